Source: an optimization exercise on an open RTL-to-GDS flow (aim: small area and a short achievable clock period). Production flows keep margins and buffers that such runs may drop.
RTL that was checked went through simulation tests only; none was proved equivalent to the original.
Order is by start time. A run may have started before the one above it ended, and the first run may already hold edits.
The series may have gaps, and a smaller design here may also do less where the tests do not look.
No functional check of the RTL was part of runs 3 to 12, 16 to 19 and 21.
Power is estimated from default activity; no workload was simulated.

## flow/design.v

```verilog
module awb_gain_est #(
    parameter int ACC_W = 24,
    parameter int CNT_W = 16
) (
    input  logic            clk,
    input  logic            rst,
    input  logic            pix_valid_i,
    input  logic [1:0]      pix_color_i,
    input  logic [7:0]      pix_value_i,
    input  logic            pix_last_i,
    output logic [15:0]     K_R,
    output logic [15:0]     K_G,
    output logic [15:0]     K_B,
    output logic            valid_gain_o,
    output logic            busy_o,
    output logic            overrun_o
);
    localparam int PW = ACC_W + CNT_W;   
    localparam int DW = PW + 16;         
    typedef enum logic [1:0] {ACCUM, DIV_R, DIV_B, UPDATE} state_t;
    state_t            state_reg, state_next;
    logic [3:0]        iter_reg;
    logic              close_w;
    logic [ACC_W-1:0]  sum_fin [3];
    logic [CNT_W-1:0]  cnt_fin [3];
    assign close_w = pix_valid_i & pix_last_i;
    assign K_G     = 16'h0100;
    for (genvar gi = 0; gi < 3; gi++) begin : g_chan
        logic             hit;
        logic [ACC_W-1:0] sum_reg;
        logic [CNT_W-1:0] cnt_reg;
        assign hit         = pix_valid_i && (pix_color_i == 2'(gi));
        assign sum_fin[gi] = sum_reg + (hit ? ACC_W'(pix_value_i) : '0);
        assign cnt_fin[gi] = cnt_reg + (hit ? CNT_W'(1) : '0);
        always_ff @(posedge clk or posedge rst) begin
            if (rst) begin
                sum_reg <= '0;
                cnt_reg <= '0;
            end else if (close_w) begin
                sum_reg <= '0;
                cnt_reg <= '0;
            end else begin
                sum_reg <= sum_fin[gi];
                cnt_reg <= cnt_fin[gi];
            end
        end
    end
    logic [PW-1:0] n_r_w, d_r_w, n_b_w, d_b_w;
    assign n_r_w = PW'(sum_fin[1]) * PW'(cnt_fin[0]);
    assign d_r_w = PW'(sum_fin[0]) * PW'(cnt_fin[1]);
    assign n_b_w = PW'(sum_fin[1]) * PW'(cnt_fin[2]);
    assign d_b_w = PW'(sum_fin[2]) * PW'(cnt_fin[1]);
    logic [PW-1:0] n_b_reg, d_b_reg;
    logic [DW-1:0] rem_reg, dsh_reg;
    logic [15:0]   q_reg, q_r_reg, q_b_reg;
    logic          ovf_reg, dz_reg;
    logic          div_load;
    logic [PW-1:0] ld_n, ld_d;
    logic          ld_ovf, ld_dz;
    assign div_load = ((state_reg == ACCUM) && close_w) ||
                      ((state_reg == DIV_R) && (iter_reg == 4'd15));
    assign ld_n     = (state_reg == ACCUM) ? n_r_w : n_b_reg;
    assign ld_d     = (state_reg == ACCUM) ? d_r_w : d_b_reg;
    assign ld_ovf   = ({8'd0, ld_n} >= {ld_d, 8'd0});
    assign ld_dz    = (ld_d == '0);
    logic          ge_w;
    logic [DW-1:0] rem_step;
    logic [15:0]   q_step;
    assign ge_w     = (rem_reg >= dsh_reg);
    assign rem_step = ge_w ? (rem_reg - dsh_reg) : rem_reg;
    assign q_step   = {q_reg[14:0], ge_w};
    function automatic logic [15:0] finish_q(input logic [15:0] q,
                                             input logic ovf, input logic dz);
        logic [15:0] r;
        if (dz)
            r = 16'h0100;
        else if (ovf || (q > 16'h0FFF))
            r = 16'h0FFF;
        else
            r = q;
        finish_q = r;
    endfunction
    always_comb begin
        state_next = state_reg;
        busy_o     = (state_reg != ACCUM);
        case (state_reg)
            ACCUM:   if (close_w) state_next = DIV_R;
            DIV_R:   if (iter_reg == 4'd15) state_next = DIV_B;
            DIV_B:   if (iter_reg == 4'd15) state_next = UPDATE;
            UPDATE:  state_next = ACCUM;
            default: state_next = ACCUM;
        endcase
    end
    always_ff @(posedge clk or posedge rst) begin
        if (rst)
            state_reg <= ACCUM;
        else
            state_reg <= state_next;
    end
    always_ff @(posedge clk or posedge rst) begin
        if (rst) begin
            iter_reg     <= '0;
            n_b_reg      <= '0;
            d_b_reg      <= '0;
            rem_reg      <= '0;
            dsh_reg      <= '0;
            q_reg        <= '0;
            ovf_reg      <= 1'b0;
            dz_reg       <= 1'b0;
            q_r_reg      <= '0;
            q_b_reg      <= '0;
            K_R          <= 16'h0100;
            K_B          <= 16'h0100;
            valid_gain_o <= 1'b0;
            overrun_o    <= 1'b0;
        end else begin
            if (close_w && (state_reg != ACCUM))
                overrun_o <= 1'b1;
            if ((state_reg == ACCUM) && close_w) begin
                n_b_reg <= n_b_w;
                d_b_reg <= d_b_w;
            end
            if (div_load) begin
                rem_reg  <= DW'(ld_n) << 8;
                dsh_reg  <= DW'(ld_d) << 15;
                q_reg    <= '0;
                ovf_reg  <= ld_ovf;
                dz_reg   <= ld_dz;
                iter_reg <= '0;
            end else if ((state_reg == DIV_R) || (state_reg == DIV_B)) begin
                rem_reg  <= rem_step;
                dsh_reg  <= dsh_reg >> 1;
                q_reg    <= q_step;
                iter_reg <= iter_reg + 4'd1;
            end
            if ((state_reg == DIV_R) && (iter_reg == 4'd15))
                q_r_reg <= finish_q(q_step, ovf_reg, dz_reg);
            if ((state_reg == DIV_B) && (iter_reg == 4'd15))
                q_b_reg <= finish_q(q_step, ovf_reg, dz_reg);
            if (state_reg == UPDATE) begin
                K_R          <= q_r_reg;
                K_B          <= q_b_reg;
                valid_gain_o <= 1'b1;
            end
        end
    end
endmodule
```

## flow/config.mk

```make
export PLATFORM = sky130hd
export DESIGN_NAME = awb_gain_est
export DESIGN_NICKNAME = awb_gain_est
export VERILOG_FILES = /design/flow/design.v
export SDC_FILE = /design/flow/constraint.sdc
export NUM_CORES = 4
export LEC_CHECK = 0
export CAP_MARGIN = 20
export CORE_MARGIN = 2
export CORE_UTILIZATION = 40
export SLEW_MARGIN = 20
```

## flow/run.sh

```bash
#!/bin/bash
# synth_recipe.tcl (not shown) runs the flow's synth.tcl, then flattens the netlist and writes it again
# the make line also repeats each setting of config.mk as NAME=value (left out here)
make -C /OpenROAD-flow-scripts/flow DESIGN_CONFIG=/design/flow/config.mk WORK_HOME=/design/flow/orfs CLKGATE_MAP_FILE= SYNTH_SCRIPT=/design/flow/synth_recipe.tcl finish
```

## flow/constraint.sdc

```tcl
create_clock -name core_clock -period 13.0 [get_ports {clk}]
set_input_delay 2.6000 -clock core_clock [delete_from_list [all_inputs] [get_ports {clk}]]
set_output_delay 2.6000 -clock core_clock [all_outputs]
set_load 0.01 [all_outputs]
```

==> results of run 1 <==
layout by cell type (no fill, tap or decap), types with 46 or more instances in the layout:
| cell type | synthesis | routed |
|---|---|---|
| sky130_fd_sc_hd__nand2_1 | 1297 | 1295 |
| sky130_fd_sc_hd__mux2i_1 | 66 | 64 |
| sky130_fd_sc_hd__and3_1 | 47 | 46 |
| sky130_fd_sc_hd__xnor2_1 | 232 | 201 |
| sky130_fd_sc_hd__a21oi_1 | 291 | 286 |
| sky130_fd_sc_hd__buf_4 | 21 | 713 |
| sky130_fd_sc_hd__clkbuf_16 | 0 | 53 |
| sky130_fd_sc_hd__clkdlybuf4s50_1 | 0 | 48 |
| sky130_fd_sc_hd__inv_1 | 1431 | 1430 |
| sky130_fd_sc_hd__nand3_1 | 72 | 71 |
| sky130_fd_sc_hd__nand4_1 | 51 | 51 |
| sky130_fd_sc_hd__a21o_1 | 147 | 147 |
| sky130_fd_sc_hd__fa_1 | 1228 | 1228 |
| sky130_fd_sc_hd__and2_1 | 181 | 179 |
| sky130_fd_sc_hd__mux2_2 | 68 | 68 |
| sky130_fd_sc_hd__dfrtp_1 | 398 | 398 |
| sky130_fd_sc_hd__ha_1 | 570 | 568 |
| sky130_fd_sc_hd__nor2_1 | 730 | 724 |
| sky130_fd_sc_hd__nor2b_1 | 75 | 75 |
| sky130_fd_sc_hd__xor2_1 | 132 | 109 |
| sky130_fd_sc_hd__o21bai_1 | 58 | 58 |
| sky130_fd_sc_hd__o21ai_0 | 189 | 186 |
what timing repair did:
action,in CTS,in global routing
setup buffers,0,5
gates resized for setup,0,36
setup endpoints to repair,0,2
worst reg2reg max path, delay by kind of cell, from the launching register on:
| family | cells | cell delay (ps) |
|---|---|---|
| simple gates | 9 | 1290 |
| compound gates | 18 | 2540 |
| fa+ha+maj | 9 | 3890 |
| flops | 1 | 390 |
| mux | 1 | 280 |
| buf+inv | 6 | 660 |
| xor+xnor | 2 | 630 |
cell usage after synthesis (51+ instances only):
cell type and number:
sky130_fd_sc_hd__inv_1 1431, sky130_fd_sc_hd__dfrtp_1 398, sky130_fd_sc_hd__mux2i_1 66, sky130_fd_sc_hd__a21oi_1 291
sky130_fd_sc_hd__xnor2_1 232, sky130_fd_sc_hd__o21ai_0 189, sky130_fd_sc_hd__nor2_1 730, sky130_fd_sc_hd__nand4_1 51
sky130_fd_sc_hd__o21bai_1 58, sky130_fd_sc_hd__nand2_1 1297, sky130_fd_sc_hd__nor2b_1 75, sky130_fd_sc_hd__xor2_1 132
sky130_fd_sc_hd__ha_1 570, sky130_fd_sc_hd__fa_1 1228, sky130_fd_sc_hd__a21o_1 147, sky130_fd_sc_hd__clkbuf_1 308
sky130_fd_sc_hd__nand3_1 72, sky130_fd_sc_hd__and2_1 181, sky130_fd_sc_hd__mux2_2 68
layer usage:
| metal | part of all wire [%] | track usage [%] | vias to the layer above |
|---|---|---|---|
| li1 | - | - | 26050 |
| met1 | 41 | 31.03 | 28750 |
| met2 | 47 | 39.99 | 1666 |
| met3 | 7.4 | 5.596 | 399 |
| met4 | 4.2 | 8.787 | 6 |
| met5 | 0.012 | 0 | - |
per-stage QoR:
step           hold WS (ps)  power (W)  TNS [ps]  setup slack [ps]
6_report              466.7   0.007218         0             515.0
5_1_grt               480.1   0.007773         0             14.42
4_1_cts               475.4   0.007249         0             272.9
3_5_place_dp          458.6   0.005546    -450.9            -373.4
3_3_place_gp          452.6   0.005469    -227.8            -227.8
2_1_floorplan         442.2   0.004543         0             600.9
worst max-delay path by stage:
stage | from | to | slack [ps] | cells after the start
2_1_floorplan | pix_color_i[1] | ovf_reg$_DFFE_PP0N_ | 600 | 48
3_3_place_gp | pix_valid_i | ovf_reg$_DFFE_PP0N_ | -230 | 48
3_5_place_dp | pix_valid_i | ovf_reg$_DFFE_PP0N_ | -370 | 50
4_1_cts | pix_valid_i | ovf_reg$_DFFE_PP0N_ | 270 | 50
5_1_grt | pix_valid_i | ovf_reg$_DFFE_PP0N_ | 10 | 50
6_report | pix_color_i[0] | ovf_reg$_DFFE_PP0N_ | 510 | 49
kinds of logic (layout without fill, tap and decap cells):
family | after synthesis | after routing | synth area share, %
and+or+nand+nor | 2610 | 2610 | 15.76
buffers and inverters | 1816 | 2307 | 9.764
adders and majority gates | 1798 | 1798 | 44.56
AOI/OAI and AO/OA | 1007 | 1007 | 9.307
DFF | 400 | 400 | 14.07
xor gates and xnor gates | 366 | 366 | 4.525
muxes | 134 | 134 | 2.004
other | 2 | 18 | 0.01055
layout make-up:
class	instances	area (um2)	area share [%]
flip-flops and latches	400	10010	12.34
well taps	2340	2928	3.609
clock inverters	24	417.9	0.5151
multi-input cells	5931	54850	67.60
inverters	1433	5383	6.635
repair buffers	774	6045	7.450
clock buffers	76	1493	1.840
diodes	2	5.005	0.006169
power by group through the flow:
stage	sequential [W]	clock (W)	combinational, W
floorplan	0.00165	0	0.00289
global placement	0.00169	0	0.00378
detailed placement	0.00170	0	0.00385
CTS	0.00168	0.00170	0.00387
global route	0.00171	0.00175	0.00431
finish	0.00168	0.00166	0.00388
==> impl_metrics.sql, run 1 <==
INSERT INTO impl_metrics (metric_group, metric, value, unit) VALUES
('outcome', 'run_status', 'no timing/DRC/antenna violations', ''),
('worst_setup_path', 'start_kind', 'input port', ''),
('final_layout', 'largest_register_ffs', '72', ''),
('worst_hold_path', 'hold-path-cell-count', '1', ''),
('clocking', 'cts-buffers-inserted', '53', ''),
('sta', 'setup_violations', '0', ''),
('clocking', 'clock_tree.buffer_depth', '3', ''),
('synthesis', 'netlist.top_cell.by_area', 'sky130_fd_sc_hd__fa_1', ''),
('placement', 'gp_congestion', '0.9455', ''),
('clocking', 'cts.hold.buffers_added', '0', ''),
('worst_setup_path', 'rr_endpoint', 'ovf_reg$_DFFE_PP0N_', ''),
('clocking', 'h_tree_levels', '2', ''),
('final_layout', 'num-nets-final', '10410', ''),
('floorplanning', 'die-area', '181300', 'um2'),
('synthesis', 'synth_ff_type', 'sky130_fd_sc_hd__dfrtp_1', ''),
('clocking', 'worstSkewPairLatency', '730', 'ps'),
('worst_setup_path', 'critical_path_required', '13530', 'ps'),
('pwr', 'intPower', '0.004025', 'W'),
('sta', 'final_min_period', '12490', 'ps'),
('routing', 'drt-total-wl', '216.3', 'mm'),
('global_route', 'largest_net_degree_at_the_start_of_global_routing', '74', ''),
('worst_setup_path', 'critical-path-top-cell-by-count', 'sky130_fd_sc_hd__fa_1', ''),
('global_route', 'grt_pass1_vias', '60610', ''),
('worst_setup_path', 'setup.worst_path.end_class', 'flip-flop', ''),
('worst_setup_path', 'critical_path.reg2reg.startpoint', 'g_chan[1].sum_reg[1]$_DFF_PP0_', ''),
('routing', 'drt-pass1-iter-count', '6', ''),
('routing', 'initialDrtViolationCount', '3449', ''),
('final_layout', 'n_fill_cell', '17390', ''),
('final_layout', 'layout.cells.non_filler', '10980', ''),
('routing', 'vias_per_cell', '5.179', ''),
('synthesis', 'synth-edff-count', '0', ''),
('global_route', 'globalRouteOverflowTotal', '0', ''),
('sta', 'timing.clock.skew', '88.38', 'ps'),
('synthesis', 'synth.yosys.warnings', '3', ''),
('synthesis', 'synth_largest_type_area_fraction', '34.54', '%'),
('routing', 'drc_errors', '0', ''),
('final_layout', 'final_area', '81130', 'um2'),
('floorplanning', 'placeableCoreArea', '176500', 'um2'),
('synthesis', 'synth.avg_cell_area', '8.751', 'um2'),
('placement', 'placed_area', '79040', 'um2'),
('pwr', 'power.clock.fraction', '23.0', '%'),
('final_layout', 'final_layout_size_suffix_gt1_share', '11.84', '%'),
('final_layout', 'finalCoreUtilization', '45.97', '%'),
('worst_setup_path', 'cp_top_family', 'adder cells', ''),
('synthesis', 'mapped_cells', '8133', ''),
('synthesis', 'netlist-cell-type-count', '100', ''),
('pwr', 'power_frac_seq', '23.2', '%'),
('job', 'max-cap-violations', '0', ''),
('floorplanning', 'chipHeight', '425.8', 'um'),
('pwr', 'share_comb_of_total_power', '53.7', '%'),
('worst_setup_path', 'critical_path.slowest_cell', 'sky130_fd_sc_hd__fa_1', ''),
('floorplanning', 'die_width', '425.8', 'um'),
('sta', 'max_slew.worst_pin.slew', '1137', 'ps'),
('clocking', 'clock-sinks', '400', ''),
('sta', 'timing.slew.headroom', '22.06', '%'),
('floorplanning', 'io-pin-count', '65', ''),
('global_route', 'track_usage', '24.23', '%'),
('clocking', 'cts_root_buf', 'sky130_fd_sc_hd__clkbuf_16', ''),
('pwr', 'pwr_density_cell', '88.97', 'nW/um2'),
('pwr', 'switching_part_of_the_total', '44.24', '%'),
('sta', 'finalCritPeriodShare', '96.04', '%'),
('routing', 'via_count', '56870', ''),
('sta', 'fmax', '80.10', 'MHz'),
('final_layout', 'area_delta_synth_final', '13.99', '%'),
('pwr', 'static-leakage-power', '39.48', 'nW'),
('synthesis', 'synth.area.top_cells', 'sky130_fd_sc_hd__fa_1, sky130_fd_sc_hd__dfrtp_1, sky130_fd_sc_hd__ha_1, sky130_fd_sc_hd__inv_1, sky130_fd_sc_hd__nand2_1', ''),
('routing', 'antenna_violating_nets_post_route', '0', ''),
('worst_setup_path', 'worstRegToRegCells', '45', ''),
('sta', 'timing_max_transition_violations_final', '0', ''),
('synthesis', 'ys_async_rst_share', '100.0', '%'),
('synthesis', 'yosysSeqAreaShare', '14.07', '%');
==> inputs of run 2 (changes only) <==
==> flow/design.v (replaced) <==
module awb_gain_est #(
    parameter int ACC_W = 24,
    parameter int CNT_W = 16
) (
    input  logic            clk,
    input  logic            rst,
    input  logic            pix_valid_i,
    input  logic [1:0]      pix_color_i,
    input  logic [7:0]      pix_value_i,
    input  logic            pix_last_i,
    output logic [15:0]     K_R,
    output logic [15:0]     K_G,
    output logic [15:0]     K_B,
    output logic            valid_gain_o,
    output logic            busy_o,
    output logic            overrun_o
);
    localparam int SW = 13;    
    localparam int NW = 6;     
    assign K_G = 16'h0100;
    logic close_w;
    assign close_w = pix_valid_i & pix_last_i;
    logic [2:0] p_hit;      
    logic [7:0] p_val;
    logic       p_ovr;      
    always_ff @(posedge clk or posedge rst) begin
        if (rst) begin
            p_hit <= '0;
            p_ovr <= 1'b0;
        end else begin
            p_hit[0] <= pix_valid_i & (pix_color_i == 2'd0);
            p_hit[1] <= pix_valid_i & (pix_color_i == 2'd1);
            p_hit[2] <= pix_valid_i & (pix_color_i == 2'd2);
            p_ovr    <= close_w & busy_o;
        end
    end
    always_ff @(posedge clk)
        p_val <= pix_value_i;
    logic [5:0] ctr;
    logic       ld;         
    logic       last_c, mul, div, acc_en;
    assign last_c = (ctr == 6'd32);
    assign mul    = busy_o & (ctr >= 6'd3) & (ctr <= 6'd18);
    assign div    = busy_o & (ctr >= 6'd19);
    assign acc_en = ~busy_o | (ctr == 6'd0);
    always_ff @(posedge clk or posedge rst) begin
        if (rst) begin
            busy_o       <= 1'b0;
            ctr          <= '0;
            ld           <= 1'b0;
            overrun_o    <= 1'b0;
            valid_gain_o <= 1'b0;
        end else begin
            ld <= busy_o & last_c;
            if (close_w & busy_o)
                overrun_o <= 1'b1;
            if (busy_o) begin
                ctr <= ctr + 6'd1;
                if (last_c) begin
                    busy_o       <= 1'b0;
                    valid_gain_o <= 1'b1;
                end
            end else if (close_w) begin
                busy_o <= 1'b1;
                ctr    <= '0;
            end
        end
    end
    logic [SW-1:0] side_s [3];
    logic [NW-1:0] side_n [3];
    for (genvar c = 0; c < 3; c++) begin : g_side
        always_ff @(posedge clk) begin
            if ((ctr == 6'd0) | p_ovr) begin
                side_s[c] <= '0;
                side_n[c] <= '0;
            end else begin
                side_s[c] <= side_s[c] + (p_hit[c] ? SW'(p_val) : '0);
                side_n[c] <= side_n[c] + NW'(p_hit[c]);
            end
        end
    end
    logic [23:0] S_R, S_G, S_B;
    logic [15:0] N_R, N_G, N_B;
    logic [23:0] s_nx [3];
    logic [15:0] n_nx [3];
    logic take;           
    logic zap;            
    assign take = (acc_en | ld) & ~(ld & p_ovr);
    assign zap  = ld & p_ovr;
    logic [23:0] s_cur [3];
    logic [15:0] n_cur [3];
    assign s_cur[0] = S_R; assign s_cur[1] = S_G; assign s_cur[2] = S_B;
    assign n_cur[0] = N_R; assign n_cur[1] = N_G; assign n_cur[2] = N_B;
    for (genvar c = 0; c < 3; c++) begin : g_main
        logic [23:0] sb;
        logic [15:0] nb;
        assign sb = zap ? '0 : ld ? 24'(side_s[c]) : s_cur[c];
        assign nb = zap ? '0 : ld ? 16'(side_n[c]) : n_cur[c];
        assign s_nx[c] = sb + ((take & p_hit[c]) ? 24'(p_val) : 24'd0);
        assign n_nx[c] = nb + 16'(take & p_hit[c]);
    end
    logic [23:0] P_AR, P_AB, P_BR, P_BB;
    logic [15:0] X_BB;
    logic [24:0] m_ar, m_ab, m_br, m_bb;
    assign m_ar = {1'b0, P_AR} + (N_R[0] ? {1'b0, S_G} : 25'd0);
    assign m_ab = {1'b0, P_AB} + (N_B[0] ? {1'b0, S_G} : 25'd0);
    assign m_br = {1'b0, P_BR} + (N_G[0] ? {1'b0, S_R} : 25'd0);
    assign m_bb = {1'b0, P_BB} + (N_G[0] ? {1'b0, S_B} : 25'd0);
    logic [4:0]  E_R, E_B;
    logic [44:0] rem_r, rem_b;
    logic [39:0] d_r, d_b;
    logic [41:0] df_r, df_b;
    logic        ge_r, ge_b;
    logic [44:0] rn_r, rn_b;
    assign rem_r = {E_R, P_AR, N_R};
    assign rem_b = {E_B, P_AB, N_B};
    assign d_r   = {P_BR, N_G};
    assign d_b   = {P_BB, X_BB};
    assign df_r  = {1'b0, rem_r[44:4]} - {2'b0, d_r};
    assign df_b  = {1'b0, rem_b[44:4]} - {2'b0, d_b};
    assign ge_r  = ~df_r[41];
    assign ge_b  = ~df_b[41];
    assign rn_r  = ge_r ? {df_r[40:0], rem_r[3:0]} : rem_r;
    assign rn_b  = ge_b ? {df_b[40:0], rem_b[3:0]} : rem_b;
    logic [12:0] q_r, q_b;     
    always_ff @(posedge clk) begin
        q_r <= {q_r[11:0], ge_r};
        q_b <= {q_b[11:0], ge_b};
    end
    always_ff @(posedge clk or posedge rst) begin
        if (rst) begin
            S_R <= '0; S_G <= '0; S_B <= '0;
            N_R <= '0; N_G <= '0; N_B <= '0;
        end else begin
            S_R <= s_nx[0];
            S_G <= s_nx[1];
            S_B <= s_nx[2];
            N_G <= mul ? {m_br[0], N_G[15:1]} : n_nx[1];
            if (mul) begin
                N_R <= {m_ar[0], N_R[15:1]};
                N_B <= {m_ab[0], N_B[15:1]};
            end else if (div) begin
                N_R <= {rn_r[14:0], 1'b0};
                N_B <= {rn_b[14:0], 1'b0};
            end else begin
                N_R <= n_nx[0];
                N_B <= n_nx[2];
            end
        end
    end
    always_ff @(posedge clk) begin
        if (mul) begin
            P_AR <= m_ar[24:1];
            P_AB <= m_ab[24:1];
            P_BR <= m_br[24:1];
            P_BB <= m_bb[24:1];
            X_BB <= {m_bb[0], X_BB[15:1]};
        end else if (div) begin
            P_AR <= rn_r[38:15];
            P_AB <= rn_b[38:15];
        end else begin
            P_AR <= '0;
            P_AB <= '0;
            P_BR <= '0;
            P_BB <= '0;
        end
        if (div) begin
            E_R <= rn_r[43:39];
            E_B <= rn_b[43:39];
        end else begin
            E_R <= '0;
            E_B <= '0;
        end
    end
    logic dz_r, dz_b;
    assign dz_r = (d_r == '0);
    assign dz_b = (d_b == '0);
    function automatic logic [11:0] fin(input logic [12:0] q, input logic dz);
        if (dz)
            fin = 12'h100;
        else if (q[12])
            fin = 12'hFFF;
        else
            fin = q[11:0];
    endfunction
    logic [11:0] kr, kb;
    always_ff @(posedge clk or posedge rst) begin
        if (rst) begin
            kr <= 12'h100;
            kb <= 12'h100;
        end else if (busy_o & last_c) begin
            kr <= fin(q_r, dz_r);
            kb <= fin(q_b, dz_b);
        end
    end
    assign K_R = {4'h0, kr};
    assign K_B = {4'h0, kb};
endmodule
==> run 2 against run 1 <==
Against the previous run:
- still clean on timing, DRC and antenna
- global-route usage decreased by 3.9 points
- non-clock buffer count decreased by 707
- final area decreased by 64%
- sequential power increased by about 20%
- sequential share of layout area increased by 18 points
- critical endpoint is now S_G[13]$_DFF_PP0_
- largest cell class unchanged
- largest power group unchanged
==> impl_metrics.sql, run 2 <==
INSERT INTO impl_metrics (metric_group, metric, value, unit) VALUES
('global_route', 'grt_pass1_vias', '20530', ''),
('synthesis', 'synth_largest_type_area_fraction', '14.66', '%'),
('global_route', 'track_usage', '20.34', '%'),
('clocking', 'clkSlewWorstSetupHoldPaths', '60', 'ps'),
('placement', 'gp_congestion', '0.8743', ''),
('pwr', 'static-leakage-power', '13.24', 'nW'),
('worst_setup_path', 'start_kind', 'flip-flop', ''),
('synthesis', 'mapped_cells', '3115', ''),
('clocking', 'cts-buffers-inserted', '44', ''),
('global_route', 'grt_pass1_wl', '112.0', 'mm'),
('synthesis', 'netlist.top_cell.by_area', 'sky130_fd_sc_hd__dfrtp_1', ''),
('worst_setup_path', 'crit_type', 'reg2reg', ''),
('synthesis', 'ys_async_rst_share', '42.59', '%'),
('worst_setup_path', 'critical_path_peak_fanout', '54', ''),
('synthesis', 'synth-edff-count', '64', ''),
('placement', 'place_worst_setup_slack', '7953', 'ps'),
('synthesis', 'synth.avg_cell_area', '8.549', 'um2'),
('floorplanning', 'die_width', '262.0', 'um'),
('floorplanning', 'chipHeight', '262.0', 'um'),
('synthesis', 'synth.cell_area', '26630', 'um2'),
('outcome', 'run_status', 'no timing/DRC/antenna violations', ''),
('clocking', 'post-cts-setup-buffer-count', '0', ''),
('synthesis', 'synth.yosys.warnings', '7', ''),
('placement', 'placed_area', '27830', 'um2'),
('sta', 'hold_viol', '0', ''),
('routing', 'met3_wire_length', '3.349', 'mm'),
('routing', 'met2_routed_wl', '29.92', 'mm'),
('synthesis', 'netlist-cell-type-count', '92', ''),
('sta', 'setup_ws', '8198', 'ps'),
('worst_setup_path', 'worst-endpoint-arrival', '5270', 'ps'),
('worst_setup_path', 'internal_reg_to_reg_setup_slack', '8200', 'ps'),
('clocking', 'worstSkewPairLatency', '580', 'ps'),
('sta', 'fmax', '208.3', 'MHz'),
('placement', 'placed_cells', '3938', ''),
('final_layout', 'layout.cells.non_filler', '4021', ''),
('synthesis', 'synth.area.top_cells', 'sky130_fd_sc_hd__dfrtp_1, sky130_fd_sc_hd__ha_1, sky130_fd_sc_hd__dfxtp_1, sky130_fd_sc_hd__edfxtp_1, sky130_fd_sc_hd__xnor2_1', ''),
('sta', 'timing.slew.headroom', '26.29', '%'),
('floorplanning', 'num_rows', '94', ''),
('synthesis', 'yosysSeqAreaShare', '33.28', '%'),
('routing', 'route.detailed.wl_per_inst', '17.33', 'um'),
('sta', 'finalSetupTns', '0', 'ps'),
('worst_hold_path', 'hold_path_class', 'reg2reg', ''),
('sta', 'finalCritPeriodShare', '36.93', '%'),
('synthesis', 'simple_gate_share_of_the_synthesized_area', '19.59', '%'),
('worst_setup_path', 'critical_path.reg2reg.startpoint', 'ld$_DFF_PP0_', ''),
('sta', 'timing.clock.skew', '19.97', 'ps'),
('routing', 'highest-signal-layer', 'met4', ''),
('worst_hold_path', 'min_delay_worst_endpoint', 'q_r[7]$_DFF_P_', ''),
('pwr', 'power.ir.vdd_worst', '140.2', 'uV'),
('job', 'max-cap-violations', '0', ''),
('final_layout', 'final_area', '29300', 'um2'),
('final_layout', 'mostFrequentLayoutCell', 'sky130_fd_sc_hd__nor2_1', ''),
('routing', 'drt-total-wl', '69.67', 'mm'),
('global_route', 'largest_net_degree_at_the_start_of_global_routing', '64', ''),
('routing', 'via_count', '21800', ''),
('routing', 'drc_errors', '0', ''),
('clocking', 'clock_tree.buffer_depth', '3', ''),
('sta', 'final_min_period', '4802', 'ps'),
('routing', 'antenna_violating_nets_post_route', '0', ''),
('worst_hold_path', 'hold-path-cell-count', '0', ''),
('synthesis', 'synth_ff_type', 'sky130_fd_sc_hd__dfrtp_1', ''),
('synthesis', 'yosys.cell_count.top_type', 'sky130_fd_sc_hd__nor2_1', ''),
('placement', 'detailed_place_hpwl', '51.18', 'mm'),
('final_layout', 'n_fill_cell', '6570', ''),
('final_layout', 'final_layout_size_suffix_gt1_share', '4.751', '%'),
('clocking', 'tritoncts', 'done', ''),
('synthesis', 'seq_cells_post_synth', '371', ''),
('global_route', 'number_of_antenna_violations_at_the_first_check_in_global_routing', '3', ''),
('final_layout', 'largest_register_ffs', '39', ''),
('routing', 'detail_route.wirelength.met1', '35.14', 'mm'),
('worst_setup_path', 'setup.worst_path.end_class', 'flip-flop', ''),
('clocking', 'cts.hold.buffers_added', '0', ''),
('floorplanning', 'initial_utilization', '40.43', '%'),
('clocking', 'clock-sinks', '371', ''),
('clocking', 'cts-resized-gates', '0', ''),
('final_layout', 'area_delta_synth_final', '10.02', '%'),
('routing', 'initialDrtViolationCount', '1384', ''),
('final_layout', 'layout_common_cells', 'sky130_fd_sc_hd__nor2_1, sky130_fd_sc_hd__ha_1, sky130_fd_sc_hd__nand2_1', ''),
('synthesis', 'ys_top_cells_by_count', 'sky130_fd_sc_hd__nor2_1, sky130_fd_sc_hd__ha_1, sky130_fd_sc_hd__nand2_1, sky130_fd_sc_hd__a21oi_1', ''),
('sta', 'max_slew.worst_pin.slew', '1096', 'ps'),
('worst_hold_path', 'min_from', 'q_r[6]$_DFF_P_', ''),
('global_route', 'globalRouteOverflowTotal', '0', ''),
('placement', 'portBuffers', '40', ''),
('pwr', 'pwr_density_cell', '245.7', 'nW/um2'),
('worst_setup_path', 'worstRegToRegCells', '15', ''),
('floorplanning', 'io-pin-count', '65', ''),
('final_layout', 'antenna_cells_inserted', '0', ''),
('routing', 'drt-pass1-iter-count', '5', ''),
('synthesis', 'largest_family_of_logic_cells_by_synthesized_area', 'simple AND/OR/NAND/NOR gates', ''),
('final_layout', 'num-nets-final', '3387', ''),
('synthesis', 'share_of_cell_area_taken_by_muxes_after_synthesis', '1.734', '%'),
('synthesis', 'synth_compound_gate_area_share', '19.35', '%'),
('clocking', 'h_tree_levels', '2', ''),
('synthesis', 'yosys.area_share.xor_xnor', '8.815', '%'),
('floorplanning', 'placeableCoreArea', '65860', 'um2'),
('worst_setup_path', 'critical_path_required', '13470', 'ps'),
('sta', 'setup_violations', '0', ''),
('synthesis', 'yosys.area_share.adder', '12.18', '%'),
('sta', 'grt_setup_unrepaired', 'false', ''),
('worst_setup_path', 'rr_endpoint', 'S_G[13]$_DFF_PP0_', ''),
('clocking', 'cts_root_buf', 'sky130_fd_sc_hd__clkbuf_16', ''),
('routing', 'vias_per_cell', '5.420', ''),
('sta', 'timing_max_transition_violations_final', '0', ''),
('floorplanning', 'die-area', '68650', 'um2');
-- run 2: changes by cell type after synthesis, sizes merged, moves of 232 or more --
cell	delta
clkbuf	-232
dfrtp	-242
fa	-1216
ha	-330
inv	-1241
nand2	-1069
nor2	-430
-- run 2: layer usage --
layer,GRT usage [%],up-vias
met2,31.44,423
met3,3.231,67
met1,29.79,10270
met4,4.488,0
li1,-,11040
met5,0,-
-- run 2: metrics by stage --
stage,total power [W],util (%),hold WS [ps]
2_1_floorplan,0.004891,-,331.7
5_1_grt,0.007791,44.48,355.3
3_5_place_dp,0.005914,42.25,338.0
6_report,0.007197,44.48,350.0
4_1_cts,0.007204,44.46,350.2
3_3_place_gp,0.005885,42.25,335.5
-- run 2: power breakdown --
part | internal, W | switching (W) | leakage (nW)
Combinational | 0.00155 | 0.00238 | 8.57
Clock | 0.000735 | 0.000520 | 0.715
Sequential | 0.00163 | 0.000383 | 3.95
-- run 2: cell families (layout without fill, tap and decap cells) --
group,after synthesis,in the layout
flip-flops,371,371
AO/OA/AOI/OAI,799,799
adder cells (fa/ha/maj),252,252
XOR/XNOR,268,268
multiplexers,45,45
AND/OR/NAND/NOR,1056,1056
buffers and inverters,322,342
other,2,24
-- run 2: worst max-delay path, stage by stage (launching register included) --
cell and delay [ps]:
sky130_fd_sc_hd__dfrtp_4 790, sky130_fd_sc_hd__buf_4 490, sky130_fd_sc_hd__clkinv_1 410, sky130_fd_sc_hd__or3_1 410, sky130_fd_sc_hd__o21ai_0 150, sky130_fd_sc_hd__ha_1 300
sky130_fd_sc_hd__a21o_1 170, sky130_fd_sc_hd__a21o_1 200, sky130_fd_sc_hd__a21oi_1 160, sky130_fd_sc_hd__o21bai_1 110, sky130_fd_sc_hd__a21o_1 200, sky130_fd_sc_hd__a21o_1 200
sky130_fd_sc_hd__a21oi_1 620, sky130_fd_sc_hd__or2_2 250, sky130_fd_sc_hd__nor2_1 50, sky130_fd_sc_hd__xnor2_1 150
-- run 2: area by class of cell --
class                      instances  area [um2]  area share [%]
clock buffer                      63        1296           4.424
clock inverter                    19       158.9          0.5424
inverter                         193       730.7           2.494
multi-input combinational       2444       16560           56.51
sequential                       371        8865           30.26
tap                              864        1081           3.690
timing repair buffer              67       610.6           2.084
-- run 2: how the worst max path moves through the flow --
stage                           startpoint                endpoint  slack [ps]  cells past startpoint
after floorplan                        rst        N_B[0]$_DFF_PP0_        6140                      1
after global placement                 rst            ld$_DFF_PP0_        7960                      4
final                         ld$_DFF_PP0_       S_G[13]$_DFF_PP0_        8200                     15
after global routing          ld$_DFF_PP0_       S_B[20]$_DFF_PP0_        7820                     16
after detailed placement               rst            ld$_DFF_PP0_        7950                      4
after CTS                 N_G[0]$_DFF_PP0_  P_BR[21]$_SDFFCE_PN0P_        8050                     15
==> inputs of run 3 (changes only) <==
==> flow/design.v (replaced) <==
module awb_gain_est #(
    parameter int ACC_W = 24,
    parameter int CNT_W = 16
) (
    input  logic            clk,
    input  logic            rst,
    input  logic            pix_valid_i,
    input  logic [1:0]      pix_color_i,
    input  logic [7:0]      pix_value_i,
    input  logic            pix_last_i,
    output logic [15:0]     K_R,
    output logic [15:0]     K_G,
    output logic [15:0]     K_B,
    output logic            valid_gain_o,
    output logic            busy_o,
    output logic            overrun_o
);
    localparam int SW = 13;    
    localparam int NW = 6;     
    assign K_G = 16'h0100;
    logic close_w;
    assign close_w = pix_valid_i & pix_last_i;
    logic [2:0] p_hit;      
    logic [7:0] p_val;
    logic       p_ovr;      
    always_ff @(posedge clk) begin
        p_hit[0] <= pix_valid_i & (pix_color_i == 2'd0);
        p_hit[1] <= pix_valid_i & (pix_color_i == 2'd1);
        p_hit[2] <= pix_valid_i & (pix_color_i == 2'd2);
        p_ovr    <= close_w & busy_o;
        p_val    <= pix_value_i;
    end
    logic [5:0] ctr;
    logic       ld;         
    logic       fresh;      
    logic       last_c, mul, div, acc_en;
    assign last_c = (ctr == 6'd32);
    assign mul    = busy_o & (ctr >= 6'd3) & (ctr <= 6'd18);
    assign div    = busy_o & (ctr >= 6'd19);
    assign acc_en = ~busy_o | (ctr == 6'd0);
    always_ff @(posedge clk or posedge rst) begin
        if (rst) begin
            busy_o       <= 1'b0;
            ld           <= 1'b0;
            fresh        <= 1'b1;
            overrun_o    <= 1'b0;
            valid_gain_o <= 1'b0;
        end else begin
            fresh <= 1'b0;
            ld    <= busy_o & last_c;
            if (close_w & busy_o)
                overrun_o <= 1'b1;
            if (busy_o) begin
                if (last_c) begin
                    busy_o       <= 1'b0;
                    valid_gain_o <= 1'b1;
                end
            end else if (close_w) begin
                busy_o <= 1'b1;
            end
        end
    end
    always_ff @(posedge clk)
        ctr <= busy_o ? ctr + 6'd1 : 6'd0;
    logic [SW-1:0] side_s [3];
    logic [NW-1:0] side_n [3];
    for (genvar c = 0; c < 3; c++) begin : g_side
        always_ff @(posedge clk) begin
            if ((ctr == 6'd0) | p_ovr) begin
                side_s[c] <= '0;
                side_n[c] <= '0;
            end else begin
                side_s[c] <= side_s[c] + (p_hit[c] ? SW'(p_val) : '0);
                side_n[c] <= side_n[c] + NW'(p_hit[c]);
            end
        end
    end
    logic [23:0] S_R, S_G, S_B;
    logic [15:0] N_R, N_G, N_B;
    logic [23:0] s_nx [3];
    logic [15:0] n_nx [3];
    logic take;           
    logic zap;            
    assign zap  = fresh | (ld & p_ovr);
    assign take = (acc_en | ld) & ~zap;
    logic [23:0] s_cur [3];
    logic [15:0] n_cur [3];
    assign s_cur[0] = S_R; assign s_cur[1] = S_G; assign s_cur[2] = S_B;
    assign n_cur[0] = N_R; assign n_cur[1] = N_G; assign n_cur[2] = N_B;
    for (genvar c = 0; c < 3; c++) begin : g_main
        logic [23:0] sb;
        logic [15:0] nb;
        assign sb = zap ? '0 : ld ? 24'(side_s[c]) : s_cur[c];
        assign nb = zap ? '0 : ld ? 16'(side_n[c]) : n_cur[c];
        assign s_nx[c] = sb + ((take & p_hit[c]) ? 24'(p_val) : 24'd0);
        assign n_nx[c] = nb + 16'(take & p_hit[c]);
    end
    logic [23:0] P_AR, P_AB, P_BR, P_BB;
    logic [15:0] X_BB;
    logic [24:0] m_br, m_bb;
    assign m_br = {1'b0, P_BR} + (N_G[0] ? {1'b0, S_R} : 25'd0);
    assign m_bb = {1'b0, P_BB} + (N_G[0] ? {1'b0, S_B} : 25'd0);
    logic [5:0]  E_R, E_B;
    logic [45:0] rem_r, rem_b;
    logic [39:0] d_r, d_b;
    logic [44:4] op_r, op_b, sm_r, sm_b;
    logic        sg_r, sg_b;
    assign rem_r = {E_R, P_AR, N_R};
    assign rem_b = {E_B, P_AB, N_B};
    assign d_r   = {P_BR, N_G};
    assign d_b   = {P_BB, X_BB};
    assign sg_r  = E_R[5];
    assign sg_b  = E_B[5];
    always_comb begin
        op_r = '0;
        op_b = '0;
        if (div) begin
            op_r = {1'b0, d_r} ^ {41{~sg_r}};
            op_b = {1'b0, d_b} ^ {41{~sg_b}};
        end else if (mul) begin
            op_r[39:16] = N_R[0] ? S_G : 24'd0;
            op_b[39:16] = N_B[0] ? S_G : 24'd0;
        end
    end
    assign sm_r = rem_r[44:4] + op_r + 41'(div & ~sg_r);
    assign sm_b = rem_b[44:4] + op_b + 41'(div & ~sg_b);
    logic [12:0] q_r, q_b;     
    always_ff @(posedge clk) begin
        q_r <= {q_r[11:0], ~sm_r[44]};
        q_b <= {q_b[11:0], ~sm_b[44]};
    end
    always_ff @(posedge clk) begin
        S_R <= s_nx[0];
        S_G <= s_nx[1];
        S_B <= s_nx[2];
        N_G <= mul ? {m_br[0], N_G[15:1]} : n_nx[1];
        if (mul) begin
            N_R <= {sm_r[16], N_R[15:1]};
            N_B <= {sm_b[16], N_B[15:1]};
        end else if (div) begin
            N_R <= {sm_r[14:4], N_R[3:0], 1'b0};
            N_B <= {sm_b[14:4], N_B[3:0], 1'b0};
        end else begin
            N_R <= n_nx[0];
            N_B <= n_nx[2];
        end
    end
    always_ff @(posedge clk) begin
        if (mul) begin
            P_AR <= sm_r[40:17];
            P_AB <= sm_b[40:17];
            P_BR <= m_br[24:1];
            P_BB <= m_bb[24:1];
            X_BB <= {m_bb[0], X_BB[15:1]};
        end else if (div) begin
            P_AR <= sm_r[38:15];
            P_AB <= sm_b[38:15];
        end else begin
            P_AR <= '0;
            P_AB <= '0;
            P_BR <= '0;
            P_BB <= '0;
        end
        if (div) begin
            E_R <= sm_r[44:39];
            E_B <= sm_b[44:39];
        end else begin
            E_R <= '0;
            E_B <= '0;
        end
    end
    logic dz_r, dz_b;
    assign dz_r = (d_r == '0);
    assign dz_b = (d_b == '0);
    function automatic logic [11:0] fin(input logic [12:0] q, input logic dz);
        if (dz)
            fin = 12'h100;
        else if (q[12])
            fin = 12'hFFF;
        else
            fin = q[11:0];
    endfunction
    logic [11:0] kr, kb;
    always_ff @(posedge clk or posedge rst) begin
        if (rst) begin
            kr <= 12'h100;
            kb <= 12'h100;
        end else if (busy_o & last_c) begin
            kr <= fin(q_r, dz_r);
            kb <= fin(q_b, dz_b);
        end
    end
    assign K_R = {4'h0, kr};
    assign K_B = {4'h0, kb};
endmodule
==> flow/flow/run.sh (new file) <==
#!/bin/bash
# Standard layout, with repair_timing asked for extra setup slack so the
# achieved period shrinks. Each make target's log lands in orfs/logs.
set -euo pipefail
bash standard.sh SETUP_SLACK_MARGIN=9 finish > make_finish.log 2>&1
==> flow/standard.sh (new file) <==
#!/bin/bash
# synth_recipe.tcl (not shown) runs the flow's synth.tcl, then flattens the netlist and writes it again
# the make line also repeats each setting of config.mk as NAME=value (left out here)
make -C /OpenROAD-flow-scripts/flow DESIGN_CONFIG=/design/flow/config.mk WORK_HOME=/design/flow/orfs CLKGATE_MAP_FILE= SYNTH_SCRIPT=/design/flow/synth_recipe.tcl "${@:-finish}"
removed: flow/run.sh
==> run 3 against run 2 <==
Against the previous run:
- still clean
- hold slack lost 2.2 ps
- maximum frequency is 16% higher
- synthesized area is 6.6% lower
- first-iteration DRC count grew 23%
- final area increased by 6.4%
- sequential cell count up 3
- utilization up 6.1 points
- cell count is 0.12% higher
- combinational power grew 63%
- critical path type unchanged
- largest cell class unchanged
- largest power group unchanged
- highest routed layer is now met5
==> impl_metrics.sql, run 3 <==
INSERT INTO impl_metrics (metric_group, metric, value, unit) VALUES
('worst_hold_path', 'hold_path_class', 'reg2reg', ''),
('routing', 'vias_per_cell', '5.627', ''),
('synthesis', 'synth.yosys.warnings', '7', ''),
('routing', 'highest-signal-layer', 'met5', ''),
('synthesis', 'seq_cells_post_synth', '374', ''),
('floorplanning', 'num_rows', '91', ''),
('global_route', 'number_of_antenna_violations_at_the_first_check_in_global_routing', '1', ''),
('synthesis', 'yosysSeqAreaShare', '33.26', '%'),
('placement', 'portBuffers', '40', ''),
('final_layout', 'antenna_cells_inserted', '0', ''),
('synthesis', 'yosys.cell_count.top_type', 'sky130_fd_sc_hd__nor2_1', ''),
('sta', 'fmax', '241.5', 'MHz'),
('synthesis', 'mapped_cells', '2973', ''),
('sta', 'finalCritPeriodShare', '31.85', '%'),
('routing', 'via_count', '22650', ''),
('sta', 'finalSetupTns', '0', 'ps'),
('worst_setup_path', 'timing.critical_path.slowest_cell_delay', '360', 'ps'),
('placement', 'placed_area', '25920', 'um2'),
('worst_setup_path', 'worst_setup_path_startpoint', 'ctr[0]$_SDFF_PN0_', ''),
('sta', 'grt_setup_unrepaired', 'true', ''),
('worst_setup_path', 'critical-path-top-cell-by-count', 'sky130_fd_sc_hd__a21o_1', ''),
('pwr', 'static-leakage-power', '13.46', 'nW'),
('routing', 'met2_routed_wl', '36.09', 'mm'),
('sta', 'max_slew.worst_pin.slew', '1089', 'ps'),
('worst_hold_path', 'hold-path-cell-count', '0', ''),
('synthesis', 'synth.area.top_cells', 'sky130_fd_sc_hd__dfxtp_1, sky130_fd_sc_hd__ha_1, sky130_fd_sc_hd__edfxtp_1, sky130_fd_sc_hd__xor2_1, sky130_fd_sc_hd__nor2_1', ''),
('final_layout', 'num-nets-final', '3370', ''),
('clocking', 'tritoncts', 'done', ''),
('synthesis', 'ys_top_cells_by_count', 'sky130_fd_sc_hd__nor2_1, sky130_fd_sc_hd__nand2_1, sky130_fd_sc_hd__dfxtp_1, sky130_fd_sc_hd__o21ai_0, sky130_fd_sc_hd__ha_1', ''),
('pwr', 'power.ir.vdd_worst', '172.5', 'uV'),
('routing', 'drc_errors', '0', ''),
('synthesis', 'netlist.top_cell.by_area', 'sky130_fd_sc_hd__dfxtp_1', ''),
('floorplanning', 'chipHeight', '253.4', 'um'),
('final_layout', 'finalCoreUtilization', '50.62', '%'),
('worst_hold_path', 'min_from', 'q_r[5]$_DFF_P_', ''),
('global_route', 'globalRouteOverflowTotal', '0', ''),
('worst_setup_path', 'rr_endpoint', 'P_AB[16]$_DFF_P_', ''),
('routing', 'detail_route.wirelength.met1', '33.84', 'mm'),
('global_route', 'grt_pass1_vias', '21170', ''),
('synthesis', 'synth_ff_type', 'sky130_fd_sc_hd__dfxtp_1', ''),
('global_route', 'grt_pass1_wl', '115.5', 'mm'),
('routing', 'drt-pass1-iter-count', '5', ''),
('worst_hold_path', 'min_delay_worst_endpoint', 'q_r[6]$_DFF_P_', ''),
('clocking', 'cts_root_buf', 'sky130_fd_sc_hd__clkbuf_16', ''),
('clocking', 'worstSkewPairLatency', '610', 'ps'),
('sta', 'timing.slew.headroom', '27.16', '%'),
('worst_setup_path', 'setup.worst_path.end_class', 'flip-flop', ''),
('sta', 'setup_ws', '8859', 'ps'),
('clocking', 'cts-buffers-inserted', '46', ''),
('placement', 'gp_congestion', '0.9098', ''),
('final_layout', 'largest_register_ffs', '39', ''),
('worst_setup_path', 'crit_type', 'reg2reg', ''),
('routing', 'route.detailed.wl_per_inst', '19.52', 'um'),
('floorplanning', 'die_width', '253.4', 'um'),
('worst_setup_path', 'critical_path.slowest_cell', 'sky130_fd_sc_hd__dfxtp_4', ''),
('worst_setup_path', 'critical_path_peak_fanout', '8', ''),
('worst_setup_path', 'crit_chain', 'ha_4, or3_4, and2_4, o21ai_4, buf_12, buf_16, and3_4, nand2_2, o21ai_2, ha_1, a21o_1, a21o_1, a21o_1, a21o_1, a211oi_2, o41a_1, o21ai_1, xor2_1, a22o_1', ''),
('worst_setup_path', 'internal_reg_to_reg_setup_slack', '8860', 'ps'),
('floorplanning', 'placeableCoreArea', '61600', 'um2'),
('synthesis', 'synth-edff-count', '64', ''),
('floorplanning', 'initial_utilization', '40.40', '%'),
('worst_setup_path', 'critical_path_required', '13490', 'ps'),
('global_route', 'largest_net_degree_at_the_start_of_global_routing', '52', ''),
('outcome', 'run_status', 'no timing/DRC/antenna violations', ''),
('worst_setup_path', 'worst-endpoint-arrival', '4630', 'ps'),
('final_layout', 'area_delta_synth_final', '25.31', '%'),
('worst_setup_path', 'critical_path.n_buffers_inverters', '2', ''),
('job', 'max-cap-violations', '0', ''),
('sta', 'timing.clock.skew', '24.97', 'ps'),
('sta', 'hold_viol', '0', ''),
('worst_setup_path', 'critical_path.reg2reg.startpoint', 'ctr[0]$_SDFF_PN0_', ''),
('sta', 'setup_violations', '0', ''),
('synthesis', 'synth.cell_area', '24880', 'um2'),
('worst_setup_path', 'cp_top_family', 'compound AO/OA/AOI/OAI gates', ''),
('routing', 'initialDrtViolationCount', '1706', ''),
('synthesis', 'synth.avg_cell_area', '8.370', 'um2'),
('sta', 'final_min_period', '4141', 'ps'),
('routing', 'drt-total-wl', '78.60', 'mm'),
('final_layout', 'mostFrequentLayoutCell', 'sky130_fd_sc_hd__nor2_1', ''),
('clocking', 'clkSlewWorstSetupHoldPaths', '70', 'ps'),
('final_layout', 'final_area', '31180', 'um2'),
('routing', 'met3_wire_length', '5.473', 'mm'),
('floorplanning', 'die-area', '64220', 'um2'),
('pwr', 'pwr_density_cell', '313.6', 'nW/um2'),
('sta', 'timing_max_transition_violations_final', '0', ''),
('global_route', 'track_usage', '22.71', '%'),
('clocking', 'clock_tree.buffer_depth', '3', ''),
('final_layout', 'layout_common_cells', 'sky130_fd_sc_hd__nor2_1, sky130_fd_sc_hd__dfxtp_1, sky130_fd_sc_hd__nand2_1', ''),
('synthesis', 'netlist-cell-type-count', '89', ''),
('routing', 'antenna_violating_nets_post_route', '0', ''),
('clocking', 'h_tree_levels', '2', ''),
('worst_setup_path', 'worstRegToRegCells', '19', ''),
('placement', 'detailed_place_hpwl', '50.96', 'mm'),
('placement', 'place_worst_setup_slack', '6994', 'ps'),
('final_layout', 'final_layout_size_suffix_gt1_share', '19.38', '%'),
('floorplanning', 'io-pin-count', '65', ''),
('clocking', 'clock-sinks', '374', ''),
('synthesis', 'ys_async_rst_share', '7.754', '%'),
('synthesis', 'synth_largest_type_area_fraction', '22.61', '%'),
('worst_setup_path', 'start_kind', 'flip-flop', '');
==> run 3: cell types whose count changed after synthesis, sizes merged, moves of 48 or more <==
cell / delta
a21oi: -56
dfrtp: -130
dfxtp: +132
ha: -48
inv: -97
nand2: +62
xor2: +50
==> run 3: logic make-up (layout without fill, tap and decap cells) <==
| group | count (synthesis) | count (layout) | share of synthesized area [%] |
|---|---|---|---|
| AND/OR/NAND/NOR | 1090 | 1093 | 20.93 |
| AO/OA/AOI/OAI | 693 | 693 | 17.83 |
| flip-flops | 374 | 374 | 33.26 |
| XOR/XNOR | 304 | 304 | 10.70 |
| buffers and inverters | 249 | 439 | 4.264 |
| adder cells (fa/ha/maj) | 204 | 204 | 10.62 |
| multiplexers | 57 | 57 | 2.358 |
| other | 2 | 25 | 0.03018 |
==> run 3: area by class of cell <==
| class | count | area (um2) |
|---|---|---|
| fill | 5618 | 30420 |
| multi-input combinational | 2376 | 17340 |
| sequential | 374 | 8302 |
| timing repair buffer | 259 | 2475 |
| clock buffer | 65 | 1366 |
| tap | 837 | 1047 |
| inverter | 93 | 375.4 |
| clock inverter | 20 | 250.2 |
| timing repair inverter | 2 | 27.53 |
==> run 3: power breakdown <==
group | total (W) | leakage [nW] | internal, W | switching (W)
Combinational | 0.00639 | 9.31 | 0.00292 | 0.00347
Clock | 0.00138 | 0.788 | 0.000835 | 0.000544
Sequential | 0.00201 | 3.37 | 0.00165 | 0.000362
==> run 3: timing repair <==
action	4_1_cts	5_1_grt
gates resized for setup	181	298
pin swaps	65	161
hold buffers	0	0
endpoints found under the setup margin	170	94
setup buffers	79	107
cloned	13	4
==> run 3: per-stage QoR <==
| step | hold WS (ps) | std cells | total power (W) |
|---|---|---|---|
| 2_1_floorplan | 331.7 | 2996 | 0.005124 |
| 3_3_place_gp | 339.0 | 3738 | 0.006139 |
| 3_5_place_dp | 338.6 | 3738 | 0.006195 |
| 4_1_cts | 349.2 | 3915 | 0.008419 |
| 5_1_grt | 350.7 | 4026 | 0.01030 |
| 6_report | 347.8 | 4026 | 0.009777 |
==> run 3: per-layer routing <==
layer / up-vias / global-route usage [%]
met3: 197 / 4.657
met5: - / 0
met1: 10880 / 29.79
met2: 752 / 36.02
met4: 2 / 9.890
li1: 10820 / -
==> run 3: worst max-delay path by stage <==
stage | endpoint | depth (start not counted)
6_report | P_AB[16]$_DFF_P_ | 19
5_1_grt | E_B[4]$_SDFF_PP0_ | 20
4_1_cts | P_AB[18]$_DFF_P_ | 19
3_5_place_dp | P_AB[12]$_DFF_P_ | 19
3_3_place_gp | P_AB[12]$_DFF_P_ | 19
2_1_floorplan | P_AR[23]$_DFF_P_ | 20
==> inputs of run 4 (changes only) <==
==> flow/run.sh (new file) <==
#!/bin/bash
# synth_recipe.tcl (not shown) runs the flow's synth.tcl, then flattens the netlist and writes it again
# the make line also repeats each setting of config.mk as NAME=value (left out here)
make -C /OpenROAD-flow-scripts/flow DESIGN_CONFIG=/design/flow/config.mk WORK_HOME=/design/flow/orfs CLKGATE_MAP_FILE= SYNTH_SCRIPT=/design/flow/synth_recipe.tcl finish
removed: flow/flow/run.sh
removed: flow/standard.sh
==> run 4 against run 3 <==
Against the previous run:
- synthesized area unchanged
- sequential power down 2%
- first-iteration DRC count down 23%
- sequential share of layout area up 3.5 points
- critical path depth unchanged
- hold slack better by 1.4 ps
- setup slack worse by 2200 ps
- die area unchanged
- clock skew down 12 ps
- utilization down 5.9 points
==> impl_metrics.sql, run 4 <==
INSERT INTO impl_metrics (metric_group, metric, value, unit) VALUES
('outcome', 'run_status', 'no timing/DRC/antenna violations', ''),
('routing', 'via_count', '20840', ''),
('floorplanning', 'initial_utilization', '40.40', '%'),
('floorplanning', 'num_rows', '91', ''),
('sta', 'finalCritPeriodShare', '48.85', '%'),
('final_layout', 'mostFrequentLayoutCell', 'sky130_fd_sc_hd__nor2_1', ''),
('worst_setup_path', 'crit_chain', 'ha_1, or3_1, o2111ai_4, buf_4, clkinv_2, buf_4, and3_1, nand2_1, o21ai_0, ha_1, and2_1, nand4_1, a21oi_1, nor2_1, o31a_1, o31ai_1, a41oi_1, xnor2_1, a22o_1', ''),
('pwr', 'static-leakage-power', '11.87', 'nW'),
('final_layout', 'multi_input_comb_area', '15670', 'um2'),
('sta', 'final_min_period', '6350', 'ps'),
('synthesis', 'synth_largest_type_area_fraction', '22.61', '%'),
('clocking', 'post-cts-setup-buffer-count', '0', ''),
('synthesis', 'ys_async_rst_share', '7.754', '%'),
('final_layout', 'largest_register_ffs', '39', ''),
('floorplanning', 'die_width', '253.4', 'um'),
('global_route', 'largest_net_degree_at_the_start_of_global_routing', '81', ''),
('clocking', 'cts-buffers-inserted', '46', ''),
('routing', 'route.detailed.wl_per_inst', '17.55', 'um'),
('clocking', 'cts_root_buf', 'sky130_fd_sc_hd__clkbuf_16', ''),
('sta', 'finalSetupTns', '0', 'ps'),
('clocking', 'cts-resized-gates', '0', ''),
('sta', 'timing.clock.skew', '13.18', 'ps'),
('sta', 'setup_violations', '0', ''),
('clocking', 'clock_tree.buffer_depth', '3', ''),
('pwr', 'pwr_density_cell', '273.7', 'nW/um2'),
('sta', 'timing.slew.headroom', '27.40', '%'),
('global_route', 'globalRouteOverflowTotal', '0', ''),
('clocking', 'h_tree_levels', '2', ''),
('pwr', 'power.ir.vdd_worst', '138.9', 'uV'),
('sta', 'timing_max_transition_violations_final', '0', ''),
('floorplanning', 'io-pin-count', '65', ''),
('worst_setup_path', 'worst-endpoint-arrival', '6810', 'ps'),
('worst_hold_path', 'hold_path_class', 'reg2reg', ''),
('worst_setup_path', 'setup.worst_path.end_class', 'flip-flop', ''),
('floorplanning', 'die-area', '64220', 'um2'),
('clocking', 'clkSlewWorstSetupHoldPaths', '60', 'ps'),
('clocking', 'worstSkewPairLatency', '580', 'ps'),
('routing', 'drt-pass1-iter-count', '5', ''),
('sta', 'fmax', '157.5', 'MHz'),
('routing', 'vias_per_cell', '5.447', ''),
('routing', 'drt-total-wl', '67.13', 'mm'),
('worst_setup_path', 'critical_path_required', '13460', 'ps'),
('worst_setup_path', 'timing.critical_path.slowest_cell_delay', '650', 'ps'),
('job', 'max-cap-violations', '0', ''),
('worst_setup_path', 'start_kind', 'flip-flop', ''),
('synthesis', 'yosys.cell_count.top_type', 'sky130_fd_sc_hd__nor2_1', ''),
('final_layout', 'area_delta_synth_final', '10.62', '%'),
('final_layout', 'final_layout_size_suffix_gt1_share', '5.022', '%'),
('routing', 'drc_errors', '0', ''),
('worst_setup_path', 'critical_path_peak_fanout', '80', ''),
('synthesis', 'netlist.top_cell.by_area', 'sky130_fd_sc_hd__dfxtp_1', ''),
('placement', 'placed_area', '25930', 'um2'),
('global_route', 'number_of_antenna_violations_at_the_first_check_in_global_routing', '2', ''),
('final_layout', 'final_area', '27530', 'um2'),
('routing', 'antenna_violating_nets_post_route', '0', ''),
('final_layout', 'n_fill_cell', '6039', ''),
('placement', 'gp_congestion', '0.9191', ''),
('final_layout', 'seq_area', '8283', 'um2'),
('synthesis', 'ys_top_cells_by_count', 'sky130_fd_sc_hd__nor2_1, sky130_fd_sc_hd__nand2_1, sky130_fd_sc_hd__dfxtp_1, sky130_fd_sc_hd__o21ai_0, sky130_fd_sc_hd__ha_1', ''),
('worst_setup_path', 'critical_path.slowest_cell', 'sky130_fd_sc_hd__clkinv_2', ''),
('global_route', 'track_usage', '20.95', '%'),
('worst_setup_path', 'crit_type', 'reg2reg', ''),
('clocking', 'cts.hold.buffers_added', '0', ''),
('sta', 'grt_setup_unrepaired', 'false', ''),
('sta', 'hold_viol', '0', ''),
('global_route', 'grt_pass1_vias', '20480', ''),
('floorplanning', 'placeableCoreArea', '61600', 'um2'),
('synthesis', 'synth_ff_type', 'sky130_fd_sc_hd__dfxtp_1', ''),
('synthesis', 'mapped_cells', '2973', ''),
('clocking', 'clock-sinks', '374', ''),
('synthesis', 'synth.cell_area', '24880', 'um2'),
('synthesis', 'netlist-cell-type-count', '89', ''),
('synthesis', 'yosysSeqAreaShare', '33.26', '%'),
('synthesis', 'synth.yosys.warnings', '7', ''),
('clocking', 'tritoncts', 'done', ''),
('global_route', 'grt_pass1_wl', '108.7', 'mm'),
('synthesis', 'seq_cells_post_synth', '374', ''),
('final_layout', 'num-nets-final', '3168', ''),
('placement', 'detailed_place_hpwl', '48.89', 'mm'),
('sta', 'max_slew.worst_pin.slew', '1089', 'ps'),
('floorplanning', 'chipHeight', '253.4', 'um'),
('placement', 'portBuffers', '40', ''),
('routing', 'initialDrtViolationCount', '1312', ''),
('synthesis', 'synth.area.top_cells', 'sky130_fd_sc_hd__dfxtp_1, sky130_fd_sc_hd__ha_1, sky130_fd_sc_hd__edfxtp_1, sky130_fd_sc_hd__xor2_1, sky130_fd_sc_hd__nor2_1', ''),
('final_layout', 'layout_common_cells', 'sky130_fd_sc_hd__nor2_1, sky130_fd_sc_hd__nand2_1, sky130_fd_sc_hd__dfxtp_1', ''),
('synthesis', 'synth-edff-count', '64', ''),
('synthesis', 'synth.avg_cell_area', '8.370', 'um2');
[run 4: final cells by class]
cell class,instances,area share [%]
Tap cell,837,3.804
Clock buffer,69,5.059
Inverter,93,1.273
Clock inverter,16,0.7091
Sequential cell,374,30.09
Antenna cell,2,0.01818
Multi-Input combinational cell,2373,56.92
Timing Repair Buffer,62,2.127
[run 4: logic make-up after synthesis]
group | share of synthesized area (%)
flip-flops | 33.26
AO/OA/AOI/OAI | 17.83
other | 0.03018
AND/OR/NAND/NOR | 20.93
adder cells (fa/ha/maj) | 10.62
XOR/XNOR | 10.70
multiplexers | 2.358
buffers and inverters | 4.264
[run 4: metrics by stage]
step	hold slack [ps]	std cells	util [%]	setup slack, ps	total power [W]
floorplan	331.7	2996	-	8375	0.005096
global placement	338.1	3738	42.05	6752	0.006130
detailed placement	336.7	3739	42.10	6694	0.006166
CTS	349.6	3824	44.68	6661	0.007550
global route	350.4	3825	44.69	6069	0.008150
finish	349.1	3826	44.69	6650	0.007535
[run 4: worst paths after layout]
check                                       start                  endpoint  slack [ps]  cells past startpoint
worst max-delay path            ctr[0]$_SDFF_PN0_          P_AB[12]$_DFF_P_        6650                     19
worst max register to register  ctr[0]$_SDFF_PN0_          P_AB[12]$_DFF_P_        6650                     19
worst min register to register    q_b[11]$_DFF_P_           q_b[12]$_DFF_P_         350                      0
min in group asynchronous                     rst  valid_gain_o$_DFFE_PP0P_        2420                      2
max in group asynchronous                     rst         kb[8]$_DFFE_PP1P_       10000                      3
worst min-delay path              q_b[11]$_DFF_P_           q_b[12]$_DFF_P_         350                      0
[run 4: where the power goes]
part / switching, W / leakage, nW / total, W / internal [W]
clock: 0.000522 / 0.782 / 0.00134 / 0.000821
sequential: 0.000325 / 3.37 / 0.00197 / 0.00164
combinational: 0.00259 / 7.72 / 0.00422 / 0.00164
[run 4: metal layers]
layer	wire length, um	part of all wire, %	vias up	global-route usage (%)
li1	-	-	10380	-
met1	31330	47	9897	28.33
met3	3631	5.4	93	3.320
met5	0	0	-	0
met4	1594	2.4	0	5.697
met2	30570	46	471	34.52
[run 4: worst max-delay path: cells and delay by family (launching register included)]
family / cells / cell delay [ps]
adder cells (fa/ha/maj): 2 / 650
AO/OA/AOI/OAI: 7 / 1690
flip-flops: 1 / 330
buffers and inverters: 3 / 1740
XOR/XNOR: 1 / 190
AND/OR/NAND/NOR: 6 / 1560
==> inputs of run 5 (changes only) <==
==> flow/design.v (replaced) <==
module awb_gain_est #(
    parameter int ACC_W = 24,
    parameter int CNT_W = 16
) (
    input  logic            clk,
    input  logic            rst,
    input  logic            pix_valid_i,
    input  logic [1:0]      pix_color_i,
    input  logic [7:0]      pix_value_i,
    input  logic            pix_last_i,
    output logic [15:0]     K_R,
    output logic [15:0]     K_G,
    output logic [15:0]     K_B,
    output logic            valid_gain_o,
    output logic            busy_o,
    output logic            overrun_o
);
    localparam int SW = 13;    
    localparam int NW = 6;     
    assign K_G = 16'h0100;
    logic close_w;
    assign close_w = pix_valid_i & pix_last_i;
    logic [2:0] p_hit;      
    logic [7:0] p_val;
    logic       p_ovr;      
    always_ff @(posedge clk) begin
        p_hit[0] <= pix_valid_i & (pix_color_i == 2'd0);
        p_hit[1] <= pix_valid_i & (pix_color_i == 2'd1);
        p_hit[2] <= pix_valid_i & (pix_color_i == 2'd2);
        p_ovr    <= close_w & busy_o;
        p_val    <= pix_value_i;
    end
    logic [5:0] ctr, ctr_nx;
    logic       ld;         
    logic       fresh;      
    logic       last_c;     
    logic       first_c;    
    logic       mul, div;   
    assign ctr_nx = busy_o ? ctr + 6'd1 : 6'd0;
    always_ff @(posedge clk or posedge rst) begin
        if (rst) begin
            busy_o       <= 1'b0;
            ld           <= 1'b0;
            fresh        <= 1'b1;
            overrun_o    <= 1'b0;
            valid_gain_o <= 1'b0;
            last_c       <= 1'b0;
            first_c      <= 1'b0;
            mul          <= 1'b0;
            div          <= 1'b0;
        end else begin
            fresh   <= 1'b0;
            ld      <= last_c;
            first_c <= ~busy_o & close_w;
            last_c  <= busy_o & (ctr == 6'd31);
            mul     <= busy_o & (ctr >= 6'd2) & (ctr <= 6'd17);
            div     <= busy_o & (ctr >= 6'd18) & (ctr <= 6'd31);
            if (close_w & busy_o)
                overrun_o <= 1'b1;
            if (busy_o) begin
                if (last_c) begin
                    busy_o       <= 1'b0;
                    valid_gain_o <= 1'b1;
                end
            end else if (close_w) begin
                busy_o <= 1'b1;
            end
        end
    end
    always_ff @(posedge clk)
        ctr <= ctr_nx;
    logic [SW-1:0] side_s [3];
    logic [NW-1:0] side_n [3];
    for (genvar c = 0; c < 3; c++) begin : g_side
        logic [SW-1:0] ss;
        logic [NW-1:0] sn;
        logic          co_s, co_n;
        awb_bk_add #(SW) u_s (.a(side_s[c]), .b(p_hit[c] ? SW'(p_val) : '0),
                              .ci(1'b0), .s(ss), .co(co_s));
        awb_bk_add #(NW) u_n (.a(side_n[c]), .b('0), .ci(p_hit[c]),
                              .s(sn), .co(co_n));
        always_ff @(posedge clk) begin
            if (first_c | p_ovr) begin
                side_s[c] <= '0;
                side_n[c] <= '0;
            end else begin
                side_s[c] <= ss;
                side_n[c] <= sn;
            end
        end
    end
    logic [23:0] S_R, S_G, S_B;
    logic [15:0] N_R, N_G, N_B;
    logic [23:0] s_nx [3];
    logic [15:0] n_nx [3];
    logic take;           
    logic zap;            
    assign zap  = fresh | (ld & p_ovr);
    assign take = (~busy_o | first_c | ld) & ~zap;
    logic [23:0] s_cur [3];
    logic [15:0] n_cur [3];
    assign s_cur[0] = S_R; assign s_cur[1] = S_G; assign s_cur[2] = S_B;
    assign n_cur[0] = N_R; assign n_cur[1] = N_G; assign n_cur[2] = N_B;
    for (genvar c = 0; c < 3; c++) begin : g_main
        logic [23:0] sb;
        logic [15:0] nb;
        logic        hit, co_s, co_n;
        assign hit = take & p_hit[c];
        assign sb  = zap ? '0 : ld ? 24'(side_s[c]) : s_cur[c];
        assign nb  = zap ? '0 : ld ? 16'(side_n[c]) : n_cur[c];
        awb_bk_add #(24) u_s (.a(sb), .b(hit ? 24'(p_val) : 24'd0), .ci(1'b0),
                              .s(s_nx[c]), .co(co_s));
        awb_bk_add #(16) u_n (.a(nb), .b(16'd0), .ci(hit), .s(n_nx[c]), .co(co_n));
    end
    logic [23:0] P_AR, P_AB, P_BR, P_BB;
    logic [15:0] X_BB;
    logic [24:0] m_br, m_bb;
    awb_bk_add #(24) u_mbr (.a(P_BR), .b(N_G[0] ? S_R : 24'd0), .ci(1'b0),
                            .s(m_br[23:0]), .co(m_br[24]));
    awb_bk_add #(24) u_mbb (.a(P_BB), .b(N_G[0] ? S_B : 24'd0), .ci(1'b0),
                            .s(m_bb[23:0]), .co(m_bb[24]));
    logic [5:0]  E_R, E_B;
    logic [45:0] rem_r, rem_b;
    logic [39:0] d_r, d_b;
    logic [40:0] op_r, op_b, sm_r, sm_b;    
    logic        sg_r, sg_b, co_r, co_b;
    assign rem_r = {E_R, P_AR, N_R};
    assign rem_b = {E_B, P_AB, N_B};
    assign d_r   = {P_BR, N_G};
    assign d_b   = {P_BB, X_BB};
    assign sg_r  = E_R[5];
    assign sg_b  = E_B[5];
    always_comb begin
        op_r = '0;
        op_b = '0;
        if (div) begin
            op_r = {1'b0, d_r} ^ {41{~sg_r}};
            op_b = {1'b0, d_b} ^ {41{~sg_b}};
        end else if (mul) begin
            op_r[35:12] = N_R[0] ? S_G : 24'd0;
            op_b[35:12] = N_B[0] ? S_G : 24'd0;
        end
    end
    awb_bk_add #(41) u_ar (.a(rem_r[44:4]), .b(op_r), .ci(div & ~sg_r),
                           .s(sm_r), .co(co_r));
    awb_bk_add #(41) u_ab (.a(rem_b[44:4]), .b(op_b), .ci(div & ~sg_b),
                           .s(sm_b), .co(co_b));
    always_ff @(posedge clk) begin
        S_G <= s_nx[1];
        if (div) begin
            S_R <= {s_nx[0][23:13], S_R[11:0], ~sm_r[40]};
            S_B <= {s_nx[2][23:13], S_B[11:0], ~sm_b[40]};
        end else begin
            S_R <= s_nx[0];
            S_B <= s_nx[2];
        end
        N_G <= mul ? {m_br[0], N_G[15:1]} : n_nx[1];
        if (mul) begin
            N_R <= {sm_r[12], N_R[15:1]};
            N_B <= {sm_b[12], N_B[15:1]};
        end else if (div) begin
            N_R <= {sm_r[10:0], N_R[3:0], 1'b0};
            N_B <= {sm_b[10:0], N_B[3:0], 1'b0};
        end else begin
            N_R <= n_nx[0];
            N_B <= n_nx[2];
        end
    end
    always_ff @(posedge clk) begin
        if (mul) begin
            P_AR <= sm_r[36:13];
            P_AB <= sm_b[36:13];
            P_BR <= m_br[24:1];
            P_BB <= m_bb[24:1];
            X_BB <= {m_bb[0], X_BB[15:1]};
        end else if (div) begin
            P_AR <= sm_r[34:11];
            P_AB <= sm_b[34:11];
        end else if (~last_c) begin
            P_AR <= '0;
            P_AB <= '0;
            P_BR <= '0;
            P_BB <= '0;
        end
        if (div) begin
            E_R <= sm_r[40:35];
            E_B <= sm_b[40:35];
        end else begin
            E_R <= '0;
            E_B <= '0;
        end
    end
    logic dz_r, dz_b;
    assign dz_r = (d_r == '0);
    assign dz_b = (d_b == '0);
    function automatic logic [11:0] fin(input logic [12:0] q, input logic dz);
        if (dz)
            fin = 12'h100;
        else if (q[12])
            fin = 12'hFFF;
        else
            fin = q[11:0];
    endfunction
    logic [11:0] kr, kb;
    always_ff @(posedge clk or posedge rst) begin
        if (rst) begin
            kr <= 12'h100;
            kb <= 12'h100;
        end else if (last_c) begin
            kr <= fin(S_R[12:0], dz_r);
            kb <= fin(S_B[12:0], dz_b);
        end
    end
    assign K_R = {4'h0, kr};
    assign K_B = {4'h0, kb};
endmodule
module awb_bk_add #(
    parameter int W = 8
) (
    input  logic [W-1:0] a,
    input  logic [W-1:0] b,
    input  logic         ci,
    output logic [W-1:0] s,
    output logic         co
);
    localparam int N = W + 1;           
    localparam int L = $clog2(N);
    logic [W:0] g, p, x;
    always_comb begin
        g[0] = ci;
        p[0] = 1'b0;
        x[0] = 1'b0;
        for (int i = 0; i < W; i++) begin
            g[i+1] = a[i] & b[i];
            p[i+1] = a[i] ^ b[i];
            x[i+1] = a[i] ^ b[i];
        end
        for (int l = 0; l < L; l++)
            for (int i = (2 << l) - 1; i < N; i += (2 << l)) begin
                g[i] = g[i] | (p[i] & g[i - (1 << l)]);
                p[i] = p[i] & p[i - (1 << l)];
            end
        for (int l = L - 2; l >= 0; l--)
            for (int i = (3 << l) - 1; i < N; i += (2 << l)) begin
                g[i] = g[i] | (p[i] & g[i - (1 << l)]);
                p[i] = p[i] & p[i - (1 << l)];
            end
    end
    for (genvar i = 0; i < W; i++) begin : g_s
        assign s[i] = x[i+1] ^ g[i];
    end
    assign co = g[W];
endmodule
==> flow/flow/run.sh (new file) <==
#!/bin/bash
# Standard layout, with repair_timing asked for extra setup slack so the
# achieved period shrinks. Each make target's log lands in orfs/logs.
set -euo pipefail
bash standard.sh SETUP_SLACK_MARGIN=9 finish > make_finish.log 2>&1
==> flow/standard.sh (new file) <==
#!/bin/bash
# synth_recipe.tcl (not shown) runs the flow's synth.tcl, then flattens the netlist and writes it again
# the make line also repeats each setting of config.mk as NAME=value (left out here)
make -C /OpenROAD-flow-scripts/flow DESIGN_CONFIG=/design/flow/config.mk WORK_HOME=/design/flow/orfs CLKGATE_MAP_FILE= SYNTH_SCRIPT=/design/flow/synth_recipe.tcl "${@:-finish}"
removed: flow/run.sh
==> run 5 against run 4 <==
Against the previous run:
- critical path depth shrank 3
- highest routed layer is now met5
- maximum frequency grew 58%
- critical path type unchanged
- clock skew grew 7.9 ps
- global-route usage shrank 0.31 points
- utilization grew 1.9 points
- largest power group unchanged
- clock-buffer cell count shrank 9
- setup slack gained 2300 ps
- still clean on timing, DRC and antenna
- synthesized area shrank 5.5%
==> impl_metrics.sql, run 5 <==
INSERT INTO impl_metrics (metric_group, metric, value, unit) VALUES
('outcome', 'run_status', 'no timing/DRC/antenna violations', ''),
('worst_setup_path', 'cp.depth', '16', ''),
('synthesis', 'synth.avg_cell_area', '9.656', 'um2'),
('floorplanning', 'num_rows', '88', ''),
('routing', 'route.detailed.wl_per_inst', '19.34', 'um'),
('final_layout', 'mostFrequentLayoutCell', 'sky130_fd_sc_hd__ha_1', ''),
('clocking', 'tritoncts', 'done', ''),
('synthesis', 'synth.area.top_cells', 'sky130_fd_sc_hd__dfxtp_1, sky130_fd_sc_hd__edfxtp_1, sky130_fd_sc_hd__ha_1, sky130_fd_sc_hd__fa_1, sky130_fd_sc_hd__xnor2_1', ''),
('clocking', 'worstSkewPairLatency', '580', 'ps'),
('global_route', 'globalRouteOverflowTotal', '0', ''),
('sta', 'hold_viol', '0', ''),
('synthesis', 'yosys.cell_count.top_type', 'sky130_fd_sc_hd__ha_1', ''),
('synthesis', 'ys_async_rst_share', '9.375', '%'),
('synthesis', 'yosysSeqAreaShare', '35.46', '%'),
('placement', 'gp_congestion', '0.8308', ''),
('synthesis', 'mapped_cells', '2435', ''),
('floorplanning', 'initial_utilization', '40.60', '%'),
('routing', 'via_count', '17760', ''),
('synthesis', 'netlist.top_cell.by_area', 'sky130_fd_sc_hd__dfxtp_1', ''),
('synthesis', 'netlist-cell-type-count', '63', ''),
('global_route', 'grt_pass1_wl', '98.40', 'mm'),
('synthesis', 'seq_cells_post_synth', '352', ''),
('worst_setup_path', 'critical-path-top-cell-by-count', 'sky130_fd_sc_hd__xnor2_2', ''),
('routing', 'drt-total-wl', '63.48', 'mm'),
('sta', 'whs', '458.2', 'ps'),
('floorplanning', 'die-area', '60730', 'um2'),
('clocking', 'cts.hold.buffers_added', '0', ''),
('synthesis', 'ys_top_cells_by_count', 'sky130_fd_sc_hd__ha_1, sky130_fd_sc_hd__nand2_1, sky130_fd_sc_hd__dfxtp_1, sky130_fd_sc_hd__nor2_1, sky130_fd_sc_hd__and2_1', ''),
('sta', 'timing.clock.skew', '21.07', 'ps'),
('placement', 'portBuffers', '40', ''),
('final_layout', 'num-nets-final', '2821', ''),
('final_layout', 'largest_register_ffs', '39', ''),
('final_layout', 'layout.cells.non_filler', '3283', ''),
('synthesis', 'synth-edff-count', '112', ''),
('global_route', 'grt_pass1_vias', '17980', ''),
('job', 'max-cap-violations', '0', ''),
('routing', 'vias_per_cell', '5.410', ''),
('worst_setup_path', 'worst-endpoint-arrival', '4480', 'ps'),
('sta', 'timing.slew.headroom', '23.48', '%'),
('global_route', 'largest_net_degree_at_the_start_of_global_routing', '72', ''),
('pwr', 'pwr_density_cell', '191.6', 'nW/um2'),
('sta', 'finalCritPeriodShare', '30.91', '%'),
('floorplanning', 'io-pin-count', '65', ''),
('sta', 'final_min_period', '4019', 'ps'),
('pwr', 'power.ir.vdd_worst', '104.0', 'uV'),
('clocking', 'clock-sinks', '352', ''),
('sta', 'grt_setup_unrepaired', 'true', ''),
('worst_setup_path', 'crit_type', 'reg2reg', ''),
('final_layout', 'layout_common_cells', 'sky130_fd_sc_hd__ha_1, sky130_fd_sc_hd__nand2_1, sky130_fd_sc_hd__dfxtp_1', ''),
('sta', 'finalSetupTns', '0', 'ps'),
('global_route', 'number_of_antenna_violations_at_the_first_check_in_global_routing', '2', ''),
('floorplanning', 'placeableCoreArea', '57920', 'um2'),
('routing', 'drc_errors', '0', ''),
('worst_setup_path', 'crit_chain', 'inv_8, bufbuf_16, nor2_1, ha_1, a21oi_2, o21ai_1, a221oi_4, o31ai_4, a22o_4, a21oi_4, o31ai_2, a31o_2, fa_2, xnor2_2, xnor2_2, mux2_2', ''),
('clocking', 'clkSlewWorstSetupHoldPaths', '60', 'ps'),
('clocking', 'clock_tree.buffer_depth', '3', ''),
('worst_setup_path', 'timing.critical_path.slowest_cell_delay', '520', 'ps'),
('clocking', 'cts-buffers-inserted', '42', ''),
('worst_setup_path', 'critical_path_peak_fanout', '11', ''),
('global_route', 'track_usage', '20.64', '%'),
('worst_setup_path', 'start_kind', 'flip-flop', ''),
('floorplanning', 'die_width', '246.4', 'um'),
('synthesis', 'synth.cell_area', '23510', 'um2'),
('routing', 'drt-pass1-iter-count', '5', ''),
('pwr', 'static-leakage-power', '12.77', 'nW'),
('placement', 'detailed_place_hpwl', '42.67', 'mm'),
('worst_setup_path', 'critical_path_required', '13460', 'ps'),
('synthesis', 'synth_largest_type_area_fraction', '17.63', '%'),
('sta', 'fmax', '248.8', 'MHz'),
('final_layout', 'final_layout_size_suffix_gt1_share', '10.01', '%'),
('clocking', 'cts_root_buf', 'sky130_fd_sc_hd__clkbuf_16', ''),
('final_layout', 'area_delta_synth_final', '14.80', '%'),
('placement', 'placed_cells', '3153', ''),
('sta', 'timing_max_transition_violations_final', '0', ''),
('clocking', 'h_tree_levels', '2', ''),
('sta', 'setup_violations', '0', ''),
('synthesis', 'synth_ff_type', 'sky130_fd_sc_hd__dfxtp_1', ''),
('worst_setup_path', 'cp_top_family', 'compound AO/OA/AOI/OAI gates', ''),
('worst_hold_path', 'hold-path-cell-count', '1', ''),
('worst_setup_path', 'setup.worst_path.end_class', 'flip-flop', ''),
('synthesis', 'synth.yosys.warnings', '16', ''),
('routing', 'initialDrtViolationCount', '982', ''),
('worst_setup_path', 'critical_path.slowest_cell', 'sky130_fd_sc_hd__dfrtp_4', ''),
('worst_hold_path', 'hold_path_class', 'reg2reg', ''),
('worst_setup_path', 'critical_path.n_buffers_inverters', '2', ''),
('routing', 'antenna_violating_nets_post_route', '0', ''),
('floorplanning', 'chipHeight', '246.4', 'um'),
('sta', 'max_slew.worst_pin.slew', '1145', 'ps'),
('worst_setup_path', 'worstRegToRegCells', '16', '');
run 5: area by class of cell:
class	instances	area (um2)
multi-input cells	1864	14670
diodes	1	2.502
well taps	765	957.2
inverters	113	431.7
fillers	5488	30920
clock inverters	18	117.6
repair buffers	110	1170
clock buffers	60	1285
flip-flops and latches	352	8361
run 5: per-stage QoR:
step	utilization (%)	worst slack (ps)	area [um2]	total power (W)
after floorplan	-	8903	23640	0.003150
after global placement	42.41	7677	24560	0.003650
after detailed placement	42.41	7615	24560	0.003712
after CTS	45.82	8913	26540	0.005070
final	46.60	8981	26990	0.005172
after global routing	46.60	8838	26990	0.005509
run 5: power breakdown:
part | total (W) | leakage, nW | switching (W) | internal [W]
clock network | 0.00121 | 0.697 | 0.000497 | 0.000708
registers | 0.00182 | 3.40 | 0.000328 | 0.00149
logic | 0.00214 | 8.67 | 0.00122 | 0.000920
run 5: logic make-up (layout without fill, tap and decap cells):
group / Yosys count / after routing / share of synthesized area, %
AO/OA/AOI/OAI: 441 / 441 / 11.97
multiplexers: 66 / 66 / 2.954
other: 2 / 26 / 0.03194
AND/OR/NAND/NOR: 774 / 777 / 16.47
XOR/XNOR: 231 / 231 / 8.605
buffers and inverters: 245 / 301 / 4.396
flip-flops: 352 / 352 / 35.46
adder cells (fa/ha/maj): 324 / 324 / 20.12
run 5: worst reg2reg max path: stages (launching register included):
cell                        delay, ps
sky130_fd_sc_hd__dfrtp_4          520
sky130_fd_sc_hd__inv_8            110
sky130_fd_sc_hd__bufbuf_16        300
sky130_fd_sc_hd__nor2_1            70
sky130_fd_sc_hd__ha_1             370
sky130_fd_sc_hd__a21oi_2          180
sky130_fd_sc_hd__o21ai_1          130
sky130_fd_sc_hd__a221oi_4         370
sky130_fd_sc_hd__o31ai_4          160
sky130_fd_sc_hd__a22o_4           280
sky130_fd_sc_hd__a21oi_4          150
sky130_fd_sc_hd__o31ai_2          110
sky130_fd_sc_hd__a31o_2           270
sky130_fd_sc_hd__fa_2             360
sky130_fd_sc_hd__xnor2_2          160
sky130_fd_sc_hd__xnor2_2          140
sky130_fd_sc_hd__mux2_2           260
run 5: per-layer routing:
metal | vias up | share of wire [%] | GRT usage [%]
li1 | 8476 | - | -
met4 | 2 | 3.3 | 7.300
met3 | 116 | 5.4 | 3.007
met5 | - | 0.020 | 0
met1 | 8703 | 44 | 27.29
met2 | 463 | 47 | 34.34
run 5: what timing repair did:
action	in CTS	in global routing
endpoints found under the hold margin	0	0
setup buffers	26	16
pin swaps	17	29
endpoints found under the setup margin	156	54
cloned	6	3
resized for setup	90	63
run 5: worst paths after layout:
check / start / end / slack, ps
worst max-delay path: div$_DFF_PP0_ / S_B[0]$_DFF_P_ / 8980
worst min-delay path: valid_gain_o$_DFFE_PP0P_ / valid_gain_o$_DFFE_PP0P_ / 460
worst max register to register: div$_DFF_PP0_ / S_B[0]$_DFF_P_ / 8980
worst min register to register: valid_gain_o$_DFFE_PP0P_ / valid_gain_o$_DFFE_PP0P_ / 460
max in group asynchronous: rst / div$_DFF_PP0_ / 10150
min in group asynchronous: rst / kr[9]$_DFFE_PP0P_ / 2460
==> inputs of run 6 (changes only) <==
--- a/flow/design.v
+++ b/flow/design.v
@@ -36,6 +36,7 @@
     logic       last_c;     
     logic       first_c;    
     logic       mul, div;   
+    logic       mulb;       
     assign ctr_nx = busy_o ? ctr + 6'd1 : 6'd0;
     always_ff @(posedge clk or posedge rst) begin
         if (rst) begin
@@ -47,6 +48,7 @@
             last_c       <= 1'b0;
             first_c      <= 1'b0;
             mul          <= 1'b0;
+            mulb         <= 1'b0;
             div          <= 1'b0;
         end else begin
             fresh   <= 1'b0;
@@ -54,6 +56,7 @@
             first_c <= ~busy_o & close_w;
             last_c  <= busy_o & (ctr == 6'd31);
             mul     <= busy_o & (ctr >= 6'd2) & (ctr <= 6'd17);
+            mulb    <= busy_o & (ctr >= 6'd6) & (ctr <= 6'd17);
             div     <= busy_o & (ctr >= 6'd18) & (ctr <= 6'd31);
             if (close_w & busy_o)
                 overrun_o <= 1'b1;
@@ -112,13 +115,28 @@
                               .s(s_nx[c]), .co(co_s));
         awb_bk_add #(16) u_n (.a(nb), .b(16'd0), .ci(hit), .s(n_nx[c]), .co(co_n));
     end
-    logic [23:0] P_AR, P_AB, P_BR, P_BB;
-    logic [15:0] X_BB;
-    logic [24:0] m_br, m_bb;
-    awb_bk_add #(24) u_mbr (.a(P_BR), .b(N_G[0] ? S_R : 24'd0), .ci(1'b0),
-                            .s(m_br[23:0]), .co(m_br[24]));
-    awb_bk_add #(24) u_mbb (.a(P_BB), .b(N_G[0] ? S_B : 24'd0), .ci(1'b0),
-                            .s(m_bb[23:0]), .co(m_bb[24]));
+    logic [23:0] P_AR, P_AB;
+    logic [15:0] P_BR, P_BB;
+    logic [17:0] t_br, t_bb;
+    logic [16:0] x0_r, x1_r, x2_r, cs_s_r, cs_c_r;
+    logic [16:0] x0_b, x1_b, x2_b, cs_s_b, cs_c_b;
+    assign x0_r = {1'b0, P_BR};
+    assign x1_r = {1'b0, S_R[0] ? N_G : 16'd0};
+    assign x2_r = {S_R[1] ? N_G : 16'd0, 1'b0};
+    assign x0_b = {1'b0, P_BB};
+    assign x1_b = {1'b0, S_B[0] ? N_G : 16'd0};
+    assign x2_b = {S_B[1] ? N_G : 16'd0, 1'b0};
+    assign cs_s_r = x0_r ^ x1_r ^ x2_r;
+    assign cs_c_r = (x0_r & x1_r) | (x0_r & x2_r) | (x1_r & x2_r);
+    assign cs_s_b = x0_b ^ x1_b ^ x2_b;
+    assign cs_c_b = (x0_b & x1_b) | (x0_b & x2_b) | (x1_b & x2_b);
+    logic co_br, co_bb;
+    awb_bk_add #(17) u_mbr (.a({1'b0, cs_s_r[16:1]}), .b(cs_c_r), .ci(1'b0),
+                            .s(t_br[17:1]), .co(co_br));
+    awb_bk_add #(17) u_mbb (.a({1'b0, cs_s_b[16:1]}), .b(cs_c_b), .ci(1'b0),
+                            .s(t_bb[17:1]), .co(co_bb));
+    assign t_br[0] = cs_s_r[0];
+    assign t_bb[0] = cs_s_b[0];
     logic [5:0]  E_R, E_B;
     logic [45:0] rem_r, rem_b;
     logic [39:0] d_r, d_b;
@@ -126,8 +144,8 @@
     logic        sg_r, sg_b, co_r, co_b;
     assign rem_r = {E_R, P_AR, N_R};
     assign rem_b = {E_B, P_AB, N_B};
-    assign d_r   = {P_BR, N_G};
-    assign d_b   = {P_BB, X_BB};
+    assign d_r   = {P_BR, S_R};
+    assign d_b   = {P_BB, S_B};
     assign sg_r  = E_R[5];
     assign sg_b  = E_B[5];
     always_comb begin
@@ -146,15 +164,20 @@
     awb_bk_add #(41) u_ab (.a(rem_b[44:4]), .b(op_b), .ci(div & ~sg_b),
                            .s(sm_b), .co(co_b));
     always_ff @(posedge clk) begin
-        S_G <= s_nx[1];
-        if (div) begin
-            S_R <= {s_nx[0][23:13], S_R[11:0], ~sm_r[40]};
-            S_B <= {s_nx[2][23:13], S_B[11:0], ~sm_b[40]};
+        if (mulb) begin
+            S_R <= {t_br[1:0], S_R[23:2]};
+            S_B <= {t_bb[1:0], S_B[23:2]};
         end else begin
             S_R <= s_nx[0];
             S_B <= s_nx[2];
         end
-        N_G <= mul ? {m_br[0], N_G[15:1]} : n_nx[1];
+        if (div) begin
+            S_G <= {s_nx[1][23:13], S_G[11:0], ~sm_b[40]};
+            N_G <= {n_nx[1][15:13], N_G[11:0], ~sm_r[40]};
+        end else begin
+            S_G <= s_nx[1];
+            N_G <= n_nx[1];
+        end
         if (mul) begin
             N_R <= {sm_r[12], N_R[15:1]};
             N_B <= {sm_b[12], N_B[15:1]};
@@ -170,15 +193,17 @@
         if (mul) begin
             P_AR <= sm_r[36:13];
             P_AB <= sm_b[36:13];
-            P_BR <= m_br[24:1];
-            P_BB <= m_bb[24:1];
-            X_BB <= {m_bb[0], X_BB[15:1]};
         end else if (div) begin
             P_AR <= sm_r[34:11];
             P_AB <= sm_b[34:11];
-        end else if (~last_c) begin
+        end else begin
             P_AR <= '0;
             P_AB <= '0;
+        end
+        if (mulb) begin
+            P_BR <= t_br[17:2];
+            P_BB <= t_bb[17:2];
+        end else if (~div) begin
             P_BR <= '0;
             P_BB <= '0;
         end
@@ -207,8 +232,8 @@
             kr <= 12'h100;
             kb <= 12'h100;
         end else if (last_c) begin
-            kr <= fin(S_R[12:0], dz_r);
-            kb <= fin(S_B[12:0], dz_b);
+            kr <= fin(N_G[12:0], dz_r);
+            kb <= fin(S_G[12:0], dz_b);
         end
     end
     assign K_R = {4'h0, kr};
==> run 6 against run 5 <==
Against the previous run:
- still clean on timing, DRC and antenna
- first-iteration DRC count is 4.8% lower
- clock skew decreased by 7.8 ps
- utilization up 0.36 points
- final area fell by 3.9%
- sequential share of layout area is 4.1 points lower
- non-clock buffer count rose by 23
- maximum frequency fell by 4.3%
- total power fell by 5.1%
- combinational power increased by 2%
- cell count down 1.9%
- largest power group unchanged
- highest routed layer is now met4
==> impl_metrics.sql, run 6 <==
INSERT INTO impl_metrics (metric_group, metric, value, unit) VALUES
('outcome', 'run_status', 'no timing/DRC/antenna violations', ''),
('job', 'max-cap-violations', '0', ''),
('synthesis', 'synth.area.top_cells', 'sky130_fd_sc_hd__dfxtp_1, sky130_fd_sc_hd__ha_1, sky130_fd_sc_hd__fa_1, sky130_fd_sc_hd__and2_1, sky130_fd_sc_hd__xor2_1', ''),
('pwr', 'netSwitchingPower', '0.001975', 'W'),
('worst_setup_path', 'crit_chain', 'inv_8, and3_4, nand2_2, o21ai_2, ha_1, a21o_1, a21o_1, a211oi_2, o211ai_1, a21oi_2, nand2_2, a221o_1, a41o_1, o41a_1, fa_2, xnor2_2, xnor2_1, mux2_2', ''),
('floorplanning', 'initial_utilization', '40.57', '%'),
('clocking', 'worstSkewPairLatency', '560', 'ps'),
('placement', 'gp_congestion', '0.8652', ''),
('sta', 'final_min_period', '4200', 'ps'),
('worst_hold_path', 'hold-path-cell-count', '1', ''),
('floorplanning', 'placeableCoreArea', '55200', 'um2'),
('final_layout', 'final_area', '25930', 'um2'),
('synthesis', 'synth.yosys.warnings', '17', ''),
('synthesis', 'synth.avg_cell_area', '9.382', 'um2'),
('synthesis', 'synth.cell_area', '22390', 'um2'),
('final_layout', 'num-nets-final', '2789', ''),
('floorplanning', 'die_width', '240.6', 'um'),
('worst_hold_path', 'hold_path_class', 'reg2reg', ''),
('synthesis', 'netlist.top_cell.by_area', 'sky130_fd_sc_hd__dfxtp_1', ''),
('global_route', 'track_usage', '21.36', '%'),
('sta', 'setup_violations', '0', ''),
('worst_setup_path', 'critical_path_required', '13450', 'ps'),
('sta', 'finalCritPeriodShare', '32.31', '%'),
('worst_setup_path', 'setup.worst_path.end_class', 'flip-flop', ''),
('clocking', 'cts-buffers-inserted', '37', ''),
('routing', 'initialDrtViolationCount', '935', ''),
('routing', 'drt-total-wl', '61.38', 'mm'),
('routing', 'drt-pass1-iter-count', '5', ''),
('sta', 'whs', '462.0', 'ps'),
('clocking', 'h_tree_levels', '2', ''),
('worst_setup_path', 'worst-endpoint-arrival', '4650', 'ps'),
('clocking', 'clock-sinks', '321', ''),
('clocking', 'tritoncts', 'done', ''),
('pwr', 'static-leakage-power', '12.43', 'nW'),
('sta', 'timing.clock.skew', '13.26', 'ps'),
('final_layout', 'final_layout_size_suffix_gt1_share', '12.02', '%'),
('clocking', 'cts_root_buf', 'sky130_fd_sc_hd__clkbuf_16', ''),
('sta', 'timing.slew.headroom', '43.80', '%'),
('synthesis', 'synth_largest_type_area_fraction', '22.80', '%'),
('global_route', 'grt_pass1_vias', '17260', ''),
('pwr', 'power.ir.vdd_worst', '134.8', 'uV'),
('floorplanning', 'num_rows', '86', ''),
('pwr', 'switching_part_of_the_total', '40.23', '%'),
('synthesis', 'synth-edff-count', '32', ''),
('global_route', 'grt_pass1_wl', '96.95', 'mm'),
('pwr', 'power.clock.fraction', '23.1', '%'),
('global_route', 'number_of_antenna_violations_at_the_first_check_in_global_routing', '0', ''),
('synthesis', 'ys_top_cells_by_count', 'sky130_fd_sc_hd__dfxtp_1, sky130_fd_sc_hd__ha_1, sky130_fd_sc_hd__nand2_1, sky130_fd_sc_hd__and2_1, sky130_fd_sc_hd__nor2_1', ''),
('sta', 'grt_setup_unrepaired', 'true', ''),
('placement', 'portBuffers', '40', ''),
('synthesis', 'synth_ff_type', 'sky130_fd_sc_hd__dfxtp_1', ''),
('placement', 'placed_area', '23410', 'um2'),
('sta', 'fmax', '238.1', 'MHz'),
('routing', 'vias_per_cell', '5.374', ''),
('routing', 'route.detailed.wl_per_inst', '19.06', 'um'),
('global_route', 'largest_net_degree_at_the_start_of_global_routing', '63', ''),
('pwr', 'power_frac_seq', '32.5', '%'),
('final_layout', 'mostFrequentLayoutCell', 'sky130_fd_sc_hd__dfxtp_1', ''),
('placement', 'placed_cells', '3078', ''),
('pwr', 'pwr_density_cell', '189.4', 'nW/um2'),
('sta', 'max_slew.worst_pin.slew', '843.0', 'ps'),
('sta', 'hold_viol', '0', ''),
('routing', 'via_count', '17310', ''),
('synthesis', 'mapped_cells', '2387', ''),
('clocking', 'clock_tree.buffer_depth', '3', ''),
('clocking', 'clkSlewWorstSetupHoldPaths', '60', 'ps'),
('global_route', 'globalRouteOverflowTotal', '0', ''),
('synthesis', 'netlist-cell-type-count', '77', ''),
('final_layout', 'layout.cells.non_filler', '3220', ''),
('synthesis', 'ys_async_rst_share', '10.59', '%'),
('final_layout', 'area_delta_synth_final', '15.77', '%'),
('routing', 'antenna_violating_nets_post_route', '0', ''),
('pwr', 'intPower', '0.002934', 'W'),
('worst_setup_path', 'start_kind', 'flip-flop', ''),
('sta', 'finalSetupTns', '0', 'ps'),
('worst_setup_path', 'crit_type', 'reg2reg', ''),
('pwr', 'share_comb_of_total_power', '44.4', '%'),
('floorplanning', 'die-area', '57890', 'um2'),
('worst_setup_path', 'timing.critical_path.slowest_cell_delay', '540', 'ps'),
('synthesis', 'seq_cells_post_synth', '321', ''),
('final_layout', 'layout_common_cells', 'sky130_fd_sc_hd__dfxtp_1, sky130_fd_sc_hd__ha_1, sky130_fd_sc_hd__nand2_1', ''),
('sta', 'timing_max_transition_violations_final', '0', ''),
('placement', 'detailed_place_hpwl', '41.12', 'mm'),
('final_layout', 'largest_register_ffs', '39', ''),
('floorplanning', 'chipHeight', '240.6', 'um'),
('worst_setup_path', 'critical_path_peak_fanout', '6', ''),
('clocking', 'cts.hold.buffers_added', '0', ''),
('worst_setup_path', 'worstRegToRegCells', '18', ''),
('synthesis', 'yosys.cell_count.top_type', 'sky130_fd_sc_hd__dfxtp_1', ''),
('worst_setup_path', 'critical_path.slowest_cell', 'sky130_fd_sc_hd__dfrtp_4', ''),
('synthesis', 'yosysSeqAreaShare', '30.90', '%'),
('floorplanning', 'io-pin-count', '65', ''),
('routing', 'drc_errors', '0', '');
run 6: changes by cell type after synthesis, sizes merged, moves of 22 or more:
cell,delta
edfxtp,-80
fa,+22
and2,+29
xnor2,-22
nor2,-24
dfxtp,+48
run 6: cell type report:
class                           count  area (um2)
Clock inverter                     13       181.4
Clock buffer                       54        1132
Tap cell                          748       935.9
Sequential cell                   321        6957
Timing Repair Buffer              133        1430
Inverter                           98       375.4
Fill cell                        5167       29270
Multi-Input combinational cell   1852       14910
Antenna cell                        1       2.502
run 6: layer usage:
layer | track usage (%) | share of wire (%) | up-vias
met5 | 0 | 0 | -
li1 | - | - | 8259
met1 | 28.77 | 45 | 8561
met2 | 35.59 | 48 | 403
met3 | 2.722 | 4.5 | 82
met4 | 6.870 | 2.8 | 0
run 6: worst paths after layout:
path	start	endpoint	slack, ps
max in group asynchronous	rst	ld$_DFF_PP0_	10130
min in group asynchronous	rst	kb[4]$_DFFE_PP0P_	2470
hold / removal	valid_gain_o$_DFFE_PP0P_	valid_gain_o$_DFFE_PP0P_	460
hold reg to reg	valid_gain_o$_DFFE_PP0P_	valid_gain_o$_DFFE_PP0P_	460
setup / recovery	div$_DFF_PP0_	N_G[0]$_DFF_P_	8800
setup reg to reg	div$_DFF_PP0_	N_G[0]$_DFF_P_	8800
run 6: worst max-delay path, delay by kind of cell, from the launching register on:
kind	cells	cell delay (ps)
AO/OA/AOI/OAI	9	1850
adder cells (fa/ha/maj)	2	610
flip-flops	1	540
AND/OR/NAND/NOR	3	410
XOR/XNOR	2	290
multiplexers	1	260
buffers and inverters	1	100
run 6: power by group through the flow:
stage | logic [W] | clock network [W] | registers, W
after floorplan | 0.00151 | 0 | 0.00147
after global placement | 0.00183 | 0 | 0.00162
after detailed placement | 0.00188 | 0 | 0.00162
after CTS | 0.00206 | 0.00115 | 0.00159
after global routing | 0.00242 | 0.00119 | 0.00163
final | 0.00218 | 0.00113 | 0.00159
run 6: cells by family (layout without fill, tap and decap cells):
group	after synthesis	after routing	synth area share (%)
other	2	26	0.03354
adder cells (fa/ha/maj)	332	332	22.30
buffers and inverters	240	298	4.548
flip-flops	321	321	30.90
multiplexers	89	89	4.213
AND/OR/NAND/NOR	761	764	17.32
AO/OA/AOI/OAI	419	419	11.96
XOR/XNOR	223	223	8.722
run 6: per-stage QoR:
step           total power, W  util (%)  worst slack, ps
2_1_floorplan        0.002980         -             8841
3_3_place_gp         0.003453     42.41             7791
3_5_place_dp         0.003507     42.41             7724
4_1_cts              0.004805     46.13             8735
5_1_grt              0.005246     46.96             8621
6_report             0.004909     46.97             8800
run 6: what timing repair did:
item	4_1_cts	5_1_grt
gates cloned	10	2
resized for setup	92	60
setup endpoints to repair	154	54
pin swaps	14	11
setup buffers	41	20
==> inputs of run 7 (changes only) <==
--- a/flow/design.v
+++ b/flow/design.v
@@ -138,12 +138,11 @@
     assign t_br[0] = cs_s_r[0];
     assign t_bb[0] = cs_s_b[0];
     logic [5:0]  E_R, E_B;
-    logic [45:0] rem_r, rem_b;
+    logic [45:0] rem_r, rem_b, op_r, op_b, sm_r, sm_b;
     logic [39:0] d_r, d_b;
-    logic [40:0] op_r, op_b, sm_r, sm_b;    
     logic        sg_r, sg_b, co_r, co_b;
-    assign rem_r = {E_R, P_AR, N_R};
-    assign rem_b = {E_B, P_AB, N_B};
+    assign rem_r = {E_R, N_R, P_AR};
+    assign rem_b = {E_B, N_B, P_AB};
     assign d_r   = {P_BR, S_R};
     assign d_b   = {P_BB, S_B};
     assign sg_r  = E_R[5];
@@ -152,17 +151,19 @@
         op_r = '0;
         op_b = '0;
         if (div) begin
-            op_r = {1'b0, d_r} ^ {41{~sg_r}};
-            op_b = {1'b0, d_b} ^ {41{~sg_b}};
+            op_r = {1'b0, d_r, 5'd0} ^ {46{~sg_r}};
+            op_b = {1'b0, d_b, 5'd0} ^ {46{~sg_b}};
         end else if (mul) begin
-            op_r[35:12] = N_R[0] ? S_G : 24'd0;
-            op_b[35:12] = N_B[0] ? S_G : 24'd0;
-        end
-    end
-    awb_bk_add #(41) u_ar (.a(rem_r[44:4]), .b(op_r), .ci(div & ~sg_r),
+            op_r[23:0] = N_R[15] ? S_G : 24'd0;
+            op_b[23:0] = N_B[15] ? S_G : 24'd0;
+        end
+    end
+    awb_bk_add #(46) u_ar (.a({rem_r[44:0], 1'b0}), .b(op_r), .ci(div & ~sg_r),
                            .s(sm_r), .co(co_r));
-    awb_bk_add #(41) u_ab (.a(rem_b[44:4]), .b(op_b), .ci(div & ~sg_b),
+    awb_bk_add #(46) u_ab (.a({rem_b[44:0], 1'b0}), .b(op_b), .ci(div & ~sg_b),
                            .s(sm_b), .co(co_b));
+    logic cmp;
+    assign cmp = mul | div;
     always_ff @(posedge clk) begin
         if (mulb) begin
             S_R <= {t_br[1:0], S_R[23:2]};
@@ -172,47 +173,26 @@
             S_B <= s_nx[2];
         end
         if (div) begin
-            S_G <= {s_nx[1][23:13], S_G[11:0], ~sm_b[40]};
-            N_G <= {n_nx[1][15:13], N_G[11:0], ~sm_r[40]};
+            S_G <= {s_nx[1][23:13], S_G[11:0], ~sm_b[45]};
+            N_G <= {n_nx[1][15:13], N_G[11:0], ~sm_r[45]};
         end else begin
             S_G <= s_nx[1];
             N_G <= n_nx[1];
         end
-        if (mul) begin
-            N_R <= {sm_r[12], N_R[15:1]};
-            N_B <= {sm_b[12], N_B[15:1]};
-        end else if (div) begin
-            N_R <= {sm_r[10:0], N_R[3:0], 1'b0};
-            N_B <= {sm_b[10:0], N_B[3:0], 1'b0};
-        end else begin
-            N_R <= n_nx[0];
-            N_B <= n_nx[2];
-        end
+        N_R <= cmp ? sm_r[39:24] : n_nx[0];
+        N_B <= cmp ? sm_b[39:24] : n_nx[2];
     end
     always_ff @(posedge clk) begin
-        if (mul) begin
-            P_AR <= sm_r[36:13];
-            P_AB <= sm_b[36:13];
-        end else if (div) begin
-            P_AR <= sm_r[34:11];
-            P_AB <= sm_b[34:11];
-        end else begin
-            P_AR <= '0;
-            P_AB <= '0;
-        end
+        P_AR <= cmp ? sm_r[23:0] : 24'd0;
+        P_AB <= cmp ? sm_b[23:0] : 24'd0;
+        E_R  <= div ? sm_r[45:40] : 6'd0;
+        E_B  <= div ? sm_b[45:40] : 6'd0;
         if (mulb) begin
             P_BR <= t_br[17:2];
             P_BB <= t_bb[17:2];
         end else if (~div) begin
             P_BR <= '0;
             P_BB <= '0;
-        end
-        if (div) begin
-            E_R <= sm_r[40:35];
-            E_B <= sm_b[40:35];
-        end else begin
-            E_R <= '0;
-            E_B <= '0;
         end
     end
     logic dz_r, dz_b;
==> run 7 against run 6 <==
Against the previous run:
- critical endpoint is now E_R[3]$_SDFF_PN0_
- clock power barely moved
- combinational power grew 13%
- critical path type unchanged
- maximum frequency grew 2.6%
- still clean on timing, DRC and antenna
==> impl_metrics.sql, run 7 <==
INSERT INTO impl_metrics (metric_group, metric, value, unit) VALUES
('sta', 'setup_violations', '0', ''),
('synthesis', 'seq_cells_post_synth', '321', ''),
('clocking', 'clock_tree.buffer_depth', '3', ''),
('global_route', 'grt_pass1_wl', '95.83', 'mm'),
('synthesis', 'ys_async_rst_share', '10.59', '%'),
('global_route', 'largest_net_degree_at_the_start_of_global_routing', '76', ''),
('worst_setup_path', 'critical_path.n_buffers_inverters', '2', ''),
('placement', 'gp_congestion', '0.8436', ''),
('final_layout', 'finalCoreUtilization', '46.96', '%'),
('synthesis', 'synth-edff-count', '32', ''),
('clocking', 'clkSlewWorstSetupHoldPaths', '60', 'ps'),
('worst_setup_path', 'crit_type', 'reg2reg', ''),
('pwr', 'static-leakage-power', '12.67', 'nW'),
('synthesis', 'synth.yosys.warnings', '17', ''),
('final_layout', 'final_area', '26380', 'um2'),
('floorplanning', 'chipHeight', '242.1', 'um'),
('pwr', 'pwr_density_cell', '199.6', 'nW/um2'),
('sta', 'finalSetupTns', '0', 'ps'),
('worst_setup_path', 'internal_reg_to_reg_setup_slack', '8910', 'ps'),
('pwr', 'power.ir.vdd_worst', '127.1', 'uV'),
('worst_setup_path', 'critical_path_required', '13440', 'ps'),
('floorplanning', 'die-area', '58620', 'um2'),
('worst_setup_path', 'setup.worst_path.end_class', 'flip-flop', ''),
('routing', 'drt-pass1-iter-count', '5', ''),
('global_route', 'number_of_antenna_violations_at_the_first_check_in_global_routing', '0', ''),
('worst_hold_path', 'min_from', 'valid_gain_o$_DFFE_PP0P_', ''),
('placement', 'detailed_place_hpwl', '41.91', 'mm'),
('floorplanning', 'num_rows', '87', ''),
('synthesis', 'synth_largest_type_area_fraction', '22.51', '%'),
('routing', 'drc_errors', '0', ''),
('sta', 'hold_viol', '0', ''),
('synthesis', 'netlist.top_cell.by_area', 'sky130_fd_sc_hd__dfxtp_1', ''),
('worst_setup_path', 'start_kind', 'flip-flop', ''),
('routing', 'antenna_violating_nets_post_route', '0', ''),
('floorplanning', 'placeableCoreArea', '56170', 'um2'),
('sta', 'final_min_period', '4094', 'ps'),
('clocking', 'clock-sinks', '321', ''),
('clocking', 'cts_root_buf', 'sky130_fd_sc_hd__clkbuf_16', ''),
('synthesis', 'synth.avg_cell_area', '9.713', 'um2'),
('placement', 'portBuffers', '40', ''),
('clocking', 'h_tree_levels', '2', ''),
('routing', 'initialDrtViolationCount', '810', ''),
('outcome', 'run_status', 'no timing/DRC/antenna violations', ''),
('routing', 'drt-total-wl', '61.04', 'mm'),
('routing', 'via_count', '16810', ''),
('routing', 'route.detailed.wl_per_inst', '19.10', 'um'),
('synthesis', 'yosys.cell_count.top_type', 'sky130_fd_sc_hd__dfxtp_1', ''),
('global_route', 'globalRouteOverflowTotal', '0', ''),
('clocking', 'cts-buffers-inserted', '39', ''),
('global_route', 'grt_pass1_vias', '17140', ''),
('placement', 'placed_area', '23720', 'um2'),
('worst_setup_path', 'timing.critical_path.slowest_cell_delay', '540', 'ps'),
('worst_hold_path', 'hold-path-cell-count', '1', ''),
('worst_setup_path', 'crit_chain', 'buf_8, buf_12, a22o_1, ha_4, and4_4, and3_1, nand4b_1, a2111oi_4, o2111ai_2, nand2_2, a31oi_4, o41ai_2, a21o_1, fa_2, and2_1', ''),
('worst_setup_path', 'critical_path.slowest_cell', 'sky130_fd_sc_hd__dfrtp_4', ''),
('synthesis', 'yosysSeqAreaShare', '30.51', '%'),
('worst_setup_path', 'worst-endpoint-arrival', '4540', 'ps'),
('synthesis', 'ys_top_cells_by_count', 'sky130_fd_sc_hd__dfxtp_1, sky130_fd_sc_hd__and2_1, sky130_fd_sc_hd__ha_1, sky130_fd_sc_hd__nor2_1, sky130_fd_sc_hd__xnor2_1', ''),
('routing', 'vias_per_cell', '5.261', ''),
('worst_hold_path', 'min_delay_worst_endpoint', 'valid_gain_o$_DFFE_PP0P_', ''),
('final_layout', 'largest_register_ffs', '39', ''),
('sta', 'timing.slew.headroom', '37.50', '%'),
('global_route', 'track_usage', '20.57', '%'),
('sta', 'finalCritPeriodShare', '31.49', '%'),
('worst_setup_path', 'critical_path.reg2reg.startpoint', 'div$_DFF_PP0_', ''),
('worst_setup_path', 'worstRegToRegCells', '15', ''),
('sta', 'grt_setup_unrepaired', 'true', ''),
('worst_setup_path', 'critical_path_peak_fanout', '10', ''),
('sta', 'fmax', '244.3', 'MHz'),
('final_layout', 'num-nets-final', '2768', ''),
('worst_setup_path', 'rr_endpoint', 'E_R[3]$_SDFF_PN0_', ''),
('synthesis', 'synth.cell_area', '22680', 'um2'),
('final_layout', 'area_delta_synth_final', '16.31', '%'),
('sta', 'timing.clock.skew', '30.05', 'ps'),
('floorplanning', 'die_width', '242.1', 'um'),
('synthesis', 'synth_ff_type', 'sky130_fd_sc_hd__dfxtp_1', ''),
('final_layout', 'mostFrequentLayoutCell', 'sky130_fd_sc_hd__dfxtp_1', ''),
('final_layout', 'layout_common_cells', 'sky130_fd_sc_hd__dfxtp_1, sky130_fd_sc_hd__and2_1, sky130_fd_sc_hd__ha_1', ''),
('synthesis', 'mapped_cells', '2335', ''),
('clocking', 'worstSkewPairLatency', '580', 'ps'),
('floorplanning', 'io-pin-count', '65', ''),
('worst_hold_path', 'hold_path_class', 'reg2reg', ''),
('floorplanning', 'initial_utilization', '40.38', '%'),
('clocking', 'tritoncts', 'done', ''),
('clocking', 'cts.hold.buffers_added', '0', ''),
('sta', 'max_slew.worst_pin.slew', '935.3', 'ps'),
('final_layout', 'final_layout_size_suffix_gt1_share', '13.26', '%'),
('worst_setup_path', 'cp_top_family', 'compound AO/OA/AOI/OAI gates', ''),
('synthesis', 'netlist-cell-type-count', '82', ''),
('job', 'max-cap-violations', '0', ''),
('synthesis', 'synth.area.top_cells', 'sky130_fd_sc_hd__dfxtp_1, sky130_fd_sc_hd__ha_1, sky130_fd_sc_hd__fa_1, sky130_fd_sc_hd__and2_1, sky130_fd_sc_hd__xnor2_1', ''),
('sta', 'timing_max_transition_violations_final', '0', '');
-- run 7: cell count changes in the layout (fill, tap and decap cells not counted), moves of 20 or more --
cell | before | now
sky130_fd_sc_hd__o22ai_1 | 42 | 22
sky130_fd_sc_hd__xor2_1 | 115 | 77
sky130_fd_sc_hd__nand2_1 | 200 | 116
sky130_fd_sc_hd__o21ai_0 | 117 | 48
sky130_fd_sc_hd__a21o_1 | 72 | 102
sky130_fd_sc_hd__xnor2_1 | 101 | 152
sky130_fd_sc_hd__and2_1 | 182 | 235
-- run 7: power by group --
| group | leakage (nW) | switching (W) | internal (W) |
|---|---|---|---|
| sequential | 2.91 | 0.000339 | 0.00131 |
| combinational | 9.09 | 0.00129 | 0.00117 |
| clock | 0.670 | 0.000465 | 0.000690 |
| total | 12.7 | 0.00210 | 0.00317 |
-- run 7: worst max path at each step --
stage,startpoint,endpoint,slack [ps],cells past startpoint
after detailed placement,div$_DFF_PP0_,E_R[3]$_SDFF_PN0_,7790,14
after CTS,div$_DFF_PP0_,E_R[3]$_SDFF_PN0_,8830,15
after floorplan,ld$_DFF_PP0_,S_B[21]$_DFF_P_,8960,20
after global placement,div$_DFF_PP0_,E_R[3]$_SDFF_PN0_,7910,14
final,div$_DFF_PP0_,E_R[3]$_SDFF_PN0_,8910,15
after global routing,div$_DFF_PP0_,N_B[10]$_DFF_P_,8840,19
-- run 7: metrics by stage --
| stage | total power, W | setup WS, ps | std cells | hold WS [ps] |
|---|---|---|---|---|
| final | 0.005267 | 8906 | 3196 | 455.2 |
| after global routing | 0.005664 | 8835 | 3192 | 481.2 |
| after CTS | 0.005116 | 8835 | 3162 | 457.5 |
| after detailed placement | 0.003791 | 7789 | 3046 | 447.4 |
| after global placement | 0.003717 | 7907 | 3046 | 444.7 |
| after floorplan | 0.003230 | 8961 | 2358 | 351.9 |
-- run 7: kinds of logic (layout without fill, tap and decap cells) --
kind of cell	count (synthesis)	after routing	synth area share [%]
AOI/OAI and AO/OA	359	359	10.98
xor gates and xnor gates	229	229	8.844
adders and majority gates	348	348	22.97
buffers and inverters	229	303	4.320
DFF	321	321	30.51
muxes	98	98	4.618
other	2	29	0.03311
and+or+nand+nor	749	753	17.72
-- run 7: cell type report --
type                    count  area (um2)
multi-input cells        1812       15390
diodes                      4       10.01
flip-flops and latches    321        6963
repair buffers            130        1341
fillers                  5324       29790
clock buffers              54        1166
inverters                 102       387.9
well taps                 756       945.9
clock inverters            17       177.7
-- run 7: metal layers --
layer,vias to the layer above,global-route usage (%),wire length [um]
li1,8099,-,-
met1,8327,27.72,28640
met2,312,34.53,28640
met3,76,2.969,2381
met4,0,5.447,1383
met5,-,0,0
-- run 7: timing repair --
item                       CTS  global route
setup buffers               37            25
hold endpoints to repair     0             0
pin swaps                   22            54
cloned                       8             5
setup endpoints to repair  154            49
resized for setup           97            78
-- run 7: worst register-to-register path, stage by stage (launching register included) --
cell	delay (ps)
sky130_fd_sc_hd__dfrtp_4	540
sky130_fd_sc_hd__buf_8	170
sky130_fd_sc_hd__buf_12	140
sky130_fd_sc_hd__a22o_1	220
sky130_fd_sc_hd__ha_4	290
sky130_fd_sc_hd__and4_4	230
sky130_fd_sc_hd__and3_1	170
sky130_fd_sc_hd__nand4b_1	240
sky130_fd_sc_hd__a2111oi_4	500
sky130_fd_sc_hd__o2111ai_2	170
sky130_fd_sc_hd__nand2_2	150
sky130_fd_sc_hd__a31oi_4	100
sky130_fd_sc_hd__o41ai_2	220
sky130_fd_sc_hd__a21o_1	190
sky130_fd_sc_hd__fa_2	440
sky130_fd_sc_hd__and2_1	180
==> inputs of run 8 (changes only) <==
==> flow/flow/run.sh (replaced) <==
#!/bin/bash
# Standard layout, with repair_timing asked for extra setup slack so the
# achieved period shrinks. Each make target's log lands in orfs/logs.
set -euo pipefail
bash standard.sh SETUP_SLACK_MARGIN=8.7 finish > make_finish.log 2>&1
==> run 8 against run 7 <==
Against the previous run:
- sequential share of layout area increased by 0.74 points
- clock power about the same
- via count decreased by 1.5%
- final area decreased by 2.7%
- wire length decreased by 2.2%
==> impl_metrics.sql, run 8 <==
INSERT INTO impl_metrics (metric_group, metric, value, unit) VALUES
('synthesis', 'largest_family_of_logic_cells_by_synthesized_area', 'adder cells', ''),
('sta', 'max_slew.worst_pin.slew', '974.1', 'ps'),
('routing', 'drt-total-wl', '59.68', 'mm'),
('sta', 'setup_violations', '0', ''),
('synthesis', 'ys_async_rst_share', '10.59', '%'),
('pwr', 'pwr_density_cell', '197.6', 'nW/um2'),
('worst_setup_path', 'critical_path.n_buffers_inverters', '1', ''),
('worst_setup_path', 'worst-endpoint-arrival', '1660', 'ps'),
('global_route', 'grt_pass1_vias', '17020', ''),
('floorplanning', 'initial_utilization', '40.38', '%'),
('pwr', 'static-leakage-power', '12.24', 'nW'),
('floorplanning', 'chipHeight', '242.1', 'um'),
('final_layout', 'final_layout_size_suffix_gt1_share', '9.619', '%'),
('clocking', 'clkSlewWorstSetupHoldPaths', '60', 'ps'),
('job', 'max-cap-violations', '0', ''),
('worst_setup_path', 'critical_path.endpoint', 'busy_o', ''),
('worst_setup_path', 'cp.depth', '1', ''),
('floorplanning', 'placeableCoreArea', '56170', 'um2'),
('clocking', 'cts-buffers-inserted', '38', ''),
('synthesis', 'yosys.area_share.adder', '22.97', '%'),
('worst_setup_path', 'start_kind', 'flip-flop', ''),
('sta', 'grt_setup_unrepaired', 'true', ''),
('worst_setup_path', 'internal_reg_to_reg_setup_slack', '8810', 'ps'),
('global_route', 'largest_net_degree_at_the_start_of_global_routing', '76', ''),
('routing', 'initialDrtViolationCount', '860', ''),
('floorplanning', 'io-pin-count', '65', ''),
('synthesis', 'synth.avg_cell_area', '9.713', 'um2'),
('clocking', 'h_tree_levels', '2', ''),
('synthesis', 'synth.cell_area', '22680', 'um2'),
('worst_setup_path', 'critical_path.slowest_cell', 'sky130_fd_sc_hd__clkdlybuf4s50_1', ''),
('sta', 'finalCritPeriodShare', '32.78', '%'),
('pwr', 'switching_part_of_the_total', '39.75', '%'),
('pwr', 'intPower', '0.003056', 'W'),
('worst_setup_path', 'setup.worst_path.end_class', 'output pin', ''),
('synthesis', 'simple_gate_share_of_the_synthesized_area', '17.72', '%'),
('synthesis', 'mapped_cells', '2335', ''),
('synthesis', 'synth_largest_type_area_fraction', '22.51', '%'),
('sta', 'timing_max_transition_violations_final', '0', ''),
('routing', 'drt-pass1-iter-count', '5', ''),
('placement', 'gp_congestion', '0.8611', ''),
('sta', 'final_min_period', '4262', 'ps'),
('worst_setup_path', 'crit_chain', 'clkdlybuf4s50_1', ''),
('clocking', 'clock_tree.buffer_depth', '3', ''),
('worst_setup_path', 'critical_path_peak_fanout', '13', ''),
('worst_setup_path', 'cp_top_family', 'buffers and inverters', ''),
('routing', 'route.detailed.wl_per_inst', '18.95', 'um'),
('placement', 'detailed_place_hpwl', '42.24', 'mm'),
('floorplanning', 'die_width', '242.1', 'um'),
('clocking', 'cts.hold.buffers_added', '0', ''),
('sta', 'fmax', '234.6', 'MHz'),
('floorplanning', 'num_rows', '87', ''),
('synthesis', 'seq_cells_post_synth', '321', ''),
('sta', 'timing.clock.skew', '19.62', 'ps'),
('routing', 'antenna_violating_nets_post_route', '0', ''),
('synthesis', 'synth.yosys.warnings', '17', ''),
('clocking', 'cts_root_buf', 'sky130_fd_sc_hd__clkbuf_16', ''),
('final_layout', 'area_delta_synth_final', '13.17', '%'),
('synthesis', 'netlist.top_cell.by_area', 'sky130_fd_sc_hd__dfxtp_1', ''),
('synthesis', 'share_of_cell_area_taken_by_muxes_after_synthesis', '4.618', '%'),
('clocking', 'clock-sinks', '321', ''),
('synthesis', 'yosys.cell_count.top_type', 'sky130_fd_sc_hd__dfxtp_1', ''),
('worst_hold_path', 'hold_path_class', 'reg2reg', ''),
('final_layout', 'finalCoreUtilization', '45.69', '%'),
('final_layout', 'n_fill_cell', '5355', ''),
('routing', 'vias_per_cell', '5.262', ''),
('global_route', 'globalRouteOverflowTotal', '0', ''),
('routing', 'drc_errors', '0', ''),
('worst_setup_path', 'worst_setup_path_startpoint', 'busy_o$_DFF_PP0_', ''),
('routing', 'via_count', '16570', ''),
('synthesis', 'synth-edff-count', '32', ''),
('pwr', 'power_frac_seq', '32.3', '%'),
('global_route', 'grt_pass1_wl', '94.61', 'mm'),
('clocking', 'worstSkewPairLatency', '570', 'ps'),
('synthesis', 'netlist-cell-type-count', '82', ''),
('worst_setup_path', 'critical_path.reg2reg.startpoint', 'div$_DFF_PP0_', ''),
('worst_setup_path', 'worstRegToRegCells', '15', ''),
('synthesis', 'synth_compound_gate_area_share', '10.98', '%'),
('synthesis', 'synth.area.top_cells', 'sky130_fd_sc_hd__dfxtp_1, sky130_fd_sc_hd__ha_1, sky130_fd_sc_hd__fa_1, sky130_fd_sc_hd__and2_1, sky130_fd_sc_hd__xnor2_1', ''),
('worst_setup_path', 'critical_path_required', '10400', 'ps'),
('worst_setup_path', 'crit_type', 'reg2out', ''),
('synthesis', 'synth_ff_type', 'sky130_fd_sc_hd__dfxtp_1', ''),
('final_layout', 'num-nets-final', '2724', ''),
('worst_setup_path', 'rr_endpoint', 'E_R[3]$_SDFF_PN0_', ''),
('worst_hold_path', 'hold-path-cell-count', '1', ''),
('global_route', 'number_of_antenna_violations_at_the_first_check_in_global_routing', '1', ''),
('synthesis', 'yosys.area_share.xor_xnor', '8.844', '%'),
('final_layout', 'largest_register_ffs', '39', ''),
('clocking', 'tritoncts', 'done', ''),
('final_layout', 'layout_common_cells', 'sky130_fd_sc_hd__dfxtp_1, sky130_fd_sc_hd__and2_1, sky130_fd_sc_hd__ha_1', ''),
('synthesis', 'yosysSeqAreaShare', '30.51', '%'),
('floorplanning', 'die-area', '58620', 'um2'),
('pwr', 'power.ir.vdd_worst', '99.05', 'uV'),
('synthesis', 'ys_top_cells_by_count', 'sky130_fd_sc_hd__dfxtp_1, sky130_fd_sc_hd__and2_1, sky130_fd_sc_hd__ha_1, sky130_fd_sc_hd__nor2_1, sky130_fd_sc_hd__xnor2_1', ''),
('final_layout', 'mostFrequentLayoutCell', 'sky130_fd_sc_hd__dfxtp_1', ''),
('pwr', 'netSwitchingPower', '0.002016', 'W'),
('pwr', 'share_comb_of_total_power', '45.2', '%'),
('worst_setup_path', 'timing.critical_path.slowest_cell_delay', '590', 'ps'),
('outcome', 'run_status', 'no timing/DRC/antenna violations', ''),
('sta', 'hold_viol', '0', ''),
('pwr', 'power.clock.fraction', '22.5', '%'),
('placement', 'portBuffers', '40', ''),
('sta', 'finalSetupTns', '0', 'ps'),
('global_route', 'track_usage', '20.26', '%'),
('sta', 'timing.slew.headroom', '34.46', '%');
-- run 8: cell counts after synthesis --
No cell type changed its count.
-- run 8: metrics by stage --
stage	power (W)	instance area, um2	setup slack, ps	cells	hold slack, ps
floorplan	0.003227	22790	8737	2358	351.9
CTS	0.005025	25330	8725	3128	467.2
detailed placement	0.003802	23700	7428	3046	443.5
finish	0.005072	25670	8738	3149	462.1
global placement	0.003720	23700	7553	3046	439.4
global route	0.005466	25660	8621	3147	481.2
-- run 8: layer usage --
| metal | global-route usage (%) | wire (um) | vias up |
|---|---|---|---|
| met5 | 0 | 0 | - |
| met4 | 5.683 | 1479 | 0 |
| met3 | 2.138 | 2319 | 72 |
| met2 | 33.72 | 27960 | 303 |
| met1 | 27.90 | 27930 | 8194 |
| li1 | - | - | 8001 |
-- run 8: cells by family after synthesis --
kind of cell	after synthesis
flops	321
compound gates	359
other cells	2
mux	98
xor+xnor	229
buf+inv	229
fa+ha+maj	348
simple gates	749
-- run 8: worst min path at each step --
| stage | from | endpoint | slack [ps] |
|---|---|---|---|
| after floorplan | last_c$_DFF_PP0_ | ld$_DFF_PP0_ | 350 |
| after global placement | valid_gain_o$_DFFE_PP0P_ | valid_gain_o$_DFFE_PP0P_ | 440 |
| after detailed placement | valid_gain_o$_DFFE_PP0P_ | valid_gain_o$_DFFE_PP0P_ | 440 |
| after CTS | valid_gain_o$_DFFE_PP0P_ | valid_gain_o$_DFFE_PP0P_ | 470 |
| after global routing | valid_gain_o$_DFFE_PP0P_ | valid_gain_o$_DFFE_PP0P_ | 480 |
| final | valid_gain_o$_DFFE_PP0P_ | valid_gain_o$_DFFE_PP0P_ | 460 |
-- run 8: power by group through the flow --
stage | logic [W] | clock network, W | registers, W
6_report | 0.00229 | 0.00114 | 0.00164
3_3_place_gp | 0.00205 | 0 | 0.00167
5_1_grt | 0.00259 | 0.00120 | 0.00168
3_5_place_dp | 0.00212 | 0 | 0.00168
4_1_cts | 0.00221 | 0.00116 | 0.00165
2_1_floorplan | 0.00172 | 0 | 0.00151
-- run 8: area by class of cell --
class                           instances  area, um2  area share [%]
Timing Repair Buffer                   88      938.4           3.656
Sequential cell                       321       6964           27.13
Clock inverter                         16      188.9          0.7361
Antenna cell                            2      5.005         0.01950
Tap cell                              756      945.9           3.685
Multi-Input combinational cell       1811      15110           58.86
Clock buffer                           53       1131           4.407
Inverter                              102      385.4           1.501
-- run 8: repair_timing --
action,4_1_cts,5_1_grt
gates resized for setup,39,33
endpoints found under the setup margin,117,36
cloned,4,2
setup buffers,9,17
pin swaps,1,11
==> inputs of run 9 (changes only) <==
==> flow/flow/run.sh (replaced) <==
#!/bin/bash
# Standard layout, with repair_timing asked for extra setup slack so the
# achieved period shrinks. Each make target's log lands in orfs/logs.
set -euo pipefail
bash standard.sh SETUP_SLACK_MARGIN=9.3 finish > make_finish.log 2>&1
==> run 9 against run 8 <==
Against the previous run:
- clock-buffer cell count increased by 7
- still clean
- final area is 5.7% higher
- critical endpoint is now N_R[13]$_DFF_P_
- clock skew increased by 4.5 ps
- global-route usage is 0.95 points higher
- sequential share of layout area decreased by 1.4 points
- critical path type is now reg2reg
- maximum frequency increased by 6.6%
- non-clock buffer count is 97 higher
- die area unchanged
- combinational power rose by 15%
- hold slack improved by 14 ps
- synthesized area is the same
- first-iteration DRC count grew 22%
==> impl_metrics.sql, run 9 <==
INSERT INTO impl_metrics (metric_group, metric, value, unit) VALUES
('floorplanning', 'num_rows', '87', ''),
('clocking', 'cts_root_buf', 'sky130_fd_sc_hd__clkbuf_16', ''),
('final_layout', 'area_delta_synth_final', '19.58', '%'),
('global_route', 'globalRouteMet1Util', '27.78', '%'),
('sta', 'finalSetupTns', '0', 'ps'),
('clocking', 'clkSlewWorstSetupHoldPaths', '60', 'ps'),
('global_route', 'track_usage', '21.20', '%'),
('global_route', 'number_of_antenna_violations_at_the_first_check_in_global_routing', '2', ''),
('sta', 'grt_setup_unrepaired', 'true', ''),
('worst_setup_path', 'worst-endpoint-arrival', '4460', 'ps'),
('synthesis', 'synth.avg_cell_area', '9.713', 'um2'),
('final_layout', 'mostFrequentLayoutCell', 'sky130_fd_sc_hd__dfxtp_1', ''),
('final_layout', 'largest_register_ffs', '39', ''),
('sta', 'whs', '475.8', 'ps'),
('sta', 'fmax', '250.1', 'MHz'),
('clocking', 'h_tree_levels', '2', ''),
('global_route', 'gr-max-usage-layer', 'met2', ''),
('synthesis', 'synth.area.top_cells', 'sky130_fd_sc_hd__dfxtp_1, sky130_fd_sc_hd__ha_1, sky130_fd_sc_hd__fa_1, sky130_fd_sc_hd__and2_1, sky130_fd_sc_hd__xnor2_1', ''),
('floorplanning', 'chipHeight', '242.1', 'um'),
('sta', 'timing.clock.skew', '24.13', 'ps'),
('synthesis', 'yosys.cell_count.top_type', 'sky130_fd_sc_hd__dfxtp_1', ''),
('routing', 'via_count', '17140', ''),
('placement', 'portBuffers', '40', ''),
('worst_setup_path', 'setup.worst_path.end_class', 'flip-flop', ''),
('sta', 'setup_violations', '0', ''),
('worst_setup_path', 'critical_path_peak_fanout', '6', ''),
('synthesis', 'seq_cells_post_synth', '321', ''),
('routing', 'vias_per_cell', '5.273', ''),
('routing', 'drt-pass1-iter-count', '5', ''),
('synthesis', 'ys_top_cells_by_count', 'sky130_fd_sc_hd__dfxtp_1, sky130_fd_sc_hd__and2_1, sky130_fd_sc_hd__ha_1, sky130_fd_sc_hd__nor2_1, sky130_fd_sc_hd__xnor2_1', ''),
('global_route', 'met2_use_gr', '35.78', '%'),
('worst_setup_path', 'crit_type', 'reg2reg', ''),
('job', 'max-cap-violations', '0', ''),
('final_layout', 'n_fill_cell', '5228', ''),
('synthesis', 'synth_largest_type_area_fraction', '22.51', '%'),
('floorplanning', 'initial_utilization', '40.38', '%'),
('sta', 'finalCritPeriodShare', '30.76', '%'),
('sta', 'max_slew.worst_pin.slew', '1016', 'ps'),
('sta', 'final_min_period', '3999', 'ps'),
('synthesis', 'netlist-cell-type-count', '82', ''),
('synthesis', 'netlist.top_cell.by_area', 'sky130_fd_sc_hd__dfxtp_1', ''),
('global_route', 'grt_pass1_vias', '17680', ''),
('floorplanning', 'die_width', '242.1', 'um'),
('clocking', 'cts.hold.buffers_added', '0', ''),
('placement', 'gp_congestion', '0.8429', ''),
('sta', 'timing_max_transition_violations_final', '0', ''),
('placement', 'detailed_place_hpwl', '42.05', 'mm'),
('routing', 'drt-total-wl', '62.13', 'mm'),
('sta', 'timing.slew.headroom', '32.29', '%'),
('final_layout', 'final_layout_size_suffix_gt1_share', '17.96', '%'),
('routing', 'drc_errors', '0', ''),
('synthesis', 'yosysSeqAreaShare', '30.51', '%'),
('sta', 'hold_viol', '0', ''),
('synthesis', 'synth-edff-count', '32', ''),
('floorplanning', 'die-area', '58620', 'um2'),
('global_route', 'grt_util_met3', '3.024', '%'),
('final_layout', 'num-nets-final', '2825', ''),
('worst_setup_path', 'critical_path_required', '13470', 'ps'),
('synthesis', 'synth_ff_type', 'sky130_fd_sc_hd__dfxtp_1', ''),
('pwr', 'power.ir.vdd_worst', '138.6', 'uV'),
('pwr', 'pwr_density_cell', '198.9', 'nW/um2'),
('clocking', 'worstSkewPairLatency', '580', 'ps'),
('synthesis', 'mapped_cells', '2335', ''),
('clocking', 'cts-buffers-inserted', '40', ''),
('global_route', 'grt_pass1_wl', '98.95', 'mm'),
('final_layout', 'antenna_cells_inserted', '0', ''),
('synthesis', 'synth.cell_area', '22680', 'um2'),
('final_layout', 'layout_common_cells', 'sky130_fd_sc_hd__dfxtp_1, sky130_fd_sc_hd__and2_1, sky130_fd_sc_hd__ha_1', ''),
('worst_hold_path', 'hold_path_class', 'reg2reg', ''),
('worst_setup_path', 'start_kind', 'flip-flop', ''),
('pwr', 'static-leakage-power', '12.95', 'nW'),
('global_route', 'largest_net_degree_at_the_start_of_global_routing', '86', ''),
('routing', 'antenna_violating_nets_post_route', '0', ''),
('synthesis', 'synth.yosys.warnings', '17', ''),
('outcome', 'run_status', 'no timing/DRC/antenna violations', ''),
('routing', 'initialDrtViolationCount', '1046', ''),
('routing', 'route.detailed.wl_per_inst', '19.12', 'um'),
('synthesis', 'ys_async_rst_share', '10.59', '%'),
('floorplanning', 'io-pin-count', '65', ''),
('floorplanning', 'placeableCoreArea', '56170', 'um2'),
('clocking', 'clock-sinks', '321', ''),
('clocking', 'tritoncts', 'done', ''),
('clocking', 'clock_tree.buffer_depth', '3', ''),
('global_route', 'globalRouteOverflowTotal', '0', '');
## run 9: cell counts after synthesis
Identical to the previous run, type by type.
## run 9: report_power, final
part / switching, W / internal [W]
combinational: 0.00136 / 0.00127
sequential: 0.000319 / 0.00131
clock: 0.000467 / 0.000671
## run 9: logic make-up (layout without fill, tap and decap cells)
group,Yosys count,after routing,share of synthesized area (%)
buffers and inverters,229,360,4.320
AND/OR/NAND/NOR,749,754,17.72
other,2,25,0.03311
AO/OA/AOI/OAI,359,359,10.98
adder cells (fa/ha/maj),348,348,22.97
flip-flops,321,321,30.51
multiplexers,98,98,4.618
XOR/XNOR,229,229,8.844
## run 9: area by class of cell
class / count / area, um2 / area share [%]
multi-input cells: 1813 / 15710 / 57.93
flip-flops and latches: 321 / 6972 / 25.71
repair buffers: 185 / 1790 / 6.602
clock buffers: 60 / 1187 / 4.378
well taps: 756 / 945.9 / 3.488
inverters: 102 / 390.4 / 1.439
clock inverters: 13 / 123.9 / 0.4567
## run 9: final timing paths
path,from,to,slack [ps],cells after the start
max,div$_DFF_PP0_,N_R[13]$_DFF_P_,9000,16
min,overrun_o$_DFFE_PP0P_,overrun_o$_DFFE_PP0P_,480,1
max reg2reg,div$_DFF_PP0_,N_R[13]$_DFF_P_,9000,16
min reg2reg,overrun_o$_DFFE_PP0P_,overrun_o$_DFFE_PP0P_,480,1
max in group asynchronous,rst,div$_DFF_PP0_,10120,3
min in group asynchronous,rst,kb[9]$_DFFE_PP0P_,2470,3
## run 9: timing repair
action / in CTS / in global routing
gates resized for setup: 248 / 59
endpoints found under the hold margin: 0 / 0
setup endpoints to repair: 176 / 99
cloned: 10 / 2
pin swaps: 76 / 45
setup buffers: 90 / 29
## run 9: worst max-delay path, stage by stage, from the launching register on
cell	delay, ps
sky130_fd_sc_hd__dfrtp_4	530
sky130_fd_sc_hd__buf_16	150
sky130_fd_sc_hd__and3b_4	360
sky130_fd_sc_hd__a22o_1	200
sky130_fd_sc_hd__ha_4	220
sky130_fd_sc_hd__a21o_1	150
sky130_fd_sc_hd__a21o_1	190
sky130_fd_sc_hd__a221oi_4	360
sky130_fd_sc_hd__a2111oi_4	140
sky130_fd_sc_hd__o2111ai_2	250
sky130_fd_sc_hd__nand2_2	90
sky130_fd_sc_hd__buf_6	120
sky130_fd_sc_hd__buf_6	100
sky130_fd_sc_hd__a21o_1	150
sky130_fd_sc_hd__a21o_1	190
sky130_fd_sc_hd__fa_2	410
sky130_fd_sc_hd__mux2_4	270
## run 9: metrics by stage
step | worst slack (ps) | instance area, um2 | std cells | power [W] | util, %
after floorplan | 9061 | 23030 | 2358 | 0.003257 | -
after global placement | 7495 | 23860 | 3045 | 0.003732 | 42.48
after detailed placement | 7444 | 23890 | 3046 | 0.003818 | 42.52
after CTS | 8886 | 26600 | 3219 | 0.005287 | 47.35
after global routing | 8890 | 27120 | 3250 | 0.005803 | 48.28
final | 9001 | 27120 | 3250 | 0.005394 | 48.28
## run 9: per-layer routing
metal,wire length (um),part of all wire [%]
met4,2201,3.5
met2,29250,47
met1,27840,45
met3,2832,4.6
met5,0,0
==> inputs of run 10 (changes only) <==
--- a/flow/design.v
+++ b/flow/design.v
@@ -35,8 +35,8 @@
     logic       fresh;      
     logic       last_c;     
     logic       first_c;    
-    logic       mul, div;   
-    logic       mulb;       
+    logic       mul_r, mul_b, div_r, div_b, div_p, cmp_r, cmp_b;
+    logic       mulb_r, mulb_b;
     assign ctr_nx = busy_o ? ctr + 6'd1 : 6'd0;
     always_ff @(posedge clk or posedge rst) begin
         if (rst) begin
@@ -47,17 +47,31 @@
             valid_gain_o <= 1'b0;
             last_c       <= 1'b0;
             first_c      <= 1'b0;
-            mul          <= 1'b0;
-            mulb         <= 1'b0;
-            div          <= 1'b0;
+            mul_r        <= 1'b0;
+            mul_b        <= 1'b0;
+            div_r        <= 1'b0;
+            div_b        <= 1'b0;
+            div_p        <= 1'b0;
+            cmp_r        <= 1'b0;
+            cmp_b        <= 1'b0;
+            mulb_r       <= 1'b0;
+            mulb_b       <= 1'b0;
         end else begin
             fresh   <= 1'b0;
             ld      <= last_c;
             first_c <= ~busy_o & close_w;
             last_c  <= busy_o & (ctr == 6'd31);
-            mul     <= busy_o & (ctr >= 6'd2) & (ctr <= 6'd17);
-            mulb    <= busy_o & (ctr >= 6'd6) & (ctr <= 6'd17);
-            div     <= busy_o & (ctr >= 6'd18) & (ctr <= 6'd31);
+            mul_r   <= busy_o & (ctr >= 6'd2) & (ctr <= 6'd17);
+            mul_b   <= busy_o & ((~ctr[5] & ~ctr[4] & (ctr[3] | ctr[2] | ctr[1])) |
+                                 (ctr[5:1] == 5'b01000));
+            div_r   <= busy_o & (ctr >= 6'd18) & (ctr <= 6'd31);
+            div_b   <= busy_o & ~ctr[5] & ctr[4] & (ctr[3] | ctr[2] | ctr[1]);
+            div_p   <= busy_o & ((ctr == 6'd18) | (div_p & ~last_c));
+            cmp_r   <= busy_o & (ctr >= 6'd2) & (ctr <= 6'd31);
+            cmp_b   <= busy_o & ~ctr[5] & (ctr[4:1] != 4'd0);
+            mulb_r  <= busy_o & (ctr >= 6'd6) & (ctr <= 6'd17);
+            mulb_b  <= busy_o & ((~ctr[5] & ~ctr[4] & (ctr[3] | (ctr[2] & ctr[1]))) |
+                                 (ctr[5:1] == 5'b01000));
             if (close_w & busy_o)
                 overrun_o <= 1'b1;
             if (busy_o) begin
@@ -150,50 +164,40 @@
     always_comb begin
         op_r = '0;
         op_b = '0;
-        if (div) begin
+        if (div_r)
             op_r = {1'b0, d_r, 5'd0} ^ {46{~sg_r}};
+        else if (mul_r)
+            op_r[23:0] = N_R[15] ? S_G : 24'd0;
+        if (div_b)
             op_b = {1'b0, d_b, 5'd0} ^ {46{~sg_b}};
-        end else if (mul) begin
-            op_r[23:0] = N_R[15] ? S_G : 24'd0;
+        else if (mul_b)
             op_b[23:0] = N_B[15] ? S_G : 24'd0;
-        end
-    end
-    awb_bk_add #(46) u_ar (.a({rem_r[44:0], 1'b0}), .b(op_r), .ci(div & ~sg_r),
+    end
+    awb_bk_add #(46) u_ar (.a({rem_r[44:0], 1'b0}), .b(op_r), .ci(div_r & ~sg_r),
                            .s(sm_r), .co(co_r));
-    awb_bk_add #(46) u_ab (.a({rem_b[44:0], 1'b0}), .b(op_b), .ci(div & ~sg_b),
+    awb_bk_add #(46) u_ab (.a({rem_b[44:0], 1'b0}), .b(op_b), .ci(div_b & ~sg_b),
                            .s(sm_b), .co(co_b));
-    logic cmp;
-    assign cmp = mul | div;
     always_ff @(posedge clk) begin
-        if (mulb) begin
-            S_R <= {t_br[1:0], S_R[23:2]};
-            S_B <= {t_bb[1:0], S_B[23:2]};
-        end else begin
-            S_R <= s_nx[0];
-            S_B <= s_nx[2];
-        end
-        if (div) begin
-            S_G <= {s_nx[1][23:13], S_G[11:0], ~sm_b[45]};
-            N_G <= {n_nx[1][15:13], N_G[11:0], ~sm_r[45]};
-        end else begin
-            S_G <= s_nx[1];
-            N_G <= n_nx[1];
-        end
-        N_R <= cmp ? sm_r[39:24] : n_nx[0];
-        N_B <= cmp ? sm_b[39:24] : n_nx[2];
+        S_R <= mulb_r ? {t_br[1:0], S_R[23:2]} : s_nx[0];
+        S_B <= mulb_b ? {t_bb[1:0], S_B[23:2]} : s_nx[2];
+        S_G <= div_b ? {s_nx[1][23:13], S_G[11:0], ~sm_b[45]} : s_nx[1];
+        N_G <= div_r ? {n_nx[1][15:13], N_G[11:0], ~sm_r[45]} : n_nx[1];
+        N_R <= cmp_r ? sm_r[39:24] : n_nx[0];
+        N_B <= cmp_b ? sm_b[39:24] : n_nx[2];
     end
     always_ff @(posedge clk) begin
-        P_AR <= cmp ? sm_r[23:0] : 24'd0;
-        P_AB <= cmp ? sm_b[23:0] : 24'd0;
-        E_R  <= div ? sm_r[45:40] : 6'd0;
-        E_B  <= div ? sm_b[45:40] : 6'd0;
-        if (mulb) begin
+        P_AR <= cmp_r ? sm_r[23:0] : 24'd0;
+        P_AB <= cmp_b ? sm_b[23:0] : 24'd0;
+        E_R  <= div_p ? sm_r[45:40] : 6'd0;
+        E_B  <= div_p ? sm_b[45:40] : 6'd0;
+        if (mulb_r)
             P_BR <= t_br[17:2];
+        else if (~div_p)
+            P_BR <= '0;
+        if (mulb_b)
             P_BB <= t_bb[17:2];
-        end else if (~div) begin
-            P_BR <= '0;
+        else if (~div_p)
             P_BB <= '0;
-        end
     end
     logic dz_r, dz_b;
     assign dz_r = (d_r == '0);
==> flow/flow/run.sh (replaced) <==
#!/bin/bash
# Standard layout, with repair_timing asked for extra setup slack so the
# achieved period shrinks. Each make target's log lands in orfs/logs.
set -euo pipefail
bash standard.sh SETUP_SLACK_MARGIN=9 finish > make_finish.log 2>&1
==> run 10 against run 9 <==
Against the previous run:
- still clean on timing, DRC and antenna
- hold slack worse by 17 ps
- clock skew rose by 7.5 ps
- combinational power is 4% lower
- final area decreased by 3.1%
- clock-buffer cell count did not move
- utilization fell by 1.9 points
- sequential share of layout area grew 1.3 points
- clock power about the same
- cell count shrank 1.9%
- maximum frequency rose by 0.86%
==> impl_metrics.sql, run 10 <==
INSERT INTO impl_metrics (metric_group, metric, value, unit) VALUES
('worst_setup_path', 'worstRegToRegCells', '17', ''),
('synthesis', 'synth-edff-count', '32', ''),
('worst_setup_path', 'crit_type', 'reg2out', ''),
('pwr', 'netSwitchingPower', '0.002161', 'W'),
('worst_setup_path', 'critical_path_required', '10400', 'ps'),
('final_layout', 'area_delta_synth_final', '14.03', '%'),
('floorplanning', 'io-pin-count', '65', ''),
('floorplanning', 'die_width', '244.0', 'um'),
('sta', 'hold_viol', '0', ''),
('worst_setup_path', 'critical_path.slowest_cell', 'sky130_fd_sc_hd__dfstp_2', ''),
('global_route', 'largest_net_degree_at_the_start_of_global_routing', '53', ''),
('sta', 'max_slew.worst_pin.slew', '998.4', 'ps'),
('routing', 'initialDrtViolationCount', '979', ''),
('clocking', 'cts_root_buf', 'sky130_fd_sc_hd__clkbuf_16', ''),
('routing', 'vias_per_cell', '5.314', ''),
('synthesis', 'netlist.top_cell.by_area', 'sky130_fd_sc_hd__dfxtp_1', ''),
('clocking', 'clock-sinks', '327', ''),
('worst_setup_path', 'internal_reg_to_reg_setup_slack', '9110', 'ps'),
('routing', 'route.detailed.wl_per_inst', '19.72', 'um'),
('sta', 'timing.clock.skew', '31.59', 'ps'),
('pwr', 'intPower', '0.003191', 'W'),
('sta', 'timing.slew.headroom', '32.83', '%'),
('synthesis', 'yosys.cell_count.top_type', 'sky130_fd_sc_hd__and2_1', ''),
('pwr', 'static-leakage-power', '12.50', 'nW'),
('global_route', 'grt_pass1_wl', '96.96', 'mm'),
('worst_setup_path', 'setup.worst_path.end_class', 'output pin', ''),
('sta', 'fmax', '252.2', 'MHz'),
('floorplanning', 'num_rows', '87', ''),
('routing', 'via_count', '16940', ''),
('pwr', 'power.clock.fraction', '21.2', '%'),
('synthesis', 'synth.yosys.warnings', '17', ''),
('clocking', 'cts.hold.buffers_added', '0', ''),
('floorplanning', 'die-area', '59550', 'um2'),
('clocking', 'clock_tree.buffer_depth', '3', ''),
('synthesis', 'ys_async_rst_share', '12.23', '%'),
('synthesis', 'seq_cells_post_synth', '327', ''),
('clocking', 'h_tree_levels', '2', ''),
('worst_setup_path', 'timing.critical_path.slowest_cell_delay', '530', 'ps'),
('synthesis', 'synth_largest_type_area_fraction', '22.15', '%'),
('clocking', 'clkSlewWorstSetupHoldPaths', '60', 'ps'),
('final_layout', 'final_area', '26280', 'um2'),
('global_route', 'grt_pass1_vias', '17230', ''),
('pwr', 'power.ir.vdd_worst', '109.9', 'uV'),
('final_layout', 'layout_common_cells', 'sky130_fd_sc_hd__and2_1, sky130_fd_sc_hd__dfxtp_1, sky130_fd_sc_hd__ha_1', ''),
('worst_hold_path', 'hold_path_class', 'reg2reg', ''),
('routing', 'antenna_violating_nets_post_route', '0', ''),
('worst_setup_path', 'cp.depth', '1', ''),
('synthesis', 'synth_ff_type', 'sky130_fd_sc_hd__dfxtp_1', ''),
('pwr', 'share_comb_of_total_power', '47.3', '%'),
('final_layout', 'final_layout_size_suffix_gt1_share', '11.27', '%'),
('sta', 'grt_setup_unrepaired', 'true', ''),
('placement', 'gp_congestion', '0.8618', ''),
('pwr', 'switching_part_of_the_total', '40.38', '%'),
('synthesis', 'mapped_cells', '2365', ''),
('clocking', 'worstSkewPairLatency', '580', 'ps'),
('floorplanning', 'chipHeight', '244.0', 'um'),
('job', 'max-cap-violations', '0', ''),
('routing', 'drt-pass1-iter-count', '5', ''),
('sta', 'finalCritPeriodShare', '30.50', '%'),
('routing', 'drt-total-wl', '62.86', 'mm'),
('pwr', 'power_frac_seq', '31.4', '%'),
('global_route', 'track_usage', '20.65', '%'),
('worst_setup_path', 'worst-endpoint-arrival', '1360', 'ps'),
('final_layout', 'mostFrequentLayoutCell', 'sky130_fd_sc_hd__and2_1', ''),
('synthesis', 'synth.area.top_cells', 'sky130_fd_sc_hd__dfxtp_1, sky130_fd_sc_hd__ha_1, sky130_fd_sc_hd__fa_1, sky130_fd_sc_hd__and2_1, sky130_fd_sc_hd__xnor2_1', ''),
('placement', 'placed_area', '24070', 'um2'),
('synthesis', 'synth.avg_cell_area', '9.745', 'um2'),
('worst_setup_path', 'crit_chain', 'dlygate4sd2_1', ''),
('synthesis', 'ys_top_cells_by_count', 'sky130_fd_sc_hd__and2_1, sky130_fd_sc_hd__dfxtp_1, sky130_fd_sc_hd__ha_1, sky130_fd_sc_hd__xnor2_1, sky130_fd_sc_hd__nor2_1', ''),
('sta', 'timing_max_transition_violations_final', '0', ''),
('final_layout', 'num-nets-final', '2764', ''),
('floorplanning', 'placeableCoreArea', '56710', 'um2'),
('global_route', 'number_of_antenna_violations_at_the_first_check_in_global_routing', '3', ''),
('sta', 'setup_violations', '0', ''),
('synthesis', 'synth.cell_area', '23050', 'um2'),
('worst_setup_path', 'cp_top_family', 'flip-flops', ''),
('global_route', 'globalRouteOverflowTotal', '0', ''),
('worst_setup_path', 'start_kind', 'flip-flop', ''),
('clocking', 'cts-buffers-inserted', '39', ''),
('placement', 'detailed_place_hpwl', '44.55', 'mm'),
('worst_hold_path', 'hold-path-cell-count', '1', ''),
('sta', 'finalSetupTns', '0', 'ps'),
('synthesis', 'netlist-cell-type-count', '71', ''),
('placement', 'portBuffers', '40', ''),
('final_layout', 'antenna_cells_inserted', '0', ''),
('sta', 'final_min_period', '3965', 'ps'),
('synthesis', 'yosysSeqAreaShare', '30.68', '%'),
('outcome', 'run_status', 'no timing/DRC/antenna violations', ''),
('final_layout', 'largest_register_ffs', '39', ''),
('pwr', 'pwr_density_cell', '203.7', 'nW/um2'),
('sta', 'setup_ws', '9035', 'ps'),
('clocking', 'tritoncts', 'done', ''),
('floorplanning', 'initial_utilization', '40.64', '%'),
('routing', 'drc_errors', '0', ''),
('worst_setup_path', 'critical_path_peak_fanout', '2', ''),
('worst_setup_path', 'critical_path.n_buffers_inverters', '1', ''),
('placement', 'place_worst_setup_slack', '8278', 'ps'),
('sta', 'whs', '459.0', 'ps');
-- run 10: changes by cell type in the layout (fill, tap and decap cells not counted), sizes merged, moves of 9 or more --
| cell | change |
|---|---|
| a21o | -13 |
| and2 | +34 |
| and3 | -14 |
| and3b | -11 |
| buf | -113 |
| dlygate4sd2 | +26 |
| nand2 | +13 |
| nor2 | -36 |
| nor2b | -9 |
| o21ai | +9 |
| xor2 | +11 |
-- run 10: worst paths after layout --
kind | start | to
max | kr[8]$_DFFE_PP1P_ | K_R[8]
min in group asynchronous | rst | kb[0]$_DFFE_PP0P_
min | valid_gain_o$_DFFE_PP0P_ | valid_gain_o$_DFFE_PP0P_
min reg2reg | valid_gain_o$_DFFE_PP0P_ | valid_gain_o$_DFFE_PP0P_
max in group asynchronous | rst | div_r$_DFF_PP0_
max reg2reg | div_b$_DFF_PP0_ | E_B[1]$_SDFF_PN0_
-- run 10: cells by family after synthesis --
group	share of synthesized area [%]
compound gates	10.83
xor+xnor	8.817
fa+ha+maj	22.61
buf+inv	4.311
flops	30.68
mux	4.941
other cells	0.03259
simple gates	17.79
-- run 10: what timing repair did --
action | CTS | global route
resized for setup | 83 | 54
cloned | 3 | 9
setup buffers | 9 | 19
endpoints found under the setup margin | 151 | 49
pin swaps | 5 | 19
-- run 10: metal layers --
| metal | vias to the layer above | wire length, um | track usage (%) |
|---|---|---|---|
| li1 | 8123 | - | - |
| met1 | 8363 | 29430 | 29.02 |
| met2 | 338 | 27950 | 31.87 |
| met3 | 109 | 3216 | 3.007 |
| met4 | 2 | 2251 | 8.250 |
| met5 | - | 13 | 0 |
-- run 10: cell type report --
| class | count | area (um2) |
|---|---|---|
| fill | 5250 | 30430 |
| multi-input combinational | 1830 | 15420 |
| sequential | 327 | 7107 |
| clock buffer | 60 | 1186 |
| timing repair buffer | 102 | 1132 |
| tap | 756 | 945.9 |
| inverter | 102 | 382.9 |
| clock inverter | 10 | 110.1 |
-- run 10: power by group through the flow --
stage	Clock [W]	Sequential [W]	Combinational, W
2_1_floorplan	0	0.00154	0.00180
3_3_place_gp	0	0.00170	0.00222
3_5_place_dp	0	0.00170	0.00230
4_1_cts	0.00116	0.00168	0.00239
5_1_grt	0.00120	0.00173	0.00283
6_report	0.00114	0.00168	0.00253
-- run 10: stage by stage --
stage               power [W]  utilization (%)  instances
floorplan            0.003345                -       2388
global placement     0.003914            42.43       3077
detailed placement   0.003998            42.43       3077
CTS                  0.005223            45.29       3159
global route         0.005758            46.34       3187
finish               0.005352            46.34       3187
==> inputs of run 11 (changes only) <==
==> flow/design.v: back to that of run 7 <==
--- a/flow/config.mk
+++ b/flow/config.mk
@@ -7,5 +7,6 @@
 export LEC_CHECK = 0
 export CAP_MARGIN = 20
 export CORE_MARGIN = 2
-export CORE_UTILIZATION = 40
+export CORE_UTILIZATION = 65
+export PLACE_DENSITY = 0.75
 export SLEW_MARGIN = 20
==> run 11 against run 10 <==
Against the previous run:
- still clean on timing, DRC and antenna
- cell count down 9.2%
- sequential cell count fell by 6
- final area shrank 1.6%
- register-to-register slack got worse by 210 ps
- critical path type is now reg2reg
- largest power group unchanged
==> impl_metrics.sql, run 11 <==
INSERT INTO impl_metrics (metric_group, metric, value, unit) VALUES
('worst_setup_path', 'crit_chain', 'buf_16, and3b_4, a22o_1, ha_4, and4_4, and3_1, nand4b_1, a2111oi_4, o2111ai_2, nand2_2, a31oi_4, o41ai_2, a21o_1, fa_2, and2_1', ''),
('sta', 'setup_violations', '0', ''),
('sta', 'grt_setup_unrepaired', 'true', ''),
('sta', 'timing_max_transition_violations_final', '0', ''),
('placement', 'detailed_place_hpwl', '40.05', 'mm'),
('clocking', 'cts.hold.buffers_added', '0', ''),
('synthesis', 'synth.avg_cell_area', '9.713', 'um2'),
('clocking', 'h_tree_levels', '2', ''),
('floorplanning', 'initial_utilization', '65.82', '%'),
('routing', 'antenna_violating_nets_post_route', '0', ''),
('routing', 'via_count', '17370', ''),
('synthesis', 'synth.yosys.warnings', '17', ''),
('sta', 'hold_viol', '0', ''),
('floorplanning', 'num_rows', '68', ''),
('clocking', 'clock-sinks', '321', ''),
('synthesis', 'synth_ff_type', 'sky130_fd_sc_hd__dfxtp_1', ''),
('synthesis', 'netlist-cell-type-count', '82', ''),
('worst_setup_path', 'start_kind', 'flip-flop', ''),
('synthesis', 'synth_largest_type_area_fraction', '22.51', '%'),
('job', 'max-cap-violations', '0', ''),
('final_layout', 'largest_register_ffs', '39', ''),
('final_layout', 'layout_common_cells', 'sky130_fd_sc_hd__dfxtp_1, sky130_fd_sc_hd__and2_1, sky130_fd_sc_hd__ha_1', ''),
('final_layout', 'num-nets-final', '2771', ''),
('global_route', 'track_usage', '32.95', '%'),
('routing', 'route.detailed.wl_per_inst', '20.62', 'um'),
('floorplanning', 'io-pin-count', '65', ''),
('clocking', 'cts-buffers-inserted', '39', ''),
('final_layout', 'mostFrequentLayoutCell', 'sky130_fd_sc_hd__dfxtp_1', ''),
('routing', 'initialDrtViolationCount', '1255', ''),
('floorplanning', 'placeableCoreArea', '34460', 'um2'),
('clocking', 'worstSkewPairLatency', '570', 'ps'),
('synthesis', 'yosysSeqAreaShare', '30.51', '%'),
('worst_hold_path', 'hold-path-cell-count', '1', ''),
('synthesis', 'synth.area.top_cells', 'sky130_fd_sc_hd__dfxtp_1, sky130_fd_sc_hd__ha_1, sky130_fd_sc_hd__fa_1, sky130_fd_sc_hd__and2_1, sky130_fd_sc_hd__xnor2_1', ''),
('pwr', 'static-leakage-power', '12.61', 'nW'),
('synthesis', 'synth.cell_area', '22680', 'um2'),
('routing', 'vias_per_cell', '6.002', ''),
('sta', 'fmax', '243.7', 'MHz'),
('worst_setup_path', 'critical_path.slowest_cell', 'sky130_fd_sc_hd__dfrtp_4', ''),
('worst_hold_path', 'min_from', 'valid_gain_o$_DFFE_PP0P_', ''),
('global_route', 'globalRouteOverflowTotal', '0', ''),
('synthesis', 'ys_async_rst_share', '10.59', '%'),
('sta', 'finalCritPeriodShare', '31.56', '%'),
('clocking', 'cts_root_buf', 'sky130_fd_sc_hd__clkbuf_16', ''),
('sta', 'max_slew.worst_pin.slew', '1023', 'ps'),
('synthesis', 'ys_top_cells_by_count', 'sky130_fd_sc_hd__dfxtp_1, sky130_fd_sc_hd__and2_1, sky130_fd_sc_hd__ha_1, sky130_fd_sc_hd__nor2_1, sky130_fd_sc_hd__xnor2_1', ''),
('sta', 'final_min_period', '4103', 'ps'),
('final_layout', 'layout.cells.non_filler', '2894', ''),
('clocking', 'clock_tree.buffer_depth', '3', ''),
('synthesis', 'synth-edff-count', '32', ''),
('sta', 'timing.clock.skew', '28.65', 'ps'),
('clocking', 'clkSlewWorstSetupHoldPaths', '60', 'ps'),
('pwr', 'power.ir.vdd_worst', '153.1', 'uV'),
('worst_setup_path', 'critical_path_required', '13460', 'ps'),
('floorplanning', 'die_width', '190.8', 'um'),
('final_layout', 'final_layout_size_suffix_gt1_share', '13.16', '%'),
('synthesis', 'mapped_cells', '2335', ''),
('final_layout', 'area_delta_synth_final', '14.08', '%'),
('placement', 'placed_cells', '2741', ''),
('floorplanning', 'die-area', '36400', 'um2'),
('global_route', 'largest_net_degree_at_the_start_of_global_routing', '72', ''),
('worst_setup_path', 'worst_setup_path_startpoint', 'div$_DFF_PP0_', ''),
('sta', 'timing.slew.headroom', '31.64', '%'),
('routing', 'drt-total-wl', '59.68', 'mm'),
('outcome', 'run_status', 'no timing/DRC/antenna violations', ''),
('synthesis', 'netlist.top_cell.by_area', 'sky130_fd_sc_hd__dfxtp_1', ''),
('global_route', 'grt_pass1_vias', '17270', ''),
('placement', 'portBuffers', '40', ''),
('worst_setup_path', 'crit_type', 'reg2reg', ''),
('routing', 'drt-pass1-iter-count', '6', ''),
('worst_setup_path', 'worst-endpoint-arrival', '4560', 'ps'),
('worst_setup_path', 'timing.critical_path.slowest_cell_delay', '550', 'ps'),
('floorplanning', 'chipHeight', '190.8', 'um'),
('synthesis', 'yosys.cell_count.top_type', 'sky130_fd_sc_hd__dfxtp_1', ''),
('worst_setup_path', 'worstRegToRegCells', '15', ''),
('worst_hold_path', 'hold_path_class', 'reg2reg', ''),
('worst_setup_path', 'critical_path_peak_fanout', '6', ''),
('worst_setup_path', 'critical_path.reg2reg.startpoint', 'div$_DFF_PP0_', ''),
('pwr', 'pwr_density_cell', '202.5', 'nW/um2'),
('sta', 'finalSetupTns', '0', 'ps'),
('final_layout', 'antenna_cells_inserted', '0', ''),
('synthesis', 'seq_cells_post_synth', '321', ''),
('global_route', 'number_of_antenna_violations_at_the_first_check_in_global_routing', '1', ''),
('placement', 'gp_congestion', '0.8996', ''),
('global_route', 'grt_pass1_wl', '93.47', 'mm'),
('routing', 'drc_errors', '0', ''),
('worst_setup_path', 'setup.worst_path.end_class', 'flip-flop', ''),
('clocking', 'tritoncts', 'done', '');
==> run 11: cell count changes after synthesis, sizes merged, moves of 9 or more <==
cell / before / now
a21o: 89 / 102
and2: 272 / 238
and3: 36 / 50
nand2: 135 / 122
nor2: 143 / 179
nor2b: 26 / 35
o21ai: 74 / 65
xor2: 88 / 77
==> run 11: stage by stage <==
step | power [W] | area, um2 | hold WS (ps) | util [%] | setup slack, ps
2_1_floorplan | 0.003230 | 22840 | 351.9 | - | 8961
3_3_place_gp | 0.003693 | 23310 | 441.5 | 67.64 | 7308
3_5_place_dp | 0.003788 | 23310 | 454.7 | 67.64 | 7214
4_1_cts | 0.005082 | 25370 | 465.9 | 73.64 | 8887
5_1_grt | 0.005590 | 25870 | 479.9 | 75.08 | 8806
6_report | 0.005240 | 25870 | 455.0 | 75.08 | 8897
==> run 11: final cells by class <==
| cell class | count | area [um2] |
|---|---|---|
| clock buffer | 57 | 1166 |
| tap | 455 | 569.3 |
| fill | 2444 | 8586 |
| multi-input combinational | 1813 | 15390 |
| inverter | 102 | 385.4 |
| clock inverter | 14 | 87.58 |
| sequential | 321 | 6967 |
| timing repair buffer | 132 | 1310 |
==> run 11: critical path: cells and delay by family (launching register included) <==
| kind | cells | cell delay [ps] |
|---|---|---|
| adder cells (fa/ha/maj) | 2 | 580 |
| flip-flops | 1 | 550 |
| buffers and inverters | 1 | 170 |
| AO/OA/AOI/OAI | 6 | 1380 |
| AND/OR/NAND/NOR | 6 | 1300 |
==> run 11: routing by layer <==
metal / track usage, % / share of wire [%] / wire (um) / vias to the layer above
met2: 50.99 / 45 / 26960 / 627
li1: - / - / - / 8114
met3: 5.944 / 7.6 / 4526 / 114
met1: 45.96 / 44 / 26040 / 8514
met4: 12.55 / 3.6 / 2136 / 2
met5: 0 / 0.030 / 18 / -
==> run 11: path summary, 6_finish.rpt <==
kind	end	slack, ps
max	E_R[3]$_SDFF_PN0_	8900
min	valid_gain_o$_DFFE_PP0P_	460
max reg2reg	E_R[3]$_SDFF_PN0_	8900
min reg2reg	valid_gain_o$_DFFE_PP0P_	460
max in group asynchronous	busy_o$_DFF_PP0_	10130
min in group asynchronous	kb[6]$_DFFE_PP0P_	2460
==> run 11: what timing repair did <==
| action | CTS | global route |
|---|---|---|
| pin swaps | 20 | 44 |
| cloned | 9 | 2 |
| setup endpoints to repair | 174 | 46 |
| endpoints found under the hold margin | 0 | 0 |
| resized for setup | 104 | 48 |
| setup buffers | 41 | 30 |
==> run 11: kinds of logic (layout without fill, tap and decap cells) <==
logic type               Yosys count  in the layout  synth area share, %
XOR/XNOR                         229            229                8.844
adder cells (fa/ha/maj)          348            348                22.97
flip-flops                       321            321                30.51
buffers and inverters            229            305                4.320
AO/OA/AOI/OAI                    359            359                10.98
multiplexers                      98             98                4.618
AND/OR/NAND/NOR                  749            754                17.72
other                              2             25              0.03311
==> run 11: report_power, final <==
part | internal [W] | switching, W | leakage, nW | total [W]
Sequential | 0.00131 | 0.000361 | 2.91 | 0.00167
Clock | 0.000626 | 0.000454 | 0.631 | 0.00108
Combinational | 0.00118 | 0.00131 | 9.06 | 0.00249
==> inputs of run 12 (changes only) <==
--- a/flow/config.mk
+++ b/flow/config.mk
@@ -7,6 +7,7 @@
 export LEC_CHECK = 0
 export CAP_MARGIN = 20
 export CORE_MARGIN = 2
-export CORE_UTILIZATION = 65
-export PLACE_DENSITY = 0.75
+export CORE_UTILIZATION = 40
+export CTS_CLUSTER_DIAMETER = 70
+export CTS_CLUSTER_SIZE = 22
 export SLEW_MARGIN = 20
==> run 12 against run 11 <==
Against the previous run:
- still clean
- maximum frequency grew 0.15%
- cell count grew 9.7%
- synthesized area is the same
- die area grew 61%
- total power shrank 5.4%
- critical path type unchanged
==> impl_metrics.sql, run 12 <==
INSERT INTO impl_metrics (metric_group, metric, value, unit) VALUES
('sta', 'grt_setup_unrepaired', 'true', ''),
('synthesis', 'synth-edff-count', '32', ''),
('worst_setup_path', 'rr_endpoint', 'N_R[9]$_DFF_P_', ''),
('pwr', 'pwr_density_cell', '190.5', 'nW/um2'),
('worst_setup_path', 'worstRegToRegCells', '16', ''),
('routing', 'drt-pass1-iter-count', '5', ''),
('clocking', 'worstSkewPairLatency', '580', 'ps'),
('routing', 'drt-total-wl', '60.30', 'mm'),
('routing', 'drc_errors', '0', ''),
('worst_hold_path', 'min_from', 'valid_gain_o$_DFFE_PP0P_', ''),
('sta', 'finalSetupTns', '0', 'ps'),
('clocking', 'cts.hold.buffers_added', '0', ''),
('outcome', 'run_status', 'no timing/DRC/antenna violations', ''),
('placement', 'portBuffers', '40', ''),
('synthesis', 'synth_largest_type_area_fraction', '22.51', '%'),
('floorplanning', 'chipHeight', '242.1', 'um'),
('final_layout', 'final_area', '26020', 'um2'),
('worst_setup_path', 'critical_path.slowest_cell', 'sky130_fd_sc_hd__dfrtp_4', ''),
('final_layout', 'seq_area', '6963', 'um2'),
('pwr', 'power_frac_seq', '33.0', '%'),
('sta', 'finalCritPeriodShare', '31.52', '%'),
('synthesis', 'ys_top_cells_by_count', 'sky130_fd_sc_hd__dfxtp_1, sky130_fd_sc_hd__and2_1, sky130_fd_sc_hd__ha_1, sky130_fd_sc_hd__nor2_1, sky130_fd_sc_hd__xnor2_1', ''),
('floorplanning', 'die_width', '242.1', 'um'),
('worst_setup_path', 'critical_path_required', '13470', 'ps'),
('placement', 'place_worst_setup_slack', '7789', 'ps'),
('pwr', 'switching_part_of_the_total', '41.48', '%'),
('placement', 'placed_area', '23720', 'um2'),
('routing', 'antenna_violating_nets_post_route', '0', ''),
('synthesis', 'synth.area.top_cells', 'sky130_fd_sc_hd__dfxtp_1, sky130_fd_sc_hd__ha_1, sky130_fd_sc_hd__fa_1, sky130_fd_sc_hd__and2_1, sky130_fd_sc_hd__xnor2_1', ''),
('routing', 'initialDrtViolationCount', '920', ''),
('worst_setup_path', 'crit_chain', 'buf_8, buf_12, a22o_4, ha_4, and4_4, and3_4, nand4b_1, a2111oi_4, buf_4, buf_4, nor2_4, o21bai_1, a21o_1, a21o_1, fa_1, mux2_2', ''),
('routing', 'met2_routed_wl', '28.11', 'mm'),
('sta', 'fmax', '244.1', 'MHz'),
('clocking', 'cts-buffers-inserted', '27', ''),
('final_layout', 'finalCoreUtilization', '46.32', '%'),
('routing', 'route.detailed.wl_per_inst', '18.99', 'um'),
('pwr', 'static-leakage-power', '12.48', 'nW'),
('sta', 'timing.clock.skew', '19.69', 'ps'),
('placement', 'placed_cells', '3046', ''),
('final_layout', 'mostFrequentLayoutCell', 'sky130_fd_sc_hd__dfxtp_1', ''),
('synthesis', 'netlist-cell-type-count', '82', ''),
('worst_setup_path', 'crit_type', 'reg2reg', ''),
('worst_setup_path', 'worst_setup_path_startpoint', 'div$_DFF_PP0_', ''),
('worst_hold_path', 'min_delay_worst_endpoint', 'valid_gain_o$_DFFE_PP0P_', ''),
('routing', 'via_count', '16720', ''),
('pwr', 'power.ir.vdd_worst', '124.8', 'uV'),
('sta', 'setup_ws', '8903', 'ps'),
('global_route', 'number_of_antenna_violations_at_the_first_check_in_global_routing', '0', ''),
('worst_setup_path', 'timing.critical_path.slowest_cell_delay', '540', 'ps'),
('worst_setup_path', 'worst-endpoint-arrival', '4560', 'ps'),
('routing', 'vias_per_cell', '5.267', ''),
('placement', 'gp_congestion', '0.8436', ''),
('clocking', 'clock_tree.buffer_depth', '3', ''),
('sta', 'final_min_period', '4097', 'ps'),
('clocking', 'h_tree_levels', '1', ''),
('synthesis', 'yosysSeqAreaShare', '30.51', '%'),
('final_layout', 'n_fill_cell', '5326', ''),
('pwr', 'power.clock.fraction', '17.7', '%'),
('pwr', 'netSwitchingPower', '0.002056', 'W'),
('clocking', 'clkSlewWorstSetupHoldPaths', '80', 'ps'),
('placement', 'detailed_place_hpwl', '41.91', 'mm'),
('global_route', 'track_usage', '20.14', '%'),
('final_layout', 'multi_input_comb_area', '15410', 'um2'),
('final_layout', 'num-nets-final', '2757', ''),
('synthesis', 'seq_cells_post_synth', '321', ''),
('floorplanning', 'initial_utilization', '40.38', '%'),
('final_layout', 'layout.cells.non_filler', '3175', ''),
('sta', 'max_slew.worst_pin.slew', '938.3', 'ps'),
('worst_setup_path', 'critical_path.n_buffers_inverters', '4', ''),
('worst_setup_path', 'critical_path.reg2reg.startpoint', 'div$_DFF_PP0_', ''),
('worst_setup_path', 'critical_path_peak_fanout', '10', ''),
('pwr', 'intPower', '0.002900', 'W'),
('synthesis', 'synth.avg_cell_area', '9.713', 'um2'),
('routing', 'detail_route.wirelength.met1', '28.13', 'mm'),
('synthesis', 'ys_async_rst_share', '10.59', '%'),
('floorplanning', 'die-area', '58620', 'um2'),
('synthesis', 'netlist.top_cell.by_area', 'sky130_fd_sc_hd__dfxtp_1', ''),
('synthesis', 'synth_ff_type', 'sky130_fd_sc_hd__dfxtp_1', ''),
('pwr', 'share_comb_of_total_power', '49.3', '%'),
('sta', 'timing.slew.headroom', '37.30', '%'),
('synthesis', 'mapped_cells', '2335', ''),
('final_layout', 'area_delta_synth_final', '14.72', '%'),
('floorplanning', 'io-pin-count', '65', ''),
('global_route', 'globalRouteOverflowTotal', '0', ''),
('global_route', 'largest_net_degree_at_the_start_of_global_routing', '76', ''),
('floorplanning', 'num_rows', '87', ''),
('routing', 'met3_wire_length', '2.419', 'mm'),
('worst_setup_path', 'start_kind', 'flip-flop', ''),
('synthesis', 'yosys.cell_count.top_type', 'sky130_fd_sc_hd__dfxtp_1', ''),
('synthesis', 'synth.yosys.warnings', '17', ''),
('sta', 'setup_violations', '0', ''),
('routing', 'highest-signal-layer', 'met4', ''),
('sta', 'hold_viol', '0', ''),
('floorplanning', 'placeableCoreArea', '56170', 'um2'),
('synthesis', 'synth.cell_area', '22680', 'um2'),
('final_layout', 'layout_common_cells', 'sky130_fd_sc_hd__dfxtp_1, sky130_fd_sc_hd__and2_1, sky130_fd_sc_hd__ha_1', ''),
('worst_setup_path', 'internal_reg_to_reg_setup_slack', '8900', 'ps'),
('clocking', 'tritoncts', 'done', ''),
('clocking', 'cts_root_buf', 'sky130_fd_sc_hd__clkbuf_16', ''),
('worst_setup_path', 'setup.worst_path.end_class', 'flip-flop', ''),
('job', 'max-cap-violations', '0', ''),
('global_route', 'grt_pass1_wl', '94.63', 'mm'),
('sta', 'timing_max_transition_violations_final', '0', ''),
('worst_setup_path', 'cp_top_family', 'compound AO/OA/AOI/OAI gates', ''),
('final_layout', 'final_layout_size_suffix_gt1_share', '12.51', '%'),
('final_layout', 'largest_register_ffs', '39', ''),
('worst_hold_path', 'hold_path_class', 'reg2reg', ''),
('global_route', 'grt_pass1_vias', '16950', ''),
('clocking', 'clock-sinks', '321', ''),
('worst_hold_path', 'hold-path-cell-count', '1', '');
-- run 12: cell counts after synthesis --
No cell type changed its count.
-- run 12: worst max path at each step --
stage / end / slack, ps / cells after the start
6_report: N_R[9]$_DFF_P_ / 8900 / 16
3_3_place_gp: E_R[3]$_SDFF_PN0_ / 7910 / 14
3_5_place_dp: E_R[3]$_SDFF_PN0_ / 7790 / 14
4_1_cts: E_R[3]$_SDFF_PN0_ / 8840 / 15
5_1_grt: N_B[10]$_DFF_P_ / 8830 / 19
2_1_floorplan: S_B[21]$_DFF_P_ / 8960 / 20
-- run 12: routing by layer --
metal  vias up  track usage (%)
met4         0            5.392
li1       8055                -
met5         -                0
met1      8285            27.63
met3        80            1.983
met2       304            33.87
-- run 12: layout make-up --
class	instances	share of cell area (%)
multi-input cells	1812	59.21
flip-flops and latches	321	26.76
repair buffers	131	5.285
well taps	756	3.636
clock buffers	33	2.760
inverters	102	1.481
clock inverters	16	0.8224
diodes	4	0.03847
-- run 12: logic make-up after synthesis --
family / after synthesis / synth area share [%]
flip-flops: 321 / 30.51
XOR/XNOR: 229 / 8.844
adder cells (fa/ha/maj): 348 / 22.97
multiplexers: 98 / 4.618
buffers and inverters: 229 / 4.320
AO/OA/AOI/OAI: 359 / 10.98
AND/OR/NAND/NOR: 749 / 17.72
other: 2 / 0.03311
-- run 12: repair_timing --
action                     in CTS  in global routing
setup buffers                  32                 31
pin swaps                      18                 47
resized for setup              94                 81
gates cloned                    8                  5
hold endpoints to repair        0                  0
setup endpoints to repair     154                 47
-- run 12: power groups by stage --
stage | logic, W | registers, W | clock network [W]
6_report | 0.00244 | 0.00164 | 0.000876
3_5_place_dp | 0.00211 | 0.00168 | 0
2_1_floorplan | 0.00172 | 0.00151 | 0
3_3_place_gp | 0.00204 | 0.00167 | 0
4_1_cts | 0.00228 | 0.00164 | 0.000898
5_1_grt | 0.00274 | 0.00168 | 0.000932
-- run 12: metrics by stage --
stage          hold slack (ps)  total power (W)
2_1_floorplan            351.9         0.003230
3_3_place_gp             444.7         0.003717
3_5_place_dp             447.4         0.003791
4_1_cts                  461.2         0.004817
5_1_grt                  485.1         0.005355
6_report                 459.4         0.004955
==> inputs of run 13 (changes only) <==
--- a/flow/design.v
+++ b/flow/design.v
@@ -35,8 +35,8 @@
     logic       fresh;      
     logic       last_c;     
     logic       first_c;    
-    logic       mul, div;   
-    logic       mulb;       
+    logic       mul_r, mul_b, div_r, div_b, div_p, cmp_r, cmp_b;
+    logic       mulb_r, mulb_b;
     assign ctr_nx = busy_o ? ctr + 6'd1 : 6'd0;
     always_ff @(posedge clk or posedge rst) begin
         if (rst) begin
@@ -47,17 +47,31 @@
             valid_gain_o <= 1'b0;
             last_c       <= 1'b0;
             first_c      <= 1'b0;
-            mul          <= 1'b0;
-            mulb         <= 1'b0;
-            div          <= 1'b0;
+            mul_r        <= 1'b0;
+            mul_b        <= 1'b0;
+            div_r        <= 1'b0;
+            div_b        <= 1'b0;
+            div_p        <= 1'b0;
+            cmp_r        <= 1'b0;
+            cmp_b        <= 1'b0;
+            mulb_r       <= 1'b0;
+            mulb_b       <= 1'b0;
         end else begin
             fresh   <= 1'b0;
             ld      <= last_c;
             first_c <= ~busy_o & close_w;
             last_c  <= busy_o & (ctr == 6'd31);
-            mul     <= busy_o & (ctr >= 6'd2) & (ctr <= 6'd17);
-            mulb    <= busy_o & (ctr >= 6'd6) & (ctr <= 6'd17);
-            div     <= busy_o & (ctr >= 6'd18) & (ctr <= 6'd31);
+            mul_r   <= busy_o & (ctr >= 6'd2) & (ctr <= 6'd17);
+            mul_b   <= busy_o & ((~ctr[5] & ~ctr[4] & (ctr[3] | ctr[2] | ctr[1])) |
+                                 (ctr[5:1] == 5'b01000));
+            div_r   <= busy_o & (ctr >= 6'd18) & (ctr <= 6'd31);
+            div_b   <= busy_o & ~ctr[5] & ctr[4] & (ctr[3] | ctr[2] | ctr[1]);
+            div_p   <= busy_o & ((ctr == 6'd18) | (div_p & ~last_c));
+            cmp_r   <= busy_o & (ctr >= 6'd2) & (ctr <= 6'd31);
+            cmp_b   <= busy_o & ~ctr[5] & (ctr[4:1] != 4'd0);
+            mulb_r  <= busy_o & (ctr >= 6'd6) & (ctr <= 6'd17);
+            mulb_b  <= busy_o & ((~ctr[5] & ~ctr[4] & (ctr[3] | (ctr[2] & ctr[1]))) |
+                                 (ctr[5:1] == 5'b01000));
             if (close_w & busy_o)
                 overrun_o <= 1'b1;
             if (busy_o) begin
@@ -150,50 +164,40 @@
     always_comb begin
         op_r = '0;
         op_b = '0;
-        if (div) begin
+        if (div_r)
             op_r = {1'b0, d_r, 5'd0} ^ {46{~sg_r}};
+        else if (mul_r)
+            op_r[23:0] = N_R[15] ? S_G : 24'd0;
+        if (div_b)
             op_b = {1'b0, d_b, 5'd0} ^ {46{~sg_b}};
-        end else if (mul) begin
-            op_r[23:0] = N_R[15] ? S_G : 24'd0;
+        else if (mul_b)
             op_b[23:0] = N_B[15] ? S_G : 24'd0;
-        end
-    end
-    awb_bk_add #(46) u_ar (.a({rem_r[44:0], 1'b0}), .b(op_r), .ci(div & ~sg_r),
+    end
+    awb_bk_add #(46) u_ar (.a({rem_r[44:0], 1'b0}), .b(op_r), .ci(div_r & ~sg_r),
                            .s(sm_r), .co(co_r));
-    awb_bk_add #(46) u_ab (.a({rem_b[44:0], 1'b0}), .b(op_b), .ci(div & ~sg_b),
+    awb_bk_add #(46) u_ab (.a({rem_b[44:0], 1'b0}), .b(op_b), .ci(div_b & ~sg_b),
                            .s(sm_b), .co(co_b));
-    logic cmp;
-    assign cmp = mul | div;
     always_ff @(posedge clk) begin
-        if (mulb) begin
-            S_R <= {t_br[1:0], S_R[23:2]};
-            S_B <= {t_bb[1:0], S_B[23:2]};
-        end else begin
-            S_R <= s_nx[0];
-            S_B <= s_nx[2];
-        end
-        if (div) begin
-            S_G <= {s_nx[1][23:13], S_G[11:0], ~sm_b[45]};
-            N_G <= {n_nx[1][15:13], N_G[11:0], ~sm_r[45]};
-        end else begin
-            S_G <= s_nx[1];
-            N_G <= n_nx[1];
-        end
-        N_R <= cmp ? sm_r[39:24] : n_nx[0];
-        N_B <= cmp ? sm_b[39:24] : n_nx[2];
+        S_R <= mulb_r ? {t_br[1:0], S_R[23:2]} : s_nx[0];
+        S_B <= mulb_b ? {t_bb[1:0], S_B[23:2]} : s_nx[2];
+        S_G <= div_b ? {s_nx[1][23:13], S_G[11:0], ~sm_b[45]} : s_nx[1];
+        N_G <= div_r ? {n_nx[1][15:13], N_G[11:0], ~sm_r[45]} : n_nx[1];
+        N_R <= cmp_r ? sm_r[39:24] : n_nx[0];
+        N_B <= cmp_b ? sm_b[39:24] : n_nx[2];
     end
     always_ff @(posedge clk) begin
-        P_AR <= cmp ? sm_r[23:0] : 24'd0;
-        P_AB <= cmp ? sm_b[23:0] : 24'd0;
-        E_R  <= div ? sm_r[45:40] : 6'd0;
-        E_B  <= div ? sm_b[45:40] : 6'd0;
-        if (mulb) begin
+        P_AR <= cmp_r ? sm_r[23:0] : 24'd0;
+        P_AB <= cmp_b ? sm_b[23:0] : 24'd0;
+        E_R  <= div_p ? sm_r[45:40] : 6'd0;
+        E_B  <= div_p ? sm_b[45:40] : 6'd0;
+        if (mulb_r)
             P_BR <= t_br[17:2];
+        else if (~div_p)
+            P_BR <= '0;
+        if (mulb_b)
             P_BB <= t_bb[17:2];
-        end else if (~div) begin
-            P_BR <= '0;
+        else if (~div_p)
             P_BB <= '0;
-        end
     end
     logic dz_r, dz_b;
     assign dz_r = (d_r == '0);
@@ -229,7 +233,8 @@
     output logic         co
 );
     localparam int N = W + 1;           
-    localparam int L = $clog2(N);
+    localparam int L = (N <= 2) ? 1 : (N <= 4) ? 2 : (N <= 8) ? 3 :
+                       (N <= 16) ? 4 : (N <= 32) ? 5 : (N <= 64) ? 6 : 7;
     logic [W:0] g, p, x;
     always_comb begin
         g[0] = ci;
--- a/flow/config.mk
+++ b/flow/config.mk
@@ -8,6 +8,4 @@
 export CAP_MARGIN = 20
 export CORE_MARGIN = 2
 export CORE_UTILIZATION = 40
-export CTS_CLUSTER_DIAMETER = 70
-export CTS_CLUSTER_SIZE = 22
 export SLEW_MARGIN = 20
==> run 13 against run 12 <==
Against the previous run:
- non-clock buffer count is 29 lower
- clock-buffer cell count is 27 higher
- highest routed layer is now met5
- clock power is about 30% higher
- hold slack hardly changed
- wire length is 4.2% higher
- setup slack better by 130 ps
- still clean on timing, DRC and antenna
- cell count is 0.38% higher
- critical path depth is 15 lower
- utilization hardly changed
==> impl_metrics.sql, run 13 <==
INSERT INTO impl_metrics (metric_group, metric, value, unit) VALUES
('outcome', 'run_status', 'no timing/DRC/antenna violations', ''),
('global_route', 'globalRouteOverflowTotal', '0', ''),
('floorplanning', 'num_rows', '87', ''),
('routing', 'antenna_violating_nets_post_route', '0', ''),
('worst_setup_path', 'critical_path_peak_fanout', '2', ''),
('worst_setup_path', 'critical_path.n_buffers_inverters', '1', ''),
('worst_setup_path', 'critical_path.reg2reg.startpoint', 'div_b$_DFF_PP0_', ''),
('worst_setup_path', 'cp.depth', '1', ''),
('clocking', 'clock_tree.buffer_depth', '3', ''),
('clocking', 'worstSkewPairLatency', '580', 'ps'),
('placement', 'detailed_place_hpwl', '44.55', 'mm'),
('global_route', 'grt_pass1_vias', '17230', ''),
('routing', 'detail_route.wirelength.met1', '29.43', 'mm'),
('synthesis', 'yosys.cell_count.top_type', 'sky130_fd_sc_hd__and2_1', ''),
('routing', 'met3_wire_length', '3.216', 'mm'),
('synthesis', 'synth_largest_type_area_fraction', '22.15', '%'),
('worst_setup_path', 'worstRegToRegCells', '17', ''),
('global_route', 'largest_net_degree_at_the_start_of_global_routing', '53', ''),
('sta', 'timing.slew.headroom', '32.83', '%'),
('synthesis', 'synth.yosys.warnings', '17', ''),
('synthesis', 'netlist-cell-type-count', '71', ''),
('sta', 'finalCritPeriodShare', '30.50', '%'),
('worst_setup_path', 'worst-endpoint-arrival', '1360', 'ps'),
('worst_hold_path', 'hold-path-cell-count', '1', ''),
('floorplanning', 'chipHeight', '244.0', 'um'),
('sta', 'fmax', '252.2', 'MHz'),
('routing', 'drt-total-wl', '62.86', 'mm'),
('global_route', 'number_of_antenna_violations_at_the_first_check_in_global_routing', '3', ''),
('clocking', 'cts.hold.buffers_added', '0', ''),
('synthesis', 'synth.area.top_cells', 'sky130_fd_sc_hd__dfxtp_1, sky130_fd_sc_hd__ha_1, sky130_fd_sc_hd__fa_1, sky130_fd_sc_hd__and2_1, sky130_fd_sc_hd__xnor2_1', ''),
('sta', 'finalSetupTns', '0', 'ps'),
('pwr', 'power.ir.vdd_worst', '109.9', 'uV'),
('floorplanning', 'placeableCoreArea', '56710', 'um2'),
('final_layout', 'antenna_cells_inserted', '0', ''),
('worst_hold_path', 'min_from', 'valid_gain_o$_DFFE_PP0P_', ''),
('sta', 'final_min_period', '3965', 'ps'),
('routing', 'drc_errors', '0', ''),
('final_layout', 'seq_area', '7107', 'um2'),
('worst_setup_path', 'cp_top_family', 'flip-flops', ''),
('final_layout', 'largest_register_ffs', '39', ''),
('pwr', 'static-leakage-power', '12.50', 'nW'),
('clocking', 'tritoncts', 'done', ''),
('worst_setup_path', 'critical_path_required', '10400', 'ps'),
('synthesis', 'seq_cells_post_synth', '327', ''),
('pwr', 'pwr_density_cell', '203.7', 'nW/um2'),
('routing', 'route.detailed.wl_per_inst', '19.72', 'um'),
('floorplanning', 'initial_utilization', '40.64', '%'),
('sta', 'grt_setup_unrepaired', 'true', ''),
('sta', 'hold_viol', '0', ''),
('sta', 'timing_max_transition_violations_final', '0', ''),
('synthesis', 'ys_async_rst_share', '12.23', '%'),
('worst_setup_path', 'crit_chain', 'dlygate4sd2_1', ''),
('placement', 'gp_congestion', '0.8618', ''),
('synthesis', 'synth_ff_type', 'sky130_fd_sc_hd__dfxtp_1', ''),
('routing', 'drt-pass1-iter-count', '5', ''),
('synthesis', 'synth-edff-count', '32', ''),
('pwr', 'power_consumption', '0.005352', 'W'),
('final_layout', 'multi_input_comb_area', '15420', 'um2'),
('worst_setup_path', 'timing.critical_path.slowest_cell_delay', '530', 'ps'),
('worst_hold_path', 'hold_path_class', 'reg2reg', ''),
('floorplanning', 'die-area', '59550', 'um2'),
('clocking', 'clkSlewWorstSetupHoldPaths', '60', 'ps'),
('synthesis', 'synth.avg_cell_area', '9.745', 'um2'),
('routing', 'vias_per_cell', '5.314', ''),
('clocking', 'cts-buffers-inserted', '39', ''),
('routing', 'highest-signal-layer', 'met5', ''),
('synthesis', 'ys_top_cells_by_count', 'sky130_fd_sc_hd__and2_1, sky130_fd_sc_hd__dfxtp_1, sky130_fd_sc_hd__ha_1, sky130_fd_sc_hd__xnor2_1, sky130_fd_sc_hd__nor2_1', ''),
('job', 'max-cap-violations', '0', ''),
('final_layout', 'final_layout_size_suffix_gt1_share', '11.27', '%'),
('final_layout', 'mostFrequentLayoutCell', 'sky130_fd_sc_hd__and2_1', ''),
('synthesis', 'mapped_cells', '2365', ''),
('worst_setup_path', 'start_kind', 'flip-flop', ''),
('clocking', 'clock-sinks', '327', ''),
('floorplanning', 'die_width', '244.0', 'um'),
('synthesis', 'netlist.top_cell.by_area', 'sky130_fd_sc_hd__dfxtp_1', ''),
('synthesis', 'yosysSeqAreaShare', '30.68', '%'),
('sta', 'max_slew.worst_pin.slew', '998.4', 'ps'),
('floorplanning', 'io-pin-count', '65', ''),
('worst_setup_path', 'setup.worst_path.end_class', 'output pin', ''),
('final_layout', 'n_fill_cell', '5250', ''),
('global_route', 'grt_pass1_wl', '96.96', 'mm'),
('clocking', 'cts_root_buf', 'sky130_fd_sc_hd__clkbuf_16', ''),
('final_layout', 'num-nets-final', '2764', ''),
('worst_hold_path', 'min_delay_worst_endpoint', 'valid_gain_o$_DFFE_PP0P_', ''),
('final_layout', 'layout_common_cells', 'sky130_fd_sc_hd__and2_1, sky130_fd_sc_hd__dfxtp_1, sky130_fd_sc_hd__ha_1', ''),
('routing', 'initialDrtViolationCount', '979', ''),
('synthesis', 'synth.cell_area', '23050', 'um2'),
('placement', 'portBuffers', '40', ''),
('sta', 'setup_violations', '0', ''),
('worst_setup_path', 'internal_reg_to_reg_setup_slack', '9110', 'ps'),
('global_route', 'track_usage', '20.65', '%'),
('worst_setup_path', 'crit_type', 'reg2out', ''),
('routing', 'met2_routed_wl', '27.95', 'mm'),
('clocking', 'h_tree_levels', '2', ''),
('final_layout', 'area_delta_synth_final', '14.03', '%'),
('routing', 'via_count', '16940', ''),
('worst_setup_path', 'rr_endpoint', 'E_B[1]$_SDFF_PN0_', ''),
('worst_setup_path', 'critical_path.slowest_cell', 'sky130_fd_sc_hd__dfstp_2', ''),
('sta', 'timing.clock.skew', '31.59', 'ps');
[run 13: cell types whose count changed in the layout (fill, tap and decap cells not counted), moves of 10 or more]
| cell | delta |
|---|---|
| sky130_fd_sc_hd__a21o_1 | -14 |
| sky130_fd_sc_hd__and2_1 | +34 |
| sky130_fd_sc_hd__and3_1 | -10 |
| sky130_fd_sc_hd__buf_4 | -26 |
| sky130_fd_sc_hd__clkbuf_16 | +16 |
| sky130_fd_sc_hd__nand2_1 | +18 |
| sky130_fd_sc_hd__nand3_1 | +10 |
| sky130_fd_sc_hd__nor2_1 | -35 |
| sky130_fd_sc_hd__o21ai_0 | +12 |
| sky130_fd_sc_hd__xor2_1 | +11 |
[run 13: layout make-up]
type,instances,share of cell area [%]
clock buffer,60,4.513
clock inverter,10,0.4190
inverter,102,1.457
multi-input combinational,1830,58.66
sequential,327,27.04
tap,756,3.599
timing repair buffer,102,4.309
[run 13: how the worst max path moves through the flow]
stage                           start           endpoint  slack [ps]
finish              kr[8]$_DFFE_PP1P_             K_R[8]        9040
global placement         ld$_DFF_PP0_    S_G[12]$_DFF_P_        8460
floorplan                ld$_DFF_PP0_    S_R[12]$_DFF_P_        9000
detailed placement    div_b$_DFF_PP0_  E_B[2]$_SDFF_PN0_        8280
global route          div_b$_DFF_PP0_  E_B[2]$_SDFF_PN0_        8980
CTS                   div_b$_DFF_PP0_  E_B[2]$_SDFF_PN0_        8980
[run 13: timing repair]
item,4_1_cts,5_1_grt
gates cloned,3,9
setup buffers,9,19
pin swaps,5,19
endpoints found under the setup margin,151,49
resized for setup,83,54
[run 13: report_power, final]
part	switching (W)	total, W	internal [W]
clock	0.000468	0.00114	0.000668
combinational	0.00135	0.00253	0.00118
sequential	0.000342	0.00168	0.00134
[run 13: kinds of logic after synthesis]
family	after synthesis	share of synthesized area, %
flip-flops	327	30.68
XOR/XNOR	232	8.817
AND/OR/NAND/NOR	753	17.79
adder cells (fa/ha/maj)	348	22.61
buffers and inverters	231	4.311
multiplexers	107	4.941
other	2	0.03259
AO/OA/AOI/OAI	365	10.83
[run 13: metrics by stage]
stage          std cells  hold WS, ps  cell area, um2  util (%)  worst slack (ps)
6_report            3187        459.0           26280     46.34              9035
5_1_grt             3187        491.0           26280     46.34              8976
4_1_cts             3159        462.1           25690     45.29              8984
3_5_place_dp        3077        449.9           24070     42.43              8278
3_3_place_gp        3077        441.6           24070     42.43              8456
2_1_floorplan       2388        372.1           23150         -              8995
[run 13: routing by layer]
metal	track usage [%]	vias to the layer above
met4	8.250	2
met5	0	-
met3	3.007	109
met1	29.02	8363
li1	-	8123
met2	31.87	338
==> inputs of run 14 (changes only) <==
==> flow/flow/run.sh (replaced) <==
#!/bin/bash
# Standard layout, with fast port buffers and repair_timing asked for extra
# setup slack so the achieved period shrinks. Each make step's log lands in
# orfs/logs; make's own output goes to make_finish.log.
set -euo pipefail
bash standard.sh SETUP_SLACK_MARGIN=9 \
  "BUFFER_PORTS_ARGS=-buffer_cell sky130_fd_sc_hd__buf_4" \
  finish > make_finish.log 2>&1
==> run 14 against run 13 <==
Against the previous run:
- still clean on timing, DRC and antenna
- utilization decreased by 0.56 points
- global-route usage about the same
- setup slack improved by 11 ps
- total power fell by 1.0%
- sequential share of layout area up 0.30 points
- synthesized cell count unchanged
- final area is 1.2% lower
- critical path type is now reg2reg
==> impl_metrics.sql, run 14 <==
INSERT INTO impl_metrics (metric_group, metric, value, unit) VALUES
('worst_setup_path', 'critical_path_required', '13440', 'ps'),
('pwr', 'share_comb_of_total_power', '46.5', '%'),
('final_layout', 'largest_register_ffs', '39', ''),
('floorplanning', 'chipHeight', '244.0', 'um'),
('synthesis', 'netlist-cell-type-count', '71', ''),
('sta', 'hold_viol', '0', ''),
('worst_setup_path', 'worstRegToRegCells', '18', ''),
('worst_setup_path', 'critical_path_peak_fanout', '12', ''),
('pwr', 'pwr_density_cell', '204.0', 'nW/um2'),
('worst_setup_path', 'start_kind', 'flip-flop', ''),
('sta', 'finalCritPeriodShare', '30.41', '%'),
('clocking', 'cts.hold.buffers_added', '0', ''),
('sta', 'max_slew.worst_pin.slew', '1034', 'ps'),
('pwr', 'netSwitchingPower', '0.002151', 'W'),
('worst_setup_path', 'worst-endpoint-arrival', '4390', 'ps'),
('sta', 'timing_max_transition_violations_final', '0', ''),
('sta', 'finalSetupTns', '0', 'ps'),
('worst_hold_path', 'hold-path-cell-count', '1', ''),
('global_route', 'track_usage', '20.62', '%'),
('floorplanning', 'die-area', '59550', 'um2'),
('synthesis', 'synth-edff-count', '32', ''),
('sta', 'fmax', '252.9', 'MHz'),
('placement', 'detailed_place_hpwl', '44.64', 'mm'),
('pwr', 'power.clock.fraction', '21.5', '%'),
('pwr', 'power_frac_seq', '32.0', '%'),
('routing', 'drt-total-wl', '61.67', 'mm'),
('floorplanning', 'die_width', '244.0', 'um'),
('clocking', 'clock-sinks', '327', ''),
('floorplanning', 'initial_utilization', '40.64', '%'),
('sta', 'final_min_period', '3953', 'ps'),
('floorplanning', 'io-pin-count', '65', ''),
('job', 'max-cap-violations', '0', ''),
('clocking', 'tritoncts', 'done', ''),
('final_layout', 'final_layout_size_suffix_gt1_share', '11.82', '%'),
('clocking', 'clock_tree.buffer_depth', '3', ''),
('synthesis', 'yosysSeqAreaShare', '30.68', '%'),
('pwr', 'static-leakage-power', '12.34', 'nW'),
('final_layout', 'mostFrequentLayoutCell', 'sky130_fd_sc_hd__and2_1', ''),
('clocking', 'worstSkewPairLatency', '580', 'ps'),
('floorplanning', 'num_rows', '87', ''),
('global_route', 'globalRouteOverflowTotal', '0', ''),
('pwr', 'switching_part_of_the_total', '40.61', '%'),
('worst_hold_path', 'hold_path_class', 'reg2reg', ''),
('routing', 'vias_per_cell', '5.326', ''),
('clocking', 'clkSlewWorstSetupHoldPaths', '60', 'ps'),
('sta', 'timing.slew.headroom', '31.09', '%'),
('synthesis', 'seq_cells_post_synth', '327', ''),
('synthesis', 'ys_top_cells_by_count', 'sky130_fd_sc_hd__and2_1, sky130_fd_sc_hd__dfxtp_1, sky130_fd_sc_hd__ha_1, sky130_fd_sc_hd__xnor2_1, sky130_fd_sc_hd__nor2_1', ''),
('pwr', 'intPower', '0.003146', 'W'),
('placement', 'gp_congestion', '0.8617', ''),
('final_layout', 'area_delta_synth_final', '12.66', '%'),
('clocking', 'cts_root_buf', 'sky130_fd_sc_hd__clkbuf_16', ''),
('synthesis', 'ys_async_rst_share', '12.23', '%'),
('final_layout', 'final_area', '25960', 'um2'),
('clocking', 'h_tree_levels', '2', ''),
('floorplanning', 'placeableCoreArea', '56710', 'um2'),
('outcome', 'run_status', 'no timing/DRC/antenna violations', ''),
('worst_setup_path', 'setup.worst_path.end_class', 'flip-flop', ''),
('placement', 'portBuffers', '40', ''),
('pwr', 'power.ir.vdd_worst', '119.7', 'uV'),
('global_route', 'grt_pass1_vias', '17170', ''),
('routing', 'drt-pass1-iter-count', '5', ''),
('global_route', 'number_of_antenna_violations_at_the_first_check_in_global_routing', '2', ''),
('synthesis', 'yosys.cell_count.top_type', 'sky130_fd_sc_hd__and2_1', ''),
('synthesis', 'synth_largest_type_area_fraction', '22.15', '%'),
('final_layout', 'n_fill_cell', '5310', ''),
('routing', 'initialDrtViolationCount', '1091', ''),
('synthesis', 'synth.avg_cell_area', '9.745', 'um2'),
('synthesis', 'synth.cell_area', '23050', 'um2'),
('clocking', 'cts-buffers-inserted', '40', ''),
('routing', 'via_count', '16910', ''),
('routing', 'drc_errors', '0', ''),
('synthesis', 'netlist.top_cell.by_area', 'sky130_fd_sc_hd__dfxtp_1', ''),
('sta', 'setup_violations', '0', ''),
('synthesis', 'synth.yosys.warnings', '17', ''),
('global_route', 'grt_pass1_wl', '96.43', 'mm'),
('final_layout', 'layout_common_cells', 'sky130_fd_sc_hd__and2_1, sky130_fd_sc_hd__dfxtp_1, sky130_fd_sc_hd__ha_1', ''),
('final_layout', 'num-nets-final', '2749', ''),
('worst_setup_path', 'crit_type', 'reg2reg', ''),
('placement', 'placed_area', '23970', 'um2'),
('sta', 'timing.clock.skew', '20.19', 'ps'),
('sta', 'grt_setup_unrepaired', 'true', ''),
('routing', 'antenna_violating_nets_post_route', '0', ''),
('synthesis', 'synth.area.top_cells', 'sky130_fd_sc_hd__dfxtp_1, sky130_fd_sc_hd__ha_1, sky130_fd_sc_hd__fa_1, sky130_fd_sc_hd__and2_1, sky130_fd_sc_hd__xnor2_1', ''),
('synthesis', 'synth_ff_type', 'sky130_fd_sc_hd__dfxtp_1', ''),
('synthesis', 'mapped_cells', '2365', ''),
('global_route', 'largest_net_degree_at_the_start_of_global_routing', '68', ''),
('routing', 'route.detailed.wl_per_inst', '19.42', 'um');
run 14: path summary, 6_finish.rpt:
check / from / to / slack [ps]
max: mul_b$_DFF_PP0_ / N_B[6]$_DFF_P_ / 9050
min: valid_gain_o$_DFFE_PP0P_ / valid_gain_o$_DFFE_PP0P_ / 470
max reg2reg: mul_b$_DFF_PP0_ / N_B[6]$_DFF_P_ / 9050
min reg2reg: valid_gain_o$_DFFE_PP0P_ / valid_gain_o$_DFFE_PP0P_ / 470
max in group asynchronous: rst / ld$_DFF_PP0_ / 10010
min in group asynchronous: rst / kb[5]$_DFFE_PP0P_ / 2260
run 14: worst max-delay path: stages, from the launching register on:
cell and delay (ps):
sky130_fd_sc_hd__dfrtp_2 480, sky130_fd_sc_hd__nand2_4 110, sky130_fd_sc_hd__nor2_4 70, sky130_fd_sc_hd__buf_4 190
sky130_fd_sc_hd__a22o_1 250, sky130_fd_sc_hd__ha_1 370, sky130_fd_sc_hd__nand4_1 120, sky130_fd_sc_hd__a21oi_1 210
sky130_fd_sc_hd__a211oi_2 90, sky130_fd_sc_hd__buf_4 160, sky130_fd_sc_hd__nor4b_4 480, sky130_fd_sc_hd__nor2_1 160
sky130_fd_sc_hd__o21bai_1 250, sky130_fd_sc_hd__a21o_1 140, sky130_fd_sc_hd__a21oi_1 70, sky130_fd_sc_hd__fa_1 380
sky130_fd_sc_hd__xnor2_1 130, sky130_fd_sc_hd__nand2_1 60, sky130_fd_sc_hd__o21ai_0 80
run 14: kinds of logic (layout without fill, tap and decap cells):
| group | Yosys count | in the layout | share of synthesized area (%) |
|---|---|---|---|
| other | 2 | 26 | 0.03259 |
| XOR/XNOR | 232 | 232 | 8.817 |
| multiplexers | 107 | 107 | 4.941 |
| flip-flops | 327 | 327 | 30.68 |
| AND/OR/NAND/NOR | 753 | 753 | 17.79 |
| adder cells (fa/ha/maj) | 348 | 348 | 22.61 |
| AO/OA/AOI/OAI | 365 | 365 | 10.83 |
| buffers and inverters | 231 | 262 | 4.311 |
run 14: final cells by class:
class | count | area, um2 | share of cell area [%]
clock inverters | 14 | 103.9 | 0.4000
well taps | 756 | 945.9 | 3.643
clock buffers | 60 | 1219 | 4.694
flip-flops and latches | 327 | 7099 | 27.34
multi-input cells | 1830 | 15370 | 59.20
inverters | 102 | 382.9 | 1.475
diodes | 1 | 2.502 | 0.009639
repair buffers | 86 | 839.6 | 3.234
run 14: per-stage QoR:
step | power (W) | hold slack (ps) | util (%) | worst slack [ps] | std cells
2_1_floorplan | 0.003345 | 372.1 | - | 8995 | 2388
3_3_place_gp | 0.003913 | 443.8 | 42.26 | 8520 | 3077
3_5_place_dp | 0.004004 | 451.9 | 42.26 | 8372 | 3077
4_1_cts | 0.005223 | 467.7 | 45.07 | 9009 | 3158
5_1_grt | 0.005700 | 499.6 | 45.77 | 8897 | 3175
6_report | 0.005297 | 467.1 | 45.78 | 9047 | 3176
run 14: what timing repair did:
action	in CTS	in global routing
setup buffers	5	13
cloned	2	4
pin swaps	3	9
endpoints found under the setup margin	112	49
gates resized for setup	48	47
run 14: routing by layer:
metal | part of all wire (%) | routed length [um] | GRT usage [%]
met1 | 47 | 28830 | 28.92
met5 | 0 | 0 | 0
met4 | 2.5 | 1566 | 7.030
met3 | 5.0 | 3111 | 2.853
met2 | 46 | 28150 | 32.53
run 14: power groups by stage:
stage                     Sequential (W)  Combinational, W  Clock [W]
after floorplan                  0.00154           0.00180          0
after global placement           0.00170           0.00221          0
after detailed placement         0.00171           0.00230          0
after CTS                        0.00169           0.00237    0.00116
after global routing             0.00173           0.00276    0.00120
final                            0.00169           0.00246    0.00114
==> inputs of run 15 (changes only) <==
==> flow/flow/run.sh (replaced) <==
#!/bin/bash
# Standard layout, with fast port buffers and repair_timing asked for extra
# setup slack so the achieved period shrinks. Each make step's log lands in
# orfs/logs; make's own output goes to make_finish.log.
set -euo pipefail
bash standard.sh SETUP_SLACK_MARGIN=9.3 \
  "BUFFER_PORTS_ARGS=-buffer_cell sky130_fd_sc_hd__buf_4" \
  finish > make_finish.log 2>&1
==> run 15 against run 14 <==
Against the previous run:
- via count rose by 2.5%
- critical path type is now reg2out
- critical path depth decreased by 17
- clock skew grew 4.7 ps
- critical endpoint is now K_R[8]
- setup slack better by 120 ps
- largest cell class unchanged
- synthesized cell count did not move
- first-iteration DRC count is 11% lower
==> impl_metrics.sql, run 15 <==
INSERT INTO impl_metrics (metric_group, metric, value, unit) VALUES
('pwr', 'static-leakage-power', '12.99', 'nW'),
('global_route', 'track_usage', '21.04', '%'),
('sta', 'timing.slew.headroom', '36.55', '%'),
('global_route', 'grt_pass1_wl', '98.61', 'mm'),
('routing', 'via_count', '17340', ''),
('synthesis', 'synth-edff-count', '32', ''),
('routing', 'route.detailed.wl_per_inst', '19.50', 'um'),
('synthesis', 'synth.yosys.warnings', '17', ''),
('worst_setup_path', 'start_kind', 'flip-flop', ''),
('worst_setup_path', 'critical_path_peak_fanout', '2', ''),
('sta', 'finalSetupTns', '0', 'ps'),
('clocking', 'tritoncts', 'done', ''),
('synthesis', 'synth.area.top_cells', 'sky130_fd_sc_hd__dfxtp_1, sky130_fd_sc_hd__ha_1, sky130_fd_sc_hd__fa_1, sky130_fd_sc_hd__and2_1, sky130_fd_sc_hd__xnor2_1', ''),
('routing', 'drc_errors', '0', ''),
('sta', 'final_min_period', '3832', 'ps'),
('worst_setup_path', 'internal_reg_to_reg_setup_slack', '9180', 'ps'),
('floorplanning', 'chipHeight', '244.0', 'um'),
('routing', 'drt-pass1-iter-count', '5', ''),
('job', 'max-cap-violations', '0', ''),
('synthesis', 'mapped_cells', '2365', ''),
('outcome', 'run_status', 'no timing/DRC/antenna violations', ''),
('floorplanning', 'initial_utilization', '40.64', '%'),
('clocking', 'cts-buffers-inserted', '40', ''),
('routing', 'initialDrtViolationCount', '975', ''),
('sta', 'finalCritPeriodShare', '29.48', '%'),
('routing', 'vias_per_cell', '5.315', ''),
('sta', 'fmax', '260.9', 'MHz'),
('final_layout', 'mostFrequentLayoutCell', 'sky130_fd_sc_hd__and2_1', ''),
('worst_setup_path', 'critical_path_required', '10400', 'ps'),
('floorplanning', 'io-pin-count', '65', ''),
('final_layout', 'multi_input_comb_area', '16120', 'um2'),
('pwr', 'pwr_density_cell', '205.8', 'nW/um2'),
('final_layout', 'area_delta_synth_final', '20.20', '%'),
('worst_setup_path', 'worstRegToRegCells', '16', ''),
('global_route', 'globalRouteOverflowTotal', '0', ''),
('clocking', 'clock_tree.buffer_depth', '3', ''),
('synthesis', 'netlist.top_cell.by_area', 'sky130_fd_sc_hd__dfxtp_1', ''),
('synthesis', 'yosys.cell_count.top_type', 'sky130_fd_sc_hd__and2_1', ''),
('sta', 'hold_viol', '0', ''),
('pwr', 'power_consumption', '0.005702', 'W'),
('sta', 'setup_violations', '0', ''),
('global_route', 'grt_pass1_vias', '17810', ''),
('worst_setup_path', 'crit_chain', 'buf_6', ''),
('routing', 'met3_wire_length', '3.152', 'mm'),
('synthesis', 'synth_ff_type', 'sky130_fd_sc_hd__dfxtp_1', ''),
('final_layout', 'largest_register_ffs', '39', ''),
('placement', 'portBuffers', '40', ''),
('routing', 'detail_route.wirelength.met1', '28.86', 'mm'),
('clocking', 'cts_root_buf', 'sky130_fd_sc_hd__clkbuf_16', ''),
('pwr', 'power.ir.vdd_worst', '131.8', 'uV'),
('final_layout', 'num-nets-final', '2835', ''),
('final_layout', 'seq_area', '7123', 'um2'),
('sta', 'grt_setup_unrepaired', 'true', ''),
('worst_hold_path', 'hold_path_class', 'reg2reg', ''),
('floorplanning', 'num_rows', '87', ''),
('worst_setup_path', 'cp_top_family', 'flip-flops', ''),
('synthesis', 'synth.avg_cell_area', '9.745', 'um2'),
('global_route', 'largest_net_degree_at_the_start_of_global_routing', '53', ''),
('floorplanning', 'placeableCoreArea', '56710', 'um2'),
('sta', 'timing.clock.skew', '24.88', 'ps'),
('routing', 'highest-signal-layer', 'met5', ''),
('clocking', 'clock-sinks', '327', ''),
('worst_setup_path', 'critical_path.n_buffers_inverters', '1', ''),
('routing', 'met2_routed_wl', '29.03', 'mm'),
('floorplanning', 'die-area', '59550', 'um2'),
('worst_hold_path', 'hold-path-cell-count', '0', ''),
('sta', 'max_slew.worst_pin.slew', '951.7', 'ps'),
('clocking', 'h_tree_levels', '2', ''),
('worst_setup_path', 'crit_type', 'reg2out', ''),
('worst_setup_path', 'timing.critical_path.slowest_cell_delay', '550', 'ps'),
('sta', 'setup_ws', '9168', 'ps'),
('clocking', 'worstSkewPairLatency', '590', 'ps'),
('routing', 'drt-total-wl', '63.61', 'mm'),
('clocking', 'clkSlewWorstSetupHoldPaths', '60', 'ps'),
('worst_setup_path', 'worst-endpoint-arrival', '1230', 'ps'),
('worst_setup_path', 'setup.worst_path.end_class', 'output pin', ''),
('final_layout', 'n_fill_cell', '5089', ''),
('synthesis', 'synth.cell_area', '23050', 'um2'),
('global_route', 'number_of_antenna_violations_at_the_first_check_in_global_routing', '1', ''),
('routing', 'antenna_violating_nets_post_route', '0', ''),
('floorplanning', 'die_width', '244.0', 'um'),
('synthesis', 'yosysSeqAreaShare', '30.68', '%'),
('synthesis', 'ys_top_cells_by_count', 'sky130_fd_sc_hd__and2_1, sky130_fd_sc_hd__dfxtp_1, sky130_fd_sc_hd__ha_1, sky130_fd_sc_hd__xnor2_1, sky130_fd_sc_hd__nor2_1', ''),
('final_layout', 'layout_common_cells', 'sky130_fd_sc_hd__and2_1, sky130_fd_sc_hd__dfxtp_1, sky130_fd_sc_hd__ha_1', ''),
('synthesis', 'seq_cells_post_synth', '327', ''),
('synthesis', 'synth_largest_type_area_fraction', '22.15', '%'),
('synthesis', 'ys_async_rst_share', '12.23', '%'),
('placement', 'gp_congestion', '0.8795', ''),
('worst_setup_path', 'cp.depth', '1', ''),
('placement', 'detailed_place_hpwl', '43.01', 'mm'),
('sta', 'timing_max_transition_violations_final', '0', ''),
('placement', 'place_worst_setup_slack', '8195', 'ps'),
('synthesis', 'netlist-cell-type-count', '71', ''),
('worst_setup_path', 'critical_path.slowest_cell', 'sky130_fd_sc_hd__dfstp_2', ''),
('final_layout', 'final_layout_size_suffix_gt1_share', '18.88', '%');
-- run 15: layer usage --
metal / track usage, % / up-vias
li1: - / 8294
met1: 27.80 / 8553
met2: 33.73 / 371
met3: 3.358 / 119
met4: 9.774 / 2
met5: 0 / -
-- run 15: repair_timing --
action	4_1_cts	5_1_grt
pin swaps	37	72
endpoints found under the setup margin	195	96
setup buffers	48	51
cloned	13	2
gates resized for setup	145	114
hold buffers	0	0
-- run 15: report_power, final --
group	switching [W]	internal [W]
clock network	0.000484	0.000680
logic	0.00145	0.00141
registers	0.000337	0.00134
-- run 15: cell type report --
type | count | share of cell area, %
Clock inverter | 21 | 0.8220
Antenna cell | 1 | 0.009033
Sequential cell | 327 | 25.71
Clock buffer | 53 | 4.083
Tap cell | 756 | 3.415
Multi-Input combinational cell | 1834 | 58.20
Inverter | 102 | 1.387
Timing Repair Buffer | 168 | 6.373
-- run 15: per-stage QoR --
step / hold WS (ps) / cells / cell area [um2] / util (%)
global placement: 443.8 / 3073 / 23990 / 42.30
finish: 451.3 / 3262 / 27700 / 48.85
detailed placement: 449.5 / 3073 / 23990 / 42.30
floorplan: 372.1 / 2388 / 23240 / -
global route: 478.2 / 3261 / 27700 / 48.84
CTS: 462.3 / 3208 / 26700 / 47.07
-- run 15: cells by family after synthesis --
| group | synth area share (%) |
|---|---|
| mux | 4.941 |
| flops | 30.68 |
| buf+inv | 4.311 |
| xor+xnor | 8.817 |
| simple gates | 17.79 |
| compound gates | 10.83 |
| other cells | 0.03259 |
| fa+ha+maj | 22.61 |
-- run 15: worst paths after layout --
| path | startpoint | to |
|---|---|---|
| max | kr[8]$_DFFE_PP1P_ | K_R[8] |
| min | last_c$_DFF_PP0_ | ld$_DFF_PP0_ |
| max reg2reg | div_b$_DFF_PP0_ | E_B[1]$_SDFF_PN0_ |
| min reg2reg | last_c$_DFF_PP0_ | ld$_DFF_PP0_ |
| max in group asynchronous | rst | ld$_DFF_PP0_ |
| min in group asynchronous | rst | kb[0]$_DFFE_PP0P_ |
==> inputs of run 16 (changes only) <==
--- a/flow/design.v
+++ b/flow/design.v
@@ -155,6 +155,7 @@
     logic [45:0] rem_r, rem_b, op_r, op_b, sm_r, sm_b;
     logic [39:0] d_r, d_b;
     logic        sg_r, sg_b, co_r, co_b;
+    logic        sx_r, sx_b;      
     assign rem_r = {E_R, N_R, P_AR};
     assign rem_b = {E_B, N_B, P_AB};
     assign d_r   = {P_BR, S_R};
@@ -165,11 +166,11 @@
         op_r = '0;
         op_b = '0;
         if (div_r)
-            op_r = {1'b0, d_r, 5'd0} ^ {46{~sg_r}};
+            op_r = {1'b0, d_r, 5'd0} ^ {{23{~sg_r}}, {23{~sx_r}}};
         else if (mul_r)
             op_r[23:0] = N_R[15] ? S_G : 24'd0;
         if (div_b)
-            op_b = {1'b0, d_b, 5'd0} ^ {46{~sg_b}};
+            op_b = {1'b0, d_b, 5'd0} ^ {{23{~sg_b}}, {23{~sx_b}}};
         else if (mul_b)
             op_b[23:0] = N_B[15] ? S_G : 24'd0;
     end
@@ -190,6 +191,8 @@
         P_AB <= cmp_b ? sm_b[23:0] : 24'd0;
         E_R  <= div_p ? sm_r[45:40] : 6'd0;
         E_B  <= div_p ? sm_b[45:40] : 6'd0;
+        sx_r <= div_r & sm_r[45];
+        sx_b <= div_b & sm_b[45];
         if (mulb_r)
             P_BR <= t_br[17:2];
         else if (~div_p)
@@ -210,18 +213,20 @@
         else
             fin = q[11:0];
     endfunction
-    logic [11:0] kr, kb;
+    logic [11:0] kr, kb, kr_nx, kb_nx;
+    assign kr_nx = fin(N_G[12:0], dz_r) ^ 12'h100;
+    assign kb_nx = fin(S_G[12:0], dz_b) ^ 12'h100;
     always_ff @(posedge clk or posedge rst) begin
         if (rst) begin
-            kr <= 12'h100;
-            kb <= 12'h100;
+            kr <= 12'h000;
+            kb <= 12'h000;
         end else if (last_c) begin
-            kr <= fin(N_G[12:0], dz_r);
-            kb <= fin(S_G[12:0], dz_b);
-        end
-    end
-    assign K_R = {4'h0, kr};
-    assign K_B = {4'h0, kb};
+            kr <= kr_nx;
+            kb <= kb_nx;
+        end
+    end
+    assign K_R = {4'h0, kr ^ 12'h100};
+    assign K_B = {4'h0, kb ^ 12'h100};
 endmodule
 module awb_bk_add #(
     parameter int W = 8
==> flow/flow/run.sh (replaced) <==
#!/bin/bash
# Standard layout, with fast port buffers and repair_timing asked for extra
# setup slack so the achieved period shrinks. Each make step's log lands in
# orfs/logs; make's own output goes to make_finish.log.
set -euo pipefail
bash standard.sh SETUP_SLACK_MARGIN=9.2 \
  "BUFFER_PORTS_ARGS=-buffer_cell sky130_fd_sc_hd__buf_4" \
  finish > make_finish.log 2>&1
==> run 16 against run 15 <==
Against the previous run:
- still clean
- cell count fell by 0.43%
- synthesized cell count is 1.2% higher
- setup slack got worse by 56 ps
- sequential cell count up 2
- largest cell class unchanged
==> impl_metrics.sql, run 16 <==
INSERT INTO impl_metrics (metric_group, metric, value, unit) VALUES
('pwr', 'netSwitchingPower', '0.002096', 'W'),
('pwr', 'power.ir.vdd_worst', '144.3', 'uV'),
('worst_setup_path', 'worstRegToRegCells', '15', ''),
('worst_setup_path', 'critical_path_required', '13340', 'ps'),
('sta', 'finalSetupTns', '0', 'ps'),
('routing', 'drc_errors', '0', ''),
('synthesis', 'netlist.top_cell.by_area', 'sky130_fd_sc_hd__dfxtp_1', ''),
('sta', 'max_slew.worst_pin.slew', '911.9', 'ps'),
('sta', 'grt_setup_unrepaired', 'true', ''),
('final_layout', 'num-nets-final', '2815', ''),
('worst_hold_path', 'hold_path_class', 'reg2reg', ''),
('routing', 'drt-total-wl', '61.12', 'mm'),
('routing', 'route.detailed.wl_per_inst', '18.82', 'um'),
('job', 'max-cap-violations', '0', ''),
('worst_setup_path', 'critical_path.reg2reg.startpoint', 'S_B[0]$_DFF_P_', ''),
('worst_setup_path', 'setup.worst_path.end_class', 'flip-flop', ''),
('routing', 'via_count', '17110', ''),
('worst_setup_path', 'critical_path_peak_fanout', '4', ''),
('synthesis', 'synth.area.top_cells', 'sky130_fd_sc_hd__dfxtp_1, sky130_fd_sc_hd__ha_1, sky130_fd_sc_hd__fa_1, sky130_fd_sc_hd__and2_1, sky130_fd_sc_hd__xnor2_1', ''),
('clocking', 'cts.hold.buffers_added', '0', ''),
('synthesis', 'ys_top_cells_by_count', 'sky130_fd_sc_hd__and2_1, sky130_fd_sc_hd__dfxtp_1, sky130_fd_sc_hd__ha_1, sky130_fd_sc_hd__nand2_1', ''),
('worst_setup_path', 'crit_type', 'reg2reg', ''),
('synthesis', 'synth.cell_area', '23150', 'um2'),
('global_route', 'globalRouteOverflowTotal', '0', ''),
('global_route', 'track_usage', '20.03', '%'),
('pwr', 'pwr_density_cell', '198.6', 'nW/um2'),
('pwr', 'power_frac_seq', '31.4', '%'),
('clocking', 'h_tree_levels', '2', ''),
('worst_setup_path', 'critical_path.slowest_cell', 'sky130_fd_sc_hd__fa_1', ''),
('synthesis', 'synth.avg_cell_area', '9.669', 'um2'),
('global_route', 'grt_pass1_vias', '17390', ''),
('worst_setup_path', 'critical-path-top-cell-by-count', 'sky130_fd_sc_hd__a21o_1', ''),
('final_layout', 'final_layout_size_suffix_gt1_share', '15.51', '%'),
('worst_setup_path', 'start_kind', 'flip-flop', ''),
('synthesis', 'seq_cells_post_synth', '329', ''),
('synthesis', 'netlist-cell-type-count', '77', ''),
('pwr', 'switching_part_of_the_total', '39.40', '%'),
('sta', 'final_min_period', '3888', 'ps'),
('worst_setup_path', 'worst_setup_path_startpoint', 'S_B[0]$_DFF_P_', ''),
('synthesis', 'yosys.cell_count.top_type', 'sky130_fd_sc_hd__and2_1', ''),
('synthesis', 'synth-edff-count', '32', ''),
('worst_setup_path', 'internal_reg_to_reg_setup_slack', '9110', 'ps'),
('synthesis', 'synth_largest_type_area_fraction', '22.23', '%'),
('global_route', 'grt_pass1_wl', '95.10', 'mm'),
('floorplanning', 'num_rows', '88', ''),
('placement', 'place_worst_setup_slack', '8106', 'ps'),
('floorplanning', 'placeableCoreArea', '57480', 'um2'),
('clocking', 'tritoncts', 'done', ''),
('final_layout', 'antenna_cells_inserted', '0', ''),
('placement', 'gp_congestion', '0.8918', ''),
('placement', 'portBuffers', '40', ''),
('final_layout', 'largest_register_ffs', '39', ''),
('floorplanning', 'chipHeight', '244.6', 'um'),
('floorplanning', 'die-area', '59810', 'um2'),
('floorplanning', 'die_width', '244.6', 'um'),
('pwr', 'intPower', '0.003224', 'W'),
('sta', 'timing.clock.skew', '23.63', 'ps'),
('placement', 'detailed_place_hpwl', '41.81', 'mm'),
('pwr', 'power_consumption', '0.005320', 'W'),
('worst_hold_path', 'hold-path-cell-count', '1', ''),
('synthesis', 'yosysSeqAreaShare', '30.71', '%'),
('sta', 'finalCritPeriodShare', '29.91', '%'),
('worst_setup_path', 'rr_endpoint', 'P_BB[14]$_SDFFCE_PN0P_', ''),
('worst_setup_path', 'cp_top_family', 'compound AO/OA/AOI/OAI gates', ''),
('global_route', 'number_of_antenna_violations_at_the_first_check_in_global_routing', '1', ''),
('sta', 'fmax', '257.2', 'MHz'),
('routing', 'vias_per_cell', '5.267', ''),
('pwr', 'power.clock.fraction', '20.8', '%'),
('worst_setup_path', 'worst-endpoint-arrival', '4220', 'ps'),
('floorplanning', 'initial_utilization', '40.28', '%'),
('sta', 'setup_violations', '0', ''),
('worst_setup_path', 'timing.critical_path.slowest_cell_delay', '470', 'ps'),
('synthesis', 'mapped_cells', '2394', ''),
('routing', 'drt-pass1-iter-count', '5', ''),
('clocking', 'clock_tree.buffer_depth', '3', ''),
('synthesis', 'synth_ff_type', 'sky130_fd_sc_hd__dfxtp_1', ''),
('pwr', 'static-leakage-power', '12.99', 'nW'),
('sta', 'timing.slew.headroom', '38.65', '%'),
('routing', 'initialDrtViolationCount', '1017', ''),
('sta', 'whs', '461.8', 'ps'),
('worst_hold_path', 'min_delay_worst_endpoint', 'valid_gain_o$_DFFE_PP0P_', ''),
('clocking', 'clock-sinks', '329', ''),
('final_layout', 'mostFrequentLayoutCell', 'sky130_fd_sc_hd__and2_1', ''),
('global_route', 'largest_net_degree_at_the_start_of_global_routing', '54', ''),
('clocking', 'worstSkewPairLatency', '580', 'ps'),
('clocking', 'cts_root_buf', 'sky130_fd_sc_hd__clkbuf_16', ''),
('synthesis', 'ys_async_rst_share', '12.16', '%'),
('sta', 'timing_max_transition_violations_final', '0', ''),
('final_layout', 'layout_common_cells', 'sky130_fd_sc_hd__and2_1, sky130_fd_sc_hd__dfxtp_1, sky130_fd_sc_hd__ha_1', ''),
('sta', 'setup_ws', '9112', 'ps'),
('pwr', 'share_comb_of_total_power', '47.8', '%'),
('synthesis', 'synth.yosys.warnings', '17', ''),
('routing', 'antenna_violating_nets_post_route', '0', ''),
('clocking', 'clkSlewWorstSetupHoldPaths', '60', 'ps'),
('worst_setup_path', 'crit_chain', 'buf_8, and2_4, fa_1, ha_1, a21o_1, a21oi_2, nor2b_2, o41a_1, a41oi_2, a211oi_2, a31o_2, a21o_1, a21o_1, fa_2, and2_1', ''),
('worst_setup_path', 'critical_path.n_buffers_inverters', '1', ''),
('clocking', 'cts-buffers-inserted', '39', ''),
('worst_hold_path', 'min_from', 'valid_gain_o$_DFFE_PP0P_', ''),
('floorplanning', 'io-pin-count', '65', ''),
('outcome', 'run_status', 'no timing/DRC/antenna violations', ''),
('final_layout', 'area_delta_synth_final', '15.76', '%'),
('sta', 'hold_viol', '0', '');
-- run 16: cell types whose count changed in the layout (fill, tap and decap cells not counted), moves of 6 or more --
cell	change
sky130_fd_sc_hd__nand4_1	+6
sky130_fd_sc_hd__and2_4	+7
sky130_fd_sc_hd__o21ai_1	-8
sky130_fd_sc_hd__a22o_4	-11
sky130_fd_sc_hd__fa_1	+8
sky130_fd_sc_hd__xnor2_2	-8
sky130_fd_sc_hd__fa_2	-8
sky130_fd_sc_hd__a22o_1	+11
sky130_fd_sc_hd__ha_4	-9
sky130_fd_sc_hd__a21o_1	+14
sky130_fd_sc_hd__and3_1	+9
sky130_fd_sc_hd__ha_1	+12
sky130_fd_sc_hd__buf_6	-32
-- run 16: layout make-up --
class                   instances  area, um2
fillers                      5360      30680
multi-input cells            1838      15600
flip-flops and latches        329       7149
repair buffers                137       1415
clock buffers                  53       1079
well taps                     765      957.2
inverters                     108      412.9
clock inverters                18      178.9
-- run 16: worst reg2reg max path, stage by stage, from the launching register on --
cell	delay, ps
sky130_fd_sc_hd__dfxtp_4	380
sky130_fd_sc_hd__buf_8	140
sky130_fd_sc_hd__and2_4	130
sky130_fd_sc_hd__fa_1	470
sky130_fd_sc_hd__ha_1	290
sky130_fd_sc_hd__a21o_1	160
sky130_fd_sc_hd__a21oi_2	170
sky130_fd_sc_hd__nor2b_2	70
sky130_fd_sc_hd__o41a_1	350
sky130_fd_sc_hd__a41oi_2	210
sky130_fd_sc_hd__a211oi_2	120
sky130_fd_sc_hd__a31o_2	260
sky130_fd_sc_hd__a21o_1	180
sky130_fd_sc_hd__a21o_1	180
sky130_fd_sc_hd__fa_2	400
sky130_fd_sc_hd__and2_1	160
-- run 16: logic make-up after synthesis --
| kind of cell | count (synthesis) | share of synthesized area [%] |
|---|---|---|
| flops | 329 | 30.71 |
| buf+inv | 256 | 4.989 |
| fa+ha+maj | 348 | 22.51 |
| other cells | 2 | 0.03244 |
| simple gates | 770 | 17.89 |
| mux | 104 | 4.800 |
| xor+xnor | 229 | 8.664 |
| compound gates | 356 | 10.42 |
-- run 16: how the worst max path moves through the flow --
stage / to / slack (ps) / depth (start not counted)
after floorplan: P_BB[14]$_SDFFCE_PN0P_ / 9150 / 16
after global placement: N_B[13]$_DFF_P_ / 8180 / 15
after detailed placement: N_B[13]$_DFF_P_ / 8110 / 15
after CTS: P_BB[14]$_SDFFCE_PN0P_ / 9020 / 15
after global routing: P_BB[14]$_SDFFCE_PN0P_ / 8980 / 15
final: P_BB[14]$_SDFFCE_PN0P_ / 9110 / 15
-- run 16: metal layers --
metal  up-vias  part of all wire, %  wire [um]  GRT usage, %
li1       8221                    -          -             -
met1      8419                   44      27190         25.88
met4         0                  2.9       1769         6.474
met5         -                    0          0             0
met2       367                   48      29480         34.33
met3       100                  4.4       2684         2.886
-- run 16: power groups by stage --
stage,Combinational [W],Clock [W],Sequential (W)
after detailed placement,0.00219,0,0.00168
final,0.00254,0.00111,0.00167
after CTS,0.00238,0.00113,0.00167
after global routing,0.00285,0.00117,0.00171
after floorplan,0.00177,0,0.00154
after global placement,0.00212,0,0.00168
-- run 16: metrics by stage --
step                      utilization (%)  cell area [um2]  instances
after detailed placement            41.73            23990       3097
after floorplan                         -            23360       2417
after global placement              41.73            23990       3097
final                               46.62            26800       3248
after global routing                46.62            26800       3248
after CTS                           45.31            26040       3210
-- run 16: timing repair --
item | 4_1_cts | 5_1_grt
pin swaps | 21 | 48
setup buffers | 31 | 32
cloned | 11 | 6
gates resized for setup | 85 | 80
endpoints found under the setup margin | 155 | 46
==> inputs of run 17 (changes only) <==
==> flow/flow/run.sh (replaced) <==
#!/bin/bash
# Standard layout, with fast port buffers and repair_timing asked for extra
# setup slack so the achieved period shrinks. Each make step's log lands in
# orfs/logs; make's own output goes to make_finish.log.
set -euo pipefail
bash standard.sh SETUP_SLACK_MARGIN=9 \
  "BUFFER_PORTS_ARGS=-buffer_cell sky130_fd_sc_hd__buf_4" \
  finish > make_finish.log 2>&1
--- a/flow/config.mk
+++ b/flow/config.mk
@@ -8,4 +8,5 @@
 export CAP_MARGIN = 20
 export CORE_MARGIN = 2
 export CORE_UTILIZATION = 40
+export GPL_TIMING_DRIVEN = 1
 export SLEW_MARGIN = 20
==> run 17 against run 16 <==
Against the previous run:
- largest cell class unchanged
- critical path depth unchanged
- synthesized cell count did not move
- synthesized area is the same
==> impl_metrics.sql, run 17 <==
INSERT INTO impl_metrics (metric_group, metric, value, unit) VALUES
('clocking', 'clkSlewWorstSetupHoldPaths', '60', 'ps'),
('synthesis', 'netlist-cell-type-count', '77', ''),
('sta', 'whs', '459.9', 'ps'),
('sta', 'setup_violations', '0', ''),
('sta', 'finalSetupTns', '0', 'ps'),
('routing', 'via_count', '16840', ''),
('global_route', 'largest_net_degree_at_the_start_of_global_routing', '54', ''),
('worst_hold_path', 'hold_path_class', 'reg2reg', ''),
('synthesis', 'ys_top_cells_by_count', 'sky130_fd_sc_hd__and2_1, sky130_fd_sc_hd__dfxtp_1, sky130_fd_sc_hd__ha_1, sky130_fd_sc_hd__nand2_1', ''),
('placement', 'portBuffers', '40', ''),
('pwr', 'switching_part_of_the_total', '39.04', '%'),
('worst_setup_path', 'start_kind', 'flip-flop', ''),
('final_layout', 'largest_register_ffs', '39', ''),
('synthesis', 'synth-edff-count', '32', ''),
('synthesis', 'ys_async_rst_share', '12.16', '%'),
('clocking', 'tritoncts', 'done', ''),
('clocking', 'h_tree_levels', '2', ''),
('floorplanning', 'die_width', '244.6', 'um'),
('synthesis', 'mapped_cells', '2394', ''),
('floorplanning', 'placeableCoreArea', '57480', 'um2'),
('final_layout', 'layout_common_cells', 'sky130_fd_sc_hd__and2_1, sky130_fd_sc_hd__dfxtp_1, sky130_fd_sc_hd__ha_1', ''),
('routing', 'drt-total-wl', '59.06', 'mm'),
('floorplanning', 'num_rows', '88', ''),
('sta', 'timing.slew.headroom', '36.06', '%'),
('synthesis', 'synth_ff_type', 'sky130_fd_sc_hd__dfxtp_1', ''),
('floorplanning', 'die-area', '59810', 'um2'),
('clocking', 'clock_tree.buffer_depth', '3', ''),
('final_layout', 'final_area', '26250', 'um2'),
('synthesis', 'yosys.cell_count.top_type', 'sky130_fd_sc_hd__and2_1', ''),
('synthesis', 'synth.avg_cell_area', '9.669', 'um2'),
('placement', 'placed_cells', '3094', ''),
('pwr', 'power.ir.vdd_worst', '129.1', 'uV'),
('outcome', 'run_status', 'no timing/DRC/antenna violations', ''),
('worst_setup_path', 'crit_type', 'reg2reg', ''),
('final_layout', 'n_fill_cell', '5354', ''),
('pwr', 'static-leakage-power', '12.76', 'nW'),
('worst_setup_path', 'setup.worst_path.end_class', 'flip-flop', ''),
('floorplanning', 'initial_utilization', '40.28', '%'),
('floorplanning', 'chipHeight', '244.6', 'um'),
('synthesis', 'seq_cells_post_synth', '329', ''),
('pwr', 'power_frac_seq', '32.1', '%'),
('global_route', 'globalRouteMet1Util', '26.04', '%'),
('pwr', 'pwr_density_cell', '199.1', 'nW/um2'),
('pwr', 'share_comb_of_total_power', '45.0', '%'),
('sta', 'timing_max_transition_violations_final', '0', ''),
('sta', 'timing.clock.skew', '26.70', 'ps'),
('sta', 'hold_viol', '0', ''),
('worst_setup_path', 'critical_path_required', '13310', 'ps'),
('pwr', 'intPower', '0.003185', 'W'),
('sta', 'fmax', '252.1', 'MHz'),
('worst_setup_path', 'worst_setup_path_startpoint', 'S_R[0]$_DFF_P_', ''),
('floorplanning', 'io-pin-count', '65', ''),
('global_route', 'grt_pass1_wl', '94.18', 'mm'),
('pwr', 'netSwitchingPower', '0.002039', 'W'),
('global_route', 'grt_pass1_vias', '17150', ''),
('final_layout', 'mostFrequentLayoutCell', 'sky130_fd_sc_hd__and2_1', ''),
('final_layout', 'final_layout_size_suffix_gt1_share', '12.68', '%'),
('final_layout', 'num-nets-final', '2783', ''),
('routing', 'drc_errors', '0', ''),
('clocking', 'worstSkewPairLatency', '580', 'ps'),
('global_route', 'globalRouteOverflowTotal', '0', ''),
('sta', 'grt_setup_unrepaired', 'true', ''),
('routing', 'route.detailed.wl_per_inst', '18.36', 'um'),
('sta', 'finalCritPeriodShare', '30.51', '%'),
('synthesis', 'synth_largest_type_area_fraction', '22.23', '%'),
('sta', 'final_min_period', '3966', 'ps'),
('synthesis', 'yosysSeqAreaShare', '30.71', '%'),
('final_layout', 'finalCoreUtilization', '45.67', '%'),
('synthesis', 'synth.area.top_cells', 'sky130_fd_sc_hd__dfxtp_1, sky130_fd_sc_hd__ha_1, sky130_fd_sc_hd__fa_1, sky130_fd_sc_hd__and2_1, sky130_fd_sc_hd__xnor2_1', ''),
('routing', 'vias_per_cell', '5.234', ''),
('final_layout', 'antenna_cells_inserted', '0', ''),
('job', 'max-cap-violations', '0', ''),
('global_route', 'track_usage', '19.86', '%'),
('global_route', 'gr-max-usage-layer', 'met2', ''),
('global_route', 'met2_use_gr', '33.76', '%'),
('routing', 'initialDrtViolationCount', '815', ''),
('worst_setup_path', 'critical_path.reg2reg.startpoint', 'S_R[0]$_DFF_P_', ''),
('final_layout', 'layout.cells.non_filler', '3217', ''),
('final_layout', 'area_delta_synth_final', '13.38', '%'),
('routing', 'antenna_violating_nets_post_route', '0', ''),
('global_route', 'grt_util_met3', '3.106', '%'),
('worst_hold_path', 'min_from', 'valid_gain_o$_DFFE_PP0P_', ''),
('clocking', 'cts_root_buf', 'sky130_fd_sc_hd__clkbuf_16', ''),
('pwr', 'power.clock.fraction', '22.8', '%'),
('worst_setup_path', 'critical_path_peak_fanout', '9', ''),
('sta', 'max_slew.worst_pin.slew', '957.7', 'ps'),
('routing', 'drt-pass1-iter-count', '5', ''),
('global_route', 'number_of_antenna_violations_at_the_first_check_in_global_routing', '2', ''),
('worst_setup_path', 'worst-endpoint-arrival', '4280', 'ps'),
('clocking', 'cts-buffers-inserted', '40', ''),
('placement', 'detailed_place_hpwl', '41.48', 'mm'),
('synthesis', 'synth.cell_area', '23150', 'um2'),
('placement', 'placed_area', '23920', 'um2'),
('placement', 'gp_congestion', '0.8598', ''),
('clocking', 'clock-sinks', '329', ''),
('synthesis', 'netlist.top_cell.by_area', 'sky130_fd_sc_hd__dfxtp_1', ''),
('synthesis', 'synth.yosys.warnings', '17', '');
run 17: cell counts after synthesis:
No cell type changed its count.
run 17: logic make-up (layout without fill, tap and decap cells):
kind of cell,Yosys count,after routing,share of synthesized area (%)
buffers and inverters,256,287,4.989
DFF,329,329,30.71
muxes,104,104,4.800
adders and majority gates,348,348,22.51
AOI/OAI and AO/OA,356,356,10.42
other,2,25,0.03244
xor gates and xnor gates,229,229,8.664
and+or+nand+nor,770,774,17.89
run 17: path summary, 6_finish.rpt:
check                                                end  slack [ps]  cells after the start
max in group asynchronous                mul_r$_DFF_PP0_       10070                      2
worst min-delay path            valid_gain_o$_DFFE_PP0P_         460                      1
min in group asynchronous               busy_o$_DFF_PP0_        2240                      2
worst min register to register  valid_gain_o$_DFFE_PP0P_         460                      1
worst max-delay path              P_BR[14]$_SDFFCE_PN0P_        9030                     15
worst max register to register    P_BR[14]$_SDFFCE_PN0P_        9030                     15
run 17: cell type report:
class / count / area, um2 / share of cell area, %
Multi-Input combinational cell: 1836 / 15270 / 58.17
Sequential cell: 329 / 7147 / 27.23
Clock buffer: 56 / 1215 / 4.629
Timing Repair Buffer: 106 / 1065 / 4.057
Tap cell: 765 / 957.2 / 3.647
Inverter: 108 / 410.4 / 1.564
Clock inverter: 17 / 183.9 / 0.7008
run 17: critical path, cell delays in order (launching register included):
cell and delay, ps:
sky130_fd_sc_hd__dfxtp_2 330, sky130_fd_sc_hd__buf_12 140, sky130_fd_sc_hd__and2_4 160, sky130_fd_sc_hd__fa_1 570, sky130_fd_sc_hd__ha_4 220, sky130_fd_sc_hd__a21o_1 160
sky130_fd_sc_hd__a21oi_2 170, sky130_fd_sc_hd__nor2b_1 80, sky130_fd_sc_hd__o41a_1 400, sky130_fd_sc_hd__nand4_1 170, sky130_fd_sc_hd__a31oi_4 130, sky130_fd_sc_hd__a31o_4 260
sky130_fd_sc_hd__a21o_1 170, sky130_fd_sc_hd__a21o_1 160, sky130_fd_sc_hd__fa_1 420, sky130_fd_sc_hd__and2_1 160
run 17: per-stage QoR:
step | worst slack (ps) | total power (W)
floorplan | 8996 | 0.003306
global placement | 8147 | 0.003797
detailed placement | 8065 | 0.003869
CTS | 8952 | 0.005206
global route | 8950 | 0.005629
finish | 9034 | 0.005224
run 17: power by group through the flow:
stage	Combinational [W]	Sequential [W]	Clock [W]
final	0.00235	0.00168	0.00119
after global routing	0.00265	0.00172	0.00126
after CTS	0.00231	0.00168	0.00122
after detailed placement	0.00218	0.00169	0
after global placement	0.00211	0.00169	0
after floorplan	0.00177	0.00154	0
run 17: layer usage:
metal  routed length (um)  share of wire [%]
met5                    0                  0
met4                 1524                2.6
met3                 2181                3.7
met2                28220                 48
met1                27140                 46
run 17: what timing repair did:
action | CTS | global route
gates resized for setup | 63 | 36
setup buffers | 26 | 15
hold buffers | 0 | 0
cloned | 8 | 1
pin swaps | 8 | 18
endpoints found under the setup margin | 141 | 37
==> inputs of run 18 (changes only) <==
--- a/flow/config.mk
+++ b/flow/config.mk
@@ -8,5 +8,7 @@
 export CAP_MARGIN = 20
 export CORE_MARGIN = 2
 export CORE_UTILIZATION = 40
-export GPL_TIMING_DRIVEN = 1
+export CTS_BUF_LIST = sky130_fd_sc_hd__clkbuf_8
+export CTS_CLUSTER_DIAMETER = 55
+export CTS_CLUSTER_SIZE = 16
 export SLEW_MARGIN = 20
==> run 18 against run 17 <==
Against the previous run:
- via count grew 0.59%
- largest cell class unchanged
- combinational power grew 2%
- hold slack gained 7.6 ps
- total power shrank 6.7%
- critical path depth is the same
- wire length grew 0.18%
- maximum frequency shrank 0.80%
- clock power shrank 32%
- die area is the same
- largest power group unchanged
- cell count grew 0.34%
- global-route usage is essentially flat
- sequential cell count is the same
==> impl_metrics.sql, run 18 <==
INSERT INTO impl_metrics (metric_group, metric, value, unit) VALUES
('clocking', 'cts-buffers-inserted', '37', ''),
('global_route', 'largest_net_degree_at_the_start_of_global_routing', '54', ''),
('outcome', 'run_status', 'no timing/DRC/antenna violations', ''),
('synthesis', 'synth.avg_cell_area', '9.669', 'um2'),
('final_layout', 'layout.cells.non_filler', '3228', ''),
('routing', 'via_count', '16940', ''),
('global_route', 'grt_pass1_wl', '94.12', 'mm'),
('synthesis', 'synth.area.top_cells', 'sky130_fd_sc_hd__dfxtp_1, sky130_fd_sc_hd__ha_1, sky130_fd_sc_hd__fa_1, sky130_fd_sc_hd__and2_1, sky130_fd_sc_hd__xnor2_1', ''),
('global_route', 'number_of_antenna_violations_at_the_first_check_in_global_routing', '3', ''),
('floorplanning', 'chipHeight', '244.6', 'um'),
('synthesis', 'synth.yosys.warnings', '17', ''),
('global_route', 'track_usage', '19.83', '%'),
('floorplanning', 'num_rows', '88', ''),
('routing', 'antenna_violating_nets_post_route', '0', ''),
('final_layout', 'num-nets-final', '2795', ''),
('sta', 'setup_violations', '0', ''),
('placement', 'gp_congestion', '0.8598', ''),
('sta', 'fmax', '250.1', 'MHz'),
('placement', 'portBuffers', '40', ''),
('synthesis', 'synth_largest_type_area_fraction', '22.23', '%'),
('synthesis', 'ys_async_rst_share', '12.16', '%'),
('placement', 'detailed_place_hpwl', '41.48', 'mm'),
('routing', 'vias_per_cell', '5.247', ''),
('sta', 'timing.slew.headroom', '36.19', '%'),
('sta', 'hold_viol', '0', ''),
('placement', 'placed_cells', '3094', ''),
('final_layout', 'seq_area', '7151', 'um2'),
('floorplanning', 'die-area', '59810', 'um2'),
('synthesis', 'share_of_cell_area_taken_by_muxes_after_synthesis', '4.800', '%'),
('sta', 'timing_max_transition_violations_final', '0', ''),
('worst_setup_path', 'critical_path.reg2reg.startpoint', 'S_B[0]$_DFF_P_', ''),
('synthesis', 'netlist-cell-type-count', '77', ''),
('worst_hold_path', 'hold-path-cell-count', '1', ''),
('pwr', 'static-leakage-power', '12.59', 'nW'),
('routing', 'drt-pass1-iter-count', '7', ''),
('synthesis', 'ys_top_cells_by_count', 'sky130_fd_sc_hd__and2_1, sky130_fd_sc_hd__dfxtp_1, sky130_fd_sc_hd__ha_1, sky130_fd_sc_hd__nand2_1', ''),
('clocking', 'tritoncts', 'done', ''),
('synthesis', 'yosysSeqAreaShare', '30.71', '%'),
('worst_setup_path', 'rr_endpoint', 'P_BB[14]$_SDFFCE_PN0P_', ''),
('synthesis', 'synth_compound_gate_area_share', '10.42', '%'),
('final_layout', 'mostFrequentLayoutCell', 'sky130_fd_sc_hd__and2_1', ''),
('pwr', 'pwr_density_cell', '188.9', 'nW/um2'),
('floorplanning', 'placeableCoreArea', '57480', 'um2'),
('worst_setup_path', 'worst-endpoint-arrival', '4430', 'ps'),
('synthesis', 'simple_gate_share_of_the_synthesized_area', '17.89', '%'),
('worst_hold_path', 'min_delay_worst_endpoint', 'valid_gain_o$_DFFE_PP0P_', ''),
('synthesis', 'mapped_cells', '2394', ''),
('clocking', 'clock_tree.buffer_depth', '3', ''),
('final_layout', 'largest_register_ffs', '39', ''),
('synthesis', 'synth-edff-count', '32', ''),
('sta', 'max_slew.worst_pin.slew', '955.7', 'ps'),
('final_layout', 'area_delta_synth_final', '11.41', '%'),
('synthesis', 'yosys.cell_count.top_type', 'sky130_fd_sc_hd__and2_1', ''),
('worst_setup_path', 'start_kind', 'flip-flop', ''),
('sta', 'whs', '467.5', 'ps'),
('final_layout', 'multi_input_comb_area', '15280', 'um2'),
('clocking', 'clkSlewWorstSetupHoldPaths', '100', 'ps'),
('synthesis', 'synth_ff_type', 'sky130_fd_sc_hd__dfxtp_1', ''),
('clocking', 'cts_root_buf', 'sky130_fd_sc_hd__clkbuf_8', ''),
('floorplanning', 'io-pin-count', '65', ''),
('sta', 'grt_setup_unrepaired', 'true', ''),
('worst_setup_path', 'internal_reg_to_reg_setup_slack', '9000', 'ps'),
('synthesis', 'yosys.area_share.adder', '22.51', '%'),
('clocking', 'worstSkewPairLatency', '660', 'ps'),
('routing', 'drc_errors', '0', ''),
('synthesis', 'yosys.area_share.xor_xnor', '8.664', '%'),
('routing', 'route.detailed.wl_per_inst', '18.33', 'um'),
('worst_setup_path', 'critical_path_peak_fanout', '4', ''),
('final_layout', 'final_layout_size_suffix_gt1_share', '13.44', '%'),
('routing', 'initialDrtViolationCount', '825', ''),
('synthesis', 'synth.cell_area', '23150', 'um2'),
('worst_setup_path', 'worstRegToRegCells', '15', ''),
('synthesis', 'netlist.top_cell.by_area', 'sky130_fd_sc_hd__dfxtp_1', ''),
('global_route', 'grt_pass1_vias', '17130', ''),
('worst_setup_path', 'setup.worst_path.end_class', 'flip-flop', ''),
('final_layout', 'n_fill_cell', '5427', ''),
('worst_hold_path', 'min_from', 'valid_gain_o$_DFFE_PP0P_', ''),
('worst_hold_path', 'hold_path_class', 'reg2reg', ''),
('global_route', 'globalRouteOverflowTotal', '0', ''),
('synthesis', 'largest_family_of_logic_cells_by_synthesized_area', 'adder cells', ''),
('floorplanning', 'initial_utilization', '40.28', '%'),
('synthesis', 'seq_cells_post_synth', '329', ''),
('sta', 'finalCritPeriodShare', '30.75', '%'),
('sta', 'final_min_period', '3998', 'ps'),
('routing', 'drt-total-wl', '59.17', 'mm'),
('worst_setup_path', 'crit_type', 'reg2reg', ''),
('clocking', 'h_tree_levels', '2', ''),
('pwr', 'power.ir.vdd_worst', '127.9', 'uV'),
('floorplanning', 'die_width', '244.6', 'um'),
('final_layout', 'layout_common_cells', 'sky130_fd_sc_hd__and2_1, sky130_fd_sc_hd__dfxtp_1, sky130_fd_sc_hd__ha_1', ''),
('sta', 'finalSetupTns', '0', 'ps'),
('clocking', 'clock-sinks', '329', ''),
('sta', 'timing.clock.skew', '50.73', 'ps'),
('worst_setup_path', 'critical_path_required', '13440', 'ps'),
('job', 'max-cap-violations', '0', '');
run 18: cell counts after synthesis:
No cell type changed its count.
run 18: per-layer routing:
| metal | vias up | global-route usage (%) | wire length (um) |
|---|---|---|---|
| li1 | 8173 | - | - |
| met1 | 8360 | 26.09 | 27080 |
| met2 | 319 | 33.75 | 28300 |
| met3 | 85 | 2.952 | 2346 |
| met4 | 0 | 5.524 | 1441 |
| met5 | - | 0 | 0 |
run 18: logic make-up (layout without fill, tap and decap cells):
kind of cell | Yosys count | after routing
multiplexers | 104 | 104
adder cells (fa/ha/maj) | 348 | 348
AO/OA/AOI/OAI | 356 | 356
XOR/XNOR | 229 | 229
other | 2 | 26
flip-flops | 329 | 329
AND/OR/NAND/NOR | 770 | 775
buffers and inverters | 256 | 296
run 18: final cells by class:
| cell class | count | share of cell area (%) |
|---|---|---|
| Multi-Input combinational cell | 1837 | 59.27 |
| Sequential cell | 329 | 27.73 |
| Timing Repair Buffer | 120 | 4.536 |
| Tap cell | 765 | 3.711 |
| Clock buffer | 40 | 2.135 |
| Inverter | 108 | 1.591 |
| Clock inverter | 28 | 1.024 |
| Antenna cell | 1 | 0.009703 |
run 18: what timing repair did:
item,4_1_cts,5_1_grt
cloned,8,2
resized for setup,60,48
hold buffers,0,0
setup endpoints to repair,140,44
setup buffers,36,19
pin swaps,11,28
run 18: worst max-delay path by stage:
stage                               start                endpoint  slack (ps)  cells past startpoint
after floorplan              ld$_DFF_PP0_         S_R[21]$_DFF_P_        9000                     21
after global placement    div_b$_DFF_PP0_         N_B[13]$_DFF_P_        8150                     15
after detailed placement  div_b$_DFF_PP0_         N_B[13]$_DFF_P_        8060                     15
after CTS                  S_B[0]$_DFF_P_  P_BB[14]$_SDFFCE_PN0P_        9010                     15
after global routing       S_B[0]$_DFF_P_  P_BB[14]$_SDFFCE_PN0P_        8890                     15
final                      S_B[0]$_DFF_P_  P_BB[14]$_SDFFCE_PN0P_        9000                     15
run 18: power breakdown:
| part | internal (W) | switching, W | total, W |
|---|---|---|---|
| registers | 0.00134 | 0.000325 | 0.00167 |
| clock network | 0.000349 | 0.000460 | 0.000809 |
| logic | 0.00115 | 0.00125 | 0.00240 |
run 18: critical path, stage by stage, from the launching register on:
cell and delay [ps]:
sky130_fd_sc_hd__dfxtp_2 340, sky130_fd_sc_hd__buf_12 130, sky130_fd_sc_hd__buf_4 140, sky130_fd_sc_hd__and2_1 150
sky130_fd_sc_hd__fa_1 460, sky130_fd_sc_hd__ha_1 350, sky130_fd_sc_hd__a21oi_2 190, sky130_fd_sc_hd__nor2b_2 70
sky130_fd_sc_hd__o41a_1 440, sky130_fd_sc_hd__a41oi_2 260, sky130_fd_sc_hd__a211oi_2 110, sky130_fd_sc_hd__a31o_2 270
sky130_fd_sc_hd__a21o_1 150, sky130_fd_sc_hd__a21o_1 160, sky130_fd_sc_hd__fa_1 420, sky130_fd_sc_hd__and2_1 160
run 18: stage by stage:
stage	power (W)	area, um2	utilization, %	setup WS, ps
CTS	0.004833	25410	44.21	9010
detailed placement	0.003869	23920	41.61	8065
floorplan	0.003306	23250	-	8996
global placement	0.003797	23920	41.61	8147
finish	0.004872	25790	44.87	9002
global route	0.005271	25790	44.87	8888
==> inputs of run 19 (changes only) <==
--- a/flow/config.mk
+++ b/flow/config.mk
@@ -8,7 +8,7 @@
 export CAP_MARGIN = 20
 export CORE_MARGIN = 2
 export CORE_UTILIZATION = 40
-export CTS_BUF_LIST = sky130_fd_sc_hd__clkbuf_8
-export CTS_CLUSTER_DIAMETER = 55
-export CTS_CLUSTER_SIZE = 16
+export CTS_BUF_LIST = sky130_fd_sc_hd__clkbuf_8 sky130_fd_sc_hd__clkbuf_16
+export CTS_CLUSTER_DIAMETER = 60
+export CTS_CLUSTER_SIZE = 20
 export SLEW_MARGIN = 20
==> run 19 against run 18 <==
Against the previous run:
- critical path depth stayed put
- utilization grew 0.61 points
- clock-buffer cell count decreased by 1
- clock skew decreased by 19 ps
- wire length increased by 0.20%
- cell count shrank 0.59%
- sequential cell count unchanged
- critical path type unchanged
- critical endpoint unchanged
==> impl_metrics.sql, run 19 <==
INSERT INTO impl_metrics (metric_group, metric, value, unit) VALUES
('global_route', 'grt_pass1_wl', '94.25', 'mm'),
('clocking', 'h_tree_levels', '2', ''),
('pwr', 'power.ir.vdd_worst', '129.7', 'uV'),
('sta', 'finalSetupTns', '0', 'ps'),
('sta', 'fmax', '251.2', 'MHz'),
('worst_setup_path', 'crit_type', 'reg2reg', ''),
('sta', 'setup_ws', '9019', 'ps'),
('worst_setup_path', 'timing.critical_path.slowest_cell_delay', '570', 'ps'),
('synthesis', 'netlist-cell-type-count', '77', ''),
('routing', 'initialDrtViolationCount', '952', ''),
('routing', 'route.detailed.wl_per_inst', '18.48', 'um'),
('routing', 'highest-signal-layer', 'met4', ''),
('worst_setup_path', 'critical_path.n_buffers_inverters', '1', ''),
('floorplanning', 'initial_utilization', '40.28', '%'),
('worst_hold_path', 'hold-path-cell-count', '1', ''),
('placement', 'portBuffers', '40', ''),
('clocking', 'clkSlewWorstSetupHoldPaths', '70', 'ps'),
('placement', 'gp_congestion', '0.8598', ''),
('synthesis', 'seq_cells_post_synth', '329', ''),
('sta', 'timing.slew.headroom', '35.77', '%'),
('routing', 'drc_errors', '0', ''),
('sta', 'timing.clock.skew', '31.74', 'ps'),
('final_layout', 'finalCoreUtilization', '45.48', '%'),
('synthesis', 'share_of_cell_area_taken_by_muxes_after_synthesis', '4.800', '%'),
('worst_setup_path', 'cp_top_family', 'compound AO/OA/AOI/OAI gates', ''),
('floorplanning', 'num_rows', '88', ''),
('worst_setup_path', 'worst-endpoint-arrival', '4300', 'ps'),
('worst_setup_path', 'critical_path.slowest_cell', 'sky130_fd_sc_hd__fa_2', ''),
('sta', 'setup_violations', '0', ''),
('worst_setup_path', 'critical_path.reg2reg.startpoint', 'S_B[0]$_DFF_P_', ''),
('final_layout', 'seq_area', '7147', 'um2'),
('final_layout', 'n_fill_cell', '5358', ''),
('synthesis', 'synth.yosys.warnings', '17', ''),
('placement', 'detailed_place_hpwl', '41.48', 'mm'),
('clocking', 'cts_root_buf', 'sky130_fd_sc_hd__clkbuf_16', ''),
('routing', 'drt-total-wl', '59.29', 'mm'),
('final_layout', 'largest_register_ffs', '39', ''),
('synthesis', 'netlist.top_cell.by_area', 'sky130_fd_sc_hd__dfxtp_1', ''),
('synthesis', 'simple_gate_share_of_the_synthesized_area', '17.89', '%'),
('worst_setup_path', 'critical_path_required', '13320', 'ps'),
('synthesis', 'mapped_cells', '2394', ''),
('floorplanning', 'die-area', '59810', 'um2'),
('final_layout', 'antenna_cells_inserted', '0', ''),
('sta', 'final_min_period', '3981', 'ps'),
('global_route', 'track_usage', '19.89', '%'),
('final_layout', 'layout.cells.non_filler', '3209', ''),
('synthesis', 'yosys.cell_count.top_type', 'sky130_fd_sc_hd__and2_1', ''),
('worst_setup_path', 'critical_path.endpoint', 'P_BB[14]$_SDFFCE_PN0P_', ''),
('placement', 'place_worst_setup_slack', '8065', 'ps'),
('pwr', 'pwr_density_cell', '197.8', 'nW/um2'),
('clocking', 'clock_tree.buffer_depth', '3', ''),
('worst_setup_path', 'worstRegToRegCells', '15', ''),
('final_layout', 'multi_input_comb_area', '15270', 'um2'),
('sta', 'timing_max_transition_violations_final', '0', ''),
('global_route', 'grt_pass1_vias', '17110', ''),
('pwr', 'power_consumption', '0.005169', 'W'),
('job', 'max-cap-violations', '0', ''),
('synthesis', 'largest_family_of_logic_cells_by_synthesized_area', 'adder cells', ''),
('synthesis', 'synth_compound_gate_area_share', '10.42', '%'),
('synthesis', 'synth_ff_type', 'sky130_fd_sc_hd__dfxtp_1', ''),
('synthesis', 'synth-edff-count', '32', ''),
('synthesis', 'synth.cell_area', '23150', 'um2'),
('clocking', 'clock-sinks', '329', ''),
('sta', 'grt_setup_unrepaired', 'true', ''),
('worst_setup_path', 'cp.depth', '15', ''),
('synthesis', 'yosys.area_share.adder', '22.51', '%'),
('worst_setup_path', 'worst_setup_path_startpoint', 'S_B[0]$_DFF_P_', ''),
('floorplanning', 'die_width', '244.6', 'um'),
('final_layout', 'mostFrequentLayoutCell', 'sky130_fd_sc_hd__and2_1', ''),
('worst_setup_path', 'rr_endpoint', 'P_BB[14]$_SDFFCE_PN0P_', ''),
('synthesis', 'synth.avg_cell_area', '9.669', 'um2'),
('final_layout', 'area_delta_synth_final', '12.92', '%'),
('worst_setup_path', 'start_kind', 'flip-flop', ''),
('placement', 'placed_cells', '3094', ''),
('synthesis', 'yosysSeqAreaShare', '30.71', '%'),
('clocking', 'tritoncts', 'done', ''),
('worst_setup_path', 'setup.worst_path.end_class', 'flip-flop', ''),
('outcome', 'run_status', 'no timing/DRC/antenna violations', ''),
('routing', 'detail_route.wirelength.met1', '27.18', 'mm'),
('global_route', 'number_of_antenna_violations_at_the_first_check_in_global_routing', '2', ''),
('routing', 'antenna_violating_nets_post_route', '0', ''),
('worst_setup_path', 'crit_chain', 'buf_12, and2_4, fa_2, ha_4, a21o_1, a21oi_2, nor2b_2, o41a_1, a41oi_2, a211oi_2, a31o_2, a21o_1, a21o_1, fa_2, and2_1', ''),
('final_layout', 'final_layout_size_suffix_gt1_share', '12.68', '%'),
('synthesis', 'ys_top_cells_by_count', 'sky130_fd_sc_hd__and2_1, sky130_fd_sc_hd__dfxtp_1, sky130_fd_sc_hd__ha_1, sky130_fd_sc_hd__nand2_1', ''),
('floorplanning', 'io-pin-count', '65', ''),
('routing', 'met2_routed_wl', '28.42', 'mm'),
('sta', 'finalCritPeriodShare', '30.63', '%'),
('worst_setup_path', 'internal_reg_to_reg_setup_slack', '9020', 'ps'),
('final_layout', 'num-nets-final', '2780', ''),
('floorplanning', 'placeableCoreArea', '57480', 'um2'),
('sta', 'max_slew.worst_pin.slew', '962.1', 'ps'),
('routing', 'vias_per_cell', '5.233', ''),
('synthesis', 'yosys.area_share.xor_xnor', '8.664', '%'),
('worst_setup_path', 'critical_path_peak_fanout', '6', ''),
('global_route', 'largest_net_degree_at_the_start_of_global_routing', '54', ''),
('synthesis', 'ys_async_rst_share', '12.16', '%'),
('pwr', 'static-leakage-power', '12.71', 'nW'),
('routing', 'met3_wire_length', '2.257', 'mm'),
('clocking', 'cts-buffers-inserted', '35', ''),
('routing', 'drt-pass1-iter-count', '5', ''),
('floorplanning', 'chipHeight', '244.6', 'um'),
('sta', 'hold_viol', '0', ''),
('synthesis', 'synth.area.top_cells', 'sky130_fd_sc_hd__dfxtp_1, sky130_fd_sc_hd__ha_1, sky130_fd_sc_hd__fa_1, sky130_fd_sc_hd__and2_1, sky130_fd_sc_hd__xnor2_1', ''),
('final_layout', 'layout_common_cells', 'sky130_fd_sc_hd__and2_1, sky130_fd_sc_hd__dfxtp_1, sky130_fd_sc_hd__ha_1', ''),
('worst_hold_path', 'hold_path_class', 'reg2reg', ''),
('clocking', 'worstSkewPairLatency', '570', 'ps'),
('routing', 'via_count', '16790', ''),
('global_route', 'globalRouteOverflowTotal', '0', ''),
('worst_setup_path', 'critical-path-top-cell-by-count', 'sky130_fd_sc_hd__a21o_1', ''),
('synthesis', 'synth_largest_type_area_fraction', '22.23', '%');
==> run 19: layer usage <==
| layer | global-route usage [%] | vias to the layer above |
|---|---|---|
| li1 | - | 8142 |
| met1 | 26.24 | 8266 |
| met2 | 34.02 | 299 |
| met3 | 2.766 | 86 |
| met4 | 5.326 | 0 |
| met5 | 0 | - |
==> run 19: what timing repair did <==
item | 4_1_cts | 5_1_grt
cloned | 8 | 1
hold buffers | 0 | 0
setup buffers | 24 | 19
pin swaps | 9 | 24
endpoints found under the setup margin | 141 | 38
gates resized for setup | 61 | 43
==> run 19: worst min path at each step <==
stage	startpoint	endpoint	slack [ps]
final	valid_gain_o$_DFFE_PP0P_	valid_gain_o$_DFFE_PP0P_	460
after global routing	valid_gain_o$_DFFE_PP0P_	valid_gain_o$_DFFE_PP0P_	500
after CTS	valid_gain_o$_DFFE_PP0P_	valid_gain_o$_DFFE_PP0P_	470
after detailed placement	valid_gain_o$_DFFE_PP0P_	valid_gain_o$_DFFE_PP0P_	450
after global placement	valid_gain_o$_DFFE_PP0P_	valid_gain_o$_DFFE_PP0P_	440
after floorplan	last_c$_DFF_PP0_	ld$_DFF_PP0_	370
==> run 19: cell type report <==
class / count / share of cell area [%]
timing repair buffer: 108 / 4.107
tap: 765 / 3.662
clock inverter: 24 / 1.221
sequential: 329 / 27.34
clock buffer: 39 / 3.690
inverter: 108 / 1.570
multi-input combinational: 1836 / 58.41
==> run 19: cell families (layout without fill, tap and decap cells) <==
group | Yosys count | after routing
simple gates | 770 | 774
compound gates | 356 | 356
fa+ha+maj | 348 | 348
flops | 329 | 329
buf+inv | 256 | 279
xor+xnor | 229 | 229
mux | 104 | 104
other cells | 2 | 25
==> run 19: through the flow <==
stage                     area, um2  hold slack [ps]
after floorplan               23250            372.1
after global placement        23920            444.6
after detailed placement      23920            448.6
after CTS                     25800            467.2
after global routing          26140            501.6
final                         26140            463.1
==> run 19: where the power goes <==
part           leakage (nW)  total, W  switching [W]  internal [W]
registers              3.01   0.00167       0.000329       0.00134
clock network         0.640   0.00114       0.000501      0.000639
logic                  9.07   0.00236        0.00124       0.00112
==> run 19: worst reg2reg max path, stage by stage, from the launching register on <==
cell and delay, ps:
sky130_fd_sc_hd__dfxtp_2 330, sky130_fd_sc_hd__buf_12 130, sky130_fd_sc_hd__and2_4 140, sky130_fd_sc_hd__fa_2 570, sky130_fd_sc_hd__ha_4 200, sky130_fd_sc_hd__a21o_1 180
sky130_fd_sc_hd__a21oi_2 180, sky130_fd_sc_hd__nor2b_2 70, sky130_fd_sc_hd__o41a_1 440, sky130_fd_sc_hd__a41oi_2 250, sky130_fd_sc_hd__a211oi_2 110, sky130_fd_sc_hd__a31o_2 260
sky130_fd_sc_hd__a21o_1 150, sky130_fd_sc_hd__a21o_1 160, sky130_fd_sc_hd__fa_2 400, sky130_fd_sc_hd__and2_1 160
==> inputs of run 20 (changes only) <==
--- a/flow/design.v
+++ b/flow/design.v
@@ -31,8 +31,9 @@
         p_val    <= pix_value_i;
     end
     logic [5:0] ctr, ctr_nx;
-    logic       ld;         
-    logic       fresh;      
+    logic       a_main;     
+    logic       a_side;     
+    logic [2:0] m_hit;      
     logic       last_c;     
     logic       first_c;    
     logic       mul_r, mul_b, div_r, div_b, div_p, cmp_r, cmp_b;
@@ -41,8 +42,9 @@
     always_ff @(posedge clk or posedge rst) begin
         if (rst) begin
             busy_o       <= 1'b0;
-            ld           <= 1'b0;
-            fresh        <= 1'b1;
+            a_main       <= 1'b0;
+            a_side       <= 1'b0;
+            m_hit        <= 3'b000;
             overrun_o    <= 1'b0;
             valid_gain_o <= 1'b0;
             last_c       <= 1'b0;
@@ -57,8 +59,11 @@
             mulb_r       <= 1'b0;
             mulb_b       <= 1'b0;
         end else begin
-            fresh   <= 1'b0;
-            ld      <= last_c;
+            a_main  <= ~last_c;
+            a_side  <= last_c & ~(close_w & busy_o);
+            for (int c = 0; c < 3; c++)
+                m_hit[c] <= (~busy_o | (last_c & ~close_w)) & pix_valid_i &
+                            (pix_color_i == 2'(c));
             first_c <= ~busy_o & close_w;
             last_c  <= busy_o & (ctr == 6'd31);
             mul_r   <= busy_o & (ctr >= 6'd2) & (ctr <= 6'd17);
@@ -110,10 +115,6 @@
     logic [15:0] N_R, N_G, N_B;
     logic [23:0] s_nx [3];
     logic [15:0] n_nx [3];
-    logic take;           
-    logic zap;            
-    assign zap  = fresh | (ld & p_ovr);
-    assign take = (~busy_o | first_c | ld) & ~zap;
     logic [23:0] s_cur [3];
     logic [15:0] n_cur [3];
     assign s_cur[0] = S_R; assign s_cur[1] = S_G; assign s_cur[2] = S_B;
@@ -122,9 +123,9 @@
         logic [23:0] sb;
         logic [15:0] nb;
         logic        hit, co_s, co_n;
-        assign hit = take & p_hit[c];
-        assign sb  = zap ? '0 : ld ? 24'(side_s[c]) : s_cur[c];
-        assign nb  = zap ? '0 : ld ? 16'(side_n[c]) : n_cur[c];
+        assign hit = m_hit[c];
+        assign sb  = (a_side ? 24'(side_s[c]) : 24'd0) | (a_main ? s_cur[c] : 24'd0);
+        assign nb  = (a_side ? 16'(side_n[c]) : 16'd0) | (a_main ? n_cur[c] : 16'd0);
         awb_bk_add #(24) u_s (.a(sb), .b(hit ? 24'(p_val) : 24'd0), .ci(1'b0),
                               .s(s_nx[c]), .co(co_s));
         awb_bk_add #(16) u_n (.a(nb), .b(16'd0), .ci(hit), .s(n_nx[c]), .co(co_n));
@@ -174,9 +175,9 @@
         else if (mul_b)
             op_b[23:0] = N_B[15] ? S_G : 24'd0;
     end
-    awb_bk_add #(46) u_ar (.a({rem_r[44:0], 1'b0}), .b(op_r), .ci(div_r & ~sg_r),
+    awb_hc_add #(46) u_ar (.a({rem_r[44:0], 1'b0}), .b(op_r), .ci(div_r & ~sg_r),
                            .s(sm_r), .co(co_r));
-    awb_bk_add #(46) u_ab (.a({rem_b[44:0], 1'b0}), .b(op_b), .ci(div_b & ~sg_b),
+    awb_hc_add #(46) u_ab (.a({rem_b[44:0], 1'b0}), .b(op_b), .ci(div_b & ~sg_b),
                            .s(sm_b), .co(co_b));
     always_ff @(posedge clk) begin
         S_R <= mulb_r ? {t_br[1:0], S_R[23:2]} : s_nx[0];
@@ -266,3 +267,50 @@
     end
     assign co = g[W];
 endmodule
+module awb_hc_add #(
+    parameter int W = 8
+) (
+    input  logic [W-1:0] a,
+    input  logic [W-1:0] b,
+    input  logic         ci,
+    output logic [W-1:0] s,
+    output logic         co
+);
+    localparam int N = W + 1;
+    localparam int L = (N <= 2) ? 1 : (N <= 4) ? 2 : (N <= 8) ? 3 :
+                       (N <= 16) ? 4 : (N <= 32) ? 5 : (N <= 64) ? 6 : 7;
+    logic [W:0] g, p, x, gn, pn;
+    always_comb begin
+        g[0] = ci;
+        p[0] = 1'b0;
+        x[0] = 1'b0;
+        for (int i = 0; i < W; i++) begin
+            g[i+1] = a[i] & b[i];
+            p[i+1] = a[i] ^ b[i];
+            x[i+1] = a[i] ^ b[i];
+        end
+        for (int i = 1; i < N; i += 2) begin
+            g[i] = g[i] | (p[i] & g[i-1]);
+            p[i] = p[i] & p[i-1];
+        end
+        for (int l = 1; l < L; l++) begin
+            gn = g;
+            pn = p;
+            for (int i = 1; i < N; i += 2)
+                if (i - (1 << l) >= 0) begin
+                    gn[i] = g[i] | (p[i] & g[i - (1 << l)]);
+                    pn[i] = p[i] & p[i - (1 << l)];
+                end
+            g = gn;
+            p = pn;
+        end
+        for (int i = 2; i < N; i += 2) begin
+            g[i] = g[i] | (p[i] & g[i-1]);
+            p[i] = p[i] & p[i-1];
+        end
+    end
+    for (genvar i = 0; i < W; i++) begin : g_s
+        assign s[i] = x[i+1] ^ g[i];
+    end
+    assign co = g[W];
+endmodule
==> flow/flow/run.sh (replaced) <==
#!/bin/bash
# Standard layout, with fast port buffers and repair_timing asked for extra
# setup slack so the achieved period shrinks. Each make step's log lands in
# orfs/logs; make's own output goes to make_finish.log.
set -euo pipefail
bash standard.sh SETUP_SLACK_MARGIN=9.25 \
  "BUFFER_PORTS_ARGS=-buffer_cell sky130_fd_sc_hd__buf_4" \
  finish > make_finish.log 2>&1
--- a/flow/config.mk
+++ b/flow/config.mk
@@ -8,7 +8,7 @@
 export CAP_MARGIN = 20
 export CORE_MARGIN = 2
 export CORE_UTILIZATION = 40
-export CTS_BUF_LIST = sky130_fd_sc_hd__clkbuf_8 sky130_fd_sc_hd__clkbuf_16
-export CTS_CLUSTER_DIAMETER = 60
-export CTS_CLUSTER_SIZE = 20
+export CTS_BUF_LIST = sky130_fd_sc_hd__clkbuf_8
+export CTS_CLUSTER_DIAMETER = 55
+export CTS_CLUSTER_SIZE = 16
 export SLEW_MARGIN = 20
==> run 20 against run 19 <==
Against the previous run:
- synthesized area grew 0.38%
- global-route usage grew 0.47 points
- sequential share of layout area shrank 0.70 points
- final area grew 3.8%
- combinational power grew 7%
- sequential power grew 5%
- die area grew 0.38%
- utilization grew 1.7 points
- highest routed layer is now met5
==> impl_metrics.sql, run 20 <==
INSERT INTO impl_metrics (metric_group, metric, value, unit) VALUES
('synthesis', 'synth-edff-count', '32', ''),
('global_route', 'largest_net_degree_at_the_start_of_global_routing', '60', ''),
('routing', 'via_count', '17590', ''),
('worst_hold_path', 'hold_path_class', 'reg2reg', ''),
('floorplanning', 'io-pin-count', '65', ''),
('routing', 'route.detailed.wl_per_inst', '18.58', 'um'),
('pwr', 'netSwitchingPower', '0.002149', 'W'),
('routing', 'initialDrtViolationCount', '999', ''),
('sta', 'setup_violations', '0', ''),
('final_layout', 'largest_register_ffs', '39', ''),
('sta', 'hold_viol', '0', ''),
('routing', 'drt-pass1-iter-count', '5', ''),
('synthesis', 'synth.area.top_cells', 'sky130_fd_sc_hd__dfxtp_1, sky130_fd_sc_hd__ha_1, sky130_fd_sc_hd__fa_1, sky130_fd_sc_hd__and2_1, sky130_fd_sc_hd__xnor2_1', ''),
('synthesis', 'ys_async_rst_share', '12.95', '%'),
('synthesis', 'synth.cell_area', '23240', 'um2'),
('sta', 'timing.clock.skew', '69.17', 'ps'),
('global_route', 'globalRouteOverflowTotal', '0', ''),
('pwr', 'static-leakage-power', '12.81', 'nW'),
('synthesis', 'seq_cells_post_synth', '332', ''),
('worst_setup_path', 'start_kind', 'flip-flop', ''),
('clocking', 'worstSkewPairLatency', '640', 'ps'),
('sta', 'finalCritPeriodShare', '29.71', '%'),
('clocking', 'cts_root_buf', 'sky130_fd_sc_hd__clkbuf_8', ''),
('worst_setup_path', 'crit_type', 'reg2reg', ''),
('pwr', 'pwr_density_cell', '188.5', 'nW/um2'),
('clocking', 'clock_tree.buffer_depth', '3', ''),
('final_layout', 'multi_input_comb_area', '15790', 'um2'),
('clocking', 'clkSlewWorstSetupHoldPaths', '90', 'ps'),
('sta', 'fmax', '258.9', 'MHz'),
('floorplanning', 'num_rows', '88', ''),
('placement', 'placed_cells', '3140', ''),
('sta', 'max_slew.worst_pin.slew', '1139', 'ps'),
('floorplanning', 'die-area', '60040', 'um2'),
('routing', 'vias_per_cell', '5.271', ''),
('pwr', 'intPower', '0.002968', 'W'),
('pwr', 'switching_part_of_the_total', '42.00', '%'),
('final_layout', 'area_delta_synth_final', '16.82', '%'),
('sta', 'timing.slew.headroom', '23.35', '%'),
('synthesis', 'synth_largest_type_area_fraction', '22.14', '%'),
('synthesis', 'synth_ff_type', 'sky130_fd_sc_hd__dfxtp_1', ''),
('pwr', 'share_comb_of_total_power', '49.2', '%'),
('synthesis', 'netlist.top_cell.by_area', 'sky130_fd_sc_hd__dfxtp_1', ''),
('pwr', 'power.ir.vdd_worst', '121.5', 'uV'),
('global_route', 'track_usage', '20.36', '%'),
('synthesis', 'yosys.cell_count.top_type', 'sky130_fd_sc_hd__and2_1', ''),
('global_route', 'grt_pass1_vias', '17790', ''),
('global_route', 'grt_pass1_wl', '96.30', 'mm'),
('routing', 'antenna_violating_nets_post_route', '0', ''),
('worst_setup_path', 'setup.worst_path.end_class', 'flip-flop', ''),
('clocking', 'cts-buffers-inserted', '37', ''),
('routing', 'drt-total-wl', '62.01', 'mm'),
('synthesis', 'netlist-cell-type-count', '71', ''),
('synthesis', 'synth.avg_cell_area', '9.543', 'um2'),
('synthesis', 'mapped_cells', '2435', ''),
('clocking', 'clock-sinks', '332', ''),
('final_layout', 'final_layout_size_suffix_gt1_share', '17.64', '%'),
('placement', 'portBuffers', '40', ''),
('global_route', 'number_of_antenna_violations_at_the_first_check_in_global_routing', '4', ''),
('final_layout', 'layout.cells.non_filler', '3338', ''),
('routing', 'drc_errors', '0', ''),
('final_layout', 'n_fill_cell', '5301', ''),
('pwr', 'power_frac_seq', '34.2', '%'),
('sta', 'timing_max_transition_violations_final', '0', ''),
('floorplanning', 'placeableCoreArea', '57590', 'um2'),
('pwr', 'power_consumption', '0.005117', 'W'),
('placement', 'gp_congestion', '0.8415', ''),
('pwr', 'power.clock.fraction', '16.6', '%'),
('synthesis', 'synth.yosys.warnings', '17', ''),
('final_layout', 'mostFrequentLayoutCell', 'sky130_fd_sc_hd__and2_1', ''),
('worst_setup_path', 'internal_reg_to_reg_setup_slack', '9140', 'ps'),
('worst_setup_path', 'critical_path_peak_fanout', '7', ''),
('floorplanning', 'initial_utilization', '40.35', '%'),
('sta', 'final_min_period', '3862', 'ps'),
('worst_setup_path', 'critical_path_required', '13340', 'ps'),
('final_layout', 'layout_common_cells', 'sky130_fd_sc_hd__and2_1, sky130_fd_sc_hd__dfxtp_1, sky130_fd_sc_hd__ha_1', ''),
('job', 'max-cap-violations', '0', ''),
('clocking', 'tritoncts', 'done', ''),
('clocking', 'h_tree_levels', '2', ''),
('floorplanning', 'die_width', '245.0', 'um'),
('sta', 'grt_setup_unrepaired', 'true', ''),
('sta', 'finalSetupTns', '0', 'ps'),
('floorplanning', 'chipHeight', '245.0', 'um'),
('final_layout', 'seq_area', '7232', 'um2'),
('final_layout', 'num-nets-final', '2902', ''),
('outcome', 'run_status', 'no timing/DRC/antenna violations', ''),
('synthesis', 'ys_top_cells_by_count', 'sky130_fd_sc_hd__and2_1, sky130_fd_sc_hd__dfxtp_1, sky130_fd_sc_hd__ha_1, sky130_fd_sc_hd__nand2_1, sky130_fd_sc_hd__xnor2_1', ''),
('placement', 'detailed_place_hpwl', '42.47', 'mm'),
('worst_setup_path', 'worst-endpoint-arrival', '4200', 'ps'),
('synthesis', 'yosysSeqAreaShare', '30.91', '%');
run 20: cell types whose count changed in the layout (fill, tap and decap cells not counted), moves of 22 or more:
cell                        previous run  this run
sky130_fd_sc_hd__nand2_1             135       190
sky130_fd_sc_hd__a22o_1               38        80
sky130_fd_sc_hd__clkbuf_8              1        41
sky130_fd_sc_hd__clkbuf_16            39         0
sky130_fd_sc_hd__buf_6                 2        39
sky130_fd_sc_hd__buf_4                90       126
sky130_fd_sc_hd__a21o_1              100        65
sky130_fd_sc_hd__mux2i_1              48        13
sky130_fd_sc_hd__inv_1               108       137
sky130_fd_sc_hd__and3_1               45        19
sky130_fd_sc_hd__nor2_1              132       110
sky130_fd_sc_hd__o22ai_1              22         0
sky130_fd_sc_hd__o2bb2ai_1             0        22
run 20: final cells by class:
| cell class | count | share of cell area (%) |
|---|---|---|
| clock buffers | 41 | 2.079 |
| inverters | 139 | 1.927 |
| flip-flops and latches | 332 | 26.64 |
| diodes | 5 | 0.04609 |
| well taps | 765 | 3.526 |
| clock inverters | 26 | 1.152 |
| repair buffers | 181 | 6.476 |
| multi-input cells | 1849 | 58.15 |
run 20: stage by stage:
stage | hold slack [ps] | setup slack [ps] | instance area (um2) | util [%]
2_1_floorplan | 456.0 | 9200 | 23500 | -
3_3_place_gp | 445.5 | 8403 | 24070 | 41.80
6_report | 503.3 | 9138 | 27140 | 47.14
3_5_place_dp | 462.3 | 8339 | 24070 | 41.80
5_1_grt | 542.0 | 9011 | 27130 | 47.12
4_1_cts | 509.5 | 9169 | 26250 | 45.59
run 20: layer usage:
layer / track usage [%] / share of wire (%)
met1: 26.59 / 45
met4: 7.156 / 3.4
met5: 0 / 0.021
met3: 3.204 / 4.5
met2: 34.09 / 47
run 20: repair_timing:
| item | in CTS | in global routing |
|---|---|---|
| gates cloned | 8 | 1 |
| pin swaps | 47 | 64 |
| hold endpoints to repair | 0 | 0 |
| setup buffers | 74 | 43 |
| endpoints found under the setup margin | 108 | 97 |
| hold buffers | 0 | 0 |
| resized for setup | 137 | 110 |
run 20: critical path: stages, from the launching register on:
cell                        delay [ps]
sky130_fd_sc_hd__dfxtp_2           350
sky130_fd_sc_hd__buf_12            150
sky130_fd_sc_hd__nand2_4            50
sky130_fd_sc_hd__fa_1              520
sky130_fd_sc_hd__inv_1              50
sky130_fd_sc_hd__ha_1              270
sky130_fd_sc_hd__a21o_1            180
sky130_fd_sc_hd__a22o_1            230
sky130_fd_sc_hd__o41ai_4           290
sky130_fd_sc_hd__o2111ai_2         190
sky130_fd_sc_hd__a21o_1            210
sky130_fd_sc_hd__a21o_1            200
sky130_fd_sc_hd__buf_4             140
sky130_fd_sc_hd__buf_6             100
sky130_fd_sc_hd__fa_2              340
sky130_fd_sc_hd__xor2_1            140
sky130_fd_sc_hd__and2_1            150
run 20: cells by family (layout without fill, tap and decap cells):
kind of cell | Yosys count | count (layout) | share of synthesized area (%)
other | 2 | 29 | 0.03232
adders and majority gates | 348 | 348 | 22.42
and+or+nand+nor | 765 | 768 | 17.13
DFF | 332 | 332 | 30.91
xor gates and xnor gates | 233 | 233 | 8.841
AOI/OAI and AO/OA | 420 | 420 | 12.68
muxes | 56 | 56 | 2.660
buffers and inverters | 279 | 387 | 5.331
run 20: path summary, 6_finish.rpt:
kind	from	end	cells past startpoint
worst max-delay path	S_B[0]$_DFF_P_	P_BB[11]$_SDFFCE_PN0P_	16
worst min-delay path	S_R[14]$_DFF_P_	S_R[12]$_DFF_P_	2
worst max register to register	S_B[0]$_DFF_P_	P_BB[11]$_SDFFCE_PN0P_	16
worst min register to register	S_R[14]$_DFF_P_	S_R[12]$_DFF_P_	2
max in group asynchronous	rst	busy_o$_DFF_PP0_	2
min in group asynchronous	rst	a_main$_DFF_PP0_	2
run 20: power groups by stage:
stage | Combinational (W) | Sequential (W) | Clock (W)
finish | 0.00252 | 0.00175 | 0.000852
global route | 0.00280 | 0.00179 | 0.000912
CTS | 0.00234 | 0.00174 | 0.000873
detailed placement | 0.00207 | 0.00177 | 0
global placement | 0.00200 | 0.00176 | 0
floorplan | 0.00171 | 0.00156 | 0
==> inputs of run 21 (changes only) <==
--- a/flow/design.v
+++ b/flow/design.v
@@ -31,8 +31,8 @@
         p_val    <= pix_value_i;
     end
     logic [5:0] ctr, ctr_nx;
-    logic       a_main;     
-    logic       a_side;     
+    logic [2:0] a_main;     
+    logic [2:0] a_side;     
     logic [2:0] m_hit;      
     logic       last_c;     
     logic       first_c;    
@@ -42,8 +42,8 @@
     always_ff @(posedge clk or posedge rst) begin
         if (rst) begin
             busy_o       <= 1'b0;
-            a_main       <= 1'b0;
-            a_side       <= 1'b0;
+            a_main       <= 3'b000;
+            a_side       <= 3'b000;
             m_hit        <= 3'b000;
             overrun_o    <= 1'b0;
             valid_gain_o <= 1'b0;
@@ -59,8 +59,12 @@
             mulb_r       <= 1'b0;
             mulb_b       <= 1'b0;
         end else begin
-            a_main  <= ~last_c;
-            a_side  <= last_c & ~(close_w & busy_o);
+            a_main[0] <= ~last_c;
+            a_main[1] <= ~(busy_o & (ctr == 6'd32));
+            a_main[2] <= ~(busy_o & ctr[5] & ~ctr[0]);
+            a_side[0] <= last_c & ~(close_w & busy_o);
+            a_side[1] <= busy_o & (ctr == 6'd32) & ~close_w;
+            a_side[2] <= busy_o & ctr[5] & ~ctr[0] & ~(pix_valid_i & pix_last_i);
             for (int c = 0; c < 3; c++)
                 m_hit[c] <= (~busy_o | (last_c & ~close_w)) & pix_valid_i &
                             (pix_color_i == 2'(c));
@@ -124,8 +128,8 @@
         logic [15:0] nb;
         logic        hit, co_s, co_n;
         assign hit = m_hit[c];
-        assign sb  = (a_side ? 24'(side_s[c]) : 24'd0) | (a_main ? s_cur[c] : 24'd0);
-        assign nb  = (a_side ? 16'(side_n[c]) : 16'd0) | (a_main ? n_cur[c] : 16'd0);
+        assign sb  = (a_side[c] ? 24'(side_s[c]) : 24'd0) | (a_main[c] ? s_cur[c] : 24'd0);
+        assign nb  = (a_side[c] ? 16'(side_n[c]) : 16'd0) | (a_main[c] ? n_cur[c] : 16'd0);
         awb_bk_add #(24) u_s (.a(sb), .b(hit ? 24'(p_val) : 24'd0), .ci(1'b0),
                               .s(s_nx[c]), .co(co_s));
         awb_bk_add #(16) u_n (.a(nb), .b(16'd0), .ci(hit), .s(n_nx[c]), .co(co_n));
==> flow/flow/run.sh (replaced) <==
#!/bin/bash
# Standard layout, with fast port buffers and repair_timing asked for extra
# setup slack so the achieved period shrinks. Each make step's log lands in
# orfs/logs; make's own output goes to make_finish.log.
set -euo pipefail
bash standard.sh SETUP_SLACK_MARGIN=9 \
  "BUFFER_PORTS_ARGS=-buffer_cell sky130_fd_sc_hd__buf_4" \
  finish > make_finish.log 2>&1
==> run 21 against run 20 <==
Against the previous run:
- first-iteration DRC count fell by 5.5%
- synthesized cell count rose by 1.7%
- still clean on timing, DRC and antenna
- sequential power barely moved
- sequential share of layout area rose by 1.2 points
- critical endpoint is now E_R[4]$_SDFF_PN0_
==> impl_metrics.sql, run 21 <==
INSERT INTO impl_metrics (metric_group, metric, value, unit) VALUES
('synthesis', 'synth_largest_type_area_fraction', '22.00', '%'),
('global_route', 'number_of_antenna_violations_at_the_first_check_in_global_routing', '4', ''),
('floorplanning', 'io-pin-count', '65', ''),
('routing', 'drc_errors', '0', ''),
('sta', 'fmax', '243.4', 'MHz'),
('final_layout', 'mostFrequentLayoutCell', 'sky130_fd_sc_hd__dfxtp_1', ''),
('synthesis', 'seq_cells_post_synth', '336', ''),
('worst_setup_path', 'worst-endpoint-arrival', '4640', 'ps'),
('clocking', 'worstSkewPairLatency', '660', 'ps'),
('sta', 'timing.clock.skew', '41.35', 'ps'),
('floorplanning', 'initial_utilization', '40.47', '%'),
('routing', 'drt-total-wl', '59.44', 'mm'),
('sta', 'timing_max_transition_violations_final', '0', ''),
('synthesis', 'synth.avg_cell_area', '9.443', 'um2'),
('synthesis', 'ys_top_cells_by_count', 'sky130_fd_sc_hd__dfxtp_1, sky130_fd_sc_hd__and2_1, sky130_fd_sc_hd__ha_1, sky130_fd_sc_hd__nand2_1, sky130_fd_sc_hd__inv_1', ''),
('global_route', 'track_usage', '19.68', '%'),
('synthesis', 'netlist-cell-type-count', '67', ''),
('worst_setup_path', 'critical_path_peak_fanout', '7', ''),
('final_layout', 'area_delta_synth_final', '12.34', '%'),
('pwr', 'power.ir.vdd_worst', '116.6', 'uV'),
('synthesis', 'synth-edff-count', '32', ''),
('floorplanning', 'die-area', '60430', 'um2'),
('worst_hold_path', 'hold_path_class', 'reg2reg', ''),
('final_layout', 'n_fill_cell', '5461', ''),
('sta', 'timing.slew.headroom', '36.04', '%'),
('clocking', 'clock_tree.buffer_depth', '3', ''),
('sta', 'finalSetupTns', '0', 'ps'),
('final_layout', 'num-nets-final', '2889', ''),
('outcome', 'run_status', 'no timing/DRC/antenna violations', ''),
('final_layout', 'finalCoreUtilization', '45.46', '%'),
('worst_setup_path', 'start_kind', 'flip-flop', ''),
('routing', 'drt-pass1-iter-count', '5', ''),
('routing', 'route.detailed.wl_per_inst', '17.88', 'um'),
('sta', 'finalCritPeriodShare', '31.61', '%'),
('routing', 'via_count', '17470', ''),
('synthesis', 'synth.area.top_cells', 'sky130_fd_sc_hd__dfxtp_1, sky130_fd_sc_hd__ha_1, sky130_fd_sc_hd__fa_1, sky130_fd_sc_hd__and2_1, sky130_fd_sc_hd__dfrtp_1', ''),
('synthesis', 'synth.yosys.warnings', '17', ''),
('clocking', 'cts-buffers-inserted', '40', ''),
('final_layout', 'seq_area', '7320', 'um2'),
('floorplanning', 'placeableCoreArea', '57810', 'um2'),
('clocking', 'tritoncts', 'done', ''),
('pwr', 'pwr_density_cell', '189.8', 'nW/um2'),
('routing', 'antenna_violating_nets_post_route', '0', ''),
('sta', 'hold_viol', '0', ''),
('clocking', 'clkSlewWorstSetupHoldPaths', '100', 'ps'),
('synthesis', 'ys_async_rst_share', '13.99', '%'),
('global_route', 'grt_pass1_wl', '94.54', 'mm'),
('job', 'max-cap-violations', '0', ''),
('clocking', 'h_tree_levels', '2', ''),
('final_layout', 'multi_input_comb_area', '15370', 'um2'),
('sta', 'whs', '481.2', 'ps'),
('global_route', 'grt_pass1_vias', '17430', ''),
('sta', 'final_min_period', '4109', 'ps'),
('clocking', 'cts_root_buf', 'sky130_fd_sc_hd__clkbuf_8', ''),
('sta', 'grt_setup_unrepaired', 'true', ''),
('worst_setup_path', 'timing.critical_path.slowest_cell_delay', '410', 'ps'),
('sta', 'setup_violations', '0', ''),
('worst_setup_path', 'crit_type', 'reg2reg', ''),
('placement', 'placed_area', '24180', 'um2'),
('synthesis', 'yosys.cell_count.top_type', 'sky130_fd_sc_hd__dfxtp_1', ''),
('routing', 'initialDrtViolationCount', '944', ''),
('worst_setup_path', 'critical-path-top-cell-by-count', 'sky130_fd_sc_hd__a21o_1', ''),
('global_route', 'largest_net_degree_at_the_start_of_global_routing', '58', ''),
('placement', 'detailed_place_hpwl', '43.06', 'mm'),
('synthesis', 'synth.cell_area', '23390', 'um2'),
('synthesis', 'mapped_cells', '2477', ''),
('worst_setup_path', 'critical_path.slowest_cell', 'sky130_fd_sc_hd__dfrtp_1', ''),
('clocking', 'clock-sinks', '336', ''),
('final_layout', 'final_area', '26280', 'um2'),
('floorplanning', 'num_rows', '88', ''),
('placement', 'portBuffers', '40', ''),
('worst_setup_path', 'setup.worst_path.end_class', 'flip-flop', ''),
('final_layout', 'final_layout_size_suffix_gt1_share', '12.90', '%'),
('synthesis', 'netlist.top_cell.by_area', 'sky130_fd_sc_hd__dfxtp_1', ''),
('final_layout', 'largest_register_ffs', '39', ''),
('worst_setup_path', 'crit_chain', 'buf_12, clkinvlp_4, and3_4, a21o_1, ha_1, o21ai_0, o21bai_2, o41ai_4, o211ai_1, buf_4, o31ai_4, nand3_1, a21o_1, a31o_2, fa_2, xor2_1, and2_1', ''),
('routing', 'vias_per_cell', '5.256', ''),
('global_route', 'globalRouteOverflowTotal', '0', ''),
('floorplanning', 'chipHeight', '245.8', 'um'),
('synthesis', 'yosysSeqAreaShare', '31.13', '%'),
('pwr', 'static-leakage-power', '12.78', 'nW'),
('placement', 'gp_congestion', '0.8543', ''),
('floorplanning', 'die_width', '245.8', 'um'),
('sta', 'max_slew.worst_pin.slew', '953.5', 'ps'),
('synthesis', 'synth_ff_type', 'sky130_fd_sc_hd__dfxtp_1', ''),
('final_layout', 'layout_common_cells', 'sky130_fd_sc_hd__dfxtp_1, sky130_fd_sc_hd__and2_1, sky130_fd_sc_hd__ha_1', ''),
('worst_setup_path', 'critical_path_required', '13530', 'ps');
run 21: cell types whose count changed in the layout (fill, tap and decap cells not counted), moves of 10 or more:
cell,delta
sky130_fd_sc_hd__ha_4,-11
sky130_fd_sc_hd__and2_1,-23
sky130_fd_sc_hd__ha_1,+17
sky130_fd_sc_hd__nand2_1,+19
sky130_fd_sc_hd__inv_1,+16
sky130_fd_sc_hd__buf_6,-37
sky130_fd_sc_hd__buf_4,-24
sky130_fd_sc_hd__xnor2_1,-40
sky130_fd_sc_hd__o21ai_0,+17
sky130_fd_sc_hd__xor2_1,+37
sky130_fd_sc_hd__a22o_1,-13
sky130_fd_sc_hd__nor3_1,+10
sky130_fd_sc_hd__nor2_1,+11
sky130_fd_sc_hd__a21oi_1,+18
run 21: path summary, 6_finish.rpt:
check | from | endpoint | slack [ps] | cells past startpoint
min reg2reg | valid_gain_o$_DFFE_PP0P_ | valid_gain_o$_DFFE_PP0P_ | 480 | 1
max reg2reg | div_r$_DFF_PP0_ | E_R[4]$_SDFF_PN0_ | 8890 | 17
min in group asynchronous | rst | mul_r$_DFF_PP0_ | 2130 | 3
max in group asynchronous | rst | div_b$_DFF_PP0_ | 10330 | 3
max | div_r$_DFF_PP0_ | E_R[4]$_SDFF_PN0_ | 8890 | 17
min | valid_gain_o$_DFFE_PP0P_ | valid_gain_o$_DFFE_PP0P_ | 480 | 1
run 21: repair_timing:
item,in CTS,in global routing
pin swaps,9,36
gates cloned,6,4
setup endpoints to repair,77,59
hold buffers,0,0
hold endpoints to repair,0,0
resized for setup,57,75
setup buffers,9,46
run 21: worst max-delay path, delay by kind of cell, from the launching register on:
kind	cells	cell delay (ps)
compound gates	8	1780
xor+xnor	1	160
fa+ha+maj	2	650
buf+inv	3	470
flops	1	410
simple gates	3	530
run 21: routing by layer:
layer / up-vias / share of wire [%] / global-route usage [%]
met1: 8495 / 47 / 27.00
met5: - / 0.024 / 0
met3: 91 / 4.7 / 2.914
met2: 368 / 46 / 32.05
met4: 2 / 2.6 / 5.633
li1: 8514 / - / -
run 21: layout make-up:
type / count / share of cell area (%)
antenna: 1 / 0.009523
clock buffer: 43 / 2.252
clock inverter: 31 / 1.300
inverter: 153 / 2.200
multi-input combinational: 1874 / 58.49
sequential: 336 / 27.86
tap: 765 / 3.643
timing repair buffer: 121 / 4.247
run 21: cell families after synthesis:
logic type | synth area share (%)
flip-flops | 31.13
other | 0.03211
AND/OR/NAND/NOR | 16.37
adder cells (fa/ha/maj) | 22.33
AO/OA/AOI/OAI | 13.54
XOR/XNOR | 8.574
buffers and inverters | 5.445
multiplexers | 2.578
run 21: through the flow:
step / std cells / setup slack [ps] / power [W]
floorplan: 2499 / 8935 / 0.003253
global placement: 3184 / 8113 / 0.003759
detailed placement: 3184 / 8138 / 0.003829
CTS: 3273 / 8900 / 0.004838
global route: 3324 / 8759 / 0.005405
finish: 3324 / 8891 / 0.004988
run 21: report_power, final:
group / internal [W] / switching, W / leakage [nW]
Sequential: 0.00137 / 0.000389 / 3.11
Combinational: 0.00111 / 0.00124 / 9.19
Clock: 0.000399 / 0.000485 / 0.485
==> inputs of run 22 (changes only) <==
--- a/flow/design.v
+++ b/flow/design.v
@@ -31,8 +31,8 @@
         p_val    <= pix_value_i;
     end
     logic [5:0] ctr, ctr_nx;
-    logic [2:0] a_main;     
-    logic [2:0] a_side;     
+    logic       a_main;     
+    logic       a_side;     
     logic [2:0] m_hit;      
     logic       last_c;     
     logic       first_c;    
@@ -42,8 +42,8 @@
     always_ff @(posedge clk or posedge rst) begin
         if (rst) begin
             busy_o       <= 1'b0;
-            a_main       <= 3'b000;
-            a_side       <= 3'b000;
+            a_main       <= 1'b0;
+            a_side       <= 1'b0;
             m_hit        <= 3'b000;
             overrun_o    <= 1'b0;
             valid_gain_o <= 1'b0;
@@ -59,12 +59,8 @@
             mulb_r       <= 1'b0;
             mulb_b       <= 1'b0;
         end else begin
-            a_main[0] <= ~last_c;
-            a_main[1] <= ~(busy_o & (ctr == 6'd32));
-            a_main[2] <= ~(busy_o & ctr[5] & ~ctr[0]);
-            a_side[0] <= last_c & ~(close_w & busy_o);
-            a_side[1] <= busy_o & (ctr == 6'd32) & ~close_w;
-            a_side[2] <= busy_o & ctr[5] & ~ctr[0] & ~(pix_valid_i & pix_last_i);
+            a_main  <= ~last_c;
+            a_side  <= last_c & ~(close_w & busy_o);
             for (int c = 0; c < 3; c++)
                 m_hit[c] <= (~busy_o | (last_c & ~close_w)) & pix_valid_i &
                             (pix_color_i == 2'(c));
@@ -128,8 +124,8 @@
         logic [15:0] nb;
         logic        hit, co_s, co_n;
         assign hit = m_hit[c];
-        assign sb  = (a_side[c] ? 24'(side_s[c]) : 24'd0) | (a_main[c] ? s_cur[c] : 24'd0);
-        assign nb  = (a_side[c] ? 16'(side_n[c]) : 16'd0) | (a_main[c] ? n_cur[c] : 16'd0);
+        assign sb  = (a_side ? 24'(side_s[c]) : 24'd0) | (a_main ? s_cur[c] : 24'd0);
+        assign nb  = (a_side ? 16'(side_n[c]) : 16'd0) | (a_main ? n_cur[c] : 16'd0);
         awb_bk_add #(24) u_s (.a(sb), .b(hit ? 24'(p_val) : 24'd0), .ci(1'b0),
                               .s(s_nx[c]), .co(co_s));
         awb_bk_add #(16) u_n (.a(nb), .b(16'd0), .ci(hit), .s(n_nx[c]), .co(co_n));
==> run 22 against run 21 <==
Against the previous run:
- total power fell by 2.0%
- cell count fell by 1.6%
- utilization fell by 0.43 points
- still clean
- sequential cell count fell by 4
- non-clock buffer count fell by 2
- synthesized area fell by 0.66%
- critical endpoint is now busy_o
- wire length rose by 2.3%
- sequential share of layout area barely moved
- critical path depth fell by 16
- largest power group unchanged
- global-route usage rose by 0.66 points
==> impl_metrics.sql, run 22 <==
INSERT INTO impl_metrics (metric_group, metric, value, unit) VALUES
('floorplanning', 'num_rows', '88', ''),
('final_layout', 'finalCoreUtilization', '45.03', '%'),
('final_layout', 'num-nets-final', '2838', ''),
('clocking', 'clock_tree.buffer_depth', '3', ''),
('routing', 'drc_errors', '0', ''),
('final_layout', 'final_layout_size_suffix_gt1_share', '12.93', '%'),
('synthesis', 'synth_largest_type_area_fraction', '22.14', '%'),
('synthesis', 'synth.cell_area', '23240', 'um2'),
('routing', 'drt-pass1-iter-count', '5', ''),
('worst_setup_path', 'critical_path.n_buffers_inverters', '1', ''),
('sta', 'final_min_period', '3930', 'ps'),
('clocking', 'cts.hold.buffers_added', '0', ''),
('placement', 'portBuffers', '40', ''),
('floorplanning', 'chipHeight', '245.0', 'um'),
('synthesis', 'yosysSeqAreaShare', '30.91', '%'),
('synthesis', 'ys_async_rst_share', '12.95', '%'),
('routing', 'antenna_violating_nets_post_route', '0', ''),
('synthesis', 'simple_gate_share_of_the_synthesized_area', '17.13', '%'),
('global_route', 'globalRouteOverflowTotal', '0', ''),
('global_route', 'track_usage', '20.33', '%'),
('synthesis', 'netlist.top_cell.by_area', 'sky130_fd_sc_hd__dfxtp_1', ''),
('sta', 'hold_viol', '0', ''),
('synthesis', 'largest_family_of_logic_cells_by_synthesized_area', 'adder cells', ''),
('sta', 'fmax', '254.5', 'MHz'),
('pwr', 'switching_part_of_the_total', '42.79', '%'),
('worst_setup_path', 'critical_path_peak_fanout', '14', ''),
('floorplanning', 'die_width', '245.0', 'um'),
('synthesis', 'share_of_cell_area_taken_by_muxes_after_synthesis', '2.660', '%'),
('pwr', 'static-leakage-power', '12.34', 'nW'),
('synthesis', 'yosys.cell_count.top_type', 'sky130_fd_sc_hd__and2_1', ''),
('global_route', 'number_of_antenna_violations_at_the_first_check_in_global_routing', '4', ''),
('final_layout', 'largest_register_ffs', '39', ''),
('clocking', 'cts-buffers-inserted', '38', ''),
('sta', 'max_slew.worst_pin.slew', '976.1', 'ps'),
('pwr', 'intPower', '0.002795', 'W'),
('worst_setup_path', 'critical_path.slowest_cell', 'sky130_fd_sc_hd__dfrtp_2', ''),
('sta', 'timing.clock.skew', '57.76', 'ps'),
('sta', 'whs', '476.3', 'ps'),
('clocking', 'cts_root_buf', 'sky130_fd_sc_hd__clkbuf_8', ''),
('clocking', 'h_tree_levels', '2', ''),
('final_layout', 'mostFrequentLayoutCell', 'sky130_fd_sc_hd__and2_1', ''),
('worst_setup_path', 'setup.worst_path.end_class', 'output pin', ''),
('global_route', 'grt_pass1_wl', '96.47', 'mm'),
('routing', 'drt-total-wl', '60.79', 'mm'),
('floorplanning', 'die-area', '60040', 'um2'),
('floorplanning', 'initial_utilization', '40.35', '%'),
('routing', 'route.detailed.wl_per_inst', '18.58', 'um'),
('global_route', 'grt_pass1_vias', '17580', ''),
('synthesis', 'yosys.area_share.adder', '22.42', '%'),
('floorplanning', 'io-pin-count', '65', ''),
('synthesis', 'synth.yosys.warnings', '17', ''),
('pwr', 'pwr_density_cell', '188.5', 'nW/um2'),
('placement', 'detailed_place_hpwl', '42.79', 'mm'),
('floorplanning', 'placeableCoreArea', '57590', 'um2'),
('clocking', 'clkSlewWorstSetupHoldPaths', '100', 'ps'),
('sta', 'timing.slew.headroom', '34.52', '%'),
('worst_setup_path', 'cp_top_family', 'flip-flops', ''),
('worst_hold_path', 'hold_path_class', 'reg2reg', ''),
('final_layout', 'seq_area', '7226', 'um2'),
('sta', 'finalSetupTns', '0', 'ps'),
('synthesis', 'ys_top_cells_by_count', 'sky130_fd_sc_hd__and2_1, sky130_fd_sc_hd__dfxtp_1, sky130_fd_sc_hd__ha_1, sky130_fd_sc_hd__nand2_1, sky130_fd_sc_hd__xnor2_1', ''),
('pwr', 'share_comb_of_total_power', '47.9', '%'),
('final_layout', 'layout_common_cells', 'sky130_fd_sc_hd__and2_1, sky130_fd_sc_hd__dfxtp_1, sky130_fd_sc_hd__ha_1', ''),
('pwr', 'power.ir.vdd_worst', '114.9', 'uV'),
('worst_setup_path', 'timing.critical_path.slowest_cell_delay', '510', 'ps'),
('clocking', 'tritoncts', 'done', ''),
('worst_setup_path', 'worst-endpoint-arrival', '1330', 'ps'),
('global_route', 'largest_net_degree_at_the_start_of_global_routing', '62', ''),
('routing', 'via_count', '17310', ''),
('routing', 'initialDrtViolationCount', '1108', ''),
('synthesis', 'yosys.area_share.xor_xnor', '8.841', '%'),
('synthesis', 'synth.avg_cell_area', '9.543', 'um2'),
('synthesis', 'mapped_cells', '2435', ''),
('pwr', 'netSwitchingPower', '0.002091', 'W'),
('synthesis', 'netlist-cell-type-count', '71', ''),
('final_layout', 'n_fill_cell', '5411', ''),
('final_layout', 'area_delta_synth_final', '11.58', '%'),
('pwr', 'power_frac_seq', '35.7', '%'),
('synthesis', 'seq_cells_post_synth', '332', ''),
('clocking', 'clock-sinks', '332', ''),
('sta', 'setup_violations', '0', ''),
('outcome', 'run_status', 'no timing/DRC/antenna violations', ''),
('worst_setup_path', 'start_kind', 'flip-flop', ''),
('synthesis', 'synth_ff_type', 'sky130_fd_sc_hd__dfxtp_1', ''),
('placement', 'gp_congestion', '0.8376', ''),
('clocking', 'worstSkewPairLatency', '670', 'ps'),
('worst_setup_path', 'crit_type', 'reg2out', ''),
('pwr', 'power.clock.fraction', '16.5', '%'),
('sta', 'timing_max_transition_violations_final', '0', ''),
('routing', 'vias_per_cell', '5.290', ''),
('sta', 'grt_setup_unrepaired', 'true', ''),
('synthesis', 'synth_compound_gate_area_share', '12.67', '%'),
('synthesis', 'synth-edff-count', '32', ''),
('sta', 'finalCritPeriodShare', '30.23', '%'),
('worst_setup_path', 'crit_chain', 'buf_4', ''),
('job', 'max-cap-violations', '0', ''),
('worst_setup_path', 'critical_path_required', '10400', 'ps'),
('final_layout', 'multi_input_comb_area', '15300', 'um2'),
('synthesis', 'synth.area.top_cells', 'sky130_fd_sc_hd__dfxtp_1, sky130_fd_sc_hd__ha_1, sky130_fd_sc_hd__fa_1, sky130_fd_sc_hd__and2_1, sky130_fd_sc_hd__xnor2_1', '');
-- run 22: cell type report --
type | instances | share of cell area, %
clock buffers | 42 | 2.229
multi-input cells | 1846 | 59.02
clock inverters | 28 | 0.9024
inverters | 139 | 2.012
diodes | 1 | 0.009651
well taps | 765 | 3.692
repair buffers | 119 | 4.266
flip-flops and latches | 332 | 27.87
-- run 22: final timing paths --
kind | startpoint | end | slack, ps | cells past startpoint
worst min register to register | valid_gain_o$_DFFE_PP0P_ | valid_gain_o$_DFFE_PP0P_ | 480 | 1
worst max-delay path | busy_o$_DFF_PP0_ | busy_o | 9070 | 1
max in group asynchronous | rst | a_main$_DFF_PP0_ | 10430 | 3
worst min-delay path | valid_gain_o$_DFFE_PP0P_ | valid_gain_o$_DFFE_PP0P_ | 480 | 1
worst max register to register | div_r$_DFF_PP0_ | E_R[4]$_SDFF_PN0_ | 9070 | 16
min in group asynchronous | rst | kb[10]$_DFFE_PP0P_ | 2090 | 3
-- run 22: what timing repair did --
| item | 4_1_cts | 5_1_grt |
|---|---|---|
| setup endpoints to repair | 71 | 47 |
| gates resized for setup | 60 | 52 |
| pin swaps | 9 | 23 |
| setup buffers | 23 | 29 |
| gates cloned | 6 | 2 |
-- run 22: metal layers --
layer / track usage (%) / part of all wire (%) / vias up
li1: - / - / 8321
met1: 26.53 / 45 / 8574
met2: 34.31 / 48 / 322
met3: 2.646 / 4.4 / 93
met4: 7.532 / 3.3 / 0
met5: 0 / 0 / -
-- run 22: cell families after synthesis --
logic type | count (synthesis)
adders and majority gates | 348
xor gates and xnor gates | 233
muxes | 56
buffers and inverters | 279
AOI/OAI and AO/OA | 420
and+or+nand+nor | 765
DFF | 332
other | 2
-- run 22: stage by stage --
step | total power [W] | cells | worst slack (ps) | instance area (um2)
CTS | 0.004789 | 3240 | 8925 | 25410
global placement | 0.003757 | 3141 | 8249 | 24040
detailed placement | 0.003835 | 3141 | 8181 | 24040
finish | 0.004886 | 3272 | 9070 | 25930
floorplan | 0.003248 | 2457 | 8924 | 23370
global route | 0.005278 | 3272 | 8864 | 25930
-- run 22: power groups by stage --
stage	sequential, W	clock, W	combinational, W
2_1_floorplan	0.00156	0	0.00169
6_report	0.00174	0.000804	0.00234
5_1_grt	0.00178	0.000860	0.00264
4_1_cts	0.00174	0.000825	0.00222
3_3_place_gp	0.00176	0	0.00200
3_5_place_dp	0.00176	0	0.00207
==> inputs of run 23 (changes only) <==
--- a/flow/design.v
+++ b/flow/design.v
@@ -38,6 +38,10 @@
     logic       first_c;    
     logic       mul_r, mul_b, div_r, div_b, div_p, cmp_r, cmp_b;
     logic       mulb_r, mulb_b;
+    logic       div_r_d, div_b_d, div_p_d;
+    assign div_r_d = busy_o & (ctr >= 6'd18) & (ctr <= 6'd31);
+    assign div_b_d = busy_o & ~ctr[5] & ctr[4] & (ctr[3] | ctr[2] | ctr[1]);
+    assign div_p_d = busy_o & ((ctr == 6'd18) | (div_p & ~last_c));
     assign ctr_nx = busy_o ? ctr + 6'd1 : 6'd0;
     always_ff @(posedge clk or posedge rst) begin
         if (rst) begin
@@ -69,9 +73,9 @@
             mul_r   <= busy_o & (ctr >= 6'd2) & (ctr <= 6'd17);
             mul_b   <= busy_o & ((~ctr[5] & ~ctr[4] & (ctr[3] | ctr[2] | ctr[1])) |
                                  (ctr[5:1] == 5'b01000));
-            div_r   <= busy_o & (ctr >= 6'd18) & (ctr <= 6'd31);
-            div_b   <= busy_o & ~ctr[5] & ctr[4] & (ctr[3] | ctr[2] | ctr[1]);
-            div_p   <= busy_o & ((ctr == 6'd18) | (div_p & ~last_c));
+            div_r   <= div_r_d;
+            div_b   <= div_b_d;
+            div_p   <= div_p_d;
             cmp_r   <= busy_o & (ctr >= 6'd2) & (ctr <= 6'd31);
             cmp_b   <= busy_o & ~ctr[5] & (ctr[4:1] != 4'd0);
             mulb_r  <= busy_o & (ctr >= 6'd6) & (ctr <= 6'd17);
@@ -152,32 +156,33 @@
                             .s(t_bb[17:1]), .co(co_bb));
     assign t_br[0] = cs_s_r[0];
     assign t_bb[0] = cs_s_b[0];
-    logic [5:0]  E_R, E_B;
-    logic [45:0] rem_r, rem_b, op_r, op_b, sm_r, sm_b;
+    logic [4:0]  E_R, E_B;
+    logic [44:0] rem_r, rem_b;
+    logic [45:0] op_r, op_b, pre_r, pre_b, sm_r, sm_b;
     logic [39:0] d_r, d_b;
-    logic        sg_r, sg_b, co_r, co_b;
-    logic        sx_r, sx_b;      
+    logic        co_r, co_b;
+    logic        iv_r0, iv_r1, iv_b0, iv_b1;
     assign rem_r = {E_R, N_R, P_AR};
     assign rem_b = {E_B, N_B, P_AB};
     assign d_r   = {P_BR, S_R};
     assign d_b   = {P_BB, S_B};
-    assign sg_r  = E_R[5];
-    assign sg_b  = E_B[5];
     always_comb begin
-        op_r = '0;
-        op_b = '0;
+        pre_r = '0;
+        pre_b = '0;
         if (div_r)
-            op_r = {1'b0, d_r, 5'd0} ^ {{23{~sg_r}}, {23{~sx_r}}};
+            pre_r = {1'b0, d_r, 5'd0};
         else if (mul_r)
-            op_r[23:0] = N_R[15] ? S_G : 24'd0;
+            pre_r[23:0] = N_R[15] ? S_G : 24'd0;
         if (div_b)
-            op_b = {1'b0, d_b, 5'd0} ^ {{23{~sg_b}}, {23{~sx_b}}};
+            pre_b = {1'b0, d_b, 5'd0};
         else if (mul_b)
-            op_b[23:0] = N_B[15] ? S_G : 24'd0;
+            pre_b[23:0] = N_B[15] ? S_G : 24'd0;
     end
-    awb_hc_add #(46) u_ar (.a({rem_r[44:0], 1'b0}), .b(op_r), .ci(div_r & ~sg_r),
+    assign op_r = pre_r ^ {{23{iv_r0}}, {23{iv_r1}}};
+    assign op_b = pre_b ^ {{23{iv_b0}}, {23{iv_b1}}};
+    awb_hc_add #(46) u_ar (.a({rem_r, 1'b0}), .b(op_r), .ci(iv_r1),
                            .s(sm_r), .co(co_r));
-    awb_hc_add #(46) u_ab (.a({rem_b[44:0], 1'b0}), .b(op_b), .ci(div_b & ~sg_b),
+    awb_hc_add #(46) u_ab (.a({rem_b, 1'b0}), .b(op_b), .ci(iv_b1),
                            .s(sm_b), .co(co_b));
     always_ff @(posedge clk) begin
         S_R <= mulb_r ? {t_br[1:0], S_R[23:2]} : s_nx[0];
@@ -190,10 +195,12 @@
     always_ff @(posedge clk) begin
         P_AR <= cmp_r ? sm_r[23:0] : 24'd0;
         P_AB <= cmp_b ? sm_b[23:0] : 24'd0;
-        E_R  <= div_p ? sm_r[45:40] : 6'd0;
-        E_B  <= div_p ? sm_b[45:40] : 6'd0;
-        sx_r <= div_r & sm_r[45];
-        sx_b <= div_b & sm_b[45];
+        E_R  <= div_p ? sm_r[44:40] : 5'd0;
+        E_B  <= div_p ? sm_b[44:40] : 5'd0;
+        iv_r0 <= div_r_d & ~sm_r[45];
+        iv_r1 <= div_p_d & ~sm_r[45];
+        iv_b0 <= div_b_d & ~sm_b[45];
+        iv_b1 <= div_p_d & ~sm_b[45];
         if (mulb_r)
             P_BR <= t_br[17:2];
         else if (~div_p)
==> flow/flow/run.sh (replaced) <==
#!/bin/bash
# Standard layout, with fast port buffers and repair_timing asked for extra
# setup slack so the achieved period shrinks. Each make step's log lands in
# orfs/logs; make's own output goes to make_finish.log.
set -euo pipefail
bash standard.sh SETUP_SLACK_MARGIN=9.30 \
  "BUFFER_PORTS_ARGS=-buffer_cell sky130_fd_sc_hd__buf_4" \
  finish > make_finish.log 2>&1
==> run 23 against run 22 <==
Against the previous run:
- combinational power rose by about 10%
- highest routed layer unchanged
- clock-buffer cell count fell by 3
- synthesized area fell by 0.97%
- via count fell by 0.96%
- global-route usage fell by 0.79 points
- largest power group unchanged
==> impl_metrics.sql, run 23 <==
INSERT INTO impl_metrics (metric_group, metric, value, unit) VALUES
('worst_setup_path', 'critical_path.slowest_cell', 'sky130_fd_sc_hd__dfrtp_2', ''),
('worst_setup_path', 'setup.worst_path.end_class', 'output pin', ''),
('global_route', 'track_usage', '19.55', '%'),
('synthesis', 'synth.area.top_cells', 'sky130_fd_sc_hd__dfxtp_1, sky130_fd_sc_hd__ha_1, sky130_fd_sc_hd__fa_1, sky130_fd_sc_hd__and2_1, sky130_fd_sc_hd__xnor2_1', ''),
('worst_hold_path', 'hold_path_class', 'reg2reg', ''),
('worst_setup_path', 'critical_path.n_buffers_inverters', '1', ''),
('worst_setup_path', 'critical_path_required', '10400', 'ps'),
('clocking', 'cts_root_buf', 'sky130_fd_sc_hd__clkbuf_8', ''),
('floorplanning', 'placeableCoreArea', '56600', 'um2'),
('routing', 'antenna_violating_nets_post_route', '0', ''),
('routing', 'via_count', '17140', ''),
('sta', 'fmax', '259.1', 'MHz'),
('routing', 'drt-total-wl', '58.49', 'mm'),
('worst_setup_path', 'critical_path_peak_fanout', '2', ''),
('sta', 'setup_violations', '0', ''),
('final_layout', 'mostFrequentLayoutCell', 'sky130_fd_sc_hd__dfxtp_1', ''),
('synthesis', 'seq_cells_post_synth', '332', ''),
('clocking', 'cts.hold.buffers_added', '0', ''),
('job', 'max-cap-violations', '0', ''),
('sta', 'max_slew.worst_pin.slew', '933.1', 'ps'),
('final_layout', 'finalCoreUtilization', '46.97', '%'),
('final_layout', 'area_delta_synth_final', '15.55', '%'),
('sta', 'finalSetupTns', '0', 'ps'),
('sta', 'finalCritPeriodShare', '29.69', '%'),
('pwr', 'static-leakage-power', '12.75', 'nW'),
('sta', 'hold_viol', '0', ''),
('synthesis', 'yosysSeqAreaShare', '31.21', '%'),
('sta', 'timing_max_transition_violations_final', '0', ''),
('floorplanning', 'initial_utilization', '40.65', '%'),
('global_route', 'number_of_antenna_violations_at_the_first_check_in_global_routing', '2', ''),
('floorplanning', 'chipHeight', '243.9', 'um'),
('floorplanning', 'io-pin-count', '65', ''),
('final_layout', 'num-nets-final', '2874', ''),
('placement', 'gp_congestion', '0.8355', ''),
('synthesis', 'ys_async_rst_share', '12.95', '%'),
('synthesis', 'synth-edff-count', '32', ''),
('outcome', 'run_status', 'no timing/DRC/antenna violations', ''),
('sta', 'whs', '497.9', 'ps'),
('final_layout', 'layout_common_cells', 'sky130_fd_sc_hd__dfxtp_1, sky130_fd_sc_hd__ha_1, sky130_fd_sc_hd__nand2_1', ''),
('worst_setup_path', 'worst-endpoint-arrival', '1260', 'ps'),
('sta', 'timing.slew.headroom', '37.79', '%'),
('synthesis', 'netlist.top_cell.by_area', 'sky130_fd_sc_hd__dfxtp_1', ''),
('synthesis', 'netlist-cell-type-count', '71', ''),
('worst_setup_path', 'timing.critical_path.slowest_cell_delay', '480', 'ps'),
('worst_setup_path', 'start_kind', 'flip-flop', ''),
('synthesis', 'mapped_cells', '2423', ''),
('pwr', 'power.ir.vdd_worst', '84.71', 'uV'),
('clocking', 'clkSlewWorstSetupHoldPaths', '100', 'ps'),
('routing', 'route.detailed.wl_per_inst', '17.73', 'um'),
('placement', 'detailed_place_hpwl', '40.68', 'mm'),
('placement', 'portBuffers', '40', ''),
('floorplanning', 'die-area', '59470', 'um2'),
('sta', 'timing.clock.skew', '44.45', 'ps'),
('global_route', 'grt_pass1_wl', '93.47', 'mm'),
('pwr', 'pwr_density_cell', '193.6', 'nW/um2'),
('synthesis', 'synth.cell_area', '23010', 'um2'),
('routing', 'drt-pass1-iter-count', '5', ''),
('synthesis', 'ys_top_cells_by_count', 'sky130_fd_sc_hd__dfxtp_1, sky130_fd_sc_hd__nand2_1, sky130_fd_sc_hd__ha_1, sky130_fd_sc_hd__and2_1, sky130_fd_sc_hd__inv_1', ''),
('clocking', 'worstSkewPairLatency', '650', 'ps'),
('global_route', 'largest_net_degree_at_the_start_of_global_routing', '69', ''),
('routing', 'drc_errors', '0', ''),
('worst_setup_path', 'cp_top_family', 'flip-flops', ''),
('routing', 'initialDrtViolationCount', '881', ''),
('clocking', 'clock-sinks', '332', ''),
('synthesis', 'synth_ff_type', 'sky130_fd_sc_hd__dfxtp_1', ''),
('clocking', 'cts-buffers-inserted', '36', ''),
('clocking', 'h_tree_levels', '2', ''),
('global_route', 'grt_pass1_vias', '17740', ''),
('worst_setup_path', 'crit_chain', 'buf_6', ''),
('synthesis', 'synth.avg_cell_area', '9.497', 'um2'),
('sta', 'grt_setup_unrepaired', 'true', ''),
('floorplanning', 'num_rows', '87', ''),
('floorplanning', 'die_width', '243.9', 'um'),
('worst_setup_path', 'crit_type', 'reg2out', ''),
('global_route', 'globalRouteMet1Util', '25.05', '%'),
('global_route', 'globalRouteOverflowTotal', '0', ''),
('synthesis', 'synth.yosys.warnings', '17', ''),
('final_layout', 'largest_register_ffs', '39', ''),
('final_layout', 'final_layout_size_suffix_gt1_share', '18.39', '%'),
('routing', 'vias_per_cell', '5.197', ''),
('clocking', 'clock_tree.buffer_depth', '3', ''),
('global_route', 'grt_util_met3', '2.765', '%'),
('clocking', 'tritoncts', 'done', ''),
('global_route', 'gr-max-usage-layer', 'met2', ''),
('global_route', 'met2_use_gr', '33.83', '%'),
('synthesis', 'synth_largest_type_area_fraction', '22.36', '%'),
('synthesis', 'yosys.cell_count.top_type', 'sky130_fd_sc_hd__dfxtp_1', ''),
('sta', 'final_min_period', '3860', 'ps');
-- run 23: changes by cell type after synthesis, moves of 11 or more --
cell	previous run	this run
sky130_fd_sc_hd__o21ai_0	91	76
sky130_fd_sc_hd__a22oi_1	13	48
sky130_fd_sc_hd__inv_1	138	150
sky130_fd_sc_hd__and3_1	19	31
sky130_fd_sc_hd__a22o_1	86	53
sky130_fd_sc_hd__nand2b_1	18	7
sky130_fd_sc_hd__nand2_1	204	239
sky130_fd_sc_hd__and2_1	266	227
-- run 23: cell type report --
cell class	count	area (um2)
clock inverters	27	276.5
inverters	152	588.1
well taps	756	945.9
flip-flops and latches	332	7228
diodes	3	7.507
multi-input cells	1822	15470
repair buffers	168	1534
fillers	5293	30020
clock buffers	39	536.8
-- run 23: where the power goes --
group | switching (W) | leakage, nW | internal, W | total, W
registers | 0.000390 | 3.06 | 0.00136 | 0.00175
logic | 0.00136 | 9.26 | 0.00122 | 0.00258
clock network | 0.000455 | 0.427 | 0.000361 | 0.000816
-- run 23: final timing paths --
| kind | end | start | slack (ps) | cells after the start |
|---|---|---|---|---|
| min in group asynchronous | kr[11]$_DFFE_PP0P_ | rst | 2100 | 2 |
| setup reg to reg | E_B[3]$_SDFF_PN0_ | div_b$_DFF_PP0_ | 9140 | 17 |
| setup / recovery | valid_gain_o | valid_gain_o$_DFFE_PP0P_ | 9140 | 1 |
| hold / removal | ctr[0]$_SDFF_PN0_ | ctr[0]$_SDFF_PN0_ | 500 | 1 |
| max in group asynchronous | div_r$_DFF_PP0_ | rst | 10310 | 2 |
| hold reg to reg | ctr[0]$_SDFF_PN0_ | ctr[0]$_SDFF_PN0_ | 500 | 1 |
-- run 23: repair_timing --
item,in CTS,in global routing
hold endpoints to repair,0,0
gates cloned,8,0
pin swaps,69,72
setup buffers,72,39
gates resized for setup,149,91
setup endpoints to repair,139,106
-- run 23: cell families after synthesis --
group                    count (synthesis)  share of synthesized area, %
AND/OR/NAND/NOR                        739                         16.26
AO/OA/AOI/OAI                          415                         12.72
adder cells (fa/ha/maj)                348                         22.64
flip-flops                             332                         31.21
buffers and inverters                  297                         5.644
XOR/XNOR                               242                         9.211
multiplexers                            48                         2.289
other                                    2                       0.03264
-- run 23: per-layer routing --
| layer | wire (um) | part of all wire [%] |
|---|---|---|
| met1 | 25970 | 44 |
| met2 | 28660 | 49 |
| met3 | 2346 | 4.0 |
| met4 | 1510 | 2.6 |
| met5 | 0 | 0 |
-- run 23: per-stage QoR --
step | power, W | worst slack (ps) | cell area, um2 | std cells
after CTS | 0.005023 | 9090 | 25920 | 3257
after floorplan | 0.003348 | 9249 | 23330 | 2445
after detailed placement | 0.003901 | 7984 | 23870 | 3111
after global placement | 0.003840 | 8030 | 23870 | 3111
after global routing | 0.005549 | 8979 | 26590 | 3298
final | 0.005147 | 9140 | 26590 | 3299
==> inputs of run 24 (changes only) <==
==> flow/flow/run.sh (replaced) <==
#!/bin/bash
# Standard layout, with fast port buffers and repair_timing asked for extra
# setup slack so the achieved period shrinks. Each make step's log lands in
# orfs/logs; make's own output goes to make_finish.log.
set -euo pipefail
bash standard.sh SETUP_SLACK_MARGIN=9.15 \
  "BUFFER_PORTS_ARGS=-buffer_cell sky130_fd_sc_hd__buf_4" \
  finish > make_finish.log 2>&1
==> run 24 against run 23 <==
Against the previous run:
- die area did not move
- synthesized area unchanged
- synthesized cell count stayed put
- utilization decreased by 0.44 points
- non-clock buffer count shrank 24
- sequential power is essentially flat
- clock power up 5.5%
- sequential share of layout area increased by 0.23 points
- global-route usage increased by 0.52 points
- sequential cell count unchanged
- critical endpoint is now E_B[2]$_SDFF_PN0_
- largest cell class unchanged
- highest routed layer unchanged
==> impl_metrics.sql, run 24 <==
INSERT INTO impl_metrics (metric_group, metric, value, unit) VALUES
('global_route', 'grt_pass1_wl', '95.19', 'mm'),
('final_layout', 'mostFrequentLayoutCell', 'sky130_fd_sc_hd__dfxtp_1', ''),
('placement', 'portBuffers', '40', ''),
('pwr', 'power.clock.fraction', '16.8', '%'),
('pwr', 'power_frac_seq', '34.2', '%'),
('worst_setup_path', 'start_kind', 'flip-flop', ''),
('clocking', 'clock_tree.buffer_depth', '3', ''),
('clocking', 'h_tree_levels', '2', ''),
('clocking', 'clkSlewWorstSetupHoldPaths', '90', 'ps'),
('sta', 'hold_viol', '0', ''),
('worst_hold_path', 'hold-path-cell-count', '1', ''),
('final_layout', 'area_delta_synth_final', '14.47', '%'),
('routing', 'antenna_violating_nets_post_route', '0', ''),
('floorplanning', 'die-area', '59470', 'um2'),
('pwr', 'power.ir.vdd_worst', '194.1', 'uV'),
('clocking', 'worstSkewPairLatency', '660', 'ps'),
('worst_setup_path', 'crit_type', 'reg2reg', ''),
('routing', 'initialDrtViolationCount', '891', ''),
('worst_setup_path', 'setup.worst_path.end_class', 'flip-flop', ''),
('final_layout', 'num-nets-final', '2851', ''),
('pwr', 'power_consumption', '0.005139', 'W'),
('synthesis', 'netlist-cell-type-count', '71', ''),
('sta', 'timing.slew.headroom', '29.41', '%'),
('clocking', 'tritoncts', 'done', ''),
('pwr', 'pwr_density_cell', '195.1', 'nW/um2'),
('worst_setup_path', 'critical_path_required', '13550', 'ps'),
('final_layout', 'final_layout_size_suffix_gt1_share', '16.32', '%'),
('sta', 'timing.clock.skew', '66.84', 'ps'),
('worst_hold_path', 'hold_path_class', 'reg2reg', ''),
('synthesis', 'yosys.cell_count.top_type', 'sky130_fd_sc_hd__dfxtp_1', ''),
('worst_setup_path', 'critical_path_peak_fanout', '6', ''),
('floorplanning', 'initial_utilization', '40.65', '%'),
('routing', 'vias_per_cell', '5.257', ''),
('worst_setup_path', 'worstRegToRegCells', '19', ''),
('final_layout', 'layout.cells.non_filler', '3276', ''),
('clocking', 'cts.hold.buffers_added', '0', ''),
('synthesis', 'synth.cell_area', '23010', 'um2'),
('synthesis', 'synth.area.top_cells', 'sky130_fd_sc_hd__dfxtp_1, sky130_fd_sc_hd__ha_1, sky130_fd_sc_hd__fa_1, sky130_fd_sc_hd__and2_1, sky130_fd_sc_hd__xnor2_1', ''),
('routing', 'drc_errors', '0', ''),
('pwr', 'intPower', '0.002919', 'W'),
('pwr', 'netSwitchingPower', '0.002220', 'W'),
('global_route', 'largest_net_degree_at_the_start_of_global_routing', '63', ''),
('placement', 'placed_area', '23770', 'um2'),
('global_route', 'track_usage', '20.06', '%'),
('floorplanning', 'chipHeight', '243.9', 'um'),
('global_route', 'grt_pass1_vias', '17660', ''),
('final_layout', 'largest_register_ffs', '39', ''),
('routing', 'route.detailed.wl_per_inst', '18.28', 'um'),
('sta', 'fmax', '258.1', 'MHz'),
('synthesis', 'synth_ff_type', 'sky130_fd_sc_hd__dfxtp_1', ''),
('routing', 'via_count', '17220', ''),
('global_route', 'number_of_antenna_violations_at_the_first_check_in_global_routing', '2', ''),
('floorplanning', 'die_width', '243.9', 'um'),
('synthesis', 'synth-edff-count', '32', ''),
('clocking', 'cts_root_buf', 'sky130_fd_sc_hd__clkbuf_8', ''),
('placement', 'gp_congestion', '0.9221', ''),
('sta', 'finalSetupTns', '0', 'ps'),
('sta', 'grt_setup_unrepaired', 'true', ''),
('global_route', 'globalRouteOverflowTotal', '0', ''),
('placement', 'detailed_place_hpwl', '42.07', 'mm'),
('sta', 'setup_violations', '0', ''),
('synthesis', 'seq_cells_post_synth', '332', ''),
('synthesis', 'yosysSeqAreaShare', '31.21', '%'),
('clocking', 'cts-buffers-inserted', '38', ''),
('floorplanning', 'io-pin-count', '65', ''),
('pwr', 'share_comb_of_total_power', '49.0', '%'),
('final_layout', 'layout_common_cells', 'sky130_fd_sc_hd__dfxtp_1, sky130_fd_sc_hd__nand2_1, sky130_fd_sc_hd__ha_1', ''),
('sta', 'finalCritPeriodShare', '29.81', '%'),
('floorplanning', 'placeableCoreArea', '56600', 'um2'),
('clocking', 'clock-sinks', '332', ''),
('pwr', 'static-leakage-power', '12.63', 'nW'),
('sta', 'final_min_period', '3875', 'ps'),
('routing', 'drt-pass1-iter-count', '5', ''),
('worst_setup_path', 'worst-endpoint-arrival', '4430', 'ps'),
('final_layout', 'n_fill_cell', '5392', ''),
('outcome', 'run_status', 'no timing/DRC/antenna violations', ''),
('final_layout', 'finalCoreUtilization', '46.54', '%'),
('sta', 'timing_max_transition_violations_final', '0', ''),
('synthesis', 'ys_top_cells_by_count', 'sky130_fd_sc_hd__dfxtp_1, sky130_fd_sc_hd__nand2_1, sky130_fd_sc_hd__ha_1, sky130_fd_sc_hd__and2_1, sky130_fd_sc_hd__inv_1', ''),
('job', 'max-cap-violations', '0', ''),
('synthesis', 'mapped_cells', '2423', ''),
('synthesis', 'synth.avg_cell_area', '9.497', 'um2'),
('pwr', 'switching_part_of_the_total', '43.20', '%'),
('synthesis', 'synth.yosys.warnings', '17', ''),
('synthesis', 'synth_largest_type_area_fraction', '22.36', '%'),
('routing', 'drt-total-wl', '59.89', 'mm'),
('sta', 'max_slew.worst_pin.slew', '1053', 'ps'),
('floorplanning', 'num_rows', '87', ''),
('synthesis', 'ys_async_rst_share', '12.95', '%'),
('placement', 'placed_cells', '3112', ''),
('synthesis', 'netlist.top_cell.by_area', 'sky130_fd_sc_hd__dfxtp_1', ''),
('final_layout', 'final_area', '26340', 'um2');
==> run 24: cell types whose count changed in the layout (fill, tap and decap cells not counted), moves of 5 or more <==
| cell | previous run | this run |
|---|---|---|
| sky130_fd_sc_hd__a22oi_1 | 29 | 36 |
| sky130_fd_sc_hd__a22oi_2 | 19 | 12 |
| sky130_fd_sc_hd__buf_4 | 120 | 113 |
| sky130_fd_sc_hd__buf_6 | 40 | 20 |
| sky130_fd_sc_hd__fa_1 | 91 | 100 |
| sky130_fd_sc_hd__fa_2 | 23 | 14 |
| sky130_fd_sc_hd__inv_6 | 5 | 10 |
==> run 24: final timing paths <==
kind / slack [ps] / end / from
hold / removal: 480 / valid_gain_o$_DFFE_PP0P_ / valid_gain_o$_DFFE_PP0P_
setup reg to reg: 9130 / E_B[2]$_SDFF_PN0_ / div_b$_DFF_PP0_
max in group asynchronous: 10340 / a_main$_DFF_PP0_ / rst
setup / recovery: 9130 / E_B[2]$_SDFF_PN0_ / div_b$_DFF_PP0_
min in group asynchronous: 2080 / kr[0]$_DFFE_PP0P_ / rst
hold reg to reg: 480 / valid_gain_o$_DFFE_PP0P_ / valid_gain_o$_DFFE_PP0P_
==> run 24: per-layer routing <==
layer | track usage, % | up-vias | wire (um)
li1 | - | 8283 | -
met1 | 26.76 | 8480 | 27360
met2 | 33.31 | 369 | 28120
met3 | 2.622 | 91 | 2689
met4 | 7.138 | 0 | 1712
met5 | 0 | - | 0
==> run 24: power groups by stage <==
stage,Clock [W],Sequential (W),Combinational (W)
2_1_floorplan,0,0.00156,0.00175
3_3_place_gp,0,0.00178,0.00206
3_5_place_dp,0,0.00179,0.00213
4_1_cts,0.000884,0.00176,0.00240
5_1_grt,0.000923,0.00180,0.00282
6_report,0.000861,0.00176,0.00252
==> run 24: cells by family (layout without fill, tap and decap cells) <==
family	after synthesis	in the layout	share of synthesized area, %
DFF	332	332	31.21
adders and majority gates	348	348	22.64
muxes	48	48	2.289
xor gates and xnor gates	242	242	9.211
other	2	25	0.03264
AOI/OAI and AO/OA	415	415	12.72
buffers and inverters	297	366	5.644
and+or+nand+nor	739	744	16.26
==> run 24: area by class of cell <==
cell class	instances	area [um2]	area share [%]
Antenna cell	1	2.502	0.009500
Timing Repair Buffer	144	1341	5.092
Clock inverter	31	361.6	1.373
Multi-Input combinational cell	1821	15340	58.25
Inverter	152	588.1	2.232
Tap cell	756	945.9	3.591
Clock buffer	39	536.8	2.038
Sequential cell	332	7221	27.41
==> run 24: timing repair <==
item | CTS | global route
hold endpoints to repair | 0 | 0
setup buffers | 52 | 32
gates resized for setup | 121 | 79
pin swaps | 50 | 72
gates cloned | 8 | 1
endpoints found under the setup margin | 133 | 71
==> run 24: worst max-delay path: stages, from the launching register on <==
cell	delay, ps
sky130_fd_sc_hd__dfrtp_2	430
sky130_fd_sc_hd__buf_12	140
sky130_fd_sc_hd__clkinv_8	50
sky130_fd_sc_hd__and3_4	240
sky130_fd_sc_hd__buf_4	130
sky130_fd_sc_hd__nand2_2	60
sky130_fd_sc_hd__xnor2_2	170
sky130_fd_sc_hd__ha_1	300
sky130_fd_sc_hd__a21o_1	150
sky130_fd_sc_hd__a31o_4	190
sky130_fd_sc_hd__nand3_4	100
sky130_fd_sc_hd__a2111oi_4	470
sky130_fd_sc_hd__buf_4	200
sky130_fd_sc_hd__o21ai_4	60
sky130_fd_sc_hd__nand3_1	130
sky130_fd_sc_hd__a21oi_2	70
sky130_fd_sc_hd__o21ba_2	220
sky130_fd_sc_hd__fa_1	370
sky130_fd_sc_hd__xnor2_1	130
sky130_fd_sc_hd__and2_1	150
==> run 24: through the flow <==
| step | hold WS (ps) | setup slack (ps) |
|---|---|---|
| CTS | 484.2 | 9089 |
| floorplan | 451.8 | 9085 |
| detailed placement | 461.4 | 7936 |
| global route | 507.5 | 9023 |
| global placement | 452.1 | 8068 |
| finish | 482.0 | 9125 |
==> inputs of run 25 (changes only) <==
==> flow/flow/run.sh (replaced) <==
#!/bin/bash
# Standard layout with fast port buffers. Synthesis, floorplan and placement
# run with the standard setup margin; clock tree synthesis and routing ask
# repair_timing for extra setup slack so the achieved period shrinks. Each
# make step's log lands in orfs/logs; make's own output goes to make_*.log.
set -euo pipefail
bash standard.sh "BUFFER_PORTS_ARGS=-buffer_cell sky130_fd_sc_hd__buf_4" \
  synth floorplan place > make_place.log 2>&1
bash standard.sh SETUP_SLACK_MARGIN=9 \
  "BUFFER_PORTS_ARGS=-buffer_cell sky130_fd_sc_hd__buf_4" \
  finish > make_finish.log 2>&1
==> run 25 against run 24 <==
Against the previous run:
- total power fell by 0.49%
- final area decreased by 1.6%
- sequential cell count is the same
- hold slack worse by 12 ps
- maximum frequency fell by 2.1%
- clock power grew 7.0%
- register-to-register slack got worse by 80 ps
- sequential share of layout area up 0.45 points
- setup slack worse by 84 ps
- global-route usage fell by 0.074 points
- non-clock buffer count shrank 20
- utilization decreased by 0.75 points
- critical endpoint is now E_B[3]$_SDFF_PN0_
==> impl_metrics.sql, run 25 <==
INSERT INTO impl_metrics (metric_group, metric, value, unit) VALUES
('sta', 'max_slew.worst_pin.slew', '1074', 'ps'),
('placement', 'gp_congestion', '0.9160', ''),
('final_layout', 'final_layout_size_suffix_gt1_share', '13.80', '%'),
('final_layout', 'num-nets-final', '2835', ''),
('sta', 'finalSetupTns', '0', 'ps'),
('routing', 'route.detailed.wl_per_inst', '18.20', 'um'),
('final_layout', 'mostFrequentLayoutCell', 'sky130_fd_sc_hd__dfxtp_1', ''),
('floorplanning', 'die-area', '59470', 'um2'),
('worst_setup_path', 'setup.worst_path.end_class', 'flip-flop', ''),
('synthesis', 'netlist-cell-type-count', '71', ''),
('floorplanning', 'die_width', '243.9', 'um'),
('sta', 'finalCritPeriodShare', '30.45', '%'),
('synthesis', 'yosysSeqAreaShare', '31.21', '%'),
('floorplanning', 'initial_utilization', '40.65', '%'),
('global_route', 'largest_net_degree_at_the_start_of_global_routing', '86', ''),
('routing', 'antenna_violating_nets_post_route', '0', ''),
('pwr', 'pwr_density_cell', '197.3', 'nW/um2'),
('job', 'max-cap-violations', '0', ''),
('clocking', 'worstSkewPairLatency', '690', 'ps'),
('synthesis', 'ys_top_cells_by_count', 'sky130_fd_sc_hd__dfxtp_1, sky130_fd_sc_hd__nand2_1, sky130_fd_sc_hd__ha_1, sky130_fd_sc_hd__and2_1, sky130_fd_sc_hd__inv_1', ''),
('clocking', 'h_tree_levels', '2', ''),
('synthesis', 'netlist.top_cell.by_area', 'sky130_fd_sc_hd__dfxtp_1', ''),
('synthesis', 'synth-edff-count', '32', ''),
('routing', 'drt-total-wl', '59.41', 'mm'),
('clocking', 'clock_tree.buffer_depth', '3', ''),
('worst_hold_path', 'hold_path_class', 'reg2reg', ''),
('synthesis', 'synth_largest_type_area_fraction', '22.36', '%'),
('pwr', 'intPower', '0.002924', 'W'),
('final_layout', 'area_delta_synth_final', '12.61', '%'),
('worst_hold_path', 'hold-path-cell-count', '1', ''),
('clocking', 'tritoncts', 'done', ''),
('clocking', 'clock-sinks', '332', ''),
('synthesis', 'synth_ff_type', 'sky130_fd_sc_hd__dfxtp_1', ''),
('outcome', 'run_status', 'no timing/DRC/antenna violations', ''),
('clocking', 'clkSlewWorstSetupHoldPaths', '90', 'ps'),
('pwr', 'power_frac_seq', '34.8', '%'),
('sta', 'fmax', '252.6', 'MHz'),
('routing', 'drc_errors', '0', ''),
('pwr', 'static-leakage-power', '12.53', 'nW'),
('routing', 'initialDrtViolationCount', '925', ''),
('synthesis', 'ys_async_rst_share', '12.95', '%'),
('synthesis', 'synth.avg_cell_area', '9.497', 'um2'),
('pwr', 'share_comb_of_total_power', '47.2', '%'),
('synthesis', 'yosys.cell_count.top_type', 'sky130_fd_sc_hd__dfxtp_1', ''),
('global_route', 'track_usage', '19.99', '%'),
('synthesis', 'synth.cell_area', '23010', 'um2'),
('floorplanning', 'io-pin-count', '65', ''),
('sta', 'timing.slew.headroom', '27.85', '%'),
('clocking', 'cts-buffers-inserted', '42', ''),
('sta', 'hold_viol', '0', ''),
('floorplanning', 'placeableCoreArea', '56600', 'um2'),
('final_layout', 'largest_register_ffs', '39', ''),
('placement', 'portBuffers', '40', ''),
('pwr', 'power.clock.fraction', '18.0', '%'),
('worst_setup_path', 'start_kind', 'flip-flop', ''),
('synthesis', 'synth.yosys.warnings', '17', ''),
('routing', 'vias_per_cell', '5.268', ''),
('synthesis', 'mapped_cells', '2423', ''),
('final_layout', 'final_area', '25910', 'um2'),
('sta', 'final_min_period', '3959', 'ps'),
('sta', 'grt_setup_unrepaired', 'true', ''),
('pwr', 'power.ir.vdd_worst', '120.1', 'uV'),
('worst_setup_path', 'critical_path_peak_fanout', '6', ''),
('routing', 'via_count', '17200', ''),
('global_route', 'grt_pass1_wl', '94.69', 'mm'),
('sta', 'timing_max_transition_violations_final', '0', ''),
('global_route', 'globalRouteOverflowTotal', '0', ''),
('final_layout', 'layout_common_cells', 'sky130_fd_sc_hd__dfxtp_1, sky130_fd_sc_hd__nand2_1, sky130_fd_sc_hd__ha_1', ''),
('global_route', 'grt_pass1_vias', '17470', ''),
('synthesis', 'synth.area.top_cells', 'sky130_fd_sc_hd__dfxtp_1, sky130_fd_sc_hd__ha_1, sky130_fd_sc_hd__fa_1, sky130_fd_sc_hd__and2_1, sky130_fd_sc_hd__xnor2_1', ''),
('pwr', 'switching_part_of_the_total', '42.83', '%'),
('floorplanning', 'num_rows', '87', ''),
('routing', 'drt-pass1-iter-count', '5', ''),
('worst_setup_path', 'crit_type', 'reg2reg', ''),
('synthesis', 'seq_cells_post_synth', '332', ''),
('final_layout', 'n_fill_cell', '5466', ''),
('global_route', 'number_of_antenna_violations_at_the_first_check_in_global_routing', '1', ''),
('worst_setup_path', 'worstRegToRegCells', '17', ''),
('placement', 'detailed_place_hpwl', '42.87', 'mm'),
('placement', 'placed_area', '23760', 'um2'),
('sta', 'timing.clock.skew', '103.3', 'ps'),
('worst_setup_path', 'worst-endpoint-arrival', '4550', 'ps'),
('worst_setup_path', 'critical_path_required', '13590', 'ps'),
('floorplanning', 'chipHeight', '243.9', 'um'),
('pwr', 'netSwitchingPower', '0.002190', 'W'),
('sta', 'setup_violations', '0', ''),
('clocking', 'cts_root_buf', 'sky130_fd_sc_hd__clkbuf_8', '');
-- run 25: layout make-up --
cell class	count	area [um2]	share of cell area [%]
tap	756	945.9	3.650
antenna	1	2.502	0.009656
inverter	152	586.8	2.264
timing repair buffer	124	1084	4.181
multi-input combinational	1820	15080	58.19
clock inverter	33	367.9	1.419
clock buffer	45	619.3	2.390
timing repair inverter	1	8.758	0.03380
sequential	332	7221	27.86
-- run 25: timing repair --
action,4_1_cts,5_1_grt
setup buffers,20,42
gates resized for setup,59,66
endpoints found under the setup margin,102,54
pin swaps,13,58
hold buffers,0,0
cloned,7,2
-- run 25: logic make-up after synthesis --
family / share of synthesized area (%)
other: 0.03264
AO/OA/AOI/OAI: 12.72
adder cells (fa/ha/maj): 22.64
multiplexers: 2.289
XOR/XNOR: 9.211
buffers and inverters: 5.644
flip-flops: 31.21
AND/OR/NAND/NOR: 16.26
-- run 25: worst max-delay path: stages (launching register included) --
cell	delay (ps)
sky130_fd_sc_hd__dfrtp_2	440
sky130_fd_sc_hd__buf_12	150
sky130_fd_sc_hd__clkinv_8	50
sky130_fd_sc_hd__and3_4	250
sky130_fd_sc_hd__a22oi_2	70
sky130_fd_sc_hd__xnor2_1	150
sky130_fd_sc_hd__ha_1	360
sky130_fd_sc_hd__buf_6	150
sky130_fd_sc_hd__a21oi_4	120
sky130_fd_sc_hd__nor2b_1	60
sky130_fd_sc_hd__o21a_1	210
sky130_fd_sc_hd__o41a_1	480
sky130_fd_sc_hd__o21ai_2	220
sky130_fd_sc_hd__nand4_1	200
sky130_fd_sc_hd__a31oi_4	250
sky130_fd_sc_hd__o21a_1	170
sky130_fd_sc_hd__fa_2	440
sky130_fd_sc_hd__nor2b_1	130
-- run 25: through the flow --
step / hold slack (ps) / std cells / total power [W] / utilization, % / setup WS [ps]
floorplan: 451.8 / 2445 / 0.003300 / - / 8902
global placement: 444.9 / 3114 / 0.003837 / 41.97 / 7957
detailed placement: 452.6 / 3114 / 0.003918 / 41.97 / 7841
CTS: 470.5 / 3219 / 0.005000 / 44.60 / 8904
global route: 481.4 / 3264 / 0.005518 / 45.78 / 8892
finish: 470.3 / 3264 / 0.005114 / 45.78 / 9041
-- run 25: power groups by stage --
stage / Sequential (W) / Combinational [W] / Clock [W]
2_1_floorplan: 0.00156 / 0.00174 / 0
3_3_place_gp: 0.00179 / 0.00205 / 0
3_5_place_dp: 0.00179 / 0.00212 / 0
4_1_cts: 0.00178 / 0.00227 / 0.000947
5_1_grt: 0.00182 / 0.00272 / 0.000984
6_report: 0.00178 / 0.00241 / 0.000921
-- run 25: final timing paths --
kind | startpoint | end | slack (ps)
max in group asynchronous | rst | a_main$_DFF_PP0_ | 10120
setup / recovery | div_b$_DFF_PP0_ | E_B[3]$_SDFF_PN0_ | 9040
hold / removal | valid_gain_o$_DFFE_PP0P_ | valid_gain_o$_DFFE_PP0P_ | 470
setup reg to reg | div_b$_DFF_PP0_ | E_B[3]$_SDFF_PN0_ | 9040
hold reg to reg | valid_gain_o$_DFFE_PP0P_ | valid_gain_o$_DFFE_PP0P_ | 470
min in group asynchronous | rst | kb[5]$_DFFE_PP0P_ | 2160
-- run 25: routing by layer --
layer  part of all wire (%)  global-route usage [%]
met1                     46                   27.03
met2                     47                   32.98
met3                    4.4                   2.655
met4                    3.0                   6.510
met5                      0                       0
==> inputs of run 26 (changes only) <==
==> flow/flow/run.sh (replaced) <==
#!/bin/bash
# Standard layout, with fast port buffers and repair_timing asked for extra
# setup slack so the achieved period shrinks. Each make step's log lands in
# orfs/logs; make's own output goes to make_finish.log.
set -euo pipefail
bash standard.sh SETUP_SLACK_MARGIN=8.8 \
  "BUFFER_PORTS_ARGS=-buffer_cell sky130_fd_sc_hd__buf_4" \
  finish > make_finish.log 2>&1
==> run 26 against run 25 <==
Against the previous run:
- global-route usage decreased by 0.21 points
- final area decreased by 2.2%
- wire length decreased by 1.4%
- register-to-register slack got worse by 140 ps
- die area unchanged
- first-iteration DRC count increased by 1.3%
- largest cell class unchanged
- synthesized area unchanged
- critical path type unchanged
- maximum frequency decreased by 3.3%
==> impl_metrics.sql, run 26 <==
INSERT INTO impl_metrics (metric_group, metric, value, unit) VALUES
('outcome', 'run_status', 'no timing/DRC/antenna violations', ''),
('global_route', 'number_of_antenna_violations_at_the_first_check_in_global_routing', '1', ''),
('synthesis', 'synth.yosys.warnings', '17', ''),
('placement', 'detailed_place_hpwl', '42.87', 'mm'),
('routing', 'route.detailed.wl_per_inst', '18.18', 'um'),
('floorplanning', 'placeableCoreArea', '56600', 'um2'),
('routing', 'drt-pass1-iter-count', '6', ''),
('floorplanning', 'die_width', '243.9', 'um'),
('routing', 'drt-total-wl', '58.60', 'mm'),
('global_route', 'grt_util_met3', '2.787', '%'),
('final_layout', 'n_fill_cell', '5524', ''),
('sta', 'finalCritPeriodShare', '31.49', '%'),
('final_layout', 'layout.cells.non_filler', '3223', ''),
('clocking', 'worstSkewPairLatency', '690', 'ps'),
('synthesis', 'synth.cell_area', '23010', 'um2'),
('placement', 'portBuffers', '40', ''),
('worst_setup_path', 'worst-endpoint-arrival', '4640', 'ps'),
('clocking', 'tritoncts', 'done', ''),
('global_route', 'largest_net_degree_at_the_start_of_global_routing', '86', ''),
('global_route', 'gr-max-usage-layer', 'met2', ''),
('worst_setup_path', 'critical_path_required', '13550', 'ps'),
('clocking', 'clock-sinks', '332', ''),
('worst_setup_path', 'start_kind', 'flip-flop', ''),
('routing', 'initialDrtViolationCount', '937', ''),
('synthesis', 'synth_largest_type_area_fraction', '22.36', '%'),
('clocking', 'cts-buffers-inserted', '42', ''),
('clocking', 'h_tree_levels', '2', ''),
('final_layout', 'largest_register_ffs', '39', ''),
('worst_setup_path', 'critical_path_peak_fanout', '15', ''),
('floorplanning', 'chipHeight', '243.9', 'um'),
('floorplanning', 'io-pin-count', '65', ''),
('synthesis', 'mapped_cells', '2423', ''),
('synthesis', 'yosysSeqAreaShare', '31.21', '%'),
('global_route', 'track_usage', '19.78', '%'),
('sta', 'max_slew.worst_pin.slew', '1115', 'ps'),
('synthesis', 'synth_ff_type', 'sky130_fd_sc_hd__dfxtp_1', ''),
('synthesis', 'netlist-cell-type-count', '71', ''),
('placement', 'gp_congestion', '0.9160', ''),
('synthesis', 'ys_top_cells_by_count', 'sky130_fd_sc_hd__dfxtp_1, sky130_fd_sc_hd__nand2_1, sky130_fd_sc_hd__ha_1, sky130_fd_sc_hd__and2_1, sky130_fd_sc_hd__inv_1', ''),
('floorplanning', 'initial_utilization', '40.65', '%'),
('synthesis', 'seq_cells_post_synth', '332', ''),
('synthesis', 'synth.area.top_cells', 'sky130_fd_sc_hd__dfxtp_1, sky130_fd_sc_hd__ha_1, sky130_fd_sc_hd__fa_1, sky130_fd_sc_hd__and2_1, sky130_fd_sc_hd__xnor2_1', ''),
('pwr', 'power_consumption', '0.004987', 'W'),
('final_layout', 'num-nets-final', '2794', ''),
('clocking', 'clkSlewWorstSetupHoldPaths', '90', 'ps'),
('final_layout', 'mostFrequentLayoutCell', 'sky130_fd_sc_hd__dfxtp_1', ''),
('floorplanning', 'die-area', '59470', 'um2'),
('clocking', 'cts_root_buf', 'sky130_fd_sc_hd__clkbuf_8', ''),
('clocking', 'clock_tree.buffer_depth', '3', ''),
('routing', 'vias_per_cell', '5.255', ''),
('job', 'max-cap-violations', '0', ''),
('worst_setup_path', 'crit_type', 'reg2reg', ''),
('routing', 'drc_errors', '0', ''),
('synthesis', 'netlist.top_cell.by_area', 'sky130_fd_sc_hd__dfxtp_1', ''),
('placement', 'placed_area', '23760', 'um2'),
('global_route', 'grt_pass1_vias', '17360', ''),
('final_layout', 'finalCoreUtilization', '44.77', '%'),
('global_route', 'met2_use_gr', '32.81', '%'),
('sta', 'timing.slew.headroom', '25.12', '%'),
('final_layout', 'area_delta_synth_final', '10.12', '%'),
('sta', 'timing_max_transition_violations_final', '0', ''),
('pwr', 'static-leakage-power', '12.25', 'nW'),
('global_route', 'globalRouteOverflowTotal', '0', ''),
('worst_setup_path', 'setup.worst_path.end_class', 'flip-flop', ''),
('synthesis', 'synth-edff-count', '32', ''),
('synthesis', 'ys_async_rst_share', '12.95', '%'),
('sta', 'setup_violations', '0', ''),
('routing', 'antenna_violating_nets_post_route', '0', ''),
('final_layout', 'final_area', '25340', 'um2'),
('sta', 'timing.clock.skew', '94.19', 'ps'),
('placement', 'placed_cells', '3114', ''),
('pwr', 'pwr_density_cell', '196.8', 'nW/um2'),
('routing', 'via_count', '16940', ''),
('pwr', 'power.ir.vdd_worst', '120.5', 'uV'),
('synthesis', 'synth.avg_cell_area', '9.497', 'um2'),
('global_route', 'globalRouteMet1Util', '26.61', '%'),
('final_layout', 'layout_common_cells', 'sky130_fd_sc_hd__dfxtp_1, sky130_fd_sc_hd__nand2_1, sky130_fd_sc_hd__ha_1', ''),
('sta', 'hold_viol', '0', ''),
('global_route', 'grt_pass1_wl', '93.79', 'mm'),
('synthesis', 'yosys.cell_count.top_type', 'sky130_fd_sc_hd__dfxtp_1', ''),
('floorplanning', 'num_rows', '87', ''),
('sta', 'fmax', '244.2', 'MHz'),
('final_layout', 'final_layout_size_suffix_gt1_share', '10.91', '%'),
('sta', 'finalSetupTns', '0', 'ps'),
('sta', 'grt_setup_unrepaired', 'true', ''),
('sta', 'final_min_period', '4094', 'ps'),
('worst_hold_path', 'hold_path_class', 'reg2reg', '');
-- run 26: cell types whose count changed in the layout (fill, tap and decap cells not counted), sizes merged --
cell,change
buf,-40
clkbuf,+1
clkinv,-1
bufbuf,-1
-- run 26: logic make-up (layout without fill, tap and decap cells) --
logic type	after synthesis	count (layout)	share of synthesized area (%)
AOI/OAI and AO/OA	415	415	12.72
DFF	332	332	31.21
buffers and inverters	297	314	5.644
other	2	25	0.03264
and+or+nand+nor	739	743	16.26
muxes	48	48	2.289
adders and majority gates	348	348	22.64
xor gates and xnor gates	242	242	9.211
-- run 26: critical path, cell delays in order, from the launching register on --
cell and delay, ps:
sky130_fd_sc_hd__dfrtp_2 410, sky130_fd_sc_hd__buf_12 160, sky130_fd_sc_hd__clkinvlp_4 170, sky130_fd_sc_hd__and3_4 220, sky130_fd_sc_hd__buf_4 140, sky130_fd_sc_hd__a22oi_1 180
sky130_fd_sc_hd__xnor2_1 160, sky130_fd_sc_hd__ha_1 340, sky130_fd_sc_hd__and4_1 210, sky130_fd_sc_hd__nand2_1 100, sky130_fd_sc_hd__o211ai_1 260, sky130_fd_sc_hd__a21oi_4 80
sky130_fd_sc_hd__o31ai_4 370, sky130_fd_sc_hd__and2_1 220, sky130_fd_sc_hd__a21oi_1 100, sky130_fd_sc_hd__o21ba_2 220, sky130_fd_sc_hd__fa_1 380, sky130_fd_sc_hd__xnor2_1 130
sky130_fd_sc_hd__and2_1 150
-- run 26: where the power goes --
| group | total (W) | internal, W | switching [W] |
|---|---|---|---|
| Combinational | 0.00228 | 0.00105 | 0.00123 |
| Clock | 0.000919 | 0.000431 | 0.000488 |
| Sequential | 0.00179 | 0.00136 | 0.000425 |
-- run 26: layer usage --
layer	share of wire [%]	vias to the layer above	wire length (um)
met5	0	-	0
met4	3.1	0	1797
met3	4.6	100	2690
met2	46	340	27210
met1	46	8328	26900
li1	-	8170	-
-- run 26: final timing paths --
path	from	slack, ps	depth (start not counted)	to
setup / recovery	div_r$_DFF_PP0_	8910	18	E_R[4]$_SDFF_PN0_
hold / removal	valid_gain_o$_DFFE_PP0P_	470	1	valid_gain_o$_DFFE_PP0P_
setup reg to reg	div_r$_DFF_PP0_	8910	18	E_R[4]$_SDFF_PN0_
hold reg to reg	valid_gain_o$_DFFE_PP0P_	470	1	valid_gain_o$_DFFE_PP0P_
max in group asynchronous	rst	10120	2	a_main$_DFF_PP0_
min in group asynchronous	rst	2170	2	kb[5]$_DFFE_PP0P_
-- run 26: area by class of cell --
cell class / instances / area [um2] / share of cell area [%]
Tap cell: 756 / 945.9 / 3.733
Clock inverter: 33 / 367.9 / 1.452
Sequential cell: 332 / 7209 / 28.45
Inverter: 152 / 581.8 / 2.296
Clock buffer: 45 / 619.3 / 2.444
Multi-Input combinational cell: 1820 / 14860 / 58.65
Antenna cell: 1 / 2.502 / 0.009875
Timing Repair Buffer: 84 / 752.0 / 2.967
-- run 26: what timing repair did --
action	4_1_cts	5_1_grt
cloned	6	2
pin swaps	2	18
setup endpoints to repair	87	46
setup buffers	2	20
hold buffers	0	0
gates resized for setup	31	38
-- run 26: per-stage QoR --
stage               hold WS, ps  worst slack [ps]
finish                    473.4              8906
global route              481.4              8726
CTS                       470.5              8811
detailed placement        452.6              7841
global placement          444.9              7957
floorplan                 451.8              8902
==> inputs of run 27 (changes only) <==
==> flow/flow/run.sh (replaced) <==
#!/bin/bash
# Standard layout, with fast port buffers and repair_timing asked for extra
# setup slack so the achieved period shrinks. Each make step's log lands in
# orfs/logs; make's own output goes to make_finish.log.
set -euo pipefail
bash standard.sh SETUP_SLACK_MARGIN=9 \
  "BUFFER_PORTS_ARGS=-buffer_cell sky130_fd_sc_hd__buf_4" \
  finish > make_finish.log 2>&1
==> run 27 against run 26 <==
Against the previous run:
- non-clock buffer count rose by 18
- setup slack improved by 150 ps
- via count rose by 0.32%
- final area rose by 1.1%
- hold slack got worse by 4.6 ps
- total power rose by 0.81%
==> impl_metrics.sql, run 27 <==
INSERT INTO impl_metrics (metric_group, metric, value, unit) VALUES
('routing', 'via_count', '16990', ''),
('worst_setup_path', 'critical_path_peak_fanout', '2', ''),
('sta', 'finalCritPeriodShare', '30.33', '%'),
('placement', 'gp_congestion', '0.8887', ''),
('synthesis', 'synth_compound_gate_area_share', '12.72', '%'),
('synthesis', 'synth.cell_area', '23010', 'um2'),
('routing', 'vias_per_cell', '5.248', ''),
('routing', 'initialDrtViolationCount', '919', ''),
('final_layout', 'final_area', '25620', 'um2'),
('synthesis', 'simple_gate_share_of_the_synthesized_area', '16.26', '%'),
('worst_setup_path', 'start_kind', 'flip-flop', ''),
('final_layout', 'layout_common_cells', 'sky130_fd_sc_hd__dfxtp_1, sky130_fd_sc_hd__nand2_1, sky130_fd_sc_hd__ha_1', ''),
('synthesis', 'largest_family_of_logic_cells_by_synthesized_area', 'adder cells', ''),
('clocking', 'clock-sinks', '332', ''),
('global_route', 'met2_use_gr', '33.92', '%'),
('worst_setup_path', 'crit_type', 'reg2out', ''),
('global_route', 'track_usage', '20.16', '%'),
('worst_setup_path', 'setup.worst_path.end_class', 'output pin', ''),
('worst_setup_path', 'worst-endpoint-arrival', '1340', 'ps'),
('placement', 'detailed_place_hpwl', '42.59', 'mm'),
('routing', 'route.detailed.wl_per_inst', '18.39', 'um'),
('synthesis', 'yosys.area_share.xor_xnor', '9.211', '%'),
('worst_hold_path', 'hold_path_class', 'reg2reg', ''),
('final_layout', 'n_fill_cell', '5501', ''),
('floorplanning', 'chipHeight', '243.9', 'um'),
('global_route', 'grt_pass1_wl', '94.79', 'mm'),
('synthesis', 'ys_top_cells_by_count', 'sky130_fd_sc_hd__dfxtp_1, sky130_fd_sc_hd__nand2_1, sky130_fd_sc_hd__ha_1, sky130_fd_sc_hd__and2_1, sky130_fd_sc_hd__inv_1', ''),
('worst_setup_path', 'cp_top_family', 'flip-flops', ''),
('clocking', 'clock_tree.buffer_depth', '3', ''),
('routing', 'drt-pass1-iter-count', '5', ''),
('global_route', 'largest_net_degree_at_the_start_of_global_routing', '82', ''),
('worst_setup_path', 'timing.critical_path.slowest_cell_delay', '380', 'ps'),
('floorplanning', 'placeableCoreArea', '56600', 'um2'),
('clocking', 'cts.hold.buffers_added', '0', ''),
('synthesis', 'yosys.cell_count.top_type', 'sky130_fd_sc_hd__dfxtp_1', ''),
('worst_setup_path', 'crit_chain', 'inv_1, buf_4', ''),
('pwr', 'power.ir.vdd_worst', '161.1', 'uV'),
('sta', 'grt_setup_unrepaired', 'true', ''),
('synthesis', 'seq_cells_post_synth', '332', ''),
('sta', 'timing_max_transition_violations_final', '0', ''),
('sta', 'timing.clock.skew', '63.91', 'ps'),
('pwr', 'static-leakage-power', '12.33', 'nW'),
('final_layout', 'area_delta_synth_final', '11.33', '%'),
('floorplanning', 'io-pin-count', '65', ''),
('routing', 'drc_errors', '0', ''),
('clocking', 'cts_root_buf', 'sky130_fd_sc_hd__clkbuf_8', ''),
('sta', 'setup_ws', '9057', 'ps'),
('global_route', 'grt_util_met3', '3.184', '%'),
('synthesis', 'yosys.area_share.adder', '22.64', '%'),
('final_layout', 'num-nets-final', '2811', ''),
('routing', 'antenna_violating_nets_post_route', '0', ''),
('job', 'max-cap-violations', '0', ''),
('synthesis', 'netlist.top_cell.by_area', 'sky130_fd_sc_hd__dfxtp_1', ''),
('sta', 'timing.slew.headroom', '27.06', '%'),
('sta', 'final_min_period', '3943', 'ps'),
('floorplanning', 'initial_utilization', '40.65', '%'),
('placement', 'placed_area', '23770', 'um2'),
('synthesis', 'netlist-cell-type-count', '71', ''),
('placement', 'place_worst_setup_slack', '7955', 'ps'),
('clocking', 'h_tree_levels', '2', ''),
('synthesis', 'yosysSeqAreaShare', '31.21', '%'),
('final_layout', 'final_layout_size_suffix_gt1_share', '12.78', '%'),
('sta', 'max_slew.worst_pin.slew', '1084', 'ps'),
('synthesis', 'synth.area.top_cells', 'sky130_fd_sc_hd__dfxtp_1, sky130_fd_sc_hd__ha_1, sky130_fd_sc_hd__fa_1, sky130_fd_sc_hd__and2_1, sky130_fd_sc_hd__xnor2_1', ''),
('sta', 'finalSetupTns', '0', 'ps'),
('worst_setup_path', 'critical_path_required', '10400', 'ps'),
('placement', 'portBuffers', '40', ''),
('synthesis', 'synth.yosys.warnings', '17', ''),
('sta', 'setup_violations', '0', ''),
('pwr', 'pwr_density_cell', '196.3', 'nW/um2'),
('clocking', 'worstSkewPairLatency', '670', 'ps'),
('synthesis', 'share_of_cell_area_taken_by_muxes_after_synthesis', '2.289', '%'),
('global_route', 'grt_pass1_vias', '17380', ''),
('outcome', 'run_status', 'no timing/DRC/antenna violations', ''),
('synthesis', 'synth-edff-count', '32', ''),
('floorplanning', 'num_rows', '87', ''),
('final_layout', 'finalCoreUtilization', '45.26', '%'),
('worst_setup_path', 'critical_path.slowest_cell', 'sky130_fd_sc_hd__dfrtp_1', ''),
('synthesis', 'mapped_cells', '2423', ''),
('floorplanning', 'die-area', '59470', 'um2'),
('global_route', 'globalRouteOverflowTotal', '0', ''),
('global_route', 'globalRouteMet1Util', '26.42', '%'),
('final_layout', 'largest_register_ffs', '39', ''),
('global_route', 'gr-max-usage-layer', 'met2', ''),
('synthesis', 'synth.avg_cell_area', '9.497', 'um2'),
('clocking', 'tritoncts', 'done', ''),
('synthesis', 'synth_ff_type', 'sky130_fd_sc_hd__dfxtp_1', ''),
('sta', 'hold_viol', '0', ''),
('floorplanning', 'die_width', '243.9', 'um'),
('synthesis', 'ys_async_rst_share', '12.95', '%'),
('global_route', 'number_of_antenna_violations_at_the_first_check_in_global_routing', '3', ''),
('final_layout', 'mostFrequentLayoutCell', 'sky130_fd_sc_hd__dfxtp_1', ''),
('synthesis', 'synth_largest_type_area_fraction', '22.36', '%'),
('sta', 'fmax', '253.6', 'MHz'),
('clocking', 'cts-buffers-inserted', '40', ''),
('routing', 'drt-total-wl', '59.55', 'mm'),
('worst_setup_path', 'critical_path.n_buffers_inverters', '2', ''),
('clocking', 'clkSlewWorstSetupHoldPaths', '100', 'ps');
## run 27: cell types whose count changed in the layout (fill, tap and decap cells not counted), sizes merged
cell / previous run / this run
clkinvlp: 3 / 4
clkbuf: 47 / 42
inv: 170 / 168
bufbuf: 2 / 4
bufinv: 4 / 2
buf: 80 / 98
and3: 35 / 36
clkinv: 8 / 10
## run 27: timing repair
action                                  in CTS  in global routing
gates cloned                                 8                  1
endpoints found under the setup margin     100                 51
pin swaps                                    9                 29
gates resized for setup                     48                 68
setup buffers                               15                 24
## run 27: final timing paths
path | end | slack (ps) | depth (start not counted) | start
max | K_B[8] | 9060 | 2 | kb[8]$_DFFE_PP0P_
min | valid_gain_o$_DFFE_PP0P_ | 470 | 1 | valid_gain_o$_DFFE_PP0P_
max reg2reg | E_R[0]$_SDFF_PN0_ | 9070 | 18 | div_r$_DFF_PP0_
min reg2reg | valid_gain_o$_DFFE_PP0P_ | 470 | 1 | valid_gain_o$_DFFE_PP0P_
max in group asynchronous | a_main$_DFF_PP0_ | 10340 | 2 | rst
min in group asynchronous | kr[6]$_DFFE_PP0P_ | 2070 | 2 | rst
## run 27: report_power, final
| part | internal [W] | switching, W | leakage (nW) |
|---|---|---|---|
| clock network | 0.000379 | 0.000492 | 0.472 |
| registers | 0.00136 | 0.000402 | 3.06 |
| logic | 0.00110 | 0.00129 | 8.79 |
## run 27: routing by layer
| metal | vias to the layer above | wire length [um] |
|---|---|---|
| met1 | 8308 | 26810 |
| li1 | 8232 | - |
| met5 | - | 0 |
| met3 | 85 | 3056 |
| met4 | 0 | 1707 |
| met2 | 368 | 27970 |
## run 27: logic make-up (layout without fill, tap and decap cells)
group           after synthesis  in the layout
simple gates                739            744
compound gates              415            415
fa+ha+maj                   348            348
flops                       332            332
buf+inv                     297            328
xor+xnor                    242            242
mux                          48             48
other cells                   2             25
## run 27: through the flow
step	total power [W]	hold WS, ps	std cells
3_3_place_gp	0.003851	447.7	3115
5_1_grt	0.005431	501.4	3238
4_1_cts	0.004953	475.5	3212
3_5_place_dp	0.003929	454.8	3115
2_1_floorplan	0.003302	451.8	2445
6_report	0.005028	468.8	3238
## run 27: final cells by class
cell class / instances / area (um2) / area share [%]
tap: 756 / 945.9 / 3.692
multi-input combinational: 1821 / 15040 / 58.70
timing repair buffer: 102 / 910.9 / 3.556
sequential: 332 / 7214 / 28.16
inverter: 152 / 588.1 / 2.295
clock inverter: 32 / 340.3 / 1.328
antenna: 1 / 2.502 / 0.009768
clock buffer: 42 / 578.1 / 2.256
==> inputs of run 28 (changes only) <==
--- a/flow/config.mk
+++ b/flow/config.mk
@@ -6,9 +6,12 @@
 export NUM_CORES = 4
 export LEC_CHECK = 0
 export CAP_MARGIN = 20
+export CELL_PAD_IN_SITES_DETAIL_PLACEMENT = 0
+export CELL_PAD_IN_SITES_GLOBAL_PLACEMENT = 0
 export CORE_MARGIN = 2
-export CORE_UTILIZATION = 40
+export CORE_UTILIZATION = 60
 export CTS_BUF_LIST = sky130_fd_sc_hd__clkbuf_8
 export CTS_CLUSTER_DIAMETER = 55
 export CTS_CLUSTER_SIZE = 16
+export PLACE_DENSITY = 0.75
 export SLEW_MARGIN = 20
==> run 28 against run 27 <==
Against the previous run:
- global-route usage grew 8.9 points
- first-iteration DRC count increased by 45%
- critical endpoint is now N_B[3]$_DFF_P_
- clock-buffer cell count down 2
- utilization up 21 points
- final area decreased by 2.6%
==> impl_metrics.sql, run 28 <==
INSERT INTO impl_metrics (metric_group, metric, value, unit) VALUES
('routing', 'antenna_violating_nets_post_route', '0', ''),
('synthesis', 'ys_top_cells_by_count', 'sky130_fd_sc_hd__dfxtp_1, sky130_fd_sc_hd__nand2_1, sky130_fd_sc_hd__ha_1, sky130_fd_sc_hd__and2_1, sky130_fd_sc_hd__inv_1', ''),
('clocking', 'clkSlewWorstSetupHoldPaths', '90', 'ps'),
('worst_setup_path', 'cp_top_family', 'simple AND/OR/NAND/NOR gates', ''),
('global_route', 'grt_pass1_vias', '17270', ''),
('pwr', 'power.ir.vdd_worst', '143.5', 'uV'),
('final_layout', 'area_delta_synth_final', '8.379', '%'),
('floorplanning', 'die-area', '39940', 'um2'),
('outcome', 'run_status', 'no timing/DRC/antenna violations', ''),
('worst_setup_path', 'critical_path.slowest_cell', 'sky130_fd_sc_hd__or4_4', ''),
('synthesis', 'synth-edff-count', '32', ''),
('routing', 'drc_errors', '0', ''),
('synthesis', 'synth_largest_type_area_fraction', '22.36', '%'),
('sta', 'final_min_period', '3939', 'ps'),
('worst_setup_path', 'critical_path_peak_fanout', '5', ''),
('clocking', 'cts.hold.buffers_added', '0', ''),
('floorplanning', 'num_rows', '71', ''),
('job', 'max-cap-violations', '0', ''),
('worst_setup_path', 'critical_path.n_buffers_inverters', '1', ''),
('clocking', 'h_tree_levels', '2', ''),
('synthesis', 'ys_async_rst_share', '12.95', '%'),
('worst_setup_path', 'start_kind', 'flip-flop', ''),
('sta', 'grt_setup_unrepaired', 'true', ''),
('worst_setup_path', 'crit_type', 'reg2reg', ''),
('synthesis', 'synth.area.top_cells', 'sky130_fd_sc_hd__dfxtp_1, sky130_fd_sc_hd__ha_1, sky130_fd_sc_hd__fa_1, sky130_fd_sc_hd__and2_1, sky130_fd_sc_hd__xnor2_1', ''),
('sta', 'max_slew.worst_pin.slew', '972.0', 'ps'),
('worst_hold_path', 'hold_path_class', 'reg2reg', ''),
('worst_setup_path', 'critical_path.reg2reg.startpoint', 'div_b$_DFF_PP0_', ''),
('synthesis', 'mapped_cells', '2423', ''),
('clocking', 'clock-sinks', '332', ''),
('clocking', 'cts-buffers-inserted', '35', ''),
('sta', 'setup_violations', '0', ''),
('worst_setup_path', 'worst-endpoint-arrival', '4410', 'ps'),
('global_route', 'grt_pass1_wl', '90.70', 'mm'),
('global_route', 'track_usage', '29.11', '%'),
('synthesis', 'yosys.cell_count.top_type', 'sky130_fd_sc_hd__dfxtp_1', ''),
('pwr', 'static-leakage-power', '12.19', 'nW'),
('worst_setup_path', 'timing.critical_path.slowest_cell_delay', '540', 'ps'),
('floorplanning', 'placeableCoreArea', '37760', 'um2'),
('routing', 'via_count', '17320', ''),
('final_layout', 'largest_register_ffs', '39', ''),
('clocking', 'clock_tree.buffer_depth', '3', ''),
('sta', 'timing.clock.skew', '33.23', 'ps'),
('sta', 'hold_viol', '0', ''),
('worst_setup_path', 'worst_setup_path_startpoint', 'div_b$_DFF_PP0_', ''),
('routing', 'route.detailed.wl_per_inst', '19.37', 'um'),
('routing', 'initialDrtViolationCount', '1328', ''),
('floorplanning', 'initial_utilization', '60.95', '%'),
('final_layout', 'num-nets-final', '2796', ''),
('sta', 'finalCritPeriodShare', '30.30', '%'),
('routing', 'drt-pass1-iter-count', '5', ''),
('synthesis', 'synth.cell_area', '23010', 'um2'),
('global_route', 'number_of_antenna_violations_at_the_first_check_in_global_routing', '0', ''),
('placement', 'gp_congestion', '0.9481', ''),
('clocking', 'cts_root_buf', 'sky130_fd_sc_hd__clkbuf_8', ''),
('global_route', 'globalRouteOverflowTotal', '0', ''),
('worst_setup_path', 'critical_path_required', '13470', 'ps'),
('pwr', 'pwr_density_cell', '196.4', 'nW/um2'),
('final_layout', 'mostFrequentLayoutCell', 'sky130_fd_sc_hd__dfxtp_1', ''),
('floorplanning', 'chipHeight', '199.8', 'um'),
('synthesis', 'synth.yosys.warnings', '17', ''),
('placement', 'portBuffers', '40', ''),
('worst_setup_path', 'crit_chain', 'inv_8, and3_4, a22o_1, xor2_1, ha_1, nand4_1, or3_4, nor2_1, or4_4, a21oi_4, o21ai_2, a21o_1, a31o_2, fa_1, mux2_2', ''),
('routing', 'drt-total-wl', '57.58', 'mm'),
('placement', 'detailed_place_hpwl', '41.61', 'mm'),
('final_layout', 'layout_common_cells', 'sky130_fd_sc_hd__dfxtp_1, sky130_fd_sc_hd__nand2_1, sky130_fd_sc_hd__ha_1', ''),
('floorplanning', 'io-pin-count', '65', ''),
('floorplanning', 'die_width', '199.8', 'um'),
('routing', 'vias_per_cell', '5.826', ''),
('synthesis', 'netlist.top_cell.by_area', 'sky130_fd_sc_hd__dfxtp_1', ''),
('synthesis', 'synth.avg_cell_area', '9.497', 'um2'),
('sta', 'finalSetupTns', '0', 'ps'),
('synthesis', 'synth_ff_type', 'sky130_fd_sc_hd__dfxtp_1', ''),
('clocking', 'worstSkewPairLatency', '600', 'ps'),
('placement', 'placed_cells', '2868', ''),
('worst_hold_path', 'min_from', 'valid_gain_o$_DFFE_PP0P_', ''),
('final_layout', 'final_layout_size_suffix_gt1_share', '11.18', '%'),
('sta', 'timing.slew.headroom', '35.20', '%'),
('clocking', 'tritoncts', 'done', ''),
('sta', 'timing_max_transition_violations_final', '0', ''),
('synthesis', 'seq_cells_post_synth', '332', ''),
('synthesis', 'yosysSeqAreaShare', '31.21', '%'),
('global_route', 'largest_net_degree_at_the_start_of_global_routing', '66', ''),
('worst_setup_path', 'setup.worst_path.end_class', 'flip-flop', ''),
('synthesis', 'netlist-cell-type-count', '71', ''),
('sta', 'fmax', '253.9', 'MHz'),
('final_layout', 'layout.cells.non_filler', '2972', '');
[run 28: timing repair]
action                                  in CTS  in global routing
endpoints found under the setup margin      92                 51
setup buffers                                5                 31
cloned                                       3                  1
gates resized for setup                     37                 59
pin swaps                                    1                 32
[run 28: stage by stage]
step           hold WS, ps  area [um2]  power (W)  setup WS (ps)  util (%)
2_1_floorplan        451.8       23100   0.003302           8998         -
3_3_place_gp         447.4       23450   0.003804           7852     62.11
3_5_place_dp         452.3       23450   0.003912           7658     62.11
4_1_cts              475.2       24420   0.004748           8993     64.69
5_1_grt              496.1       24940   0.005253           8930     66.05
6_report             467.5       24940   0.004897           9061     66.06
[run 28: path summary, 6_finish.rpt]
check                                            to  slack [ps]  cells past startpoint
min in group asynchronous        kr[11]$_DFFE_PP0P_        2220                      2
min                        valid_gain_o$_DFFE_PP0P_         470                      1
max reg2reg                          N_B[3]$_DFF_P_        9060                     15
max                                  N_B[3]$_DFF_P_        9060                     15
max in group asynchronous           div_b$_DFF_PP0_       10050                      2
min reg2reg                valid_gain_o$_DFFE_PP0P_         470                      1
[run 28: final cells by class]
type | count | area, um2
Multi-Input combinational cell | 1820 | 14960
Fill cell | 2900 | 12810
Sequential cell | 332 | 7222
Timing Repair Buffer | 93 | 765.7
Tap cell | 511 | 639.4
Inverter | 152 | 580.6
Clock buffer | 40 | 550.5
Clock inverter | 23 | 224.0
Antenna cell | 1 | 2.502
[run 28: kinds of logic (layout without fill, tap and decap cells)]
logic type      count (synthesis)  count (layout)  share of synthesized area (%)
compound gates                415             415                          12.72
xor+xnor                      242             242                          9.211
fa+ha+maj                     348             348                          22.64
buf+inv                       297             308                          5.644
flops                         332             332                          31.21
mux                            48              48                          2.289
other cells                     2              25                        0.03264
simple gates                  739             743                          16.26
[run 28: power breakdown]
group          internal, W  switching (W)  leakage, nW
clock             0.000342       0.000426        0.409
sequential         0.00136       0.000420         3.06
combinational      0.00106        0.00128         8.72
total              0.00277        0.00213         12.2
[run 28: worst register-to-register path: stages, from the launching register on]
cell	delay [ps]
sky130_fd_sc_hd__dfrtp_4	530
sky130_fd_sc_hd__inv_8	80
sky130_fd_sc_hd__and3_4	240
sky130_fd_sc_hd__a22o_1	160
sky130_fd_sc_hd__xor2_1	220
sky130_fd_sc_hd__ha_1	300
sky130_fd_sc_hd__nand4_1	130
sky130_fd_sc_hd__or3_4	150
sky130_fd_sc_hd__nor2_1	60
sky130_fd_sc_hd__or4_4	540
sky130_fd_sc_hd__a21oi_4	150
sky130_fd_sc_hd__o21ai_2	110
sky130_fd_sc_hd__a21o_1	190
sky130_fd_sc_hd__a31o_2	260
sky130_fd_sc_hd__fa_1	430
sky130_fd_sc_hd__mux2_2	270
[run 28: metal layers]
metal / global-route usage [%] / part of all wire, %
met1: 39.59 / 44
met2: 46.81 / 45
met3: 4.435 / 7.2
met4: 11.55 / 3.9
met5: 0 / 0
==> inputs of run 29 (changes only) <==
--- a/flow/config.mk
+++ b/flow/config.mk
@@ -9,9 +9,9 @@
 export CELL_PAD_IN_SITES_DETAIL_PLACEMENT = 0
 export CELL_PAD_IN_SITES_GLOBAL_PLACEMENT = 0
 export CORE_MARGIN = 2
-export CORE_UTILIZATION = 60
+export CORE_UTILIZATION = 40
 export CTS_BUF_LIST = sky130_fd_sc_hd__clkbuf_8
 export CTS_CLUSTER_DIAMETER = 55
 export CTS_CLUSTER_SIZE = 16
-export PLACE_DENSITY = 0.75
+export PLACE_DENSITY = 0.9
 export SLEW_MARGIN = 20
==> run 29 against run 28 <==
Against the previous run:
- maximum frequency shrank 0.79%
- sequential share of layout area decreased by 0.15 points
- die area is 49% higher
- hold slack improved by 2.2 ps
- critical path type unchanged
- critical endpoint is now N_R[15]$_DFF_P_
==> impl_metrics.sql, run 29 <==
INSERT INTO impl_metrics (metric_group, metric, value, unit) VALUES
('final_layout', 'final_area', '25080', 'um2'),
('routing', 'route.detailed.wl_per_inst', '18.08', 'um'),
('synthesis', 'netlist.top_cell.by_area', 'sky130_fd_sc_hd__dfxtp_1', ''),
('synthesis', 'ys_async_rst_share', '12.95', '%'),
('sta', 'setup_violations', '0', ''),
('final_layout', 'layout_common_cells', 'sky130_fd_sc_hd__dfxtp_1, sky130_fd_sc_hd__nand2_1, sky130_fd_sc_hd__ha_1', ''),
('final_layout', 'num-nets-final', '2788', ''),
('sta', 'setup_ws', '9030', 'ps'),
('final_layout', 'non_clock_buffer_area_share', '3.029', '%'),
('final_layout', 'largestClassByArea', 'multi-input combinational cells', ''),
('clocking', 'h_tree_levels', '1', ''),
('routing', 'drt-pass1-iter-count', '6', ''),
('worst_setup_path', 'critical_path.slowest_cell', 'sky130_fd_sc_hd__dfrtp_4', ''),
('pwr', 'pwr_density_cell', '191.9', 'nW/um2'),
('synthesis', 'yosys.cell_count.top_type', 'sky130_fd_sc_hd__dfxtp_1', ''),
('final_layout', 'area_delta_synth_final', '8.972', '%'),
('global_route', 'largest_net_degree_at_the_start_of_global_routing', '71', ''),
('pwr', 'combinationalPower', '0.00237', 'W'),
('sta', 'hold_viol', '0', ''),
('global_route', 'globalRouteMet1Util', '23.70', '%'),
('final_layout', 'final_layout_size_suffix_gt1_share', '10.82', '%'),
('pwr', 'p_seq', '0.00175', 'W'),
('outcome', 'run_status', 'no timing/DRC/antenna violations', '');
==> run 29: worst paths after layout <==
check / from / slack [ps] / endpoint / cells after the start
max: div_r$_DFF_PP0_ / 9030 / N_R[15]$_DFF_P_ / 16
min in group asynchronous: rst / 2060 / kr[4]$_DFFE_PP0P_ / 2
max reg2reg: div_r$_DFF_PP0_ / 9030 / N_R[15]$_DFF_P_ / 16
min reg2reg: valid_gain_o$_DFFE_PP0P_ / 470 / valid_gain_o$_DFFE_PP0P_ / 1
max in group asynchronous: rst / 10310 / div_r$_DFF_PP0_ / 2
min: valid_gain_o$_DFFE_PP0P_ / 470 / valid_gain_o$_DFFE_PP0P_ / 1
==> run 29: cells by family after synthesis <==
logic type / synth area share (%)
muxes: 2.289
AOI/OAI and AO/OA: 12.72
other: 0.03264
DFF: 31.21
xor gates and xnor gates: 9.211
and+or+nand+nor: 16.26
adders and majority gates: 22.64
buffers and inverters: 5.644

==> port drivers added, routing unchanged <==
Ports are ideal in the flow. The routed layouts listed here were re-timed in OpenROAD. Step 1 (the two cells are an assumption about what drives the block):
set clk [get_ports {clk}]
set_driving_cell -lib_cell sky130_fd_sc_hd__clkbuf_16 $clk
set_driving_cell -lib_cell sky130_fd_sc_hd__buf_2 [delete_from_list [all_inputs] $clk]
Step 2 times the ports against the registers' clock, not the clock port: input delays grow and output delays shrink by t, the midpoint of the rising clock arrivals with the driver on. Slacks: ideal ports / drivers / drivers and shift; pairs: ideal ports / drivers.
run	t, ns	slack for setup (ns)	worst setup path after step 2
run 1	0.754	0.515 / 0.561 / -0.193	input to register
run 2	0.633	8.198 / 8.198 / 8.119	input, reset recovery
run 3	0.651	8.859 / 8.859 / 8.859	register to register
run 4	0.639	6.650 / 6.650 / 6.650	register to register
run 5	0.621	8.981 / 8.981 / 8.981	register to register
run 6	0.609	8.800 / 8.800 / 8.800	register to register
run 7	0.619	8.906 / 8.906 / 8.906	register to register
run 8	0.609	8.738 / 8.685 / 8.809	register to register
run 9	0.622	9.001 / 9.001 / 9.001	register to register
run 10	0.613	9.035 / 8.983 / 9.112	register to register
run 11	0.614	8.897 / 8.897 / 8.897	register to register
run 12	0.629	8.903 / 8.903 / 8.903	register to register
run 13	0.613	9.035 / 8.983 / 9.112	register to register
run 14	0.623	9.047 / 9.046 / 9.047	register to register
run 15	0.633	9.168 / 9.114 / 9.181	register to register
run 16	0.621	9.112 / 9.112 / 9.112	register to register
run 17	0.627	9.034 / 8.988 / 9.034	register to register
run 18	0.696	9.002 / 9.002 / 9.002	register to register
run 19	0.615	9.019 / 9.002 / 9.019	register to register
run 20	0.663	9.138 / 9.138 / 9.138	register to register
run 21	0.691	8.891 / 8.891 / 8.891	register to register
run 22	0.697	9.070 / 9.013 / 9.075	register to register
run 23	0.683	9.140 / 9.083 / 9.142	register to register
run 24	0.681	9.125 / 9.083 / 9.125	register to register
run 25	0.692	9.041 / 9.021 / 9.041	register to register
run 26	0.690	8.906 / 8.906 / 8.906	register to register
run 27	0.688	9.057 / 9.005 / 9.069	register to register
run 28	0.639	9.061 / 9.061 / 9.061	register to register
run 29	0.728	9.030 / 8.993 / 9.030	register to register
With both steps, setup timing fails in run 1, where it was met with ideal ports. The setup slack of run 1, which loses most, moves by +0.046 ns with the drivers and by -0.708 ns with both steps. The worst setup slack also covers recovery checks on asynchronous resets.
